Source: an optimization exercise on an open RTL-to-GDS flow (aim: small area and a short achievable clock period). Production flows keep margins and buffers that such runs may drop. Function was checked by simulation only, so behaviour that the tests miss may differ from the original. Runs are listed by start time; runs that overlapped did not see each other's results, and the first one shown may already differ from the original design. Some runs may be left out. An edit can pass the tests and still lose a function that they never use. Power and IR drop assume default switching activity.

==> design/flow/design.v <==
`timescale 1ns/1ps
package fp_mul_pkg;
    localparam int EXP_BIAS = 127;
    localparam int EXP_MAX  = 255;
    localparam int SIG_W  = 24;
    localparam int PROD_W = 48;
    localparam int NORM_W = 27;
    localparam logic [31:0] QNAN_WORD      = 32'h7FC0_0000;
    localparam logic [30:0] MAX_FINITE_MAG = 31'h7F7F_FFFF;
    typedef struct packed {
        logic        sign;
        logic [7:0]  exp;
        logic [22:0] frac;
    } float32_fields_s;
    typedef union packed {
        logic [31:0]     bits;
        float32_fields_s f;
    } float32_t;
    typedef enum logic [2:0] {
        RM_RNE = 3'd0,
        RM_RTZ = 3'd1,
        RM_RDN = 3'd2,
        RM_RUP = 3'd3,
        RM_RMM = 3'd4
    } round_mode_e;
    localparam int EXP_SUM_W = 10;
    localparam int BOOTH_DIGITS = SIG_W / 2 + 1;
    typedef struct packed {
        logic zero;
        logic inf;
        logic nan;
    } fp_class_s;
    typedef enum logic [1:0] {
        SP_NONE = 2'd0,
        SP_ZERO = 2'd1,
        SP_INF  = 2'd2,
        SP_NAN  = 2'd3
    } special_e;
    typedef struct packed {
        logic                        valid;
        logic                        sign;
        logic signed [EXP_SUM_W-1:0] exp_sum;
        logic [SIG_W-1:0]            sig_x;
        logic [SIG_W-1:0]            sig_y;
        special_e                    special;
        round_mode_e                 mode;
    } unpack_s;
    typedef struct packed {
        logic                        valid;
        logic                        sign;
        logic signed [EXP_SUM_W-1:0] exp_sum;
        logic [PROD_W-1:0]           product;
        special_e                    special;
        round_mode_e                 mode;
    } product_s;
    typedef struct packed {
        logic                        valid;
        logic                        sign;
        logic signed [EXP_SUM_W-1:0] exp_adj;
        logic [NORM_W-1:0]           sig_norm;
        special_e                    special;
        round_mode_e                 mode;
    } norm_s;
endpackage
`timescale 1ns/1ps
module fp_unpack (
    input  logic        clk,
    input  logic        arst_n,
    input  logic        in_valid,
    input  fp_mul_pkg::float32_t    fp_x,
    input  fp_mul_pkg::float32_t    fp_y,
    input  fp_mul_pkg::round_mode_e r_mode,
    output fp_mul_pkg::unpack_s     stage_out
);
    fp_mul_pkg::fp_class_s cls_x;
    fp_mul_pkg::fp_class_s cls_y;
    fp_mul_pkg::special_e  special;
    fp_mul_pkg::unpack_s   unpack_next;
    assign cls_x.zero = (fp_x.f.exp == '0);
    assign cls_x.inf  = (fp_x.f.exp == 8'(fp_mul_pkg::EXP_MAX)) && (fp_x.f.frac == '0);
    assign cls_x.nan  = (fp_x.f.exp == 8'(fp_mul_pkg::EXP_MAX)) && (fp_x.f.frac != '0);
    assign cls_y.zero = (fp_y.f.exp == '0);
    assign cls_y.inf  = (fp_y.f.exp == 8'(fp_mul_pkg::EXP_MAX)) && (fp_y.f.frac == '0);
    assign cls_y.nan  = (fp_y.f.exp == 8'(fp_mul_pkg::EXP_MAX)) && (fp_y.f.frac != '0);
    always_comb begin
        if (cls_x.nan || cls_y.nan ||
            (cls_x.inf && cls_y.zero) || (cls_y.inf && cls_x.zero)) begin
            special = fp_mul_pkg::SP_NAN;
        end else if (cls_x.inf || cls_y.inf) begin
            special = fp_mul_pkg::SP_INF;
        end else if (cls_x.zero || cls_y.zero) begin
            special = fp_mul_pkg::SP_ZERO;
        end else begin
            special = fp_mul_pkg::SP_NONE;
        end
    end
    always_comb begin
        unpack_next.valid   = in_valid;
        unpack_next.sign    = fp_x.f.sign ^ fp_y.f.sign;
        unpack_next.exp_sum = {2'b00, fp_x.f.exp} + {2'b00, fp_y.f.exp}
                              - fp_mul_pkg::EXP_SUM_W'(fp_mul_pkg::EXP_BIAS);
        unpack_next.special = special;
        unpack_next.mode    = r_mode;
        if (special == fp_mul_pkg::SP_NONE) begin
            unpack_next.sig_x = {1'b1, fp_x.f.frac};
            unpack_next.sig_y = {1'b1, fp_y.f.frac};
        end else begin
            unpack_next.sig_x = '0;
            unpack_next.sig_y = '0;
        end
    end
    always_ff @(posedge clk or negedge arst_n) begin
        if (!arst_n) begin
            stage_out <= '0;
        end else begin
            stage_out <= unpack_next;
        end
    end
endmodule
`timescale 1ns/1ps
module booth_multiplier (
    input  logic     clk,
    input  logic     arst_n,
    input  fp_mul_pkg::unpack_s  stage_in,
    output fp_mul_pkg::product_s stage_out
);
    logic [fp_mul_pkg::SIG_W+2:0]  y_ext;
    logic [fp_mul_pkg::PROD_W-1:0] x_ext;
    logic [fp_mul_pkg::PROD_W-1:0] prod_sum;
    function automatic logic [fp_mul_pkg::PROD_W-1:0] booth_pp(
        input logic [2:0]        digit,
        input logic [fp_mul_pkg::PROD_W-1:0] mcand
    );
        case (digit)
            3'b001, 3'b010: begin
                booth_pp = mcand;
            end
            3'b011: begin
                booth_pp = mcand << 1;
            end
            3'b100: begin
                booth_pp = -(mcand << 1);
            end
            3'b101, 3'b110: begin
                booth_pp = -mcand;
            end
            default: begin
                booth_pp = '0;
            end
        endcase
    endfunction
    assign y_ext = {2'b00, stage_in.sig_y, 1'b0};
    assign x_ext = {{(fp_mul_pkg::PROD_W - fp_mul_pkg::SIG_W){1'b0}}, stage_in.sig_x};
    always_comb begin
        prod_sum = '0;
        for (int i = 0; i < fp_mul_pkg::BOOTH_DIGITS; i++) begin
            prod_sum = prod_sum + (booth_pp(y_ext[2*i +: 3], x_ext) << (2 * i));
        end
    end
    always_ff @(posedge clk or negedge arst_n) begin
        if (!arst_n) begin
            stage_out <= '0;
        end else begin
            stage_out.valid   <= stage_in.valid;
            stage_out.sign    <= stage_in.sign;
            stage_out.exp_sum <= stage_in.exp_sum;
            stage_out.product <= prod_sum;
            stage_out.special <= stage_in.special;
            stage_out.mode    <= stage_in.mode;
        end
    end
endmodule
`timescale 1ns/1ps
module fp_normalize (
    input  logic     clk,
    input  logic     arst_n,
    input  fp_mul_pkg::product_s stage_in,
    output fp_mul_pkg::norm_s    stage_out
);
    logic                        norm_n;
    logic [fp_mul_pkg::PROD_W-1:0]           prod_shift;
    logic [fp_mul_pkg::NORM_W-1:0]           sig_norm;
    logic signed [fp_mul_pkg::EXP_SUM_W-1:0] exp_adj;
    assign norm_n     = stage_in.product[fp_mul_pkg::PROD_W-1];
    assign prod_shift = norm_n ? stage_in.product : (stage_in.product << 1);
    assign sig_norm = {prod_shift[fp_mul_pkg::PROD_W-1 -: fp_mul_pkg::NORM_W-1],
                       |prod_shift[fp_mul_pkg::PROD_W-fp_mul_pkg::NORM_W:0]};
    assign exp_adj = stage_in.exp_sum + fp_mul_pkg::EXP_SUM_W'(norm_n);
    always_ff @(posedge clk or negedge arst_n) begin
        if (!arst_n) begin
            stage_out <= '0;
        end else begin
            stage_out.valid    <= stage_in.valid;
            stage_out.sign     <= stage_in.sign;
            stage_out.exp_adj  <= exp_adj;
            stage_out.sig_norm <= sig_norm;
            stage_out.special  <= stage_in.special;
            stage_out.mode     <= stage_in.mode;
        end
    end
endmodule
`timescale 1ns/1ps
module fp_round (
    input  logic     clk,
    input  logic     arst_n,
    input  fp_mul_pkg::norm_s    stage_in,
    output logic     out_valid,
    output fp_mul_pkg::float32_t fp_z,
    output logic     ovrf,
    output logic     udrf
);
    logic [22:0]                 frac_trunc;
    logic                        lsb;
    logic                        guard;
    logic                        rnd_stk;
    logic                        round_inc;
    logic [23:0]                 frac_rnd;
    logic signed [fp_mul_pkg::EXP_SUM_W-1:0] exp_rnd;
    logic                        exp_ovf;
    logic                        exp_udf;
    logic                        ovf_to_inf;
    fp_mul_pkg::float32_t                    inf_word;
    fp_mul_pkg::float32_t                    z_next;
    logic                        ovf_next;
    logic                        udf_next;
    assign frac_trunc = stage_in.sig_norm[fp_mul_pkg::NORM_W-2 -: 23];
    assign lsb        = stage_in.sig_norm[3];
    assign guard      = stage_in.sig_norm[2];
    assign rnd_stk    = |stage_in.sig_norm[1:0];
    always_comb begin
        case (stage_in.mode)
            fp_mul_pkg::RM_RTZ:  round_inc = 1'b0;
            fp_mul_pkg::RM_RDN:  round_inc = stage_in.sign & (guard | rnd_stk);
            fp_mul_pkg::RM_RUP:  round_inc = ~stage_in.sign & (guard | rnd_stk);
            fp_mul_pkg::RM_RMM:  round_inc = guard;
            default: round_inc = guard & (rnd_stk | lsb);
        endcase
    end
    assign frac_rnd = {1'b0, frac_trunc} + 24'(round_inc);
    assign exp_rnd  = stage_in.exp_adj + fp_mul_pkg::EXP_SUM_W'(frac_rnd[23]);
    assign exp_ovf  = (exp_rnd >= fp_mul_pkg::EXP_MAX);
    assign exp_udf  = (exp_rnd <= 0);
    always_comb begin
        case (stage_in.mode)
            fp_mul_pkg::RM_RTZ:  ovf_to_inf = 1'b0;
            fp_mul_pkg::RM_RDN:  ovf_to_inf = stage_in.sign;
            fp_mul_pkg::RM_RUP:  ovf_to_inf = ~stage_in.sign;
            default: ovf_to_inf = 1'b1;
        endcase
    end
    assign inf_word.bits = {stage_in.sign, 8'(fp_mul_pkg::EXP_MAX), 23'b0};
    always_comb begin
        ovf_next = 1'b0;
        udf_next = 1'b0;
        case (stage_in.special)
            fp_mul_pkg::SP_NAN:  z_next.bits = fp_mul_pkg::QNAN_WORD;
            fp_mul_pkg::SP_INF:  z_next = inf_word;
            fp_mul_pkg::SP_ZERO: z_next.bits = {stage_in.sign, 31'b0};
            default: begin
                if (exp_ovf) begin
                    ovf_next    = 1'b1;
                    z_next.bits = ovf_to_inf ? inf_word.bits
                                             : {stage_in.sign, fp_mul_pkg::MAX_FINITE_MAG};
                end else if (exp_udf) begin
                    udf_next    = 1'b1;
                    z_next.bits = {stage_in.sign, 31'b0};
                end else begin
                    z_next.f.sign = stage_in.sign;
                    z_next.f.exp  = exp_rnd[7:0];
                    z_next.f.frac = frac_rnd[22:0];
                end
            end
        endcase
    end
    always_ff @(posedge clk or negedge arst_n) begin
        if (!arst_n) begin
            out_valid <= 1'b0;
            fp_z      <= '0;
            ovrf      <= 1'b0;
            udrf      <= 1'b0;
        end else begin
            out_valid <= stage_in.valid;
            fp_z      <= z_next;
            ovrf      <= stage_in.valid & ovf_next;
            udrf      <= stage_in.valid & udf_next;
        end
    end
endmodule
`timescale 1ns/1ps
module fp_mul_top (
    input  logic        clk,
    input  logic        arst_n,
    input  logic        in_valid,
    input  logic [31:0] fp_x,
    input  logic [31:0] fp_y,
    input  logic [2:0]  r_mode,
    output logic        out_valid,
    output logic [31:0] fp_z,
    output logic        ovrf,
    output logic        udrf
);
    fp_mul_pkg::unpack_s  s1_unpack;
    fp_mul_pkg::product_s s2_product;
    fp_mul_pkg::norm_s    s3_norm;
    fp_unpack u_unpack (
        .clk       (clk),
        .arst_n    (arst_n),
        .in_valid  (in_valid),
        .fp_x      (fp_x),
        .fp_y      (fp_y),
        .r_mode    (fp_mul_pkg::round_mode_e'(r_mode)),
        .stage_out (s1_unpack)
    );
    booth_multiplier u_booth (
        .clk       (clk),
        .arst_n    (arst_n),
        .stage_in  (s1_unpack),
        .stage_out (s2_product)
    );
    fp_normalize u_normalize (
        .clk       (clk),
        .arst_n    (arst_n),
        .stage_in  (s2_product),
        .stage_out (s3_norm)
    );
    fp_round u_round (
        .clk       (clk),
        .arst_n    (arst_n),
        .stage_in  (s3_norm),
        .out_valid (out_valid),
        .fp_z      (fp_z),
        .ovrf      (ovrf),
        .udrf      (udrf)
    );
endmodule
==> design/flow/run.sh <==
#!/bin/bash
# synth_recipe.tcl (not shown) runs the flow's synth.tcl, then flattens the netlist and writes it again
# the make line also repeats each setting of config.mk as NAME=value (left out here)
make -C /OpenROAD-flow-scripts/flow DESIGN_CONFIG=/design/flow/config.mk WORK_HOME=/design/flow/orfs CLKGATE_MAP_FILE= SYNTH_SCRIPT=/design/flow/synth_recipe.tcl finish
==> design/flow/config.mk <==
export PLATFORM = sky130hd
export DESIGN_NAME = fp_mul_top
export DESIGN_NICKNAME = fp_mul_top
export VERILOG_FILES = /design/flow/design.v
export SDC_FILE = /design/flow/constraint.sdc
export NUM_CORES = 4
export LEC_CHECK = 0
export CAP_MARGIN = 20
export CORE_MARGIN = 2
export CORE_UTILIZATION = 40
export SLEW_MARGIN = 20
==> design/flow/constraint.sdc <==
create_clock -name core_clock -period 8.5 [get_ports {clk}]
set_input_delay 1.7000 -clock core_clock [delete_from_list [all_inputs] [get_ports {clk}]]
set_output_delay 1.7000 -clock core_clock [all_outputs]
set_load 0.01 [all_outputs]
==> results of run 1 <==
==> path summary, 6_finish.rpt <==
kind / end / depth (start not counted)
worst min register to register: u_booth.stage_out[1] / 0
worst max register to register: u_booth.stage_out[50] / 26
worst min-delay path: u_booth.stage_out[1] / 0
min in group asynchronous: u_booth.stage_out[23] / 1
worst max-delay path: u_booth.stage_out[50] / 26
max in group asynchronous: u_booth.stage_out[48] / 2
==> final cells by class <==
type | count | area, µm²
clock buffers | 27 | 653.1
clock inverters | 19 | 269.0
fillers | 7559 | 41460
inverters | 432 | 1622
multi-input cells | 2836 | 22940
flip-flops and latches | 207 | 5194
well taps | 1030 | 1289
repair buffers | 328 | 2773
==> sequential cells by signal, summed over array words and instances, names as in the netlist <==
register and count:
u_booth.stage_out 65, u_normalize.stage_out 43, u_round.fp_z 32, u_round.out_valid 1, u_round.ovrf 1, u_round.udrf 1, u_unpack.stage_out 64
==> cell families after synthesis <==
logic type / share of synthesized area (%)
AOI/OAI and AO/OA: 23.96
and+or+nand+nor: 13.33
buffers and inverters: 9.505
adders and majority gates: 27.40
xor gates and xnor gates: 7.305
DFF: 16.74
muxes: 1.751
==> synth_stat cells, types with 8 or more instances <==
cell type | number | area, µm²
inv_1 | 424 | 1592
nand2_1 | 391 | 1468
fa_1 | 359 | 7187
nor2_1 | 301 | 1130
clkbuf_1 | 292 | 1096
o21ai_0 | 272 | 1361
a21oi_1 | 253 | 1266
dfrtp_1 | 207 | 5180
xnor2_1 | 167 | 1463
o22ai_1 | 119 | 744.5
a221oi_1 | 116 | 1016
ha_1 | 103 | 1289
xor2_1 | 91 | 797.0
a221o_1 | 70 | 700.7
and2_1 | 54 | 337.8
a22oi_1 | 50 | 375.4
a21o_1 | 41 | 307.8
buf_1 | 40 | 150.1
nand3_1 | 33 | 165.2
o211ai_1 | 31 | 232.7
mux2_2 | 29 | 326.6
o221ai_1 | 28 | 245.2
nor3_1 | 23 | 115.1
a211oi_1 | 22 | 165.2
or2_2 | 21 | 131.4
nor4_1 | 19 | 118.9
nor2b_1 | 18 | 112.6
o21bai_1 | 18 | 135.1
and3_1 | 17 | 106.4
mux2i_1 | 17 | 170.2
or3_1 | 17 | 106.4
o21a_1 | 16 | 120.1
nand2b_1 | 14 | 87.58
a31oi_1 | 13 | 81.33
a2bb2oi_1 | 12 | 105.1
o22a_1 | 12 | 105.1
nand4_1 | 11 | 68.82
o21ai_1 | 11 | 55.05
buf_2 | 10 | 50.05
a222oi_1 | 8 | 80.08
clkinv_1 | 8 | 30.03
==> metal layers <==
metal  up-vias  wire length [µm]  track usage (%)
met5         -                52                0
li1      13050                 -                -
met4         8              9890            19.53
met3       572             18680            10.82
met2      2332             56680            50.82
met1     14430             52060            44.56
==> metrics by stage <==
stage	setup slack, ps	instances	hold WS (ps)	util [%]	instance area (µm²)
2_1_floorplan	209.4	3819	331.2	-	30930
3_3_place_gp	189.6	4833	332.6	44.25	33720
3_5_place_dp	113.2	4833	334.7	44.26	33730
4_1_cts	73.93	4879	345.4	45.47	34650
5_1_grt	8.812	4879	348.6	45.59	34740
6_report	390.9	4879	327.8	45.59	34740
==> worst max-delay path, stage by stage, from the launching register on <==
cell,delay [ps]
dfrtp_1,400
or4_1,560
or3_1,430
or2_2,430
or3_1,410
xnor2_1,170
buf_4,220
o221ai_1,190
o21ai_0,260
fa_1,600
inv_1,80
fa_1,560
fa_1,440
fa_1,510
inv_1,60
fa_1,470
inv_1,40
ha_1,330
a21o_1,200
a21o_1,170
a21o_1,200
a2111oi_1,410
a2bb2oi_1,190
nand2_1,130
a21boi_2,190
o21ai_0,130
xor2_1,160
==> repair_timing <==
item                       4_1_cts  5_1_grt
hold buffers                     0        0
setup buffers                    0        0
setup endpoints to repair        0       11
resized for setup                0       26
==> impl_metrics.py, run 1 <==
metrics = {
    "clock_network": {
        "clk_latency_ps": 590,
        "cts_buffer_depth": 3,
        "cts_tree": "done",
        "cts.sinks": 207,
        "htreeDepth": 1,
        "root_buffer": "clkbuf_16",
        "clk_pin_slew_ps": 60,
        "cts_made_buffers": 25,
    },
    "placement": {
        "gp_congestion": 1.044,
        "io_buffers": 104,
        "dp_hpwl_um": 104500,
    },
    "floorplan": {
        "die_h_um": 282.1,
        "ios": 105,
        "core_mm2": 0.07620,
        "start_util_pct": 40.60,
        "core.rowCount": 101,
        "die_x_um": 282.1,
        "die_area_mm2": 0.07958,
    },
    "setup_path": {
        "end_kind": "flop",
        "required_ps": 8940,
        "crit_type": "reg2reg",
        "r2r_slack_ps": 390,
        "critPathLaunchType": "flop",
        "arrival_ps": 8540,
        "startpoint": "u_unpack.stage_out[32]",
        "cp_max_fo": 7,
        "reg2reg_from": "u_unpack.stage_out[32]",
    },
    "timing": {
        "tns_ps": 0,
        "hold_viol": 0,
        "rsz0062_at_grt": "no",
        "min_period_ps": 8109,
        "slew_headroom_pct": 18.65,
        "finClkSkew_ps": 34.88,
        "fin_crit_sh_pct": 95.40,
        "final-setup-viol-count": 0,
        "finalMaxSlewViolations": 0,
        "max_freq_mhz": 123.3,
        "worst_slew_pin_slew_ps": 1216,
    },
    "detailed_routing": {
        "drc": 0,
        "ant_nets": 0,
        "firstDrtPassIters": 9,
        "drt_wl_total_um": 137400,
        "wire_per_inst_um": 28.15,
        "viasPerCell": 6.228,
        "drtIter0Drc": 4255,
        "num_vias": 30390,
    },
    "logic_synthesis": {
        "synth_cells": 3819,
        "yosysSeqAreaShare_pct": 16.74,
        "syn-num-nets": 4351,
        "synthFlopType": "dfrtp_1",
        "synth_edf_count": 0,
        "synth_area_mm2": 0.03093,
        "ys_ff_latch": 207,
        "yosys_warnings": 4,
        "avgSynthCellArea_um2": 8.100,
        "ys_types": 74,
        "synthArstFlopShare_pct": 100.0,
    },
    "cells_and_area": {
        "nNetsFinal": 4362,
        "final_common_cell": "inv_1",
        "drive_above_1_share_pct": 9.405,
        "final_cell_mix": "424 x inv_1, 391 x nand2_1, 358 x fa_1, 301 x nor2_1, 267 x o21ai_0",
        "synthToLayoutAreaGrowth_pct": 12.31,
        "n_antenna_cell": 0,
    },
    "global_route": {
        "grt_max_degree": 95,
        "globalRouteOverflowTotal": 0,
        "antenna_found_initial": 6,
        "grt_first_pass_wirelength_um": 200700,
        "grtUsageTotal_pct": 34.44,
        "grt_pass1_vias": 29650,
    },
    "hold_path": {
        "hp-start": "u_unpack.stage_out[1]",
        "min_path_type": "reg2reg",
    },
    "run": {
        "drv_cap": 0,
    },
    "outcome": {
        "status": "no timing/DRC/antenna violations",
    },
}
Power of run 1 is not shown: the default activity estimate is doubtful for this run.
==> run 2: changes to the inputs <==
==> design/flow/design.v (replaced) <==
`timescale 1ns/1ps
package fp_mul_pkg;
    localparam logic [1:0] SP_NONE = 2'd0;
    localparam logic [1:0] SP_ZERO = 2'd1;
    localparam logic [1:0] SP_INF  = 2'd2;
    localparam logic [1:0] SP_NAN  = 2'd3;
    localparam logic [1:0] RC_NE  = 2'd0;   
    localparam logic [1:0] RC_Z   = 2'd1;   
    localparam logic [1:0] RC_NA  = 2'd2;   
    localparam logic [1:0] RC_INF = 2'd3;   
endpackage
`timescale 1ns/1ps
module fp_unpack (
    input  logic [7:0]  ex,
    input  logic [22:0] fx,
    input  logic [7:0]  ey,
    input  logic [22:0] fy,
    output logic [1:0]  special,
    output logic [9:0]  exp_sum
);
    logic x_zero, x_inf, x_nan, y_zero, y_inf, y_nan;
    assign x_zero = (ex == 8'd0);
    assign x_inf  = (ex == 8'hFF) & (fx == '0);
    assign x_nan  = (ex == 8'hFF) & (fx != '0);
    assign y_zero = (ey == 8'd0);
    assign y_inf  = (ey == 8'hFF) & (fy == '0);
    assign y_nan  = (ey == 8'hFF) & (fy != '0);
    always_comb begin
        if (x_nan | y_nan | (x_inf & y_zero) | (y_inf & x_zero))
            special = fp_mul_pkg::SP_NAN;
        else if (x_inf | y_inf)
            special = fp_mul_pkg::SP_INF;
        else if (x_zero | y_zero)
            special = fp_mul_pkg::SP_ZERO;
        else
            special = fp_mul_pkg::SP_NONE;
    end
    assign exp_sum = {2'b00, ex} + {2'b00, ey} - 10'd127;
endmodule
`timescale 1ns/1ps
module booth_multiplier (
    input  logic [22:0] fx,
    input  logic [22:0] fy,
    output logic [47:0] row0,
    output logic [47:0] row1
);
    logic [23:0] xs;
    logic [26:0] ye;
    logic [11:0] neg, nneg, one, two;
    assign nneg = ~neg;
    logic [24:0] pp0;
    logic [24:0] pp1;
    logic [24:0] pp2;
    logic [24:0] pp3;
    logic [24:0] pp4;
    logic [24:0] pp5;
    logic [24:0] pp6;
    logic [24:0] pp7;
    logic [24:0] pp8;
    logic [24:0] pp9;
    logic [24:0] pp10;
    logic [24:0] pp11;
    logic fs0, fc0;
    logic fs1, fc1;
    logic fs2, fc2;
    logic fs3, fc3;
    logic fs4, fc4;
    logic fs5, fc5;
    logic fs6, fc6;
    logic fs7, fc7;
    logic fs8, fc8;
    logic fs9, fc9;
    logic fs10, fc10;
    logic fs11, fc11;
    logic fs12, fc12;
    logic fs13, fc13;
    logic fs14, fc14;
    logic fs15, fc15;
    logic fs16, fc16;
    logic fs17, fc17;
    logic fs18, fc18;
    logic fs19, fc19;
    logic fs20, fc20;
    logic fs21, fc21;
    logic fs22, fc22;
    logic fs23, fc23;
    logic fs24, fc24;
    logic fs25, fc25;
    logic fs26, fc26;
    logic fs27, fc27;
    logic fs28, fc28;
    logic fs29, fc29;
    logic fs30, fc30;
    logic fs31, fc31;
    logic fs32, fc32;
    logic fs33, fc33;
    logic fs34, fc34;
    logic fs35, fc35;
    logic fs36, fc36;
    logic fs37, fc37;
    logic fs38, fc38;
    logic fs39, fc39;
    logic fs40, fc40;
    logic fs41, fc41;
    logic fs42, fc42;
    logic fs43, fc43;
    logic fs44, fc44;
    logic fs45, fc45;
    logic fs46, fc46;
    logic fs47, fc47;
    logic fs48, fc48;
    logic fs49, fc49;
    logic fs50, fc50;
    logic fs51, fc51;
    logic fs52, fc52;
    logic fs53, fc53;
    logic fs54, fc54;
    logic fs55, fc55;
    logic fs56, fc56;
    logic fs57, fc57;
    logic fs58, fc58;
    logic fs59, fc59;
    logic fs60, fc60;
    logic fs61, fc61;
    logic fs62, fc62;
    logic fs63, fc63;
    logic fs64, fc64;
    logic fs65, fc65;
    logic fs66, fc66;
    logic fs67, fc67;
    logic fs68, fc68;
    logic fs69, fc69;
    logic fs70, fc70;
    logic fs71, fc71;
    logic fs72, fc72;
    logic fs73, fc73;
    logic fs74, fc74;
    logic fs75, fc75;
    logic fs76, fc76;
    logic fs77, fc77;
    logic fs78, fc78;
    logic fs79, fc79;
    logic fs80, fc80;
    logic fs81, fc81;
    logic fs82, fc82;
    logic fs83, fc83;
    logic fs84, fc84;
    logic fs85, fc85;
    logic fs86, fc86;
    logic fs87, fc87;
    logic fs88, fc88;
    logic fs89, fc89;
    logic fs90, fc90;
    logic fs91, fc91;
    logic fs92, fc92;
    logic fs93, fc93;
    logic fs94, fc94;
    logic fs95, fc95;
    logic fs96, fc96;
    logic fs97, fc97;
    logic fs98, fc98;
    logic fs99, fc99;
    logic fs100, fc100;
    logic fs101, fc101;
    logic fs102, fc102;
    logic fs103, fc103;
    logic fs104, fc104;
    logic fs105, fc105;
    logic fs106, fc106;
    logic fs107, fc107;
    logic fs108, fc108;
    logic fs109, fc109;
    logic fs110, fc110;
    logic fs111, fc111;
    logic fs112, fc112;
    logic fs113, fc113;
    logic fs114, fc114;
    logic fs115, fc115;
    logic fs116, fc116;
    logic fs117, fc117;
    logic fs118, fc118;
    logic fs119, fc119;
    logic fs120, fc120;
    logic fs121, fc121;
    logic fs122, fc122;
    logic fs123, fc123;
    logic fs124, fc124;
    logic fs125, fc125;
    logic fs126, fc126;
    logic fs127, fc127;
    logic fs128, fc128;
    logic fs129, fc129;
    logic fs130, fc130;
    logic fs131, fc131;
    logic fs132, fc132;
    logic fs133, fc133;
    logic fs134, fc134;
    logic fs135, fc135;
    logic fs136, fc136;
    logic fs137, fc137;
    logic fs138, fc138;
    logic fs139, fc139;
    logic fs140, fc140;
    logic fs141, fc141;
    logic fs142, fc142;
    logic fs143, fc143;
    logic fs144, fc144;
    logic fs145, fc145;
    logic fs146, fc146;
    logic fs147, fc147;
    logic fs148, fc148;
    logic fs149, fc149;
    logic fs150, fc150;
    logic fs151, fc151;
    logic fs152, fc152;
    logic fs153, fc153;
    logic fs154, fc154;
    logic fs155, fc155;
    logic fs156, fc156;
    logic fs157, fc157;
    logic fs158, fc158;
    logic fs159, fc159;
    logic fs160, fc160;
    logic fs161, fc161;
    logic fs162, fc162;
    logic fs163, fc163;
    logic fs164, fc164;
    logic fs165, fc165;
    logic fs166, fc166;
    logic fs167, fc167;
    logic fs168, fc168;
    logic fs169, fc169;
    logic fs170, fc170;
    logic fs171, fc171;
    logic fs172, fc172;
    logic fs173, fc173;
    logic fs174, fc174;
    logic fs175, fc175;
    logic fs176, fc176;
    logic fs177, fc177;
    logic fs178, fc178;
    logic fs179, fc179;
    logic fs180, fc180;
    logic fs181, fc181;
    logic fs182, fc182;
    logic fs183, fc183;
    logic fs184, fc184;
    logic fs185, fc185;
    logic fs186, fc186;
    logic fs187, fc187;
    logic fs188, fc188;
    logic fs189, fc189;
    logic fs190, fc190;
    logic fs191, fc191;
    logic fs192, fc192;
    logic fs193, fc193;
    logic fs194, fc194;
    logic fs195, fc195;
    logic fs196, fc196;
    logic fs197, fc197;
    logic fs198, fc198;
    logic fs199, fc199;
    logic fs200, fc200;
    logic fs201, fc201;
    logic fs202, fc202;
    logic fs203, fc203;
    logic fs204, fc204;
    logic fs205, fc205;
    logic fs206, fc206;
    logic fs207, fc207;
    logic fs208, fc208;
    logic fs209, fc209;
    logic fs210, fc210;
    logic fs211, fc211;
    logic fs212, fc212;
    logic fs213, fc213;
    logic fs214, fc214;
    logic fs215, fc215;
    logic fs216, fc216;
    logic fs217, fc217;
    logic fs218, fc218;
    logic fs219, fc219;
    logic fs220, fc220;
    logic fs221, fc221;
    logic fs222, fc222;
    logic fs223, fc223;
    logic fs224, fc224;
    logic fs225, fc225;
    logic fs226, fc226;
    logic fs227, fc227;
    logic fs228, fc228;
    logic fs229, fc229;
    logic fs230, fc230;
    logic fs231, fc231;
    logic fs232, fc232;
    logic fs233, fc233;
    logic fs234, fc234;
    logic fs235, fc235;
    logic fs236, fc236;
    logic fs237, fc237;
    logic fs238, fc238;
    logic fs239, fc239;
    logic fs240, fc240;
    logic fs241, fc241;
    logic fs242, fc242;
    logic fs243, fc243;
    logic fs244, fc244;
    logic fs245, fc245;
    logic fs246, fc246;
    logic fs247, fc247;
    logic fs248, fc248;
    logic fs249, fc249;
    logic fs250, fc250;
    logic fs251, fc251;
    logic fs252, fc252;
    logic fs253, fc253;
    logic fs254, fc254;
    logic fs255, fc255;
    logic fs256, fc256;
    logic fs257, fc257;
    logic fs258, fc258;
    logic fs259, fc259;
    logic fs260, fc260;
    logic fs261, fc261;
    logic fs262, fc262;
    logic fs263, fc263;
    logic fs264, fc264;
    logic fs265, fc265;
    logic fs266, fc266;
    logic fs267, fc267;
    logic fs268, fc268;
    logic fs269, fc269;
    logic fs270, fc270;
    logic fs271, fc271;
    logic fs272, fc272;
    logic fs273, fc273;
    logic fs274, fc274;
    logic fs275, fc275;
    logic fs276, fc276;
    logic fs277, fc277;
    logic fs278, fc278;
    logic fs279, fc279;
    logic fs280, fc280;
    logic fs281, fc281;
    logic fs282, fc282;
    logic fs283, fc283;
    logic fs284, fc284;
    logic fs285, fc285;
    logic fs286, fc286;
    logic fs287, fc287;
    logic fs288, fc288;
    logic fs289, fc289;
    logic fs290, fc290;
    logic fs291, fc291;
    logic fs292, fc292;
    logic fs293, fc293;
    logic fs294, fc294;
    logic fs295, fc295;
    logic fs296, fc296;
    logic fs297, fc297;
    assign xs = {1'b1, fx};
    assign ye = {2'b00, 1'b1, fy, 1'b0};
    always_comb begin
        for (int j = 0; j < 12; j++) begin
            neg[j] = ye[2*j+2];
            one[j] = ye[2*j+1] ^ ye[2*j];
            two[j] = (ye[2*j+2] & ~ye[2*j+1] & ~ye[2*j]) | (~ye[2*j+2] & ye[2*j+1] & ye[2*j]);
        end
    end
    assign pp0 = ({25{one[0]}} & {1'b0, xs} | {25{two[0]}} & {xs, 1'b0}) ^ {25{neg[0]}};
    assign pp1 = ({25{one[1]}} & {1'b0, xs} | {25{two[1]}} & {xs, 1'b0}) ^ {25{neg[1]}};
    assign pp2 = ({25{one[2]}} & {1'b0, xs} | {25{two[2]}} & {xs, 1'b0}) ^ {25{neg[2]}};
    assign pp3 = ({25{one[3]}} & {1'b0, xs} | {25{two[3]}} & {xs, 1'b0}) ^ {25{neg[3]}};
    assign pp4 = ({25{one[4]}} & {1'b0, xs} | {25{two[4]}} & {xs, 1'b0}) ^ {25{neg[4]}};
    assign pp5 = ({25{one[5]}} & {1'b0, xs} | {25{two[5]}} & {xs, 1'b0}) ^ {25{neg[5]}};
    assign pp6 = ({25{one[6]}} & {1'b0, xs} | {25{two[6]}} & {xs, 1'b0}) ^ {25{neg[6]}};
    assign pp7 = ({25{one[7]}} & {1'b0, xs} | {25{two[7]}} & {xs, 1'b0}) ^ {25{neg[7]}};
    assign pp8 = ({25{one[8]}} & {1'b0, xs} | {25{two[8]}} & {xs, 1'b0}) ^ {25{neg[8]}};
    assign pp9 = ({25{one[9]}} & {1'b0, xs} | {25{two[9]}} & {xs, 1'b0}) ^ {25{neg[9]}};
    assign pp10 = ({25{one[10]}} & {1'b0, xs} | {25{two[10]}} & {xs, 1'b0}) ^ {25{neg[10]}};
    assign pp11 = ({25{one[11]}} & {1'b0, xs} | {25{two[11]}} & {xs, 1'b0}) ^ {25{neg[11]}};
    assign {fc0, fs0} = neg[1] + pp0[2];
    assign {fc1, fs1} = pp0[3] + pp1[1];
    assign {fc2, fs2} = neg[2] + pp0[4] + pp1[2];
    assign {fc3, fs3} = pp2[0] + fc1;
    assign {fc4, fs4} = pp0[5] + pp1[3] + pp2[1];
    assign {fc5, fs5} = fc2 + fc3;
    assign {fc6, fs6} = neg[3] + pp0[6] + pp1[4];
    assign {fc7, fs7} = pp2[2] + pp3[0] + fc4;
    assign {fc8, fs8} = fs6 + fc5;
    assign {fc9, fs9} = pp0[7] + pp1[5] + pp2[3];
    assign {fc10, fs10} = pp3[1] + fc6 + fs9;
    assign {fc11, fs11} = fc7 + fc8;
    assign {fc12, fs12} = neg[4] + pp0[8] + pp1[6];
    assign {fc13, fs13} = pp2[4] + pp3[2] + pp4[0];
    assign {fc14, fs14} = fc9 + fs12 + fs13;
    assign {fc15, fs15} = fc10 + fs14;
    assign {fc16, fs16} = pp0[9] + pp1[7] + pp2[5];
    assign {fc17, fs17} = pp3[3] + pp4[1] + fc12;
    assign {fc18, fs18} = fc13 + fs16 + fc14;
    assign {fc19, fs19} = fs17 + fc15;
    assign {fc20, fs20} = neg[5] + pp0[10] + pp1[8];
    assign {fc21, fs21} = pp2[6] + pp3[4] + pp4[2];
    assign {fc22, fs22} = pp5[0] + fc16 + fs20;
    assign {fc23, fs23} = fs21 + fc17 + fs22;
    assign {fc24, fs24} = fc18 + fc19;
    assign {fc25, fs25} = pp0[11] + pp1[9] + pp2[7];
    assign {fc26, fs26} = pp3[5] + pp4[3] + pp5[1];
    assign {fc27, fs27} = fc20 + fc21 + fs25;
    assign {fc28, fs28} = fs26 + fc22 + fs27;
    assign {fc29, fs29} = fc23 + fs28;
    assign {fc30, fs30} = neg[6] + pp0[12] + pp1[10];
    assign {fc31, fs31} = pp2[8] + pp3[6] + pp4[4];
    assign {fc32, fs32} = pp5[2] + pp6[0] + fc25;
    assign {fc33, fs33} = fc26 + fs30 + fs31;
    assign {fc34, fs34} = fc27 + fs32 + fs33;
    assign {fc35, fs35} = fc28 + fs34;
    assign {fc36, fs36} = pp0[13] + pp1[11] + pp2[9];
    assign {fc37, fs37} = pp3[7] + pp4[5] + pp5[3];
    assign {fc38, fs38} = pp6[1] + fc30 + fc31;
    assign {fc39, fs39} = fs36 + fs37 + fc32;
    assign {fc40, fs40} = fc33 + fs38 + fs39;
    assign {fc41, fs41} = fc34 + fc35;
    assign {fc42, fs42} = neg[7] + pp0[14] + pp1[12];
    assign {fc43, fs43} = pp2[10] + pp3[8] + pp4[6];
    assign {fc44, fs44} = pp5[4] + pp6[2] + pp7[0];
    assign {fc45, fs45} = fc36 + fc37 + fs42;
    assign {fc46, fs46} = fs43 + fs44 + fc38;
    assign {fc47, fs47} = fs45 + fc39 + fs46;
    assign {fc48, fs48} = fc40 + fs47;
    assign {fc49, fs49} = pp0[15] + pp1[13] + pp2[11];
    assign {fc50, fs50} = pp3[9] + pp4[7] + pp5[5];
    assign {fc51, fs51} = pp6[3] + pp7[1] + fc42;
    assign {fc52, fs52} = fc43 + fc44 + fs49;
    assign {fc53, fs53} = fs50 + fc45 + fs51;
    assign {fc54, fs54} = fs52 + fc46 + fs53;
    assign {fc55, fs55} = fc47 + fs54;
    assign {fc56, fs56} = neg[8] + pp0[16] + pp1[14];
    assign {fc57, fs57} = pp2[12] + pp3[10] + pp4[8];
    assign {fc58, fs58} = pp5[6] + pp6[4] + pp7[2];
    assign {fc59, fs59} = pp8[0] + fc49 + fc50;
    assign {fc60, fs60} = fs56 + fs57 + fs58;
    assign {fc61, fs61} = fc51 + fc52 + fs59;
    assign {fc62, fs62} = fs60 + fc53 + fs61;
    assign {fc63, fs63} = fc54 + fs62;
    assign {fc64, fs64} = pp0[17] + pp1[15] + pp2[13];
    assign {fc65, fs65} = pp3[11] + pp4[9] + pp5[7];
    assign {fc66, fs66} = pp6[5] + pp7[3] + pp8[1];
    assign {fc67, fs67} = fc56 + fc57 + fc58;
    assign {fc68, fs68} = fs64 + fs65 + fs66;
    assign {fc69, fs69} = fc59 + fc60 + fs67;
    assign {fc70, fs70} = fs68 + fc61 + fs69;
    assign {fc71, fs71} = fc62 + fs70;
    assign {fc72, fs72} = neg[9] + pp0[18] + pp1[16];
    assign {fc73, fs73} = pp2[14] + pp3[12] + pp4[10];
    assign {fc74, fs74} = pp5[8] + pp6[6] + pp7[4];
    assign {fc75, fs75} = pp8[2] + pp9[0] + fc64;
    assign {fc76, fs76} = fc65 + fc66 + fs72;
    assign {fc77, fs77} = fs73 + fs74 + fc67;
    assign {fc78, fs78} = fc68 + fs75 + fs76;
    assign {fc79, fs79} = fc69 + fs77 + fs78;
    assign {fc80, fs80} = fc70 + fs79;
    assign {fc81, fs81} = pp0[19] + pp1[17] + pp2[15];
    assign {fc82, fs82} = pp3[13] + pp4[11] + pp5[9];
    assign {fc83, fs83} = pp6[7] + pp7[5] + pp8[3];
    assign {fc84, fs84} = pp9[1] + fc72 + fc73;
    assign {fc85, fs85} = fc74 + fs81 + fs82;
    assign {fc86, fs86} = fs83 + fc75 + fc76;
    assign {fc87, fs87} = fs84 + fs85 + fc77;
    assign {fc88, fs88} = fc78 + fs86 + fs87;
    assign {fc89, fs89} = fc79 + fs88;
    assign {fc90, fs90} = neg[10] + pp0[20] + pp1[18];
    assign {fc91, fs91} = pp2[16] + pp3[14] + pp4[12];
    assign {fc92, fs92} = pp5[10] + pp6[8] + pp7[6];
    assign {fc93, fs93} = pp8[4] + pp9[2] + pp10[0];
    assign {fc94, fs94} = fc81 + fc82 + fc83;
    assign {fc95, fs95} = fs90 + fs91 + fs92;
    assign {fc96, fs96} = fs93 + fc84 + fc85;
    assign {fc97, fs97} = fs94 + fs95 + fc86;
    assign {fc98, fs98} = fs96 + fc87 + fs97;
    assign {fc99, fs99} = fc88 + fs98;
    assign {fc100, fs100} = pp0[21] + pp1[19] + pp2[17];
    assign {fc101, fs101} = pp3[15] + pp4[13] + pp5[11];
    assign {fc102, fs102} = pp6[9] + pp7[7] + pp8[5];
    assign {fc103, fs103} = pp9[3] + pp10[1] + fc90;
    assign {fc104, fs104} = fc91 + fc92 + fc93;
    assign {fc105, fs105} = fs100 + fs101 + fs102;
    assign {fc106, fs106} = fc94 + fc95 + fs103;
    assign {fc107, fs107} = fs104 + fs105 + fc96;
    assign {fc108, fs108} = fs106 + fc97 + fs107;
    assign {fc109, fs109} = fc98 + fs108;
    assign {fc110, fs110} = neg[11] + pp0[22] + pp1[20];
    assign {fc111, fs111} = pp2[18] + pp3[16] + pp4[14];
    assign {fc112, fs112} = pp5[12] + pp6[10] + pp7[8];
    assign {fc113, fs113} = pp8[6] + pp9[4] + pp10[2];
    assign {fc114, fs114} = pp11[0] + fc100 + fc101;
    assign {fc115, fs115} = fc102 + fs110 + fs111;
    assign {fc116, fs116} = fs112 + fs113 + fc103;
    assign {fc117, fs117} = fc104 + fc105 + fs114;
    assign {fc118, fs118} = fs115 + fc106 + fs116;
    assign {fc119, fs119} = fs117 + fc107 + fs118;
    assign {fc120, fs120} = fc108 + fs119;
    assign {fc121, fs121} = pp0[23] + pp1[21] + pp2[19];
    assign {fc122, fs122} = pp3[17] + pp4[15] + pp5[13];
    assign {fc123, fs123} = pp6[11] + pp7[9] + pp8[7];
    assign {fc124, fs124} = pp9[5] + pp10[3] + pp11[1];
    assign {fc125, fs125} = fc110 + fc111 + fc112;
    assign {fc126, fs126} = fc113 + fs121 + fs122;
    assign {fc127, fs127} = fs123 + fs124 + fc114;
    assign {fc128, fs128} = fc115 + fs125 + fs126;
    assign {fc129, fs129} = fc116 + fc117 + fs127;
    assign {fc130, fs130} = fs128 + fc118 + fs129;
    assign {fc131, fs131} = fc119 + fs130;
    assign {fc132, fs132} = xs[0] + pp0[24] + pp1[22];
    assign {fc133, fs133} = pp2[20] + pp3[18] + pp4[16];
    assign {fc134, fs134} = pp5[14] + pp6[12] + pp7[10];
    assign {fc135, fs135} = pp8[8] + pp9[6] + pp10[4];
    assign {fc136, fs136} = pp11[2] + fc121 + fc122;
    assign {fc137, fs137} = fc123 + fc124 + fs132;
    assign {fc138, fs138} = fs133 + fs134 + fs135;
    assign {fc139, fs139} = fc125 + fc126 + fs136;
    assign {fc140, fs140} = fs137 + fs138 + fc127;
    assign {fc141, fs141} = fc128 + fs139 + fc129;
    assign {fc142, fs142} = fs140 + fc130 + fs141;
    assign {fc143, fs143} = 1'b1 + xs[1] + nneg[0];
    assign {fc144, fs144} = pp1[23] + pp2[21] + pp3[19];
    assign {fc145, fs145} = pp4[17] + pp5[15] + pp6[13];
    assign {fc146, fs146} = pp7[11] + pp8[9] + pp9[7];
    assign {fc147, fs147} = pp10[5] + pp11[3] + fs143;
    assign {fc148, fs148} = fc132 + fc133 + fc134;
    assign {fc149, fs149} = fc135 + fs144 + fs145;
    assign {fc150, fs150} = fs146 + fs147 + fc136;
    assign {fc151, fs151} = fc137 + fc138 + fs148;
    assign {fc152, fs152} = fs149 + fc139 + fs150;
    assign {fc153, fs153} = fs151 + fc140 + fs152;
    assign {fc154, fs154} = fc141 + fs153;
    assign {fc155, fs155} = 1'b1 + xs[2] + fc143;
    assign {fc156, fs156} = pp1[24] + pp2[22] + pp3[20];
    assign {fc157, fs157} = pp4[18] + pp5[16] + pp6[14];
    assign {fc158, fs158} = pp7[12] + pp8[10] + pp9[8];
    assign {fc159, fs159} = pp10[6] + pp11[4] + fs155;
    assign {fc160, fs160} = fc144 + fc145 + fc146;
    assign {fc161, fs161} = fc147 + fs156 + fs157;
    assign {fc162, fs162} = fs158 + fc148 + fc149;
    assign {fc163, fs163} = fs159 + fs160 + fs161;
    assign {fc164, fs164} = fc150 + fc151 + fs162;
    assign {fc165, fs165} = fs163 + fc152 + fs164;
    assign {fc166, fs166} = fc153 + fs165;
    assign {fc167, fs167} = xs[3] + nneg[1] + pp2[23];
    assign {fc168, fs168} = pp3[21] + pp4[19] + pp5[17];
    assign {fc169, fs169} = pp6[15] + pp7[13] + pp8[11];
    assign {fc170, fs170} = pp9[9] + pp10[7] + pp11[5];
    assign {fc171, fs171} = fc155 + fc156 + fc157;
    assign {fc172, fs172} = fc158 + fs167 + fs168;
    assign {fc173, fs173} = fs169 + fs170 + fc159;
    assign {fc174, fs174} = fc160 + fc161 + fs171;
    assign {fc175, fs175} = fs172 + fs173 + fc162;
    assign {fc176, fs176} = fc163 + fs174 + fc164;
    assign {fc177, fs177} = fs175 + fc165 + fs176;
    assign {fc178, fs178} = 1'b1 + xs[4] + pp2[24];
    assign {fc179, fs179} = pp3[22] + pp4[20] + pp5[18];
    assign {fc180, fs180} = pp6[16] + pp7[14] + pp8[12];
    assign {fc181, fs181} = pp9[10] + pp10[8] + pp11[6];
    assign {fc182, fs182} = fc167 + fc168 + fc169;
    assign {fc183, fs183} = fc170 + fs178 + fs179;
    assign {fc184, fs184} = fs180 + fs181 + fc171;
    assign {fc185, fs185} = fc172 + fs182 + fs183;
    assign {fc186, fs186} = fc173 + fc174 + fs184;
    assign {fc187, fs187} = fs185 + fc175 + fs186;
    assign {fc188, fs188} = fc176 + fs187;
    assign {fc189, fs189} = xs[5] + nneg[2] + pp3[23];
    assign {fc190, fs190} = pp4[21] + pp5[19] + pp6[17];
    assign {fc191, fs191} = pp7[15] + pp8[13] + pp9[11];
    assign {fc192, fs192} = pp10[9] + pp11[7] + fc178;
    assign {fc193, fs193} = fc179 + fc180 + fc181;
    assign {fc194, fs194} = fs189 + fs190 + fs191;
    assign {fc195, fs195} = fc182 + fc183 + fs192;
    assign {fc196, fs196} = fs193 + fs194 + fc184;
    assign {fc197, fs197} = fc185 + fs195 + fc186;
    assign {fc198, fs198} = fs196 + fc187 + fs197;
    assign {fc199, fs199} = 1'b1 + xs[6] + pp3[24];
    assign {fc200, fs200} = pp4[22] + pp5[20] + pp6[18];
    assign {fc201, fs201} = pp7[16] + pp8[14] + pp9[12];
    assign {fc202, fs202} = pp10[10] + pp11[8] + fc189;
    assign {fc203, fs203} = fc190 + fc191 + fs199;
    assign {fc204, fs204} = fs200 + fs201 + fc192;
    assign {fc205, fs205} = fc193 + fc194 + fs202;
    assign {fc206, fs206} = fs203 + fc195 + fs204;
    assign {fc207, fs207} = fs205 + fc196 + fs206;
    assign {fc208, fs208} = fc197 + fs207;
    assign {fc209, fs209} = xs[7] + nneg[3] + pp4[23];
    assign {fc210, fs210} = pp5[21] + pp6[19] + pp7[17];
    assign {fc211, fs211} = pp8[15] + pp9[13] + pp10[11];
    assign {fc212, fs212} = pp11[9] + fc199 + fc200;
    assign {fc213, fs213} = fc201 + fs209 + fs210;
    assign {fc214, fs214} = fs211 + fc202 + fc203;
    assign {fc215, fs215} = fs212 + fs213 + fc204;
    assign {fc216, fs216} = fc205 + fs214 + fc206;
    assign {fc217, fs217} = fs215 + fc207 + fs216;
    assign {fc218, fs218} = 1'b1 + xs[8] + pp4[24];
    assign {fc219, fs219} = pp5[22] + pp6[20] + pp7[18];
    assign {fc220, fs220} = pp8[16] + pp9[14] + pp10[12];
    assign {fc221, fs221} = pp11[10] + fc209 + fc210;
    assign {fc222, fs222} = fc211 + fs218 + fs219;
    assign {fc223, fs223} = fs220 + fc212 + fc213;
    assign {fc224, fs224} = fs221 + fs222 + fc214;
    assign {fc225, fs225} = fs223 + fc215 + fs224;
    assign {fc226, fs226} = fc216 + fs225;
    assign {fc227, fs227} = xs[9] + nneg[4] + pp5[23];
    assign {fc228, fs228} = pp6[21] + pp7[19] + pp8[17];
    assign {fc229, fs229} = pp9[15] + pp10[13] + pp11[11];
    assign {fc230, fs230} = fc218 + fc219 + fc220;
    assign {fc231, fs231} = fs227 + fs228 + fs229;
    assign {fc232, fs232} = fc221 + fc222 + fs230;
    assign {fc233, fs233} = fs231 + fc223 + fs232;
    assign {fc234, fs234} = fc224 + fs233 + fc225;
    assign {fc235, fs235} = 1'b1 + xs[10] + pp5[24];
    assign {fc236, fs236} = pp6[22] + pp7[20] + pp8[18];
    assign {fc237, fs237} = pp9[16] + pp10[14] + pp11[12];
    assign {fc238, fs238} = fc227 + fc228 + fc229;
    assign {fc239, fs239} = fs235 + fs236 + fs237;
    assign {fc240, fs240} = fc230 + fc231 + fs238;
    assign {fc241, fs241} = fs239 + fc232 + fs240;
    assign {fc242, fs242} = fc233 + fs241;
    assign {fc243, fs243} = xs[11] + nneg[5] + pp6[23];
    assign {fc244, fs244} = pp7[21] + pp8[19] + pp9[17];
    assign {fc245, fs245} = pp10[15] + pp11[13] + fc235;
    assign {fc246, fs246} = fc236 + fc237 + fs243;
    assign {fc247, fs247} = fs244 + fc238 + fc239;
    assign {fc248, fs248} = fs245 + fs246 + fc240;
    assign {fc249, fs249} = fs247 + fc241 + fs248;
    assign {fc250, fs250} = 1'b1 + xs[12] + pp6[24];
    assign {fc251, fs251} = pp7[22] + pp8[20] + pp9[18];
    assign {fc252, fs252} = pp10[16] + pp11[14] + fc243;
    assign {fc253, fs253} = fc244 + fs250 + fs251;
    assign {fc254, fs254} = fc245 + fc246 + fs252;
    assign {fc255, fs255} = fs253 + fc247 + fs254;
    assign {fc256, fs256} = fc248 + fs255;
    assign {fc257, fs257} = xs[13] + nneg[6] + pp7[23];
    assign {fc258, fs258} = pp8[21] + pp9[19] + pp10[17];
    assign {fc259, fs259} = pp11[15] + fc250 + fc251;
    assign {fc260, fs260} = fs257 + fs258 + fc252;
    assign {fc261, fs261} = fc253 + fs259 + fc254;
    assign {fc262, fs262} = fs260 + fc255 + fs261;
    assign {fc263, fs263} = 1'b1 + xs[14] + pp7[24];
    assign {fc264, fs264} = pp8[22] + pp9[20] + pp10[18];
    assign {fc265, fs265} = pp11[16] + fc257 + fc258;
    assign {fc266, fs266} = fs263 + fs264 + fc259;
    assign {fc267, fs267} = fs265 + fc260 + fs266;
    assign {fc268, fs268} = fc261 + fs267;
    assign {fc269, fs269} = xs[15] + nneg[7] + pp8[23];
    assign {fc270, fs270} = pp9[21] + pp10[19] + pp11[17];
    assign {fc271, fs271} = fc263 + fc264 + fs269;
    assign {fc272, fs272} = fs270 + fc265 + fs271;
    assign {fc273, fs273} = fc266 + fs272 + fc267;
    assign {fc274, fs274} = 1'b1 + xs[16] + pp8[24];
    assign {fc275, fs275} = pp9[22] + pp10[20] + pp11[18];
    assign {fc276, fs276} = fc269 + fc270 + fs274;
    assign {fc277, fs277} = fs275 + fc271 + fs276;
    assign {fc278, fs278} = fc272 + fs277;
    assign {fc279, fs279} = xs[17] + nneg[8] + pp9[23];
    assign {fc280, fs280} = pp10[21] + pp11[19] + fc274;
    assign {fc281, fs281} = fc275 + fs279 + fc276;
    assign {fc282, fs282} = fs280 + fc277 + fs281;
    assign {fc283, fs283} = 1'b1 + xs[18] + pp9[24];
    assign {fc284, fs284} = pp10[22] + pp11[20] + fc279;
    assign {fc285, fs285} = fs283 + fc280 + fs284;
    assign {fc286, fs286} = fc281 + fs285;
    assign {fc287, fs287} = xs[19] + nneg[9] + pp10[23];
    assign {fc288, fs288} = pp11[21] + fc283 + fs287;
    assign {fc289, fs289} = fc284 + fs288 + fc285;
    assign {fc290, fs290} = 1'b1 + xs[20] + pp10[24];
    assign {fc291, fs291} = pp11[22] + fc287 + fs290;
    assign {fc292, fs292} = fc288 + fs291;
    assign {fc293, fs293} = xs[21] + nneg[10] + pp11[23];
    assign {fc294, fs294} = fc290 + fs293 + fc291;
    assign {fc295, fs295} = 1'b1 + xs[22] + pp11[24];
    assign {fc296, fs296} = fc293 + fs295;
    assign {fc297, fs297} = xs[23] + nneg[11] + fc295;
    assign row0 = {fc296, fs296, fc292, fs292, fc286, fs286, fc278, fs278, fc268, fs268, fc256, fs256, fc242, fs242, fc226, fs226, fc208, fs208, fc188, fs188, fc166, fc154, fs154, fc131, fc120, fc109, fc99, fc89, fc80, fc71, fc63, fc55, fc48, fc41, fs40, fc29, fc24, fs23, fs18, fc11, fs10, fs7, fs4, fs2, fc0, pp1[0], pp0[1], neg[0]};
    assign row1 = {fs297, fc294, fs294, fc289, fs289, fc282, fs282, fc273, fs273, fc262, fs262, fc249, fs249, fc234, fs234, fc217, fs217, fc198, fs198, fc177, fs177, fs166, fc142, fs142, fs131, fs120, fs109, fs99, fs89, fs80, fs71, fs63, fs55, fs48, fs41, fs35, fs29, fs24, fs19, fs15, fs11, fs8, fs5, fs3, fs1, fs0, 1'b0, pp0[0]};
endmodule
`timescale 1ns/1ps
module fp_normalize (
    input  logic [47:0] row0,
    input  logic [47:0] row1,
    input  logic [9:0]  exp_sum,
    input  logic [1:0]  rclass,
    output logic [22:0] frac,
    output logic        inc,
    output logic [9:0]  exp_adj
);
    logic [47:0] prod;
    logic        hi;
    logic        lsb, guard, sticky;
    assign prod = row0 + row1;
    assign hi = prod[47];
    always_comb begin
        if (hi) begin
            frac   = prod[46:24];
            lsb    = prod[24];
            guard  = prod[23];
            sticky = |prod[22:0];
        end else begin
            frac   = prod[45:23];
            lsb    = prod[23];
            guard  = prod[22];
            sticky = |prod[21:0];
        end
    end
    always_comb begin
        case (rclass)
            fp_mul_pkg::RC_Z:   inc = 1'b0;
            fp_mul_pkg::RC_NA:  inc = guard;
            fp_mul_pkg::RC_INF: inc = guard | sticky;
            default:            inc = guard & (sticky | lsb);
        endcase
    end
    assign exp_adj = exp_sum + {9'd0, hi};
endmodule
`timescale 1ns/1ps
module fp_round (
    input  logic        sign,
    input  logic        ovf_inf,
    input  logic [1:0]  special,
    input  logic [9:0]  exp_adj,
    input  logic [22:0] frac,
    input  logic        inc,
    output logic [31:0] z,
    output logic        ovf,
    output logic        udf
);
    logic [23:0]        frac_rnd;
    logic signed [9:0]  exp_rnd;
    logic               e_ovf, e_udf;
    assign frac_rnd = {1'b0, frac} + {23'd0, inc};
    assign exp_rnd  = exp_adj + {9'd0, frac_rnd[23]};
    assign e_ovf    = (exp_rnd >= 10'sd255);
    assign e_udf    = (exp_rnd <= 10'sd0);
    always_comb begin
        ovf = 1'b0;
        udf = 1'b0;
        case (special)
            fp_mul_pkg::SP_NAN:  z = 32'h7FC0_0000;
            fp_mul_pkg::SP_INF:  z = {sign, 8'hFF, 23'd0};
            fp_mul_pkg::SP_ZERO: z = {sign, 31'd0};
            default: begin
                if (e_ovf) begin
                    ovf = 1'b1;
                    z   = ovf_inf ? {sign, 8'hFF, 23'd0} : {sign, 31'h7F7F_FFFF};
                end else if (e_udf) begin
                    udf = 1'b1;
                    z   = {sign, 31'd0};
                end else begin
                    z   = {sign, exp_rnd[7:0], frac_rnd[22:0]};
                end
            end
        endcase
    end
endmodule
`timescale 1ns/1ps
module fp_mul_top (
    input  logic        clk,
    input  logic        arst_n,
    input  logic        in_valid,
    input  logic [31:0] fp_x,
    input  logic [31:0] fp_y,
    input  logic [2:0]  r_mode,
    output logic        out_valid,
    output logic [31:0] fp_z,
    output logic        ovrf,
    output logic        udrf
);
    logic        v1, s1;
    logic [1:0]  rc1;
    logic [7:0]  ex1, ey1;
    logic [22:0] fx1, fy1;
    logic        v2, s2;
    logic [1:0]  rc2, sp2;
    logic [9:0]  es2;
    logic [47:0] r0_2, r1_2;
    logic        v3, s3, oi3, inc3;
    logic [1:0]  sp3;
    logic [9:0]  ea3;
    logic [22:0] fr3;
    logic        sign_in;
    logic [1:0]  rc_in;
    logic [1:0]  sp_b;
    logic [9:0]  es_b;
    logic [47:0] r0_b, r1_b;
    logic [22:0] fr_c;
    logic        inc_c;
    logic [9:0]  ea_c;
    logic [31:0] z_d;
    logic        ovf_d, udf_d;
    assign sign_in = fp_x[31] ^ fp_y[31];
    always_comb begin
        case (r_mode)
            3'd1:    rc_in = fp_mul_pkg::RC_Z;
            3'd2:    rc_in = sign_in ? fp_mul_pkg::RC_INF : fp_mul_pkg::RC_Z;
            3'd3:    rc_in = sign_in ? fp_mul_pkg::RC_Z : fp_mul_pkg::RC_INF;
            3'd4:    rc_in = fp_mul_pkg::RC_NA;
            default: rc_in = fp_mul_pkg::RC_NE;
        endcase
    end
    always_ff @(posedge clk or negedge arst_n) begin
        if (!arst_n) begin
            v1 <= 1'b0;
            v2 <= 1'b0;
            v3 <= 1'b0;
        end else begin
            v1 <= in_valid;
            v2 <= v1;
            v3 <= v2;
        end
    end
    always_ff @(posedge clk) begin
        s1  <= sign_in;
        rc1 <= rc_in;
        ex1 <= fp_x[30:23];
        fx1 <= fp_x[22:0];
        ey1 <= fp_y[30:23];
        fy1 <= fp_y[22:0];
    end
    fp_unpack u_unpack (
        .ex      (ex1),
        .fx      (fx1),
        .ey      (ey1),
        .fy      (fy1),
        .special (sp_b),
        .exp_sum (es_b)
    );
    booth_multiplier u_mul (
        .fx   (fx1),
        .fy   (fy1),
        .row0 (r0_b),
        .row1 (r1_b)
    );
    always_ff @(posedge clk) begin
        s2   <= s1;
        rc2  <= rc1;
        sp2  <= sp_b;
        es2  <= es_b;
        r0_2 <= r0_b;
        r1_2 <= r1_b;
    end
    fp_normalize u_norm (
        .row0    (r0_2),
        .row1    (r1_2),
        .exp_sum (es2),
        .rclass  (rc2),
        .frac    (fr_c),
        .inc     (inc_c),
        .exp_adj (ea_c)
    );
    always_ff @(posedge clk) begin
        s3   <= s2;
        oi3  <= (rc2 != fp_mul_pkg::RC_Z);
        sp3  <= sp2;
        ea3  <= ea_c;
        fr3  <= fr_c;
        inc3 <= inc_c;
    end
    fp_round u_round (
        .sign    (s3),
        .ovf_inf (oi3),
        .special (sp3),
        .exp_adj (ea3),
        .frac    (fr3),
        .inc     (inc3),
        .z       (z_d),
        .ovf     (ovf_d),
        .udf     (udf_d)
    );
    always_ff @(posedge clk or negedge arst_n) begin
        if (!arst_n) begin
            out_valid <= 1'b0;
            ovrf      <= 1'b0;
            udrf      <= 1'b0;
        end else begin
            out_valid <= v3;
            ovrf      <= v3 & ovf_d;
            udrf      <= v3 & udf_d;
        end
    end
    always_ff @(posedge clk) begin
        fp_z <= z_d;
    end
endmodule
--- a/design/flow/config.mk
+++ b/design/flow/config.mk
@@ -5,6 +5,7 @@
 export SDC_FILE = /design/flow/constraint.sdc
 export NUM_CORES = 4
 export LEC_CHECK = 0
+export ABC_AREA = 1
 export CAP_MARGIN = 20
 export CORE_MARGIN = 2
 export CORE_UTILIZATION = 40
==> run 2 against run 1 <==
Net effect: still clean on timing, DRC and antenna; critical path depth shrank 14; final area decreased by 29%; synthesized cell count decreased by 32%; clock-buffer cell count increased by 6; non-clock buffer count shrank 203; wire length down 52%; utilization fell by 0.11 points; worst hold slack better by 0.98 ps; critical path type unchanged; critical endpoint is now r1_2[27].
==> impl_metrics.py, run 2 <==
metrics = {
    "detailed_routing": {
        "drt_wl_total_um": 66400,
        "firstDrtPassIters": 6,
        "drc": 0,
        "ant_nets": 0,
        "viasPerCell": 5.361,
        "wire_per_inst_um": 19.89,
        "num_vias": 17900,
        "drtIter0Drc": 1518,
    },
    "placement": {
        "dp_hpwl_um": 50130,
        "io_buffers": 104,
        "gp_congestion": 0.9334,
        "dp_slack_ps": 3084,
    },
    "cells_and_area": {
        "largest_reg_flops": 48,
        "final_util_pct": 45.48,
        "synthToLayoutAreaGrowth_pct": 11.79,
        "multi_input_area_mm2": 0.01500,
        "drive_above_1_share_pct": 5.600,
        "final_cell_mix": "381 x nand2_1, 332 x inv_1, 295 x xor2_1, 264 x o22ai_1, 251 x fa_1",
        "regArea_mm2": 0.005055,
        "top_regs": "r0_2: 48 flops, r1_2: 47 flops, fp_z: 32 flops",
        "n_antenna_cell": 0,
        "final_common_cell": "nand2_1",
        "nFillCells": 5289,
        "nNetsFinal": 3050,
        "top_register": "r0_2",
    },
    "logic_synthesis": {
        "syn-num-nets": 3026,
        "synth_area_mm2": 0.02198,
        "yosysSeqAreaShare_pct": 23.00,
        "synth_most_common_cell": "nand2_1",
        "synthArstFlopShare_pct": 2.390,
        "synth_edf_count": 0,
        "ys_ff_latch": 251,
        "ys_types": 49,
        "synthFlopType": "dfxtp_1",
        "yosys.area.top_type_share_pct": 22.86,
        "synthTopCellsByArea": "fa_1 23%, dfxtp_1 22%, xor2_1 12%, o22ai_1 7.5%, nand2_1 6.5%",
        "yosys_warnings": 5,
        "synth_cells": 2594,
        "avgSynthCellArea_um2": 8.473,
        "yosysTopAreaCell": "fa_1",
        "yosys-top-cells-count": "381 x nand2_1, 332 x inv_1, 295 x xor2_1",
    },
    "timing": {
        "finClkSkew_ps": 21.98,
        "timing.hold.ws_ps": 328.8,
        "final-setup-viol-count": 0,
        "worst_slew_pin_slew_ps": 1157,
        "min_period_ps": 5512,
        "slew_headroom_pct": 22.65,
        "setup_slack_ps": 2988,
        "hold_viol": 0,
        "max_freq_mhz": 181.4,
        "rsz0062_at_grt": "no",
        "fin_crit_sh_pct": 64.85,
        "finalMaxSlewViolations": 0,
        "tns_ps": 0,
    },
    "pwr": {
        "power.density_mw_per_mm2": 391.1,
        "ir_worst_vdd_uv": 198.5,
        "p_leak_nw": 11.21,
    },
    "floorplan": {
        "core.rowCount": 85,
        "core_mm2": 0.05403,
        "start_util_pct": 40.68,
        "ios": 105,
        "die_x_um": 238.4,
        "die_area_mm2": 0.05684,
        "die_h_um": 238.4,
    },
    "clock_network": {
        "cts_setup_buffers": 0,
        "cts_resized": 0,
        "cts_made_buffers": 31,
        "cts.sinks": 251,
        "postCtsHoldBufs": 0,
        "root_buffer": "clkbuf_16",
        "cts_buffer_depth": 3,
        "clk_pin_slew_ps": 60,
        "htreeDepth": 1,
        "clk_latency_ps": 600,
        "cts_tree": "done",
    },
    "global_route": {
        "grtUsageTotal_pct": 23.49,
        "globalRouteOverflowTotal": 0,
        "grt_first_pass_wirelength_um": 103400,
        "grt_max_degree": 27,
        "antenna_found_initial": 3,
        "grt_pass1_vias": 18480,
    },
    "setup_path": {
        "arrival_ps": 5980,
        "required_ps": 8960,
        "r2r_slack_ps": 2990,
        "crit_type": "reg2reg",
        "cp_max_fo": 24,
        "critPathLaunchType": "flop",
        "ff2ff_path_depth": 12,
        "reg2reg_from": "fy1[11]",
        "end_kind": "flop",
        "r2r_end": "r1_2[27]",
    },
    "run": {
        "drv_cap": 0,
    },
    "outcome": {
        "status": "no timing/DRC/antenna violations",
    },
    "hold_path": {
        "worst_hold_path.num_cells": 0,
        "min_path_type": "reg2reg",
        "whs_endpoint": "s3",
        "hp-start": "s2",
    },
}
run 2: area by class of cell:
cell class | count | area share (%)
Clock buffer | 33 | 3.228
Clock inverter | 25 | 1.130
Multi-Input combinational cell | 1844 | 61.06
Timing Repair Buffer | 125 | 4.878
Tap cell | 696 | 3.544
Sequential cell | 251 | 20.57
Inverter | 365 | 5.586
run 2: stage by stage:
stage | power, mW | instances | area, µm²
global placement | 8.112 | 3281 | 23500
detailed placement | 8.250 | 3281 | 23500
floorplan | 6.305 | 2594 | 21980
global route | 10.68 | 3339 | 24570
finish | 9.611 | 3339 | 24570
CTS | 9.672 | 3339 | 24570
run 2: layer usage:
layer | vias up | GRT usage [%] | share of wire, %
met3 | 169 | 6.293 | 9.3
met1 | 8490 | 29.49 | 41
met5 | - | 0 | 0.054
met4 | 6 | 9.792 | 4.4
li1 | 8455 | - | -
met2 | 782 | 38.20 | 45
run 2: cell families (layout without fill, tap and decap cells):
group / Yosys count / count (layout) / share of synthesized area [%]
multiplexers: 3 / 3 / 0.1366
XOR/XNOR: 325 / 325 / 12.98
AO/OA/AOI/OAI: 443 / 443 / 12.04
buffers and inverters: 499 / 548 / 8.766
flip-flops: 251 / 251 / 23.00
AND/OR/NAND/NOR: 711 / 711 / 13.90
adder cells (fa/ha/maj): 362 / 362 / 29.18
run 2: worst max-delay path, cell delays in order (launching register included):
cell and delay, ps:
dfxtp_1 780, nor2_1 190, inv_1 110, nand2_1 640, o22ai_1 480, xor2_1 230, fa_1 460, fa_1 450
fa_1 520, fa_1 580, inv_1 60, fa_1 430, fa_1 430
run 2: worst max path at each step:
stage               endpoint  startpoint
finish              r1_2[27]     fy1[11]
global route        r1_2[24]      fy1[0]
CTS                 r1_2[27]     fy1[21]
detailed placement  r1_2[27]     fy1[21]
global placement    r1_2[22]      fy1[0]
floorplan           r1_2[31]     fy1[21]
run 2: report_power, final:
part / internal, mW / switching, mW / total [mW] / leakage [nW]
registers: 1.70 / 0.204 / 1.91 / 2.13
clock network: 0.765 / 0.588 / 1.35 / 0.521
logic: 2.52 / 3.83 / 6.35 / 8.55
==> run 3: changes to the inputs <==
==> design/flow/design.v (replaced) <==
`timescale 1ns/1ps
package fp_mul_pkg;
    localparam logic [1:0] SP_NONE = 2'd0;
    localparam logic [1:0] SP_ZERO = 2'd1;
    localparam logic [1:0] SP_INF  = 2'd2;
    localparam logic [1:0] SP_NAN  = 2'd3;
    localparam logic [1:0] RC_NE  = 2'd0;   
    localparam logic [1:0] RC_Z   = 2'd1;   
    localparam logic [1:0] RC_NA  = 2'd2;   
    localparam logic [1:0] RC_INF = 2'd3;   
endpackage
`timescale 1ns/1ps
module fp_unpack (
    input  logic [7:0]  ex,
    input  logic [22:0] fx,
    input  logic [7:0]  ey,
    input  logic        fy_zero,
    output logic [1:0]  special,
    output logic [9:0]  exp_sum
);
    logic x_zero, x_inf, x_nan, y_zero, y_inf, y_nan;
    assign x_zero = (ex == 8'd0);
    assign x_inf  = (ex == 8'hFF) & (fx == '0);
    assign x_nan  = (ex == 8'hFF) & (fx != '0);
    assign y_zero = (ey == 8'd0);
    assign y_inf  = (ey == 8'hFF) & fy_zero;
    assign y_nan  = (ey == 8'hFF) & ~fy_zero;
    always_comb begin
        if (x_nan | y_nan | (x_inf & y_zero) | (y_inf & x_zero))
            special = fp_mul_pkg::SP_NAN;
        else if (x_inf | y_inf)
            special = fp_mul_pkg::SP_INF;
        else if (x_zero | y_zero)
            special = fp_mul_pkg::SP_ZERO;
        else
            special = fp_mul_pkg::SP_NONE;
    end
    assign exp_sum = {2'b00, ex} + {2'b00, ey} - 10'd127;
endmodule
`timescale 1ns/1ps
module booth_multiplier (
    input  logic [22:0] fx,
    input  logic [11:0] one,
    input  logic [11:0] two,
    input  logic [11:0] neg,
    output logic [47:0] row0,
    output logic [47:0] row1,
    output logic [47:0] row2
);
    logic [23:0] xs;
    logic [11:0] nneg;
    logic [24:0] pp0;
    logic [24:0] pp1;
    logic [24:0] pp2;
    logic [24:0] pp3;
    logic [24:0] pp4;
    logic [24:0] pp5;
    logic [24:0] pp6;
    logic [24:0] pp7;
    logic [24:0] pp8;
    logic [24:0] pp9;
    logic [24:0] pp10;
    logic [24:0] pp11;
    logic ts0, tc0;
    logic ts1, tc1;
    logic ts2, tc2;
    logic ts3, tc3;
    logic ts4, tc4;
    logic ts5, tc5;
    logic ts6, tc6;
    logic ts7, tc7;
    logic ts8, tc8;
    logic ts9, tc9;
    logic ts10, tc10;
    logic ts11, tc11;
    logic ts12, tc12;
    logic ts13, tc13;
    logic ts14, tc14;
    logic ts15, tc15;
    logic ts16, tc16;
    logic ts17, tc17;
    logic ts18, tc18;
    logic ts19, tc19;
    logic ts20, tc20;
    logic ts21, tc21;
    logic ts22, tc22;
    logic ts23, tc23;
    logic ts24, tc24;
    logic ts25, tc25;
    logic ts26, tc26;
    logic ts27, tc27;
    logic ts28, tc28;
    logic ts29, tc29;
    logic ts30, tc30;
    logic ts31, tc31;
    logic ts32, tc32;
    logic ts33, tc33;
    logic ts34, tc34;
    logic ts35, tc35;
    logic ts36, tc36;
    logic ts37, tc37;
    logic ts38, tc38;
    logic ts39, tc39;
    logic ts40, tc40;
    logic ts41, tc41;
    logic ts42, tc42;
    logic ts43, tc43;
    logic ts44, tc44;
    logic ts45, tc45;
    logic ts46, tc46;
    logic ts47, tc47;
    logic ts48, tc48;
    logic ts49, tc49;
    logic ts50, tc50;
    logic ts51, tc51;
    logic ts52, tc52;
    logic ts53, tc53;
    logic ts54, tc54;
    logic ts55, tc55;
    logic ts56, tc56;
    logic ts57, tc57;
    logic ts58, tc58;
    logic ts59, tc59;
    logic ts60, tc60;
    logic ts61, tc61;
    logic ts62, tc62;
    logic ts63, tc63;
    logic ts64, tc64;
    logic ts65, tc65;
    logic ts66, tc66;
    logic ts67, tc67;
    logic ts68, tc68;
    logic ts69, tc69;
    logic ts70, tc70;
    logic ts71, tc71;
    logic ts72, tc72;
    logic ts73, tc73;
    logic ts74, tc74;
    logic ts75, tc75;
    logic ts76, tc76;
    logic ts77, tc77;
    logic ts78, tc78;
    logic ts79, tc79;
    logic ts80, tc80;
    logic ts81, tc81;
    logic ts82, tc82;
    logic ts83, tc83;
    logic ts84, tc84;
    logic ts85, tc85;
    logic ts86, tc86;
    logic ts87, tc87;
    logic ts88, tc88;
    logic ts89, tc89;
    logic ts90, tc90;
    logic ts91, tc91;
    logic ts92, tc92;
    logic ts93, tc93;
    logic ts94, tc94;
    logic ts95, tc95;
    logic ts96, tc96;
    logic ts97, tc97;
    logic ts98, tc98;
    logic ts99, tc99;
    logic ts100, tc100;
    logic ts101, tc101;
    logic ts102, tc102;
    logic ts103, tc103;
    logic ts104, tc104;
    logic ts105, tc105;
    logic ts106, tc106;
    logic ts107, tc107;
    logic ts108, tc108;
    logic ts109, tc109;
    logic ts110, tc110;
    logic ts111, tc111;
    logic ts112, tc112;
    logic ts113, tc113;
    logic ts114, tc114;
    logic ts115, tc115;
    logic ts116, tc116;
    logic ts117, tc117;
    logic ts118, tc118;
    logic ts119, tc119;
    logic ts120, tc120;
    logic ts121, tc121;
    logic ts122, tc122;
    logic ts123, tc123;
    logic ts124, tc124;
    logic ts125, tc125;
    logic ts126, tc126;
    logic ts127, tc127;
    logic ts128, tc128;
    logic ts129, tc129;
    logic ts130, tc130;
    logic ts131, tc131;
    logic ts132, tc132;
    logic ts133, tc133;
    logic ts134, tc134;
    logic ts135, tc135;
    logic ts136, tc136;
    logic ts137, tc137;
    logic ts138, tc138;
    logic ts139, tc139;
    logic ts140, tc140;
    logic ts141, tc141;
    logic ts142, tc142;
    logic ts143, tc143;
    logic ts144, tc144;
    logic ts145, tc145;
    logic ts146, tc146;
    logic ts147, tc147;
    logic ts148, tc148;
    logic ts149, tc149;
    logic ts150, tc150;
    logic ts151, tc151;
    logic ts152, tc152;
    logic ts153, tc153;
    logic ts154, tc154;
    logic ts155, tc155;
    logic ts156, tc156;
    logic ts157, tc157;
    logic ts158, tc158;
    logic ts159, tc159;
    logic ts160, tc160;
    logic ts161, tc161;
    logic ts162, tc162;
    logic ts163, tc163;
    logic ts164, tc164;
    logic ts165, tc165;
    logic ts166, tc166;
    logic ts167, tc167;
    logic ts168, tc168;
    logic ts169, tc169;
    logic ts170, tc170;
    logic ts171, tc171;
    logic ts172, tc172;
    logic ts173, tc173;
    logic ts174, tc174;
    logic ts175, tc175;
    logic ts176, tc176;
    logic ts177, tc177;
    logic ts178, tc178;
    logic ts179, tc179;
    logic ts180, tc180;
    logic ts181, tc181;
    logic ts182, tc182;
    logic ts183, tc183;
    logic ts184, tc184;
    logic ts185, tc185;
    logic ts186, tc186;
    logic ts187, tc187;
    logic ts188, tc188;
    logic ts189, tc189;
    logic ts190, tc190;
    logic ts191, tc191;
    logic ts192, tc192;
    logic ts193, tc193;
    logic ts194, tc194;
    logic ts195, tc195;
    logic ts196, tc196;
    logic ts197, tc197;
    logic ts198, tc198;
    logic ts199, tc199;
    logic ts200, tc200;
    logic ts201, tc201;
    logic ts202, tc202;
    logic ts203, tc203;
    logic ts204, tc204;
    logic ts205, tc205;
    logic ts206, tc206;
    logic ts207, tc207;
    logic ts208, tc208;
    logic ts209, tc209;
    logic ts210, tc210;
    logic ts211, tc211;
    logic ts212, tc212;
    logic ts213, tc213;
    logic ts214, tc214;
    logic ts215, tc215;
    logic ts216, tc216;
    logic ts217, tc217;
    logic ts218, tc218;
    logic ts219, tc219;
    logic ts220, tc220;
    logic ts221, tc221;
    logic ts222, tc222;
    logic ts223, tc223;
    logic ts224, tc224;
    logic ts225, tc225;
    logic ts226, tc226;
    logic ts227, tc227;
    logic ts228, tc228;
    logic ts229, tc229;
    logic ts230, tc230;
    logic ts231, tc231;
    logic ts232, tc232;
    logic ts233, tc233;
    logic ts234, tc234;
    logic ts235, tc235;
    logic ts236, tc236;
    logic ts237, tc237;
    logic ts238, tc238;
    logic ts239, tc239;
    logic ts240, tc240;
    logic ts241, tc241;
    logic ts242, tc242;
    logic ts243, tc243;
    logic ts244, tc244;
    logic ts245, tc245;
    logic ts246, tc246;
    logic ts247, tc247;
    logic ts248, tc248;
    logic ts249, tc249;
    assign xs   = {1'b1, fx};
    assign nneg = ~neg;
    assign pp0 = ({25{one[0]}} & {1'b0, xs} | {25{two[0]}} & {xs, 1'b0}) ^ {25{neg[0]}};
    assign pp1 = ({25{one[1]}} & {1'b0, xs} | {25{two[1]}} & {xs, 1'b0}) ^ {25{neg[1]}};
    assign pp2 = ({25{one[2]}} & {1'b0, xs} | {25{two[2]}} & {xs, 1'b0}) ^ {25{neg[2]}};
    assign pp3 = ({25{one[3]}} & {1'b0, xs} | {25{two[3]}} & {xs, 1'b0}) ^ {25{neg[3]}};
    assign pp4 = ({25{one[4]}} & {1'b0, xs} | {25{two[4]}} & {xs, 1'b0}) ^ {25{neg[4]}};
    assign pp5 = ({25{one[5]}} & {1'b0, xs} | {25{two[5]}} & {xs, 1'b0}) ^ {25{neg[5]}};
    assign pp6 = ({25{one[6]}} & {1'b0, xs} | {25{two[6]}} & {xs, 1'b0}) ^ {25{neg[6]}};
    assign pp7 = ({25{one[7]}} & {1'b0, xs} | {25{two[7]}} & {xs, 1'b0}) ^ {25{neg[7]}};
    assign pp8 = ({25{one[8]}} & {1'b0, xs} | {25{two[8]}} & {xs, 1'b0}) ^ {25{neg[8]}};
    assign pp9 = ({25{one[9]}} & {1'b0, xs} | {25{two[9]}} & {xs, 1'b0}) ^ {25{neg[9]}};
    assign pp10 = ({25{one[10]}} & {1'b0, xs} | {25{two[10]}} & {xs, 1'b0}) ^ {25{neg[10]}};
    assign pp11 = ({25{one[11]}} & {1'b0, xs} | {25{two[11]}} & {xs, 1'b0}) ^ {25{neg[11]}};
    assign {tc0, ts0} = neg[8] + pp0[16];
    assign {tc1, ts1} = pp0[17] + pp1[15];
    assign {tc2, ts2} = neg[9] + pp0[18] + pp1[16];
    assign {tc3, ts3} = pp2[14] + pp3[12];
    assign {tc4, ts4} = pp0[19] + pp1[17] + pp2[15];
    assign {tc5, ts5} = pp3[13] + pp4[11];
    assign {tc6, ts6} = neg[10] + pp0[20] + pp1[18];
    assign {tc7, ts7} = pp2[16] + pp3[14] + pp4[12];
    assign {tc8, ts8} = pp5[10] + pp6[8];
    assign {tc9, ts9} = pp0[21] + pp1[19] + pp2[17];
    assign {tc10, ts10} = pp3[15] + pp4[13] + pp5[11];
    assign {tc11, ts11} = pp6[9] + pp7[7];
    assign {tc12, ts12} = neg[11] + pp0[22] + pp1[20];
    assign {tc13, ts13} = pp2[18] + pp3[16] + pp4[14];
    assign {tc14, ts14} = pp5[12] + pp6[10] + pp7[8];
    assign {tc15, ts15} = pp8[6] + pp9[4];
    assign {tc16, ts16} = pp0[23] + pp1[21] + pp2[19];
    assign {tc17, ts17} = pp3[17] + pp4[15] + pp5[13];
    assign {tc18, ts18} = pp6[11] + pp7[9] + pp8[7];
    assign {tc19, ts19} = pp9[5] + pp10[3];
    assign {tc20, ts20} = xs[0] + pp0[24] + pp1[22];
    assign {tc21, ts21} = pp2[20] + pp3[18] + pp4[16];
    assign {tc22, ts22} = pp5[14] + pp6[12] + pp7[10];
    assign {tc23, ts23} = pp8[8] + pp9[6] + pp10[4];
    assign {tc24, ts24} = neg[0] + xs[1] + pp1[23];
    assign {tc25, ts25} = pp2[21] + pp3[19] + pp4[17];
    assign {tc26, ts26} = pp5[15] + pp6[13] + pp7[11];
    assign {tc27, ts27} = pp8[9] + pp9[7] + pp10[5];
    assign {tc28, ts28} = neg[0] + xs[2] + pp1[24];
    assign {tc29, ts29} = pp2[22] + pp3[20] + pp4[18];
    assign {tc30, ts30} = pp5[16] + pp6[14] + pp7[12];
    assign {tc31, ts31} = pp8[10] + pp9[8] + pp10[6];
    assign {tc32, ts32} = nneg[1] + nneg[0] + xs[3];
    assign {tc33, ts33} = pp2[23] + pp3[21] + pp4[19];
    assign {tc34, ts34} = pp5[17] + pp6[15] + pp7[13];
    assign {tc35, ts35} = pp8[11] + pp9[9] + pp10[7];
    assign {tc36, ts36} = 1'b1 + xs[4] + pp2[24];
    assign {tc37, ts37} = pp3[22] + pp4[20] + pp5[18];
    assign {tc38, ts38} = pp6[16] + pp7[14] + pp8[12];
    assign {tc39, ts39} = pp9[10] + pp10[8];
    assign {tc40, ts40} = nneg[2] + xs[5] + pp3[23];
    assign {tc41, ts41} = pp4[21] + pp5[19] + pp6[17];
    assign {tc42, ts42} = pp7[15] + pp8[13] + pp9[11];
    assign {tc43, ts43} = 1'b1 + xs[6] + pp3[24];
    assign {tc44, ts44} = pp4[22] + pp5[20] + pp6[18];
    assign {tc45, ts45} = pp7[16] + pp8[14];
    assign {tc46, ts46} = nneg[3] + xs[7] + pp4[23];
    assign {tc47, ts47} = pp5[21] + pp6[19] + pp7[17];
    assign {tc48, ts48} = 1'b1 + xs[8] + pp4[24];
    assign {tc49, ts49} = pp5[22] + pp6[20];
    assign {tc50, ts50} = nneg[4] + xs[9] + pp5[23];
    assign {tc51, ts51} = 1'b1 + xs[10];
    assign {tc52, ts52} = neg[5] + pp0[10];
    assign {tc53, ts53} = pp0[11] + pp1[9];
    assign {tc54, ts54} = neg[6] + pp0[12] + pp1[10];
    assign {tc55, ts55} = pp2[8] + pp3[6];
    assign {tc56, ts56} = pp0[13] + pp1[11] + pp2[9];
    assign {tc57, ts57} = pp3[7] + pp4[5];
    assign {tc58, ts58} = neg[7] + pp0[14] + pp1[12];
    assign {tc59, ts59} = pp2[10] + pp3[8] + pp4[6];
    assign {tc60, ts60} = pp5[4] + pp6[2];
    assign {tc61, ts61} = pp0[15] + pp1[13] + pp2[11];
    assign {tc62, ts62} = pp3[9] + pp4[7] + pp5[5];
    assign {tc63, ts63} = pp6[3] + pp7[1];
    assign {tc64, ts64} = pp1[14] + pp2[12] + pp3[10];
    assign {tc65, ts65} = pp4[8] + pp5[6] + pp6[4];
    assign {tc66, ts66} = pp7[2] + pp8[0] + ts0;
    assign {tc67, ts67} = pp2[13] + pp3[11] + pp4[9];
    assign {tc68, ts68} = pp5[7] + pp6[5] + pp7[3];
    assign {tc69, ts69} = pp8[1] + tc0 + ts1;
    assign {tc70, ts70} = pp4[10] + pp5[8] + pp6[6];
    assign {tc71, ts71} = pp7[4] + pp8[2] + pp9[0];
    assign {tc72, ts72} = tc1 + ts3 + ts2;
    assign {tc73, ts73} = pp5[9] + pp6[7] + pp7[5];
    assign {tc74, ts74} = pp8[3] + pp9[1] + tc3;
    assign {tc75, ts75} = ts5 + tc2 + ts4;
    assign {tc76, ts76} = pp7[6] + pp8[4] + pp9[2];
    assign {tc77, ts77} = pp10[0] + tc5 + ts8;
    assign {tc78, ts78} = tc4 + ts6 + ts7;
    assign {tc79, ts79} = pp8[5] + pp9[3] + pp10[1];
    assign {tc80, ts80} = tc8 + ts11 + tc6;
    assign {tc81, ts81} = tc7 + ts9 + ts10;
    assign {tc82, ts82} = pp10[2] + pp11[0] + tc11;
    assign {tc83, ts83} = ts15 + tc9 + tc10;
    assign {tc84, ts84} = ts12 + ts13 + ts14;
    assign {tc85, ts85} = pp11[1] + tc15 + ts19;
    assign {tc86, ts86} = tc12 + tc13 + tc14;
    assign {tc87, ts87} = ts16 + ts17 + ts18;
    assign {tc88, ts88} = pp11[2] + tc19 + tc16;
    assign {tc89, ts89} = tc17 + tc18 + ts20;
    assign {tc90, ts90} = ts21 + ts22 + ts23;
    assign {tc91, ts91} = pp11[3] + tc20 + tc21;
    assign {tc92, ts92} = tc22 + tc23 + ts24;
    assign {tc93, ts93} = ts25 + ts26 + ts27;
    assign {tc94, ts94} = pp11[4] + tc24 + tc25;
    assign {tc95, ts95} = tc26 + tc27 + ts28;
    assign {tc96, ts96} = ts29 + ts30 + ts31;
    assign {tc97, ts97} = pp11[5] + ts32 + tc28;
    assign {tc98, ts98} = tc29 + tc30 + tc31;
    assign {tc99, ts99} = ts33 + ts34 + ts35;
    assign {tc100, ts100} = pp11[6] + tc32 + ts39;
    assign {tc101, ts101} = tc33 + tc34 + tc35;
    assign {tc102, ts102} = ts36 + ts37 + ts38;
    assign {tc103, ts103} = pp10[9] + pp11[7] + tc39;
    assign {tc104, ts104} = tc36 + tc37 + tc38;
    assign {tc105, ts105} = ts40 + ts41 + ts42;
    assign {tc106, ts106} = pp9[12] + pp10[10] + pp11[8];
    assign {tc107, ts107} = ts45 + tc40 + tc41;
    assign {tc108, ts108} = tc42 + ts43 + ts44;
    assign {tc109, ts109} = pp8[15] + pp9[13] + pp10[11];
    assign {tc110, ts110} = pp11[9] + tc45 + tc43;
    assign {tc111, ts111} = tc44 + ts46 + ts47;
    assign {tc112, ts112} = pp7[18] + pp8[16] + pp9[14];
    assign {tc113, ts113} = pp10[12] + pp11[10] + ts49;
    assign {tc114, ts114} = tc46 + tc47 + ts48;
    assign {tc115, ts115} = pp6[21] + pp7[19] + pp8[17];
    assign {tc116, ts116} = pp9[15] + pp10[13] + pp11[11];
    assign {tc117, ts117} = tc49 + tc48 + ts50;
    assign {tc118, ts118} = pp5[24] + pp6[22] + pp7[20];
    assign {tc119, ts119} = pp8[18] + pp9[16] + pp10[14];
    assign {tc120, ts120} = pp11[12] + ts51 + tc50;
    assign {tc121, ts121} = nneg[5] + xs[11] + tc51;
    assign {tc122, ts122} = pp6[23] + pp7[21] + pp8[19];
    assign {tc123, ts123} = pp9[17] + pp10[15] + pp11[13];
    assign {tc124, ts124} = 1'b1 + xs[12] + pp6[24];
    assign {tc125, ts125} = pp7[22] + pp8[20] + pp9[18];
    assign {tc126, ts126} = pp10[16] + pp11[14];
    assign {tc127, ts127} = nneg[6] + xs[13] + pp7[23];
    assign {tc128, ts128} = pp8[21] + pp9[19] + pp10[17];
    assign {tc129, ts129} = 1'b1 + xs[14] + pp7[24];
    assign {tc130, ts130} = pp8[22] + pp9[20];
    assign {tc131, ts131} = nneg[7] + xs[15] + pp8[23];
    assign {tc132, ts132} = 1'b1 + xs[16];
    assign {tc133, ts133} = neg[3] + pp0[6];
    assign {tc134, ts134} = pp0[7] + pp1[5];
    assign {tc135, ts135} = neg[4] + pp0[8] + pp1[6];
    assign {tc136, ts136} = pp2[4] + pp3[2];
    assign {tc137, ts137} = pp0[9] + pp1[7] + pp2[5];
    assign {tc138, ts138} = pp3[3] + pp4[1];
    assign {tc139, ts139} = pp1[8] + pp2[6] + pp3[4];
    assign {tc140, ts140} = pp4[2] + pp5[0] + ts52;
    assign {tc141, ts141} = pp2[7] + pp3[5] + pp4[3];
    assign {tc142, ts142} = pp5[1] + tc52 + ts53;
    assign {tc143, ts143} = pp4[4] + pp5[2] + pp6[0];
    assign {tc144, ts144} = tc53 + ts55 + ts54;
    assign {tc145, ts145} = pp5[3] + pp6[1] + tc55;
    assign {tc146, ts146} = ts57 + tc54 + ts56;
    assign {tc147, ts147} = pp7[0] + tc57 + ts60;
    assign {tc148, ts148} = tc56 + ts58 + ts59;
    assign {tc149, ts149} = tc60 + ts63 + tc58;
    assign {tc150, ts150} = tc59 + ts61 + ts62;
    assign {tc151, ts151} = tc63 + tc61 + tc62;
    assign {tc152, ts152} = ts64 + ts65 + ts66;
    assign {tc153, ts153} = tc64 + tc65 + ts67;
    assign {tc154, ts154} = ts68 + tc66 + ts69;
    assign {tc155, ts155} = tc67 + tc68 + ts70;
    assign {tc156, ts156} = ts71 + tc69 + ts72;
    assign {tc157, ts157} = tc70 + tc71 + ts73;
    assign {tc158, ts158} = ts74 + tc72 + ts75;
    assign {tc159, ts159} = tc73 + ts76 + tc74;
    assign {tc160, ts160} = ts77 + tc75 + ts78;
    assign {tc161, ts161} = tc76 + ts79 + tc77;
    assign {tc162, ts162} = tc78 + ts80 + ts81;
    assign {tc163, ts163} = tc79 + ts82 + tc80;
    assign {tc164, ts164} = tc81 + ts83 + ts84;
    assign {tc165, ts165} = tc82 + ts85 + tc83;
    assign {tc166, ts166} = tc84 + ts86 + ts87;
    assign {tc167, ts167} = tc85 + tc86 + tc87;
    assign {tc168, ts168} = ts88 + ts89 + ts90;
    assign {tc169, ts169} = tc88 + tc89 + tc90;
    assign {tc170, ts170} = ts91 + ts92 + ts93;
    assign {tc171, ts171} = tc91 + tc92 + tc93;
    assign {tc172, ts172} = ts94 + ts95 + ts96;
    assign {tc173, ts173} = tc94 + tc95 + tc96;
    assign {tc174, ts174} = ts97 + ts98 + ts99;
    assign {tc175, ts175} = ts100 + tc97 + tc98;
    assign {tc176, ts176} = tc99 + ts101 + ts102;
    assign {tc177, ts177} = tc100 + ts103 + tc101;
    assign {tc178, ts178} = tc102 + ts104 + ts105;
    assign {tc179, ts179} = ts106 + tc103 + tc104;
    assign {tc180, ts180} = tc105 + ts107 + ts108;
    assign {tc181, ts181} = tc106 + ts109 + tc107;
    assign {tc182, ts182} = tc108 + ts110 + ts111;
    assign {tc183, ts183} = tc109 + ts112 + ts113;
    assign {tc184, ts184} = tc110 + tc111 + ts114;
    assign {tc185, ts185} = tc112 + ts115 + ts116;
    assign {tc186, ts186} = tc113 + tc114 + ts117;
    assign {tc187, ts187} = tc115 + tc116 + ts118;
    assign {tc188, ts188} = ts119 + tc117 + ts120;
    assign {tc189, ts189} = tc118 + tc119 + ts121;
    assign {tc190, ts190} = ts122 + ts123 + tc120;
    assign {tc191, ts191} = ts126 + tc121 + tc122;
    assign {tc192, ts192} = tc123 + ts124 + ts125;
    assign {tc193, ts193} = pp11[15] + tc126 + tc124;
    assign {tc194, ts194} = tc125 + ts127 + ts128;
    assign {tc195, ts195} = pp10[18] + pp11[16] + ts130;
    assign {tc196, ts196} = tc127 + tc128 + ts129;
    assign {tc197, ts197} = pp9[21] + pp10[19] + pp11[17];
    assign {tc198, ts198} = tc130 + tc129 + ts131;
    assign {tc199, ts199} = pp8[24] + pp9[22] + pp10[20];
    assign {tc200, ts200} = pp11[18] + ts132 + tc131;
    assign {tc201, ts201} = nneg[8] + xs[17] + tc132;
    assign {tc202, ts202} = pp9[23] + pp10[21] + pp11[19];
    assign {tc203, ts203} = 1'b1 + xs[18] + pp9[24];
    assign {tc204, ts204} = pp10[22] + pp11[20];
    assign {tc205, ts205} = nneg[9] + xs[19] + pp10[23];
    assign {tc206, ts206} = 1'b1 + xs[20];
    assign {tc207, ts207} = neg[2] + pp0[4];
    assign {tc208, ts208} = pp0[5] + pp1[3];
    assign {tc209, ts209} = pp1[4] + pp2[2] + pp3[0];
    assign {tc210, ts210} = pp2[3] + pp3[1] + tc133;
    assign {tc211, ts211} = pp4[0] + tc134 + ts136;
    assign {tc212, ts212} = tc136 + ts138 + tc135;
    assign {tc213, ts213} = tc138 + tc137 + ts139;
    assign {tc214, ts214} = tc139 + ts141 + tc140;
    assign {tc215, ts215} = tc141 + ts143 + tc142;
    assign {tc216, ts216} = tc143 + ts145 + tc144;
    assign {tc217, ts217} = tc145 + ts147 + tc146;
    assign {tc218, ts218} = tc147 + tc148 + ts149;
    assign {tc219, ts219} = tc149 + tc150 + ts151;
    assign {tc220, ts220} = tc151 + ts153 + tc152;
    assign {tc221, ts221} = tc153 + ts155 + tc154;
    assign {tc222, ts222} = tc155 + ts157 + tc156;
    assign {tc223, ts223} = tc157 + ts159 + tc158;
    assign {tc224, ts224} = tc159 + ts161 + tc160;
    assign {tc225, ts225} = tc161 + ts163 + tc162;
    assign {tc226, ts226} = tc163 + ts165 + tc164;
    assign {tc227, ts227} = tc165 + tc166 + ts167;
    assign {tc228, ts228} = tc167 + tc168 + ts169;
    assign {tc229, ts229} = tc169 + tc170 + ts171;
    assign {tc230, ts230} = tc171 + tc172 + ts173;
    assign {tc231, ts231} = tc173 + ts175 + tc174;
    assign {tc232, ts232} = tc175 + ts177 + tc176;
    assign {tc233, ts233} = tc177 + ts179 + tc178;
    assign {tc234, ts234} = tc179 + ts181 + tc180;
    assign {tc235, ts235} = ts183 + tc181 + tc182;
    assign {tc236, ts236} = ts185 + tc183 + tc184;
    assign {tc237, ts237} = tc185 + ts187 + tc186;
    assign {tc238, ts238} = tc187 + ts189 + tc188;
    assign {tc239, ts239} = tc189 + ts191 + ts192;
    assign {tc240, ts240} = tc191 + tc192 + ts193;
    assign {tc241, ts241} = ts195 + tc193 + tc194;
    assign {tc242, ts242} = ts197 + tc195 + tc196;
    assign {tc243, ts243} = tc197 + ts199 + tc198;
    assign {tc244, ts244} = tc199 + ts201 + ts202;
    assign {tc245, ts245} = ts204 + tc201 + tc202;
    assign {tc246, ts246} = pp11[21] + tc204 + tc203;
    assign {tc247, ts247} = pp10[24] + pp11[22] + ts206;
    assign {tc248, ts248} = nneg[10] + xs[21] + tc206;
    assign {tc249, ts249} = 1'b1 + xs[22];
    assign row0 = {nneg[11], pp11[24], pp11[23], tc205, ts205, ts203, tc200, ts200, ts198, ts196, ts194, tc190, ts190, ts188, ts186, ts184, ts182, ts180, ts178, ts176, ts174, ts172, ts170, ts168, ts166, ts164, ts162, ts160, ts158, ts156, ts154, ts152, ts150, ts148, ts146, ts144, ts142, ts140, ts137, ts135, ts134, tc208, pp2[1], pp1[2], pp0[3], neg[1], pp0[1], neg[0]};
    assign row1 = {xs[23], ts249, tc247, ts247, tc245, tc244, ts244, tc242, tc241, tc240, tc239, ts239, tc237, tc236, tc235, tc234, tc233, tc232, tc231, tc230, tc229, tc228, tc227, tc226, tc225, tc224, tc223, tc222, tc221, tc220, tc219, tc218, tc217, tc216, tc215, tc214, tc213, tc212, tc211, tc210, tc209, ts133, tc207, pp2[0], pp1[1], pp0[2], 1'b0, pp0[0]};
    assign row2 = {tc249, tc248, ts248, tc246, ts246, ts245, tc243, ts243, ts242, ts241, ts240, tc238, ts238, ts237, ts236, ts235, ts234, ts233, ts232, ts231, ts230, ts229, ts228, ts227, ts226, ts225, ts224, ts223, ts222, ts221, ts220, ts219, ts218, ts217, ts216, ts215, ts214, ts213, ts212, ts211, ts210, ts209, ts208, ts207, 1'b0, pp1[0], 1'b0, 1'b0};
endmodule
`timescale 1ns/1ps
module fp_normalize (
    input  logic [47:0] row0,
    input  logic [47:0] row1,
    input  logic [47:0] row2,
    input  logic [9:0]  exp_sum,
    input  logic [1:0]  rclass,
    output logic [22:0] frac,
    output logic        inc,
    output logic [9:0]  exp_adj
);
    logic [47:0] prod;
    logic        hi;
    logic        lsb, guard, sticky;
    logic [47:0] cs_s, cs_c;
    assign cs_s = row0 ^ row1 ^ row2;
    assign cs_c = {(row0[46:0] & row1[46:0]) | (row0[46:0] & row2[46:0]) | (row1[46:0] & row2[46:0]), 1'b0};
    assign prod = cs_s + cs_c;
    assign hi = prod[47];
    always_comb begin
        if (hi) begin
            frac   = prod[46:24];
            lsb    = prod[24];
            guard  = prod[23];
            sticky = |prod[22:0];
        end else begin
            frac   = prod[45:23];
            lsb    = prod[23];
            guard  = prod[22];
            sticky = |prod[21:0];
        end
    end
    always_comb begin
        case (rclass)
            fp_mul_pkg::RC_Z:   inc = 1'b0;
            fp_mul_pkg::RC_NA:  inc = guard;
            fp_mul_pkg::RC_INF: inc = guard | sticky;
            default:            inc = guard & (sticky | lsb);
        endcase
    end
    assign exp_adj = exp_sum + {9'd0, hi};
endmodule
`timescale 1ns/1ps
module fp_round (
    input  logic        sign,
    input  logic        ovf_inf,
    input  logic [1:0]  special,
    input  logic [9:0]  exp_adj,
    input  logic [22:0] frac,
    input  logic        inc,
    output logic [31:0] z,
    output logic        ovf,
    output logic        udf
);
    logic [23:0]        frac_rnd;
    logic signed [9:0]  exp_rnd;
    logic               e_ovf, e_udf;
    assign frac_rnd = {1'b0, frac} + {23'd0, inc};
    assign exp_rnd  = exp_adj + {9'd0, frac_rnd[23]};
    assign e_ovf    = (exp_rnd >= 10'sd255);
    assign e_udf    = (exp_rnd <= 10'sd0);
    always_comb begin
        ovf = 1'b0;
        udf = 1'b0;
        case (special)
            fp_mul_pkg::SP_NAN:  z = 32'h7FC0_0000;
            fp_mul_pkg::SP_INF:  z = {sign, 8'hFF, 23'd0};
            fp_mul_pkg::SP_ZERO: z = {sign, 31'd0};
            default: begin
                if (e_ovf) begin
                    ovf = 1'b1;
                    z   = ovf_inf ? {sign, 8'hFF, 23'd0} : {sign, 31'h7F7F_FFFF};
                end else if (e_udf) begin
                    udf = 1'b1;
                    z   = {sign, 31'd0};
                end else begin
                    z   = {sign, exp_rnd[7:0], frac_rnd[22:0]};
                end
            end
        endcase
    end
endmodule
`timescale 1ns/1ps
module fp_mul_top (
    input  logic        clk,
    input  logic        arst_n,
    input  logic        in_valid,
    input  logic [31:0] fp_x,
    input  logic [31:0] fp_y,
    input  logic [2:0]  r_mode,
    output logic        out_valid,
    output logic [31:0] fp_z,
    output logic        ovrf,
    output logic        udrf
);
    logic        v1, s1;
    logic [1:0]  rc1;
    logic [7:0]  ex1, ey1;
    logic [22:0] fx1;
    logic        fyz1;
    logic [11:0] one1, two1, neg1;
    logic        v2, s2;
    logic [1:0]  rc2, sp2;
    logic [9:0]  es2;
    logic [47:0] r0_2, r1_2, r2_2;
    logic        v3, s3, oi3, inc3;
    logic [1:0]  sp3;
    logic [9:0]  ea3;
    logic [22:0] fr3;
    logic        sign_in;
    logic [1:0]  rc_in;
    logic [1:0]  sp_b;
    logic [9:0]  es_b;
    logic [47:0] r0_b, r1_b, r2_b;
    logic [26:0] ye;
    logic [11:0] one_in, two_in, neg_in;
    logic [22:0] fr_c;
    logic        inc_c;
    logic [9:0]  ea_c;
    logic [31:0] z_d;
    logic        ovf_d, udf_d;
    assign sign_in = fp_x[31] ^ fp_y[31];
    always_comb begin
        case (r_mode)
            3'd1:    rc_in = fp_mul_pkg::RC_Z;
            3'd2:    rc_in = sign_in ? fp_mul_pkg::RC_INF : fp_mul_pkg::RC_Z;
            3'd3:    rc_in = sign_in ? fp_mul_pkg::RC_Z : fp_mul_pkg::RC_INF;
            3'd4:    rc_in = fp_mul_pkg::RC_NA;
            default: rc_in = fp_mul_pkg::RC_NE;
        endcase
    end
    assign ye = {2'b00, 1'b1, fp_y[22:0], 1'b0};
    always_comb begin
        for (int j = 0; j < 12; j++) begin
            neg_in[j] = ye[2*j+2];
            one_in[j] = ye[2*j+1] ^ ye[2*j];
            two_in[j] = (ye[2*j+2] & ~ye[2*j+1] & ~ye[2*j]) | (~ye[2*j+2] & ye[2*j+1] & ye[2*j]);
        end
    end
    always_ff @(posedge clk or negedge arst_n) begin
        if (!arst_n) begin
            v1 <= 1'b0;
            v2 <= 1'b0;
            v3 <= 1'b0;
        end else begin
            v1 <= in_valid;
            v2 <= v1;
            v3 <= v2;
        end
    end
    always_ff @(posedge clk) begin
        s1  <= sign_in;
        rc1 <= rc_in;
        ex1 <= fp_x[30:23];
        fx1 <= fp_x[22:0];
        ey1 <= fp_y[30:23];
        fyz1 <= (fp_y[22:0] == 23'd0);
        one1 <= one_in;
        two1 <= two_in;
        neg1 <= neg_in;
    end
    fp_unpack u_unpack (
        .ex      (ex1),
        .fx      (fx1),
        .ey      (ey1),
        .fy_zero (fyz1),
        .special (sp_b),
        .exp_sum (es_b)
    );
    booth_multiplier u_mul (
        .fx   (fx1),
        .one  (one1),
        .two  (two1),
        .neg  (neg1),
        .row0 (r0_b),
        .row1 (r1_b),
        .row2 (r2_b)
    );
    always_ff @(posedge clk) begin
        s2   <= s1;
        rc2  <= rc1;
        sp2  <= sp_b;
        es2  <= es_b;
        r0_2 <= r0_b;
        r1_2 <= r1_b;
        r2_2 <= r2_b;
    end
    fp_normalize u_norm (
        .row0    (r0_2),
        .row1    (r1_2),
        .row2    (r2_2),
        .exp_sum (es2),
        .rclass  (rc2),
        .frac    (fr_c),
        .inc     (inc_c),
        .exp_adj (ea_c)
    );
    always_ff @(posedge clk) begin
        s3   <= s2;
        oi3  <= (rc2 != fp_mul_pkg::RC_Z);
        sp3  <= sp2;
        ea3  <= ea_c;
        fr3  <= fr_c;
        inc3 <= inc_c;
    end
    fp_round u_round (
        .sign    (s3),
        .ovf_inf (oi3),
        .special (sp3),
        .exp_adj (ea3),
        .frac    (fr3),
        .inc     (inc3),
        .z       (z_d),
        .ovf     (ovf_d),
        .udf     (udf_d)
    );
    always_ff @(posedge clk or negedge arst_n) begin
        if (!arst_n) begin
            out_valid <= 1'b0;
            ovrf      <= 1'b0;
            udrf      <= 1'b0;
        end else begin
            out_valid <= v3;
            ovrf      <= v3 & ovf_d;
            udrf      <= v3 & udf_d;
        end
    end
    always_ff @(posedge clk) begin
        fp_z <= z_d;
    end
endmodule
==> run 3 against run 2 <==
Net effect: via count rose by 5.4%; sequential share of layout area rose by 2.9 points; global-route usage rose by 0.58 points; worst hold slack got worse by 0.92 ps; final area rose by 7.0%; clock-buffer cell count rose by 9; critical path type unchanged; critical endpoint is now r2_2[27]; highest routed layer is now met4.
==> impl_metrics.py, run 3 <==
metrics = {
    "timing": {
        "final-setup-viol-count": 0,
        "finalMaxSlewViolations": 0,
        "hold_viol": 0,
        "max_freq_mhz": 239.1,
        "fin_crit_sh_pct": 49.20,
        "min_period_ps": 4182,
        "tns_ps": 0,
        "rsz0062_at_grt": "no",
        "finClkSkew_ps": 35.07,
        "slew_headroom_pct": 22.56,
        "worst_slew_pin_slew_ps": 1160,
    },
    "clock_network": {
        "cts.sinks": 307,
        "cts_buffer_depth": 3,
        "root_buffer": "clkbuf_16",
        "htreeDepth": 2,
        "clk_pin_slew_ps": 60,
        "clk_latency_ps": 570,
        "cts_made_buffers": 35,
        "cts_tree": "done",
        "cts_setup_buffers": 0,
        "postCtsHoldBufs": 0,
        "cts_resized": 0,
    },
    "detailed_routing": {
        "wl_met2_um": 31960,
        "drt_wl_total_um": 72860,
        "top_layer_used": "met4",
        "wl_met1_um": 30690,
        "viasPerCell": 5.327,
        "num_vias": 18870,
        "ant_nets": 0,
        "drtIter0Drc": 1634,
        "drc": 0,
        "firstDrtPassIters": 7,
        "wl_met3_um": 6863,
        "wire_per_inst_um": 20.56,
    },
    "logic_synthesis": {
        "synth_most_common_cell": "inv_1",
        "syn-num-nets": 3145,
        "yosysTopAreaCell": "dfxtp_1",
        "avgSynthCellArea_um2": 8.675,
        "yosys_warnings": 4,
        "synth_edf_count": 0,
        "synth_area_mm2": 0.02360,
        "yosysSeqAreaShare_pct": 26.17,
        "ys_types": 59,
        "synthTopCellsByArea": "dfxtp_1 26%, fa_1 22%, xor2_1 12%, o22ai_1 7.0%, inv_1 7.0%",
        "yosys.area.top_type_share_pct": 25.54,
        "synthArstFlopShare_pct": 1.954,
        "yosys-top-cells-count": "439 x inv_1, 398 x nand2_1, 312 x xor2_1",
        "ys_ff_latch": 307,
        "synthFlopType": "dfxtp_1",
        "synth_cells": 2720,
    },
    "global_route": {
        "globalRouteOverflowTotal": 0,
        "antenna_found_initial": 0,
        "grt_max_degree": 28,
        "grtUsageTotal_pct": 24.06,
        "grt_pass1_vias": 19690,
        "grt_first_pass_wirelength_um": 112700,
    },
    "floorplan": {
        "core_mm2": 0.05869,
        "die_h_um": 246.9,
        "die_x_um": 246.9,
        "start_util_pct": 40.21,
        "core.rowCount": 89,
        "ios": 105,
        "die_area_mm2": 0.06095,
    },
    "setup_path": {
        "cp_slowest_stage_delay_ps": 880,
        "required_ps": 8940,
        "cp_max_fo": 26,
        "path_cells": "clkinv_1, o22ai_1, xor2_1, fa_1, fa_1, fa_1, fa_1, inv_1",
        "r2r_slack_ps": 4320,
        "crit_top_cell": "fa_1",
        "end_kind": "flop",
        "critPathLaunchType": "flop",
        "critical_path.top_delay_family": "adder cells",
        "worst-path-stages": 8,
        "ff2ff_path_depth": 8,
        "crit_type": "reg2reg",
        "cpMaxStageDelayCell": "clkinv_1",
        "arrival_ps": 4630,
        "critical_path_buf_inv_count": 2,
    },
    "cells_and_area": {
        "n_antenna_cell": 0,
        "top_register": "r0_2",
        "largest_reg_flops": 47,
        "drive_above_1_share_pct": 5.632,
        "nNetsFinal": 3169,
        "final_cell_mix": "439 x inv_1, 398 x nand2_1, 312 x xor2_1, 301 x dfxtp_1, 264 x o22ai_1",
        "nFillCells": 5691,
        "synthToLayoutAreaGrowth_pct": 11.41,
        "top_regs": "r0_2: 47 flops, r1_2: 46 flops, r2_2: 45 flops",
        "final_common_cell": "inv_1",
    },
    "hold_path": {
        "min_path_type": "reg2reg",
        "worst_hold_path.num_cells": 0,
    },
    "placement": {
        "gp_congestion": 0.9307,
        "dp_hpwl_um": 54120,
        "io_buffers": 104,
    },
    "run": {
        "drv_cap": 0,
    },
    "outcome": {
        "status": "no timing/DRC/antenna violations",
    },
}
-- run 3: stage by stage --
| step | setup WS, ps | area (µm²) | hold WS, ps | utilization (%) | cells |
|---|---|---|---|---|---|
| after floorplan | 5035 | 23600 | 309.6 | - | 2720 |
| after detailed placement | 4414 | 25140 | 315.0 | 42.84 | 3479 |
| after global routing | 4085 | 26290 | 342.8 | 44.79 | 3543 |
| final | 4318 | 26290 | 327.9 | 44.79 | 3543 |
| after global placement | 4479 | 25140 | 319.2 | 42.84 | 3479 |
| after CTS | 4404 | 26260 | 332.7 | 44.75 | 3542 |
-- run 3: worst paths after layout --
kind                         start  endpoint
max reg2reg                fx1[14]  r2_2[27]
min reg2reg                     s2        s3
max                        fx1[14]  r2_2[27]
min in group asynchronous   arst_n        v1
max in group asynchronous   arst_n        v3
min                             s2        s3
-- run 3: cell families after synthesis --
| kind of cell | count (synthesis) | share of synthesized area [%] |
|---|---|---|
| AND/OR/NAND/NOR | 690 | 12.69 |
| buffers and inverters | 602 | 9.895 |
| AO/OA/AOI/OAI | 413 | 11.00 |
| adder cells (fa/ha/maj) | 355 | 27.03 |
| XOR/XNOR | 346 | 12.88 |
| flip-flops | 307 | 26.17 |
| multiplexers | 7 | 0.3235 |
-- run 3: final cells by class --
type,instances,area [µm²],area share (%)
well taps,773,967.2,3.679
multi-input cells,1811,15080,57.38
clock inverters,21,177.7,0.6759
flip-flops and latches,307,6176,23.49
clock buffers,42,942.2,3.584
repair buffers,118,1166,4.436
inverters,471,1774,6.749
-- run 3: per-layer routing --
layer  vias to the layer above  GRT usage [%]
met5                         -              0
met4                         0          11.43
met3                       226          5.492
met2                      1008          37.66
met1                      8929          31.42
li1                       8710              -
Power of run 3 is not shown: the default activity estimate is doubtful for this run.
==> run 4: changes to the inputs <==
--- a/design/flow/config.mk
+++ b/design/flow/config.mk
@@ -9,4 +9,5 @@
 export CAP_MARGIN = 20
 export CORE_MARGIN = 2
 export CORE_UTILIZATION = 40
+export SETUP_SLACK_MARGIN = 5
 export SLEW_MARGIN = 20
==> run 4 against run 3 <==
Net effect: still clean on timing, DRC and antenna; final area rose by 6.1%; critical path depth rose by 1; wire length rose by 6.8%; register-to-register slack improved by 690 ps; maximum frequency rose by 20%; synthesized area did not move; sequential share of layout area fell by 1.1 points.
==> impl_metrics.py, run 4 <==
metrics = {
    "logic_synthesis": {
        "synth_edf_count": 0,
        "ys_types": 59,
        "synthXorXnorAreaFrac_pct": 12.88,
        "synth_compound_area_share_pct": 11.00,
        "yosys.area.top_type_share_pct": 25.54,
        "synthTopCellsByArea": "dfxtp_1 26%, fa_1 22%, xor2_1 12%, o22ai_1 7.0%, inv_1 7.0%",
        "synth_comb_area_leader": "adder cells",
        "synth_area_mm2": 0.02360,
        "synth-simple-area-share_pct": 12.69,
        "yosys_warnings": 4,
        "synth_most_common_cell": "inv_1",
        "synthArstFlopShare_pct": 1.954,
        "ys_ff_latch": 307,
        "yosys-top-cells-count": "439 x inv_1, 398 x nand2_1, 312 x xor2_1",
        "syn-num-nets": 3145,
        "synth_cells": 2720,
        "synthFlopType": "dfxtp_1",
        "yosysSeqAreaShare_pct": 26.17,
        "avgSynthCellArea_um2": 8.675,
        "yosysTopAreaCell": "dfxtp_1",
        "synthAdderAreaFrac_pct": 27.03,
        "muxShareOfSynthArea_pct": 0.3235,
    },
    "clock_network": {
        "clk_latency_ps": 570,
        "postCtsHoldBufs": 0,
        "root_buffer": "clkbuf_16",
        "cts_buffer_depth": 3,
        "cts_tree": "done",
        "cts_made_buffers": 35,
        "cts.sinks": 307,
        "htreeDepth": 2,
        "clk_pin_slew_ps": 60,
    },
    "detailed_routing": {
        "num_vias": 19740,
        "viasPerCell": 5.401,
        "firstDrtPassIters": 6,
        "drc": 0,
        "drt_wl_total_um": 77790,
        "ant_nets": 0,
        "drtIter0Drc": 1792,
        "wire_per_inst_um": 21.28,
    },
    "cells_and_area": {
        "nNetsFinal": 3280,
        "regArea_mm2": 0.006240,
        "final_common_cell": "inv_1",
        "synthToLayoutAreaGrowth_pct": 18.18,
        "largest_reg_flops": 47,
        "multi_input_area_mm2": 0.01569,
        "nFillCells": 5565,
        "fin_area_mm2": 0.02789,
        "top_regs": "r0_2: 47 flops, r1_2: 46 flops, r2_2: 45 flops",
        "top_register": "r0_2",
        "final_cell_mix": "412 x inv_1, 394 x nand2_1, 311 x xor2_1, 266 x dfxtp_1, 264 x o22ai_1",
        "drive_above_1_share_pct": 14.02,
    },
    "setup_path": {
        "required_ps": 8920,
        "end_kind": "flop",
        "r2r_slack_ps": 5000,
        "crit_type": "reg2reg",
        "cp_max_fo": 6,
        "arrival_ps": 3910,
        "critPathLaunchType": "flop",
    },
    "floorplan": {
        "start_util_pct": 40.21,
        "ios": 105,
        "die_h_um": 246.9,
        "die_x_um": 246.9,
        "core_mm2": 0.05869,
        "core.rowCount": 89,
        "die_area_mm2": 0.06095,
    },
    "timing": {
        "final-setup-viol-count": 0,
        "rsz0062_at_grt": "no",
        "max_freq_mhz": 286.0,
        "tns_ps": 0,
        "slew_headroom_pct": 27.67,
        "worst_slew_pin_slew_ps": 1084,
        "fin_crit_sh_pct": 41.13,
        "min_period_ps": 3496,
        "finClkSkew_ps": 35.09,
        "setup_slack_ps": 5004,
        "hold_viol": 0,
        "finalMaxSlewViolations": 0,
    },
    "placement": {
        "gp_congestion": 0.9307,
        "io_buffers": 104,
        "dp_hpwl_um": 54120,
        "dp_slack_ps": 4414,
        "placed_area_mm2": 0.02514,
    },
    "global_route": {
        "antenna_found_initial": 2,
        "grt_first_pass_wirelength_um": 117700,
        "grtUsageTotal_pct": 25.38,
        "grt_busiest_layer": "met2",
        "globalRouteOverflowTotal": 0,
        "grt_pass1_vias": 20390,
        "use_met1_pct": 31.43,
        "use_met3_pct": 6.946,
        "grtUsageMet2_pct": 40.05,
        "grt_max_degree": 28,
    },
    "outcome": {
        "status": "no timing/DRC/antenna violations",
    },
    "run": {
        "drv_cap": 0,
    },
    "hold_path": {
        "min_path_type": "reg2reg",
    },
}
## run 4: kinds of logic after synthesis
| kind of cell | Yosys count |
|---|---|
| DFF | 307 |
| and+or+nand+nor | 690 |
| xor gates and xnor gates | 346 |
| buffers and inverters | 602 |
| adders and majority gates | 355 |
| muxes | 7 |
| AOI/OAI and AO/OA | 413 |
## run 4: layer usage
| metal | part of all wire [%] | up-vias |
|---|---|---|
| met4 | 6.1 | 4 |
| met3 | 10 | 358 |
| li1 | - | 8925 |
| met5 | 0.037 | - |
| met2 | 44 | 1184 |
| met1 | 40 | 9268 |
## run 4: cell type report
type                    count  area share [%]
well taps                 773           3.468
multi-input cells        1814           56.27
repair inverters           24          0.5025
inverters                 471           6.843
clock inverters            21          0.6371
diodes                      1        0.008974
clock buffers              42           3.379
repair buffers            202           6.519
flip-flops and latches    307           22.38
## run 4: final timing paths
kind / start / to / depth (start not counted)
max: two1[0] / r2_2[19] / 9
min in group asynchronous: arst_n / v1 / 1
min reg2reg: s2 / s3 / 0
min: s2 / s3 / 0
max in group asynchronous: arst_n / v3 / 1
max reg2reg: two1[0] / r2_2[19] / 9
## run 4: stage by stage
stage,util (%),std cells,hold slack (ps)
after CTS,46.17,3618,332.7
final,47.52,3655,327.6
after global routing,47.51,3654,342.8
after detailed placement,42.84,3479,315.0
after global placement,42.84,3479,319.2
after floorplan,-,2720,309.6
## run 4: worst max-delay path, stage by stage, from the launching register on
cell	delay (ps)
dfxtp_1	640
clkinvlp_4	330
o22ai_1	220
xor2_1	200
fa_1	470
fa_1	540
inv_1	50
fa_1	420
inv_1	90
fa_1	390
## run 4: repair_timing
item                                    CTS  global route
pin swaps                                 9            27
setup buffers                            51            34
endpoints found under the setup margin   87            73
gates resized for setup                  75           142
gates cloned                             25             2
Power of run 4 is not shown: the default activity estimate is doubtful for this run.
==> run 5: changes to the inputs <==
==> design/flow/design.v (replaced) <==
`timescale 1ns/1ps
package fp_mul_pkg;
    localparam logic [1:0] SP_NONE = 2'd0;
    localparam logic [1:0] SP_ZERO = 2'd1;
    localparam logic [1:0] SP_INF  = 2'd2;
    localparam logic [1:0] SP_NAN  = 2'd3;
    localparam logic [1:0] RC_NE  = 2'd0;   
    localparam logic [1:0] RC_Z   = 2'd1;   
    localparam logic [1:0] RC_NA  = 2'd2;   
    localparam logic [1:0] RC_INF = 2'd3;   
endpackage
`timescale 1ns/1ps
module fp_unpack (
    input  logic [31:0] fp_x,
    input  logic [31:0] fp_y,
    output logic [1:0]  special,
    output logic [9:0]  exp_sum,
    output logic [11:0] one,
    output logic [11:0] two,
    output logic [10:0] neg,
    output logic        sticky21,
    output logic        sticky22
);
    logic [7:0]  ex, ey;
    logic [22:0] fx, fy;
    logic        x_zero, x_inf, x_nan, y_zero, y_inf, y_nan;
    logic [26:0] ye;
    logic [23:0] zx, zy;
    logic        tz22, tz23;
    assign ex = fp_x[30:23];
    assign fx = fp_x[22:0];
    assign ey = fp_y[30:23];
    assign fy = fp_y[22:0];
    assign x_zero = (ex == 8'd0);
    assign x_inf  = (ex == 8'hFF) & (fx == 23'd0);
    assign x_nan  = (ex == 8'hFF) & (fx != 23'd0);
    assign y_zero = (ey == 8'd0);
    assign y_inf  = (ey == 8'hFF) & (fy == 23'd0);
    assign y_nan  = (ey == 8'hFF) & (fy != 23'd0);
    always_comb begin
        if (x_nan | y_nan | (x_inf & y_zero) | (y_inf & x_zero))
            special = fp_mul_pkg::SP_NAN;
        else if (x_inf | y_inf)
            special = fp_mul_pkg::SP_INF;
        else if (x_zero | y_zero)
            special = fp_mul_pkg::SP_ZERO;
        else
            special = fp_mul_pkg::SP_NONE;
    end
    assign exp_sum = {2'b00, ex} + {2'b00, ey} - 10'd127;
    assign ye = {2'b00, 1'b1, fy, 1'b0};
    always_comb begin
        for (int j = 0; j < 12; j++) begin
            one[j] = ye[2*j+1] ^ ye[2*j];
            two[j] = (ye[2*j+2] & ~ye[2*j+1] & ~ye[2*j]) | (~ye[2*j+2] & ye[2*j+1] & ye[2*j]);
        end
        for (int j = 0; j < 11; j++) begin
            neg[j] = ye[2*j+2];
        end
    end
    always_comb begin
        zx[0] = 1'b1;
        zy[0] = 1'b1;
        for (int a = 1; a < 24; a++) begin
            zx[a] = zx[a-1] & ~fx[a-1];
            zy[a] = zy[a-1] & ~fy[a-1];
        end
    end
    always_comb begin
        tz22 = 1'b0;
        tz23 = 1'b0;
        for (int a = 0; a <= 22; a++) tz22 = tz22 | (zx[a] & zy[22-a]);
        for (int a = 0; a <= 23; a++) tz23 = tz23 | (zx[a] & zy[23-a]);
    end
    assign sticky21 = ~tz22;
    assign sticky22 = ~tz23;
endmodule
`timescale 1ns/1ps
module booth_multiplier (
    input  logic [22:0] fx,
    input  logic [11:0] one,
    input  logic [11:0] two,
    input  logic [10:0] neg,
    output logic [47:0] row0,
    output logic [47:0] row1,
    output logic [47:0] row2
);
    logic [23:0] xs;
    logic [10:0] nneg;
    logic [24:0] pp0;
    logic [24:0] pp1;
    logic [24:0] pp2;
    logic [24:0] pp3;
    logic [24:0] pp4;
    logic [24:0] pp5;
    logic [24:0] pp6;
    logic [24:0] pp7;
    logic [24:0] pp8;
    logic [24:0] pp9;
    logic [24:0] pp10;
    logic [24:0] pp11;
    logic ts0, tc0;
    logic ts1, tc1;
    logic ts2, tc2;
    logic ts3, tc3;
    logic ts4, tc4;
    logic ts5, tc5;
    logic ts6, tc6;
    logic ts7, tc7;
    logic ts8, tc8;
    logic ts9, tc9;
    logic ts10, tc10;
    logic ts11, tc11;
    logic ts12, tc12;
    logic ts13, tc13;
    logic ts14, tc14;
    logic ts15, tc15;
    logic ts16, tc16;
    logic ts17, tc17;
    logic ts18, tc18;
    logic ts19, tc19;
    logic ts20, tc20;
    logic ts21, tc21;
    logic ts22, tc22;
    logic ts23, tc23;
    logic ts24, tc24;
    logic ts25, tc25;
    logic ts26, tc26;
    logic ts27, tc27;
    logic ts28, tc28;
    logic ts29, tc29;
    logic ts30, tc30;
    logic ts31, tc31;
    logic ts32, tc32;
    logic ts33, tc33;
    logic ts34, tc34;
    logic ts35, tc35;
    logic ts36, tc36;
    logic ts37, tc37;
    logic ts38, tc38;
    logic ts39, tc39;
    logic ts40, tc40;
    logic ts41, tc41;
    logic ts42, tc42;
    logic ts43, tc43;
    logic ts44, tc44;
    logic ts45, tc45;
    logic ts46, tc46;
    logic ts47, tc47;
    logic ts48, tc48;
    logic ts49, tc49;
    logic ts50, tc50;
    logic ts51, tc51;
    logic ts52, tc52;
    logic ts53, tc53;
    logic ts54, tc54;
    logic ts55, tc55;
    logic ts56, tc56;
    logic ts57, tc57;
    logic ts58, tc58;
    logic ts59, tc59;
    logic ts60, tc60;
    logic ts61, tc61;
    logic ts62, tc62;
    logic ts63, tc63;
    logic ts64, tc64;
    logic ts65, tc65;
    logic ts66, tc66;
    logic ts67, tc67;
    logic ts68, tc68;
    logic ts69, tc69;
    logic ts70, tc70;
    logic ts71, tc71;
    logic ts72, tc72;
    logic ts73, tc73;
    logic ts74, tc74;
    logic ts75, tc75;
    logic ts76, tc76;
    logic ts77, tc77;
    logic ts78, tc78;
    logic ts79, tc79;
    logic ts80, tc80;
    logic ts81, tc81;
    logic ts82, tc82;
    logic ts83, tc83;
    logic ts84, tc84;
    logic ts85, tc85;
    logic ts86, tc86;
    logic ts87, tc87;
    logic ts88, tc88;
    logic ts89, tc89;
    logic ts90, tc90;
    logic ts91, tc91;
    logic ts92, tc92;
    logic ts93, tc93;
    logic ts94, tc94;
    logic ts95, tc95;
    logic ts96, tc96;
    logic ts97, tc97;
    logic ts98, tc98;
    logic ts99, tc99;
    logic ts100, tc100;
    logic ts101, tc101;
    logic ts102, tc102;
    logic ts103, tc103;
    logic ts104, tc104;
    logic ts105, tc105;
    logic ts106, tc106;
    logic ts107, tc107;
    logic ts108, tc108;
    logic ts109, tc109;
    logic ts110, tc110;
    logic ts111, tc111;
    logic ts112, tc112;
    logic ts113, tc113;
    logic ts114, tc114;
    logic ts115, tc115;
    logic ts116, tc116;
    logic ts117, tc117;
    logic ts118, tc118;
    logic ts119, tc119;
    logic ts120, tc120;
    logic ts121, tc121;
    logic ts122, tc122;
    logic ts123, tc123;
    logic ts124, tc124;
    logic ts125, tc125;
    logic ts126, tc126;
    logic ts127, tc127;
    logic ts128, tc128;
    logic ts129, tc129;
    logic ts130, tc130;
    logic ts131, tc131;
    logic ts132, tc132;
    logic ts133, tc133;
    logic ts134, tc134;
    logic ts135, tc135;
    logic ts136, tc136;
    logic ts137, tc137;
    logic ts138, tc138;
    logic ts139, tc139;
    logic ts140, tc140;
    logic ts141, tc141;
    logic ts142, tc142;
    logic ts143, tc143;
    logic ts144, tc144;
    logic ts145, tc145;
    logic ts146, tc146;
    logic ts147, tc147;
    logic ts148, tc148;
    logic ts149, tc149;
    logic ts150, tc150;
    logic ts151, tc151;
    logic ts152, tc152;
    logic ts153, tc153;
    logic ts154, tc154;
    logic ts155, tc155;
    logic ts156, tc156;
    logic ts157, tc157;
    logic ts158, tc158;
    logic ts159, tc159;
    logic ts160, tc160;
    logic ts161, tc161;
    logic ts162, tc162;
    logic ts163, tc163;
    logic ts164, tc164;
    logic ts165, tc165;
    logic ts166, tc166;
    logic ts167, tc167;
    logic ts168, tc168;
    logic ts169, tc169;
    logic ts170, tc170;
    logic ts171, tc171;
    logic ts172, tc172;
    logic ts173, tc173;
    logic ts174, tc174;
    logic ts175, tc175;
    logic ts176, tc176;
    logic ts177, tc177;
    logic ts178, tc178;
    logic ts179, tc179;
    logic ts180, tc180;
    logic ts181, tc181;
    logic ts182, tc182;
    logic ts183, tc183;
    logic ts184, tc184;
    logic ts185, tc185;
    logic ts186, tc186;
    logic ts187, tc187;
    logic ts188, tc188;
    logic ts189, tc189;
    logic ts190, tc190;
    logic ts191, tc191;
    logic ts192, tc192;
    logic ts193, tc193;
    logic ts194, tc194;
    logic ts195, tc195;
    logic ts196, tc196;
    logic ts197, tc197;
    logic ts198, tc198;
    logic ts199, tc199;
    logic ts200, tc200;
    logic ts201, tc201;
    logic ts202, tc202;
    logic ts203, tc203;
    logic ts204, tc204;
    logic ts205, tc205;
    logic ts206, tc206;
    logic ts207, tc207;
    logic ts208, tc208;
    logic ts209, tc209;
    logic ts210, tc210;
    logic ts211, tc211;
    logic ts212, tc212;
    logic ts213, tc213;
    logic ts214, tc214;
    logic ts215, tc215;
    logic ts216, tc216;
    logic ts217, tc217;
    logic ts218, tc218;
    logic ts219, tc219;
    logic ts220, tc220;
    logic ts221, tc221;
    logic ts222, tc222;
    logic ts223, tc223;
    logic ts224, tc224;
    logic ts225, tc225;
    logic ts226, tc226;
    logic ts227, tc227;
    logic ts228, tc228;
    logic ts229, tc229;
    logic ts230, tc230;
    logic ts231, tc231;
    logic ts232, tc232;
    logic ts233, tc233;
    logic ts234, tc234;
    logic ts235, tc235;
    logic ts236, tc236;
    logic ts237, tc237;
    logic ts238, tc238;
    logic ts239, tc239;
    logic ts240, tc240;
    logic ts241, tc241;
    logic ts242, tc242;
    logic ts243, tc243;
    logic ts244, tc244;
    logic ts245, tc245;
    logic ts246, tc246;
    logic ts247, tc247;
    logic ts248, tc248;
    logic ts249, tc249;
    logic ts250, tc250;
    logic ts251, tc251;
    logic ts252, tc252;
    logic ts253, tc253;
    logic ts254, tc254;
    logic ts255, tc255;
    logic ts256, tc256;
    logic ts257, tc257;
    logic ts258, tc258;
    logic ts259, tc259;
    logic ts260, tc260;
    assign xs   = {1'b1, fx};
    assign nneg = ~neg;
    assign pp0 = ({25{one[0]}} & {1'b0, xs} | {25{two[0]}} & {xs, 1'b0}) ^ {25{neg[0]}};
    assign pp1 = ({25{one[1]}} & {1'b0, xs} | {25{two[1]}} & {xs, 1'b0}) ^ {25{neg[1]}};
    assign pp2 = ({25{one[2]}} & {1'b0, xs} | {25{two[2]}} & {xs, 1'b0}) ^ {25{neg[2]}};
    assign pp3 = ({25{one[3]}} & {1'b0, xs} | {25{two[3]}} & {xs, 1'b0}) ^ {25{neg[3]}};
    assign pp4 = ({25{one[4]}} & {1'b0, xs} | {25{two[4]}} & {xs, 1'b0}) ^ {25{neg[4]}};
    assign pp5 = ({25{one[5]}} & {1'b0, xs} | {25{two[5]}} & {xs, 1'b0}) ^ {25{neg[5]}};
    assign pp6 = ({25{one[6]}} & {1'b0, xs} | {25{two[6]}} & {xs, 1'b0}) ^ {25{neg[6]}};
    assign pp7 = ({25{one[7]}} & {1'b0, xs} | {25{two[7]}} & {xs, 1'b0}) ^ {25{neg[7]}};
    assign pp8 = ({25{one[8]}} & {1'b0, xs} | {25{two[8]}} & {xs, 1'b0}) ^ {25{neg[8]}};
    assign pp9 = ({25{one[9]}} & {1'b0, xs} | {25{two[9]}} & {xs, 1'b0}) ^ {25{neg[9]}};
    assign pp10 = ({25{one[10]}} & {1'b0, xs} | {25{two[10]}} & {xs, 1'b0}) ^ {25{neg[10]}};
    assign pp11 = ({25{one[11]}} & {1'b0, xs} | {25{two[11]}} & {xs, 1'b0}) ^ {25{1'b1}};
    assign ts0 = neg[8] ^ pp0[16];
    assign tc0 = neg[8] & pp0[16];
    assign ts1 = pp0[17] ^ pp1[15];
    assign tc1 = pp0[17] & pp1[15];
    assign ts2 = neg[9] ^ pp0[18] ^ pp1[16];
    assign tc2 = (neg[9] & pp0[18]) | (neg[9] & pp1[16]) | (pp0[18] & pp1[16]);
    assign ts3 = pp2[14] ^ pp3[12];
    assign tc3 = pp2[14] & pp3[12];
    assign ts4 = pp0[19] ^ pp1[17] ^ pp2[15];
    assign tc4 = (pp0[19] & pp1[17]) | (pp0[19] & pp2[15]) | (pp1[17] & pp2[15]);
    assign ts5 = pp3[13] ^ pp4[11];
    assign tc5 = pp3[13] & pp4[11];
    assign ts6 = neg[10] ^ pp0[20] ^ pp1[18];
    assign tc6 = (neg[10] & pp0[20]) | (neg[10] & pp1[18]) | (pp0[20] & pp1[18]);
    assign ts7 = pp2[16] ^ pp3[14] ^ pp4[12];
    assign tc7 = (pp2[16] & pp3[14]) | (pp2[16] & pp4[12]) | (pp3[14] & pp4[12]);
    assign ts8 = pp5[10] ^ pp6[8];
    assign tc8 = pp5[10] & pp6[8];
    assign ts9 = pp0[21] ^ pp1[19] ^ pp2[17];
    assign tc9 = (pp0[21] & pp1[19]) | (pp0[21] & pp2[17]) | (pp1[19] & pp2[17]);
    assign ts10 = pp3[15] ^ pp4[13] ^ pp5[11];
    assign tc10 = (pp3[15] & pp4[13]) | (pp3[15] & pp5[11]) | (pp4[13] & pp5[11]);
    assign ts11 = pp6[9] ^ pp7[7];
    assign tc11 = pp6[9] & pp7[7];
    assign ts12 = 1'b1 ^ pp0[22] ^ pp1[20];
    assign tc12 = (1'b1 & pp0[22]) | (1'b1 & pp1[20]) | (pp0[22] & pp1[20]);
    assign ts13 = pp2[18] ^ pp3[16] ^ pp4[14];
    assign tc13 = (pp2[18] & pp3[16]) | (pp2[18] & pp4[14]) | (pp3[16] & pp4[14]);
    assign ts14 = pp5[12] ^ pp6[10] ^ pp7[8];
    assign tc14 = (pp5[12] & pp6[10]) | (pp5[12] & pp7[8]) | (pp6[10] & pp7[8]);
    assign ts15 = pp8[6] ^ pp9[4];
    assign tc15 = pp8[6] & pp9[4];
    assign ts16 = pp0[23] ^ pp1[21] ^ pp2[19];
    assign tc16 = (pp0[23] & pp1[21]) | (pp0[23] & pp2[19]) | (pp1[21] & pp2[19]);
    assign ts17 = pp3[17] ^ pp4[15] ^ pp5[13];
    assign tc17 = (pp3[17] & pp4[15]) | (pp3[17] & pp5[13]) | (pp4[15] & pp5[13]);
    assign ts18 = pp6[11] ^ pp7[9] ^ pp8[7];
    assign tc18 = (pp6[11] & pp7[9]) | (pp6[11] & pp8[7]) | (pp7[9] & pp8[7]);
    assign ts19 = pp9[5] ^ pp10[3];
    assign tc19 = pp9[5] & pp10[3];
    assign ts20 = xs[0] ^ pp0[24] ^ pp1[22];
    assign tc20 = (xs[0] & pp0[24]) | (xs[0] & pp1[22]) | (pp0[24] & pp1[22]);
    assign ts21 = pp2[20] ^ pp3[18] ^ pp4[16];
    assign tc21 = (pp2[20] & pp3[18]) | (pp2[20] & pp4[16]) | (pp3[18] & pp4[16]);
    assign ts22 = pp5[14] ^ pp6[12] ^ pp7[10];
    assign tc22 = (pp5[14] & pp6[12]) | (pp5[14] & pp7[10]) | (pp6[12] & pp7[10]);
    assign ts23 = pp8[8] ^ pp9[6] ^ pp10[4];
    assign tc23 = (pp8[8] & pp9[6]) | (pp8[8] & pp10[4]) | (pp9[6] & pp10[4]);
    assign ts24 = neg[0] ^ xs[1] ^ pp1[23];
    assign tc24 = (neg[0] & xs[1]) | (neg[0] & pp1[23]) | (xs[1] & pp1[23]);
    assign ts25 = pp2[21] ^ pp3[19] ^ pp4[17];
    assign tc25 = (pp2[21] & pp3[19]) | (pp2[21] & pp4[17]) | (pp3[19] & pp4[17]);
    assign ts26 = pp5[15] ^ pp6[13] ^ pp7[11];
    assign tc26 = (pp5[15] & pp6[13]) | (pp5[15] & pp7[11]) | (pp6[13] & pp7[11]);
    assign ts27 = pp8[9] ^ pp9[7] ^ pp10[5];
    assign tc27 = (pp8[9] & pp9[7]) | (pp8[9] & pp10[5]) | (pp9[7] & pp10[5]);
    assign ts28 = neg[0] ^ xs[2] ^ pp1[24];
    assign tc28 = (neg[0] & xs[2]) | (neg[0] & pp1[24]) | (xs[2] & pp1[24]);
    assign ts29 = pp2[22] ^ pp3[20] ^ pp4[18];
    assign tc29 = (pp2[22] & pp3[20]) | (pp2[22] & pp4[18]) | (pp3[20] & pp4[18]);
    assign ts30 = pp5[16] ^ pp6[14] ^ pp7[12];
    assign tc30 = (pp5[16] & pp6[14]) | (pp5[16] & pp7[12]) | (pp6[14] & pp7[12]);
    assign ts31 = pp8[10] ^ pp9[8] ^ pp10[6];
    assign tc31 = (pp8[10] & pp9[8]) | (pp8[10] & pp10[6]) | (pp9[8] & pp10[6]);
    assign ts32 = nneg[1] ^ nneg[0] ^ xs[3];
    assign tc32 = (nneg[1] & nneg[0]) | (nneg[1] & xs[3]) | (nneg[0] & xs[3]);
    assign ts33 = pp2[23] ^ pp3[21] ^ pp4[19];
    assign tc33 = (pp2[23] & pp3[21]) | (pp2[23] & pp4[19]) | (pp3[21] & pp4[19]);
    assign ts34 = pp5[17] ^ pp6[15] ^ pp7[13];
    assign tc34 = (pp5[17] & pp6[15]) | (pp5[17] & pp7[13]) | (pp6[15] & pp7[13]);
    assign ts35 = pp8[11] ^ pp9[9] ^ pp10[7];
    assign tc35 = (pp8[11] & pp9[9]) | (pp8[11] & pp10[7]) | (pp9[9] & pp10[7]);
    assign ts36 = 1'b1 ^ xs[4] ^ pp2[24];
    assign tc36 = (1'b1 & xs[4]) | (1'b1 & pp2[24]) | (xs[4] & pp2[24]);
    assign ts37 = pp3[22] ^ pp4[20] ^ pp5[18];
    assign tc37 = (pp3[22] & pp4[20]) | (pp3[22] & pp5[18]) | (pp4[20] & pp5[18]);
    assign ts38 = pp6[16] ^ pp7[14] ^ pp8[12];
    assign tc38 = (pp6[16] & pp7[14]) | (pp6[16] & pp8[12]) | (pp7[14] & pp8[12]);
    assign ts39 = pp9[10] ^ pp10[8];
    assign tc39 = pp9[10] & pp10[8];
    assign ts40 = nneg[2] ^ xs[5] ^ pp3[23];
    assign tc40 = (nneg[2] & xs[5]) | (nneg[2] & pp3[23]) | (xs[5] & pp3[23]);
    assign ts41 = pp4[21] ^ pp5[19] ^ pp6[17];
    assign tc41 = (pp4[21] & pp5[19]) | (pp4[21] & pp6[17]) | (pp5[19] & pp6[17]);
    assign ts42 = pp7[15] ^ pp8[13] ^ pp9[11];
    assign tc42 = (pp7[15] & pp8[13]) | (pp7[15] & pp9[11]) | (pp8[13] & pp9[11]);
    assign ts43 = 1'b1 ^ xs[6] ^ pp3[24];
    assign tc43 = (1'b1 & xs[6]) | (1'b1 & pp3[24]) | (xs[6] & pp3[24]);
    assign ts44 = pp4[22] ^ pp5[20] ^ pp6[18];
    assign tc44 = (pp4[22] & pp5[20]) | (pp4[22] & pp6[18]) | (pp5[20] & pp6[18]);
    assign ts45 = pp7[16] ^ pp8[14];
    assign tc45 = pp7[16] & pp8[14];
    assign ts46 = nneg[3] ^ xs[7] ^ pp4[23];
    assign tc46 = (nneg[3] & xs[7]) | (nneg[3] & pp4[23]) | (xs[7] & pp4[23]);
    assign ts47 = pp5[21] ^ pp6[19] ^ pp7[17];
    assign tc47 = (pp5[21] & pp6[19]) | (pp5[21] & pp7[17]) | (pp6[19] & pp7[17]);
    assign ts48 = 1'b1 ^ xs[8] ^ pp4[24];
    assign tc48 = (1'b1 & xs[8]) | (1'b1 & pp4[24]) | (xs[8] & pp4[24]);
    assign ts49 = pp5[22] ^ pp6[20];
    assign tc49 = pp5[22] & pp6[20];
    assign ts50 = nneg[4] ^ xs[9] ^ pp5[23];
    assign tc50 = (nneg[4] & xs[9]) | (nneg[4] & pp5[23]) | (xs[9] & pp5[23]);
    assign ts51 = 1'b1 ^ xs[10];
    assign tc51 = 1'b1 & xs[10];
    assign ts52 = neg[5] ^ pp0[10];
    assign tc52 = neg[5] & pp0[10];
    assign ts53 = pp0[11] ^ pp1[9];
    assign tc53 = pp0[11] & pp1[9];
    assign ts54 = neg[6] ^ pp0[12] ^ pp1[10];
    assign tc54 = (neg[6] & pp0[12]) | (neg[6] & pp1[10]) | (pp0[12] & pp1[10]);
    assign ts55 = pp2[8] ^ pp3[6];
    assign tc55 = pp2[8] & pp3[6];
    assign ts56 = pp0[13] ^ pp1[11] ^ pp2[9];
    assign tc56 = (pp0[13] & pp1[11]) | (pp0[13] & pp2[9]) | (pp1[11] & pp2[9]);
    assign ts57 = pp3[7] ^ pp4[5];
    assign tc57 = pp3[7] & pp4[5];
    assign ts58 = neg[7] ^ pp0[14] ^ pp1[12];
    assign tc58 = (neg[7] & pp0[14]) | (neg[7] & pp1[12]) | (pp0[14] & pp1[12]);
    assign ts59 = pp2[10] ^ pp3[8] ^ pp4[6];
    assign tc59 = (pp2[10] & pp3[8]) | (pp2[10] & pp4[6]) | (pp3[8] & pp4[6]);
    assign ts60 = pp5[4] ^ pp6[2];
    assign tc60 = pp5[4] & pp6[2];
    assign ts61 = pp0[15] ^ pp1[13] ^ pp2[11];
    assign tc61 = (pp0[15] & pp1[13]) | (pp0[15] & pp2[11]) | (pp1[13] & pp2[11]);
    assign ts62 = pp3[9] ^ pp4[7] ^ pp5[5];
    assign tc62 = (pp3[9] & pp4[7]) | (pp3[9] & pp5[5]) | (pp4[7] & pp5[5]);
    assign ts63 = pp6[3] ^ pp7[1];
    assign tc63 = pp6[3] & pp7[1];
    assign ts64 = pp1[14] ^ pp2[12] ^ pp3[10];
    assign tc64 = (pp1[14] & pp2[12]) | (pp1[14] & pp3[10]) | (pp2[12] & pp3[10]);
    assign ts65 = pp4[8] ^ pp5[6] ^ pp6[4];
    assign tc65 = (pp4[8] & pp5[6]) | (pp4[8] & pp6[4]) | (pp5[6] & pp6[4]);
    assign ts66 = pp7[2] ^ pp8[0] ^ ts0;
    assign tc66 = (pp7[2] & pp8[0]) | (pp7[2] & ts0) | (pp8[0] & ts0);
    assign ts67 = pp2[13] ^ pp3[11] ^ pp4[9];
    assign tc67 = (pp2[13] & pp3[11]) | (pp2[13] & pp4[9]) | (pp3[11] & pp4[9]);
    assign ts68 = pp5[7] ^ pp6[5] ^ pp7[3];
    assign tc68 = (pp5[7] & pp6[5]) | (pp5[7] & pp7[3]) | (pp6[5] & pp7[3]);
    assign ts69 = pp8[1] ^ tc0 ^ ts1;
    assign tc69 = (pp8[1] & tc0) | (pp8[1] & ts1) | (tc0 & ts1);
    assign ts70 = pp4[10] ^ pp5[8] ^ pp6[6];
    assign tc70 = (pp4[10] & pp5[8]) | (pp4[10] & pp6[6]) | (pp5[8] & pp6[6]);
    assign ts71 = pp7[4] ^ pp8[2] ^ pp9[0];
    assign tc71 = (pp7[4] & pp8[2]) | (pp7[4] & pp9[0]) | (pp8[2] & pp9[0]);
    assign ts72 = tc1 ^ ts3 ^ ts2;
    assign tc72 = (tc1 & ts3) | (tc1 & ts2) | (ts3 & ts2);
    assign ts73 = pp5[9] ^ pp6[7] ^ pp7[5];
    assign tc73 = (pp5[9] & pp6[7]) | (pp5[9] & pp7[5]) | (pp6[7] & pp7[5]);
    assign ts74 = pp8[3] ^ pp9[1] ^ tc3;
    assign tc74 = (pp8[3] & pp9[1]) | (pp8[3] & tc3) | (pp9[1] & tc3);
    assign ts75 = ts5 ^ tc2 ^ ts4;
    assign tc75 = (ts5 & tc2) | (ts5 & ts4) | (tc2 & ts4);
    assign ts76 = pp7[6] ^ pp8[4] ^ pp9[2];
    assign tc76 = (pp7[6] & pp8[4]) | (pp7[6] & pp9[2]) | (pp8[4] & pp9[2]);
    assign ts77 = pp10[0] ^ tc5 ^ ts8;
    assign tc77 = (pp10[0] & tc5) | (pp10[0] & ts8) | (tc5 & ts8);
    assign ts78 = tc4 ^ ts6 ^ ts7;
    assign tc78 = (tc4 & ts6) | (tc4 & ts7) | (ts6 & ts7);
    assign ts79 = pp8[5] ^ pp9[3] ^ pp10[1];
    assign tc79 = (pp8[5] & pp9[3]) | (pp8[5] & pp10[1]) | (pp9[3] & pp10[1]);
    assign ts80 = tc8 ^ ts11 ^ tc6;
    assign tc80 = (tc8 & ts11) | (tc8 & tc6) | (ts11 & tc6);
    assign ts81 = tc7 ^ ts9 ^ ts10;
    assign tc81 = (tc7 & ts9) | (tc7 & ts10) | (ts9 & ts10);
    assign ts82 = pp10[2] ^ pp11[0] ^ tc11;
    assign tc82 = (pp10[2] & pp11[0]) | (pp10[2] & tc11) | (pp11[0] & tc11);
    assign ts83 = ts15 ^ tc9 ^ tc10;
    assign tc83 = (ts15 & tc9) | (ts15 & tc10) | (tc9 & tc10);
    assign ts84 = ts12 ^ ts13 ^ ts14;
    assign tc84 = (ts12 & ts13) | (ts12 & ts14) | (ts13 & ts14);
    assign ts85 = pp11[1] ^ tc15 ^ ts19;
    assign tc85 = (pp11[1] & tc15) | (pp11[1] & ts19) | (tc15 & ts19);
    assign ts86 = tc12 ^ tc13 ^ tc14;
    assign tc86 = (tc12 & tc13) | (tc12 & tc14) | (tc13 & tc14);
    assign ts87 = ts16 ^ ts17 ^ ts18;
    assign tc87 = (ts16 & ts17) | (ts16 & ts18) | (ts17 & ts18);
    assign ts88 = pp11[2] ^ tc19 ^ tc16;
    assign tc88 = (pp11[2] & tc19) | (pp11[2] & tc16) | (tc19 & tc16);
    assign ts89 = tc17 ^ tc18 ^ ts20;
    assign tc89 = (tc17 & tc18) | (tc17 & ts20) | (tc18 & ts20);
    assign ts90 = ts21 ^ ts22 ^ ts23;
    assign tc90 = (ts21 & ts22) | (ts21 & ts23) | (ts22 & ts23);
    assign ts91 = pp11[3] ^ tc20 ^ tc21;
    assign tc91 = (pp11[3] & tc20) | (pp11[3] & tc21) | (tc20 & tc21);
    assign ts92 = tc22 ^ tc23 ^ ts24;
    assign tc92 = (tc22 & tc23) | (tc22 & ts24) | (tc23 & ts24);
    assign ts93 = ts25 ^ ts26 ^ ts27;
    assign tc93 = (ts25 & ts26) | (ts25 & ts27) | (ts26 & ts27);
    assign ts94 = pp11[4] ^ tc24 ^ tc25;
    assign tc94 = (pp11[4] & tc24) | (pp11[4] & tc25) | (tc24 & tc25);
    assign ts95 = tc26 ^ tc27 ^ ts28;
    assign tc95 = (tc26 & tc27) | (tc26 & ts28) | (tc27 & ts28);
    assign ts96 = ts29 ^ ts30 ^ ts31;
    assign tc96 = (ts29 & ts30) | (ts29 & ts31) | (ts30 & ts31);
    assign ts97 = pp11[5] ^ ts32 ^ tc28;
    assign tc97 = (pp11[5] & ts32) | (pp11[5] & tc28) | (ts32 & tc28);
    assign ts98 = tc29 ^ tc30 ^ tc31;
    assign tc98 = (tc29 & tc30) | (tc29 & tc31) | (tc30 & tc31);
    assign ts99 = ts33 ^ ts34 ^ ts35;
    assign tc99 = (ts33 & ts34) | (ts33 & ts35) | (ts34 & ts35);
    assign ts100 = pp11[6] ^ tc32 ^ ts39;
    assign tc100 = (pp11[6] & tc32) | (pp11[6] & ts39) | (tc32 & ts39);
    assign ts101 = tc33 ^ tc34 ^ tc35;
    assign tc101 = (tc33 & tc34) | (tc33 & tc35) | (tc34 & tc35);
    assign ts102 = ts36 ^ ts37 ^ ts38;
    assign tc102 = (ts36 & ts37) | (ts36 & ts38) | (ts37 & ts38);
    assign ts103 = pp10[9] ^ pp11[7] ^ tc39;
    assign tc103 = (pp10[9] & pp11[7]) | (pp10[9] & tc39) | (pp11[7] & tc39);
    assign ts104 = tc36 ^ tc37 ^ tc38;
    assign tc104 = (tc36 & tc37) | (tc36 & tc38) | (tc37 & tc38);
    assign ts105 = ts40 ^ ts41 ^ ts42;
    assign tc105 = (ts40 & ts41) | (ts40 & ts42) | (ts41 & ts42);
    assign ts106 = pp9[12] ^ pp10[10] ^ pp11[8];
    assign tc106 = (pp9[12] & pp10[10]) | (pp9[12] & pp11[8]) | (pp10[10] & pp11[8]);
    assign ts107 = ts45 ^ tc40 ^ tc41;
    assign tc107 = (ts45 & tc40) | (ts45 & tc41) | (tc40 & tc41);
    assign ts108 = tc42 ^ ts43 ^ ts44;
    assign tc108 = (tc42 & ts43) | (tc42 & ts44) | (ts43 & ts44);
    assign ts109 = pp8[15] ^ pp9[13] ^ pp10[11];
    assign tc109 = (pp8[15] & pp9[13]) | (pp8[15] & pp10[11]) | (pp9[13] & pp10[11]);
    assign ts110 = pp11[9] ^ tc45 ^ tc43;
    assign tc110 = (pp11[9] & tc45) | (pp11[9] & tc43) | (tc45 & tc43);
    assign ts111 = tc44 ^ ts46 ^ ts47;
    assign tc111 = (tc44 & ts46) | (tc44 & ts47) | (ts46 & ts47);
    assign ts112 = pp7[18] ^ pp8[16] ^ pp9[14];
    assign tc112 = (pp7[18] & pp8[16]) | (pp7[18] & pp9[14]) | (pp8[16] & pp9[14]);
    assign ts113 = pp10[12] ^ pp11[10] ^ ts49;
    assign tc113 = (pp10[12] & pp11[10]) | (pp10[12] & ts49) | (pp11[10] & ts49);
    assign ts114 = tc46 ^ tc47 ^ ts48;
    assign tc114 = (tc46 & tc47) | (tc46 & ts48) | (tc47 & ts48);
    assign ts115 = pp6[21] ^ pp7[19] ^ pp8[17];
    assign tc115 = (pp6[21] & pp7[19]) | (pp6[21] & pp8[17]) | (pp7[19] & pp8[17]);
    assign ts116 = pp9[15] ^ pp10[13] ^ pp11[11];
    assign tc116 = (pp9[15] & pp10[13]) | (pp9[15] & pp11[11]) | (pp10[13] & pp11[11]);
    assign ts117 = tc49 ^ tc48 ^ ts50;
    assign tc117 = (tc49 & tc48) | (tc49 & ts50) | (tc48 & ts50);
    assign ts118 = pp5[24] ^ pp6[22] ^ pp7[20];
    assign tc118 = (pp5[24] & pp6[22]) | (pp5[24] & pp7[20]) | (pp6[22] & pp7[20]);
    assign ts119 = pp8[18] ^ pp9[16] ^ pp10[14];
    assign tc119 = (pp8[18] & pp9[16]) | (pp8[18] & pp10[14]) | (pp9[16] & pp10[14]);
    assign ts120 = pp11[12] ^ ts51 ^ tc50;
    assign tc120 = (pp11[12] & ts51) | (pp11[12] & tc50) | (ts51 & tc50);
    assign ts121 = nneg[5] ^ xs[11] ^ tc51;
    assign tc121 = (nneg[5] & xs[11]) | (nneg[5] & tc51) | (xs[11] & tc51);
    assign ts122 = pp6[23] ^ pp7[21] ^ pp8[19];
    assign tc122 = (pp6[23] & pp7[21]) | (pp6[23] & pp8[19]) | (pp7[21] & pp8[19]);
    assign ts123 = pp9[17] ^ pp10[15] ^ pp11[13];
    assign tc123 = (pp9[17] & pp10[15]) | (pp9[17] & pp11[13]) | (pp10[15] & pp11[13]);
    assign ts124 = 1'b1 ^ xs[12] ^ pp6[24];
    assign tc124 = (1'b1 & xs[12]) | (1'b1 & pp6[24]) | (xs[12] & pp6[24]);
    assign ts125 = pp7[22] ^ pp8[20] ^ pp9[18];
    assign tc125 = (pp7[22] & pp8[20]) | (pp7[22] & pp9[18]) | (pp8[20] & pp9[18]);
    assign ts126 = pp10[16] ^ pp11[14];
    assign tc126 = pp10[16] & pp11[14];
    assign ts127 = nneg[6] ^ xs[13] ^ pp7[23];
    assign tc127 = (nneg[6] & xs[13]) | (nneg[6] & pp7[23]) | (xs[13] & pp7[23]);
    assign ts128 = pp8[21] ^ pp9[19] ^ pp10[17];
    assign tc128 = (pp8[21] & pp9[19]) | (pp8[21] & pp10[17]) | (pp9[19] & pp10[17]);
    assign ts129 = 1'b1 ^ xs[14] ^ pp7[24];
    assign tc129 = (1'b1 & xs[14]) | (1'b1 & pp7[24]) | (xs[14] & pp7[24]);
    assign ts130 = pp8[22] ^ pp9[20];
    assign tc130 = pp8[22] & pp9[20];
    assign ts131 = nneg[7] ^ xs[15] ^ pp8[23];
    assign tc131 = (nneg[7] & xs[15]) | (nneg[7] & pp8[23]) | (xs[15] & pp8[23]);
    assign ts132 = 1'b1 ^ xs[16];
    assign tc132 = 1'b1 & xs[16];
    assign ts133 = neg[3] ^ pp0[6];
    assign tc133 = neg[3] & pp0[6];
    assign ts134 = pp0[7] ^ pp1[5];
    assign tc134 = pp0[7] & pp1[5];
    assign ts135 = neg[4] ^ pp0[8] ^ pp1[6];
    assign tc135 = (neg[4] & pp0[8]) | (neg[4] & pp1[6]) | (pp0[8] & pp1[6]);
    assign ts136 = pp2[4] ^ pp3[2];
    assign tc136 = pp2[4] & pp3[2];
    assign ts137 = pp0[9] ^ pp1[7] ^ pp2[5];
    assign tc137 = (pp0[9] & pp1[7]) | (pp0[9] & pp2[5]) | (pp1[7] & pp2[5]);
    assign ts138 = pp3[3] ^ pp4[1];
    assign tc138 = pp3[3] & pp4[1];
    assign ts139 = pp1[8] ^ pp2[6] ^ pp3[4];
    assign tc139 = (pp1[8] & pp2[6]) | (pp1[8] & pp3[4]) | (pp2[6] & pp3[4]);
    assign ts140 = pp4[2] ^ pp5[0] ^ ts52;
    assign tc140 = (pp4[2] & pp5[0]) | (pp4[2] & ts52) | (pp5[0] & ts52);
    assign ts141 = pp2[7] ^ pp3[5] ^ pp4[3];
    assign tc141 = (pp2[7] & pp3[5]) | (pp2[7] & pp4[3]) | (pp3[5] & pp4[3]);
    assign ts142 = pp5[1] ^ tc52 ^ ts53;
    assign tc142 = (pp5[1] & tc52) | (pp5[1] & ts53) | (tc52 & ts53);
    assign ts143 = pp4[4] ^ pp5[2] ^ pp6[0];
    assign tc143 = (pp4[4] & pp5[2]) | (pp4[4] & pp6[0]) | (pp5[2] & pp6[0]);
    assign ts144 = tc53 ^ ts55 ^ ts54;
    assign tc144 = (tc53 & ts55) | (tc53 & ts54) | (ts55 & ts54);
    assign ts145 = pp5[3] ^ pp6[1] ^ tc55;
    assign tc145 = (pp5[3] & pp6[1]) | (pp5[3] & tc55) | (pp6[1] & tc55);
    assign ts146 = ts57 ^ tc54 ^ ts56;
    assign tc146 = (ts57 & tc54) | (ts57 & ts56) | (tc54 & ts56);
    assign ts147 = pp7[0] ^ tc57 ^ ts60;
    assign tc147 = (pp7[0] & tc57) | (pp7[0] & ts60) | (tc57 & ts60);
    assign ts148 = tc56 ^ ts58 ^ ts59;
    assign tc148 = (tc56 & ts58) | (tc56 & ts59) | (ts58 & ts59);
    assign ts149 = tc60 ^ ts63 ^ tc58;
    assign tc149 = (tc60 & ts63) | (tc60 & tc58) | (ts63 & tc58);
    assign ts150 = tc59 ^ ts61 ^ ts62;
    assign tc150 = (tc59 & ts61) | (tc59 & ts62) | (ts61 & ts62);
    assign ts151 = tc63 ^ tc61 ^ tc62;
    assign tc151 = (tc63 & tc61) | (tc63 & tc62) | (tc61 & tc62);
    assign ts152 = ts64 ^ ts65 ^ ts66;
    assign tc152 = (ts64 & ts65) | (ts64 & ts66) | (ts65 & ts66);
    assign ts153 = tc64 ^ tc65 ^ ts67;
    assign tc153 = (tc64 & tc65) | (tc64 & ts67) | (tc65 & ts67);
    assign ts154 = ts68 ^ tc66 ^ ts69;
    assign tc154 = (ts68 & tc66) | (ts68 & ts69) | (tc66 & ts69);
    assign ts155 = tc67 ^ tc68 ^ ts70;
    assign tc155 = (tc67 & tc68) | (tc67 & ts70) | (tc68 & ts70);
    assign ts156 = ts71 ^ tc69 ^ ts72;
    assign tc156 = (ts71 & tc69) | (ts71 & ts72) | (tc69 & ts72);
    assign ts157 = tc70 ^ tc71 ^ ts73;
    assign tc157 = (tc70 & tc71) | (tc70 & ts73) | (tc71 & ts73);
    assign ts158 = ts74 ^ tc72 ^ ts75;
    assign tc158 = (ts74 & tc72) | (ts74 & ts75) | (tc72 & ts75);
    assign ts159 = tc73 ^ ts76 ^ tc74;
    assign tc159 = (tc73 & ts76) | (tc73 & tc74) | (ts76 & tc74);
    assign ts160 = ts77 ^ tc75 ^ ts78;
    assign tc160 = (ts77 & tc75) | (ts77 & ts78) | (tc75 & ts78);
    assign ts161 = tc76 ^ ts79 ^ tc77;
    assign tc161 = (tc76 & ts79) | (tc76 & tc77) | (ts79 & tc77);
    assign ts162 = tc78 ^ ts80 ^ ts81;
    assign tc162 = (tc78 & ts80) | (tc78 & ts81) | (ts80 & ts81);
    assign ts163 = tc79 ^ ts82 ^ tc80;
    assign tc163 = (tc79 & ts82) | (tc79 & tc80) | (ts82 & tc80);
    assign ts164 = tc81 ^ ts83 ^ ts84;
    assign tc164 = (tc81 & ts83) | (tc81 & ts84) | (ts83 & ts84);
    assign ts165 = tc82 ^ ts85 ^ tc83;
    assign tc165 = (tc82 & ts85) | (tc82 & tc83) | (ts85 & tc83);
    assign ts166 = tc84 ^ ts86 ^ ts87;
    assign tc166 = (tc84 & ts86) | (tc84 & ts87) | (ts86 & ts87);
    assign ts167 = tc85 ^ tc86 ^ tc87;
    assign tc167 = (tc85 & tc86) | (tc85 & tc87) | (tc86 & tc87);
    assign ts168 = ts88 ^ ts89 ^ ts90;
    assign tc168 = (ts88 & ts89) | (ts88 & ts90) | (ts89 & ts90);
    assign ts169 = tc88 ^ tc89 ^ tc90;
    assign tc169 = (tc88 & tc89) | (tc88 & tc90) | (tc89 & tc90);
    assign ts170 = ts91 ^ ts92 ^ ts93;
    assign tc170 = (ts91 & ts92) | (ts91 & ts93) | (ts92 & ts93);
    assign ts171 = tc91 ^ tc92 ^ tc93;
    assign tc171 = (tc91 & tc92) | (tc91 & tc93) | (tc92 & tc93);
    assign ts172 = ts94 ^ ts95 ^ ts96;
    assign tc172 = (ts94 & ts95) | (ts94 & ts96) | (ts95 & ts96);
    assign ts173 = tc94 ^ tc95 ^ tc96;
    assign tc173 = (tc94 & tc95) | (tc94 & tc96) | (tc95 & tc96);
    assign ts174 = ts97 ^ ts98 ^ ts99;
    assign tc174 = (ts97 & ts98) | (ts97 & ts99) | (ts98 & ts99);
    assign ts175 = ts100 ^ tc97 ^ tc98;
    assign tc175 = (ts100 & tc97) | (ts100 & tc98) | (tc97 & tc98);
    assign ts176 = tc99 ^ ts101 ^ ts102;
    assign tc176 = (tc99 & ts101) | (tc99 & ts102) | (ts101 & ts102);
    assign ts177 = tc100 ^ ts103 ^ tc101;
    assign tc177 = (tc100 & ts103) | (tc100 & tc101) | (ts103 & tc101);
    assign ts178 = tc102 ^ ts104 ^ ts105;
    assign tc178 = (tc102 & ts104) | (tc102 & ts105) | (ts104 & ts105);
    assign ts179 = ts106 ^ tc103 ^ tc104;
    assign tc179 = (ts106 & tc103) | (ts106 & tc104) | (tc103 & tc104);
    assign ts180 = tc105 ^ ts107 ^ ts108;
    assign tc180 = (tc105 & ts107) | (tc105 & ts108) | (ts107 & ts108);
    assign ts181 = tc106 ^ ts109 ^ tc107;
    assign tc181 = (tc106 & ts109) | (tc106 & tc107) | (ts109 & tc107);
    assign ts182 = tc108 ^ ts110 ^ ts111;
    assign tc182 = (tc108 & ts110) | (tc108 & ts111) | (ts110 & ts111);
    assign ts183 = tc109 ^ ts112 ^ ts113;
    assign tc183 = (tc109 & ts112) | (tc109 & ts113) | (ts112 & ts113);
    assign ts184 = tc110 ^ tc111 ^ ts114;
    assign tc184 = (tc110 & tc111) | (tc110 & ts114) | (tc111 & ts114);
    assign ts185 = tc112 ^ ts115 ^ ts116;
    assign tc185 = (tc112 & ts115) | (tc112 & ts116) | (ts115 & ts116);
    assign ts186 = tc113 ^ tc114 ^ ts117;
    assign tc186 = (tc113 & tc114) | (tc113 & ts117) | (tc114 & ts117);
    assign ts187 = tc115 ^ tc116 ^ ts118;
    assign tc187 = (tc115 & tc116) | (tc115 & ts118) | (tc116 & ts118);
    assign ts188 = ts119 ^ tc117 ^ ts120;
    assign tc188 = (ts119 & tc117) | (ts119 & ts120) | (tc117 & ts120);
    assign ts189 = tc118 ^ tc119 ^ ts121;
    assign tc189 = (tc118 & tc119) | (tc118 & ts121) | (tc119 & ts121);
    assign ts190 = ts122 ^ ts123 ^ tc120;
    assign tc190 = (ts122 & ts123) | (ts122 & tc120) | (ts123 & tc120);
    assign ts191 = ts126 ^ tc121 ^ tc122;
    assign tc191 = (ts126 & tc121) | (ts126 & tc122) | (tc121 & tc122);
    assign ts192 = tc123 ^ ts124 ^ ts125;
    assign tc192 = (tc123 & ts124) | (tc123 & ts125) | (ts124 & ts125);
    assign ts193 = pp11[15] ^ tc126 ^ tc124;
    assign tc193 = (pp11[15] & tc126) | (pp11[15] & tc124) | (tc126 & tc124);
    assign ts194 = tc125 ^ ts127 ^ ts128;
    assign tc194 = (tc125 & ts127) | (tc125 & ts128) | (ts127 & ts128);
    assign ts195 = pp10[18] ^ pp11[16] ^ ts130;
    assign tc195 = (pp10[18] & pp11[16]) | (pp10[18] & ts130) | (pp11[16] & ts130);
    assign ts196 = tc127 ^ tc128 ^ ts129;
    assign tc196 = (tc127 & tc128) | (tc127 & ts129) | (tc128 & ts129);
    assign ts197 = pp9[21] ^ pp10[19] ^ pp11[17];
    assign tc197 = (pp9[21] & pp10[19]) | (pp9[21] & pp11[17]) | (pp10[19] & pp11[17]);
    assign ts198 = tc130 ^ tc129 ^ ts131;
    assign tc198 = (tc130 & tc129) | (tc130 & ts131) | (tc129 & ts131);
    assign ts199 = pp8[24] ^ pp9[22] ^ pp10[20];
    assign tc199 = (pp8[24] & pp9[22]) | (pp8[24] & pp10[20]) | (pp9[22] & pp10[20]);
    assign ts200 = pp11[18] ^ ts132 ^ tc131;
    assign tc200 = (pp11[18] & ts132) | (pp11[18] & tc131) | (ts132 & tc131);
    assign ts201 = nneg[8] ^ xs[17] ^ tc132;
    assign tc201 = (nneg[8] & xs[17]) | (nneg[8] & tc132) | (xs[17] & tc132);
    assign ts202 = pp9[23] ^ pp10[21] ^ pp11[19];
    assign tc202 = (pp9[23] & pp10[21]) | (pp9[23] & pp11[19]) | (pp10[21] & pp11[19]);
    assign ts203 = 1'b1 ^ xs[18] ^ pp9[24];
    assign tc203 = (1'b1 & xs[18]) | (1'b1 & pp9[24]) | (xs[18] & pp9[24]);
    assign ts204 = pp10[22] ^ pp11[20];
    assign tc204 = pp10[22] & pp11[20];
    assign ts205 = nneg[9] ^ xs[19] ^ pp10[23];
    assign tc205 = (nneg[9] & xs[19]) | (nneg[9] & pp10[23]) | (xs[19] & pp10[23]);
    assign ts206 = 1'b1 ^ xs[20];
    assign tc206 = 1'b1 & xs[20];
    assign ts207 = neg[2] ^ pp0[4];
    assign tc207 = neg[2] & pp0[4];
    assign ts208 = pp0[5] ^ pp1[3];
    assign tc208 = pp0[5] & pp1[3];
    assign ts209 = pp1[4] ^ pp2[2] ^ pp3[0];
    assign tc209 = (pp1[4] & pp2[2]) | (pp1[4] & pp3[0]) | (pp2[2] & pp3[0]);
    assign ts210 = pp2[3] ^ pp3[1] ^ tc133;
    assign tc210 = (pp2[3] & pp3[1]) | (pp2[3] & tc133) | (pp3[1] & tc133);
    assign ts211 = pp4[0] ^ tc134 ^ ts136;
    assign tc211 = (pp4[0] & tc134) | (pp4[0] & ts136) | (tc134 & ts136);
    assign ts212 = tc136 ^ ts138 ^ tc135;
    assign tc212 = (tc136 & ts138) | (tc136 & tc135) | (ts138 & tc135);
    assign ts213 = tc138 ^ tc137 ^ ts139;
    assign tc213 = (tc138 & tc137) | (tc138 & ts139) | (tc137 & ts139);
    assign ts214 = tc139 ^ ts141 ^ tc140;
    assign tc214 = (tc139 & ts141) | (tc139 & tc140) | (ts141 & tc140);
    assign ts215 = tc141 ^ ts143 ^ tc142;
    assign tc215 = (tc141 & ts143) | (tc141 & tc142) | (ts143 & tc142);
    assign ts216 = tc143 ^ ts145 ^ tc144;
    assign tc216 = (tc143 & ts145) | (tc143 & tc144) | (ts145 & tc144);
    assign ts217 = tc145 ^ ts147 ^ tc146;
    assign tc217 = (tc145 & ts147) | (tc145 & tc146) | (ts147 & tc146);
    assign ts218 = tc147 ^ tc148 ^ ts149;
    assign tc218 = (tc147 & tc148) | (tc147 & ts149) | (tc148 & ts149);
    assign ts219 = tc149 ^ tc150 ^ ts151;
    assign tc219 = (tc149 & tc150) | (tc149 & ts151) | (tc150 & ts151);
    assign ts220 = tc151 ^ ts153 ^ tc152;
    assign tc220 = (tc151 & ts153) | (tc151 & tc152) | (ts153 & tc152);
    assign ts221 = tc153 ^ ts155 ^ tc154;
    assign tc221 = (tc153 & ts155) | (tc153 & tc154) | (ts155 & tc154);
    assign ts222 = tc155 ^ ts157 ^ tc156;
    assign tc222 = (tc155 & ts157) | (tc155 & tc156) | (ts157 & tc156);
    assign ts223 = tc157 ^ ts159 ^ tc158;
    assign tc223 = (tc157 & ts159) | (tc157 & tc158) | (ts159 & tc158);
    assign ts224 = tc159 ^ ts161 ^ tc160;
    assign tc224 = (tc159 & ts161) | (tc159 & tc160) | (ts161 & tc160);
    assign ts225 = tc161 ^ ts163 ^ tc162;
    assign tc225 = (tc161 & ts163) | (tc161 & tc162) | (ts163 & tc162);
    assign ts226 = tc163 ^ ts165 ^ tc164;
    assign tc226 = (tc163 & ts165) | (tc163 & tc164) | (ts165 & tc164);
    assign ts227 = tc165 ^ tc166 ^ ts167;
    assign tc227 = (tc165 & tc166) | (tc165 & ts167) | (tc166 & ts167);
    assign ts228 = tc167 ^ tc168 ^ ts169;
    assign tc228 = (tc167 & tc168) | (tc167 & ts169) | (tc168 & ts169);
    assign ts229 = tc169 ^ tc170 ^ ts171;
    assign tc229 = (tc169 & tc170) | (tc169 & ts171) | (tc170 & ts171);
    assign ts230 = tc171 ^ tc172 ^ ts173;
    assign tc230 = (tc171 & tc172) | (tc171 & ts173) | (tc172 & ts173);
    assign ts231 = tc173 ^ ts175 ^ tc174;
    assign tc231 = (tc173 & ts175) | (tc173 & tc174) | (ts175 & tc174);
    assign ts232 = tc175 ^ ts177 ^ tc176;
    assign tc232 = (tc175 & ts177) | (tc175 & tc176) | (ts177 & tc176);
    assign ts233 = tc177 ^ ts179 ^ tc178;
    assign tc233 = (tc177 & ts179) | (tc177 & tc178) | (ts179 & tc178);
    assign ts234 = tc179 ^ ts181 ^ tc180;
    assign tc234 = (tc179 & ts181) | (tc179 & tc180) | (ts181 & tc180);
    assign ts235 = ts183 ^ tc181 ^ tc182;
    assign tc235 = (ts183 & tc181) | (ts183 & tc182) | (tc181 & tc182);
    assign ts236 = ts185 ^ tc183 ^ tc184;
    assign tc236 = (ts185 & tc183) | (ts185 & tc184) | (tc183 & tc184);
    assign ts237 = tc185 ^ ts187 ^ tc186;
    assign tc237 = (tc185 & ts187) | (tc185 & tc186) | (ts187 & tc186);
    assign ts238 = tc187 ^ ts189 ^ tc188;
    assign tc238 = (tc187 & ts189) | (tc187 & tc188) | (ts189 & tc188);
    assign ts239 = tc189 ^ ts191 ^ ts192;
    assign tc239 = (tc189 & ts191) | (tc189 & ts192) | (ts191 & ts192);
    assign ts240 = tc191 ^ tc192 ^ ts193;
    assign tc240 = (tc191 & tc192) | (tc191 & ts193) | (tc192 & ts193);
    assign ts241 = ts195 ^ tc193 ^ tc194;
    assign tc241 = (ts195 & tc193) | (ts195 & tc194) | (tc193 & tc194);
    assign ts242 = ts197 ^ tc195 ^ tc196;
    assign tc242 = (ts197 & tc195) | (ts197 & tc196) | (tc195 & tc196);
    assign ts243 = tc197 ^ ts199 ^ tc198;
    assign tc243 = (tc197 & ts199) | (tc197 & tc198) | (ts199 & tc198);
    assign ts244 = tc199 ^ ts201 ^ ts202;
    assign tc244 = (tc199 & ts201) | (tc199 & ts202) | (ts201 & ts202);
    assign ts245 = ts204 ^ tc201 ^ tc202;
    assign tc245 = (ts204 & tc201) | (ts204 & tc202) | (tc201 & tc202);
    assign ts246 = pp11[21] ^ tc204 ^ tc203;
    assign tc246 = (pp11[21] & tc204) | (pp11[21] & tc203) | (tc204 & tc203);
    assign ts247 = pp10[24] ^ pp11[22] ^ ts206;
    assign tc247 = (pp10[24] & pp11[22]) | (pp10[24] & ts206) | (pp11[22] & ts206);
    assign ts248 = nneg[10] ^ xs[21] ^ tc206;
    assign tc248 = (nneg[10] & xs[21]) | (nneg[10] & tc206) | (xs[21] & tc206);
    assign ts249 = 1'b1 ^ xs[22];
    assign tc249 = 1'b1 & xs[22];
    assign ts250 = ts194 ^ tc239 ^ ts240;
    assign tc250 = (ts194 & tc239) | (ts194 & ts240) | (tc239 & ts240);
    assign ts251 = ts196 ^ tc240 ^ ts241;
    assign tc251 = (ts196 & tc240) | (ts196 & ts241) | (tc240 & ts241);
    assign ts252 = ts198 ^ tc241 ^ ts242;
    assign tc252 = (ts198 & tc241) | (ts198 & ts242) | (tc241 & ts242);
    assign ts253 = ts200 ^ tc242 ^ ts243;
    assign tc253 = (ts200 & tc242) | (ts200 & ts243) | (tc242 & ts243);
    assign ts254 = tc200 ^ ts244 ^ tc243;
    assign tc254 = (tc200 & ts244) | (tc200 & tc243) | (ts244 & tc243);
    assign ts255 = ts203 ^ tc244 ^ ts245;
    assign tc255 = (ts203 & tc244) | (ts203 & ts245) | (tc244 & ts245);
    assign ts256 = ts205 ^ tc245 ^ ts246;
    assign tc256 = (ts205 & tc245) | (ts205 & ts246) | (tc245 & ts246);
    assign ts257 = tc205 ^ ts247 ^ tc246;
    assign tc257 = (tc205 & ts247) | (tc205 & tc246) | (ts247 & tc246);
    assign ts258 = pp11[23] ^ tc247 ^ ts248;
    assign tc258 = (pp11[23] & tc247) | (pp11[23] & ts248) | (tc247 & ts248);
    assign ts259 = pp11[24] ^ ts249 ^ tc248;
    assign tc259 = (pp11[24] & ts249) | (pp11[24] & tc248) | (ts249 & tc248);
    assign ts260 = xs[23] ^ tc249;
    assign tc260 = xs[23] & tc249;
    assign row0 = {ts260, tc258, ts258, ts257, tc255, ts255, ts254, tc252, tc251, tc250, ts250, tc190, ts190, ts188, ts186, ts184, ts182, ts180, ts178, ts176, ts174, ts172, ts170, ts168, ts166, ts164, ts162, ts160, ts158, ts156, ts154, ts152, ts150, ts148, ts146, ts144, ts142, ts140, ts137, ts135, ts134, tc208, pp2[1], pp1[2], pp0[3], neg[1], pp0[1], neg[0]};
    assign row1 = {tc259, ts259, tc257, tc256, ts256, tc254, tc253, ts253, ts252, ts251, 1'b0, ts239, tc237, tc236, tc235, tc234, tc233, tc232, tc231, tc230, tc229, tc228, tc227, tc226, tc225, tc224, tc223, tc222, tc221, tc220, tc219, tc218, tc217, tc216, tc215, tc214, tc213, tc212, tc211, tc210, tc209, ts133, tc207, pp2[0], pp1[1], pp0[2], 1'b0, pp0[0]};
    assign row2 = {1'b0, 1'b0, 1'b0, 1'b0, 1'b0, 1'b0, 1'b0, 1'b0, 1'b0, 1'b0, 1'b0, tc238, ts238, ts237, ts236, ts235, ts234, ts233, ts232, ts231, ts230, ts229, ts228, ts227, ts226, ts225, ts224, ts223, ts222, ts221, ts220, ts219, ts218, ts217, ts216, ts215, ts214, ts213, ts212, ts211, ts210, ts209, ts208, ts207, 1'b0, pp1[0], 1'b0, 1'b0};
endmodule
`timescale 1ns/1ps
module fp_normalize (
    input  logic [47:0] row0,
    input  logic [47:0] row1,
    input  logic [47:0] row2,
    input  logic [9:0]  exp_sum,
    input  logic [1:0]  rclass,
    input  logic        sticky21,
    input  logic        sticky22,
    output logic [22:0] frac,
    output logic        inc,
    output logic [7:0]  exp_adj,
    output logic        ovf_a,
    output logic        ovf_b,
    output logic        udf_a,
    output logic        udf_b
);
    logic [47:0] cs_s, cs_c;
    logic [47:0] prod;
    logic        hi;
    logic        inc_hi, inc_lo;
    logic signed [9:0] es;
    function automatic logic round_up(input logic [1:0] rc, input logic lsb,
                                      input logic guard, input logic sticky);
        case (rc)
            fp_mul_pkg::RC_Z:   round_up = 1'b0;
            fp_mul_pkg::RC_NA:  round_up = guard;
            fp_mul_pkg::RC_INF: round_up = guard | sticky;
            default:            round_up = guard & (sticky | lsb);
        endcase
    endfunction
    assign cs_s = row0 ^ row1 ^ row2;
    assign cs_c = {(row0[46:0] & row1[46:0]) | (row0[46:0] & row2[46:0]) | (row1[46:0] & row2[46:0]), 1'b0};
    assign prod = cs_s + cs_c;
    assign hi     = prod[47];
    assign frac   = hi ? prod[46:24] : prod[45:23];
    assign inc_hi = round_up(rclass, prod[24], prod[23], sticky22);
    assign inc_lo = round_up(rclass, prod[23], prod[22], sticky21);
    assign inc    = hi ? inc_hi : inc_lo;
    assign es      = exp_sum;
    assign exp_adj = exp_sum[7:0] + {7'd0, hi};
    assign ovf_a   = hi ? (es >= 10'sd254) : (es >= 10'sd255);
    assign ovf_b   = hi ? (es >= 10'sd253) : (es >= 10'sd254);
    assign udf_a   = hi ? (es <= -10'sd1)  : (es <= 10'sd0);
    assign udf_b   = hi ? (es <= -10'sd2)  : (es <= -10'sd1);
endmodule
`timescale 1ns/1ps
module fp_round (
    input  logic        sign,
    input  logic        ovf_inf,
    input  logic [1:0]  special,
    input  logic [7:0]  exp_adj,
    input  logic        ovf_a,
    input  logic        ovf_b,
    input  logic        udf_a,
    input  logic        udf_b,
    input  logic [22:0] frac,
    input  logic        inc,
    output logic [31:0] z,
    output logic        ovf,
    output logic        udf
);
    logic        carry;
    logic [22:0] frac_rnd;
    logic [7:0]  exp_rnd;
    logic        e_ovf, e_udf;
    assign carry    = inc & (&frac);
    assign frac_rnd = frac + {22'd0, inc};
    assign exp_rnd  = exp_adj + {7'd0, carry};
    assign e_ovf    = carry ? ovf_b : ovf_a;
    assign e_udf    = carry ? udf_b : udf_a;
    always_comb begin
        ovf = 1'b0;
        udf = 1'b0;
        case (special)
            fp_mul_pkg::SP_NAN:  z = 32'h7FC0_0000;
            fp_mul_pkg::SP_INF:  z = {sign, 8'hFF, 23'd0};
            fp_mul_pkg::SP_ZERO: z = {sign, 31'd0};
            default: begin
                if (e_ovf) begin
                    ovf = 1'b1;
                    z   = ovf_inf ? {sign, 8'hFF, 23'd0} : {sign, 31'h7F7F_FFFF};
                end else if (e_udf) begin
                    udf = 1'b1;
                    z   = {sign, 31'd0};
                end else begin
                    z   = {sign, exp_rnd, frac_rnd};
                end
            end
        endcase
    end
endmodule
`timescale 1ns/1ps
module fp_mul_top (
    input  logic        clk,
    input  logic        arst_n,
    input  logic        in_valid,
    input  logic [31:0] fp_x,
    input  logic [31:0] fp_y,
    input  logic [2:0]  r_mode,
    output logic        out_valid,
    output logic [31:0] fp_z,
    output logic        ovrf,
    output logic        udrf
);
    logic        v1, s1, st21_1, st22_1;
    logic [1:0]  rc1, sp1;
    logic [9:0]  es1;
    logic [22:0] fx1;
    logic [11:0] one1, two1;
    logic [10:0] neg1;
    logic        v2, s2, st21_2, st22_2;
    logic [1:0]  rc2, sp2;
    logic [9:0]  es2;
    logic [47:0] r0_2, r1_2, r2_2;
    logic        v3, s3, oi3, inc3, ova3, ovb3, uda3, udb3;
    logic [1:0]  sp3;
    logic [7:0]  ea3;
    logic [22:0] fr3;
    logic        sign_in;
    logic [1:0]  rc_in, sp_a;
    logic [9:0]  es_a;
    logic [11:0] one_a, two_a;
    logic [10:0] neg_a;
    logic        st21_a, st22_a;
    logic [47:0] r0_b, r1_b, r2_b;
    logic [22:0] fr_c;
    logic        inc_c, ova_c, ovb_c, uda_c, udb_c;
    logic [7:0]  ea_c;
    logic [31:0] z_d;
    logic        ovf_d, udf_d;
    assign sign_in = fp_x[31] ^ fp_y[31];
    always_comb begin
        case (r_mode)
            3'd1:    rc_in = fp_mul_pkg::RC_Z;
            3'd2:    rc_in = sign_in ? fp_mul_pkg::RC_INF : fp_mul_pkg::RC_Z;
            3'd3:    rc_in = sign_in ? fp_mul_pkg::RC_Z : fp_mul_pkg::RC_INF;
            3'd4:    rc_in = fp_mul_pkg::RC_NA;
            default: rc_in = fp_mul_pkg::RC_NE;
        endcase
    end
    fp_unpack u_unpack (
        .fp_x     (fp_x),
        .fp_y     (fp_y),
        .special  (sp_a),
        .exp_sum  (es_a),
        .one      (one_a),
        .two      (two_a),
        .neg      (neg_a),
        .sticky21 (st21_a),
        .sticky22 (st22_a)
    );
    always_ff @(posedge clk or negedge arst_n) begin
        if (!arst_n) begin
            v1 <= 1'b0;
            v2 <= 1'b0;
            v3 <= 1'b0;
        end else begin
            v1 <= in_valid;
            v2 <= v1;
            v3 <= v2;
        end
    end
    always_ff @(posedge clk) begin
        s1     <= sign_in;
        rc1    <= rc_in;
        sp1    <= sp_a;
        es1    <= es_a;
        fx1    <= fp_x[22:0];
        one1   <= one_a;
        two1   <= two_a;
        neg1   <= neg_a;
        st21_1 <= st21_a;
        st22_1 <= st22_a;
    end
    booth_multiplier u_mul (
        .fx   (fx1),
        .one  (one1),
        .two  (two1),
        .neg  (neg1),
        .row0 (r0_b),
        .row1 (r1_b),
        .row2 (r2_b)
    );
    always_ff @(posedge clk) begin
        s2     <= s1;
        rc2    <= rc1;
        sp2    <= sp1;
        es2    <= es1;
        st21_2 <= st21_1;
        st22_2 <= st22_1;
        r0_2   <= r0_b;
        r1_2   <= r1_b;
        r2_2   <= r2_b;
    end
    fp_normalize u_norm (
        .row0     (r0_2),
        .row1     (r1_2),
        .row2     (r2_2),
        .exp_sum  (es2),
        .rclass   (rc2),
        .sticky21 (st21_2),
        .sticky22 (st22_2),
        .frac     (fr_c),
        .inc      (inc_c),
        .exp_adj  (ea_c),
        .ovf_a    (ova_c),
        .ovf_b    (ovb_c),
        .udf_a    (uda_c),
        .udf_b    (udb_c)
    );
    always_ff @(posedge clk) begin
        s3   <= s2;
        oi3  <= (rc2 != fp_mul_pkg::RC_Z);
        sp3  <= sp2;
        ea3  <= ea_c;
        ova3 <= ova_c;
        ovb3 <= ovb_c;
        uda3 <= uda_c;
        udb3 <= udb_c;
        fr3  <= fr_c;
        inc3 <= inc_c;
    end
    fp_round u_round (
        .sign    (s3),
        .ovf_inf (oi3),
        .special (sp3),
        .exp_adj (ea3),
        .ovf_a   (ova3),
        .ovf_b   (ovb3),
        .udf_a   (uda3),
        .udf_b   (udb3),
        .frac    (fr3),
        .inc     (inc3),
        .z       (z_d),
        .ovf     (ovf_d),
        .udf     (udf_d)
    );
    always_ff @(posedge clk or negedge arst_n) begin
        if (!arst_n) begin
            out_valid <= 1'b0;
            ovrf      <= 1'b0;
            udrf      <= 1'b0;
        end else begin
            out_valid <= v3;
            ovrf      <= v3 & ovf_d;
            udrf      <= v3 & udf_d;
        end
    end
    always_ff @(posedge clk) begin
        fp_z <= z_d;
    end
endmodule
==> run 5 against run 4 <==
Net effect: via count rose by 6.7%; synthesized cell count up 4.9%; synthesized area is 1.4% higher; clock-buffer cell count grew 2; wire length up 10%; critical path depth shrank 3; worst setup slack got worse by 65 ps; utilization is 0.33 points lower; sequential share of layout area shrank 0.82 points; critical path type unchanged.
==> impl_metrics.py, run 5 <==
metrics = {
    "logic_synthesis": {
        "synth_area_mm2": 0.02394,
        "synth_compound_area_share_pct": 11.73,
        "avgSynthCellArea_um2": 8.393,
        "ys_ff_latch": 298,
        "yosysSeqAreaShare_pct": 25.05,
        "yosys-top-cells-count": "444 x inv_1, 395 x nand2_1, 300 x xor2_1",
        "syn-num-nets": 3283,
        "ys_types": 51,
        "yosys_warnings": 4,
        "muxShareOfSynthArea_pct": 0.1882,
        "synth-simple-area-share_pct": 14.64,
        "yosys.area.top_type_share_pct": 24.42,
        "synthXorXnorAreaFrac_pct": 11.67,
        "yosysTopAreaCell": "dfxtp_1",
        "synth_cells": 2852,
        "synthTopCellsByArea": "dfxtp_1 24%, fa_1 22%, xor2_1 11%, inv_1 7.0%, o22ai_1 6.9%",
        "synthFlopType": "dfxtp_1",
        "synth_edf_count": 0,
        "synth_comb_area_leader": "adder cells",
        "synthAdderAreaFrac_pct": 26.96,
        "synth_most_common_cell": "inv_1",
        "synthArstFlopShare_pct": 2.013,
    },
    "cells_and_area": {
        "nNetsFinal": 3421,
        "synthToLayoutAreaGrowth_pct": 16.58,
        "top_register": "r0_2",
        "largest_reg_flops": 48,
        "top_regs": "r0_2: 48 flops, r1_2: 46 flops, r2_2: 34 flops",
        "final_common_cell": "inv_1",
        "final_cell_mix": "409 x inv_1, 393 x nand2_1, 298 x xor2_1, 279 x dfxtp_1, 265 x o22ai_1",
        "nFillCells": 5748,
        "drive_above_1_share_pct": 11.34,
    },
    "hold_path": {
        "min_path_type": "reg2reg",
        "worst_hold_path.num_cells": 0,
        "hp-start": "es1[5]",
        "whs_endpoint": "es2[5]",
    },
    "placement": {
        "dp_hpwl_um": 59600,
        "gp_congestion": 0.9941,
        "io_buffers": 104,
    },
    "timing": {
        "fin_crit_sh_pct": 41.89,
        "rsz0062_at_grt": "yes",
        "finClkSkew_ps": 22.21,
        "min_period_ps": 3561,
        "finalMaxSlewViolations": 0,
        "worst_slew_pin_slew_ps": 1029,
        "max_freq_mhz": 280.8,
        "tns_ps": 0,
        "final-setup-viol-count": 0,
        "hold_viol": 0,
        "slew_headroom_pct": 31.35,
    },
    "floorplan": {
        "die_x_um": 248.6,
        "core.rowCount": 89,
        "die_h_um": 248.6,
        "ios": 105,
        "start_util_pct": 40.48,
        "core_mm2": 0.05913,
        "die_area_mm2": 0.06181,
    },
    "setup_path": {
        "r2r_end": "r1_2[35]",
        "arrival_ps": 3970,
        "end_kind": "flop",
        "crit_type": "reg2reg",
        "cp_slowest_stage_delay_ps": 790,
        "r2r_slack_ps": 4940,
        "ff2ff_path_depth": 6,
        "critical_path.top_delay_family": "adder cells",
        "critPathLaunchType": "flop",
        "critical_path_buf_inv_count": 2,
        "cpMaxStageDelayCell": "clkinvlp_2",
        "crit_top_cell": "fa_1",
        "reg2reg_from": "one1[11]",
        "path_cells": "clkinvlp_2, o22ai_1, inv_1, fa_1, fa_1, fa_1",
        "cp_max_fo": 11,
        "required_ps": 8900,
    },
    "global_route": {
        "grt_max_degree": 32,
        "grt_pass1_vias": 21600,
        "grtUsageTotal_pct": 26.80,
        "grt_first_pass_wirelength_um": 126700,
        "antenna_found_initial": 1,
        "globalRouteOverflowTotal": 0,
    },
    "detailed_routing": {
        "viasPerCell": 5.555,
        "drtIter0Drc": 2399,
        "drt_wl_total_um": 85530,
        "firstDrtPassIters": 21,
        "wire_per_inst_um": 22.57,
        "drc": 0,
        "ant_nets": 0,
        "num_vias": 21060,
    },
    "clock_network": {
        "cts_tree": "done",
        "root_buffer": "clkbuf_16",
        "postCtsHoldBufs": 0,
        "cts.sinks": 298,
        "cts_made_buffers": 37,
        "htreeDepth": 2,
        "clk_latency_ps": 580,
        "clk_pin_slew_ps": 60,
        "cts_buffer_depth": 3,
    },
    "outcome": {
        "status": "no timing/DRC/antenna violations",
    },
    "run": {
        "drv_cap": 0,
    },
}
## run 5: cell types whose count changed after synthesis, moves of 7 or more
cell      before  now
o21ai_1        3   14
or2_2          0    8
nor2_1       118  184
xor2_1       312  300
dfxtp_1      301  292
nand4_1       26   41
a211oi_2      16    0
buf_1         12   19
xnor2_1       33   19
clkbuf_1     102   91
a21oi_1       64  108
nand3_1       72   90
buf_2          9   16
## run 5: area by class of cell
class | count | area [µm²] | area share, %
clock buffer | 44 | 992.2 | 3.556
clock inverter | 21 | 242.7 | 0.8699
timing repair inverter | 31 | 200.2 | 0.7174
inverter | 468 | 1898 | 6.802
sequential | 298 | 6015 | 21.55
multi-input combinational | 1953 | 15730 | 56.38
timing repair buffer | 201 | 1854 | 6.645
antenna | 1 | 2.502 | 0.008968
tap | 773 | 967.2 | 3.466
## run 5: worst max-delay path by stage
stage	start	endpoint	slack, ps	cells after the start
final	one1[11]	r1_2[35]	4940	6
after global routing	fp_x[0]	sp1[0]	4880	11
after CTS	two1[8]	r2_2[26]	4960	8
after detailed placement	fp_x[0]	sp1[0]	4220	11
after global placement	fp_x[0]	sp1[0]	4220	11
after floorplan	fp_x[23]	es1[7]	5020	8
## run 5: cell families (layout without fill, tap and decap cells)
logic type / count (synthesis) / in the layout
muxes: 3 / 3
AOI/OAI and AO/OA: 469 / 469
xor gates and xnor gates: 319 / 319
other: 0 / 1
adders and majority gates: 361 / 361
DFF: 298 / 298
and+or+nand+nor: 800 / 801
buffers and inverters: 602 / 765
## run 5: per-layer routing
metal  share of wire (%)  vias up  wire length (µm)  track usage [%]
met3                  11      386              9450            7.338
met5               0.019        -                16                0
met2                  45     1280             38610            44.34
met4                 7.2        2              6177            15.90
li1                    -     9423                 -                -
met1                  37     9964             31280            31.12
## run 5: worst reg2reg max path, delay by kind of cell, from the launching register on
family / cells / cell delay, ps
AOI/OAI and AO/OA: 1 / 390
adders and majority gates: 3 / 1450
buffers and inverters: 2 / 890
DFF: 1 / 670
## run 5: per-stage QoR
step | worst slack (ps) | instance area [µm²] | util [%] | hold slack, ps | cells
3_5_place_dp | 4216 | 25460 | 43.06 | 312.1 | 3607
4_1_cts | 4958 | 27280 | 46.14 | 325.8 | 3728
6_report | 4939 | 27900 | 47.19 | 325.6 | 3790
3_3_place_gp | 4224 | 25460 | 43.06 | 310.3 | 3607
2_1_floorplan | 5017 | 23940 | - | 309.6 | 2852
5_1_grt | 4879 | 27900 | 47.19 | 335.2 | 3789
## run 5: repair_timing
item,CTS,global route
gates resized for setup,49,53
gates cloned,17,15
endpoints found under the setup margin,72,53
setup buffers,39,46
pin swaps,2,4
Power of run 5 is not shown: the default activity estimate is doubtful for this run.
==> run 6: changes to the inputs <==
==> design/flow/flow/run.sh (new file) <==
#!/bin/bash
# Standard ORFS layout (standard.sh, unchanged synthesis, floorplan,
# power grid and tap cells), with the repair steps aiming at a setup slack
# margin that stands for a shorter clock period than the one signed off.
set -euo pipefail
MARGIN=$(cat flow/margin.txt)
bash standard.sh SETUP_SLACK_MARGIN="$MARGIN" finish > flow_orfs.log 2>&1
==> design/flow/flow/margin.txt (new file) <==
5.5
==> design/flow/standard.sh (new file) <==
#!/bin/bash
# synth_recipe.tcl (not shown) runs the flow's synth.tcl, then flattens the netlist and writes it again
# the make line also repeats each setting of config.mk as NAME=value (left out here)
make -C /OpenROAD-flow-scripts/flow DESIGN_CONFIG=/design/flow/config.mk WORK_HOME=/design/flow/orfs CLKGATE_MAP_FILE= SYNTH_SCRIPT=/design/flow/synth_recipe.tcl "${@:-finish}"
--- a/design/flow/config.mk
+++ b/design/flow/config.mk
@@ -9,5 +9,4 @@
 export CAP_MARGIN = 20
 export CORE_MARGIN = 2
 export CORE_UTILIZATION = 40
-export SETUP_SLACK_MARGIN = 5
 export SLEW_MARGIN = 20
removed: design/flow/run.sh
==> run 6 against run 5 <==
Net effect: die area is the same; highest routed layer unchanged; synthesized area unchanged; final cell count is 5.0% higher; still clean; worst hold slack worse by 2.5 ps; synthesized cell count is the same; wire length is 6.5% higher; largest cell class unchanged; final area grew 14%; first-iteration DRC count grew 4.7%; sequential share of layout area decreased by 2.3 points; utilization increased by 6.5 points; non-clock buffer count is 185 higher; worst setup slack improved by 250 ps; critical path type unchanged.
==> impl_metrics.py, run 6 <==
metrics = {
    "outcome": {
        "status": "no timing/DRC/antenna violations",
    },
    "run": {
        "drv_cap": 0,
    },
    "cells_and_area": {
        "drive_above_1_share_pct": 25.76,
        "top_regs": "r0_2: 48 flops, r1_2: 46 flops, r2_2: 34 flops",
        "largest_reg_flops": 48,
        "final_common_cell": "inv_1",
        "nNetsFinal": 3606,
        "top_register": "r0_2",
        "final_cell_mix": "386 x inv_1, 371 x nand2_1, 273 x xor2_1, 252 x dfxtp_1, 234 x buf_4",
        "stdcell_count": 3978,
        "synthToLayoutAreaGrowth_pct": 32.63,
        "fin_area_mm2": 0.03175,
    },
    "setup_path": {
        "end_kind": "flop",
        "crit_type": "reg2reg",
        "cpMaxStageDelayCell": "fa_1",
        "reg2reg_from": "fx1[19]",
        "cp_max_fo": 8,
        "critPathLaunchType": "flop",
        "r2r_slack_ps": 5180,
        "crit_top_cell": "fa_1",
        "cp_slowest_stage_delay_ps": 510,
        "r2r_end": "r2_2[32]",
        "arrival_ps": 3750,
        "ff2ff_path_depth": 8,
        "required_ps": 8930,
        "path_cells": "clkinvlp_4, o22ai_1, xor2_1, fa_1, fa_1, inv_2, fa_2, fa_1",
    },
    "logic_synthesis": {
        "yosys-top-cells-count": "444 x inv_1, 395 x nand2_1, 300 x xor2_1",
        "avgSynthCellArea_um2": 8.393,
        "synthTopCellsByArea": "dfxtp_1 24%, fa_1 22%, xor2_1 11%, inv_1 7.0%, o22ai_1 6.9%",
        "ys_ff_latch": 298,
        "yosysSeqAreaShare_pct": 25.05,
        "synth_most_common_cell": "inv_1",
        "syn-num-nets": 3283,
        "yosys_warnings": 4,
        "synth_cells": 2852,
        "synth_area_mm2": 0.02394,
        "yosysTopAreaCell": "dfxtp_1",
        "synthFlopType": "dfxtp_1",
        "synthArstFlopShare_pct": 2.013,
        "synth_edf_count": 0,
        "yosys.area.top_type_share_pct": 24.42,
        "ys_types": 51,
    },
    "timing": {
        "finClkSkew_ps": 23.27,
        "finalMaxSlewViolations": 0,
        "hold_viol": 0,
        "min_period_ps": 3315,
        "max_freq_mhz": 301.6,
        "tns_ps": 0,
        "slew_headroom_pct": 37.68,
        "worst_slew_pin_slew_ps": 928.2,
        "rsz0062_at_grt": "yes",
        "fin_crit_sh_pct": 39.00,
        "final-setup-viol-count": 0,
    },
    "clock_network": {
        "root_buffer": "clkbuf_16",
        "cts_made_buffers": 37,
        "cts_buffer_depth": 3,
        "cts.sinks": 298,
        "clk_latency_ps": 570,
        "clk_pin_slew_ps": 60,
        "cts_tree": "done",
        "htreeDepth": 2,
    },
    "global_route": {
        "grt_first_pass_wirelength_um": 133200,
        "antenna_found_initial": 2,
        "globalRouteOverflowTotal": 0,
        "grtUsageTotal_pct": 28.05,
        "grt_pass1_vias": 22780,
        "grt_max_degree": 32,
    },
    "placement": {
        "dp_hpwl_um": 59260,
        "io_buffers": 104,
        "numPlacedInstances": 3608,
        "gp_congestion": 0.9794,
        "placed_area_mm2": 0.02552,
    },
    "floorplan": {
        "start_util_pct": 40.48,
        "die_area_mm2": 0.06181,
        "core.rowCount": 89,
        "core_mm2": 0.05913,
        "die_h_um": 248.6,
        "die_x_um": 248.6,
        "ios": 105,
    },
    "hold_path": {
        "worst_hold_path.num_cells": 0,
        "min_path_type": "reg2reg",
        "whs_endpoint": "es2[5]",
        "hp-start": "es1[5]",
    },
    "detailed_routing": {
        "num_vias": 22310,
        "ant_nets": 0,
        "drt_wl_total_um": 91090,
        "viasPerCell": 5.608,
        "drtIter0Drc": 2512,
        "firstDrtPassIters": 26,
        "drc": 0,
        "wire_per_inst_um": 22.90,
    },
}
==> run 6: cell count changes in the layout (fill, tap and decap cells not counted), moves of 23 or more <==
cell,previous run,this run
buf_4,90,234
clkdlybuf4s50_1,103,29
o22ai_1,265,201
dlygate4sd2_1,0,53
o22ai_2,0,49
fa_1,257,211
fa_2,1,47
ha_1,100,63
ha_4,2,38
dfxtp_4,1,32
dfxtp_1,279,252
xor2_1,298,273
inv_1,409,386
xor2_2,2,25
==> run 6: routing by layer <==
| layer | global-route usage [%] | part of all wire (%) |
|---|---|---|
| met1 | 31.91 | 36 |
| met2 | 47.27 | 46 |
| met3 | 7.589 | 11 |
| met4 | 16.73 | 7.5 |
| met5 | 0 | 0.016 |
==> run 6: worst max-delay path: cells and delay by family, from the launching register on <==
kind | cells | cell delay, ps
xor gates and xnor gates | 1 | 280
AOI/OAI and AO/OA | 1 | 300
adders and majority gates | 4 | 1840
buffers and inverters | 2 | 350
DFF | 1 | 400
==> run 6: final cells by class <==
class                      instances  area (µm²)
antenna                            2       5.005
clock buffer                      48        1037
clock inverter                    19       371.6
fill                            5100       27380
inverter                         468        2001
multi-input combinational       1953       17470
sequential                       298        6126
tap                              773       967.2
timing repair buffer             386        3541
timing repair inverter            31       225.2
==> run 6: worst max path at each step <==
stage | startpoint | endpoint | slack, ps | cells after the start
5_1_grt | fx1[19] | r2_2[32] | 5140 | 8
4_1_cts | fx1[22] | r1_2[38] | 5330 | 11
6_report | fx1[19] | r2_2[32] | 5180 | 8
2_1_floorplan | fp_x[23] | es1[7] | 5160 | 8
3_3_place_gp | fp_x[0] | sp1[0] | 4320 | 11
3_5_place_dp | fp_x[10] | sp1[0] | 4300 | 11
==> run 6: per-stage QoR <==
stage,utilization (%),setup slack (ps),hold slack [ps]
after detailed placement,43.16,4300,312.1
final,53.69,5185,323.1
after CTS,50.88,5331,324.9
after global placement,43.16,4322,310.7
after floorplan,-,5159,309.6
after global routing,53.68,5142,329.1
==> run 6: repair_timing <==
action	CTS	global route
pin swaps	103	133
setup buffers	186	82
endpoints found under the setup margin	150	77
hold buffers	0	0
resized for setup	439	219
cloned	33	0
==> run 6: kinds of logic (layout without fill, tap and decap cells) <==
| kind of cell | after synthesis | in the layout | share of synthesized area, % |
|---|---|---|---|
| flops | 298 | 298 | 25.05 |
| simple gates | 800 | 801 | 14.64 |
| other cells | 0 | 2 | 0 |
| xor+xnor | 319 | 319 | 11.67 |
| compound gates | 469 | 469 | 11.73 |
| mux | 3 | 3 | 0.1882 |
| buf+inv | 602 | 952 | 9.759 |
| fa+ha+maj | 361 | 361 | 26.96 |
Power of run 6 is not shown: the default activity estimate is doubtful for this run.
==> run 7: changes to the inputs <==
==> design/flow/design.v (replaced) <==
`timescale 1ns/1ps
package fp_mul_pkg;
    localparam logic [1:0] SP_NONE = 2'd0;
    localparam logic [1:0] SP_ZERO = 2'd1;
    localparam logic [1:0] SP_INF  = 2'd2;
    localparam logic [1:0] SP_NAN  = 2'd3;
    localparam logic [1:0] RC_NE  = 2'd0;   
    localparam logic [1:0] RC_Z   = 2'd1;   
    localparam logic [1:0] RC_NA  = 2'd2;   
    localparam logic [1:0] RC_INF = 2'd3;   
endpackage
`timescale 1ns/1ps
module fp_unpack (
    input  logic [31:0] fp_x,
    input  logic [31:0] fp_y,
    output logic [1:0]  special,
    output logic [9:0]  exp_sum,
    output logic [25:1] x3,
    output logic [7:0]  sel1,
    output logic [7:0]  sel2,
    output logic [7:0]  sel3,
    output logic [7:0]  sel4,
    output logic [6:0]  neg,
    output logic        sticky21,
    output logic        sticky22
);
    logic [7:0]  ex, ey;
    logic [22:0] fx, fy;
    logic        x_zero, x_inf, x_nan, y_zero, y_inf, y_nan;
    logic [27:0] ye;
    logic [3:0]  w;
    logic [25:0] x3_full;
    logic [23:0] zx, zy;
    logic        tz22, tz23;
    assign ex = fp_x[30:23];
    assign fx = fp_x[22:0];
    assign ey = fp_y[30:23];
    assign fy = fp_y[22:0];
    assign x_zero = (ex == 8'd0);
    assign x_inf  = (ex == 8'hFF) & (fx == 23'd0);
    assign x_nan  = (ex == 8'hFF) & (fx != 23'd0);
    assign y_zero = (ey == 8'd0);
    assign y_inf  = (ey == 8'hFF) & (fy == 23'd0);
    assign y_nan  = (ey == 8'hFF) & (fy != 23'd0);
    always_comb begin
        if (x_nan | y_nan | (x_inf & y_zero) | (y_inf & x_zero))
            special = fp_mul_pkg::SP_NAN;
        else if (x_inf | y_inf)
            special = fp_mul_pkg::SP_INF;
        else if (x_zero | y_zero)
            special = fp_mul_pkg::SP_ZERO;
        else
            special = fp_mul_pkg::SP_NONE;
    end
    assign exp_sum = {2'b00, ex} + {2'b00, ey} - 10'd127;
    assign x3_full = {2'b00, 1'b1, fx} + {1'b0, 1'b1, fx, 1'b0};
    assign x3      = x3_full[25:1];
    assign ye = {3'b000, 1'b1, fy, 1'b0};
    always_comb begin
        for (int j = 0; j < 8; j++) begin
            w = ye[3*j +: 4];
            sel1[j] = (w == 4'b0001) | (w == 4'b0010) | (w == 4'b1101) | (w == 4'b1110);
            sel2[j] = (w == 4'b0011) | (w == 4'b0100) | (w == 4'b1011) | (w == 4'b1100);
            sel3[j] = (w == 4'b0101) | (w == 4'b0110) | (w == 4'b1001) | (w == 4'b1010);
            sel4[j] = (w == 4'b0111) | (w == 4'b1000);
        end
        for (int j = 0; j < 7; j++) begin
            neg[j] = ye[3*j+3];
        end
    end
    always_comb begin
        zx[0] = 1'b1;
        zy[0] = 1'b1;
        for (int a = 1; a < 24; a++) begin
            zx[a] = zx[a-1] & ~fx[a-1];
            zy[a] = zy[a-1] & ~fy[a-1];
        end
    end
    always_comb begin
        tz22 = 1'b0;
        tz23 = 1'b0;
        for (int a = 0; a <= 22; a++) tz22 = tz22 | (zx[a] & zy[22-a]);
        for (int a = 0; a <= 23; a++) tz23 = tz23 | (zx[a] & zy[23-a]);
    end
    assign sticky21 = ~tz22;
    assign sticky22 = ~tz23;
endmodule
`timescale 1ns/1ps
module booth_multiplier (
    input  logic [22:0] fx,
    input  logic [25:1] x3,
    input  logic [7:0]  sel1,
    input  logic [7:0]  sel2,
    input  logic [7:0]  sel3,
    input  logic [7:0]  sel4,
    input  logic [6:0]  neg,
    output logic [47:0] row0,
    output logic [47:0] row1,
    output logic [47:0] row2
);
    logic [23:0] xs;
    logic [25:0] m1, m2, m3, m4;
    logic [6:0]  nneg;
    logic [25:0] pp0;
    logic [25:0] pp1;
    logic [25:0] pp2;
    logic [25:0] pp3;
    logic [25:0] pp4;
    logic [25:0] pp5;
    logic [25:0] pp6;
    logic [25:0] pp7;
    logic ts0, tc0;
    logic ts1, tc1;
    logic ts2, tc2;
    logic ts3, tc3;
    logic ts4, tc4;
    logic ts5, tc5;
    logic ts6, tc6;
    logic ts7, tc7;
    logic ts8, tc8;
    logic ts9, tc9;
    logic ts10, tc10;
    logic ts11, tc11;
    logic ts12, tc12;
    logic ts13, tc13;
    logic ts14, tc14;
    logic ts15, tc15;
    logic ts16, tc16;
    logic ts17, tc17;
    logic ts18, tc18;
    logic ts19, tc19;
    logic ts20, tc20;
    logic ts21, tc21;
    logic ts22, tc22;
    logic ts23, tc23;
    logic ts24, tc24;
    logic ts25, tc25;
    logic ts26, tc26;
    logic ts27, tc27;
    logic ts28, tc28;
    logic ts29, tc29;
    logic ts30, tc30;
    logic ts31, tc31;
    logic ts32, tc32;
    logic ts33, tc33;
    logic ts34, tc34;
    logic ts35, tc35;
    logic ts36, tc36;
    logic ts37, tc37;
    logic ts38, tc38;
    logic ts39, tc39;
    logic ts40, tc40;
    logic ts41, tc41;
    logic ts42, tc42;
    logic ts43, tc43;
    logic ts44, tc44;
    logic ts45, tc45;
    logic ts46, tc46;
    logic ts47, tc47;
    logic ts48, tc48;
    logic ts49, tc49;
    logic ts50, tc50;
    logic ts51, tc51;
    logic ts52, tc52;
    logic ts53, tc53;
    logic ts54, tc54;
    logic ts55, tc55;
    logic ts56, tc56;
    logic ts57, tc57;
    logic ts58, tc58;
    logic ts59, tc59;
    logic ts60, tc60;
    logic ts61, tc61;
    logic ts62, tc62;
    logic ts63, tc63;
    logic ts64, tc64;
    logic ts65, tc65;
    logic ts66, tc66;
    logic ts67, tc67;
    logic ts68, tc68;
    logic ts69, tc69;
    logic ts70, tc70;
    logic ts71, tc71;
    logic ts72, tc72;
    logic ts73, tc73;
    logic ts74, tc74;
    logic ts75, tc75;
    logic ts76, tc76;
    logic ts77, tc77;
    logic ts78, tc78;
    logic ts79, tc79;
    logic ts80, tc80;
    logic ts81, tc81;
    logic ts82, tc82;
    logic ts83, tc83;
    logic ts84, tc84;
    logic ts85, tc85;
    logic ts86, tc86;
    logic ts87, tc87;
    logic ts88, tc88;
    logic ts89, tc89;
    logic ts90, tc90;
    logic ts91, tc91;
    logic ts92, tc92;
    logic ts93, tc93;
    logic ts94, tc94;
    logic ts95, tc95;
    logic ts96, tc96;
    logic ts97, tc97;
    logic ts98, tc98;
    logic ts99, tc99;
    logic ts100, tc100;
    logic ts101, tc101;
    logic ts102, tc102;
    logic ts103, tc103;
    logic ts104, tc104;
    logic ts105, tc105;
    logic ts106, tc106;
    logic ts107, tc107;
    logic ts108, tc108;
    logic ts109, tc109;
    logic ts110, tc110;
    logic ts111, tc111;
    logic ts112, tc112;
    logic ts113, tc113;
    logic ts114, tc114;
    logic ts115, tc115;
    logic ts116, tc116;
    logic ts117, tc117;
    logic ts118, tc118;
    logic ts119, tc119;
    logic ts120, tc120;
    logic ts121, tc121;
    logic ts122, tc122;
    logic ts123, tc123;
    logic ts124, tc124;
    logic ts125, tc125;
    logic ts126, tc126;
    logic ts127, tc127;
    logic ts128, tc128;
    logic ts129, tc129;
    logic ts130, tc130;
    logic ts131, tc131;
    logic ts132, tc132;
    logic ts133, tc133;
    logic ts134, tc134;
    logic ts135, tc135;
    logic ts136, tc136;
    logic ts137, tc137;
    logic ts138, tc138;
    logic ts139, tc139;
    logic ts140, tc140;
    logic ts141, tc141;
    logic ts142, tc142;
    logic ts143, tc143;
    logic ts144, tc144;
    logic ts145, tc145;
    logic ts146, tc146;
    logic ts147, tc147;
    logic ts148, tc148;
    logic ts149, tc149;
    logic ts150, tc150;
    logic ts151, tc151;
    logic ts152, tc152;
    logic ts153, tc153;
    logic ts154, tc154;
    logic ts155, tc155;
    logic ts156, tc156;
    logic ts157, tc157;
    logic ts158, tc158;
    logic ts159, tc159;
    logic ts160, tc160;
    logic ts161, tc161;
    logic ts162, tc162;
    logic ts163, tc163;
    logic ts164, tc164;
    logic ts165, tc165;
    assign xs   = {1'b1, fx};
    assign nneg = ~neg;
    assign m1 = {2'b00, xs};
    assign m2 = {1'b0, xs, 1'b0};
    assign m3 = {x3, fx[0]};
    assign m4 = {xs, 2'b00};
    assign pp0 = ({26{sel1[0]}} & m1 | {26{sel2[0]}} & m2 | {26{sel3[0]}} & m3 | {26{sel4[0]}} & m4) ^ {26{neg[0]}};
    assign pp1 = ({26{sel1[1]}} & m1 | {26{sel2[1]}} & m2 | {26{sel3[1]}} & m3 | {26{sel4[1]}} & m4) ^ {26{neg[1]}};
    assign pp2 = ({26{sel1[2]}} & m1 | {26{sel2[2]}} & m2 | {26{sel3[2]}} & m3 | {26{sel4[2]}} & m4) ^ {26{neg[2]}};
    assign pp3 = ({26{sel1[3]}} & m1 | {26{sel2[3]}} & m2 | {26{sel3[3]}} & m3 | {26{sel4[3]}} & m4) ^ {26{neg[3]}};
    assign pp4 = ({26{sel1[4]}} & m1 | {26{sel2[4]}} & m2 | {26{sel3[4]}} & m3 | {26{sel4[4]}} & m4) ^ {26{neg[4]}};
    assign pp5 = ({26{sel1[5]}} & m1 | {26{sel2[5]}} & m2 | {26{sel3[5]}} & m3 | {26{sel4[5]}} & m4) ^ {26{neg[5]}};
    assign pp6 = ({26{sel1[6]}} & m1 | {26{sel2[6]}} & m2 | {26{sel3[6]}} & m3 | {26{sel4[6]}} & m4) ^ {26{neg[6]}};
    assign pp7 = ({26{sel1[7]}} & m1 | {26{sel2[7]}} & m2 | {26{sel3[7]}} & m3 | {26{sel4[7]}} & m4) ^ {26{1'b1}};
    assign ts0 = neg[5] ^ pp0[15];
    assign tc0 = neg[5] & pp0[15];
    assign ts1 = pp0[16] ^ pp1[13];
    assign tc1 = pp0[16] & pp1[13];
    assign ts2 = pp0[17] ^ pp1[14];
    assign tc2 = pp0[17] & pp1[14];
    assign ts3 = neg[6] ^ pp0[18] ^ pp1[15];
    assign tc3 = (neg[6] & pp0[18]) | (neg[6] & pp1[15]) | (pp0[18] & pp1[15]);
    assign ts4 = pp2[12] ^ pp3[9];
    assign tc4 = pp2[12] & pp3[9];
    assign ts5 = pp0[19] ^ pp1[16] ^ pp2[13];
    assign tc5 = (pp0[19] & pp1[16]) | (pp0[19] & pp2[13]) | (pp1[16] & pp2[13]);
    assign ts6 = pp3[10] ^ pp4[7];
    assign tc6 = pp3[10] & pp4[7];
    assign ts7 = pp0[20] ^ pp1[17] ^ pp2[14];
    assign tc7 = (pp0[20] & pp1[17]) | (pp0[20] & pp2[14]) | (pp1[17] & pp2[14]);
    assign ts8 = pp3[11] ^ pp4[8];
    assign tc8 = pp3[11] & pp4[8];
    assign ts9 = 1'b1 ^ pp0[21] ^ pp1[18];
    assign tc9 = (1'b1 & pp0[21]) | (1'b1 & pp1[18]) | (pp0[21] & pp1[18]);
    assign ts10 = pp2[15] ^ pp3[12] ^ pp4[9];
    assign tc10 = (pp2[15] & pp3[12]) | (pp2[15] & pp4[9]) | (pp3[12] & pp4[9]);
    assign ts11 = pp5[6] ^ pp6[3];
    assign tc11 = pp5[6] & pp6[3];
    assign ts12 = pp0[22] ^ pp1[19] ^ pp2[16];
    assign tc12 = (pp0[22] & pp1[19]) | (pp0[22] & pp2[16]) | (pp1[19] & pp2[16]);
    assign ts13 = pp3[13] ^ pp4[10] ^ pp5[7];
    assign tc13 = (pp3[13] & pp4[10]) | (pp3[13] & pp5[7]) | (pp4[10] & pp5[7]);
    assign ts14 = pp6[4] ^ pp7[1];
    assign tc14 = pp6[4] & pp7[1];
    assign ts15 = pp0[23] ^ pp1[20] ^ pp2[17];
    assign tc15 = (pp0[23] & pp1[20]) | (pp0[23] & pp2[17]) | (pp1[20] & pp2[17]);
    assign ts16 = pp3[14] ^ pp4[11] ^ pp5[8];
    assign tc16 = (pp3[14] & pp4[11]) | (pp3[14] & pp5[8]) | (pp4[11] & pp5[8]);
    assign ts17 = pp6[5] ^ pp7[2];
    assign tc17 = pp6[5] & pp7[2];
    assign ts18 = xs[0] ^ pp0[24] ^ pp1[21];
    assign tc18 = (xs[0] & pp0[24]) | (xs[0] & pp1[21]) | (pp0[24] & pp1[21]);
    assign ts19 = pp2[18] ^ pp3[15] ^ pp4[12];
    assign tc19 = (pp2[18] & pp3[15]) | (pp2[18] & pp4[12]) | (pp3[15] & pp4[12]);
    assign ts20 = pp5[9] ^ pp6[6] ^ pp7[3];
    assign tc20 = (pp5[9] & pp6[6]) | (pp5[9] & pp7[3]) | (pp6[6] & pp7[3]);
    assign ts21 = xs[1] ^ pp0[25] ^ pp1[22];
    assign tc21 = (xs[1] & pp0[25]) | (xs[1] & pp1[22]) | (pp0[25] & pp1[22]);
    assign ts22 = pp2[19] ^ pp3[16] ^ pp4[13];
    assign tc22 = (pp2[19] & pp3[16]) | (pp2[19] & pp4[13]) | (pp3[16] & pp4[13]);
    assign ts23 = pp5[10] ^ pp6[7] ^ pp7[4];
    assign tc23 = (pp5[10] & pp6[7]) | (pp5[10] & pp7[4]) | (pp6[7] & pp7[4]);
    assign ts24 = neg[0] ^ xs[2] ^ pp1[23];
    assign tc24 = (neg[0] & xs[2]) | (neg[0] & pp1[23]) | (xs[2] & pp1[23]);
    assign ts25 = pp2[20] ^ pp3[17] ^ pp4[14];
    assign tc25 = (pp2[20] & pp3[17]) | (pp2[20] & pp4[14]) | (pp3[17] & pp4[14]);
    assign ts26 = pp5[11] ^ pp6[8] ^ pp7[5];
    assign tc26 = (pp5[11] & pp6[8]) | (pp5[11] & pp7[5]) | (pp6[8] & pp7[5]);
    assign ts27 = neg[0] ^ xs[3] ^ pp1[24];
    assign tc27 = (neg[0] & xs[3]) | (neg[0] & pp1[24]) | (xs[3] & pp1[24]);
    assign ts28 = pp2[21] ^ pp3[18] ^ pp4[15];
    assign tc28 = (pp2[21] & pp3[18]) | (pp2[21] & pp4[15]) | (pp3[18] & pp4[15]);
    assign ts29 = pp5[12] ^ pp6[9] ^ pp7[6];
    assign tc29 = (pp5[12] & pp6[9]) | (pp5[12] & pp7[6]) | (pp6[9] & pp7[6]);
    assign ts30 = neg[0] ^ xs[4] ^ pp1[25];
    assign tc30 = (neg[0] & xs[4]) | (neg[0] & pp1[25]) | (xs[4] & pp1[25]);
    assign ts31 = pp2[22] ^ pp3[19] ^ pp4[16];
    assign tc31 = (pp2[22] & pp3[19]) | (pp2[22] & pp4[16]) | (pp3[19] & pp4[16]);
    assign ts32 = pp5[13] ^ pp6[10] ^ pp7[7];
    assign tc32 = (pp5[13] & pp6[10]) | (pp5[13] & pp7[7]) | (pp6[10] & pp7[7]);
    assign ts33 = nneg[1] ^ nneg[0] ^ xs[5];
    assign tc33 = (nneg[1] & nneg[0]) | (nneg[1] & xs[5]) | (nneg[0] & xs[5]);
    assign ts34 = pp2[23] ^ pp3[20] ^ pp4[17];
    assign tc34 = (pp2[23] & pp3[20]) | (pp2[23] & pp4[17]) | (pp3[20] & pp4[17]);
    assign ts35 = pp5[14] ^ pp6[11] ^ pp7[8];
    assign tc35 = (pp5[14] & pp6[11]) | (pp5[14] & pp7[8]) | (pp6[11] & pp7[8]);
    assign ts36 = 1'b1 ^ xs[6] ^ pp2[24];
    assign tc36 = (1'b1 & xs[6]) | (1'b1 & pp2[24]) | (xs[6] & pp2[24]);
    assign ts37 = pp3[21] ^ pp4[18] ^ pp5[15];
    assign tc37 = (pp3[21] & pp4[18]) | (pp3[21] & pp5[15]) | (pp4[18] & pp5[15]);
    assign ts38 = pp6[12] ^ pp7[9];
    assign tc38 = pp6[12] & pp7[9];
    assign ts39 = 1'b1 ^ xs[7] ^ pp2[25];
    assign tc39 = (1'b1 & xs[7]) | (1'b1 & pp2[25]) | (xs[7] & pp2[25]);
    assign ts40 = pp3[22] ^ pp4[19] ^ pp5[16];
    assign tc40 = (pp3[22] & pp4[19]) | (pp3[22] & pp5[16]) | (pp4[19] & pp5[16]);
    assign ts41 = pp6[13] ^ pp7[10];
    assign tc41 = pp6[13] & pp7[10];
    assign ts42 = nneg[2] ^ xs[8] ^ pp3[23];
    assign tc42 = (nneg[2] & xs[8]) | (nneg[2] & pp3[23]) | (xs[8] & pp3[23]);
    assign ts43 = pp4[20] ^ pp5[17] ^ pp6[14];
    assign tc43 = (pp4[20] & pp5[17]) | (pp4[20] & pp6[14]) | (pp5[17] & pp6[14]);
    assign ts44 = 1'b1 ^ xs[9] ^ pp3[24];
    assign tc44 = (1'b1 & xs[9]) | (1'b1 & pp3[24]) | (xs[9] & pp3[24]);
    assign ts45 = pp4[21] ^ pp5[18];
    assign tc45 = pp4[21] & pp5[18];
    assign ts46 = 1'b1 ^ xs[10] ^ pp3[25];
    assign tc46 = (1'b1 & xs[10]) | (1'b1 & pp3[25]) | (xs[10] & pp3[25]);
    assign ts47 = pp4[22] ^ pp5[19];
    assign tc47 = pp4[22] & pp5[19];
    assign ts48 = nneg[3] ^ xs[11] ^ pp4[23];
    assign tc48 = (nneg[3] & xs[11]) | (nneg[3] & pp4[23]) | (xs[11] & pp4[23]);
    assign ts49 = 1'b1 ^ xs[12];
    assign tc49 = 1'b1 & xs[12];
    assign ts50 = 1'b1 ^ xs[13];
    assign tc50 = 1'b1 & xs[13];
    assign ts51 = neg[3] ^ pp0[9];
    assign tc51 = neg[3] & pp0[9];
    assign ts52 = pp0[10] ^ pp1[7];
    assign tc52 = pp0[10] & pp1[7];
    assign ts53 = pp0[11] ^ pp1[8];
    assign tc53 = pp0[11] & pp1[8];
    assign ts54 = neg[4] ^ pp0[12] ^ pp1[9];
    assign tc54 = (neg[4] & pp0[12]) | (neg[4] & pp1[9]) | (pp0[12] & pp1[9]);
    assign ts55 = pp2[6] ^ pp3[3];
    assign tc55 = pp2[6] & pp3[3];
    assign ts56 = pp0[13] ^ pp1[10] ^ pp2[7];
    assign tc56 = (pp0[13] & pp1[10]) | (pp0[13] & pp2[7]) | (pp1[10] & pp2[7]);
    assign ts57 = pp3[4] ^ pp4[1];
    assign tc57 = pp3[4] & pp4[1];
    assign ts58 = pp0[14] ^ pp1[11] ^ pp2[8];
    assign tc58 = (pp0[14] & pp1[11]) | (pp0[14] & pp2[8]) | (pp1[11] & pp2[8]);
    assign ts59 = pp3[5] ^ pp4[2];
    assign tc59 = pp3[5] & pp4[2];
    assign ts60 = pp1[12] ^ pp2[9] ^ pp3[6];
    assign tc60 = (pp1[12] & pp2[9]) | (pp1[12] & pp3[6]) | (pp2[9] & pp3[6]);
    assign ts61 = pp4[3] ^ pp5[0] ^ ts0;
    assign tc61 = (pp4[3] & pp5[0]) | (pp4[3] & ts0) | (pp5[0] & ts0);
    assign ts62 = pp2[10] ^ pp3[7] ^ pp4[4];
    assign tc62 = (pp2[10] & pp3[7]) | (pp2[10] & pp4[4]) | (pp3[7] & pp4[4]);
    assign ts63 = pp5[1] ^ tc0 ^ ts1;
    assign tc63 = (pp5[1] & tc0) | (pp5[1] & ts1) | (tc0 & ts1);
    assign ts64 = pp2[11] ^ pp3[8] ^ pp4[5];
    assign tc64 = (pp2[11] & pp3[8]) | (pp2[11] & pp4[5]) | (pp3[8] & pp4[5]);
    assign ts65 = pp5[2] ^ tc1 ^ ts2;
    assign tc65 = (pp5[2] & tc1) | (pp5[2] & ts2) | (tc1 & ts2);
    assign ts66 = pp4[6] ^ pp5[3] ^ pp6[0];
    assign tc66 = (pp4[6] & pp5[3]) | (pp4[6] & pp6[0]) | (pp5[3] & pp6[0]);
    assign ts67 = tc2 ^ ts4 ^ ts3;
    assign tc67 = (tc2 & ts4) | (tc2 & ts3) | (ts4 & ts3);
    assign ts68 = pp5[4] ^ pp6[1] ^ tc4;
    assign tc68 = (pp5[4] & pp6[1]) | (pp5[4] & tc4) | (pp6[1] & tc4);
    assign ts69 = ts6 ^ tc3 ^ ts5;
    assign tc69 = (ts6 & tc3) | (ts6 & ts5) | (tc3 & ts5);
    assign ts70 = pp5[5] ^ pp6[2] ^ tc6;
    assign tc70 = (pp5[5] & pp6[2]) | (pp5[5] & tc6) | (pp6[2] & tc6);
    assign ts71 = ts8 ^ tc5 ^ ts7;
    assign tc71 = (ts8 & tc5) | (ts8 & ts7) | (tc5 & ts7);
    assign ts72 = pp7[0] ^ tc8 ^ ts11;
    assign tc72 = (pp7[0] & tc8) | (pp7[0] & ts11) | (tc8 & ts11);
    assign ts73 = tc7 ^ ts9 ^ ts10;
    assign tc73 = (tc7 & ts9) | (tc7 & ts10) | (ts9 & ts10);
    assign ts74 = tc11 ^ ts14 ^ tc9;
    assign tc74 = (tc11 & ts14) | (tc11 & tc9) | (ts14 & tc9);
    assign ts75 = tc10 ^ ts12 ^ ts13;
    assign tc75 = (tc10 & ts12) | (tc10 & ts13) | (ts12 & ts13);
    assign ts76 = tc14 ^ ts17 ^ tc12;
    assign tc76 = (tc14 & ts17) | (tc14 & tc12) | (ts17 & tc12);
    assign ts77 = tc13 ^ ts15 ^ ts16;
    assign tc77 = (tc13 & ts15) | (tc13 & ts16) | (ts15 & ts16);
    assign ts78 = tc17 ^ tc15 ^ tc16;
    assign tc78 = (tc17 & tc15) | (tc17 & tc16) | (tc15 & tc16);
    assign ts79 = ts18 ^ ts19 ^ ts20;
    assign tc79 = (ts18 & ts19) | (ts18 & ts20) | (ts19 & ts20);
    assign ts80 = tc18 ^ tc19 ^ tc20;
    assign tc80 = (tc18 & tc19) | (tc18 & tc20) | (tc19 & tc20);
    assign ts81 = ts21 ^ ts22 ^ ts23;
    assign tc81 = (ts21 & ts22) | (ts21 & ts23) | (ts22 & ts23);
    assign ts82 = tc21 ^ tc22 ^ tc23;
    assign tc82 = (tc21 & tc22) | (tc21 & tc23) | (tc22 & tc23);
    assign ts83 = ts24 ^ ts25 ^ ts26;
    assign tc83 = (ts24 & ts25) | (ts24 & ts26) | (ts25 & ts26);
    assign ts84 = tc24 ^ tc25 ^ tc26;
    assign tc84 = (tc24 & tc25) | (tc24 & tc26) | (tc25 & tc26);
    assign ts85 = ts27 ^ ts28 ^ ts29;
    assign tc85 = (ts27 & ts28) | (ts27 & ts29) | (ts28 & ts29);
    assign ts86 = tc27 ^ tc28 ^ tc29;
    assign tc86 = (tc27 & tc28) | (tc27 & tc29) | (tc28 & tc29);
    assign ts87 = ts30 ^ ts31 ^ ts32;
    assign tc87 = (ts30 & ts31) | (ts30 & ts32) | (ts31 & ts32);
    assign ts88 = ts33 ^ tc30 ^ tc31;
    assign tc88 = (ts33 & tc30) | (ts33 & tc31) | (tc30 & tc31);
    assign ts89 = tc32 ^ ts34 ^ ts35;
    assign tc89 = (tc32 & ts34) | (tc32 & ts35) | (ts34 & ts35);
    assign ts90 = tc33 ^ ts38 ^ tc34;
    assign tc90 = (tc33 & ts38) | (tc33 & tc34) | (ts38 & tc34);
    assign ts91 = tc35 ^ ts36 ^ ts37;
    assign tc91 = (tc35 & ts36) | (tc35 & ts37) | (ts36 & ts37);
    assign ts92 = tc38 ^ ts41 ^ tc36;
    assign tc92 = (tc38 & ts41) | (tc38 & tc36) | (ts41 & tc36);
    assign ts93 = tc37 ^ ts39 ^ ts40;
    assign tc93 = (tc37 & ts39) | (tc37 & ts40) | (ts39 & ts40);
    assign ts94 = pp7[11] ^ tc41 ^ tc39;
    assign tc94 = (pp7[11] & tc41) | (pp7[11] & tc39) | (tc41 & tc39);
    assign ts95 = tc40 ^ ts42 ^ ts43;
    assign tc95 = (tc40 & ts42) | (tc40 & ts43) | (ts42 & ts43);
    assign ts96 = pp6[15] ^ pp7[12] ^ ts45;
    assign tc96 = (pp6[15] & pp7[12]) | (pp6[15] & ts45) | (pp7[12] & ts45);
    assign ts97 = tc42 ^ tc43 ^ ts44;
    assign tc97 = (tc42 & tc43) | (tc42 & ts44) | (tc43 & ts44);
    assign ts98 = pp6[16] ^ pp7[13] ^ tc45;
    assign tc98 = (pp6[16] & pp7[13]) | (pp6[16] & tc45) | (pp7[13] & tc45);
    assign ts99 = ts47 ^ tc44 ^ ts46;
    assign tc99 = (ts47 & tc44) | (ts47 & ts46) | (tc44 & ts46);
    assign ts100 = pp5[20] ^ pp6[17] ^ pp7[14];
    assign tc100 = (pp5[20] & pp6[17]) | (pp5[20] & pp7[14]) | (pp6[17] & pp7[14]);
    assign ts101 = tc47 ^ tc46 ^ ts48;
    assign tc101 = (tc47 & tc46) | (tc47 & ts48) | (tc46 & ts48);
    assign ts102 = ts49 ^ pp4[24] ^ pp5[21];
    assign tc102 = (ts49 & pp4[24]) | (ts49 & pp5[21]) | (pp4[24] & pp5[21]);
    assign ts103 = pp6[18] ^ pp7[15] ^ tc48;
    assign tc103 = (pp6[18] & pp7[15]) | (pp6[18] & tc48) | (pp7[15] & tc48);
    assign ts104 = tc49 ^ ts50 ^ pp4[25];
    assign tc104 = (tc49 & ts50) | (tc49 & pp4[25]) | (ts50 & pp4[25]);
    assign ts105 = pp5[22] ^ pp6[19] ^ pp7[16];
    assign tc105 = (pp5[22] & pp6[19]) | (pp5[22] & pp7[16]) | (pp6[19] & pp7[16]);
    assign ts106 = nneg[4] ^ xs[14] ^ tc50;
    assign tc106 = (nneg[4] & xs[14]) | (nneg[4] & tc50) | (xs[14] & tc50);
    assign ts107 = pp5[23] ^ pp6[20] ^ pp7[17];
    assign tc107 = (pp5[23] & pp6[20]) | (pp5[23] & pp7[17]) | (pp6[20] & pp7[17]);
    assign ts108 = 1'b1 ^ xs[15] ^ pp5[24];
    assign tc108 = (1'b1 & xs[15]) | (1'b1 & pp5[24]) | (xs[15] & pp5[24]);
    assign ts109 = pp6[21] ^ pp7[18];
    assign tc109 = pp6[21] & pp7[18];
    assign ts110 = 1'b1 ^ xs[16] ^ pp5[25];
    assign tc110 = (1'b1 & xs[16]) | (1'b1 & pp5[25]) | (xs[16] & pp5[25]);
    assign ts111 = pp6[22] ^ pp7[19];
    assign tc111 = pp6[22] & pp7[19];
    assign ts112 = nneg[5] ^ xs[17] ^ pp6[23];
    assign tc112 = (nneg[5] & xs[17]) | (nneg[5] & pp6[23]) | (xs[17] & pp6[23]);
    assign ts113 = 1'b1 ^ xs[18];
    assign tc113 = 1'b1 & xs[18];
    assign ts114 = 1'b1 ^ xs[19];
    assign tc114 = 1'b1 & xs[19];
    assign ts115 = neg[2] ^ pp0[6];
    assign tc115 = neg[2] & pp0[6];
    assign ts116 = pp0[7] ^ pp1[4];
    assign tc116 = pp0[7] & pp1[4];
    assign ts117 = pp0[8] ^ pp1[5];
    assign tc117 = pp0[8] & pp1[5];
    assign ts118 = pp1[6] ^ pp2[3] ^ pp3[0];
    assign tc118 = (pp1[6] & pp2[3]) | (pp1[6] & pp3[0]) | (pp2[3] & pp3[0]);
    assign ts119 = pp2[4] ^ pp3[1] ^ tc51;
    assign tc119 = (pp2[4] & pp3[1]) | (pp2[4] & tc51) | (pp3[1] & tc51);
    assign ts120 = pp2[5] ^ pp3[2] ^ tc52;
    assign tc120 = (pp2[5] & pp3[2]) | (pp2[5] & tc52) | (pp3[2] & tc52);
    assign ts121 = pp4[0] ^ tc53 ^ ts55;
    assign tc121 = (pp4[0] & tc53) | (pp4[0] & ts55) | (tc53 & ts55);
    assign ts122 = tc55 ^ ts57 ^ tc54;
    assign tc122 = (tc55 & ts57) | (tc55 & tc54) | (ts57 & tc54);
    assign ts123 = tc57 ^ ts59 ^ tc56;
    assign tc123 = (tc57 & ts59) | (tc57 & tc56) | (ts59 & tc56);
    assign ts124 = tc59 ^ tc58 ^ ts60;
    assign tc124 = (tc59 & tc58) | (tc59 & ts60) | (tc58 & ts60);
    assign ts125 = tc60 ^ ts62 ^ tc61;
    assign tc125 = (tc60 & ts62) | (tc60 & tc61) | (ts62 & tc61);
    assign ts126 = tc62 ^ ts64 ^ tc63;
    assign tc126 = (tc62 & ts64) | (tc62 & tc63) | (ts64 & tc63);
    assign ts127 = tc64 ^ ts66 ^ tc65;
    assign tc127 = (tc64 & ts66) | (tc64 & tc65) | (ts66 & tc65);
    assign ts128 = tc66 ^ ts68 ^ tc67;
    assign tc128 = (tc66 & ts68) | (tc66 & tc67) | (ts68 & tc67);
    assign ts129 = tc68 ^ ts70 ^ tc69;
    assign tc129 = (tc68 & ts70) | (tc68 & tc69) | (ts70 & tc69);
    assign ts130 = tc70 ^ ts72 ^ tc71;
    assign tc130 = (tc70 & ts72) | (tc70 & tc71) | (ts72 & tc71);
    assign ts131 = tc72 ^ tc73 ^ ts74;
    assign tc131 = (tc72 & tc73) | (tc72 & ts74) | (tc73 & ts74);
    assign ts132 = tc74 ^ tc75 ^ ts76;
    assign tc132 = (tc74 & tc75) | (tc74 & ts76) | (tc75 & ts76);
    assign ts133 = tc76 ^ tc77 ^ ts78;
    assign tc133 = (tc76 & tc77) | (tc76 & ts78) | (tc77 & ts78);
    assign ts134 = tc78 ^ tc79 ^ ts80;
    assign tc134 = (tc78 & tc79) | (tc78 & ts80) | (tc79 & ts80);
    assign ts135 = tc80 ^ tc81 ^ ts82;
    assign tc135 = (tc80 & tc81) | (tc80 & ts82) | (tc81 & ts82);
    assign ts136 = tc82 ^ tc83 ^ ts84;
    assign tc136 = (tc82 & tc83) | (tc82 & ts84) | (tc83 & ts84);
    assign ts137 = tc84 ^ tc85 ^ ts86;
    assign tc137 = (tc84 & tc85) | (tc84 & ts86) | (tc85 & ts86);
    assign ts138 = tc86 ^ tc87 ^ ts88;
    assign tc138 = (tc86 & tc87) | (tc86 & ts88) | (tc87 & ts88);
    assign ts139 = tc88 ^ tc89 ^ ts90;
    assign tc139 = (tc88 & tc89) | (tc88 & ts90) | (tc89 & ts90);
    assign ts140 = tc90 ^ tc91 ^ ts92;
    assign tc140 = (tc90 & tc91) | (tc90 & ts92) | (tc91 & ts92);
    assign ts141 = tc92 ^ tc93 ^ ts94;
    assign tc141 = (tc92 & tc93) | (tc92 & ts94) | (tc93 & ts94);
    assign ts142 = ts96 ^ tc94 ^ tc95;
    assign tc142 = (ts96 & tc94) | (ts96 & tc95) | (tc94 & tc95);
    assign ts143 = tc96 ^ ts98 ^ tc97;
    assign tc143 = (tc96 & ts98) | (tc96 & tc97) | (ts98 & tc97);
    assign ts144 = ts100 ^ tc98 ^ tc99;
    assign tc144 = (ts100 & tc98) | (ts100 & tc99) | (tc98 & tc99);
    assign ts145 = tc100 ^ ts102 ^ tc101;
    assign tc145 = (tc100 & ts102) | (tc100 & tc101) | (ts102 & tc101);
    assign ts146 = tc102 ^ ts104 ^ ts105;
    assign tc146 = (tc102 & ts104) | (tc102 & ts105) | (ts104 & ts105);
    assign ts147 = ts106 ^ tc104 ^ tc105;
    assign tc147 = (ts106 & tc104) | (ts106 & tc105) | (tc104 & tc105);
    assign ts148 = tc106 ^ ts109 ^ tc107;
    assign tc148 = (tc106 & ts109) | (tc106 & tc107) | (ts109 & tc107);
    assign ts149 = tc109 ^ ts111 ^ tc108;
    assign tc149 = (tc109 & ts111) | (tc109 & tc108) | (ts111 & tc108);
    assign ts150 = pp7[20] ^ tc111 ^ tc110;
    assign tc150 = (pp7[20] & tc111) | (pp7[20] & tc110) | (tc111 & tc110);
    assign ts151 = ts113 ^ pp6[24] ^ pp7[21];
    assign tc151 = (ts113 & pp6[24]) | (ts113 & pp7[21]) | (pp6[24] & pp7[21]);
    assign ts152 = tc113 ^ ts114 ^ pp6[25];
    assign tc152 = (tc113 & ts114) | (tc113 & pp6[25]) | (ts114 & pp6[25]);
    assign ts153 = nneg[6] ^ xs[20] ^ tc114;
    assign tc153 = (nneg[6] & xs[20]) | (nneg[6] & tc114) | (xs[20] & tc114);
    assign ts154 = 1'b1 ^ xs[21];
    assign tc154 = 1'b1 & xs[21];
    assign ts155 = 1'b1 ^ xs[22];
    assign tc155 = 1'b1 & xs[22];
    assign ts156 = ts107 ^ tc146 ^ ts147;
    assign tc156 = (ts107 & tc146) | (ts107 & ts147) | (tc146 & ts147);
    assign ts157 = ts108 ^ tc147 ^ ts148;
    assign tc157 = (ts108 & tc147) | (ts108 & ts148) | (tc147 & ts148);
    assign ts158 = ts110 ^ tc148 ^ ts149;
    assign tc158 = (ts110 & tc148) | (ts110 & ts149) | (tc148 & ts149);
    assign ts159 = ts112 ^ tc149 ^ ts150;
    assign tc159 = (ts112 & tc149) | (ts112 & ts150) | (tc149 & ts150);
    assign ts160 = tc112 ^ ts151 ^ tc150;
    assign tc160 = (tc112 & ts151) | (tc112 & tc150) | (ts151 & tc150);
    assign ts161 = pp7[22] ^ tc151 ^ ts152;
    assign tc161 = (pp7[22] & tc151) | (pp7[22] & ts152) | (tc151 & ts152);
    assign ts162 = pp7[23] ^ ts153 ^ tc152;
    assign tc162 = (pp7[23] & ts153) | (pp7[23] & tc152) | (ts153 & tc152);
    assign ts163 = ts154 ^ pp7[24] ^ tc153;
    assign tc163 = (ts154 & pp7[24]) | (ts154 & tc153) | (pp7[24] & tc153);
    assign ts164 = tc154 ^ ts155 ^ pp7[25];
    assign tc164 = (tc154 & ts155) | (tc154 & pp7[25]) | (ts155 & pp7[25]);
    assign ts165 = xs[23] ^ tc155;
    assign tc165 = xs[23] & tc155;
    assign row0 = {ts165, ts164, ts163, ts162, ts161, ts160, tc158, tc157, tc156, ts156, tc103, ts103, ts101, ts99, ts97, ts95, ts93, ts91, ts89, ts87, ts85, ts83, ts81, ts79, ts77, ts75, ts73, ts71, ts69, ts67, ts65, ts63, ts61, ts58, ts56, ts54, ts53, ts52, tc117, pp2[2], pp2[1], pp1[3], pp0[5], pp0[4], neg[1], pp0[2], pp0[1], neg[0]};
    assign row1 = {tc164, tc163, tc162, tc161, tc160, tc159, ts159, ts158, ts157, 1'b0, ts146, tc144, tc143, tc142, tc141, tc140, tc139, tc138, tc137, tc136, tc135, tc134, tc133, tc132, tc131, tc130, tc129, tc128, tc127, tc126, tc125, tc124, tc123, tc122, tc121, tc120, tc119, tc118, ts51, tc116, tc115, pp2[0], pp1[2], pp1[1], pp0[3], 1'b0, 1'b0, pp0[0]};
    assign row2 = {1'b0, 1'b0, 1'b0, 1'b0, 1'b0, 1'b0, 1'b0, 1'b0, 1'b0, 1'b0, tc145, ts145, ts144, ts143, ts142, ts141, ts140, ts139, ts138, ts137, ts136, ts135, ts134, ts133, ts132, ts131, ts130, ts129, ts128, ts127, ts126, ts125, ts124, ts123, ts122, ts121, ts120, ts119, ts118, ts117, ts116, ts115, 1'b0, 1'b0, pp1[0], 1'b0, 1'b0, 1'b0};
endmodule
`timescale 1ns/1ps
module fp_normalize (
    input  logic [47:0] row0,
    input  logic [47:0] row1,
    input  logic [47:0] row2,
    input  logic [9:0]  exp_sum,
    input  logic [1:0]  rclass,
    input  logic        sticky21,
    input  logic        sticky22,
    output logic [22:0] frac,
    output logic        inc,
    output logic [7:0]  exp_adj,
    output logic        ovf_a,
    output logic        ovf_b,
    output logic        udf_a,
    output logic        udf_b
);
    logic [47:0] cs_s, cs_c;
    logic [47:0] prod;
    logic        hi;
    logic        inc_hi, inc_lo;
    logic signed [9:0] es;
    logic [7:0]  es_inc;
    function automatic logic round_up(input logic [1:0] rc, input logic lsb,
                                      input logic guard, input logic sticky);
        case (rc)
            fp_mul_pkg::RC_Z:   round_up = 1'b0;
            fp_mul_pkg::RC_NA:  round_up = guard;
            fp_mul_pkg::RC_INF: round_up = guard | sticky;
            default:            round_up = guard & (sticky | lsb);
        endcase
    endfunction
    assign cs_s = row0 ^ row1 ^ row2;
    assign cs_c = {(row0[46:0] & row1[46:0]) | (row0[46:0] & row2[46:0]) | (row1[46:0] & row2[46:0]), 1'b0};
    assign prod = cs_s + cs_c;
    assign hi     = prod[47];
    assign frac   = hi ? prod[46:24] : prod[45:23];
    assign inc_hi = round_up(rclass, prod[24], prod[23], sticky22);
    assign inc_lo = round_up(rclass, prod[23], prod[22], sticky21);
    assign inc    = hi ? inc_hi : inc_lo;
    assign es      = exp_sum;
    assign es_inc  = exp_sum[7:0] + 8'd1;
    assign exp_adj = hi ? es_inc : exp_sum[7:0];
    assign ovf_a   = hi ? (es >= 10'sd254) : (es >= 10'sd255);
    assign ovf_b   = hi ? (es >= 10'sd253) : (es >= 10'sd254);
    assign udf_a   = hi ? (es <= -10'sd1)  : (es <= 10'sd0);
    assign udf_b   = hi ? (es <= -10'sd2)  : (es <= -10'sd1);
endmodule
`timescale 1ns/1ps
module fp_round (
    input  logic        sign,
    input  logic        ovf_inf,
    input  logic [1:0]  special,
    input  logic [7:0]  exp_adj,
    input  logic        ovf_a,
    input  logic        ovf_b,
    input  logic        udf_a,
    input  logic        udf_b,
    input  logic [22:0] frac,
    input  logic        inc,
    output logic [31:0] z,
    output logic        ovf,
    output logic        udf
);
    logic        carry;
    logic [22:0] frac_rnd;
    logic [7:0]  exp_rnd;
    logic        e_ovf, e_udf;
    assign carry    = inc & (&frac);
    assign frac_rnd = frac + {22'd0, inc};
    assign exp_rnd  = exp_adj + {7'd0, carry};
    assign e_ovf    = carry ? ovf_b : ovf_a;
    assign e_udf    = carry ? udf_b : udf_a;
    always_comb begin
        ovf = 1'b0;
        udf = 1'b0;
        case (special)
            fp_mul_pkg::SP_NAN:  z = 32'h7FC0_0000;
            fp_mul_pkg::SP_INF:  z = {sign, 8'hFF, 23'd0};
            fp_mul_pkg::SP_ZERO: z = {sign, 31'd0};
            default: begin
                if (e_ovf) begin
                    ovf = 1'b1;
                    z   = ovf_inf ? {sign, 8'hFF, 23'd0} : {sign, 31'h7F7F_FFFF};
                end else if (e_udf) begin
                    udf = 1'b1;
                    z   = {sign, 31'd0};
                end else begin
                    z   = {sign, exp_rnd, frac_rnd};
                end
            end
        endcase
    end
endmodule
`timescale 1ns/1ps
module fp_mul_top (
    input  logic        clk,
    input  logic        arst_n,
    input  logic        in_valid,
    input  logic [31:0] fp_x,
    input  logic [31:0] fp_y,
    input  logic [2:0]  r_mode,
    output logic        out_valid,
    output logic [31:0] fp_z,
    output logic        ovrf,
    output logic        udrf
);
    logic        v1, s1, st21_1, st22_1;
    logic [1:0]  rc1, sp1;
    logic [9:0]  es1;
    logic [22:0] fx1;
    logic [25:1] x3_1;
    logic [7:0]  sel1_1, sel2_1, sel3_1, sel4_1;
    logic [6:0]  neg1;
    logic        v2, s2, st21_2, st22_2;
    logic [1:0]  rc2, sp2;
    logic [9:0]  es2;
    logic [47:0] r0_2, r1_2, r2_2;
    logic        v3, s3, oi3, inc3, ova3, ovb3, uda3, udb3;
    logic [1:0]  sp3;
    logic [7:0]  ea3;
    logic [22:0] fr3;
    logic        sign_in;
    logic [1:0]  rc_in, sp_a;
    logic [9:0]  es_a;
    logic [25:1] x3_a;
    logic [7:0]  sel1_a, sel2_a, sel3_a, sel4_a;
    logic [6:0]  neg_a;
    logic        st21_a, st22_a;
    logic [47:0] r0_b, r1_b, r2_b;
    logic [22:0] fr_c;
    logic        inc_c, ova_c, ovb_c, uda_c, udb_c;
    logic [7:0]  ea_c;
    logic [31:0] z_d;
    logic        ovf_d, udf_d;
    assign sign_in = fp_x[31] ^ fp_y[31];
    always_comb begin
        case (r_mode)
            3'd1:    rc_in = fp_mul_pkg::RC_Z;
            3'd2:    rc_in = sign_in ? fp_mul_pkg::RC_INF : fp_mul_pkg::RC_Z;
            3'd3:    rc_in = sign_in ? fp_mul_pkg::RC_Z : fp_mul_pkg::RC_INF;
            3'd4:    rc_in = fp_mul_pkg::RC_NA;
            default: rc_in = fp_mul_pkg::RC_NE;
        endcase
    end
    fp_unpack u_unpack (
        .fp_x     (fp_x),
        .fp_y     (fp_y),
        .special  (sp_a),
        .exp_sum  (es_a),
        .x3       (x3_a),
        .sel1     (sel1_a),
        .sel2     (sel2_a),
        .sel3     (sel3_a),
        .sel4     (sel4_a),
        .neg      (neg_a),
        .sticky21 (st21_a),
        .sticky22 (st22_a)
    );
    always_ff @(posedge clk or negedge arst_n) begin
        if (!arst_n) begin
            v1 <= 1'b0;
            v2 <= 1'b0;
            v3 <= 1'b0;
        end else begin
            v1 <= in_valid;
            v2 <= v1;
            v3 <= v2;
        end
    end
    always_ff @(posedge clk) begin
        s1     <= sign_in;
        rc1    <= rc_in;
        sp1    <= sp_a;
        es1    <= es_a;
        fx1    <= fp_x[22:0];
        x3_1   <= x3_a;
        sel1_1 <= sel1_a;
        sel2_1 <= sel2_a;
        sel3_1 <= sel3_a;
        sel4_1 <= sel4_a;
        neg1   <= neg_a;
        st21_1 <= st21_a;
        st22_1 <= st22_a;
    end
    booth_multiplier u_mul (
        .fx   (fx1),
        .x3   (x3_1),
        .sel1 (sel1_1),
        .sel2 (sel2_1),
        .sel3 (sel3_1),
        .sel4 (sel4_1),
        .neg  (neg1),
        .row0 (r0_b),
        .row1 (r1_b),
        .row2 (r2_b)
    );
    always_ff @(posedge clk) begin
        s2     <= s1;
        rc2    <= rc1;
        sp2    <= sp1;
        es2    <= es1;
        st21_2 <= st21_1;
        st22_2 <= st22_1;
        r0_2   <= r0_b;
        r1_2   <= r1_b;
        r2_2   <= r2_b;
    end
    fp_normalize u_norm (
        .row0     (r0_2),
        .row1     (r1_2),
        .row2     (r2_2),
        .exp_sum  (es2),
        .rclass   (rc2),
        .sticky21 (st21_2),
        .sticky22 (st22_2),
        .frac     (fr_c),
        .inc      (inc_c),
        .exp_adj  (ea_c),
        .ovf_a    (ova_c),
        .ovf_b    (ovb_c),
        .udf_a    (uda_c),
        .udf_b    (udb_c)
    );
    always_ff @(posedge clk) begin
        s3   <= s2;
        oi3  <= (rc2 != fp_mul_pkg::RC_Z);
        sp3  <= sp2;
        ea3  <= ea_c;
        ova3 <= ova_c;
        ovb3 <= ovb_c;
        uda3 <= uda_c;
        udb3 <= udb_c;
        fr3  <= fr_c;
        inc3 <= inc_c;
    end
    fp_round u_round (
        .sign    (s3),
        .ovf_inf (oi3),
        .special (sp3),
        .exp_adj (ea3),
        .ovf_a   (ova3),
        .ovf_b   (ovb3),
        .udf_a   (uda3),
        .udf_b   (udb3),
        .frac    (fr3),
        .inc     (inc3),
        .z       (z_d),
        .ovf     (ovf_d),
        .udf     (udf_d)
    );
    always_ff @(posedge clk or negedge arst_n) begin
        if (!arst_n) begin
            out_valid <= 1'b0;
            ovrf      <= 1'b0;
            udrf      <= 1'b0;
        end else begin
            out_valid <= v3;
            ovrf      <= v3 & ovf_d;
            udrf      <= v3 & udf_d;
        end
    end
    always_ff @(posedge clk) begin
        fp_z <= z_d;
    end
endmodule
==> design/flow/run.sh (new file) <==
#!/bin/bash
# synth_recipe.tcl (not shown) runs the flow's synth.tcl, then flattens the netlist and writes it again
# the make line also repeats each setting of config.mk as NAME=value (left out here)
make -C /OpenROAD-flow-scripts/flow DESIGN_CONFIG=/design/flow/config.mk WORK_HOME=/design/flow/orfs CLKGATE_MAP_FILE= SYNTH_SCRIPT=/design/flow/synth_recipe.tcl finish
--- a/design/flow/config.mk
+++ b/design/flow/config.mk
@@ -9,4 +9,5 @@
 export CAP_MARGIN = 20
 export CORE_MARGIN = 2
 export CORE_UTILIZATION = 40
+export SETUP_SLACK_MARGIN = 5
 export SLEW_MARGIN = 20
removed: design/flow/flow/run.sh
removed: design/flow/flow/margin.txt
removed: design/flow/standard.sh
==> run 7 against run 6 <==
Net effect: largest cell class unchanged; sequential share of layout area grew 5.4 points; critical path depth stayed put; synthesized cell count decreased by 3.1%; still clean on timing, DRC and antenna; global-route usage rose by 0.10 points.
==> impl_metrics.py, run 7 <==
metrics = {
    "logic_synthesis": {
        "synth_most_common_cell": "nand2_1",
        "synth_comb_area_leader": "adder cells",
        "yosys-top-cells-count": "344 x nand2_1, 319 x dfxtp_1, 311 x inv_1",
        "synth_area_mm2": 0.02332,
        "yosysTopAreaCell": "dfxtp_1",
        "ys_ff_latch": 325,
        "yosys.area.top_type_share_pct": 27.38,
        "yosysSeqAreaShare_pct": 28.02,
        "muxShareOfSynthArea_pct": 0,
        "synthXorXnorAreaFrac_pct": 9.726,
        "synth_cells": 2764,
        "synthAdderAreaFrac_pct": 21.23,
        "syn-num-nets": 3132,
        "ys_types": 62,
        "synthFlopType": "dfxtp_1",
        "synth-simple-area-share_pct": 13.52,
        "synthArstFlopShare_pct": 1.846,
        "synthTopCellsByArea": "dfxtp_1 27%, fa_1 14%, xor2_1 8.9%, ha_1 7.2%, a221oi_1 6.9%",
        "synth_compound_area_share_pct": 18.83,
        "avgSynthCellArea_um2": 8.438,
        "yosys_warnings": 4,
        "synth_edf_count": 0,
    },
    "cells_and_area": {
        "drive_above_1_share_pct": 8.663,
        "top_regs": "r0_2: 48 flops, r1_2: 45 flops, r2_2: 33 flops",
        "top_register": "r0_2",
        "synthToLayoutAreaGrowth_pct": 13.83,
        "fin_area_mm2": 0.02655,
        "largest_reg_flops": 48,
        "nFillCells": 5712,
        "final_common_cell": "nand2_1",
        "multi_input_area_mm2": 0.01503,
        "nNetsFinal": 3145,
        "final_cell_mix": "344 x nand2_1, 310 x dfxtp_1, 301 x inv_1, 236 x xor2_1, 180 x a221oi_1",
        "regArea_mm2": 0.006548,
    },
    "pwr": {
        "ir_worst_vdd_uv": 198.5,
        "fin_total_pwr_mw": 11.13,
        "p_leak_nw": 11.37,
        "power.density_mw_per_mm2": 419.3,
    },
    "floorplan": {
        "core.rowCount": 88,
        "die_x_um": 245.5,
        "core_mm2": 0.05770,
        "ios": 105,
        "start_util_pct": 40.43,
        "die_area_mm2": 0.06026,
        "die_h_um": 245.5,
    },
    "placement": {
        "io_buffers": 104,
        "placed_area_mm2": 0.02475,
        "dp_hpwl_um": 62490,
        "gp_congestion": 0.9812,
    },
    "setup_path": {
        "crit_type": "reg2reg",
        "critPathLaunchType": "flop",
        "cp_max_fo": 17,
        "arrival_ps": 3970,
        "required_ps": 8940,
        "end_kind": "flop",
    },
    "detailed_routing": {
        "wire_per_inst_um": 24.14,
        "firstDrtPassIters": 8,
        "drtIter0Drc": 2084,
        "viasPerCell": 5.909,
        "drt_wl_total_um": 86240,
        "num_vias": 21110,
        "ant_nets": 0,
        "drc": 0,
    },
    "global_route": {
        "grt_max_degree": 37,
        "grt_first_pass_wirelength_um": 128600,
        "globalRouteOverflowTotal": 0,
        "antenna_found_initial": 2,
        "grt_pass1_vias": 21150,
        "grtUsageTotal_pct": 28.16,
    },
    "clock_network": {
        "postCtsHoldBufs": 0,
        "cts_made_buffers": 39,
        "root_buffer": "clkbuf_16",
        "cts_buffer_depth": 3,
        "htreeDepth": 2,
        "clk_pin_slew_ps": 60,
        "clk_latency_ps": 590,
        "cts_tree": "done",
        "cts.sinks": 325,
    },
    "hold_path": {
        "min_path_type": "reg2reg",
    },
    "timing": {
        "tns_ps": 0,
        "min_period_ps": 3528,
        "finalMaxSlewViolations": 0,
        "worst_slew_pin_slew_ps": 1112,
        "rsz0062_at_grt": "yes",
        "slew_headroom_pct": 25.75,
        "fin_crit_sh_pct": 41.51,
        "final-setup-viol-count": 0,
        "max_freq_mhz": 283.4,
        "finClkSkew_ps": 31.01,
        "hold_viol": 0,
    },
    "outcome": {
        "status": "no timing/DRC/antenna violations",
    },
    "run": {
        "drv_cap": 0,
    },
}
## run 7: kinds of logic (layout without fill, tap and decap cells)
logic type                 count (synthesis)  in the layout
AOI/OAI and AO/OA                        656            656
xor gates and xnor gates                 259            259
adders and majority gates                298            298
buffers and inverters                    511            552
DFF                                      325            325
other                                      0              2
and+or+nand+nor                          715            715
## run 7: path summary, 6_finish.rpt
| kind | depth (start not counted) | endpoint | startpoint | slack (ps) |
|---|---|---|---|---|
| worst max-delay path | 8 | r2_2[24] | fx1[7] | 4970 |
| worst min-delay path | 0 | s2 | s1 | 320 |
| worst max register to register | 8 | r2_2[24] | fx1[7] | 4970 |
| worst min register to register | 0 | s2 | s1 | 320 |
| max in group asynchronous | 1 | out_valid | arst_n | 6930 |
| min in group asynchronous | 1 | udrf | arst_n | 1360 |
## run 7: per-layer routing
layer,track usage (%),wire (µm),vias up
li1,-,-,9483
met1,34.81,33670,9965
met2,45.56,38600,1293
met3,6.734,8788,366
met4,14.71,5183,0
met5,0,0,-
## run 7: where the power goes
group	total, mW	internal, mW	switching [mW]
clock	1.71	1.01	0.702
sequential	2.52	2.11	0.413
combinational	6.90	2.51	4.39
total	11.1	5.62	5.51
## run 7: critical path, cell delays in order, from the launching register on
cell and delay, ps:
dfxtp_1 750, clkinv_2 560, o22ai_1 310, a221oi_1 90
xor2_1 200, fa_1 490, fa_1 520, inv_1 50
fa_1 420
## run 7: layout make-up
class                           count  area share, %
Multi-Input combinational cell   1928          56.60
Sequential cell                   325          24.66
Inverter                          339          5.057
Timing Repair Buffer              144          5.010
Clock buffer                       50          4.058
Tap cell                          765          3.605
Clock inverter                     19         0.9897
Antenna cell                        2        0.01885
## run 7: repair_timing
| action | in CTS | in global routing |
|---|---|---|
| setup buffers | 5 | 14 |
| setup endpoints to repair | 56 | 40 |
| gates cloned | 0 | 0 |
| pin swaps | 7 | 9 |
| gates resized for setup | 61 | 66 |
## run 7: metrics by stage
stage | hold slack (ps) | setup slack, ps | utilization, % | cells
after global routing | 332.7 | 4917 | 46.01 | 3570
after global placement | 310.4 | 3846 | 42.90 | 3482
after detailed placement | 312.1 | 3842 | 42.90 | 3482
after CTS | 324.7 | 5004 | 45.52 | 3556
after floorplan | 309.6 | 4963 | - | 2764
final | 323.6 | 4972 | 46.02 | 3572
==> run 8: changes to the inputs <==
==> design/flow/flow/run.sh (new file) <==
#!/bin/bash
# The standard ORFS layout (standard.sh) with these changes to how it is made:
#  - synthesis is the standard script with Yosys's own pre-mapping ABC pass
#    skipped (synth -noabc), so the adder cells come out without inverters
#    between them; registers, flattening and renaming are unchanged
#  - port buffers are buf_1 cells
#  - CTS inserts no dummy loads
#  - the repair steps aim at a setup slack margin (flow/margin.txt) that stands
#    for a shorter clock period than the one signed off
# Each tool's output goes to flow_orfs.log and ORFS's own logs under orfs/logs.
set -euo pipefail
HERE=$(pwd)
MARGIN=$(cat flow/margin.txt)
bash standard.sh \
  SYNTH_SCRIPT="$HERE/flow/synth.tcl" \
  SETUP_SLACK_MARGIN="$MARGIN" \
  BUFFER_PORTS_ARGS="-buffer_cell sky130_fd_sc_hd__buf_1" \
  CTS_ARGS="-sink_clustering_enable -repair_clock_nets -dont_use_dummy_load" \
  finish > flow_orfs.log 2>&1
==> design/flow/flow/margin.txt (new file) <==
5
==> design/flow/flow/synth.tcl (new file) <==
proc synth {args} { yosys synth -nofsm -noshare -noabc {*}$args }
source $::env(SCRIPTS_DIR)/synth.tcl
# left out here: clear keep_hierarchy, flatten, clean up, hide names made inside functions, write 1_2_yosys.v
==> design/flow/standard.sh (new file) <==
#!/bin/bash
# synth_recipe.tcl (not shown) runs the flow's synth.tcl, then flattens the netlist and writes it again
# the make line also repeats each setting of config.mk as NAME=value (left out here)
make -C /OpenROAD-flow-scripts/flow DESIGN_CONFIG=/design/flow/config.mk WORK_HOME=/design/flow/orfs CLKGATE_MAP_FILE= SYNTH_SCRIPT=/design/flow/synth_recipe.tcl "${@:-finish}"
--- a/design/flow/config.mk
+++ b/design/flow/config.mk
@@ -9,5 +9,4 @@
 export CAP_MARGIN = 20
 export CORE_MARGIN = 2
 export CORE_UTILIZATION = 40
-export SETUP_SLACK_MARGIN = 5
 export SLEW_MARGIN = 20
removed: design/flow/run.sh
==> run 8 against run 7 <==
Net effect: clock skew rose by 47 ps; sequential share of layout area rose by 1.5 points; still clean on timing, DRC and antenna; non-clock buffer count shrank 5; clock power down 22%; clock-buffer cell count fell by 13.
==> impl_metrics.py, run 8 <==
metrics = {
    "outcome": {
        "status": "no timing/DRC/antenna violations",
    },
    "global_route": {
        "grt_max_degree": 42,
        "grt_pass1_vias": 20760,
        "grtUsageTotal_pct": 28.67,
        "grt_busiest_layer": "met2",
        "use_met1_pct": 35.81,
        "globalRouteOverflowTotal": 0,
        "grt_first_pass_wirelength_um": 129100,
        "grtUsageMet2_pct": 44.55,
        "antenna_found_initial": 0,
        "use_met3_pct": 7.766,
    },
    "logic_synthesis": {
        "synth_area_mm2": 0.02296,
        "synth_most_common_cell": "nand2_1",
        "syn-num-nets": 3068,
        "yosys.area.top_type_share_pct": 27.81,
        "yosysTopAreaCell": "dfxtp_1",
        "synthFlopType": "dfxtp_1",
        "avgSynthCellArea_um2": 8.521,
        "synthTopCellsByArea": "dfxtp_1 28%, fa_1 14%, xor2_1 9.1%, ha_1 7.6%, a221oi_1 6.3%",
        "ys_types": 53,
        "ys_ff_latch": 325,
        "yosys_warnings": 4,
        "synth_edf_count": 0,
        "yosysSeqAreaShare_pct": 28.46,
        "synthArstFlopShare_pct": 1.846,
        "synth_cells": 2695,
        "yosys-top-cells-count": "336 x nand2_1, 319 x dfxtp_1, 257 x inv_1",
    },
    "setup_path": {
        "r2r_end": "r1_2[32]",
        "ff2ff_path_depth": 7,
        "required_ps": 8880,
        "critical_path.top_delay_family": "adder cells",
        "arrival_ps": 3960,
        "end_kind": "flop",
        "startpoint": "sel1_1[6]",
        "critical_path_buf_inv_count": 1,
        "r2r_slack_ps": 4920,
        "cp_slowest_stage_delay_ps": 790,
        "crit_top_cell": "fa_1",
        "critPathCapture": "r1_2[32]",
        "worst-path-stages": 7,
        "reg2reg_from": "sel1_1[6]",
        "cp_max_fo": 11,
        "path_cells": "clkinvlp_2, o22ai_1, a221oi_1, xor2_1, ha_1, fa_1, fa_1",
        "critPathLaunchType": "flop",
        "cpMaxStageDelayCell": "clkinvlp_2",
        "crit_type": "reg2reg",
    },
    "clock_network": {
        "postCtsHoldBufs": 0,
        "clk_pin_slew_ps": 60,
        "htreeDepth": 2,
        "cts.sinks": 325,
        "clk_latency_ps": 570,
        "root_buffer": "clkbuf_16",
        "cts_made_buffers": 37,
        "cts_buffer_depth": 3,
        "cts_tree": "done",
    },
    "floorplan": {
        "die_h_um": 243.6,
        "die_area_mm2": 0.05934,
        "core.rowCount": 87,
        "ios": 105,
        "core_mm2": 0.05660,
        "die_x_um": 243.6,
        "start_util_pct": 40.57,
    },
    "detailed_routing": {
        "ant_nets": 0,
        "firstDrtPassIters": 8,
        "viasPerCell": 6.009,
        "drtIter0Drc": 2306,
        "drt_wl_total_um": 87910,
        "num_vias": 20800,
        "drc": 0,
        "wire_per_inst_um": 25.40,
    },
    "cells_and_area": {
        "drive_above_1_share_pct": 7.172,
        "nFillCells": 5655,
        "final_common_cell": "nand2_1",
        "multi_input_area_mm2": 0.01476,
        "top_register": "r0_2",
        "nNetsFinal": 3080,
        "final_cell_mix": "333 x nand2_1, 311 x dfxtp_1, 242 x inv_1, 238 x xor2_1, 173 x o22ai_1",
        "largest_reg_flops": 48,
        "top_regs": "r0_2: 48 flops, r1_2: 45 flops, r2_2: 33 flops",
        "n_antenna_cell": 0,
        "synthToLayoutAreaGrowth_pct": 9.148,
        "stdcell_count": 3461,
        "regArea_mm2": 0.006546,
    },
    "hold_path": {
        "hp-start": "es1[0]",
        "min_path_type": "reg2reg",
        "worst_hold_path.num_cells": 0,
    },
    "placement": {
        "io_buffers": 104,
        "gp_congestion": 0.9834,
        "dp_hpwl_um": 64670,
        "numPlacedInstances": 3403,
    },
    "timing": {
        "finalMaxSlewViolations": 0,
        "fin_crit_sh_pct": 42.18,
        "min_period_ps": 3585,
        "hold_viol": 0,
        "rsz0062_at_grt": "yes",
        "finClkSkew_ps": 78.25,
        "worst_slew_pin_slew_ps": 1054,
        "max_freq_mhz": 278.9,
        "final-setup-viol-count": 0,
        "slew_headroom_pct": 29.67,
        "tns_ps": 0,
    },
    "pwr": {
        "p_leak_nw": 10.47,
        "power.density_mw_per_mm2": 425.9,
        "ir_worst_vdd_uv": 226.4,
    },
    "run": {
        "drv_cap": 0,
    },
}
[run 8: changes by cell type after synthesis, moves of 8 or more]
cell,previous run,this run
a21oi_2,1,20
a221oi_1,183,166
buf_1,23,15
clkbuf_2,7,22
inv_1,311,257
nand2_1,344,336
nor2_1,170,154
o21ai_0,89,116
o221ai_1,7,15
or2_2,10,2
[run 8: worst min path at each step]
| stage | to | slack (ps) |
|---|---|---|
| detailed placement | rc2[0] | 310 |
| global route | es2[0] | 270 |
| finish | es2[0] | 280 |
| global placement | s2 | 310 |
| CTS | es2[0] | 260 |
| floorplan | es2[0] | 310 |
[run 8: cells by family (layout without fill, tap and decap cells)]
group	count (synthesis)	count (layout)	synth area share [%]
flops	325	325	28.46
buf+inv	462	470	7.846
fa+ha+maj	303	303	21.84
xor+xnor	260	260	9.917
compound gates	680	680	19.57
simple gates	664	666	12.32
mux	1	1	0.04359
[run 8: layer usage]
metal  wire, µm  share of wire [%]
met5          0                  0
met4       6040                6.9
met3       8889                 10
met2      38230                 43
met1      34750                 40
[run 8: per-stage QoR]
step / util (%) / setup slack [ps] / power, mW / hold slack [ps] / cell area, µm²
floorplan: - / 5038 / 6.914 / 309.6 / 22980
global placement: 41.96 / 4336 / 9.096 / 310.1 / 23750
detailed placement: 41.96 / 4318 / 9.162 / 312.1 / 23750
CTS: 43.75 / 5001 / 10.54 / 264.5 / 24760
global route: 44.28 / 5002 / 11.51 / 271.9 / 25060
finish: 44.28 / 4915 / 10.67 / 279.0 / 25060
[run 8: cell type report]
type / instances / share of cell area, %
Tap cell: 756 / 3.774
Timing Repair inverter: 3 / 0.05990
Multi-Input combinational cell: 1910 / 58.89
Inverter: 291 / 4.732
Timing Repair Buffer: 139 / 2.731
Sequential cell: 325 / 26.12
Clock buffer: 37 / 3.694
[run 8: what timing repair did]
item,CTS,global route
pin swaps,0,10
setup buffers,3,13
resized for setup,27,59
gates cloned,0,5
setup endpoints to repair,61,60
[run 8: power by group]
group / switching (mW) / leakage (nW) / internal, mW
Sequential: 0.413 / 2.76 / 2.10
Combinational: 4.46 / 7.26 / 2.36
Clock: 0.573 / 0.456 / 0.761
Total: 5.45 / 10.5 / 5.23
==> run 9: changes to the inputs <==
--- a/design/flow/design.v
+++ b/design/flow/design.v
@@ -95,8 +95,7 @@
     input  logic [7:0]  sel4,
     input  logic [6:0]  neg,
     output logic [47:0] row0,
-    output logic [47:0] row1,
-    output logic [47:0] row2
+    output logic [47:0] row1
 );
     logic [23:0] xs;
     logic [25:0] m1, m2, m3, m4;
@@ -275,6 +274,41 @@
     logic ts163, tc163;
     logic ts164, tc164;
     logic ts165, tc165;
+    logic ts166, tc166;
+    logic ts167, tc167;
+    logic ts168, tc168;
+    logic ts169, tc169;
+    logic ts170, tc170;
+    logic ts171, tc171;
+    logic ts172, tc172;
+    logic ts173, tc173;
+    logic ts174, tc174;
+    logic ts175, tc175;
+    logic ts176, tc176;
+    logic ts177, tc177;
+    logic ts178, tc178;
+    logic ts179, tc179;
+    logic ts180, tc180;
+    logic ts181, tc181;
+    logic ts182, tc182;
+    logic ts183, tc183;
+    logic ts184, tc184;
+    logic ts185, tc185;
+    logic ts186, tc186;
+    logic ts187, tc187;
+    logic ts188, tc188;
+    logic ts189, tc189;
+    logic ts190, tc190;
+    logic ts191, tc191;
+    logic ts192, tc192;
+    logic ts193, tc193;
+    logic ts194, tc194;
+    logic ts195, tc195;
+    logic ts196, tc196;
+    logic ts197, tc197;
+    logic ts198, tc198;
+    logic ts199, tc199;
+    logic ts200, tc200;
     assign xs   = {1'b1, fx};
     assign nneg = ~neg;
     assign m1 = {2'b00, xs};
@@ -601,35 +635,103 @@
     assign tc154 = 1'b1 & xs[21];
     assign ts155 = 1'b1 ^ xs[22];
     assign tc155 = 1'b1 & xs[22];
-    assign ts156 = ts107 ^ tc146 ^ ts147;
-    assign tc156 = (ts107 & tc146) | (ts107 & ts147) | (tc146 & ts147);
-    assign ts157 = ts108 ^ tc147 ^ ts148;
-    assign tc157 = (ts108 & tc147) | (ts108 & ts148) | (tc147 & ts148);
-    assign ts158 = ts110 ^ tc148 ^ ts149;
-    assign tc158 = (ts110 & tc148) | (ts110 & ts149) | (tc148 & ts149);
-    assign ts159 = ts112 ^ tc149 ^ ts150;
-    assign tc159 = (ts112 & tc149) | (ts112 & ts150) | (tc149 & ts150);
-    assign ts160 = tc112 ^ ts151 ^ tc150;
-    assign tc160 = (tc112 & ts151) | (tc112 & tc150) | (ts151 & tc150);
-    assign ts161 = pp7[22] ^ tc151 ^ ts152;
-    assign tc161 = (pp7[22] & tc151) | (pp7[22] & ts152) | (tc151 & ts152);
-    assign ts162 = pp7[23] ^ ts153 ^ tc152;
-    assign tc162 = (pp7[23] & ts153) | (pp7[23] & tc152) | (ts153 & tc152);
-    assign ts163 = ts154 ^ pp7[24] ^ tc153;
-    assign tc163 = (ts154 & pp7[24]) | (ts154 & tc153) | (pp7[24] & tc153);
-    assign ts164 = tc154 ^ ts155 ^ pp7[25];
-    assign tc164 = (tc154 & ts155) | (tc154 & pp7[25]) | (ts155 & pp7[25]);
-    assign ts165 = xs[23] ^ tc155;
-    assign tc165 = xs[23] & tc155;
-    assign row0 = {ts165, ts164, ts163, ts162, ts161, ts160, tc158, tc157, tc156, ts156, tc103, ts103, ts101, ts99, ts97, ts95, ts93, ts91, ts89, ts87, ts85, ts83, ts81, ts79, ts77, ts75, ts73, ts71, ts69, ts67, ts65, ts63, ts61, ts58, ts56, ts54, ts53, ts52, tc117, pp2[2], pp2[1], pp1[3], pp0[5], pp0[4], neg[1], pp0[2], pp0[1], neg[0]};
-    assign row1 = {tc164, tc163, tc162, tc161, tc160, tc159, ts159, ts158, ts157, 1'b0, ts146, tc144, tc143, tc142, tc141, tc140, tc139, tc138, tc137, tc136, tc135, tc134, tc133, tc132, tc131, tc130, tc129, tc128, tc127, tc126, tc125, tc124, tc123, tc122, tc121, tc120, tc119, tc118, ts51, tc116, tc115, pp2[0], pp1[2], pp1[1], pp0[3], 1'b0, 1'b0, pp0[0]};
-    assign row2 = {1'b0, 1'b0, 1'b0, 1'b0, 1'b0, 1'b0, 1'b0, 1'b0, 1'b0, 1'b0, tc145, ts145, ts144, ts143, ts142, ts141, ts140, ts139, ts138, ts137, ts136, ts135, ts134, ts133, ts132, ts131, ts130, ts129, ts128, ts127, ts126, ts125, ts124, ts123, ts122, ts121, ts120, ts119, ts118, ts117, ts116, ts115, 1'b0, 1'b0, pp1[0], 1'b0, 1'b0, 1'b0};
+    assign ts156 = neg[1] ^ pp0[3];
+    assign tc156 = neg[1] & pp0[3];
+    assign ts157 = pp0[4] ^ pp1[1];
+    assign tc157 = pp0[4] & pp1[1];
+    assign ts158 = pp0[5] ^ pp1[2];
+    assign tc158 = pp0[5] & pp1[2];
+    assign ts159 = pp1[3] ^ pp2[0] ^ ts115;
+    assign tc159 = (pp1[3] & pp2[0]) | (pp1[3] & ts115) | (pp2[0] & ts115);
+    assign ts160 = pp2[1] ^ tc115 ^ ts116;
+    assign tc160 = (pp2[1] & tc115) | (pp2[1] & ts116) | (tc115 & ts116);
+    assign ts161 = pp2[2] ^ tc116 ^ ts117;
+    assign tc161 = (pp2[2] & tc116) | (pp2[2] & ts117) | (tc116 & ts117);
+    assign ts162 = tc117 ^ ts51 ^ ts118;
+    assign tc162 = (tc117 & ts51) | (tc117 & ts118) | (ts51 & ts118);
+    assign ts163 = ts52 ^ tc118 ^ ts119;
+    assign tc163 = (ts52 & tc118) | (ts52 & ts119) | (tc118 & ts119);
+    assign ts164 = ts53 ^ tc119 ^ ts120;
+    assign tc164 = (ts53 & tc119) | (ts53 & ts120) | (tc119 & ts120);
+    assign ts165 = ts54 ^ tc120 ^ ts121;
+    assign tc165 = (ts54 & tc120) | (ts54 & ts121) | (tc120 & ts121);
+    assign ts166 = ts56 ^ tc121 ^ ts122;
+    assign tc166 = (ts56 & tc121) | (ts56 & ts122) | (tc121 & ts122);
+    assign ts167 = ts58 ^ tc122 ^ ts123;
+    assign tc167 = (ts58 & tc122) | (ts58 & ts123) | (tc122 & ts123);
+    assign ts168 = ts61 ^ tc123 ^ ts124;
+    assign tc168 = (ts61 & tc123) | (ts61 & ts124) | (tc123 & ts124);
+    assign ts169 = ts63 ^ tc124 ^ ts125;
+    assign tc169 = (ts63 & tc124) | (ts63 & ts125) | (tc124 & ts125);
+    assign ts170 = ts65 ^ tc125 ^ ts126;
+    assign tc170 = (ts65 & tc125) | (ts65 & ts126) | (tc125 & ts126);
+    assign ts171 = ts67 ^ tc126 ^ ts127;
+    assign tc171 = (ts67 & tc126) | (ts67 & ts127) | (tc126 & ts127);
+    assign ts172 = ts69 ^ tc127 ^ ts128;
+    assign tc172 = (ts69 & tc127) | (ts69 & ts128) | (tc127 & ts128);
+    assign ts173 = ts71 ^ tc128 ^ ts129;
+    assign tc173 = (ts71 & tc128) | (ts71 & ts129) | (tc128 & ts129);
+    assign ts174 = ts73 ^ tc129 ^ ts130;
+    assign tc174 = (ts73 & tc129) | (ts73 & ts130) | (tc129 & ts130);
+    assign ts175 = ts75 ^ tc130 ^ ts131;
+    assign tc175 = (ts75 & tc130) | (ts75 & ts131) | (tc130 & ts131);
+    assign ts176 = ts77 ^ tc131 ^ ts132;
+    assign tc176 = (ts77 & tc131) | (ts77 & ts132) | (tc131 & ts132);
+    assign ts177 = ts79 ^ tc132 ^ ts133;
+    assign tc177 = (ts79 & tc132) | (ts79 & ts133) | (tc132 & ts133);
+    assign ts178 = ts81 ^ tc133 ^ ts134;
+    assign tc178 = (ts81 & tc133) | (ts81 & ts134) | (tc133 & ts134);
+    assign ts179 = ts83 ^ tc134 ^ ts135;
+    assign tc179 = (ts83 & tc134) | (ts83 & ts135) | (tc134 & ts135);
+    assign ts180 = ts85 ^ tc135 ^ ts136;
+    assign tc180 = (ts85 & tc135) | (ts85 & ts136) | (tc135 & ts136);
+    assign ts181 = ts87 ^ tc136 ^ ts137;
+    assign tc181 = (ts87 & tc136) | (ts87 & ts137) | (tc136 & ts137);
+    assign ts182 = ts89 ^ tc137 ^ ts138;
+    assign tc182 = (ts89 & tc137) | (ts89 & ts138) | (tc137 & ts138);
+    assign ts183 = ts91 ^ tc138 ^ ts139;
+    assign tc183 = (ts91 & tc138) | (ts91 & ts139) | (tc138 & ts139);
+    assign ts184 = ts93 ^ tc139 ^ ts140;
+    assign tc184 = (ts93 & tc139) | (ts93 & ts140) | (tc139 & ts140);
+    assign ts185 = ts95 ^ tc140 ^ ts141;
+    assign tc185 = (ts95 & tc140) | (ts95 & ts141) | (tc140 & ts141);
+    assign ts186 = ts97 ^ tc141 ^ ts142;
+    assign tc186 = (ts97 & tc141) | (ts97 & ts142) | (tc141 & ts142);
+    assign ts187 = ts99 ^ tc142 ^ ts143;
+    assign tc187 = (ts99 & tc142) | (ts99 & ts143) | (tc142 & ts143);
+    assign ts188 = ts101 ^ tc143 ^ ts144;
+    assign tc188 = (ts101 & tc143) | (ts101 & ts144) | (tc143 & ts144);
+    assign ts189 = ts103 ^ tc144 ^ ts145;
+    assign tc189 = (ts103 & tc144) | (ts103 & ts145) | (tc144 & ts145);
+    assign ts190 = tc103 ^ ts146 ^ tc145;
+    assign tc190 = (tc103 & ts146) | (tc103 & tc145) | (ts146 & tc145);
+    assign ts191 = ts107 ^ tc146 ^ ts147;
+    assign tc191 = (ts107 & tc146) | (ts107 & ts147) | (tc146 & ts147);
+    assign ts192 = ts108 ^ tc147 ^ ts148;
+    assign tc192 = (ts108 & tc147) | (ts108 & ts148) | (tc147 & ts148);
+    assign ts193 = ts110 ^ tc148 ^ ts149;
+    assign tc193 = (ts110 & tc148) | (ts110 & ts149) | (tc148 & ts149);
+    assign ts194 = ts112 ^ tc149 ^ ts150;
+    assign tc194 = (ts112 & tc149) | (ts112 & ts150) | (tc149 & ts150);
+    assign ts195 = tc112 ^ ts151 ^ tc150;
+    assign tc195 = (tc112 & ts151) | (tc112 & tc150) | (ts151 & tc150);
+    assign ts196 = pp7[22] ^ tc151 ^ ts152;
+    assign tc196 = (pp7[22] & tc151) | (pp7[22] & ts152) | (tc151 & ts152);
+    assign ts197 = pp7[23] ^ ts153 ^ tc152;
+    assign tc197 = (pp7[23] & ts153) | (pp7[23] & tc152) | (ts153 & tc152);
+    assign ts198 = ts154 ^ pp7[24] ^ tc153;
+    assign tc198 = (ts154 & pp7[24]) | (ts154 & tc153) | (pp7[24] & tc153);
+    assign ts199 = tc154 ^ ts155 ^ pp7[25];
+    assign tc199 = (tc154 & ts155) | (tc154 & pp7[25]) | (ts155 & pp7[25]);
+    assign ts200 = xs[23] ^ tc155;
+    assign tc200 = xs[23] & tc155;
+    assign row0 = {ts200, ts199, ts198, tc196, ts196, ts195, tc193, tc192, tc191, ts191, tc189, tc188, tc187, tc186, tc185, tc184, tc183, tc182, tc181, tc180, tc179, tc178, tc177, tc176, tc175, tc174, tc173, tc172, tc171, tc170, tc169, tc168, tc167, tc166, tc165, tc164, tc163, tc162, tc161, tc160, tc159, tc158, tc157, tc156, pp1[0], pp0[2], pp0[1], neg[0]};
+    assign row1 = {tc199, tc198, tc197, ts197, tc195, tc194, ts194, ts193, ts192, tc190, ts190, ts189, ts188, ts187, ts186, ts185, ts184, ts183, ts182, ts181, ts180, ts179, ts178, ts177, ts176, ts175, ts174, ts173, ts172, ts171, ts170, ts169, ts168, ts167, ts166, ts165, ts164, ts163, ts162, ts161, ts160, ts159, ts158, ts157, ts156, 1'b0, 1'b0, pp0[0]};
 endmodule
 `timescale 1ns/1ps
 module fp_normalize (
     input  logic [47:0] row0,
     input  logic [47:0] row1,
-    input  logic [47:0] row2,
     input  logic [9:0]  exp_sum,
     input  logic [1:0]  rclass,
     input  logic        sticky21,
@@ -642,7 +744,6 @@
     output logic        udf_a,
     output logic        udf_b
 );
-    logic [47:0] cs_s, cs_c;
     logic [47:0] prod;
     logic        hi;
     logic        inc_hi, inc_lo;
@@ -657,9 +758,7 @@
             default:            round_up = guard & (sticky | lsb);
         endcase
     endfunction
-    assign cs_s = row0 ^ row1 ^ row2;
-    assign cs_c = {(row0[46:0] & row1[46:0]) | (row0[46:0] & row2[46:0]) | (row1[46:0] & row2[46:0]), 1'b0};
-    assign prod = cs_s + cs_c;
+    assign prod = row0 + row1;
     assign hi     = prod[47];
     assign frac   = hi ? prod[46:24] : prod[45:23];
     assign inc_hi = round_up(rclass, prod[24], prod[23], sticky22);
@@ -742,7 +841,7 @@
     logic        v2, s2, st21_2, st22_2;
     logic [1:0]  rc2, sp2;
     logic [9:0]  es2;
-    logic [47:0] r0_2, r1_2, r2_2;
+    logic [47:0] r0_2, r1_2;
     logic        v3, s3, oi3, inc3, ova3, ovb3, uda3, udb3;
     logic [1:0]  sp3;
     logic [7:0]  ea3;
@@ -754,7 +853,7 @@
     logic [7:0]  sel1_a, sel2_a, sel3_a, sel4_a;
     logic [6:0]  neg_a;
     logic        st21_a, st22_a;
-    logic [47:0] r0_b, r1_b, r2_b;
+    logic [47:0] r0_b, r1_b;
     logic [22:0] fr_c;
     logic        inc_c, ova_c, ovb_c, uda_c, udb_c;
     logic [7:0]  ea_c;
@@ -819,8 +918,7 @@
         .sel4 (sel4_1),
         .neg  (neg1),
         .row0 (r0_b),
-        .row1 (r1_b),
-        .row2 (r2_b)
+        .row1 (r1_b)
     );
     always_ff @(posedge clk) begin
         s2     <= s1;
@@ -831,12 +929,10 @@
         st22_2 <= st22_1;
         r0_2   <= r0_b;
         r1_2   <= r1_b;
-        r2_2   <= r2_b;
     end
     fp_normalize u_norm (
         .row0     (r0_2),
         .row1     (r1_2),
-        .row2     (r2_2),
         .exp_sum  (es2),
         .rclass   (rc2),
         .sticky21 (st21_2),
==> run 9 against run 8 <==
Net effect: final area increased by 0.41%; critical path depth shrank 1; combinational power shrank 27%; critical endpoint is now r1_2[20]; largest power group unchanged.
==> impl_metrics.py, run 9 <==
metrics = {
    "logic_synthesis": {
        "synthFlopType": "dfxtp_1",
        "synthArstFlopShare_pct": 2.048,
        "yosys-top-cells-count": "344 x nand2_1, 287 x dfxtp_1, 247 x inv_1",
        "ys_types": 53,
        "synthTopCellsByArea": "dfxtp_1 26%, fa_1 15%, xor2_1 9.4%, ha_1 7.6%, a221oi_1 6.5%",
        "avgSynthCellArea_um2": 8.400,
        "ys_ff_latch": 293,
        "synth_edf_count": 0,
        "yosysSeqAreaShare_pct": 26.39,
        "yosys_warnings": 4,
        "syn-num-nets": 3027,
        "synth_area_mm2": 0.02234,
        "synth_cells": 2660,
        "yosys.area.top_type_share_pct": 25.71,
        "yosysTopAreaCell": "dfxtp_1",
        "synth_most_common_cell": "nand2_1",
    },
    "placement": {
        "io_buffers": 104,
        "gp_congestion": 1.029,
        "numPlacedInstances": 3363,
        "dp_hpwl_um": 63970,
    },
    "global_route": {
        "antenna_found_initial": 0,
        "grt_first_pass_wirelength_um": 129500,
        "grtUsageTotal_pct": 30.36,
        "globalRouteOverflowTotal": 0,
        "grt_pass1_vias": 20690,
        "grt_max_degree": 41,
    },
    "setup_path": {
        "r2r_slack_ps": 4970,
        "critical_path.top_delay_family": "adder cells",
        "ff2ff_path_depth": 6,
        "required_ps": 8910,
        "worst-path-stages": 6,
        "crit_type": "reg2reg",
        "cp_max_fo": 8,
        "critPathLaunchType": "flop",
        "critical_path_buf_inv_count": 0,
        "arrival_ps": 3940,
        "path_cells": "a221oi_1, xor2_1, fa_2, fa_1, fa_2, fa_1",
        "end_kind": "flop",
        "cpMaxStageDelayCell": "dfxtp_1",
        "cp_slowest_stage_delay_ps": 940,
    },
    "floorplan": {
        "start_util_pct": 40.48,
        "ios": 105,
        "die_area_mm2": 0.05777,
        "die_x_um": 240.3,
        "core_mm2": 0.05520,
        "die_h_um": 240.3,
        "core.rowCount": 86,
    },
    "cells_and_area": {
        "multi_input_area_mm2": 0.01503,
        "largest_reg_flops": 48,
        "final_common_cell": "nand2_1",
        "synthToLayoutAreaGrowth_pct": 12.63,
        "n_antenna_cell": 0,
        "top_register": "r0_2",
        "drive_above_1_share_pct": 11.71,
        "nNetsFinal": 3077,
        "regArea_mm2": 0.005961,
        "nFillCells": 5462,
        "top_regs": "r0_2: 48 flops, r1_2: 46 flops, x3_1: 25 flops",
        "stdcell_count": 3456,
        "final_cell_mix": "341 x nand2_1, 251 x dfxtp_1, 234 x xor2_1, 227 x inv_1, 173 x o22ai_1",
    },
    "detailed_routing": {
        "drtIter0Drc": 2246,
        "drt_wl_total_um": 88220,
        "num_vias": 20560,
        "drc": 0,
        "ant_nets": 0,
        "firstDrtPassIters": 9,
        "viasPerCell": 5.948,
        "wire_per_inst_um": 25.53,
    },
    "clock_network": {
        "cts_made_buffers": 36,
        "cts_tree": "done",
        "clk_latency_ps": 560,
        "cts.sinks": 293,
        "root_buffer": "clkbuf_16",
        "cts_buffer_depth": 3,
        "clk_pin_slew_ps": 60,
        "htreeDepth": 2,
        "postCtsHoldBufs": 0,
    },
    "hold_path": {
        "worst_hold_path.num_cells": 0,
        "min_path_type": "reg2reg",
    },
    "timing": {
        "final-setup-viol-count": 0,
        "slew_headroom_pct": 36.72,
        "hold_viol": 0,
        "finalMaxSlewViolations": 0,
        "finClkSkew_ps": 48.50,
        "rsz0062_at_grt": "yes",
        "min_period_ps": 3526,
        "worst_slew_pin_slew_ps": 947.9,
        "max_freq_mhz": 283.6,
        "fin_crit_sh_pct": 41.49,
        "tns_ps": 0,
    },
    "pwr": {
        "ir_worst_vdd_uv": 152.3,
        "power.density_mw_per_mm2": 341.3,
        "p_leak_nw": 10.39,
    },
    "outcome": {
        "status": "no timing/DRC/antenna violations",
    },
    "run": {
        "drv_cap": 0,
    },
}
-- run 9: changes by cell type in the layout (fill, tap and decap cells not counted), sizes merged, moves of 16 or more --
cell	delta
dfxtp	-32
buf	+31
inv	-17
nor2	+17
o21ai	-16
-- run 9: cell type report --
class / count / share of cell area [%]
multi-input cells: 1918 / 59.74
flip-flops and latches: 293 / 23.69
inverters: 276 / 4.917
repair buffers: 171 / 3.982
well taps: 748 / 3.719
clock buffers: 36 / 3.580
repair inverters: 14 / 0.3778
-- run 9: metal layers --
metal	track usage (%)	vias up	share of wire (%)	wire, µm
li1	-	9269	-	-
met4	18.20	0	8.1	7146
met5	0	-	0	0
met3	9.024	410	11	9482
met1	35.52	9634	37	32990
met2	49.10	1242	44	38600
-- run 9: cell families (layout without fill, tap and decap cells) --
family | count (synthesis) | count (layout) | share of synthesized area, %
XOR/XNOR | 272 | 272 | 10.66
AND/OR/NAND/NOR | 681 | 681 | 13.01
buffers and inverters | 449 | 497 | 7.929
AO/OA/AOI/OAI | 668 | 668 | 19.94
adder cells (fa/ha/maj) | 297 | 297 | 22.07
flip-flops | 293 | 293 | 26.39
-- run 9: what timing repair did --
| action | 4_1_cts | 5_1_grt |
|---|---|---|
| pin swaps | 3 | 13 |
| endpoints found under the setup margin | 62 | 48 |
| setup buffers | 20 | 23 |
| gates cloned | 11 | 3 |
| gates resized for setup | 112 | 105 |
-- run 9: worst register-to-register path: stages, from the launching register on --
cell      delay (ps)
dfxtp_1          940
a221oi_1         260
xor2_1           240
fa_2             480
fa_1             440
fa_2             630
fa_1             410
-- run 9: metrics by stage --
stage / setup slack [ps] / hold WS, ps / cell area [µm²] / power, mW / utilization, %
CTS: 4936 / 317.5 / 24570 / 8.499 / 44.50
global placement: 3806 / 313.6 / 23150 / 7.055 / 41.94
detailed placement: 3861 / 312.1 / 23160 / 7.151 / 41.95
finish: 4974 / 316.3 / 25170 / 8.588 / 45.59
global route: 4959 / 331.1 / 25170 / 9.332 / 45.59
floorplan: 4973 / 309.6 / 22380 / 5.561 / -
-- run 9: path summary, 6_finish.rpt --
| kind | start | endpoint |
|---|---|---|
| setup / recovery | x3_1[19] | r1_2[20] |
| hold / removal | es1[4] | es2[4] |
| setup reg to reg | x3_1[19] | r1_2[20] |
| hold reg to reg | es1[4] | es2[4] |
| max in group asynchronous | arst_n | udrf |
| min in group asynchronous | arst_n | v2 |
-- run 9: where the power goes --
part	switching, mW	total, mW	internal (mW)
clock	0.549	1.29	0.740
combinational	3.11	5.02	1.91
sequential	0.378	2.28	1.90
total	4.04	8.59	4.55
==> run 10: changes to the inputs <==
==> design/flow/design.v: back to that of run 7 <==
==> design/flow/flow/run.sh (replaced) <==
#!/bin/bash
# The standard ORFS layout (standard.sh, with its standard synthesis) with
# these changes to how it is made:
#  - port buffers are buf_1 cells
#  - CTS runs with the arguments in flow/cts_args.txt (no dummy loads, smaller
#    clock buffers in smaller sink clusters)
#  - the platform's don't-use list is extended with the clock inverters
#    (flow/dont_use.txt), which repair otherwise sizes into weak low-power
#    variants on data paths
#  - the repair steps aim at a setup slack margin (flow/margin.txt) that stands
#    for a shorter clock period than the one signed off
# Each tool's output goes to flow_orfs.log and ORFS's own logs under orfs/logs.
set -euo pipefail
MARGIN=$(cat flow/margin.txt)
CTS_ARGS_FILE=$(cat flow/cts_args.txt)
DONT_USE=$(cat flow/dont_use.txt)
bash standard.sh \
  SETUP_SLACK_MARGIN="$MARGIN" \
  BUFFER_PORTS_ARGS="-buffer_cell sky130_fd_sc_hd__buf_1" \
  CTS_ARGS="$CTS_ARGS_FILE" \
  DONT_USE_CELLS="$DONT_USE" \
  finish > flow_orfs.log 2>&1
==> design/flow/flow/cts_args.txt (new file) <==
-sink_clustering_enable -repair_clock_nets -dont_use_dummy_load -buf_list {sky130_fd_sc_hd__clkbuf_4 sky130_fd_sc_hd__clkbuf_8} -sink_clustering_size 14 -sink_clustering_max_diameter 70
==> design/flow/flow/dont_use.txt (new file) <==
sky130_fd_sc_hd__probe_p_8 sky130_fd_sc_hd__probec_p_8 sky130_fd_sc_hd__lpflow_bleeder_1 sky130_fd_sc_hd__lpflow_clkbufkapwr_1 sky130_fd_sc_hd__lpflow_clkbufkapwr_16 sky130_fd_sc_hd__lpflow_clkbufkapwr_2 sky130_fd_sc_hd__lpflow_clkbufkapwr_4 sky130_fd_sc_hd__lpflow_clkbufkapwr_8 sky130_fd_sc_hd__lpflow_clkinvkapwr_1 sky130_fd_sc_hd__lpflow_clkinvkapwr_16 sky130_fd_sc_hd__lpflow_clkinvkapwr_2 sky130_fd_sc_hd__lpflow_clkinvkapwr_4 sky130_fd_sc_hd__lpflow_clkinvkapwr_8 sky130_fd_sc_hd__lpflow_decapkapwr_12 sky130_fd_sc_hd__lpflow_decapkapwr_3 sky130_fd_sc_hd__lpflow_decapkapwr_4 sky130_fd_sc_hd__lpflow_decapkapwr_6 sky130_fd_sc_hd__lpflow_decapkapwr_8 sky130_fd_sc_hd__lpflow_inputiso0n_1 sky130_fd_sc_hd__lpflow_inputiso0p_1 sky130_fd_sc_hd__lpflow_inputiso1n_1 sky130_fd_sc_hd__lpflow_inputiso1p_1 sky130_fd_sc_hd__lpflow_inputisolatch_1 sky130_fd_sc_hd__lpflow_isobufsrc_1 sky130_fd_sc_hd__lpflow_isobufsrc_16 sky130_fd_sc_hd__lpflow_isobufsrc_2 sky130_fd_sc_hd__lpflow_isobufsrc_4 sky130_fd_sc_hd__lpflow_isobufsrc_8 sky130_fd_sc_hd__lpflow_isobufsrckapwr_16 sky130_fd_sc_hd__lpflow_lsbuf_lh_hl_isowell_tap_1 sky130_fd_sc_hd__lpflow_lsbuf_lh_hl_isowell_tap_2 sky130_fd_sc_hd__lpflow_lsbuf_lh_hl_isowell_tap_4 sky130_fd_sc_hd__lpflow_lsbuf_lh_isowell_4 sky130_fd_sc_hd__lpflow_lsbuf_lh_isowell_tap_1 sky130_fd_sc_hd__lpflow_lsbuf_lh_isowell_tap_2 sky130_fd_sc_hd__lpflow_lsbuf_lh_isowell_tap_4 sky130_fd_sc_hd__clkinv_1 sky130_fd_sc_hd__clkinv_2 sky130_fd_sc_hd__clkinv_4 sky130_fd_sc_hd__clkinv_8 sky130_fd_sc_hd__clkinv_16 sky130_fd_sc_hd__clkinvlp_2 sky130_fd_sc_hd__clkinvlp_4
removed: design/flow/flow/synth.tcl
==> run 10 against run 9 <==
Net effect: synthesized area grew 4.4%; final area shrank 2.1%; clock-buffer cell count shrank 6; sequential share of layout area grew 2.9 points; combinational power grew 35%; worst hold slack gained 15 ps; die area grew 4.3%; global-route usage shrank 2.9 points; sequential power grew about 10%; wire length shrank 4.3%; still clean; largest power group unchanged; sequential cell count grew 32.
==> impl_metrics.py, run 10 <==
metrics = {
    "cells_and_area": {
        "final_cell_mix": "345 x nand2_1, 309 x dfxtp_1, 299 x inv_1, 237 x xor2_1, 178 x a221oi_1",
        "synthToLayoutAreaGrowth_pct": 5.639,
        "multi_input_area_mm2": 0.01485,
        "largest_reg_flops": 48,
        "drive_above_1_share_pct": 6.036,
        "nNetsFinal": 3120,
        "top_regs": "r0_2: 48 flops, r1_2: 45 flops, r2_2: 33 flops",
        "final_common_cell": "nand2_1",
        "regArea_mm2": 0.006549,
        "nFillCells": 5890,
        "top_register": "r0_2",
    },
    "floorplan": {
        "ios": 105,
        "die_h_um": 245.4,
        "die_area_mm2": 0.06024,
        "core_mm2": 0.05770,
        "core.rowCount": 88,
        "die_x_um": 245.4,
        "start_util_pct": 40.42,
    },
    "timing": {
        "max_freq_mhz": 288.5,
        "min_period_ps": 3467,
        "finClkSkew_ps": 123.3,
        "rsz0062_at_grt": "no",
        "worst_slew_pin_slew_ps": 1024,
        "final-setup-viol-count": 0,
        "fin_crit_sh_pct": 40.79,
        "slew_headroom_pct": 31.66,
        "tns_ps": 0,
        "hold_viol": 0,
        "setup_slack_ps": 5033,
        "finalMaxSlewViolations": 0,
        "timing.hold.ws_ps": 331.7,
    },
    "hold_path": {
        "min_path_type": "reg2reg",
    },
    "clock_network": {
        "root_buffer": "clkbuf_8",
        "htreeDepth": 1,
        "cts_made_buffers": 30,
        "cts_buffer_depth": 3,
        "postCtsHoldBufs": 0,
        "cts_setup_buffers": 0,
        "clk_pin_slew_ps": 100,
        "cts_tree": "done",
        "cts.sinks": 325,
        "clk_latency_ps": 700,
    },
    "logic_synthesis": {
        "yosysSeqAreaShare_pct": 28.03,
        "ys_ff_latch": 325,
        "synthFlopType": "dfxtp_1",
        "yosys-top-cells-count": "345 x nand2_1, 319 x dfxtp_1, 309 x inv_1",
        "yosysTopAreaCell": "dfxtp_1",
        "synthTopCellsByArea": "dfxtp_1 27%, fa_1 14%, xor2_1 8.9%, ha_1 7.2%, a221oi_1 6.9%",
        "yosys.area.top_type_share_pct": 27.39,
        "synth_most_common_cell": "nand2_1",
        "synth_cells": 2764,
        "synth_area_mm2": 0.02332,
        "avgSynthCellArea_um2": 8.437,
        "synthArstFlopShare_pct": 1.846,
        "syn-num-nets": 3132,
        "synth_edf_count": 0,
        "yosys_warnings": 4,
        "ys_types": 61,
    },
    "detailed_routing": {
        "drt_wl_total_um": 84390,
        "ant_nets": 0,
        "drtIter0Drc": 2236,
        "drc": 0,
        "viasPerCell": 5.863,
        "wire_per_inst_um": 24.00,
        "firstDrtPassIters": 7,
        "num_vias": 20610,
    },
    "setup_path": {
        "cp_max_fo": 18,
        "crit_type": "reg2reg",
        "r2r_slack_ps": 5030,
        "required_ps": 8980,
        "end_kind": "flop",
        "arrival_ps": 3940,
        "critPathLaunchType": "flop",
    },
    "placement": {
        "io_buffers": 104,
        "dp_hpwl_um": 62680,
        "gp_congestion": 0.9806,
        "dp_slack_ps": 4181,
    },
    "global_route": {
        "grt_max_degree": 37,
        "grt_first_pass_wirelength_um": 125800,
        "antenna_found_initial": 2,
        "grtUsageTotal_pct": 27.45,
        "globalRouteOverflowTotal": 0,
        "grt_pass1_vias": 20760,
    },
    "outcome": {
        "status": "no timing/DRC/antenna violations",
    },
    "run": {
        "drv_cap": 0,
    },
    "pwr": {
        "power.density_mw_per_mm2": 409.5,
        "ir_worst_vdd_uv": 196.0,
        "p_leak_nw": 10.47,
        "fin_total_pwr_mw": 10.09,
    },
}
==> run 10: path summary, 6_finish.rpt <==
path / startpoint / endpoint / depth (start not counted)
worst max-delay path: fx1[13] / r2_2[26] / 8
worst min-delay path: es1[5] / es2[5] / 0
worst max register to register: fx1[13] / r2_2[26] / 8
worst min register to register: es1[5] / es2[5] / 0
max in group asynchronous: arst_n / out_valid / 1
min in group asynchronous: arst_n / udrf / 1
==> run 10: cell type report <==
cell class / instances / share of cell area [%]
sequential: 325 / 26.58
inverter: 339 / 5.237
clock buffer: 30 / 1.676
antenna: 1 / 0.01016
tap: 765 / 3.886
multi-input combinational: 1928 / 60.29
timing repair buffer: 128 / 2.321
==> run 10: where the power goes <==
part,total [mW],internal [mW],switching (mW),leakage [nW]
clock,0.812,0.311,0.501,0.216
combinational,6.77,2.39,4.38,7.49
sequential,2.51,2.10,0.403,2.76
total,10.1,4.81,5.28,10.5
==> run 10: worst max-delay path, stage by stage (launching register included) <==
cell      delay (ps)
dfxtp_1          710
inv_2            400
o22ai_1          270
a221oi_1          90
xor2_1           200
fa_1             580
inv_1            110
fa_1             420
fa_1             470
==> run 10: routing by layer <==
layer / GRT usage, % / routed length, µm / vias to the layer above / share of wire [%]
met5: 0 / 0 / - / 0
met4: 13.80 / 4789 / 0 / 5.7
met3: 5.959 / 8212 / 337 / 9.7
met2: 45.01 / 38090 / 1197 / 45
met1: 34.02 / 33310 / 9692 / 39
li1: - / - / 9387 / -
==> run 10: cells by family (layout without fill, tap and decap cells) <==
group	after synthesis	in the layout	share of synthesized area, %
compound gates	656	656	18.83
xor+xnor	259	259	9.728
fa+ha+maj	298	298	21.24
buf+inv	511	497	8.617
flops	325	325	28.03
other cells	0	1	0
simple gates	715	715	13.55
==> run 10: what timing repair did <==
| action | in CTS | in global routing |
|---|---|---|
| gates resized for setup | 10 | 26 |
| pin swaps | 0 | 1 |
| endpoints found under the setup margin | 24 | 28 |
| cloned | 0 | 0 |
==> run 10: stage by stage <==
step           instance area (µm²)  utilization (%)  std cells
2_1_floorplan                23330                -       2764
3_3_place_gp                 24130            41.82       3485
3_5_place_dp                 24130            41.82       3485
4_1_cts                      24550            42.55       3515
5_1_grt                      24630            42.70       3516
6_report                     24630            42.70       3516
==> run 11: changes to the inputs <==
==> design/flow/design.v: back to that of run 9 <==
--- a/design/flow/config.mk
+++ b/design/flow/config.mk
@@ -8,5 +8,6 @@
 export ABC_AREA = 1
 export CAP_MARGIN = 20
 export CORE_MARGIN = 2
-export CORE_UTILIZATION = 40
+export CORE_UTILIZATION = 55
+export PLACE_DENSITY = 0.7
 export SLEW_MARGIN = 20
==> run 11 against run 10 <==
Net effect: global-route usage increased by 10 points; combinational power decreased by 23%; critical path type unchanged; wire length decreased by 3.5%; largest cell class unchanged; clock skew decreased by 51 ps; largest power group unchanged; final area decreased by 2.6%; via count increased by 2.0%; utilization increased by 16 points; maximum frequency decreased by 1.7%; clock-buffer cell count decreased by 1.
==> impl_metrics.py, run 11 <==
metrics = {
    "outcome": {
        "status": "no timing/DRC/antenna violations",
    },
    "floorplan": {
        "die_x_um": 206.5,
        "core.rowCount": 74,
        "ios": 105,
        "die_h_um": 206.5,
        "start_util_pct": 55.50,
        "core_mm2": 0.04065,
        "die_area_mm2": 0.04265,
    },
    "detailed_routing": {
        "drc": 0,
        "ant_nets": 0,
        "wire_per_inst_um": 24.71,
        "drtIter0Drc": 2433,
        "viasPerCell": 6.379,
        "num_vias": 21020,
        "drt_wl_total_um": 81410,
        "firstDrtPassIters": 7,
    },
    "setup_path": {
        "crit_top_cell": "fa_1",
        "crit_type": "reg2reg",
        "cpMaxStageDelayCell": "dfxtp_1",
        "worst-path-stages": 10,
        "end_kind": "flop",
        "r2r_slack_ps": 4970,
        "arrival_ps": 4000,
        "critical_path_buf_inv_count": 3,
        "required_ps": 8970,
        "path_cells": "inv_6, o22ai_1, a221oi_1, xor2_1, ha_1, fa_1, inv_1, fa_1, inv_1, fa_1",
        "cp_slowest_stage_delay_ps": 510,
        "r2r_end": "r1_2[23]",
        "critical_path.top_delay_family": "adder cells",
        "ff2ff_path_depth": 10,
        "critPathLaunchType": "flop",
        "critPathCapture": "r1_2[23]",
        "startpoint": "fx1[4]",
        "reg2reg_from": "fx1[4]",
        "cp_max_fo": 17,
    },
    "global_route": {
        "grt_first_pass_wirelength_um": 121500,
        "grt_pass1_vias": 20450,
        "antenna_found_initial": 6,
        "grtUsageTotal_pct": 37.82,
        "grt_max_degree": 40,
        "globalRouteOverflowTotal": 0,
    },
    "clock_network": {
        "postCtsHoldBufs": 0,
        "clk_pin_slew_ps": 80,
        "cts_tree": "done",
        "cts_made_buffers": 29,
        "cts.sinks": 293,
        "root_buffer": "clkbuf_8",
        "cts_buffer_depth": 3,
        "clk_latency_ps": 630,
        "htreeDepth": 1,
    },
    "timing": {
        "hold_viol": 0,
        "final-setup-viol-count": 0,
        "max_freq_mhz": 283.5,
        "slew_headroom_pct": 28.04,
        "finClkSkew_ps": 72.64,
        "worst_slew_pin_slew_ps": 1068,
        "fin_crit_sh_pct": 41.49,
        "rsz0062_at_grt": "yes",
        "setup_slack_ps": 4973,
        "tns_ps": 0,
        "finalMaxSlewViolations": 0,
        "min_period_ps": 3527,
    },
    "logic_synthesis": {
        "yosysSeqAreaShare_pct": 26.13,
        "ys_types": 52,
        "synthTopCellsByArea": "dfxtp_1 25%, fa_1 14%, xor2_1 9.5%, ha_1 7.2%, a221oi_1 7.1%",
        "synth_edf_count": 0,
        "synthArstFlopShare_pct": 2.048,
        "synthFlopType": "dfxtp_1",
        "yosysTopAreaCell": "dfxtp_1",
        "synth_area_mm2": 0.02256,
        "synth_cells": 2766,
        "ys_ff_latch": 293,
        "syn-num-nets": 3128,
        "yosys.area.top_type_share_pct": 25.47,
        "yosys-top-cells-count": "368 x inv_1, 357 x nand2_1, 287 x dfxtp_1",
        "yosys_warnings": 4,
        "synth_most_common_cell": "inv_1",
        "avgSynthCellArea_um2": 8.156,
    },
    "pwr": {
        "p_leak_nw": 10.50,
        "ir_worst_vdd_uv": 136.7,
        "power.density_mw_per_mm2": 342.0,
        "fin_total_pwr_mw": 8.203,
    },
    "cells_and_area": {
        "synthToLayoutAreaGrowth_pct": 6.329,
        "top_register": "r0_2",
        "nNetsFinal": 3127,
        "final_common_cell": "nand2_1",
        "drive_above_1_share_pct": 6.696,
        "nFillCells": 3762,
        "largest_reg_flops": 48,
        "final_util_pct": 59.01,
        "top_regs": "r0_2: 48 flops, r1_2: 46 flops, fp_z: 32 flops",
        "final_cell_mix": "357 x nand2_1, 347 x inv_1, 264 x dfxtp_1, 245 x xor2_1, 175 x o22ai_1",
        "n_antenna_cell": 0,
    },
    "placement": {
        "gp_congestion": 1.034,
        "dp_slack_ps": 4343,
        "dp_hpwl_um": 60210,
        "io_buffers": 104,
    },
    "hold_path": {
        "min_path_type": "reg2reg",
    },
    "run": {
        "drv_cap": 0,
    },
}
[run 11: cell types whose count changed in the layout (fill, tap and decap cells not counted), moves of 9 or more]
cell,before,now
inv_1,299,347
a21o_1,15,6
inv_6,1,10
o21ai_0,89,100
dfxtp_2,10,20
a221oi_2,4,13
buf_4,24,34
inv_4,5,16
dfxtp_1,309,264
inv_2,34,10
nand2_1,345,357
inv_8,0,9
[run 11: per-layer routing]
layer  global-route usage [%]  vias to the layer above  share of wire [%]
met4                    16.28                        4                5.3
met5                        0                        -              0.031
met2                    58.93                     1432                 43
li1                         -                     9372                  -
met1                    48.15                     9808                 39
met3                    12.19                      402                 12
[run 11: layout make-up]
class	count	area, µm²	area share, %
timing repair buffer	143	735.7	3.067
tap	532	665.6	2.775
inverter	392	1629	6.791
clock buffer	29	399.1	1.664
sequential	293	5932	24.73
multi-input combinational	1906	14630	60.97
[run 11: cells by family after synthesis]
kind of cell / after synthesis / share of synthesized area, %
compound gates: 654 / 19.37
simple gates: 695 / 12.97
xor+xnor: 265 / 10.29
flops: 293 / 26.13
fa+ha+maj: 292 / 21.59
buf+inv: 567 / 9.656
[run 11: worst min-delay path by stage]
| stage | start | end | slack, ps | cells after the start |
|---|---|---|---|---|
| global placement | es1[0] | es2[0] | 310 | 0 |
| detailed placement | es1[0] | es2[0] | 310 | 0 |
| finish | es1[4] | es2[4] | 320 | 0 |
| CTS | es1[4] | es2[4] | 320 | 0 |
| global route | es1[4] | es2[4] | 330 | 0 |
| floorplan | es1[0] | es2[0] | 310 | 0 |
[run 11: repair_timing]
| action | 4_1_cts | 5_1_grt |
|---|---|---|
| pin swaps | 0 | 7 |
| setup endpoints to repair | 40 | 32 |
| setup buffers | 4 | 9 |
| cloned | 0 | 0 |
| gates resized for setup | 66 | 79 |
[run 11: stage by stage]
step | hold slack [ps] | cells | area (µm²)
finish | 320.1 | 3295 | 23990
global route | 327.4 | 3295 | 23990
CTS | 316.1 | 3286 | 23660
detailed placement | 312.8 | 3253 | 23130
global placement | 312.8 | 3252 | 23100
floorplan | 309.6 | 2766 | 22570
[run 11: where the power goes]
part | internal, mW | leakage [nW] | switching [mW]
sequential | 1.91 | 2.49 | 0.348
combinational | 1.86 | 7.80 | 3.34
clock | 0.301 | 0.209 | 0.444
total | 4.07 | 10.5 | 4.14
==> run 12: changes to the inputs <==
==> design/flow/flow/margin.txt (replaced) <==
4.8
--- a/design/flow/config.mk
+++ b/design/flow/config.mk
@@ -8,6 +8,5 @@
 export ABC_AREA = 1
 export CAP_MARGIN = 20
 export CORE_MARGIN = 2
-export CORE_UTILIZATION = 55
-export PLACE_DENSITY = 0.7
+export CORE_UTILIZATION = 40
 export SLEW_MARGIN = 20
==> run 12 against run 11 <==
Net effect: clock power is 4.3% lower; wire length rose by 1.7%; final cell count grew 6.9%; worst hold slack better by 7.4 ps; critical path type unchanged; non-clock buffer count up 7; highest routed layer is now met4; maximum frequency is 2.6% lower.
==> impl_metrics.py, run 12 <==
metrics = {
    "pwr": {
        "p_leak_nw": 10.47,
        "power.density_mw_per_mm2": 333.0,
        "ir_worst_vdd_uv": 121.5,
    },
    "cells_and_area": {
        "final_util_pct": 43.03,
        "n_antenna_cell": 0,
        "drive_above_1_share_pct": 5.889,
        "nNetsFinal": 3132,
        "fin_area_mm2": 0.02412,
        "nFillCells": 5674,
        "largest_reg_flops": 48,
        "final_common_cell": "nand2_1",
        "synthToLayoutAreaGrowth_pct": 6.927,
        "regArea_mm2": 0.005922,
        "final_cell_mix": "357 x nand2_1, 352 x inv_1, 268 x dfxtp_1, 245 x xor2_1, 176 x a221oi_1",
        "top_regs": "r0_2: 48 flops, r1_2: 46 flops, fp_z: 32 flops",
        "top_register": "r0_2",
        "multi_input_area_mm2": 0.01455,
    },
    "setup_path": {
        "crit_type": "reg2reg",
        "ff2ff_path_depth": 8,
        "reg2reg_from": "neg1[5]",
        "r2r_slack_ps": 4880,
        "arrival_ps": 4080,
        "critPathLaunchType": "flop",
        "end_kind": "flop",
        "cp_max_fo": 19,
        "required_ps": 8960,
        "r2r_end": "r1_2[30]",
    },
    "detailed_routing": {
        "num_vias": 20710,
        "drtIter0Drc": 2128,
        "top_layer_used": "met4",
        "viasPerCell": 5.875,
        "wl_met2_um": 36390,
        "ant_nets": 0,
        "drt_wl_total_um": 82810,
        "drc": 0,
        "firstDrtPassIters": 8,
        "wl_met3_um": 8586,
        "wl_met1_um": 31950,
        "wire_per_inst_um": 23.50,
    },
    "timing": {
        "fin_crit_sh_pct": 42.59,
        "final-setup-viol-count": 0,
        "min_period_ps": 3620,
        "worst_slew_pin_slew_ps": 854.4,
        "timing.hold.ws_ps": 327.6,
        "finalMaxSlewViolations": 0,
        "slew_headroom_pct": 42.96,
        "rsz0062_at_grt": "yes",
        "max_freq_mhz": 276.2,
        "finClkSkew_ps": 126.8,
        "hold_viol": 0,
        "tns_ps": 0,
    },
    "clock_network": {
        "cts_tree": "done",
        "clk_pin_slew_ps": 90,
        "cts.sinks": 293,
        "cts_made_buffers": 27,
        "cts_buffer_depth": 3,
        "root_buffer": "clkbuf_8",
        "clk_latency_ps": 650,
        "htreeDepth": 1,
    },
    "logic_synthesis": {
        "synthTopCellsByArea": "dfxtp_1 25%, fa_1 14%, xor2_1 9.5%, ha_1 7.2%, a221oi_1 7.1%",
        "synthArstFlopShare_pct": 2.048,
        "synth_edf_count": 0,
        "synth_cells": 2766,
        "syn-num-nets": 3128,
        "synth_area_mm2": 0.02256,
        "yosys-top-cells-count": "368 x inv_1, 357 x nand2_1, 287 x dfxtp_1",
        "yosysSeqAreaShare_pct": 26.13,
        "ys_types": 52,
        "synthFlopType": "dfxtp_1",
        "yosys.area.top_type_share_pct": 25.47,
        "yosysTopAreaCell": "dfxtp_1",
        "ys_ff_latch": 293,
        "yosys_warnings": 4,
        "avgSynthCellArea_um2": 8.156,
        "synth_most_common_cell": "inv_1",
    },
    "global_route": {
        "globalRouteOverflowTotal": 0,
        "grt_first_pass_wirelength_um": 123900,
        "grtUsageTotal_pct": 28.13,
        "grt_max_degree": 40,
        "antenna_found_initial": 1,
        "grt_pass1_vias": 20770,
    },
    "floorplan": {
        "core.rowCount": 87,
        "core_mm2": 0.05606,
        "die_area_mm2": 0.05831,
        "start_util_pct": 40.24,
        "ios": 105,
        "die_h_um": 241.5,
        "die_x_um": 241.5,
    },
    "outcome": {
        "status": "no timing/DRC/antenna violations",
    },
    "hold_path": {
        "whs_endpoint": "sp2[1]",
        "min_path_type": "reg2reg",
        "worst_hold_path.num_cells": 0,
        "hp-start": "sp1[1]",
    },
    "run": {
        "drv_cap": 0,
    },
    "placement": {
        "io_buffers": 104,
        "gp_congestion": 0.9872,
        "dp_hpwl_um": 61780,
        "placed_area_mm2": 0.02342,
    },
}
run 12: cell counts after synthesis:
Identical to the previous run, type by type.
run 12: repair_timing:
action	CTS	global route
setup buffers	0	15
hold buffers	0	0
resized for setup	33	51
endpoints found under the setup margin	32	32
pin swaps	0	2
cloned	0	0
run 12: cells by family (layout without fill, tap and decap cells):
family / Yosys count / in the layout / synth area share (%)
compound gates: 654 / 654 / 19.37
buf+inv: 567 / 569 / 9.656
simple gates: 695 / 695 / 12.97
flops: 293 / 293 / 26.13
xor+xnor: 265 / 265 / 10.29
fa+ha+maj: 292 / 292 / 21.59
run 12: worst max-delay path, cell delays in order (launching register included):
cell	delay [ps]
dfxtp_2	620
inv_2	430
xor2_1	300
fa_1	670
inv_1	80
fa_1	400
fa_1	520
inv_1	50
fa_1	410
run 12: per-layer routing:
layer	vias up	track usage, %
met3	366	7.384
met1	9711	33.72
li1	9362	-
met5	-	0
met4	0	17.51
met2	1266	45.01
run 12: per-stage QoR:
stage,power [mW],setup WS (ps),std cells
finish,8.032,4880,3524
global route,8.858,4795,3524
CTS,8.022,4756,3509
detailed placement,7.289,4131,3482
global placement,7.213,4198,3482
floorplan,5.616,4851,2766
run 12: worst max-delay path by stage:
stage	start	to	slack, ps	cells after the start
global route	fp_x[0]	x3_1[23]	4790	15
CTS	fx1[18]	r1_2[25]	4760	11
global placement	fp_x[0]	x3_1[23]	4200	15
floorplan	fp_x[0]	x3_1[23]	4850	14
finish	neg1[5]	r1_2[30]	4880	8
detailed placement	fp_y[2]	sp1[0]	4130	12
run 12: report_power, final:
part / total [mW] / switching (mW) / internal [mW]
sequential: 2.24 / 0.330 / 1.90
combinational: 5.08 / 3.24 / 1.84
clock: 0.713 / 0.432 / 0.281
run 12: layout make-up:
cell class	instances	share of cell area [%]
sequential	293	24.55
clock buffer	27	1.541
timing repair buffer	150	3.252
tap	756	3.921
inverter	392	6.432
multi-input combinational	1906	60.30
==> run 13: changes to the inputs <==
==> design/flow/flow/margin.txt (replaced) <==
5
==> run 13 against run 12 <==
Net effect: register-to-register slack improved by 130 ps; maximum frequency up 3.7%; still clean on timing, DRC and antenna; combinational power is 1% higher; critical path depth rose by 2; highest routed layer unchanged.
==> impl_metrics.py, run 13 <==
metrics = {
    "timing": {
        "rsz0062_at_grt": "yes",
        "tns_ps": 0,
        "worst_slew_pin_slew_ps": 813.8,
        "final-setup-viol-count": 0,
        "max_freq_mhz": 286.5,
        "hold_viol": 0,
        "finClkSkew_ps": 129.5,
        "fin_crit_sh_pct": 41.06,
        "finalMaxSlewViolations": 0,
        "slew_headroom_pct": 45.67,
        "min_period_ps": 3490,
    },
    "cells_and_area": {
        "final_cell_mix": "357 x nand2_1, 350 x inv_1, 263 x dfxtp_1, 245 x xor2_1, 175 x o22ai_1",
        "top_register": "r0_2",
        "top_regs": "r0_2: 48 flops, r1_2: 46 flops, fp_z: 32 flops",
        "largest_reg_flops": 48,
        "fin_area_mm2": 0.02446,
        "final_common_cell": "nand2_1",
        "nNetsFinal": 3135,
        "nFillCells": 5652,
        "synthToLayoutAreaGrowth_pct": 8.431,
        "drive_above_1_share_pct": 7.434,
    },
    "logic_synthesis": {
        "ys_ff_latch": 293,
        "synth_edf_count": 0,
        "ys_types": 52,
        "yosys_warnings": 4,
        "avgSynthCellArea_um2": 8.156,
        "synth_area_mm2": 0.02256,
        "synth_cells": 2766,
        "yosys.area.top_type_share_pct": 25.47,
        "synth_most_common_cell": "inv_1",
        "syn-num-nets": 3128,
        "synthFlopType": "dfxtp_1",
        "yosys-top-cells-count": "368 x inv_1, 357 x nand2_1, 287 x dfxtp_1",
        "synthArstFlopShare_pct": 2.048,
        "synthTopCellsByArea": "dfxtp_1 25%, fa_1 14%, xor2_1 9.5%, ha_1 7.2%, a221oi_1 7.1%",
        "yosysSeqAreaShare_pct": 26.13,
        "yosysTopAreaCell": "dfxtp_1",
    },
    "floorplan": {
        "die_x_um": 241.5,
        "die_h_um": 241.5,
        "core_mm2": 0.05606,
        "die_area_mm2": 0.05831,
        "core.rowCount": 87,
        "ios": 105,
        "start_util_pct": 40.24,
    },
    "detailed_routing": {
        "viasPerCell": 5.859,
        "drtIter0Drc": 2235,
        "drt_wl_total_um": 83510,
        "ant_nets": 0,
        "drc": 0,
        "firstDrtPassIters": 7,
        "wire_per_inst_um": 23.67,
        "num_vias": 20670,
    },
    "global_route": {
        "grtUsageTotal_pct": 28.45,
        "antenna_found_initial": 3,
        "grt_busiest_layer": "met2",
        "use_met1_pct": 34.52,
        "grt_max_degree": 40,
        "grt_pass1_vias": 20700,
        "grtUsageMet2_pct": 44.88,
        "grt_first_pass_wirelength_um": 125300,
        "use_met3_pct": 8.387,
        "globalRouteOverflowTotal": 0,
    },
    "placement": {
        "dp_hpwl_um": 62260,
        "io_buffers": 104,
        "gp_congestion": 1.006,
        "placed_area_mm2": 0.02344,
    },
    "run": {
        "drv_cap": 0,
    },
    "pwr": {
        "p_leak_nw": 10.59,
        "power.density_mw_per_mm2": 332.8,
        "ir_worst_vdd_uv": 140.7,
    },
    "setup_path": {
        "crit_type": "reg2reg",
        "end_kind": "flop",
        "arrival_ps": 3920,
        "required_ps": 8930,
        "critPathLaunchType": "flop",
        "cpMaxStageDelayCell": "fa_1",
        "cp_max_fo": 15,
        "path_cells": "inv_6, o22ai_1, a221oi_2, xor2_1, fa_1, inv_1, fa_1, fa_1, inv_1, fa_1",
        "crit_top_cell": "fa_1",
        "cp_slowest_stage_delay_ps": 650,
    },
    "clock_network": {
        "cts_tree": "done",
        "root_buffer": "clkbuf_8",
        "cts.sinks": 293,
        "clk_pin_slew_ps": 90,
        "clk_latency_ps": 670,
        "cts_made_buffers": 30,
        "cts_buffer_depth": 3,
        "htreeDepth": 1,
    },
    "hold_path": {
        "min_path_type": "reg2reg",
    },
    "outcome": {
        "status": "no timing/DRC/antenna violations",
    },
}
## run 13: final cells by class
type / count / area [µm²] / share of cell area, %
clock buffer: 30 / 412.9 / 1.688
timing repair buffer: 150 / 807.0 / 3.299
sequential: 293 / 5951 / 24.33
antenna: 1 / 2.502 / 0.01023
multi-input combinational: 1906 / 14710 / 60.15
tap: 756 / 945.9 / 3.867
inverter: 392 / 1629 / 6.660
## run 13: cells by family (layout without fill, tap and decap cells)
logic type | after synthesis | after routing | synth area share (%)
AO/OA/AOI/OAI | 654 | 654 | 19.37
XOR/XNOR | 265 | 265 | 10.29
adder cells (fa/ha/maj) | 292 | 292 | 21.59
buffers and inverters | 567 | 572 | 9.656
flip-flops | 293 | 293 | 26.13
other | 0 | 1 | 0
AND/OR/NAND/NOR | 695 | 695 | 12.97
## run 13: path summary, 6_finish.rpt
check                         from        end  slack [ps]  depth (start not counted)
setup / recovery           fx1[15]   r1_2[22]        5010                         10
hold / removal              sp1[0]     sp2[0]         330                          0
setup reg to reg           fx1[15]   r1_2[22]        5010                         10
hold reg to reg             sp1[0]     sp2[0]         330                          0
max in group asynchronous   arst_n       ovrf        7400                          1
min in group asynchronous   arst_n  out_valid         880                          1
## run 13: report_power, final
group	switching, mW	internal, mW
clock network	0.447	0.310
registers	0.346	1.90
logic	3.28	1.85
total	4.08	4.07
## run 13: metrics by stage
step / hold WS (ps) / util (%) / worst slack [ps] / std cells / total power, mW
final: 329.2 / 43.63 / 5010 / 3528 / 8.141
after global routing: 335.5 / 43.63 / 4944 / 3528 / 8.934
after CTS: 331.7 / 42.88 / 4967 / 3518 / 8.097
after detailed placement: 312.1 / 41.82 / 4153 / 3484 / 7.310
after global placement: 310.0 / 41.82 / 4230 / 3484 / 7.236
after floorplan: 309.6 / - / 4995 / 2766 / 5.616
## run 13: metal layers
metal	wire length, µm	share of wire [%]	vias up
met5	0	0	-
met4	5906	7.1	0
met3	8950	11	381
met2	36310	43	1303
met1	32340	39	9603
li1	-	-	9384
## run 13: critical path: cells and delay by family, from the launching register on
| family | cells | cell delay [ps] |
|---|---|---|
| adder cells (fa/ha/maj) | 4 | 1970 |
| flip-flops | 1 | 560 |
| buffers and inverters | 3 | 270 |
| AO/OA/AOI/OAI | 2 | 260 |
| XOR/XNOR | 1 | 180 |
## run 13: repair_timing
action | 4_1_cts | 5_1_grt
pin swaps | 0 | 5
setup endpoints to repair | 42 | 32
setup buffers | 4 | 8
hold buffers | 0 | 0
gates cloned | 0 | 1
gates resized for setup | 77 | 98
==> run 14: changes to the inputs <==
--- a/design/flow/config.mk
+++ b/design/flow/config.mk
@@ -10,3 +10,4 @@
 export CORE_MARGIN = 2
 export CORE_UTILIZATION = 40
 export SLEW_MARGIN = 20
+export TNS_END_PERCENT = 10
==> run 14 against run 13 <==
Net effect: still clean; clock skew down 6.7 ps; non-clock buffer count up 3; clock-buffer cell count unchanged; utilization down 0.18 points; critical path depth unchanged; combinational power about the same; worst setup slack worse by 65 ps; final area down 0.41%; worst hold slack about the same; wire length up 0.13%; die area unchanged; synthesized cell count unchanged.
==> impl_metrics.py, run 14 <==
metrics = {
    "outcome": {
        "status": "no timing/DRC/antenna violations",
    },
    "detailed_routing": {
        "wl_met1_um": 32270,
        "drc": 0,
        "wl_met3_um": 8959,
        "num_vias": 20690,
        "drtIter0Drc": 2225,
        "firstDrtPassIters": 7,
        "viasPerCell": 5.859,
        "drt_wl_total_um": 83620,
        "top_layer_used": "met5",
        "wl_met2_um": 36170,
        "wire_per_inst_um": 23.68,
        "ant_nets": 0,
    },
    "setup_path": {
        "r2r_slack_ps": 4940,
        "critPathLaunchType": "flop",
        "cp_slowest_stage_delay_ps": 630,
        "arrival_ps": 3990,
        "end_kind": "flop",
        "cpMaxStageDelayCell": "dfxtp_2",
        "critical_path_buf_inv_count": 3,
        "crit_type": "reg2reg",
        "cp_max_fo": 17,
        "critical_path.top_delay_family": "adder cells",
        "required_ps": 8930,
        "ff2ff_path_depth": 10,
        "crit_top_cell": "fa_1",
        "path_cells": "inv_8, o22ai_1, a221oi_2, xor2_1, fa_1, inv_1, fa_1, fa_1, inv_1, fa_1",
        "r2r_end": "r1_2[22]",
        "reg2reg_from": "fx1[12]",
    },
    "floorplan": {
        "core_mm2": 0.05606,
        "die_x_um": 241.5,
        "start_util_pct": 40.24,
        "die_area_mm2": 0.05831,
        "ios": 105,
        "die_h_um": 241.5,
        "core.rowCount": 87,
    },
    "global_route": {
        "grtUsageTotal_pct": 28.44,
        "globalRouteOverflowTotal": 0,
        "grt_first_pass_wirelength_um": 125300,
        "grt_pass1_vias": 20710,
        "antenna_found_initial": 4,
        "grt_max_degree": 40,
    },
    "logic_synthesis": {
        "synth_cells": 2766,
        "yosys-top-cells-count": "368 x inv_1, 357 x nand2_1, 287 x dfxtp_1",
        "yosysSeqAreaShare_pct": 26.13,
        "syn-num-nets": 3128,
        "synth_edf_count": 0,
        "ys_ff_latch": 293,
        "ys_types": 52,
        "yosys.area.top_type_share_pct": 25.47,
        "avgSynthCellArea_um2": 8.156,
        "synth_area_mm2": 0.02256,
        "synthArstFlopShare_pct": 2.048,
        "yosysTopAreaCell": "dfxtp_1",
        "synthTopCellsByArea": "dfxtp_1 25%, fa_1 14%, xor2_1 9.5%, ha_1 7.2%, a221oi_1 7.1%",
        "synth_most_common_cell": "inv_1",
        "yosys_warnings": 4,
        "synthFlopType": "dfxtp_1",
    },
    "placement": {
        "io_buffers": 104,
        "gp_congestion": 1.006,
        "dp_hpwl_um": 62260,
    },
    "cells_and_area": {
        "largest_reg_flops": 48,
        "top_regs": "r0_2: 48 flops, r1_2: 46 flops, fp_z: 32 flops",
        "nFillCells": 5677,
        "final_cell_mix": "357 x nand2_1, 352 x inv_1, 265 x dfxtp_1, 245 x xor2_1, 175 x o22ai_1",
        "final_common_cell": "nand2_1",
        "top_register": "r0_2",
        "nNetsFinal": 3138,
        "synthToLayoutAreaGrowth_pct": 7.981,
        "drive_above_1_share_pct": 7.030,
    },
    "clock_network": {
        "cts_made_buffers": 30,
        "root_buffer": "clkbuf_8",
        "cts_buffer_depth": 3,
        "cts_tree": "done",
        "clk_pin_slew_ps": 60,
        "htreeDepth": 1,
        "cts.sinks": 293,
        "clk_latency_ps": 660,
    },
    "pwr": {
        "clkPwrFrac_pct": 9.3,
        "p_sw_mw": 4.075,
        "p_int_mw": 4.063,
        "comb_power_share_pct": 63.0,
        "ir_worst_vdd_uv": 139.8,
        "p_seq_share_pct": 27.7,
        "p_leak_nw": 10.56,
        "p_sw_share_pct": 50.07,
        "power.density_mw_per_mm2": 334.1,
    },
    "timing": {
        "hold_viol": 0,
        "rsz0062_at_grt": "yes",
        "timing.hold.ws_ps": 329.1,
        "min_period_ps": 3555,
        "fin_crit_sh_pct": 41.83,
        "finalMaxSlewViolations": 0,
        "tns_ps": 0,
        "final-setup-viol-count": 0,
        "worst_slew_pin_slew_ps": 821.3,
        "finClkSkew_ps": 122.8,
        "slew_headroom_pct": 45.17,
        "max_freq_mhz": 281.3,
    },
    "hold_path": {
        "hp-start": "sp1[0]",
        "worst_hold_path.num_cells": 0,
        "min_path_type": "reg2reg",
        "whs_endpoint": "sp2[0]",
    },
    "run": {
        "drv_cap": 0,
    },
}
## run 14: per-layer routing
| metal | vias up | GRT usage (%) |
|---|---|---|
| li1 | 9387 | - |
| met1 | 9583 | 34.54 |
| met2 | 1301 | 44.82 |
| met3 | 415 | 8.295 |
| met4 | 2 | 16.69 |
| met5 | - | 0 |
## run 14: timing repair
item                       CTS  global route
pin swaps                    0             4
gates resized for setup     64            77
setup endpoints to repair   42            39
hold buffers                 0             0
setup buffers                4            12
## run 14: power by group through the flow
stage | registers (mW) | logic [mW] | clock network (mW)
2_1_floorplan | 2.12 | 3.50 | 0
3_3_place_gp | 2.25 | 4.99 | 0
3_5_place_dp | 2.25 | 5.06 | 0
4_1_cts | 2.23 | 5.08 | 0.789
5_1_grt | 2.29 | 5.80 | 0.842
6_report | 2.25 | 5.13 | 0.756
## run 14: through the flow
step / util [%] / power [mW] / instance area [µm²] / std cells / setup WS, ps
2_1_floorplan: - / 5.616 / 22570 / 2766 / 4995
3_3_place_gp: 41.82 / 7.236 / 23440 / 3484 / 4230
3_5_place_dp: 41.82 / 7.310 / 23440 / 3484 / 4153
4_1_cts: 42.82 / 8.094 / 24010 / 3518 / 4877
5_1_grt: 43.45 / 8.924 / 24360 / 3531 / 4916
6_report: 43.45 / 8.138 / 24360 / 3531 / 4945
## run 14: cells by family after synthesis
group           after synthesis  share of synthesized area (%)
compound gates              654                          19.37
xor+xnor                    265                          10.29
fa+ha+maj                   292                          21.59
buf+inv                     567                          9.656
flops                       293                          26.13
simple gates                695                          12.97
## run 14: worst max-delay path by stage
stage / endpoint / from / cells after the start / slack [ps]
CTS: r1_2[25] / fx1[20] / 10 / 4880
finish: r1_2[22] / fx1[12] / 10 / 4940
floorplan: x3_1[23] / fp_x[0] / 14 / 5000
global placement: sp1[0] / fp_y[2] / 12 / 4230
global route: r1_2[22] / fx1[15] / 10 / 4920
detailed placement: sp1[0] / fp_y[2] / 12 / 4150
## run 14: area by class of cell
class	count	area, µm²	share of cell area, %
repair buffers	153	795.8	3.267
multi-input cells	1906	14660	60.19
inverters	392	1607	6.595
diodes	1	2.502	0.01027
well taps	756	945.9	3.883
flip-flops and latches	293	5933	24.36
clock buffers	30	412.9	1.695
==> run 15: changes to the inputs <==
==> design/flow/flow/margin.txt (replaced) <==
5.35
--- a/design/flow/config.mk
+++ b/design/flow/config.mk
@@ -10,4 +10,3 @@
 export CORE_MARGIN = 2
 export CORE_UTILIZATION = 40
 export SLEW_MARGIN = 20
-export TNS_END_PERCENT = 10
==> run 15 against run 14 <==
Net effect: final cell count up 3.3%; global-route usage up 0.95 points; die area unchanged; non-clock buffer count up 103; register-to-register slack better by 250 ps; total power up 2.7%; first-iteration DRC count up 0.90%; synthesized cell count unchanged; combinational power up 4.5%; sequential power about the same; sequential cell count unchanged.
==> impl_metrics.py, run 15 <==
metrics = {
    "outcome": {
        "status": "no timing/DRC/antenna violations",
    },
    "global_route": {
        "antenna_found_initial": 4,
        "grt_first_pass_wirelength_um": 129000,
        "globalRouteOverflowTotal": 0,
        "grt_pass1_vias": 21390,
        "grt_max_degree": 40,
        "grtUsageTotal_pct": 29.39,
    },
    "cells_and_area": {
        "top_regs": "r0_2: 48 flops, r1_2: 46 flops, fp_z: 32 flops",
        "synthToLayoutAreaGrowth_pct": 19.35,
        "nFillCells": 5400,
        "top_register": "r0_2",
        "final_common_cell": "nand2_1",
        "drive_above_1_share_pct": 18.95,
        "largest_reg_flops": 48,
        "final_util_pct": 48.03,
        "stdcell_count": 3646,
        "nNetsFinal": 3251,
        "final_cell_mix": "355 x nand2_1, 315 x inv_1, 238 x xor2_1, 230 x dfxtp_1, 160 x o22ai_1",
    },
    "hold_path": {
        "whs_endpoint": "st21_2",
        "worst_hold_path.num_cells": 0,
        "min_path_type": "reg2reg",
        "hp-start": "st21_1",
    },
    "pwr": {
        "clkPwrFrac_pct": 8.6,
        "power.density_mw_per_mm2": 310.4,
        "p_seq_share_pct": 27.3,
        "p_int_mw": 4.200,
        "comb_power_share_pct": 64.1,
        "p_sw_mw": 4.159,
        "p_leak_nw": 11.50,
        "p_sw_share_pct": 49.75,
        "ir_worst_vdd_uv": 144.9,
    },
    "placement": {
        "numPlacedInstances": 3475,
        "dp_slack_ps": 4178,
        "gp_congestion": 0.9815,
        "dp_hpwl_um": 60480,
        "io_buffers": 104,
    },
    "floorplan": {
        "start_util_pct": 40.24,
        "core_mm2": 0.05606,
        "die_area_mm2": 0.05831,
        "die_h_um": 241.5,
        "die_x_um": 241.5,
        "core.rowCount": 87,
        "ios": 105,
    },
    "clock_network": {
        "postCtsHoldBufs": 0,
        "clk_pin_slew_ps": 90,
        "cts_made_buffers": 27,
        "clk_latency_ps": 640,
        "htreeDepth": 1,
        "cts.sinks": 293,
        "cts_buffer_depth": 3,
        "root_buffer": "clkbuf_8",
        "cts_tree": "done",
    },
    "setup_path": {
        "cp_slowest_stage_delay_ps": 540,
        "reg2reg_from": "fx1[14]",
        "required_ps": 9100,
        "cpMaxStageDelayCell": "fa_1",
        "critPathLaunchType": "flop",
        "r2r_slack_ps": 5200,
        "cp_max_fo": 8,
        "end_kind": "flop",
        "ff2ff_path_depth": 12,
        "crit_type": "reg2reg",
        "arrival_ps": 3900,
        "path_cells": "inv_8, buf_4, o22ai_1, a221oi_1, xor2_1, fa_1, inv_1, fa_2, inv_2, fa_1, inv_2, fa_2",
        "r2r_end": "r1_2[33]",
    },
    "logic_synthesis": {
        "synth_most_common_cell": "inv_1",
        "synth_edf_count": 0,
        "ys_ff_latch": 293,
        "yosys_warnings": 4,
        "synthTopCellsByArea": "dfxtp_1 25%, fa_1 14%, xor2_1 9.5%, ha_1 7.2%, a221oi_1 7.1%",
        "synth_area_mm2": 0.02256,
        "ys_types": 52,
        "synthFlopType": "dfxtp_1",
        "yosys.area.top_type_share_pct": 25.47,
        "yosys-top-cells-count": "368 x inv_1, 357 x nand2_1, 287 x dfxtp_1",
        "syn-num-nets": 3128,
        "yosysTopAreaCell": "dfxtp_1",
        "yosysSeqAreaShare_pct": 26.13,
        "synth_cells": 2766,
        "avgSynthCellArea_um2": 8.156,
        "synthArstFlopShare_pct": 2.048,
    },
    "detailed_routing": {
        "ant_nets": 0,
        "firstDrtPassIters": 10,
        "num_vias": 21570,
        "drc": 0,
        "viasPerCell": 5.916,
        "wire_per_inst_um": 24.15,
        "drtIter0Drc": 2245,
        "drt_wl_total_um": 88060,
    },
    "timing": {
        "hold_viol": 0,
        "setup_slack_ps": 5196,
        "rsz0062_at_grt": "yes",
        "worst_slew_pin_slew_ps": 805.0,
        "max_freq_mhz": 302.7,
        "fin_crit_sh_pct": 38.87,
        "min_period_ps": 3304,
        "finClkSkew_ps": 105.2,
        "finalMaxSlewViolations": 0,
        "final-setup-viol-count": 0,
        "tns_ps": 0,
        "slew_headroom_pct": 46.33,
    },
    "run": {
        "drv_cap": 0,
    },
}
## run 15: cell counts after synthesis
Identical to the previous run, type by type.
## run 15: metrics by stage
step	cell area, µm²	hold slack, ps	total power, mW
CTS	25740	332.0	8.151
floorplan	22990	309.6	5.645
finish	26920	330.4	8.358
global placement	23540	310.3	7.184
detailed placement	23540	312.1	7.261
global route	26920	340.3	9.157
## run 15: repair_timing
action | CTS | global route
pin swaps | 43 | 72
cloned | 12 | 5
resized for setup | 310 | 186
setup endpoints to repair | 71 | 82
setup buffers | 80 | 44
## run 15: worst max-delay path by stage
stage,from,endpoint,slack [ps],depth (start not counted)
2_1_floorplan,fp_x[1],st21_1,5040,15
5_1_grt,fx1[18],r1_2[19],5170,12
6_report,fx1[14],r1_2[33],5200,12
4_1_cts,sel4_1[0],r1_2[20],5260,10
3_3_place_gp,fp_y[7],st22_1,4180,13
3_5_place_dp,fp_x[1],x3_1[23],4180,15
## run 15: power by group through the flow
stage / clock [mW] / combinational [mW] / sequential (mW)
final: 0.720 / 5.36 / 2.28
after global routing: 0.801 / 6.04 / 2.32
after CTS: 0.749 / 5.15 / 2.25
after detailed placement: 0 / 4.99 / 2.27
after global placement: 0 / 4.92 / 2.26
after floorplan: 0 / 3.53 / 2.12
## run 15: logic make-up after synthesis
group,synth area share (%)
compound gates,19.37
buf+inv,9.656
simple gates,12.97
flops,26.13
xor+xnor,10.29
fa+ha+maj,21.59
## run 15: worst max-delay path: cells and delay by family, from the launching register on
kind                     cells  cell delay, ps
XOR/XNOR                     1             210
flip-flops                   1             430
AO/OA/AOI/OAI                2             470
adder cells (fa/ha/maj)      4            1730
buffers and inverters        5             420
## run 15: final cells by class
| type | count | area (µm²) | area share [%] |
|---|---|---|---|
| inverter | 392 | 1802 | 6.692 |
| multi-input combinational | 1906 | 15690 | 58.28 |
| clock buffer | 27 | 371.6 | 1.380 |
| sequential | 293 | 6050 | 22.47 |
| antenna | 3 | 7.507 | 0.02788 |
| timing repair buffer | 256 | 1964 | 7.296 |
| tap | 756 | 945.9 | 3.513 |
| timing repair inverter | 13 | 91.34 | 0.3393 |
## run 15: layer usage
metal	GRT usage (%)	up-vias	part of all wire (%)	routed length (µm)
li1	-	9621	-	-
met1	35.08	10030	37	32830
met2	47.32	1420	43	38090
met3	8.341	497	11	9932
met4	17.08	2	8.2	7179
met5	0	-	0.019	17
==> run 16: changes to the inputs <==
==> design/flow/flow/margin.txt (replaced) <==
5.2
==> run 16 against run 15 <==
Net effect: still clean; clock power is 3.6% higher; synthesized area stayed put; global-route usage is 0.74 points lower; final cell count is 1.3% lower; clock-buffer cell count is 3 higher; first-iteration DRC count is 1.6% higher; total power is 1.6% lower; critical path type unchanged; highest routed layer unchanged.
==> impl_metrics.py, run 16 <==
metrics = {
    "logic_synthesis": {
        "synthArstFlopShare_pct": 2.048,
        "synth_most_common_cell": "inv_1",
        "yosysTopAreaCell": "dfxtp_1",
        "yosys_warnings": 4,
        "synthTopCellsByArea": "dfxtp_1 25%, fa_1 14%, xor2_1 9.5%, ha_1 7.2%, a221oi_1 7.1%",
        "syn-num-nets": 3128,
        "synth_area_mm2": 0.02256,
        "avgSynthCellArea_um2": 8.156,
        "ys_types": 52,
        "synth_cells": 2766,
        "synth_edf_count": 0,
        "ys_ff_latch": 293,
        "yosys-top-cells-count": "368 x inv_1, 357 x nand2_1, 287 x dfxtp_1",
        "yosys.area.top_type_share_pct": 25.47,
        "synthFlopType": "dfxtp_1",
        "yosysSeqAreaShare_pct": 26.13,
    },
    "cells_and_area": {
        "drive_above_1_share_pct": 12.70,
        "largest_reg_flops": 48,
        "top_register": "r0_2",
        "nNetsFinal": 3207,
        "final_cell_mix": "356 x nand2_1, 342 x inv_1, 241 x xor2_1, 241 x dfxtp_1, 173 x o22ai_1",
        "synthToLayoutAreaGrowth_pct": 13.45,
        "stdcell_count": 3600,
        "final_common_cell": "nand2_1",
        "final_util_pct": 45.65,
        "nFillCells": 5576,
        "top_regs": "r0_2: 48 flops, r1_2: 46 flops, fp_z: 32 flops",
    },
    "outcome": {
        "status": "no timing/DRC/antenna violations",
    },
    "hold_path": {
        "hp-start": "rc1[0]",
        "worst_hold_path.num_cells": 0,
        "min_path_type": "reg2reg",
        "whs_endpoint": "rc2[0]",
    },
    "global_route": {
        "grt_max_degree": 40,
        "globalRouteOverflowTotal": 0,
        "grtUsageTotal_pct": 28.65,
        "grt_pass1_vias": 21300,
        "grt_first_pass_wirelength_um": 126600,
        "antenna_found_initial": 3,
    },
    "setup_path": {
        "arrival_ps": 3750,
        "path_cells": "buf_4, a221oi_2, xor2_1, fa_1, fa_1, inv_1, fa_1, inv_1, fa_1",
        "reg2reg_from": "sel4_1[0]",
        "cp_slowest_stage_delay_ps": 480,
        "critPathLaunchType": "flop",
        "crit_top_cell": "fa_1",
        "r2r_slack_ps": 5190,
        "ff2ff_path_depth": 9,
        "cpMaxStageDelayCell": "fa_1",
        "r2r_end": "r1_2[21]",
        "cp_max_fo": 24,
        "required_ps": 8940,
        "end_kind": "flop",
        "crit_type": "reg2reg",
    },
    "clock_network": {
        "cts.sinks": 293,
        "clk_latency_ps": 680,
        "clk_pin_slew_ps": 80,
        "cts_buffer_depth": 3,
        "cts_made_buffers": 30,
        "cts_tree": "done",
        "htreeDepth": 1,
        "root_buffer": "clkbuf_8",
    },
    "pwr": {
        "p_sw_mw": 4.101,
        "p_seq_share_pct": 27.6,
        "p_leak_nw": 11.07,
        "p_sw_share_pct": 49.87,
        "power.density_mw_per_mm2": 321.3,
        "clkPwrFrac_pct": 9.1,
        "comb_power_share_pct": 63.3,
        "p_int_mw": 4.123,
        "ir_worst_vdd_uv": 134.6,
    },
    "floorplan": {
        "ios": 105,
        "core.rowCount": 87,
        "die_x_um": 241.5,
        "start_util_pct": 40.24,
        "core_mm2": 0.05606,
        "die_area_mm2": 0.05831,
        "die_h_um": 241.5,
    },
    "timing": {
        "final-setup-viol-count": 0,
        "finClkSkew_ps": 126.5,
        "rsz0062_at_grt": "yes",
        "worst_slew_pin_slew_ps": 781.9,
        "max_freq_mhz": 301.9,
        "fin_crit_sh_pct": 38.97,
        "slew_headroom_pct": 47.87,
        "tns_ps": 0,
        "hold_viol": 0,
        "finalMaxSlewViolations": 0,
        "min_period_ps": 3312,
        "timing.hold.ws_ps": 269.3,
    },
    "detailed_routing": {
        "num_vias": 21290,
        "ant_nets": 0,
        "drtIter0Drc": 2281,
        "viasPerCell": 5.914,
        "firstDrtPassIters": 11,
        "wire_per_inst_um": 23.79,
        "drc": 0,
        "drt_wl_total_um": 85630,
    },
    "placement": {
        "dp_hpwl_um": 61580,
        "gp_congestion": 0.9851,
        "io_buffers": 104,
        "numPlacedInstances": 3477,
    },
    "run": {
        "drv_cap": 0,
    },
}
[run 16: worst max path at each step]
stage / startpoint / to / slack (ps) / cells after the start
CTS: fx1[14] / r1_2[22] / 5200 / 10
global placement: fp_y[2] / sp1[0] / 4200 / 12
global route: sel4_1[0] / r1_2[21] / 5130 / 9
detailed placement: fp_y[2] / sp1[0] / 4110 / 12
finish: sel4_1[0] / r1_2[21] / 5190 / 9
floorplan: fp_x[1] / st21_1 / 5040 / 15
[run 16: kinds of logic (layout without fill, tap and decap cells)]
| family | count (synthesis) | after routing | synth area share, % |
|---|---|---|---|
| simple gates | 695 | 695 | 12.97 |
| compound gates | 654 | 654 | 19.37 |
| buf+inv | 567 | 644 | 9.656 |
| flops | 293 | 293 | 26.13 |
| fa+ha+maj | 292 | 292 | 21.59 |
| xor+xnor | 265 | 265 | 10.29 |
| other cells | 0 | 1 | 0 |
[run 16: metrics by stage]
stage / power, mW / worst slack [ps] / area [µm²]
after floorplan: 5.623 / 5036 / 22700
after global placement: 7.212 / 4204 / 23490
after detailed placement: 7.293 / 4110 / 23490
after CTS: 8.105 / 5200 / 24700
after global routing: 9.054 / 5125 / 25590
final: 8.224 / 5188 / 25590
[run 16: power groups by stage]
stage	Combinational (mW)	Sequential [mW]	Clock, mW
global placement	4.95	2.26	0
detailed placement	5.02	2.27	0
floorplan	3.50	2.12	0
global route	5.91	2.31	0.830
CTS	5.08	2.25	0.776
finish	5.21	2.27	0.746
[run 16: area by class of cell]
type	count	area, µm²	share of cell area (%)
Timing Repair inverter	9	43.79	0.1711
Clock buffer	30	412.9	1.613
Timing Repair Buffer	213	1413	5.519
Inverter	392	1690	6.605
Multi-Input combinational cell	1906	15060	58.84
Tap cell	756	945.9	3.696
Sequential cell	293	6026	23.54
Antenna cell	1	2.502	0.009778
[run 16: layer usage]
| layer | vias up | GRT usage (%) | part of all wire, % |
|---|---|---|---|
| met2 | 1442 | 46.09 | 44 |
| met5 | - | 0.4209 | 0.013 |
| met1 | 9893 | 35.17 | 38 |
| met3 | 426 | 6.951 | 11 |
| met4 | 2 | 16.07 | 7.3 |
| li1 | 9527 | - | - |
[run 16: worst max-delay path: cells and delay by family (launching register included)]
| kind | cells | cell delay, ps |
|---|---|---|
| fa+ha+maj | 4 | 1670 |
| compound gates | 1 | 430 |
| buf+inv | 3 | 410 |
| flops | 1 | 310 |
| xor+xnor | 1 | 230 |
[run 16: what timing repair did]
item                                    CTS  global route
endpoints found under the setup margin   56            45
gates cloned                              4             8
hold buffers                              0             0
setup buffers                            42            38
pin swaps                                 9            29
gates resized for setup                 165           128
==> run 17: changes to the inputs <==
==> design/flow/flow/cts_args.txt (replaced) <==
-sink_clustering_enable -repair_clock_nets -dont_use_dummy_load -buf_list {sky130_fd_sc_hd__clkbuf_4 sky130_fd_sc_hd__clkbuf_8} -sink_clustering_size 18 -sink_clustering_max_diameter 85
==> run 17 against run 16 <==
Net effect: sequential share of layout area is essentially flat; final cell count down 0.69%; via count up 0.22%; first-iteration DRC count is 3.6% lower; critical endpoint is now r1_2[24]; wire length up 1.2%; critical path depth increased by 1; total power down 0.30%; synthesized cell count unchanged; sequential power barely moved; clock skew shrank 34 ps; clock-buffer cell count decreased by 7; global-route usage grew 0.39 points.
==> impl_metrics.py, run 17 <==
metrics = {
    "outcome": {
        "status": "no timing/DRC/antenna violations",
    },
    "setup_path": {
        "crit_top_cell": "fa_1",
        "cp_slowest_stage_delay_ps": 510,
        "path_cells": "inv_4, buf_12, o22ai_1, a221oi_2, xor2_2, fa_1, fa_2, fa_1, inv_1, fa_1",
        "worst-path-stages": 10,
        "ff2ff_path_depth": 10,
        "critical_path_buf_inv_count": 3,
        "critPathLaunchType": "flop",
        "crit_type": "reg2reg",
        "cpMaxStageDelayCell": "fa_1",
        "r2r_slack_ps": 5190,
        "reg2reg_from": "sel1_1[2]",
        "startpoint": "sel1_1[2]",
        "critical_path.top_delay_family": "adder cells",
        "r2r_end": "r1_2[24]",
        "arrival_ps": 3780,
        "required_ps": 8970,
        "end_kind": "flop",
        "cp_max_fo": 6,
    },
    "cells_and_area": {
        "drive_above_1_share_pct": 12.98,
        "top_regs": "r0_2: 48 flops, r1_2: 46 flops, fp_z: 32 flops",
        "nNetsFinal": 3183,
        "final_common_cell": "nand2_1",
        "nFillCells": 5547,
        "largest_reg_flops": 48,
        "n_antenna_cell": 0,
        "final_cell_mix": "355 x nand2_1, 335 x inv_1, 241 x xor2_1, 234 x dfxtp_1, 174 x o22ai_1",
        "top_register": "r0_2",
        "fin_area_mm2": 0.02564,
        "synthToLayoutAreaGrowth_pct": 13.64,
    },
    "timing": {
        "tns_ps": 0,
        "finalMaxSlewViolations": 0,
        "fin_crit_sh_pct": 38.96,
        "timing.hold.ws_ps": 319.3,
        "rsz0062_at_grt": "yes",
        "setup_slack_ps": 5188,
        "final-setup-viol-count": 0,
        "min_period_ps": 3312,
        "worst_slew_pin_slew_ps": 766.8,
        "finClkSkew_ps": 92.32,
        "slew_headroom_pct": 48.88,
        "hold_viol": 0,
        "max_freq_mhz": 301.9,
    },
    "logic_synthesis": {
        "ys_ff_latch": 293,
        "synthFlopType": "dfxtp_1",
        "synth_most_common_cell": "inv_1",
        "synth_area_mm2": 0.02256,
        "yosys.area.top_type_share_pct": 25.47,
        "synthArstFlopShare_pct": 2.048,
        "synthTopCellsByArea": "dfxtp_1 25%, fa_1 14%, xor2_1 9.5%, ha_1 7.2%, a221oi_1 7.1%",
        "syn-num-nets": 3128,
        "yosysTopAreaCell": "dfxtp_1",
        "ys_types": 52,
        "synth_cells": 2766,
        "synth_edf_count": 0,
        "yosys-top-cells-count": "368 x inv_1, 357 x nand2_1, 287 x dfxtp_1",
        "avgSynthCellArea_um2": 8.156,
        "yosys_warnings": 4,
        "yosysSeqAreaShare_pct": 26.13,
    },
    "clock_network": {
        "cts.sinks": 293,
        "clk_latency_ps": 630,
        "cts_made_buffers": 23,
        "htreeDepth": 1,
        "clk_pin_slew_ps": 100,
        "cts_tree": "done",
        "cts_buffer_depth": 3,
        "root_buffer": "clkbuf_8",
    },
    "floorplan": {
        "die_h_um": 241.5,
        "start_util_pct": 40.24,
        "die_area_mm2": 0.05831,
        "die_x_um": 241.5,
        "core_mm2": 0.05606,
        "ios": 105,
        "core.rowCount": 87,
    },
    "placement": {
        "placed_area_mm2": 0.02349,
        "dp_slack_ps": 4110,
        "io_buffers": 104,
        "gp_congestion": 0.9851,
        "dp_hpwl_um": 61580,
    },
    "detailed_routing": {
        "firstDrtPassIters": 10,
        "drt_wl_total_um": 86680,
        "drc": 0,
        "top_layer_used": "met5",
        "wl_met2_um": 37650,
        "num_vias": 21340,
        "wire_per_inst_um": 24.25,
        "wl_met3_um": 9651,
        "drtIter0Drc": 2199,
        "ant_nets": 0,
        "wl_met1_um": 32780,
        "viasPerCell": 5.968,
    },
    "global_route": {
        "grt_first_pass_wirelength_um": 127800,
        "globalRouteOverflowTotal": 0,
        "grt_pass1_vias": 21200,
        "grt_max_degree": 40,
        "antenna_found_initial": 1,
        "grtUsageTotal_pct": 29.04,
    },
    "pwr": {
        "fin_total_pwr_mw": 8.199,
        "power.density_mw_per_mm2": 319.8,
        "p_leak_nw": 11.04,
        "ir_worst_vdd_uv": 115.3,
    },
    "hold_path": {
        "min_path_type": "reg2reg",
        "worst_hold_path.num_cells": 0,
        "whs_endpoint": "sp3[1]",
        "hp-start": "sp2[1]",
    },
    "run": {
        "drv_cap": 0,
    },
}
[run 17: cell count changes in the layout (fill, tap and decap cells not counted), moves of 4 or more]
cell,before,now
a221oi_1,129,124
a221oi_2,52,57
buf_4,92,66
clkbuf_16,2,6
clkbuf_8,30,23
dfxtp_1,241,234
dfxtp_4,29,34
fa_1,152,147
fa_2,10,15
inv_1,342,335
inv_6,16,11
inv_8,12,16
[run 17: how the worst max path moves through the flow]
stage	end	slack, ps
2_1_floorplan	st21_1	5040
3_3_place_gp	sp1[0]	4200
3_5_place_dp	sp1[0]	4110
4_1_cts	r1_2[24]	5170
5_1_grt	r1_2[24]	5140
6_report	r1_2[24]	5190
[run 17: layout make-up]
class	instances	area, µm²	area share (%)
clock buffers	23	316.6	1.235
repair inverters	8	40.04	0.1562
inverters	392	1744	6.804
flip-flops and latches	293	6047	23.59
well taps	756	945.9	3.690
multi-input cells	1906	15110	58.95
repair buffers	197	1430	5.579
[run 17: cell families (layout without fill, tap and decap cells)]
group	count (synthesis)	in the layout	share of synthesized area, %
simple gates	695	695	12.97
compound gates	654	654	19.37
buf+inv	567	620	9.656
flops	293	293	26.13
fa+ha+maj	292	292	21.59
xor+xnor	265	265	10.29
[run 17: per-stage QoR]
| step | cells | util (%) |
|---|---|---|
| detailed placement | 3477 | 41.89 |
| global placement | 3477 | 41.89 |
| finish | 3575 | 45.73 |
| global route | 3575 | 45.73 |
| CTS | 3536 | 44.07 |
| floorplan | 2766 | - |
[run 17: report_power, final]
group / switching, mW / leakage [nW] / total, mW / internal, mW
registers: 0.371 / 2.50 / 2.27 / 1.90
logic: 3.32 / 8.37 / 5.25 / 1.93
clock network: 0.437 / 0.165 / 0.678 / 0.241
total: 4.13 / 11.0 / 8.20 / 4.07
[run 17: per-layer routing]
metal / vias up / track usage (%)
li1: 9487 / -
met4: 2 / 16.85
met1: 9954 / 35.48
met5: - / 0
met3: 434 / 7.236
met2: 1459 / 46.55
[run 17: timing repair]
| action | CTS | global route |
|---|---|---|
| hold buffers | 0 | 0 |
| endpoints found under the hold margin | 0 | 0 |
| gates cloned | 7 | 9 |
| gates resized for setup | 194 | 157 |
| endpoints found under the setup margin | 57 | 46 |
| pin swaps | 8 | 31 |
| setup buffers | 29 | 30 |

## separate check: timing with driven ports
How much do the figures lean on ideal ports? The routed layouts below were timed once more, with nothing changed but the port constraints. Step 1 assumes that a clkbuf_16 drives the clock port and a buf_2 every other input. Step 2, shift: input delay + t, output delay - t, t = (earliest + latest rising clock arrival at the registers) / 2. This alone moves slack from input paths to output paths. a / b / c = ideal ports / drivers / drivers and shift; a / b = the first two.
| run | t, ns | slack for setup (ns) | hold slack, ns | worst setup path at the end | worst slew at a driven data input, ns |
|---|---|---|---|---|---|
| run 1 | 0.645 | 0.391 / 0.391 / 0.391 | 0.328 / 0.328 / 0.328 | register to register | 0.06 |
| run 2 | 0.654 | 2.988 / 2.988 / 2.988 | 0.329 / 0.329 / 0.329 | register to register | 0.05 |
| run 3 | 0.614 | 4.318 / 4.318 / 4.318 | 0.328 / 0.328 / 0.328 | register to register | 0.04 |
| run 4 | 0.605 | 5.004 / 5.004 / 5.004 | 0.328 / 0.328 / 0.328 | register to register | 0.04 |
| run 5 | 0.623 | 4.939 / 4.939 / 4.481 | 0.326 / 0.326 / 0.326 | input to register | 0.05 |
| run 6 | 0.620 | 5.185 / 5.185 / 4.948 | 0.323 / 0.323 / 0.323 | input to register | 0.04 |
| run 7 | 0.627 | 4.972 / 4.972 / 4.467 | 0.324 / 0.324 / 0.324 | input to register | 0.04 |
| run 8 | 0.596 | 4.915 / 4.915 / 4.575 | 0.279 / 0.279 / 0.279 | input to register | 0.06 |
| run 9 | 0.603 | 4.974 / 4.974 / 4.542 | 0.316 / 0.316 / 0.316 | input to register | 0.05 |
| run 10 | 0.696 | 5.033 / 5.033 / 4.487 | 0.332 / 0.332 / 0.332 | input to register | 0.05 |
| run 11 | 0.643 | 4.973 / 4.973 / 4.531 | 0.320 / 0.320 / 0.320 | input to register | 0.05 |
| run 12 | 0.644 | 4.880 / 4.880 / 4.405 | 0.328 / 0.328 / 0.328 | input to register | 0.05 |
| run 13 | 0.668 | 5.010 / 5.010 / 4.513 | 0.329 / 0.329 / 0.329 | input to register | 0.05 |
| run 14 | 0.662 | 4.945 / 4.945 / 4.484 | 0.329 / 0.329 / 0.329 | input to register | 0.05 |
| run 15 | 0.652 | 5.196 / 5.196 / 4.673 | 0.330 / 0.330 / 0.330 | input to register | 0.06 |
| run 16 | 0.677 | 5.188 / 5.188 / 4.650 | 0.269 / 0.269 / 0.269 | input to register | 0.05 |
| run 17 | 0.640 | 5.188 / 5.188 / 4.665 | 0.319 / 0.319 / 0.319 | input to register | 0.05 |
After both steps setup and hold are still met in every run listed. The setup slack of run 10, which loses most, moves by 0.000 ns with the drivers and by -0.546 ns with both steps.
